This design comes from an exercise in tuning for small area, a short achievable clock period and few clock cycles per item on the open sky130 flow, not from production work. Function was checked by simulation only, so behaviour that the tests miss may differ from the original. Runs are listed by start time; runs that overlapped did not see each other's results, and the first one shown may already differ from the original design. Some runs may be left out. An edit can pass the tests and still lose a function that they never use.

$ cat design/flow/config.mk
export PLATFORM = sky130hd
export DESIGN_NAME = exclusion_process_hop_step_unit
export DESIGN_NICKNAME = exclusion_process_hop_step_unit
export VERILOG_FILES = /design/flow/design.v
export SDC_FILE = /design/flow/constraint.sdc
export NUM_CORES = 4
export LEC_CHECK = 0
export CAP_MARGIN = 20
export CORE_MARGIN = 2
export CORE_UTILIZATION = 40
export PLACE_DENSITY = 0.6
export SLEW_MARGIN = 20
$ cat design/flow/constraint.sdc
create_clock -name core_clock -period 8.0 [get_ports {i_clk}]
set_input_delay 1.6000 -clock core_clock [delete_from_list [all_inputs] [get_ports {i_clk}]]
set_output_delay 1.6000 -clock core_clock [all_outputs]
set_load 0.01 [all_outputs]
$ cat design/flow/design.v
`default_nettype none
package ephs_pkg;
    localparam int RATE_W  = 16;
    localparam int PICK_W  = 16;
    localparam int MOVER_W = 4;
    localparam int LAND_W  = 6;
    localparam int SUM_W   = 21;
    localparam logic [RATE_W-1:0] RATE_RESET = 16'd256;
    localparam logic CMD_RESTART = 1'b0;
    localparam logic CMD_HOP     = 1'b1;
    localparam logic REG_LEFT_RATE  = 1'b0;
    localparam logic REG_RIGHT_RATE = 1'b1;
    typedef logic [3:0] t_state;
    localparam t_state ST_INIT = 4'd0;
    localparam t_state ST_IDLE = 4'd1;
    localparam t_state ST_MUL  = 4'd2;
    localparam t_state ST_ADD  = 4'd3;
    localparam t_state ST_TGT  = 4'd4;
    localparam t_state ST_SL   = 4'd5;
    localparam t_state ST_SR   = 4'd6;
    localparam t_state ST_RDM  = 4'd7;
    localparam t_state ST_RDP  = 4'd8;
    localparam t_state ST_UPD  = 4'd9;
    localparam t_state ST_WRM  = 4'd10;
    localparam t_state ST_WRP  = 4'd11;
    localparam t_state ST_DONE = 4'd12;
endpackage
`default_nettype wire
`default_nettype none
module ephs_slot_mem #(
    parameter int DEPTH = 16,
    parameter int WIDTH = 8,
    localparam int AW = (DEPTH > 1) ? $clog2(DEPTH) : 1
) (
    input  wire logic             i_clk,
    input  wire logic             i_we,
    input  wire logic [AW-1:0]    i_waddr,
    input  wire logic [WIDTH-1:0] i_wdata,
    input  wire logic             i_re,
    input  wire logic [AW-1:0]    i_raddr,
    output logic      [WIDTH-1:0] o_rdata
);
    logic [WIDTH-1:0] r_mem [DEPTH];
    logic [WIDTH-1:0] r_rdata;
    always_ff @(posedge i_clk) begin
        if (i_we) begin
            r_mem[i_waddr] <= i_wdata;
        end
    end
    always_ff @(posedge i_clk) begin
        if (i_re) begin
            r_rdata <= r_mem[i_raddr];
        end
    end
    assign o_rdata = r_rdata;
endmodule
`default_nettype wire
`default_nettype none
import ephs_pkg::*;
module exclusion_process_hop_step_unit #(
    parameter int SITES     = 64,
    parameter int PARTICLES = 16
) (
    input  wire logic              i_clk,
    input  wire logic              i_rst_n,
    input  wire logic              i_cfg_we,
    input  wire logic              i_cfg_index,
    input  wire logic [RATE_W-1:0] i_cfg_data,
    input  wire logic              i_in_valid,
    output logic                   o_in_stall,
    input  wire logic              i_cmd,
    input  wire logic [PICK_W-1:0] i_pick,
    output logic                   o_out_valid,
    input  wire logic              i_out_stall,
    output logic [MOVER_W-1:0]     o_mover,
    output logic                   o_went_right,
    output logic [LAND_W-1:0]      o_landing_site,
    output logic [SUM_W-1:0]       o_rate_sum,
    output logic                   o_stuck
);
    localparam int KW        = (PARTICLES > 1) ? $clog2(PARTICLES) : 1;
    localparam int PLACE_MAX = (SITES > PARTICLES) ? SITES : PARTICLES;
    localparam int PW        = $clog2(PLACE_MAX);
    localparam int EW        = PW + 2;
    localparam int CW        = $clog2(PARTICLES + 1);
    localparam int PRW       = CW + RATE_W;
    localparam int TW        = PRW + 1;
    localparam int GW        = TW + PICK_W;
    localparam logic [KW-1:0] LAST_K    = KW'(PARTICLES - 1);
    localparam logic [PW-1:0] LAST_SITE = PW'(SITES - 1);
    localparam logic          LAST_FREE = (PARTICLES < SITES);
    ephs_pkg::t_state r_state;
    ephs_pkg::t_state n_state;
    logic [KW-1:0]   r_k;
    logic            r_dir;
    logic            r_have_item;
    logic            r_final;
    logic            r_moved;
    logic            r_stuck;
    logic [CW-1:0]   r_cnt_l;
    logic [CW-1:0]   r_cnt_r;
    logic [RATE_W-1:0] r_left_rate;
    logic [RATE_W-1:0] r_right_rate;
    logic            r_out_valid;
    logic [PICK_W-1:0] r_pick;
    logic [PRW-1:0]  r_prod_l;
    logic [PRW-1:0]  r_prod_r;
    logic [TW-1:0]   r_total;
    logic [GW-1:0]   r_target;
    logic [TW-1:0]   r_cum;
    logic [EW-1:0]   r_ek;
    logic [EW-1:0]   r_em;
    logic [EW-1:0]   r_new_m;
    logic [EW-1:0]   r_new_p;
    logic [PW-1:0]   r_pn;
    logic [MOVER_W-1:0] r_o_mover;
    logic            r_o_right;
    logic [LAND_W-1:0] r_o_land;
    logic [SUM_W-1:0]  r_o_sum;
    logic            r_o_stuck;
    logic            mem_we;
    logic [KW-1:0]   mem_waddr;
    logic [EW-1:0]   mem_wdata;
    logic            mem_re;
    logic [KW-1:0]   mem_raddr;
    logic [EW-1:0]   mem_rdata;
    ephs_slot_mem #(
        .DEPTH (PARTICLES),
        .WIDTH (EW)
    ) u_slot_mem (
        .i_clk   (i_clk),
        .i_we    (mem_we),
        .i_waddr (mem_waddr),
        .i_wdata (mem_wdata),
        .i_re    (mem_re),
        .i_raddr (mem_raddr),
        .o_rdata (mem_rdata)
    );
    logic            in_xfer;
    logic            out_xfer;
    logic            out_free;
    logic            has_m;
    logic            has_p;
    logic            is_last;
    logic [RATE_W-1:0] slot_rate;
    logic [TW-1:0]   cum_n;
    logic            hit;
    logic [PW-1:0]   p_k;
    logic [PW-1:0]   pn;
    logic [PW:0]     pn_x;
    logic [PW:0]     pn1;
    logic [PW:0]     m_pl1;
    logic [PW:0]     p_pl;
    logic            new_kl;
    logic            new_kr;
    logic            new_mr;
    logic            new_pl;
    logic [CW-1:0]   cnt_l_n;
    logic [CW-1:0]   cnt_r_n;
    logic [KW+MOVER_W-1:0] k_ext;
    logic [PW+LAND_W-1:0]  pn_ext;
    logic [TW+SUM_W-1:0]   tot_ext;
    assign in_xfer  = i_in_valid && !o_in_stall;
    assign out_xfer = r_out_valid && !i_out_stall;
    assign out_free = !(r_out_valid && i_out_stall);
    assign has_m    = (r_k != '0);
    assign has_p    = (r_k != LAST_K);
    assign is_last  = (r_k == LAST_K);
    always_comb begin
        if (r_state == ST_SL) begin
            slot_rate = mem_rdata[1] ? r_left_rate : '0;
        end else begin
            slot_rate = mem_rdata[0] ? r_right_rate : '0;
        end
    end
    assign cum_n = r_cum + TW'(slot_rate);
    assign hit   = {cum_n, {PICK_W{1'b0}}} > r_target;
    assign p_k   = r_ek[EW-1:2];
    assign pn    = r_dir ? (p_k + PW'(1)) : (p_k - PW'(1));
    assign pn_x  = {1'b0, pn};
    assign pn1   = pn_x + (PW+1)'(1);
    assign m_pl1 = {1'b0, r_em[EW-1:2]} + (PW+1)'(1);
    assign p_pl  = {1'b0, mem_rdata[EW-1:2]};
    assign new_kl = (pn != '0) && (!has_m || m_pl1 != pn_x);
    assign new_kr = (pn != LAST_SITE) && (!has_p || p_pl != pn1);
    assign new_mr = (m_pl1 != pn_x);
    assign new_pl = (p_pl != pn1);
    assign cnt_l_n = r_cnt_l + CW'(new_kl) - CW'(r_ek[1])
                   + CW'(has_p && new_pl) - CW'(has_p && mem_rdata[1]);
    assign cnt_r_n = r_cnt_r + CW'(new_kr) - CW'(r_ek[0])
                   + CW'(has_m && new_mr) - CW'(has_m && r_em[0]);
    always_comb begin
        n_state   = r_state;
        mem_we    = 1'b0;
        mem_waddr = r_k;
        mem_wdata = r_new_m;
        mem_re    = 1'b0;
        mem_raddr = r_k + KW'(1);
        case (r_state)
            ST_INIT: begin
                mem_we    = 1'b1;
                mem_wdata = {PW'(r_k), 1'b0, LAST_FREE && is_last};
                if (is_last) begin
                    n_state = r_have_item ? ST_MUL : ST_IDLE;
                end
            end
            ST_IDLE: begin
                if (in_xfer) begin
                    n_state = (i_cmd == CMD_HOP) ? ST_MUL : ST_INIT;
                end
            end
            ST_MUL: n_state = ST_ADD;
            ST_ADD: n_state = r_final ? ST_DONE : ST_TGT;
            ST_TGT: begin
                mem_re    = 1'b1;
                mem_raddr = '0;
                n_state   = (r_total == '0) ? ST_DONE : ST_SL;
            end
            ST_SL: begin
                n_state = hit ? ST_RDM : ST_SR;
            end
            ST_SR: begin
                if (hit) begin
                    n_state = ST_RDM;
                end else if (is_last) begin
                    n_state = ST_DONE;
                end else begin
                    mem_re  = 1'b1;
                    n_state = ST_SL;
                end
            end
            ST_RDM: begin
                mem_re    = has_m;
                mem_raddr = r_k - KW'(1);
                n_state   = ST_RDP;
            end
            ST_RDP: begin
                mem_re  = has_p;
                n_state = ST_UPD;
            end
            ST_UPD: begin
                mem_we    = 1'b1;
                mem_wdata = {pn, new_kl, new_kr};
                n_state   = ST_WRM;
            end
            ST_WRM: begin
                mem_we    = has_m;
                mem_waddr = r_k - KW'(1);
                mem_wdata = r_new_m;
                n_state   = ST_WRP;
            end
            ST_WRP: begin
                mem_we    = has_p;
                mem_waddr = r_k + KW'(1);
                mem_wdata = r_new_p;
                n_state   = ST_MUL;
            end
            ST_DONE: begin
                if (out_free) begin
                    n_state = ST_IDLE;
                end
            end
            default: n_state = ST_IDLE;
        endcase
    end
    always_ff @(posedge i_clk) begin
        if (!i_rst_n) begin
            r_state      <= ST_INIT;
            r_k          <= '0;
            r_dir        <= 1'b0;
            r_have_item  <= 1'b0;
            r_final      <= 1'b0;
            r_moved      <= 1'b0;
            r_stuck      <= 1'b0;
            r_cnt_l      <= '0;
            r_cnt_r      <= CW'(LAST_FREE);
            r_left_rate  <= RATE_RESET;
            r_right_rate <= RATE_RESET;
            r_out_valid  <= 1'b0;
        end else begin
            r_state <= n_state;
            if (i_cfg_we) begin
                case (i_cfg_index)
                    REG_LEFT_RATE:  r_left_rate  <= i_cfg_data;
                    REG_RIGHT_RATE: r_right_rate <= i_cfg_data;
                    default: ;
                endcase
            end
            if (out_xfer) begin
                r_out_valid <= 1'b0;
            end
            case (r_state)
                ST_INIT: begin
                    r_k <= is_last ? '0 : (r_k + KW'(1));
                end
                ST_IDLE: begin
                    if (in_xfer) begin
                        r_have_item <= 1'b1;
                        r_moved     <= 1'b0;
                        r_stuck     <= 1'b0;
                        r_k         <= '0;
                        if (i_cmd == CMD_HOP) begin
                            r_final <= 1'b0;
                        end else begin
                            r_final <= 1'b1;
                            r_cnt_l <= '0;
                            r_cnt_r <= CW'(LAST_FREE);
                        end
                    end
                end
                ST_TGT: begin
                    r_k <= '0;
                    if (r_total == '0) begin
                        r_stuck <= 1'b1;
                    end
                end
                ST_SL: begin
                    if (hit) begin
                        r_dir <= 1'b0;
                    end
                end
                ST_SR: begin
                    if (hit) begin
                        r_dir <= 1'b1;
                    end else if (is_last) begin
                        r_stuck <= 1'b1;
                    end else begin
                        r_k <= r_k + KW'(1);
                    end
                end
                ST_UPD: begin
                    r_cnt_l <= cnt_l_n;
                    r_cnt_r <= cnt_r_n;
                end
                ST_WRP: begin
                    r_final <= 1'b1;
                    r_moved <= 1'b1;
                end
                ST_DONE: begin
                    if (out_free) begin
                        r_out_valid <= 1'b1;
                        r_have_item <= 1'b0;
                    end
                end
                default: ;
            endcase
        end
    end
    assign k_ext   = {{MOVER_W{1'b0}}, r_k};
    assign pn_ext  = {{LAND_W{1'b0}}, r_pn};
    assign tot_ext = {{SUM_W{1'b0}}, r_total};
    always_ff @(posedge i_clk) begin
        if (in_xfer) begin
            r_pick <= i_pick;
        end
        r_prod_l <= PRW'(r_cnt_l) * PRW'(r_left_rate);
        r_prod_r <= PRW'(r_cnt_r) * PRW'(r_right_rate);
        if (r_state == ST_ADD) begin
            r_total <= TW'(r_prod_l) + TW'(r_prod_r);
        end
        if (r_state == ST_TGT) begin
            r_target <= GW'(r_pick) * GW'(r_total);
            r_cum    <= '0;
        end
        if ((r_state == ST_SL || r_state == ST_SR) && !hit) begin
            r_cum <= cum_n;
        end
        if ((r_state == ST_SL || r_state == ST_SR) && hit) begin
            r_ek <= mem_rdata;
        end
        if (r_state == ST_RDP) begin
            r_em <= mem_rdata;
        end
        if (r_state == ST_UPD) begin
            r_pn    <= pn;
            r_new_m <= {r_em[EW-1:1], new_mr};
            r_new_p <= {mem_rdata[EW-1:2], new_pl, mem_rdata[0]};
        end
        if (r_state == ST_DONE && out_free) begin
            r_o_mover <= r_moved ? k_ext[MOVER_W-1:0] : '0;
            r_o_right <= r_moved && r_dir;
            r_o_land  <= r_moved ? pn_ext[LAND_W-1:0] : '0;
            r_o_sum   <= tot_ext[SUM_W-1:0];
            r_o_stuck <= r_stuck;
        end
    end
    assign o_in_stall     = (r_state != ST_IDLE);
    assign o_out_valid    = r_out_valid;
    assign o_mover        = r_o_mover;
    assign o_went_right   = r_o_right;
    assign o_landing_site = r_o_land;
    assign o_rate_sum     = r_o_sum;
    assign o_stuck        = r_o_stuck;
endmodule
`default_nettype wire
$ cat design/flow/run.sh
#!/bin/bash
# synth_recipe.tcl (not shown) runs the flow's synth.tcl, then flattens the netlist and writes it again
# the make line also repeats each setting of config.mk as NAME=value (left out here)
make -C /OpenROAD-flow-scripts/flow DESIGN_CONFIG=/design/flow/config.mk WORK_HOME=/design/flow/orfs CLKGATE_MAP_FILE= SYNTH_SCRIPT=/design/flow/synth_recipe.tcl finish
==> results of run 1 <==
-- through the flow --
| stage | cells | setup slack [ps] |
|---|---|---|
| finish | 4586 | 832 |
| global route | 4586 | 165 |
| CTS | 4586 | 701 |
| detailed placement | 4495 | 713 |
| global placement | 4495 | 756 |
| floorplan | 3388 | 1830 |
-- cell families after synthesis --
family	count (synthesis)
simple gates	1119
buf+inv	619
fa+ha+maj	616
compound gates	493
flops	403
xor+xnor	131
mux	7
-- sequential cells by signal (all words and copies together) (netlist names), 6 cells and up --
register / cells
r_cum: 22
r_ek: 8
r_em: 8
r_left_rate: 16
r_new_m: 8
r_new_p: 8
r_o_land: 6
r_o_sum: 21
r_pick: 16
r_pn: 6
r_prod_l: 21
r_prod_r: 21
r_right_rate: 16
r_target: 38
r_total: 22
u_slot_mem.r_mem: 128
u_slot_mem.r_rdata: 8
-- routing by layer --
| metal | vias up | share of wire | wire (µm) | global-route usage |
|---|---|---|---|---|
| li1 | 11181 | - | - | - |
| met1 | 11630 | 0.47 | 39200 | 0.288 |
| met2 | 629 | 0.45 | 37600 | 0.314 |
| met3 | 89 | 0.060 | 4980 | 0.0274 |
| met4 | 0 | 0.017 | 1370 | 0.0408 |
| met5 | - | 0 | 0 | 0 |
-- path summary, 6_finish.rpt --
check        startpoint   endpoint  slack, ps
min             r_stuck  r_o_stuck        440
min reg2reg     r_stuck  r_o_stuck        440
max reg2reg  r_state[2]  r_cum[19]        830
max          r_state[2]  r_cum[19]        830
-- critical path: stages (launching register included) --
cell and delay (ps):
dfxtp_1 690, inv_1 200, nor2_1 440, and3_1 670
a22o_1 250, ha_1 180, inv_1 60, fa_1 430
nor2b_1 160, o31a_1 200, o221a_2 220, o31a_1 180
o211ai_1 150, a31oi_1 330, o211ai_1 180, xnor2_1 160
ha_1 300, nand3_1 130, nor3_1 260, nand2_1 150
nor3_1 420, a31o_2 350, o21ai_0 150, a21oi_2 140
buf_4 340
-- layout make-up --
class | count | area [µm²] | share of cell area
inverter | 485 | 1820 | 0.0485
clock buffer | 63 | 1330 | 0.0355
multi-input combinational | 2366 | 20500 | 0.546
timing repair buffer | 107 | 986 | 0.0263
clock inverter | 28 | 339 | 0.00904
sequential | 403 | 11100 | 0.297
tap | 1134 | 1420 | 0.0378
-- cells in the mapped netlist, types with 8 or more instances --
library cell,n,area share
xor2_1,39,0.010
a22oi_1,11,0.0024
dfxtp_1,98,0.058
edfxtp_1,305,0.27
a22o_1,17,0.0044
a311oi_1,10,0.0026
a21o_1,41,0.0091
a21oi_1,111,0.016
and3_1,14,0.0026
o211ai_1,18,0.0040
a311o_1,8,0.0024
inv_1,484,0.054
o21a_1,23,0.0051
nand2_1,541,0.060
clkbuf_1,119,0.013
and2_1,278,0.051
o21bai_1,11,0.0024
xnor2_1,90,0.023
nand4_1,12,0.0022
nor4_1,12,0.0022
a211oi_1,41,0.0091
nor2_1,119,0.013
o21ai_0,67,0.0099
buf_2,13,0.0019
fa_1,371,0.22
nand3_1,45,0.0066
nand2b_1,13,0.0024
ha_1,245,0.091
a31oi_1,30,0.0055
nor3_1,32,0.0047
a21boi_0,41,0.0091
nor2b_1,26,0.0048
==> impl_metrics.tcl, run 1 <==
set metrics [dict create \
    viasPerCell 5.13 \
    critical_path.max_fanout 22 \
    synth_compound_area_frac 0.100 \
    finalCritPeriodShare 0.896 \
    layout.cells.most_common "nand2_1" \
    finalCriticalPeriod_ps 7170 \
    tightest_slew_ps 1030 \
    yosysWarnings 2 \
    cts_setup_buffers 0 \
    synth.distinct_cells 82 \
    htree_levels 2 \
    maxCapViolCount 0 \
    yosys.area_share.simple 0.156 \
    core_um2 83700 \
    grt_antenna_before_repair 1 \
    wirelength_um 83200 \
    synthAdderAreaFrac 0.310 \
    finalMaxSlewViolations 0 \
    yosysSeqAreaShare 0.328 \
    tns_ps 0 \
    drc 0 \
    start_kind "register" \
    ys_async_sr_fraction 0 \
    grt_max_degree 65 \
    fin_nets 4068 \
    cts_hold_buf 0 \
    numPortBuffers 73 \
    rr_worst_depth 24 \
    synthesis.area_um2 33900 \
    cts_sinks 403 \
    synth_edf_count 305 \
    fillerInstances 7974 \
    dr.pass1.iters 8 \
    outcome "timing/DRC/antenna clean" \
    die_w_um 295 \
    grt_pass1_wl_um 135000 \
    grt_overflow 0 \
    track_usage 0.197 \
    finalHoldViolCount 0 \
    vias 23529 \
    rsz0062_at_grt "false" \
    cts-root-buf "clkbuf_16" \
    synth_xor_area_frac 0.0345 \
    clock_path_buffers 3 \
    dp_hpwl_um 62300 \
    finalClockSkew_ps 66.4 \
    clock_latency_ps 630 \
    wl_per_cell_um 18.1 \
    fmax_mhz 140 \
    cts.repair.resized 0 \
    path_class "register to register" \
    worst_ep_required_time_ps 8250 \
    place.gp.congestion 0.824 \
    io-pin-count 74 \
    die-area_um2 87000 \
    area_growth_pct 10.7 \
    dpl_cell_area_um2 35800 \
    path_clk_slew_ps 60 \
    hold_slack_ps 444 \
    grt_pass1_vias 24059 \
    syn_inst 3388 \
    drive_gt1_frac 0.0414 \
    setup_viol 0 \
    endpoint_kind "register" \
    tritoncts "built" \
    hold_path_depth 0 \
    drt_iter0_drc 1755 \
    final_cell_mix "nand2_1, inv_1, fa_1" \
    initial_core_util 0.405 \
    yosys_most_used_dff "edfxtp_1" \
    design_area_um2 37500 \
    num_rows 106 \
    utilization 0.448 \
    fp.dieH_um 295 \
    avgSynthCellArea_um2 10.0 \
    diodes 0 \
    synth-seq-cells 403 \
    hp-class "register to register" \
    synth_mux_area_frac 0.00207 \
    relSlewSlack 0.316 \
    cp.arrival_ps 7420 \
    numCtsBuffers 50 \
    synth_comb_area_leader "adder cells" \
    final_antenna_net_count 0 \
]
Testbench counts, summed over its fixed seeds: cycles 312,978, items 8,982.
Power of run 1 is not shown: the default activity estimate is doubtful for this run.
==> run 2, diff against run 1 <==
==> design/flow/design.v (replaced) <==
`default_nettype none
package ephs_pkg;
    localparam int RATE_W  = 16;
    localparam int PICK_W  = 16;
    localparam int MOVER_W = 4;
    localparam int LAND_W  = 6;
    localparam int SUM_W   = 21;
    localparam logic [RATE_W-1:0] RATE_RESET = 16'd256;
    localparam logic CMD_RESTART = 1'b0;
    localparam logic CMD_HOP     = 1'b1;
    localparam logic REG_LEFT_RATE  = 1'b0;
    localparam logic REG_RIGHT_RATE = 1'b1;
    typedef logic [3:0] t_state;
    localparam t_state ST_INIT = 4'd0;
    localparam t_state ST_IDLE = 4'd1;
    localparam t_state ST_MUL  = 4'd2;
    localparam t_state ST_ADD  = 4'd3;
    localparam t_state ST_TGT  = 4'd4;
    localparam t_state ST_SL   = 4'd5;
    localparam t_state ST_SR   = 4'd6;
    localparam t_state ST_RDM  = 4'd7;
    localparam t_state ST_RDP  = 4'd8;
    localparam t_state ST_UPD  = 4'd9;
    localparam t_state ST_WRM  = 4'd10;
    localparam t_state ST_WRP  = 4'd11;
    localparam t_state ST_DONE = 4'd12;
endpackage
`default_nettype wire
`default_nettype none
module ephs_dmac (
    input  wire logic [15:0] pick,
    input  wire logic [20:0] tot,
    input  wire logic [4:0]  n0,
    input  wire logic [16:0] s,
    input  wire logic [15:0] nzrow,    
    output logic      [38:0] diff
);
    wire hs0 = (pick[0] & tot[18]) ^ (pick[10] & tot[8]);
    wire hc0 = (pick[0] & tot[18]) & (pick[10] & tot[8]);
    wire fs0 = (pick[0] & tot[19]) ^ (pick[10] & tot[9]) ^ (pick[11] & tot[8]);
    wire fc0 = ((pick[0] & tot[19]) & (pick[10] & tot[9])) | ((pick[0] & tot[19]) & (pick[11] & tot[8])) | ((pick[10] & tot[9]) & (pick[11] & tot[8]));
    wire hs1 = (pick[12] & tot[7]) ^ (pick[13] & tot[6]);
    wire hc1 = (pick[12] & tot[7]) & (pick[13] & tot[6]);
    wire fs1 = (pick[0] & tot[20]) ^ (pick[10] & tot[10]) ^ (pick[11] & tot[9]);
    wire fc1 = ((pick[0] & tot[20]) & (pick[10] & tot[10])) | ((pick[0] & tot[20]) & (pick[11] & tot[9])) | ((pick[10] & tot[10]) & (pick[11] & tot[9]));
    wire fs2 = (pick[12] & tot[8]) ^ (pick[13] & tot[7]) ^ (pick[14] & tot[6]);
    wire fc2 = ((pick[12] & tot[8]) & (pick[13] & tot[7])) | ((pick[12] & tot[8]) & (pick[14] & tot[6])) | ((pick[13] & tot[7]) & (pick[14] & tot[6]));
    wire hs2 = (pick[15] & tot[5]) ^ (pick[1] & tot[19]);
    wire hc2 = (pick[15] & tot[5]) & (pick[1] & tot[19]);
    wire fs3 = 1'b1 ^ (pick[10] & tot[11]) ^ (pick[11] & tot[10]);
    wire fc3 = (1'b1 & (pick[10] & tot[11])) | (1'b1 & (pick[11] & tot[10])) | ((pick[10] & tot[11]) & (pick[11] & tot[10]));
    wire fs4 = (pick[12] & tot[9]) ^ (pick[13] & tot[8]) ^ (pick[14] & tot[7]);
    wire fc4 = ((pick[12] & tot[9]) & (pick[13] & tot[8])) | ((pick[12] & tot[9]) & (pick[14] & tot[7])) | ((pick[13] & tot[8]) & (pick[14] & tot[7]));
    wire fs5 = (pick[15] & tot[6]) ^ (pick[1] & tot[20]) ^ (pick[2] & tot[19]);
    wire fc5 = ((pick[15] & tot[6]) & (pick[1] & tot[20])) | ((pick[15] & tot[6]) & (pick[2] & tot[19])) | ((pick[1] & tot[20]) & (pick[2] & tot[19]));
    wire fs6 = (pick[10] & tot[12]) ^ (pick[11] & tot[11]) ^ (pick[12] & tot[10]);
    wire fc6 = ((pick[10] & tot[12]) & (pick[11] & tot[11])) | ((pick[10] & tot[12]) & (pick[12] & tot[10])) | ((pick[11] & tot[11]) & (pick[12] & tot[10]));
    wire fs7 = (pick[13] & tot[9]) ^ (pick[14] & tot[8]) ^ (pick[15] & tot[7]);
    wire fc7 = ((pick[13] & tot[9]) & (pick[14] & tot[8])) | ((pick[13] & tot[9]) & (pick[15] & tot[7])) | ((pick[14] & tot[8]) & (pick[15] & tot[7]));
    wire fs8 = (pick[10] & tot[13]) ^ (pick[11] & tot[12]) ^ (pick[12] & tot[11]);
    wire fc8 = ((pick[10] & tot[13]) & (pick[11] & tot[12])) | ((pick[10] & tot[13]) & (pick[12] & tot[11])) | ((pick[11] & tot[12]) & (pick[12] & tot[11]));
    wire hs3 = (pick[0] & tot[13]) ^ (pick[10] & tot[3]);
    wire hc3 = (pick[0] & tot[13]) & (pick[10] & tot[3]);
    wire fs9 = (pick[0] & tot[14]) ^ (pick[10] & tot[4]) ^ (pick[11] & tot[3]);
    wire fc9 = ((pick[0] & tot[14]) & (pick[10] & tot[4])) | ((pick[0] & tot[14]) & (pick[11] & tot[3])) | ((pick[10] & tot[4]) & (pick[11] & tot[3]));
    wire hs4 = (pick[12] & tot[2]) ^ (pick[13] & tot[1]);
    wire hc4 = (pick[12] & tot[2]) & (pick[13] & tot[1]);
    wire fs10 = (pick[0] & tot[15]) ^ (pick[10] & tot[5]) ^ (pick[11] & tot[4]);
    wire fc10 = ((pick[0] & tot[15]) & (pick[10] & tot[5])) | ((pick[0] & tot[15]) & (pick[11] & tot[4])) | ((pick[10] & tot[5]) & (pick[11] & tot[4]));
    wire fs11 = (pick[12] & tot[3]) ^ (pick[13] & tot[2]) ^ (pick[14] & tot[1]);
    wire fc11 = ((pick[12] & tot[3]) & (pick[13] & tot[2])) | ((pick[12] & tot[3]) & (pick[14] & tot[1])) | ((pick[13] & tot[2]) & (pick[14] & tot[1]));
    wire hs5 = (pick[15] & tot[0]) ^ (pick[1] & tot[14]);
    wire hc5 = (pick[15] & tot[0]) & (pick[1] & tot[14]);
    wire fs12 = (pick[0] & tot[16]) ^ (pick[10] & tot[6]) ^ (pick[11] & tot[5]);
    wire fc12 = ((pick[0] & tot[16]) & (pick[10] & tot[6])) | ((pick[0] & tot[16]) & (pick[11] & tot[5])) | ((pick[10] & tot[6]) & (pick[11] & tot[5]));
    wire fs13 = (pick[12] & tot[4]) ^ (pick[13] & tot[3]) ^ (pick[14] & tot[2]);
    wire fc13 = ((pick[12] & tot[4]) & (pick[13] & tot[3])) | ((pick[12] & tot[4]) & (pick[14] & tot[2])) | ((pick[13] & tot[3]) & (pick[14] & tot[2]));
    wire fs14 = (pick[15] & tot[1]) ^ (pick[1] & tot[15]) ^ (pick[2] & tot[14]);
    wire fc14 = ((pick[15] & tot[1]) & (pick[1] & tot[15])) | ((pick[15] & tot[1]) & (pick[2] & tot[14])) | ((pick[1] & tot[15]) & (pick[2] & tot[14]));
    wire fs15 = (pick[3] & tot[13]) ^ (pick[4] & tot[12]) ^ (pick[5] & tot[11]);
    wire fc15 = ((pick[3] & tot[13]) & (pick[4] & tot[12])) | ((pick[3] & tot[13]) & (pick[5] & tot[11])) | ((pick[4] & tot[12]) & (pick[5] & tot[11]));
    wire fs16 = (pick[0] & tot[17]) ^ (pick[10] & tot[7]) ^ (pick[11] & tot[6]);
    wire fc16 = ((pick[0] & tot[17]) & (pick[10] & tot[7])) | ((pick[0] & tot[17]) & (pick[11] & tot[6])) | ((pick[10] & tot[7]) & (pick[11] & tot[6]));
    wire fs17 = (pick[12] & tot[5]) ^ (pick[13] & tot[4]) ^ (pick[14] & tot[3]);
    wire fc17 = ((pick[12] & tot[5]) & (pick[13] & tot[4])) | ((pick[12] & tot[5]) & (pick[14] & tot[3])) | ((pick[13] & tot[4]) & (pick[14] & tot[3]));
    wire fs18 = (pick[15] & tot[2]) ^ (pick[1] & tot[16]) ^ (pick[2] & tot[15]);
    wire fc18 = ((pick[15] & tot[2]) & (pick[1] & tot[16])) | ((pick[15] & tot[2]) & (pick[2] & tot[15])) | ((pick[1] & tot[16]) & (pick[2] & tot[15]));
    wire fs19 = (pick[3] & tot[14]) ^ (pick[4] & tot[13]) ^ (pick[5] & tot[12]);
    wire fc19 = ((pick[3] & tot[14]) & (pick[4] & tot[13])) | ((pick[3] & tot[14]) & (pick[5] & tot[12])) | ((pick[4] & tot[13]) & (pick[5] & tot[12]));
    wire fs20 = (pick[6] & tot[11]) ^ (pick[7] & tot[10]) ^ (pick[8] & tot[9]);
    wire fc20 = ((pick[6] & tot[11]) & (pick[7] & tot[10])) | ((pick[6] & tot[11]) & (pick[8] & tot[9])) | ((pick[7] & tot[10]) & (pick[8] & tot[9]));
    wire fs21 = (pick[11] & tot[7]) ^ (pick[12] & tot[6]) ^ (pick[13] & tot[5]);
    wire fc21 = ((pick[11] & tot[7]) & (pick[12] & tot[6])) | ((pick[11] & tot[7]) & (pick[13] & tot[5])) | ((pick[12] & tot[6]) & (pick[13] & tot[5]));
    wire fs22 = (pick[14] & tot[4]) ^ (pick[15] & tot[3]) ^ (pick[1] & tot[17]);
    wire fc22 = ((pick[14] & tot[4]) & (pick[15] & tot[3])) | ((pick[14] & tot[4]) & (pick[1] & tot[17])) | ((pick[15] & tot[3]) & (pick[1] & tot[17]));
    wire fs23 = (pick[2] & tot[16]) ^ (pick[3] & tot[15]) ^ (pick[4] & tot[14]);
    wire fc23 = ((pick[2] & tot[16]) & (pick[3] & tot[15])) | ((pick[2] & tot[16]) & (pick[4] & tot[14])) | ((pick[3] & tot[15]) & (pick[4] & tot[14]));
    wire fs24 = (pick[5] & tot[13]) ^ (pick[6] & tot[12]) ^ (pick[7] & tot[11]);
    wire fc24 = ((pick[5] & tot[13]) & (pick[6] & tot[12])) | ((pick[5] & tot[13]) & (pick[7] & tot[11])) | ((pick[6] & tot[12]) & (pick[7] & tot[11]));
    wire fs25 = (pick[8] & tot[10]) ^ (pick[9] & tot[9]) ^ ~(n0[0] & s[2]);
    wire fc25 = ((pick[8] & tot[10]) & (pick[9] & tot[9])) | ((pick[8] & tot[10]) & ~(n0[0] & s[2])) | ((pick[9] & tot[9]) & ~(n0[0] & s[2]));
    wire hs6 = ~(n0[1] & s[1]) ^ ~(n0[2] & s[0]);
    wire hc6 = ~(n0[1] & s[1]) & ~(n0[2] & s[0]);
    wire fs26 = (pick[14] & tot[5]) ^ (pick[15] & tot[4]) ^ (pick[1] & tot[18]);
    wire fc26 = ((pick[14] & tot[5]) & (pick[15] & tot[4])) | ((pick[14] & tot[5]) & (pick[1] & tot[18])) | ((pick[15] & tot[4]) & (pick[1] & tot[18]));
    wire fs27 = (pick[2] & tot[17]) ^ (pick[3] & tot[16]) ^ (pick[4] & tot[15]);
    wire fc27 = ((pick[2] & tot[17]) & (pick[3] & tot[16])) | ((pick[2] & tot[17]) & (pick[4] & tot[15])) | ((pick[3] & tot[16]) & (pick[4] & tot[15]));
    wire fs28 = (pick[5] & tot[14]) ^ (pick[6] & tot[13]) ^ (pick[7] & tot[12]);
    wire fc28 = ((pick[5] & tot[14]) & (pick[6] & tot[13])) | ((pick[5] & tot[14]) & (pick[7] & tot[12])) | ((pick[6] & tot[13]) & (pick[7] & tot[12]));
    wire fs29 = (pick[8] & tot[11]) ^ (pick[9] & tot[10]) ^ ~(n0[0] & s[3]);
    wire fc29 = ((pick[8] & tot[11]) & (pick[9] & tot[10])) | ((pick[8] & tot[11]) & ~(n0[0] & s[3])) | ((pick[9] & tot[10]) & ~(n0[0] & s[3]));
    wire fs30 = ~(n0[1] & s[2]) ^ ~(n0[2] & s[1]) ^ ~(n0[3] & s[0]);
    wire fc30 = (~(n0[1] & s[2]) & ~(n0[2] & s[1])) | (~(n0[1] & s[2]) & ~(n0[3] & s[0])) | (~(n0[2] & s[1]) & ~(n0[3] & s[0]));
    wire fs31 = nzrow[3] ^ hc0 ^ hs1;
    wire fc31 = (nzrow[3] & hc0) | (nzrow[3] & hs1) | (hc0 & hs1);
    wire fs32 = (pick[2] & tot[18]) ^ (pick[3] & tot[17]) ^ (pick[4] & tot[16]);
    wire fc32 = ((pick[2] & tot[18]) & (pick[3] & tot[17])) | ((pick[2] & tot[18]) & (pick[4] & tot[16])) | ((pick[3] & tot[17]) & (pick[4] & tot[16]));
    wire fs33 = (pick[5] & tot[15]) ^ (pick[6] & tot[14]) ^ (pick[7] & tot[13]);
    wire fc33 = ((pick[5] & tot[15]) & (pick[6] & tot[14])) | ((pick[5] & tot[15]) & (pick[7] & tot[13])) | ((pick[6] & tot[14]) & (pick[7] & tot[13]));
    wire fs34 = (pick[8] & tot[12]) ^ (pick[9] & tot[11]) ^ ~(n0[0] & s[4]);
    wire fc34 = ((pick[8] & tot[12]) & (pick[9] & tot[11])) | ((pick[8] & tot[12]) & ~(n0[0] & s[4])) | ((pick[9] & tot[11]) & ~(n0[0] & s[4]));
    wire fs35 = ~(n0[1] & s[3]) ^ ~(n0[2] & s[2]) ^ ~(n0[3] & s[1]);
    wire fc35 = (~(n0[1] & s[3]) & ~(n0[2] & s[2])) | (~(n0[1] & s[3]) & ~(n0[3] & s[1])) | (~(n0[2] & s[2]) & ~(n0[3] & s[1]));
    wire fs36 = ~(n0[4] & s[0]) ^ nzrow[4] ^ hc1;
    wire fc36 = (~(n0[4] & s[0]) & nzrow[4]) | (~(n0[4] & s[0]) & hc1) | (nzrow[4] & hc1);
    wire fs37 = hs2 ^ fc0 ^ fs1;
    wire fc37 = (hs2 & fc0) | (hs2 & fs1) | (fc0 & fs1);
    wire fs38 = (pick[3] & tot[18]) ^ (pick[4] & tot[17]) ^ (pick[5] & tot[16]);
    wire fc38 = ((pick[3] & tot[18]) & (pick[4] & tot[17])) | ((pick[3] & tot[18]) & (pick[5] & tot[16])) | ((pick[4] & tot[17]) & (pick[5] & tot[16]));
    wire fs39 = (pick[6] & tot[15]) ^ (pick[7] & tot[14]) ^ (pick[8] & tot[13]);
    wire fc39 = ((pick[6] & tot[15]) & (pick[7] & tot[14])) | ((pick[6] & tot[15]) & (pick[8] & tot[13])) | ((pick[7] & tot[14]) & (pick[8] & tot[13]));
    wire fs40 = (pick[9] & tot[12]) ^ ~(n0[0] & s[5]) ^ ~(n0[1] & s[4]);
    wire fc40 = ((pick[9] & tot[12]) & ~(n0[0] & s[5])) | ((pick[9] & tot[12]) & ~(n0[1] & s[4])) | (~(n0[0] & s[5]) & ~(n0[1] & s[4]));
    wire fs41 = ~(n0[2] & s[3]) ^ ~(n0[3] & s[2]) ^ ~(n0[4] & s[1]);
    wire fc41 = (~(n0[2] & s[3]) & ~(n0[3] & s[2])) | (~(n0[2] & s[3]) & ~(n0[4] & s[1])) | (~(n0[3] & s[2]) & ~(n0[4] & s[1]));
    wire fs42 = nzrow[5] ^ hc2 ^ fc1;
    wire fc42 = (nzrow[5] & hc2) | (nzrow[5] & fc1) | (hc2 & fc1);
    wire fs43 = fc2 ^ fs3 ^ fs4;
    wire fc43 = (fc2 & fs3) | (fc2 & fs4) | (fs3 & fs4);
    wire fs44 = (pick[2] & tot[20]) ^ (pick[3] & tot[19]) ^ (pick[4] & tot[18]);
    wire fc44 = ((pick[2] & tot[20]) & (pick[3] & tot[19])) | ((pick[2] & tot[20]) & (pick[4] & tot[18])) | ((pick[3] & tot[19]) & (pick[4] & tot[18]));
    wire fs45 = (pick[5] & tot[17]) ^ (pick[6] & tot[16]) ^ (pick[7] & tot[15]);
    wire fc45 = ((pick[5] & tot[17]) & (pick[6] & tot[16])) | ((pick[5] & tot[17]) & (pick[7] & tot[15])) | ((pick[6] & tot[16]) & (pick[7] & tot[15]));
    wire fs46 = (pick[8] & tot[14]) ^ (pick[9] & tot[13]) ^ ~(n0[0] & s[6]);
    wire fc46 = ((pick[8] & tot[14]) & (pick[9] & tot[13])) | ((pick[8] & tot[14]) & ~(n0[0] & s[6])) | ((pick[9] & tot[13]) & ~(n0[0] & s[6]));
    wire fs47 = ~(n0[1] & s[5]) ^ ~(n0[2] & s[4]) ^ ~(n0[3] & s[3]);
    wire fc47 = (~(n0[1] & s[5]) & ~(n0[2] & s[4])) | (~(n0[1] & s[5]) & ~(n0[3] & s[3])) | (~(n0[2] & s[4]) & ~(n0[3] & s[3]));
    wire fs48 = ~(n0[4] & s[2]) ^ nzrow[6] ^ fc3;
    wire fc48 = (~(n0[4] & s[2]) & nzrow[6]) | (~(n0[4] & s[2]) & fc3) | (nzrow[6] & fc3);
    wire fs49 = fc4 ^ fc5 ^ fs6;
    wire fc49 = (fc4 & fc5) | (fc4 & fs6) | (fc5 & fs6);
    wire fs50 = (pick[13] & tot[10]) ^ (pick[14] & tot[9]) ^ (pick[15] & tot[8]);
    wire fc50 = ((pick[13] & tot[10]) & (pick[14] & tot[9])) | ((pick[13] & tot[10]) & (pick[15] & tot[8])) | ((pick[14] & tot[9]) & (pick[15] & tot[8]));
    wire fs51 = (pick[3] & tot[20]) ^ (pick[4] & tot[19]) ^ (pick[5] & tot[18]);
    wire fc51 = ((pick[3] & tot[20]) & (pick[4] & tot[19])) | ((pick[3] & tot[20]) & (pick[5] & tot[18])) | ((pick[4] & tot[19]) & (pick[5] & tot[18]));
    wire fs52 = (pick[6] & tot[17]) ^ (pick[7] & tot[16]) ^ (pick[8] & tot[15]);
    wire fc52 = ((pick[6] & tot[17]) & (pick[7] & tot[16])) | ((pick[6] & tot[17]) & (pick[8] & tot[15])) | ((pick[7] & tot[16]) & (pick[8] & tot[15]));
    wire fs53 = (pick[9] & tot[14]) ^ ~(n0[0] & s[7]) ^ ~(n0[1] & s[6]);
    wire fc53 = ((pick[9] & tot[14]) & ~(n0[0] & s[7])) | ((pick[9] & tot[14]) & ~(n0[1] & s[6])) | (~(n0[0] & s[7]) & ~(n0[1] & s[6]));
    wire fs54 = ~(n0[2] & s[5]) ^ ~(n0[3] & s[4]) ^ ~(n0[4] & s[3]);
    wire fc54 = (~(n0[2] & s[5]) & ~(n0[3] & s[4])) | (~(n0[2] & s[5]) & ~(n0[4] & s[3])) | (~(n0[3] & s[4]) & ~(n0[4] & s[3]));
    wire fs55 = nzrow[7] ^ fc6 ^ fc7;
    wire fc55 = (nzrow[7] & fc6) | (nzrow[7] & fc7) | (fc6 & fc7);
    wire fs56 = (pick[10] & tot[14]) ^ (pick[11] & tot[13]) ^ (pick[12] & tot[12]);
    wire fc56 = ((pick[10] & tot[14]) & (pick[11] & tot[13])) | ((pick[10] & tot[14]) & (pick[12] & tot[12])) | ((pick[11] & tot[13]) & (pick[12] & tot[12]));
    wire fs57 = (pick[13] & tot[11]) ^ (pick[14] & tot[10]) ^ (pick[15] & tot[9]);
    wire fc57 = ((pick[13] & tot[11]) & (pick[14] & tot[10])) | ((pick[13] & tot[11]) & (pick[15] & tot[9])) | ((pick[14] & tot[10]) & (pick[15] & tot[9]));
    wire fs58 = (pick[4] & tot[20]) ^ (pick[5] & tot[19]) ^ (pick[6] & tot[18]);
    wire fc58 = ((pick[4] & tot[20]) & (pick[5] & tot[19])) | ((pick[4] & tot[20]) & (pick[6] & tot[18])) | ((pick[5] & tot[19]) & (pick[6] & tot[18]));
    wire fs59 = (pick[7] & tot[17]) ^ (pick[8] & tot[16]) ^ (pick[9] & tot[15]);
    wire fc59 = ((pick[7] & tot[17]) & (pick[8] & tot[16])) | ((pick[7] & tot[17]) & (pick[9] & tot[15])) | ((pick[8] & tot[16]) & (pick[9] & tot[15]));
    wire fs60 = ~(n0[0] & s[8]) ^ ~(n0[1] & s[7]) ^ ~(n0[2] & s[6]);
    wire fc60 = (~(n0[0] & s[8]) & ~(n0[1] & s[7])) | (~(n0[0] & s[8]) & ~(n0[2] & s[6])) | (~(n0[1] & s[7]) & ~(n0[2] & s[6]));
    wire fs61 = ~(n0[3] & s[5]) ^ ~(n0[4] & s[4]) ^ nzrow[8];
    wire fc61 = (~(n0[3] & s[5]) & ~(n0[4] & s[4])) | (~(n0[3] & s[5]) & nzrow[8]) | (~(n0[4] & s[4]) & nzrow[8]);
    wire fs62 = (pick[10] & tot[15]) ^ (pick[11] & tot[14]) ^ (pick[12] & tot[13]);
    wire fc62 = ((pick[10] & tot[15]) & (pick[11] & tot[14])) | ((pick[10] & tot[15]) & (pick[12] & tot[13])) | ((pick[11] & tot[14]) & (pick[12] & tot[13]));
    wire fs63 = (pick[13] & tot[12]) ^ (pick[14] & tot[11]) ^ (pick[15] & tot[10]);
    wire fc63 = ((pick[13] & tot[12]) & (pick[14] & tot[11])) | ((pick[13] & tot[12]) & (pick[15] & tot[10])) | ((pick[14] & tot[11]) & (pick[15] & tot[10]));
    wire fs64 = (pick[5] & tot[20]) ^ (pick[6] & tot[19]) ^ (pick[7] & tot[18]);
    wire fc64 = ((pick[5] & tot[20]) & (pick[6] & tot[19])) | ((pick[5] & tot[20]) & (pick[7] & tot[18])) | ((pick[6] & tot[19]) & (pick[7] & tot[18]));
    wire fs65 = (pick[8] & tot[17]) ^ (pick[9] & tot[16]) ^ ~(n0[0] & s[9]);
    wire fc65 = ((pick[8] & tot[17]) & (pick[9] & tot[16])) | ((pick[8] & tot[17]) & ~(n0[0] & s[9])) | ((pick[9] & tot[16]) & ~(n0[0] & s[9]));
    wire fs66 = ~(n0[1] & s[8]) ^ ~(n0[2] & s[7]) ^ ~(n0[3] & s[6]);
    wire fc66 = (~(n0[1] & s[8]) & ~(n0[2] & s[7])) | (~(n0[1] & s[8]) & ~(n0[3] & s[6])) | (~(n0[2] & s[7]) & ~(n0[3] & s[6]));
    wire fs67 = (pick[10] & tot[16]) ^ (pick[11] & tot[15]) ^ (pick[12] & tot[14]);
    wire fc67 = ((pick[10] & tot[16]) & (pick[11] & tot[15])) | ((pick[10] & tot[16]) & (pick[12] & tot[14])) | ((pick[11] & tot[15]) & (pick[12] & tot[14]));
    wire fs68 = (pick[13] & tot[13]) ^ (pick[14] & tot[12]) ^ (pick[15] & tot[11]);
    wire fc68 = ((pick[13] & tot[13]) & (pick[14] & tot[12])) | ((pick[13] & tot[13]) & (pick[15] & tot[11])) | ((pick[14] & tot[12]) & (pick[15] & tot[11]));
    wire fs69 = (pick[6] & tot[20]) ^ (pick[7] & tot[19]) ^ (pick[8] & tot[18]);
    wire fc69 = ((pick[6] & tot[20]) & (pick[7] & tot[19])) | ((pick[6] & tot[20]) & (pick[8] & tot[18])) | ((pick[7] & tot[19]) & (pick[8] & tot[18]));
    wire fs70 = (pick[9] & tot[17]) ^ ~(n0[0] & s[10]) ^ ~(n0[1] & s[9]);
    wire fc70 = ((pick[9] & tot[17]) & ~(n0[0] & s[10])) | ((pick[9] & tot[17]) & ~(n0[1] & s[9])) | (~(n0[0] & s[10]) & ~(n0[1] & s[9]));
    wire fs71 = (pick[10] & tot[17]) ^ (pick[11] & tot[16]) ^ (pick[12] & tot[15]);
    wire fc71 = ((pick[10] & tot[17]) & (pick[11] & tot[16])) | ((pick[10] & tot[17]) & (pick[12] & tot[15])) | ((pick[11] & tot[16]) & (pick[12] & tot[15]));
    wire fs72 = (pick[13] & tot[14]) ^ (pick[14] & tot[13]) ^ (pick[15] & tot[12]);
    wire fc72 = ((pick[13] & tot[14]) & (pick[14] & tot[13])) | ((pick[13] & tot[14]) & (pick[15] & tot[12])) | ((pick[14] & tot[13]) & (pick[15] & tot[12]));
    wire fs73 = (pick[7] & tot[20]) ^ (pick[8] & tot[19]) ^ (pick[9] & tot[18]);
    wire fc73 = ((pick[7] & tot[20]) & (pick[8] & tot[19])) | ((pick[7] & tot[20]) & (pick[9] & tot[18])) | ((pick[8] & tot[19]) & (pick[9] & tot[18]));
    wire fs74 = (pick[10] & tot[18]) ^ (pick[11] & tot[17]) ^ (pick[12] & tot[16]);
    wire fc74 = ((pick[10] & tot[18]) & (pick[11] & tot[17])) | ((pick[10] & tot[18]) & (pick[12] & tot[16])) | ((pick[11] & tot[17]) & (pick[12] & tot[16]));
    wire fs75 = (pick[13] & tot[15]) ^ (pick[14] & tot[14]) ^ (pick[15] & tot[13]);
    wire fc75 = ((pick[13] & tot[15]) & (pick[14] & tot[14])) | ((pick[13] & tot[15]) & (pick[15] & tot[13])) | ((pick[14] & tot[14]) & (pick[15] & tot[13]));
    wire fs76 = (pick[10] & tot[19]) ^ (pick[11] & tot[18]) ^ (pick[12] & tot[17]);
    wire fc76 = ((pick[10] & tot[19]) & (pick[11] & tot[18])) | ((pick[10] & tot[19]) & (pick[12] & tot[17])) | ((pick[11] & tot[18]) & (pick[12] & tot[17]));
    wire hs7 = (pick[0] & tot[9]) ^ (pick[1] & tot[8]);
    wire hc7 = (pick[0] & tot[9]) & (pick[1] & tot[8]);
    wire fs77 = (pick[0] & tot[10]) ^ (pick[10] & tot[0]) ^ (pick[1] & tot[9]);
    wire fc77 = ((pick[0] & tot[10]) & (pick[10] & tot[0])) | ((pick[0] & tot[10]) & (pick[1] & tot[9])) | ((pick[10] & tot[0]) & (pick[1] & tot[9]));
    wire hs8 = (pick[2] & tot[8]) ^ (pick[3] & tot[7]);
    wire hc8 = (pick[2] & tot[8]) & (pick[3] & tot[7]);
    wire fs78 = (pick[0] & tot[11]) ^ (pick[10] & tot[1]) ^ (pick[11] & tot[0]);
    wire fc78 = ((pick[0] & tot[11]) & (pick[10] & tot[1])) | ((pick[0] & tot[11]) & (pick[11] & tot[0])) | ((pick[10] & tot[1]) & (pick[11] & tot[0]));
    wire fs79 = (pick[1] & tot[10]) ^ (pick[2] & tot[9]) ^ (pick[3] & tot[8]);
    wire fc79 = ((pick[1] & tot[10]) & (pick[2] & tot[9])) | ((pick[1] & tot[10]) & (pick[3] & tot[8])) | ((pick[2] & tot[9]) & (pick[3] & tot[8]));
    wire hs9 = (pick[4] & tot[7]) ^ (pick[5] & tot[6]);
    wire hc9 = (pick[4] & tot[7]) & (pick[5] & tot[6]);
    wire fs80 = (pick[0] & tot[12]) ^ (pick[10] & tot[2]) ^ (pick[11] & tot[1]);
    wire fc80 = ((pick[0] & tot[12]) & (pick[10] & tot[2])) | ((pick[0] & tot[12]) & (pick[11] & tot[1])) | ((pick[10] & tot[2]) & (pick[11] & tot[1]));
    wire fs81 = (pick[12] & tot[0]) ^ (pick[1] & tot[11]) ^ (pick[2] & tot[10]);
    wire fc81 = ((pick[12] & tot[0]) & (pick[1] & tot[11])) | ((pick[12] & tot[0]) & (pick[2] & tot[10])) | ((pick[1] & tot[11]) & (pick[2] & tot[10]));
    wire fs82 = (pick[3] & tot[9]) ^ (pick[4] & tot[8]) ^ (pick[5] & tot[7]);
    wire fc82 = ((pick[3] & tot[9]) & (pick[4] & tot[8])) | ((pick[3] & tot[9]) & (pick[5] & tot[7])) | ((pick[4] & tot[8]) & (pick[5] & tot[7]));
    wire hs10 = (pick[6] & tot[6]) ^ (pick[7] & tot[5]);
    wire hc10 = (pick[6] & tot[6]) & (pick[7] & tot[5]);
    wire fs83 = (pick[11] & tot[2]) ^ (pick[12] & tot[1]) ^ (pick[13] & tot[0]);
    wire fc83 = ((pick[11] & tot[2]) & (pick[12] & tot[1])) | ((pick[11] & tot[2]) & (pick[13] & tot[0])) | ((pick[12] & tot[1]) & (pick[13] & tot[0]));
    wire fs84 = (pick[1] & tot[12]) ^ (pick[2] & tot[11]) ^ (pick[3] & tot[10]);
    wire fc84 = ((pick[1] & tot[12]) & (pick[2] & tot[11])) | ((pick[1] & tot[12]) & (pick[3] & tot[10])) | ((pick[2] & tot[11]) & (pick[3] & tot[10]));
    wire fs85 = (pick[4] & tot[9]) ^ (pick[5] & tot[8]) ^ (pick[6] & tot[7]);
    wire fc85 = ((pick[4] & tot[9]) & (pick[5] & tot[8])) | ((pick[4] & tot[9]) & (pick[6] & tot[7])) | ((pick[5] & tot[8]) & (pick[6] & tot[7]));
    wire fs86 = (pick[7] & tot[6]) ^ (pick[8] & tot[5]) ^ (pick[9] & tot[4]);
    wire fc86 = ((pick[7] & tot[6]) & (pick[8] & tot[5])) | ((pick[7] & tot[6]) & (pick[9] & tot[4])) | ((pick[8] & tot[5]) & (pick[9] & tot[4]));
    wire fs87 = (pick[14] & tot[0]) ^ (pick[1] & tot[13]) ^ (pick[2] & tot[12]);
    wire fc87 = ((pick[14] & tot[0]) & (pick[1] & tot[13])) | ((pick[14] & tot[0]) & (pick[2] & tot[12])) | ((pick[1] & tot[13]) & (pick[2] & tot[12]));
    wire fs88 = (pick[3] & tot[11]) ^ (pick[4] & tot[10]) ^ (pick[5] & tot[9]);
    wire fc88 = ((pick[3] & tot[11]) & (pick[4] & tot[10])) | ((pick[3] & tot[11]) & (pick[5] & tot[9])) | ((pick[4] & tot[10]) & (pick[5] & tot[9]));
    wire fs89 = (pick[6] & tot[8]) ^ (pick[7] & tot[7]) ^ (pick[8] & tot[6]);
    wire fc89 = ((pick[6] & tot[8]) & (pick[7] & tot[7])) | ((pick[6] & tot[8]) & (pick[8] & tot[6])) | ((pick[7] & tot[7]) & (pick[8] & tot[6]));
    wire fs90 = (pick[9] & tot[5]) ^ hc3 ^ hs4;
    wire fc90 = ((pick[9] & tot[5]) & hc3) | ((pick[9] & tot[5]) & hs4) | (hc3 & hs4);
    wire fs91 = (pick[2] & tot[13]) ^ (pick[3] & tot[12]) ^ (pick[4] & tot[11]);
    wire fc91 = ((pick[2] & tot[13]) & (pick[3] & tot[12])) | ((pick[2] & tot[13]) & (pick[4] & tot[11])) | ((pick[3] & tot[12]) & (pick[4] & tot[11]));
    wire fs92 = (pick[5] & tot[10]) ^ (pick[6] & tot[9]) ^ (pick[7] & tot[8]);
    wire fc92 = ((pick[5] & tot[10]) & (pick[6] & tot[9])) | ((pick[5] & tot[10]) & (pick[7] & tot[8])) | ((pick[6] & tot[9]) & (pick[7] & tot[8]));
    wire fs93 = (pick[8] & tot[7]) ^ (pick[9] & tot[6]) ^ hc4;
    wire fc93 = ((pick[8] & tot[7]) & (pick[9] & tot[6])) | ((pick[8] & tot[7]) & hc4) | ((pick[9] & tot[6]) & hc4);
    wire fs94 = hs5 ^ fc9 ^ fs10;
    wire fc94 = (hs5 & fc9) | (hs5 & fs10) | (fc9 & fs10);
    wire fs95 = (pick[6] & tot[10]) ^ (pick[7] & tot[9]) ^ (pick[8] & tot[8]);
    wire fc95 = ((pick[6] & tot[10]) & (pick[7] & tot[9])) | ((pick[6] & tot[10]) & (pick[8] & tot[8])) | ((pick[7] & tot[9]) & (pick[8] & tot[8]));
    wire fs96 = (pick[9] & tot[7]) ^ ~(n0[0] & s[0]) ^ nzrow[0];
    wire fc96 = ((pick[9] & tot[7]) & ~(n0[0] & s[0])) | ((pick[9] & tot[7]) & nzrow[0]) | (~(n0[0] & s[0]) & nzrow[0]);
    wire fs97 = hc5 ^ fc10 ^ fc11;
    wire fc97 = (hc5 & fc10) | (hc5 & fc11) | (fc10 & fc11);
    wire fs98 = fs12 ^ fs13 ^ fs14;
    wire fc98 = (fs12 & fs13) | (fs12 & fs14) | (fs13 & fs14);
    wire fs99 = (pick[9] & tot[8]) ^ ~(n0[0] & s[1]) ^ ~(n0[1] & s[0]);
    wire fc99 = ((pick[9] & tot[8]) & ~(n0[0] & s[1])) | ((pick[9] & tot[8]) & ~(n0[1] & s[0])) | (~(n0[0] & s[1]) & ~(n0[1] & s[0]));
    wire fs100 = nzrow[1] ^ fc12 ^ fc13;
    wire fc100 = (nzrow[1] & fc12) | (nzrow[1] & fc13) | (fc12 & fc13);
    wire fs101 = fc14 ^ fc15 ^ fs16;
    wire fc101 = (fc14 & fc15) | (fc14 & fs16) | (fc15 & fs16);
    wire fs102 = fs17 ^ fs18 ^ fs19;
    wire fc102 = (fs17 & fs18) | (fs17 & fs19) | (fs18 & fs19);
    wire fs103 = nzrow[2] ^ hs0 ^ hs6;
    wire fc103 = (nzrow[2] & hs0) | (nzrow[2] & hs6) | (hs0 & hs6);
    wire fs104 = fc16 ^ fc17 ^ fc18;
    wire fc104 = (fc16 & fc17) | (fc16 & fc18) | (fc17 & fc18);
    wire fs105 = fc19 ^ fc20 ^ fs21;
    wire fc105 = (fc19 & fc20) | (fc19 & fs21) | (fc20 & fs21);
    wire fs106 = fs22 ^ fs23 ^ fs24;
    wire fc106 = (fs22 & fs23) | (fs22 & fs24) | (fs23 & fs24);
    wire fs107 = hc6 ^ fc21 ^ fc22;
    wire fc107 = (hc6 & fc21) | (hc6 & fc22) | (fc21 & fc22);
    wire fs108 = fc23 ^ fc24 ^ fc25;
    wire fc108 = (fc23 & fc24) | (fc23 & fc25) | (fc24 & fc25);
    wire fs109 = fs0 ^ fs26 ^ fs27;
    wire fc109 = (fs0 & fs26) | (fs0 & fs27) | (fs26 & fs27);
    wire fs110 = fs28 ^ fs29 ^ fs30;
    wire fc110 = (fs28 & fs29) | (fs28 & fs30) | (fs29 & fs30);
    wire fs111 = fc26 ^ fc27 ^ fc28;
    wire fc111 = (fc26 & fc27) | (fc26 & fc28) | (fc27 & fc28);
    wire fs112 = fc29 ^ fc30 ^ fs2;
    wire fc112 = (fc29 & fc30) | (fc29 & fs2) | (fc30 & fs2);
    wire fs113 = fs32 ^ fs33 ^ fs34;
    wire fc113 = (fs32 & fs33) | (fs32 & fs34) | (fs33 & fs34);
    wire fs114 = fs35 ^ fc31 ^ fs36;
    wire fc114 = (fs35 & fc31) | (fs35 & fs36) | (fc31 & fs36);
    wire fs115 = fc32 ^ fc33 ^ fc34;
    wire fc115 = (fc32 & fc33) | (fc32 & fc34) | (fc33 & fc34);
    wire fs116 = fc35 ^ fs38 ^ fs39;
    wire fc116 = (fc35 & fs38) | (fc35 & fs39) | (fs38 & fs39);
    wire fs117 = fs40 ^ fs41 ^ fs5;
    wire fc117 = (fs40 & fs41) | (fs40 & fs5) | (fs41 & fs5);
    wire fs118 = fc36 ^ fc37 ^ fs42;
    wire fc118 = (fc36 & fc37) | (fc36 & fs42) | (fc37 & fs42);
    wire fs119 = fc38 ^ fc39 ^ fc40;
    wire fc119 = (fc38 & fc39) | (fc38 & fc40) | (fc39 & fc40);
    wire fs120 = fc41 ^ fs44 ^ fs45;
    wire fc120 = (fc41 & fs44) | (fc41 & fs45) | (fs44 & fs45);
    wire fs121 = fs46 ^ fs47 ^ fs7;
    wire fc121 = (fs46 & fs47) | (fs46 & fs7) | (fs47 & fs7);
    wire fs122 = fc42 ^ fc43 ^ fs48;
    wire fc122 = (fc42 & fc43) | (fc42 & fs48) | (fc43 & fs48);
    wire fs123 = fc44 ^ fc45 ^ fc46;
    wire fc123 = (fc44 & fc45) | (fc44 & fc46) | (fc45 & fc46);
    wire fs124 = fc47 ^ fs50 ^ fs51;
    wire fc124 = (fc47 & fs50) | (fc47 & fs51) | (fs50 & fs51);
    wire fs125 = fs52 ^ fs53 ^ fs54;
    wire fc125 = (fs52 & fs53) | (fs52 & fs54) | (fs53 & fs54);
    wire fs126 = fs8 ^ fc48 ^ fc49;
    wire fc126 = (fs8 & fc48) | (fs8 & fc49) | (fc48 & fc49);
    wire fs127 = fc50 ^ fc51 ^ fc52;
    wire fc127 = (fc50 & fc51) | (fc50 & fc52) | (fc51 & fc52);
    wire fs128 = fc53 ^ fc54 ^ fc8;
    wire fc128 = (fc53 & fc54) | (fc53 & fc8) | (fc54 & fc8);
    wire fs129 = fs56 ^ fs57 ^ fs58;
    wire fc129 = (fs56 & fs57) | (fs56 & fs58) | (fs57 & fs58);
    wire fs130 = fs59 ^ fs60 ^ fs61;
    wire fc130 = (fs59 & fs60) | (fs59 & fs61) | (fs60 & fs61);
    wire fs131 = ~(n0[4] & s[5]) ^ nzrow[9] ^ fc56;
    wire fc131 = (~(n0[4] & s[5]) & nzrow[9]) | (~(n0[4] & s[5]) & fc56) | (nzrow[9] & fc56);
    wire fs132 = fc57 ^ fc58 ^ fc59;
    wire fc132 = (fc57 & fc58) | (fc57 & fc59) | (fc58 & fc59);
    wire fs133 = fc60 ^ fs62 ^ fs63;
    wire fc133 = (fc60 & fs62) | (fc60 & fs63) | (fs62 & fs63);
    wire fs134 = fs64 ^ fs65 ^ fs66;
    wire fc134 = (fs64 & fs65) | (fs64 & fs66) | (fs65 & fs66);
    wire fs135 = ~(n0[2] & s[8]) ^ ~(n0[3] & s[7]) ^ ~(n0[4] & s[6]);
    wire fc135 = (~(n0[2] & s[8]) & ~(n0[3] & s[7])) | (~(n0[2] & s[8]) & ~(n0[4] & s[6])) | (~(n0[3] & s[7]) & ~(n0[4] & s[6]));
    wire fs136 = nzrow[10] ^ fc62 ^ fc63;
    wire fc136 = (nzrow[10] & fc62) | (nzrow[10] & fc63) | (fc62 & fc63);
    wire fs137 = fc64 ^ fc65 ^ fc66;
    wire fc137 = (fc64 & fc65) | (fc64 & fc66) | (fc65 & fc66);
    wire fs138 = fs67 ^ fs68 ^ fs69;
    wire fc138 = (fs67 & fs68) | (fs67 & fs69) | (fs68 & fs69);
    wire fs139 = ~(n0[0] & s[11]) ^ ~(n0[1] & s[10]) ^ ~(n0[2] & s[9]);
    wire fc139 = (~(n0[0] & s[11]) & ~(n0[1] & s[10])) | (~(n0[0] & s[11]) & ~(n0[2] & s[9])) | (~(n0[1] & s[10]) & ~(n0[2] & s[9]));
    wire fs140 = ~(n0[3] & s[8]) ^ ~(n0[4] & s[7]) ^ nzrow[11];
    wire fc140 = (~(n0[3] & s[8]) & ~(n0[4] & s[7])) | (~(n0[3] & s[8]) & nzrow[11]) | (~(n0[4] & s[7]) & nzrow[11]);
    wire fs141 = fc67 ^ fc68 ^ fc69;
    wire fc141 = (fc67 & fc68) | (fc67 & fc69) | (fc68 & fc69);
    wire fs142 = fc70 ^ fs71 ^ fs72;
    wire fc142 = (fc70 & fs71) | (fc70 & fs72) | (fs71 & fs72);
    wire fs143 = (pick[8] & tot[20]) ^ (pick[9] & tot[19]) ^ ~(n0[0] & s[12]);
    wire fc143 = ((pick[8] & tot[20]) & (pick[9] & tot[19])) | ((pick[8] & tot[20]) & ~(n0[0] & s[12])) | ((pick[9] & tot[19]) & ~(n0[0] & s[12]));
    wire fs144 = ~(n0[1] & s[11]) ^ ~(n0[2] & s[10]) ^ ~(n0[3] & s[9]);
    wire fc144 = (~(n0[1] & s[11]) & ~(n0[2] & s[10])) | (~(n0[1] & s[11]) & ~(n0[3] & s[9])) | (~(n0[2] & s[10]) & ~(n0[3] & s[9]));
    wire fs145 = ~(n0[4] & s[8]) ^ nzrow[12] ^ fc71;
    wire fc145 = (~(n0[4] & s[8]) & nzrow[12]) | (~(n0[4] & s[8]) & fc71) | (nzrow[12] & fc71);
    wire fs146 = fc72 ^ fc73 ^ fs74;
    wire fc146 = (fc72 & fc73) | (fc72 & fs74) | (fc73 & fs74);
    wire fs147 = (pick[13] & tot[16]) ^ (pick[14] & tot[15]) ^ (pick[15] & tot[14]);
    wire fc147 = ((pick[13] & tot[16]) & (pick[14] & tot[15])) | ((pick[13] & tot[16]) & (pick[15] & tot[14])) | ((pick[14] & tot[15]) & (pick[15] & tot[14]));
    wire fs148 = (pick[9] & tot[20]) ^ ~(n0[0] & s[13]) ^ ~(n0[1] & s[12]);
    wire fc148 = ((pick[9] & tot[20]) & ~(n0[0] & s[13])) | ((pick[9] & tot[20]) & ~(n0[1] & s[12])) | (~(n0[0] & s[13]) & ~(n0[1] & s[12]));
    wire fs149 = ~(n0[2] & s[11]) ^ ~(n0[3] & s[10]) ^ ~(n0[4] & s[9]);
    wire fc149 = (~(n0[2] & s[11]) & ~(n0[3] & s[10])) | (~(n0[2] & s[11]) & ~(n0[4] & s[9])) | (~(n0[3] & s[10]) & ~(n0[4] & s[9]));
    wire fs150 = nzrow[13] ^ fc74 ^ fc75;
    wire fc150 = (nzrow[13] & fc74) | (nzrow[13] & fc75) | (fc74 & fc75);
    wire fs151 = (pick[10] & tot[20]) ^ (pick[11] & tot[19]) ^ (pick[12] & tot[18]);
    wire fc151 = ((pick[10] & tot[20]) & (pick[11] & tot[19])) | ((pick[10] & tot[20]) & (pick[12] & tot[18])) | ((pick[11] & tot[19]) & (pick[12] & tot[18]));
    wire fs152 = (pick[13] & tot[17]) ^ (pick[14] & tot[16]) ^ (pick[15] & tot[15]);
    wire fc152 = ((pick[13] & tot[17]) & (pick[14] & tot[16])) | ((pick[13] & tot[17]) & (pick[15] & tot[15])) | ((pick[14] & tot[16]) & (pick[15] & tot[15]));
    wire fs153 = ~(n0[0] & s[14]) ^ ~(n0[1] & s[13]) ^ ~(n0[2] & s[12]);
    wire fc153 = (~(n0[0] & s[14]) & ~(n0[1] & s[13])) | (~(n0[0] & s[14]) & ~(n0[2] & s[12])) | (~(n0[1] & s[13]) & ~(n0[2] & s[12]));
    wire fs154 = ~(n0[3] & s[11]) ^ ~(n0[4] & s[10]) ^ nzrow[14];
    wire fc154 = (~(n0[3] & s[11]) & ~(n0[4] & s[10])) | (~(n0[3] & s[11]) & nzrow[14]) | (~(n0[4] & s[10]) & nzrow[14]);
    wire fs155 = (pick[11] & tot[20]) ^ (pick[12] & tot[19]) ^ (pick[13] & tot[18]);
    wire fc155 = ((pick[11] & tot[20]) & (pick[12] & tot[19])) | ((pick[11] & tot[20]) & (pick[13] & tot[18])) | ((pick[12] & tot[19]) & (pick[13] & tot[18]));
    wire fs156 = (pick[14] & tot[17]) ^ (pick[15] & tot[16]) ^ ~(n0[0] & s[15]);
    wire fc156 = ((pick[14] & tot[17]) & (pick[15] & tot[16])) | ((pick[14] & tot[17]) & ~(n0[0] & s[15])) | ((pick[15] & tot[16]) & ~(n0[0] & s[15]));
    wire fs157 = ~(n0[1] & s[14]) ^ ~(n0[2] & s[13]) ^ ~(n0[3] & s[12]);
    wire fc157 = (~(n0[1] & s[14]) & ~(n0[2] & s[13])) | (~(n0[1] & s[14]) & ~(n0[3] & s[12])) | (~(n0[2] & s[13]) & ~(n0[3] & s[12]));
    wire fs158 = 1'b1 ^ (pick[12] & tot[20]) ^ (pick[13] & tot[19]);
    wire fc158 = (1'b1 & (pick[12] & tot[20])) | (1'b1 & (pick[13] & tot[19])) | ((pick[12] & tot[20]) & (pick[13] & tot[19]));
    wire fs159 = (pick[14] & tot[18]) ^ (pick[15] & tot[17]) ^ ~(n0[0] & s[16]);
    wire fc159 = ((pick[14] & tot[18]) & (pick[15] & tot[17])) | ((pick[14] & tot[18]) & ~(n0[0] & s[16])) | ((pick[15] & tot[17]) & ~(n0[0] & s[16]));
    wire hs11 = (pick[0] & tot[6]) ^ (pick[1] & tot[5]);
    wire hc11 = (pick[0] & tot[6]) & (pick[1] & tot[5]);
    wire fs160 = (pick[0] & tot[7]) ^ (pick[1] & tot[6]) ^ (pick[2] & tot[5]);
    wire fc160 = ((pick[0] & tot[7]) & (pick[1] & tot[6])) | ((pick[0] & tot[7]) & (pick[2] & tot[5])) | ((pick[1] & tot[6]) & (pick[2] & tot[5]));
    wire hs12 = (pick[3] & tot[4]) ^ (pick[4] & tot[3]);
    wire hc12 = (pick[3] & tot[4]) & (pick[4] & tot[3]);
    wire fs161 = (pick[0] & tot[8]) ^ (pick[1] & tot[7]) ^ (pick[2] & tot[6]);
    wire fc161 = ((pick[0] & tot[8]) & (pick[1] & tot[7])) | ((pick[0] & tot[8]) & (pick[2] & tot[6])) | ((pick[1] & tot[7]) & (pick[2] & tot[6]));
    wire fs162 = (pick[3] & tot[5]) ^ (pick[4] & tot[4]) ^ (pick[5] & tot[3]);
    wire fc162 = ((pick[3] & tot[5]) & (pick[4] & tot[4])) | ((pick[3] & tot[5]) & (pick[5] & tot[3])) | ((pick[4] & tot[4]) & (pick[5] & tot[3]));
    wire hs13 = (pick[6] & tot[2]) ^ (pick[7] & tot[1]);
    wire hc13 = (pick[6] & tot[2]) & (pick[7] & tot[1]);
    wire fs163 = (pick[2] & tot[7]) ^ (pick[3] & tot[6]) ^ (pick[4] & tot[5]);
    wire fc163 = ((pick[2] & tot[7]) & (pick[3] & tot[6])) | ((pick[2] & tot[7]) & (pick[4] & tot[5])) | ((pick[3] & tot[6]) & (pick[4] & tot[5]));
    wire fs164 = (pick[5] & tot[4]) ^ (pick[6] & tot[3]) ^ (pick[7] & tot[2]);
    wire fc164 = ((pick[5] & tot[4]) & (pick[6] & tot[3])) | ((pick[5] & tot[4]) & (pick[7] & tot[2])) | ((pick[6] & tot[3]) & (pick[7] & tot[2]));
    wire fs165 = (pick[8] & tot[1]) ^ (pick[9] & tot[0]) ^ hs7;
    wire fc165 = ((pick[8] & tot[1]) & (pick[9] & tot[0])) | ((pick[8] & tot[1]) & hs7) | ((pick[9] & tot[0]) & hs7);
    wire fs166 = (pick[4] & tot[6]) ^ (pick[5] & tot[5]) ^ (pick[6] & tot[4]);
    wire fc166 = ((pick[4] & tot[6]) & (pick[5] & tot[5])) | ((pick[4] & tot[6]) & (pick[6] & tot[4])) | ((pick[5] & tot[5]) & (pick[6] & tot[4]));
    wire fs167 = (pick[7] & tot[3]) ^ (pick[8] & tot[2]) ^ (pick[9] & tot[1]);
    wire fc167 = ((pick[7] & tot[3]) & (pick[8] & tot[2])) | ((pick[7] & tot[3]) & (pick[9] & tot[1])) | ((pick[8] & tot[2]) & (pick[9] & tot[1]));
    wire fs168 = hc7 ^ hs8 ^ fs77;
    wire fc168 = (hc7 & hs8) | (hc7 & fs77) | (hs8 & fs77);
    wire fs169 = (pick[6] & tot[5]) ^ (pick[7] & tot[4]) ^ (pick[8] & tot[3]);
    wire fc169 = ((pick[6] & tot[5]) & (pick[7] & tot[4])) | ((pick[6] & tot[5]) & (pick[8] & tot[3])) | ((pick[7] & tot[4]) & (pick[8] & tot[3]));
    wire fs170 = (pick[9] & tot[2]) ^ hc8 ^ hs9;
    wire fc170 = ((pick[9] & tot[2]) & hc8) | ((pick[9] & tot[2]) & hs9) | (hc8 & hs9);
    wire fs171 = fc77 ^ fs78 ^ fs79;
    wire fc171 = (fc77 & fs78) | (fc77 & fs79) | (fs78 & fs79);
    wire fs172 = (pick[8] & tot[4]) ^ (pick[9] & tot[3]) ^ hc9;
    wire fc172 = ((pick[8] & tot[4]) & (pick[9] & tot[3])) | ((pick[8] & tot[4]) & hc9) | ((pick[9] & tot[3]) & hc9);
    wire fs173 = hs10 ^ fc78 ^ fc79;
    wire fc173 = (hs10 & fc78) | (hs10 & fc79) | (fc78 & fc79);
    wire fs174 = fs80 ^ fs81 ^ fs82;
    wire fc174 = (fs80 & fs81) | (fs80 & fs82) | (fs81 & fs82);
    wire fs175 = hc10 ^ hs3 ^ fc80;
    wire fc175 = (hc10 & hs3) | (hc10 & fc80) | (hs3 & fc80);
    wire fs176 = fc81 ^ fc82 ^ fs83;
    wire fc176 = (fc81 & fc82) | (fc81 & fs83) | (fc82 & fs83);
    wire fs177 = fs84 ^ fs85 ^ fs86;
    wire fc177 = (fs84 & fs85) | (fs84 & fs86) | (fs85 & fs86);
    wire fs178 = fc83 ^ fc84 ^ fc85;
    wire fc178 = (fc83 & fc84) | (fc83 & fc85) | (fc84 & fc85);
    wire fs179 = fc86 ^ fs87 ^ fs88;
    wire fc179 = (fc86 & fs87) | (fc86 & fs88) | (fs87 & fs88);
    wire fs180 = fs89 ^ fs9 ^ fs90;
    wire fc180 = (fs89 & fs9) | (fs89 & fs90) | (fs9 & fs90);
    wire fs181 = fc87 ^ fc88 ^ fc89;
    wire fc181 = (fc87 & fc88) | (fc87 & fc89) | (fc88 & fc89);
    wire fs182 = fs11 ^ fs91 ^ fs92;
    wire fc182 = (fs11 & fs91) | (fs11 & fs92) | (fs91 & fs92);
    wire fs183 = fc90 ^ fs93 ^ fs94;
    wire fc183 = (fc90 & fs93) | (fc90 & fs94) | (fs93 & fs94);
    wire fs184 = fc91 ^ fc92 ^ fs15;
    wire fc184 = (fc91 & fc92) | (fc91 & fs15) | (fc92 & fs15);
    wire fs185 = fs95 ^ fs96 ^ fc93;
    wire fc185 = (fs95 & fs96) | (fs95 & fc93) | (fs96 & fc93);
    wire fs186 = fc94 ^ fs97 ^ fs98;
    wire fc186 = (fc94 & fs97) | (fc94 & fs98) | (fs97 & fs98);
    wire fs187 = fc95 ^ fs20 ^ fs99;
    wire fc187 = (fc95 & fs20) | (fc95 & fs99) | (fs20 & fs99);
    wire fs188 = fc96 ^ fc97 ^ fc98;
    wire fc188 = (fc96 & fc97) | (fc96 & fc98) | (fc97 & fc98);
    wire fs189 = fs100 ^ fs101 ^ fs102;
    wire fc189 = (fs100 & fs101) | (fs100 & fs102) | (fs101 & fs102);
    wire fs190 = fc99 ^ fs25 ^ fc100;
    wire fc190 = (fc99 & fs25) | (fc99 & fc100) | (fs25 & fc100);
    wire fs191 = fs103 ^ fc101 ^ fc102;
    wire fc191 = (fs103 & fc101) | (fs103 & fc102) | (fc101 & fc102);
    wire fs192 = fs104 ^ fs105 ^ fs106;
    wire fc192 = (fs104 & fs105) | (fs104 & fs106) | (fs105 & fs106);
    wire fs193 = fc103 ^ fc104 ^ fs31;
    wire fc193 = (fc103 & fc104) | (fc103 & fs31) | (fc104 & fs31);
    wire fs194 = fc105 ^ fc106 ^ fs107;
    wire fc194 = (fc105 & fc106) | (fc105 & fs107) | (fc106 & fs107);
    wire fs195 = fs108 ^ fs109 ^ fs110;
    wire fc195 = (fs108 & fs109) | (fs108 & fs110) | (fs109 & fs110);
    wire fs196 = fc107 ^ fc108 ^ fc109;
    wire fc196 = (fc107 & fc108) | (fc107 & fc109) | (fc108 & fc109);
    wire fs197 = fc110 ^ fs111 ^ fs112;
    wire fc197 = (fc110 & fs111) | (fc110 & fs112) | (fs111 & fs112);
    wire fs198 = fs113 ^ fs37 ^ fs114;
    wire fc198 = (fs113 & fs37) | (fs113 & fs114) | (fs37 & fs114);
    wire fs199 = fc111 ^ fc112 ^ fc113;
    wire fc199 = (fc111 & fc112) | (fc111 & fc113) | (fc112 & fc113);
    wire fs200 = fs115 ^ fs116 ^ fs117;
    wire fc200 = (fs115 & fs116) | (fs115 & fs117) | (fs116 & fs117);
    wire fs201 = fs43 ^ fc114 ^ fs118;
    wire fc201 = (fs43 & fc114) | (fs43 & fs118) | (fc114 & fs118);
    wire fs202 = fc115 ^ fc116 ^ fc117;
    wire fc202 = (fc115 & fc116) | (fc115 & fc117) | (fc116 & fc117);
    wire fs203 = fs119 ^ fs120 ^ fs121;
    wire fc203 = (fs119 & fs120) | (fs119 & fs121) | (fs120 & fs121);
    wire fs204 = fs49 ^ fc118 ^ fs122;
    wire fc204 = (fs49 & fc118) | (fs49 & fs122) | (fc118 & fs122);
    wire fs205 = fc119 ^ fc120 ^ fc121;
    wire fc205 = (fc119 & fc120) | (fc119 & fc121) | (fc120 & fc121);
    wire fs206 = fs123 ^ fs55 ^ fs124;
    wire fc206 = (fs123 & fs55) | (fs123 & fs124) | (fs55 & fs124);
    wire fs207 = fs125 ^ fc122 ^ fs126;
    wire fc207 = (fs125 & fc122) | (fs125 & fs126) | (fc122 & fs126);
    wire fs208 = fc123 ^ fc55 ^ fc124;
    wire fc208 = (fc123 & fc55) | (fc123 & fc124) | (fc55 & fc124);
    wire fs209 = fc125 ^ fs127 ^ fs128;
    wire fc209 = (fc125 & fs127) | (fc125 & fs128) | (fs127 & fs128);
    wire fs210 = fs129 ^ fs130 ^ fc126;
    wire fc210 = (fs129 & fs130) | (fs129 & fc126) | (fs130 & fc126);
    wire fs211 = fc61 ^ fc127 ^ fc128;
    wire fc211 = (fc61 & fc127) | (fc61 & fc128) | (fc127 & fc128);
    wire fs212 = fc129 ^ fs131 ^ fs132;
    wire fc212 = (fc129 & fs131) | (fc129 & fs132) | (fs131 & fs132);
    wire fs213 = fs133 ^ fs134 ^ fc130;
    wire fc213 = (fs133 & fs134) | (fs133 & fc130) | (fs134 & fc130);
    wire fs214 = fs135 ^ fs70 ^ fc131;
    wire fc214 = (fs135 & fs70) | (fs135 & fc131) | (fs70 & fc131);
    wire fs215 = fc132 ^ fc133 ^ fc134;
    wire fc215 = (fc132 & fc133) | (fc132 & fc134) | (fc133 & fc134);
    wire fs216 = fs136 ^ fs137 ^ fs138;
    wire fc216 = (fs136 & fs137) | (fs136 & fs138) | (fs137 & fs138);
    wire fs217 = fc135 ^ fs139 ^ fs73;
    wire fc217 = (fc135 & fs139) | (fc135 & fs73) | (fs139 & fs73);
    wire fs218 = fs140 ^ fc136 ^ fc137;
    wire fc218 = (fs140 & fc136) | (fs140 & fc137) | (fc136 & fc137);
    wire fs219 = fc138 ^ fs141 ^ fs142;
    wire fc219 = (fc138 & fs141) | (fc138 & fs142) | (fs141 & fs142);
    wire fs220 = fc139 ^ fs143 ^ fs144;
    wire fc220 = (fc139 & fs143) | (fc139 & fs144) | (fs143 & fs144);
    wire fs221 = fs75 ^ fc140 ^ fc141;
    wire fc221 = (fs75 & fc140) | (fs75 & fc141) | (fc140 & fc141);
    wire fs222 = fc142 ^ fs145 ^ fs146;
    wire fc222 = (fc142 & fs145) | (fc142 & fs146) | (fs145 & fs146);
    wire fs223 = fc143 ^ fc144 ^ fs147;
    wire fc223 = (fc143 & fc144) | (fc143 & fs147) | (fc144 & fs147);
    wire fs224 = fs148 ^ fs149 ^ fs76;
    wire fc224 = (fs148 & fs149) | (fs148 & fs76) | (fs149 & fs76);
    wire fs225 = fc145 ^ fc146 ^ fs150;
    wire fc225 = (fc145 & fc146) | (fc145 & fs150) | (fc146 & fs150);
    wire fs226 = fc147 ^ fc148 ^ fc149;
    wire fc226 = (fc147 & fc148) | (fc147 & fc149) | (fc148 & fc149);
    wire fs227 = fc76 ^ fs151 ^ fs152;
    wire fc227 = (fc76 & fs151) | (fc76 & fs152) | (fs151 & fs152);
    wire fs228 = fs153 ^ fs154 ^ fc150;
    wire fc228 = (fs153 & fs154) | (fs153 & fc150) | (fs154 & fc150);
    wire fs229 = ~(n0[4] & s[11]) ^ nzrow[15] ^ fc151;
    wire fc229 = (~(n0[4] & s[11]) & nzrow[15]) | (~(n0[4] & s[11]) & fc151) | (nzrow[15] & fc151);
    wire fs230 = fc152 ^ fc153 ^ fs155;
    wire fc230 = (fc152 & fc153) | (fc152 & fs155) | (fc153 & fs155);
    wire fs231 = fs156 ^ fs157 ^ fc154;
    wire fc231 = (fs156 & fs157) | (fs156 & fc154) | (fs157 & fc154);
    wire fs232 = ~(n0[1] & s[15]) ^ ~(n0[2] & s[14]) ^ ~(n0[3] & s[13]);
    wire fc232 = (~(n0[1] & s[15]) & ~(n0[2] & s[14])) | (~(n0[1] & s[15]) & ~(n0[3] & s[13])) | (~(n0[2] & s[14]) & ~(n0[3] & s[13]));
    wire fs233 = ~(n0[4] & s[12]) ^ fc155 ^ fc156;
    wire fc233 = (~(n0[4] & s[12]) & fc155) | (~(n0[4] & s[12]) & fc156) | (fc155 & fc156);
    wire fs234 = fc157 ^ fs158 ^ fs159;
    wire fc234 = (fc157 & fs158) | (fc157 & fs159) | (fs158 & fs159);
    wire fs235 = (pick[13] & tot[20]) ^ (pick[14] & tot[19]) ^ (pick[15] & tot[18]);
    wire fc235 = ((pick[13] & tot[20]) & (pick[14] & tot[19])) | ((pick[13] & tot[20]) & (pick[15] & tot[18])) | ((pick[14] & tot[19]) & (pick[15] & tot[18]));
    wire fs236 = ~(n0[1] & s[16]) ^ ~(n0[2] & s[15]) ^ ~(n0[3] & s[14]);
    wire fc236 = (~(n0[1] & s[16]) & ~(n0[2] & s[15])) | (~(n0[1] & s[16]) & ~(n0[3] & s[14])) | (~(n0[2] & s[15]) & ~(n0[3] & s[14]));
    wire fs237 = ~(n0[4] & s[13]) ^ fc158 ^ fc159;
    wire fc237 = (~(n0[4] & s[13]) & fc158) | (~(n0[4] & s[13]) & fc159) | (fc158 & fc159);
    wire fs238 = (pick[14] & tot[20]) ^ (pick[15] & tot[19]) ^ ~(n0[2] & s[16]);
    wire fc238 = ((pick[14] & tot[20]) & (pick[15] & tot[19])) | ((pick[14] & tot[20]) & ~(n0[2] & s[16])) | ((pick[15] & tot[19]) & ~(n0[2] & s[16]));
    wire hs14 = (pick[0] & tot[4]) ^ (pick[1] & tot[3]);
    wire hc14 = (pick[0] & tot[4]) & (pick[1] & tot[3]);
    wire fs239 = (pick[0] & tot[5]) ^ (pick[1] & tot[4]) ^ (pick[2] & tot[3]);
    wire fc239 = ((pick[0] & tot[5]) & (pick[1] & tot[4])) | ((pick[0] & tot[5]) & (pick[2] & tot[3])) | ((pick[1] & tot[4]) & (pick[2] & tot[3]));
    wire hs15 = (pick[3] & tot[2]) ^ (pick[4] & tot[1]);
    wire hc15 = (pick[3] & tot[2]) & (pick[4] & tot[1]);
    wire fs240 = (pick[2] & tot[4]) ^ (pick[3] & tot[3]) ^ (pick[4] & tot[2]);
    wire fc240 = ((pick[2] & tot[4]) & (pick[3] & tot[3])) | ((pick[2] & tot[4]) & (pick[4] & tot[2])) | ((pick[3] & tot[3]) & (pick[4] & tot[2]));
    wire fs241 = (pick[5] & tot[1]) ^ (pick[6] & tot[0]) ^ hs11;
    wire fc241 = ((pick[5] & tot[1]) & (pick[6] & tot[0])) | ((pick[5] & tot[1]) & hs11) | ((pick[6] & tot[0]) & hs11);
    wire fs242 = (pick[5] & tot[2]) ^ (pick[6] & tot[1]) ^ (pick[7] & tot[0]);
    wire fc242 = ((pick[5] & tot[2]) & (pick[6] & tot[1])) | ((pick[5] & tot[2]) & (pick[7] & tot[0])) | ((pick[6] & tot[1]) & (pick[7] & tot[0]));
    wire fs243 = hc11 ^ hs12 ^ fs160;
    wire fc243 = (hc11 & hs12) | (hc11 & fs160) | (hs12 & fs160);
    wire fs244 = (pick[8] & tot[0]) ^ hc12 ^ hs13;
    wire fc244 = ((pick[8] & tot[0]) & hc12) | ((pick[8] & tot[0]) & hs13) | (hc12 & hs13);
    wire fs245 = fc160 ^ fs161 ^ fs162;
    wire fc245 = (fc160 & fs161) | (fc160 & fs162) | (fs161 & fs162);
    wire fs246 = hc13 ^ fc161 ^ fc162;
    wire fc246 = (hc13 & fc161) | (hc13 & fc162) | (fc161 & fc162);
    wire fs247 = fs163 ^ fs164 ^ fs165;
    wire fc247 = (fs163 & fs164) | (fs163 & fs165) | (fs164 & fs165);
    wire fs248 = fc163 ^ fc164 ^ fs166;
    wire fc248 = (fc163 & fc164) | (fc163 & fs166) | (fc164 & fs166);
    wire fs249 = fs167 ^ fc165 ^ fs168;
    wire fc249 = (fs167 & fc165) | (fs167 & fs168) | (fc165 & fs168);
    wire fs250 = fc166 ^ fc167 ^ fs169;
    wire fc250 = (fc166 & fc167) | (fc166 & fs169) | (fc167 & fs169);
    wire fs251 = fs170 ^ fc168 ^ fs171;
    wire fc251 = (fs170 & fc168) | (fs170 & fs171) | (fc168 & fs171);
    wire fs252 = fc169 ^ fc170 ^ fs172;
    wire fc252 = (fc169 & fc170) | (fc169 & fs172) | (fc170 & fs172);
    wire fs253 = fc171 ^ fs173 ^ fs174;
    wire fc253 = (fc171 & fs173) | (fc171 & fs174) | (fs173 & fs174);
    wire fs254 = fc172 ^ fc173 ^ fc174;
    wire fc254 = (fc172 & fc173) | (fc172 & fc174) | (fc173 & fc174);
    wire fs255 = fs175 ^ fs176 ^ fs177;
    wire fc255 = (fs175 & fs176) | (fs175 & fs177) | (fs176 & fs177);
    wire fs256 = fc175 ^ fc176 ^ fc177;
    wire fc256 = (fc175 & fc176) | (fc175 & fc177) | (fc176 & fc177);
    wire fs257 = fs178 ^ fs179 ^ fs180;
    wire fc257 = (fs178 & fs179) | (fs178 & fs180) | (fs179 & fs180);
    wire fs258 = fc178 ^ fc179 ^ fs181;
    wire fc258 = (fc178 & fc179) | (fc178 & fs181) | (fc179 & fs181);
    wire fs259 = fs182 ^ fc180 ^ fs183;
    wire fc259 = (fs182 & fc180) | (fs182 & fs183) | (fc180 & fs183);
    wire fs260 = fc181 ^ fc182 ^ fs184;
    wire fc260 = (fc181 & fc182) | (fc181 & fs184) | (fc182 & fs184);
    wire fs261 = fs185 ^ fc183 ^ fs186;
    wire fc261 = (fs185 & fc183) | (fs185 & fs186) | (fc183 & fs186);
    wire fs262 = fc184 ^ fs187 ^ fc185;
    wire fc262 = (fc184 & fs187) | (fc184 & fc185) | (fs187 & fc185);
    wire fs263 = fc186 ^ fs188 ^ fs189;
    wire fc263 = (fc186 & fs188) | (fc186 & fs189) | (fs188 & fs189);
    wire fs264 = fc187 ^ fc188 ^ fs190;
    wire fc264 = (fc187 & fc188) | (fc187 & fs190) | (fc188 & fs190);
    wire fs265 = fc189 ^ fs191 ^ fs192;
    wire fc265 = (fc189 & fs191) | (fc189 & fs192) | (fs191 & fs192);
    wire fs266 = fc190 ^ fc191 ^ fs193;
    wire fc266 = (fc190 & fc191) | (fc190 & fs193) | (fc191 & fs193);
    wire fs267 = fc192 ^ fs194 ^ fs195;
    wire fc267 = (fc192 & fs194) | (fc192 & fs195) | (fs194 & fs195);
    wire fs268 = fc193 ^ fc194 ^ fc195;
    wire fc268 = (fc193 & fc194) | (fc193 & fc195) | (fc194 & fc195);
    wire fs269 = fs196 ^ fs197 ^ fs198;
    wire fc269 = (fs196 & fs197) | (fs196 & fs198) | (fs197 & fs198);
    wire fs270 = fc196 ^ fc197 ^ fs199;
    wire fc270 = (fc196 & fc197) | (fc196 & fs199) | (fc197 & fs199);
    wire fs271 = fs200 ^ fc198 ^ fs201;
    wire fc271 = (fs200 & fc198) | (fs200 & fs201) | (fc198 & fs201);
    wire fs272 = fc199 ^ fc200 ^ fs202;
    wire fc272 = (fc199 & fc200) | (fc199 & fs202) | (fc200 & fs202);
    wire fs273 = fs203 ^ fc201 ^ fs204;
    wire fc273 = (fs203 & fc201) | (fs203 & fs204) | (fc201 & fs204);
    wire fs274 = fc202 ^ fc203 ^ fs205;
    wire fc274 = (fc202 & fc203) | (fc202 & fs205) | (fc203 & fs205);
    wire fs275 = fs206 ^ fc204 ^ fs207;
    wire fc275 = (fs206 & fc204) | (fs206 & fs207) | (fc204 & fs207);
    wire fs276 = fc205 ^ fc206 ^ fs208;
    wire fc276 = (fc205 & fc206) | (fc205 & fs208) | (fc206 & fs208);
    wire fs277 = fs209 ^ fc207 ^ fs210;
    wire fc277 = (fs209 & fc207) | (fs209 & fs210) | (fc207 & fs210);
    wire fs278 = fc208 ^ fc209 ^ fs211;
    wire fc278 = (fc208 & fc209) | (fc208 & fs211) | (fc209 & fs211);
    wire fs279 = fs212 ^ fs213 ^ fc210;
    wire fc279 = (fs212 & fs213) | (fs212 & fc210) | (fs213 & fc210);
    wire fs280 = fc211 ^ fc212 ^ fs214;
    wire fc280 = (fc211 & fc212) | (fc211 & fs214) | (fc212 & fs214);
    wire fs281 = fs215 ^ fc213 ^ fs216;
    wire fc281 = (fs215 & fc213) | (fs215 & fs216) | (fc213 & fs216);
    wire fs282 = fs217 ^ fc214 ^ fc215;
    wire fc282 = (fs217 & fc214) | (fs217 & fc215) | (fc214 & fc215);
    wire fs283 = fs218 ^ fc216 ^ fs219;
    wire fc283 = (fs218 & fc216) | (fs218 & fs219) | (fc216 & fs219);
    wire fs284 = fc217 ^ fs220 ^ fc218;
    wire fc284 = (fc217 & fs220) | (fc217 & fc218) | (fs220 & fc218);
    wire fs285 = fs221 ^ fc219 ^ fs222;
    wire fc285 = (fs221 & fc219) | (fs221 & fs222) | (fc219 & fs222);
    wire fs286 = fc220 ^ fs223 ^ fs224;
    wire fc286 = (fc220 & fs223) | (fc220 & fs224) | (fs223 & fs224);
    wire fs287 = fc221 ^ fc222 ^ fs225;
    wire fc287 = (fc221 & fc222) | (fc221 & fs225) | (fc222 & fs225);
    wire fs288 = fc223 ^ fc224 ^ fs226;
    wire fc288 = (fc223 & fc224) | (fc223 & fs226) | (fc224 & fs226);
    wire fs289 = fs227 ^ fc225 ^ fs228;
    wire fc289 = (fs227 & fc225) | (fs227 & fs228) | (fc225 & fs228);
    wire fs290 = fc226 ^ fc227 ^ fs229;
    wire fc290 = (fc226 & fc227) | (fc226 & fs229) | (fc227 & fs229);
    wire fs291 = fs230 ^ fs231 ^ fc228;
    wire fc291 = (fs230 & fs231) | (fs230 & fc228) | (fs231 & fc228);
    wire fs292 = fs232 ^ fc229 ^ fc230;
    wire fc292 = (fs232 & fc229) | (fs232 & fc230) | (fc229 & fc230);
    wire fs293 = fs233 ^ fc231 ^ fs234;
    wire fc293 = (fs233 & fc231) | (fs233 & fs234) | (fc231 & fs234);
    wire fs294 = fc232 ^ fs235 ^ fs236;
    wire fc294 = (fc232 & fs235) | (fc232 & fs236) | (fs235 & fs236);
    wire fs295 = fc233 ^ fc234 ^ fs237;
    wire fc295 = (fc233 & fc234) | (fc233 & fs237) | (fc234 & fs237);
    wire fs296 = ~(n0[3] & s[15]) ^ ~(n0[4] & s[14]) ^ fc235;
    wire fc296 = (~(n0[3] & s[15]) & ~(n0[4] & s[14])) | (~(n0[3] & s[15]) & fc235) | (~(n0[4] & s[14]) & fc235);
    wire fs297 = fc236 ^ fs238 ^ fc237;
    wire fc297 = (fc236 & fs238) | (fc236 & fc237) | (fs238 & fc237);
    wire fs298 = (pick[15] & tot[20]) ^ ~(n0[3] & s[16]) ^ ~(n0[4] & s[15]);
    wire fc298 = ((pick[15] & tot[20]) & ~(n0[3] & s[16])) | ((pick[15] & tot[20]) & ~(n0[4] & s[15])) | (~(n0[3] & s[16]) & ~(n0[4] & s[15]));
    wire hs16 = (pick[0] & tot[3]) ^ (pick[1] & tot[2]);
    wire hc16 = (pick[0] & tot[3]) & (pick[1] & tot[2]);
    wire fs299 = (pick[2] & tot[2]) ^ (pick[3] & tot[1]) ^ (pick[4] & tot[0]);
    wire fc299 = ((pick[2] & tot[2]) & (pick[3] & tot[1])) | ((pick[2] & tot[2]) & (pick[4] & tot[0])) | ((pick[3] & tot[1]) & (pick[4] & tot[0]));
    wire fs300 = (pick[5] & tot[0]) ^ hc14 ^ hs15;
    wire fc300 = ((pick[5] & tot[0]) & hc14) | ((pick[5] & tot[0]) & hs15) | (hc14 & hs15);
    wire fs301 = hc15 ^ fc239 ^ fs240;
    wire fc301 = (hc15 & fc239) | (hc15 & fs240) | (fc239 & fs240);
    wire fs302 = fc240 ^ fs242 ^ fc241;
    wire fc302 = (fc240 & fs242) | (fc240 & fc241) | (fs242 & fc241);
    wire fs303 = fc242 ^ fs244 ^ fc243;
    wire fc303 = (fc242 & fs244) | (fc242 & fc243) | (fs244 & fc243);
    wire fs304 = fc244 ^ fc245 ^ fs246;
    wire fc304 = (fc244 & fc245) | (fc244 & fs246) | (fc245 & fs246);
    wire fs305 = fc246 ^ fs248 ^ fc247;
    wire fc305 = (fc246 & fs248) | (fc246 & fc247) | (fs248 & fc247);
    wire fs306 = fc248 ^ fs250 ^ fc249;
    wire fc306 = (fc248 & fs250) | (fc248 & fc249) | (fs250 & fc249);
    wire fs307 = fc250 ^ fs252 ^ fc251;
    wire fc307 = (fc250 & fs252) | (fc250 & fc251) | (fs252 & fc251);
    wire fs308 = fc252 ^ fc253 ^ fs254;
    wire fc308 = (fc252 & fc253) | (fc252 & fs254) | (fc253 & fs254);
    wire fs309 = fc254 ^ fc255 ^ fs256;
    wire fc309 = (fc254 & fc255) | (fc254 & fs256) | (fc255 & fs256);
    wire fs310 = fc256 ^ fs258 ^ fc257;
    wire fc310 = (fc256 & fs258) | (fc256 & fc257) | (fs258 & fc257);
    wire fs311 = fc258 ^ fs260 ^ fc259;
    wire fc311 = (fc258 & fs260) | (fc258 & fc259) | (fs260 & fc259);
    wire fs312 = fc260 ^ fs262 ^ fc261;
    wire fc312 = (fc260 & fs262) | (fc260 & fc261) | (fs262 & fc261);
    wire fs313 = fc262 ^ fs264 ^ fc263;
    wire fc313 = (fc262 & fs264) | (fc262 & fc263) | (fs264 & fc263);
    wire fs314 = fc264 ^ fs266 ^ fc265;
    wire fc314 = (fc264 & fs266) | (fc264 & fc265) | (fs266 & fc265);
    wire fs315 = fc266 ^ fc267 ^ fs268;
    wire fc315 = (fc266 & fc267) | (fc266 & fs268) | (fc267 & fs268);
    wire fs316 = fc268 ^ fs270 ^ fc269;
    wire fc316 = (fc268 & fs270) | (fc268 & fc269) | (fs270 & fc269);
    wire fs317 = fc270 ^ fs272 ^ fc271;
    wire fc317 = (fc270 & fs272) | (fc270 & fc271) | (fs272 & fc271);
    wire fs318 = fc272 ^ fs274 ^ fc273;
    wire fc318 = (fc272 & fs274) | (fc272 & fc273) | (fs274 & fc273);
    wire fs319 = fc274 ^ fs276 ^ fc275;
    wire fc319 = (fc274 & fs276) | (fc274 & fc275) | (fs276 & fc275);
    wire fs320 = fc276 ^ fs278 ^ fc277;
    wire fc320 = (fc276 & fs278) | (fc276 & fc277) | (fs278 & fc277);
    wire fs321 = fc278 ^ fs280 ^ fs281;
    wire fc321 = (fc278 & fs280) | (fc278 & fs281) | (fs280 & fs281);
    wire fs322 = fc280 ^ fs282 ^ fc281;
    wire fc322 = (fc280 & fs282) | (fc280 & fc281) | (fs282 & fc281);
    wire fs323 = fc282 ^ fs284 ^ fc283;
    wire fc323 = (fc282 & fs284) | (fc282 & fc283) | (fs284 & fc283);
    wire fs324 = fs286 ^ fc284 ^ fc285;
    wire fc324 = (fs286 & fc284) | (fs286 & fc285) | (fc284 & fc285);
    wire fs325 = fc286 ^ fs288 ^ fc287;
    wire fc325 = (fc286 & fs288) | (fc286 & fc287) | (fs288 & fc287);
    wire fs326 = fc288 ^ fs290 ^ fc289;
    wire fc326 = (fc288 & fs290) | (fc288 & fc289) | (fs290 & fc289);
    wire fs327 = fc290 ^ fs292 ^ fs293;
    wire fc327 = (fc290 & fs292) | (fc290 & fs293) | (fs292 & fs293);
    wire fs328 = fs294 ^ fc292 ^ fc293;
    wire fc328 = (fs294 & fc292) | (fs294 & fc293) | (fc292 & fc293);
    wire fs329 = fc294 ^ fs296 ^ fc295;
    wire fc329 = (fc294 & fs296) | (fc294 & fc295) | (fs296 & fc295);
    wire fs330 = fc238 ^ fs298 ^ fc296;
    wire fc330 = (fc238 & fs298) | (fc238 & fc296) | (fs298 & fc296);
    wire hs17 = (pick[0] & tot[2]) ^ (pick[1] & tot[1]);
    wire hc17 = (pick[0] & tot[2]) & (pick[1] & tot[1]);
    wire fs331 = (pick[2] & tot[1]) ^ (pick[3] & tot[0]) ^ hs16;
    wire fc331 = ((pick[2] & tot[1]) & (pick[3] & tot[0])) | ((pick[2] & tot[1]) & hs16) | ((pick[3] & tot[0]) & hs16);
    wire fs332 = hc16 ^ hs14 ^ fs299;
    wire fc332 = (hc16 & hs14) | (hc16 & fs299) | (hs14 & fs299);
    wire fs333 = fc299 ^ fs239 ^ fs300;
    wire fc333 = (fc299 & fs239) | (fc299 & fs300) | (fs239 & fs300);
    wire fs334 = fc300 ^ fs241 ^ fs301;
    wire fc334 = (fc300 & fs241) | (fc300 & fs301) | (fs241 & fs301);
    wire fs335 = fc301 ^ fs243 ^ fs302;
    wire fc335 = (fc301 & fs243) | (fc301 & fs302) | (fs243 & fs302);
    wire fs336 = fs245 ^ fc302 ^ fs303;
    wire fc336 = (fs245 & fc302) | (fs245 & fs303) | (fc302 & fs303);
    wire fs337 = fc303 ^ fs247 ^ fs304;
    wire fc337 = (fc303 & fs247) | (fc303 & fs304) | (fs247 & fs304);
    wire fs338 = fc304 ^ fs249 ^ fs305;
    wire fc338 = (fc304 & fs249) | (fc304 & fs305) | (fs249 & fs305);
    wire fs339 = fs251 ^ fc305 ^ fs306;
    wire fc339 = (fs251 & fc305) | (fs251 & fs306) | (fc305 & fs306);
    wire fs340 = fs253 ^ fc306 ^ fs307;
    wire fc340 = (fs253 & fc306) | (fs253 & fs307) | (fc306 & fs307);
    wire fs341 = fs255 ^ fc307 ^ fs308;
    wire fc341 = (fs255 & fc307) | (fs255 & fs308) | (fc307 & fs308);
    wire fs342 = fc308 ^ fs257 ^ fs309;
    wire fc342 = (fc308 & fs257) | (fc308 & fs309) | (fs257 & fs309);
    wire fs343 = fc309 ^ fs259 ^ fs310;
    wire fc343 = (fc309 & fs259) | (fc309 & fs310) | (fs259 & fs310);
    wire fs344 = fs261 ^ fc310 ^ fs311;
    wire fc344 = (fs261 & fc310) | (fs261 & fs311) | (fc310 & fs311);
    wire fs345 = fs263 ^ fc311 ^ fs312;
    wire fc345 = (fs263 & fc311) | (fs263 & fs312) | (fc311 & fs312);
    wire fs346 = fs265 ^ fc312 ^ fs313;
    wire fc346 = (fs265 & fc312) | (fs265 & fs313) | (fc312 & fs313);
    wire fs347 = fs267 ^ fc313 ^ fs314;
    wire fc347 = (fs267 & fc313) | (fs267 & fs314) | (fc313 & fs314);
    wire fs348 = fs269 ^ fc314 ^ fs315;
    wire fc348 = (fs269 & fc314) | (fs269 & fs315) | (fc314 & fs315);
    wire fs349 = fc315 ^ fs271 ^ fs316;
    wire fc349 = (fc315 & fs271) | (fc315 & fs316) | (fs271 & fs316);
    wire fs350 = fs273 ^ fc316 ^ fs317;
    wire fc350 = (fs273 & fc316) | (fs273 & fs317) | (fc316 & fs317);
    wire fs351 = fs275 ^ fc317 ^ fs318;
    wire fc351 = (fs275 & fc317) | (fs275 & fs318) | (fc317 & fs318);
    wire fs352 = fs277 ^ fc318 ^ fs319;
    wire fc352 = (fs277 & fc318) | (fs277 & fs319) | (fc318 & fs319);
    wire fs353 = fs279 ^ fc319 ^ fs320;
    wire fc353 = (fs279 & fc319) | (fs279 & fs320) | (fc319 & fs320);
    wire fs354 = fc279 ^ fs321 ^ fc320;
    wire fc354 = (fc279 & fs321) | (fc279 & fc320) | (fs321 & fc320);
    wire fs355 = fs283 ^ fc321 ^ fs322;
    wire fc355 = (fs283 & fc321) | (fs283 & fs322) | (fc321 & fs322);
    wire fs356 = fs285 ^ fc322 ^ fs323;
    wire fc356 = (fs285 & fc322) | (fs285 & fs323) | (fc322 & fs323);
    wire fs357 = fs287 ^ fc323 ^ fs324;
    wire fc357 = (fs287 & fc323) | (fs287 & fs324) | (fc323 & fs324);
    wire fs358 = fs289 ^ fc324 ^ fs325;
    wire fc358 = (fs289 & fc324) | (fs289 & fs325) | (fc324 & fs325);
    wire fs359 = fs291 ^ fc325 ^ fs326;
    wire fc359 = (fs291 & fc325) | (fs291 & fs326) | (fc325 & fs326);
    wire fs360 = fc291 ^ fs327 ^ fc326;
    wire fc360 = (fc291 & fs327) | (fc291 & fc326) | (fs327 & fc326);
    wire fs361 = fs295 ^ fc327 ^ fs328;
    wire fc361 = (fs295 & fc327) | (fs295 & fs328) | (fc327 & fs328);
    wire fs362 = fs297 ^ fc328 ^ fs329;
    wire fc362 = (fs297 & fc328) | (fs297 & fs329) | (fc328 & fs329);
    wire fs363 = fc297 ^ fs330 ^ fc329;
    wire fc363 = (fc297 & fs330) | (fc297 & fc329) | (fs330 & fc329);
    wire fs364 = ~(n0[4] & s[16]) ^ fc298 ^ fc330;
    wire fc364 = (~(n0[4] & s[16]) & fc298) | (~(n0[4] & s[16]) & fc330) | (fc298 & fc330);
    wire [38:0] ra = {1'b1, fc364, fc363, fc362, fc361, fc360, fc359, fc358, fc357, fc356, fc355, fc354, fc353, fc352, fc351, fc350, fc349, fc348, fc347, fc346, fc345, fc344, fc343, fc342, fc341, fc340, fc339, fc338, fc337, fc336, fc335, fc334, fc333, fc332, fc331, hc17, hs17, (pick[0] & tot[1]), (pick[0] & tot[0])};
    wire [38:0] rb = {1'b0, 1'b0, fs364, fs363, fs362, fs361, fs360, fs359, fs358, fs357, fs356, fs355, fs354, fs353, fs352, fs351, fs350, fs349, fs348, fs347, fs346, fs345, fs344, fs343, fs342, fs341, fs340, fs339, fs338, fs337, fs336, fs335, fs334, fs333, fs332, fs331, (pick[2] & tot[0]), (pick[1] & tot[0]), 1'b0};
    assign diff = ra + rb;
endmodule
`default_nettype wire
`default_nettype none
import ephs_pkg::*;
module exclusion_process_hop_step_unit #(
    parameter int SITES     = 64,
    parameter int PARTICLES = 16
) (
    input  wire logic              i_clk,
    input  wire logic              i_rst_n,
    input  wire logic              i_cfg_we,
    input  wire logic              i_cfg_index,
    input  wire logic [RATE_W-1:0] i_cfg_data,
    input  wire logic              i_in_valid,
    output logic                   o_in_stall,
    input  wire logic              i_cmd,
    input  wire logic [PICK_W-1:0] i_pick,
    output logic                   o_out_valid,
    input  wire logic              i_out_stall,
    output logic [MOVER_W-1:0]     o_mover,
    output logic                   o_went_right,
    output logic [LAND_W-1:0]      o_landing_site,
    output logic [SUM_W-1:0]       o_rate_sum,
    output logic                   o_stuck
);
    logic [15:0]      r_lr;          
    logic [15:0]      r_rr;          
    logic [15:0][5:0] r_pos;         
    logic [4:0]       r_n;           
    logic [20:0]      r_tot;         
    logic             r_cfg_d;       
    logic             r_fix;         
    logic             r_iv;
    logic             r_icmd;
    logic [15:0]      r_ipick;
    logic [4:0]       r_in0;         
    logic             r_b;
    logic signed [22:0] r_d;
    logic [5:0][4:0]  r_gidx;        
    logic             r_ov;
    logic [3:0]       r_mover;
    logic             r_right;
    logic             r_stuck;
    logic out_free;
    logic fire_a;        
    logic fire_r;        
    logic fire_b;        
    logic take;
    logic accept;
    assign out_free   = !(r_ov && i_out_stall);
    assign fire_a     = r_iv && r_icmd && !r_b;
    assign fire_r     = r_iv && !r_icmd && !r_b && out_free;
    assign fire_b     = r_b && out_free;
    assign take       = fire_a || fire_r;
    assign o_in_stall = r_cfg_d || (r_iv && !take);
    assign accept     = i_in_valid && !o_in_stall;
    logic [16:0] s_sum;
    logic [16:0] r_s;            
    logic [18:0] r_xsr;          
    logic [18:0] r_xls;          
    logic [18:0] r_x2sr;         
    assign s_sum = r_s;
    logic [15:0][5:0] pdiff;
    always_comb begin
        pdiff[0] = 6'd0;
        for (int j = 1; j < 16; j++) pdiff[j] = r_pos[j] - r_pos[j-1];
    end
    logic [16:0] gz;     
    logic [16:0] g1;     
    logic [16:0] e;      
    always_comb begin
        gz[0]  = (r_pos[0] == 6'd0);
        g1[0]  = (r_pos[0] == 6'd1);
        for (int j = 1; j < 16; j++) begin
            gz[j] = (pdiff[j] == 6'd1);
            g1[j] = (pdiff[j] == 6'd2);
        end
        gz[16] = (r_pos[15] == 6'd63);
        g1[16] = (r_pos[15] == 6'd62);
        e = ~gz;
    end
    logic z;
    logic e16;
    assign z   = e[0];
    assign e16 = e[16];
    logic [4:0]  n_use;
    logic [19:0] pn;
    assign n_use = fire_r ? 5'd1 : r_n;
    assign pn    = i_pick * n_use;
    logic [15:0] zrow;
    logic [38:0] diff;
    assign zrow = r_cfg_d ? 16'd1 : (z ? r_lr : 16'd0);
    ephs_dmac u_dmac (
        .pick  (r_ipick),
        .tot   (r_tot),
        .n0    (r_in0),
        .s     (s_sum),
        .nzrow (~zrow),
        .diff  (diff)
    );
    logic [5:0]        cnt [17];
    logic [3:0]        loc [17];
    logic [5:0][4:0]   gidx;
    always_comb begin
        cnt[0] = 6'd2 - {1'b0, r_in0};
        for (int j = 1; j < 9; j++) begin
            cnt[j] = cnt[j-1] + {5'd0, e[j]};
        end
        loc[8] = 4'd0;
        for (int j = 9; j < 17; j++) begin
            loc[j] = loc[j-1] + {3'd0, e[j]};
            cnt[j] = cnt[8] + {2'd0, loc[j]};
        end
        for (int j = 0; j < 9; j++) loc[j] = 4'd0;
        for (int i = 0; i < 6; i++) begin
            gidx[i] = 5'd0;
            for (int j = 0; j < 17; j++) begin
                if (e[j] && cnt[j] == 6'(i)) gidx[i] = gidx[i] | 5'(j);
            end
        end
    end
    logic signed [22:0] xs, xl, xr, xsr, xls, x2s, x2sr;
    logic signed [22:0] nd;
    assign xs   = {6'd0, s_sum};
    assign xl   = {7'd0, r_lr};
    assign xr   = {7'd0, r_rr};
    assign xsr  = {4'd0, r_xsr};
    assign xls  = {4'd0, r_xls};
    assign x2s  = xs <<< 1;
    assign x2sr = {4'd0, r_x2sr};
    assign nd   = ~r_d;
    logic [9:0] t;       
    assign t[0] = nd >= x2s;
    assign t[1] = nd >= xls;
    assign t[2] = nd >= xs;
    assign t[3] = nd >= xl;
    assign t[4] = r_d[22];
    assign t[5] = r_d < xr;
    assign t[6] = r_d < xs;
    assign t[7] = r_d < xsr;
    assign t[8] = r_d < x2s;
    assign t[9] = r_d < x2sr;
    logic [5:0] isel;
    logic       side_r;
    assign isel[0] = t[0];
    assign isel[1] = t[2] & ~t[0];
    assign isel[2] = t[4] & ~t[2];
    assign isel[3] = t[6] & ~t[4];
    assign isel[4] = t[8] & ~t[6];
    assign isel[5] = ~t[8];
    assign side_r  = (t[1] & ~t[0]) | (t[3] & ~t[2]) | (t[5] & ~t[4]) | (t[7] & ~t[6])
                   | (t[9] & ~t[8]);
    logic [4:0]  g_sel;
    logic [16:0] sel_gap;
    always_comb begin
        g_sel = 5'd0;
        for (int i = 0; i < 6; i++) g_sel = g_sel | (r_gidx[i] & {5{isel[i]}});
        for (int j = 0; j < 17; j++) sel_gap[j] = (g_sel == 5'(j));
    end
    logic [15:0] mv_l;
    logic [15:0] mv_r;
    assign mv_l = side_r ? 16'd0 : sel_gap[15:0];
    assign mv_r = side_r ? sel_gap[16:1] : 16'd0;
    logic [3:0] mover;
    assign mover = side_r ? 4'(g_sel - 5'd1) : g_sel[3:0];
    logic [16:0] l_ap, l_am, l_bp, l_bm;
    logic [16:0] r_ap, r_am, r_bp, r_bm;
    always_comb begin
        for (int j = 0; j < 17; j++) begin
            l_am[j] = g1[j];
            l_bm[j] = (j >= 1) && g1[j];
            l_ap[j] = (j <= 14) && gz[(j < 16) ? j + 1 : 16];
            l_bp[j] = (j <= 15) && gz[(j < 16) ? j + 1 : 16];
            r_am[j] = (j <= 15) && g1[j];
            r_bm[j] = g1[j];
            r_ap[j] = (j >= 1) && gz[(j > 0) ? j - 1 : 0];
            r_bp[j] = (j >= 2) && gz[(j > 0) ? j - 1 : 0];
        end
    end
    logic d_ap, d_am, d_bp, d_bm;
    assign d_ap = |(sel_gap & (side_r ? r_ap : l_ap));
    assign d_am = |(sel_gap & (side_r ? r_am : l_am));
    assign d_bp = |(sel_gap & (side_r ? r_bp : l_bp));
    assign d_bm = |(sel_gap & (side_r ? r_bm : l_bm));
    logic da_p, da_m, db_p, db_m;
    assign da_p = d_ap & ~d_am;
    assign da_m = d_am & ~d_ap;
    assign db_p = d_bp & ~d_bm;
    assign db_m = d_bm & ~d_bp;
    logic [20:0] t_ps, t_ms, t_pl, t_ml, t_pr, t_mr;
    assign t_ps = r_tot + {4'd0, s_sum};
    assign t_ms = r_tot - {4'd0, s_sum};
    assign t_pl = r_tot + {5'd0, r_lr};
    assign t_ml = r_tot - {5'd0, r_lr};
    assign t_pr = r_tot + {5'd0, r_rr};
    assign t_mr = r_tot - {5'd0, r_rr};
    logic        c_ps, c_ms, c_pl, c_ml, c_pr, c_mr, c_0;
    logic [20:0] tot_new;
    always_comb begin
        if (r_fix) begin
            c_ps = 1'b0;
            c_ms = 1'b0;
            c_pl = z & ~e16;
            c_ml = ~z & e16;
            c_pr = 1'b0;
            c_mr = 1'b0;
        end else begin
            c_ps = da_p & db_p;
            c_ms = da_m & db_m;
            c_pl = da_p & ~db_p & ~db_m;
            c_ml = da_m & ~db_p & ~db_m;
            c_pr = db_p & ~da_p & ~da_m;
            c_mr = db_m & ~da_p & ~da_m;
        end
        c_0 = ~(c_ps | c_ms | c_pl | c_ml | c_pr | c_mr);
        tot_new = ({21{c_ps}} & t_ps) | ({21{c_ms}} & t_ms) | ({21{c_pl}} & t_pl)
                | ({21{c_ml}} & t_ml) | ({21{c_pr}} & t_pr) | ({21{c_mr}} & t_mr)
                | ({21{c_0}} & r_tot);
    end
    logic [4:0] n_hop;
    assign n_hop = r_n + {{4{db_m}}, db_p | db_m};
    logic [5:0] p_mv;
    logic [5:0] land;
    always_comb begin
        p_mv = 6'd0;
        for (int k = 0; k < 16; k++) p_mv = p_mv | ({6{mv_l[k] | mv_r[k]}} & r_pos[k]);
        land = p_mv + {{5{~side_r}}, 1'b1};
    end
    logic stuck;
    assign stuck = (r_tot == 21'd0);
    always_ff @(posedge i_clk) begin
        if (!i_rst_n) begin
            r_lr    <= RATE_RESET;
            r_rr    <= RATE_RESET;
            r_s     <= 17'd512;
            r_xsr   <= 19'd768;
            r_xls   <= 19'd768;
            r_x2sr  <= 19'd1280;
            for (int k = 0; k < 16; k++) r_pos[k] <= 6'(k);
            r_n     <= 5'd1;
            r_tot   <= 21'd256;
            r_cfg_d <= 1'b0;
            r_fix   <= 1'b0;
            r_iv    <= 1'b0;
            r_b     <= 1'b0;
            r_ov    <= 1'b0;
        end else begin
            r_cfg_d <= i_cfg_we;
            r_fix   <= r_cfg_d;
            if (i_cfg_we) begin
                if (i_cfg_index == REG_LEFT_RATE) begin
                    r_lr <= i_cfg_data;
                    r_s  <= {1'b0, i_cfg_data} + {1'b0, r_rr};
                end else begin
                    r_rr <= i_cfg_data;
                    r_s  <= {1'b0, r_lr} + {1'b0, i_cfg_data};
                end
            end
            if (accept)    r_iv <= 1'b1;
            else if (take) r_iv <= 1'b0;
            if (fire_a)      r_b <= 1'b1;
            else if (fire_b) r_b <= 1'b0;
            if (fire_r || fire_b)          r_ov <= 1'b1;
            else if (r_ov && !i_out_stall) r_ov <= 1'b0;
            if (r_cfg_d) begin
                r_xsr  <= {2'd0, r_s} + {3'd0, r_rr};
                r_xls  <= {2'd0, r_s} + {3'd0, r_lr};
                r_x2sr <= {1'd0, r_s, 1'b0} + {3'd0, r_rr};
            end
            if (r_cfg_d) begin
                r_tot <= ~diff[36:16];
            end else if (r_fix) begin
                r_tot <= tot_new;
            end else if (fire_r) begin
                r_pos <= {6'd15, 6'd14, 6'd13, 6'd12, 6'd11, 6'd10, 6'd9, 6'd8,
                          6'd7, 6'd6, 6'd5, 6'd4, 6'd3, 6'd2, 6'd1, 6'd0};
                r_n   <= 5'd1;
                r_tot <= {5'd0, r_rr};
            end else if (fire_b && !stuck) begin
                for (int k = 0; k < 16; k++) begin
                    if (mv_l[k] || mv_r[k]) r_pos[k] <= land;
                end
                r_n   <= n_hop;
                r_tot <= tot_new;
            end
        end
    end
    always_ff @(posedge i_clk) begin
        if (i_cfg_we) begin
            r_ipick <= 16'd0;
            r_in0   <= r_n;
        end else if (accept) begin
            r_icmd  <= i_cmd;
            r_ipick <= i_pick;
            r_in0   <= {1'b0, pn[19:16]};
        end
        if (fire_a) begin
            r_d    <= diff[38:16];
            r_gidx <= gidx;
        end
        if (fire_r) begin
            r_mover <= 4'd0;
            r_right <= 1'b0;
            r_stuck <= 1'b0;
        end else if (fire_b) begin
            r_mover <= stuck ? 4'd0 : mover;
            r_right <= !stuck && side_r;
            r_stuck <= stuck;
        end
    end
    assign o_out_valid    = r_ov;
    assign o_mover        = r_mover;
    assign o_went_right   = r_right;
    assign o_landing_site = r_stuck ? 6'd0 : r_pos[r_mover];
    assign o_rate_sum     = r_tot;
    assign o_stuck        = r_stuck;
endmodule
`default_nettype wire
==> impl_metrics.tcl, run 2 <==
set metrics [dict create \
    outcome "timing/DRC/antenna clean" \
    min_to "r_x2sr[16]" \
    path_class "register to register" \
    relSlewSlack 0.192 \
    r2r_end "r_tot[20]" \
    synthTopCellsByArea "fa_1, ha_1, dfxtp_1" \
    finalClockSkew_ps 74.4 \
    initial_core_util 0.404 \
    viasPerCell 5.86 \
    cts_sinks 312 \
    wirelength_um 181000 \
    design_area_um2 53300 \
    synth_edf_count 59 \
    cts-root-buf "clkbuf_16" \
    finalCritPeriodShare 0.969 \
    finalMaxSlewViolations 0 \
    synth.distinct_cells 134 \
    area_growth_pct 11.6 \
    finalCriticalPeriod_ps 7750 \
    yosysSeqAreaShare 0.143 \
    avgSynthCellArea_um2 8.24 \
    die-area_um2 122000 \
    multi_input_area_um2 37100 \
    crit_chain "nand2_1, fa_1, inv_1, fa_1, inv_1, fa_1, fa_1, fa_1, fa_1, inv_1, ha_1, o21ai_0, nand2b_1, a21oi_1, nor3_1, nand3_1, a31oi_1, o21ai_0, a21boi_0, o21a_1, o21a_1, nor3_1, nor2_1, o22ai_1" \
    synth_xor_area_frac 0.0305 \
    max_stage_delay_ps 940 \
    clock_path_buffers 3 \
    rr_worst_depth 24 \
    top_regs "r_pos: 96 flops, r_gidx: 30 flops, r_d: 23 flops" \
    numCtsBuffers 43 \
    yosysWarnings 3 \
    yosys_most_used_dff "dfxtp_1" \
    dr.pass1.iters 6 \
    dp_hpwl_um 144000 \
    worstHoldStart "r_x2sr[16]" \
    crit_start "r_tot[7]" \
    hp-class "register to register" \
    cts_hold_buf 0 \
    grt_antenna_before_repair 2 \
    tns_ps 0 \
    synthAdderAreaFrac 0.324 \
    largest_reg_flops 96 \
    syn_inst 5801 \
    synth_top_cell_area_share 0.184 \
    yosys.area_share.simple 0.201 \
    synth-seq-cells 312 \
    final_cell_mix "inv_1, nand2_1, ha_1" \
    drive_gt1_frac 0.0883 \
    fin_nets 6962 \
    numPortBuffers 73 \
    tightest_slew_ps 1200 \
    ff_latch_area_um2 6850 \
    core_um2 118000 \
    drc 0 \
    largest-register "r_pos" \
    worst_ep_required_time_ps 8490 \
    synth_common_cells "inv_1, nand2_1, ha_1" \
    dpl_cell_area_um2 51500 \
    place.gp.congestion 1.03 \
    fp.dieH_um 350 \
    grt_pass1_vias 43255 \
    fillerInstances 11801 \
    layout.cells.most_common "inv_1" \
    drt_iter0_drc 4039 \
    synth_compound_area_frac 0.180 \
    endpoint_kind "register" \
    synthesis.area_um2 47800 \
    cp.arrival_ps 8240 \
    rr_startpoint "r_tot[7]" \
    hold_path_depth 2 \
    final_cells 7518 \
    maxCapViolCount 0 \
    grt_overflow 0 \
    vias 44072 \
    final_antenna_net_count 0 \
    start_kind "register" \
    num_rows 126 \
    tritoncts "built" \
    grt_max_degree 69 \
    synth_comb_area_leader "adder cells" \
    fmax_mhz 129 \
    wl_per_cell_um 24.1 \
    synth_mux_area_frac 0.0362 \
    io-pin-count 74 \
    path_clk_slew_ps 60 \
    finalHoldViolCount 0 \
    clock_latency_ps 660 \
    critical_path.max_fanout 17 \
    setup_viol 0 \
    die_w_um 350 \
    dpl.cell_count 7428 \
    track_usage 0.295 \
    critPathSlowestCell "dfxtp_1" \
    yosysTopAreaCell "fa_1" \
    hold_slack_ps 459 \
    r2r_slack_ps 250 \
    grt_pass1_wl_um 274000 \
    synth.most_common_cell "inv_1" \
    ys_async_sr_fraction 0 \
    htree_levels 2 \
    cp_common_cell "fa_1" \
]
-- run 2: cell count changes after synthesis, sizes merged, moves of 62 or more --
cell,delta
nor2,+246
ha,+291
nand2,+71
mux2i,+84
inv,+327
fa,+68
nor3,+103
a21oi,+235
edfxtp,-246
clkbuf,+62
o21ai,+139
dfxtp,+155
nand3,+82
-- run 2: per-stage QoR --
stage / util / worst slack, ps
after floorplan: - / 751
final: 0.451 / 251
after global placement: 0.435 / 274
after CTS: 0.448 / 115
after global routing: 0.451 / -52.7
after detailed placement: 0.435 / 154
-- run 2: cell families (layout without fill, tap and decap cells) --
kind of cell             after synthesis  count (layout)
other                                  0               1
buffers and inverters               1052            1232
XOR/XNOR                             145             145
AND/OR/NAND/NOR                     1930            1930
AO/OA/AOI/OAI                       1254            1254
multiplexers                         132             132
flip-flops                           312             312
adder cells (fa/ha/maj)              976             976
-- run 2: critical path: cells and delay by family, from the launching register on --
family / cells / cell delay (ps)
DFF: 1 / 940
buffers and inverters: 3 / 150
and+or+nand+nor: 6 / 1370
adders and majority gates: 7 / 3400
AOI/OAI and AO/OA: 8 / 1720
-- run 2: worst max-delay path by stage --
| stage | endpoint | slack (ps) | cells past startpoint |
|---|---|---|---|
| floorplan | r_gidx[7] | 750 | 31 |
| CTS | r_gidx[11] | 110 | 29 |
| finish | r_tot[20] | 250 | 24 |
| global placement | r_gidx[11] | 270 | 29 |
| global route | r_tot[8] | -50 | 43 |
| detailed placement | r_gidx[11] | 150 | 29 |
-- run 2: timing repair --
action                                  CTS  global route
resized for setup                         0            42
endpoints found under the setup margin    0            91
setup buffers                             0            11
-- run 2: routing by layer --
layer / track usage / routed length (µm) / part of all wire
met4: 0.139 / 9650 / 0.053
met2: 0.483 / 82700 / 0.46
met3: 0.0478 / 13300 / 0.074
met5: 0 / 27 / 0.00015
met1: 0.380 / 75100 / 0.42
-- run 2: final cells by class --
| class | instances | share of cell area |
|---|---|---|
| Tap cell | 1536 | 0.0360 |
| Clock inverter | 19 | 0.00568 |
| Sequential cell | 312 | 0.128 |
| Inverter | 813 | 0.0574 |
| Multi-Input combinational cell | 4437 | 0.696 |
| Timing Repair Buffer | 341 | 0.0522 |
| Antenna cell | 1 | 0.0000469 |
| Clock buffer | 59 | 0.0238 |
Testbench counts for the RTL of run 2, summed over its fixed seeds: cycles 17,891, items 8,982.
Power of run 2 is not shown: the default activity estimate is doubtful for this run.
==> run 3, diff against run 2 <==
--- a/design/flow/design.v
+++ b/design/flow/design.v
@@ -840,9 +840,12 @@
     logic             r_icmd;
     logic [15:0]      r_ipick;
     logic [4:0]       r_in0;         
+    logic [4:0]       r_cm;          
+    logic [4:0]       r_cp;          
+    logic             r_pend;        
     logic             r_b;
-    logic signed [22:0] r_d;
-    logic [5:0][4:0]  r_gidx;        
+    logic signed [19:0] r_d;
+    logic [3:0][4:0]  r_gidx;        
     logic             r_ov;
     logic [3:0]       r_mover;
     logic             r_right;
@@ -862,9 +865,7 @@
     assign accept     = i_in_valid && !o_in_stall;
     logic [16:0] s_sum;
     logic [16:0] r_s;            
-    logic [18:0] r_xsr;          
-    logic [18:0] r_xls;          
-    logic [18:0] r_x2sr;         
+    logic [17:0] r_xsr;          
     assign s_sum = r_s;
     logic [15:0][5:0] pdiff;
     always_comb begin
@@ -891,8 +892,16 @@
     assign e16 = e[16];
     logic [4:0]  n_use;
     logic [19:0] pn;
-    assign n_use = fire_r ? 5'd1 : r_n;
+    logic [20:0] pnp;
+    logic [20:0] pnm;
+    logic [4:0]  c0, cp, cm;
+    assign n_use = (r_iv && !r_icmd) ? 5'd1 : r_n;    
     assign pn    = i_pick * n_use;
+    assign pnp   = {1'b0, pn} + {5'd0, i_pick};
+    assign pnm   = {1'b0, pn} - {5'd0, i_pick};
+    assign c0    = {1'b0, pn[19:16]};
+    assign cp    = pnp[20:16];
+    assign cm    = {1'b0, pnm[19:16]};
     logic [15:0] zrow;
     logic [38:0] diff;
     assign zrow = r_cfg_d ? 16'd1 : (z ? r_lr : 16'd0);
@@ -906,9 +915,9 @@
     );
     logic [5:0]        cnt [17];
     logic [3:0]        loc [17];
-    logic [5:0][4:0]   gidx;
+    logic [3:0][4:0]   gidx;
     always_comb begin
-        cnt[0] = 6'd2 - {1'b0, r_in0};
+        cnt[0] = 6'd1 - {1'b0, r_in0};
         for (int j = 1; j < 9; j++) begin
             cnt[j] = cnt[j-1] + {5'd0, e[j]};
         end
@@ -918,113 +927,103 @@
             cnt[j] = cnt[8] + {2'd0, loc[j]};
         end
         for (int j = 0; j < 9; j++) loc[j] = 4'd0;
-        for (int i = 0; i < 6; i++) begin
+        for (int i = 0; i < 4; i++) begin
             gidx[i] = 5'd0;
             for (int j = 0; j < 17; j++) begin
                 if (e[j] && cnt[j] == 6'(i)) gidx[i] = gidx[i] | 5'(j);
             end
         end
     end
-    logic signed [22:0] xs, xl, xr, xsr, xls, x2s, x2sr;
-    logic signed [22:0] nd;
-    assign xs   = {6'd0, s_sum};
-    assign xl   = {7'd0, r_lr};
-    assign xr   = {7'd0, r_rr};
-    assign xsr  = {4'd0, r_xsr};
-    assign xls  = {4'd0, r_xls};
-    assign x2s  = xs <<< 1;
-    assign x2sr = {4'd0, r_x2sr};
+    logic signed [19:0] xs, xl, xr, xsr;
+    logic signed [19:0] nd;
+    assign xs   = {3'd0, s_sum};
+    assign xl   = {4'd0, r_lr};
+    assign xr   = {4'd0, r_rr};
+    assign xsr  = {2'd0, r_xsr};
     assign nd   = ~r_d;
-    logic [9:0] t;       
-    assign t[0] = nd >= x2s;
-    assign t[1] = nd >= xls;
-    assign t[2] = nd >= xs;
-    assign t[3] = nd >= xl;
-    assign t[4] = r_d[22];
-    assign t[5] = r_d < xr;
-    assign t[6] = r_d < xs;
-    assign t[7] = r_d < xsr;
-    assign t[8] = r_d < x2s;
-    assign t[9] = r_d < x2sr;
-    logic [5:0] isel;
+    logic [5:0] t;       
+    assign t[0] = nd >= xs;
+    assign t[1] = nd >= xl;
+    assign t[2] = r_d[19];
+    assign t[3] = r_d < xr;
+    assign t[4] = r_d < xs;
+    assign t[5] = r_d < xsr;
+    logic [3:0] isel;
     logic       side_r;
     assign isel[0] = t[0];
     assign isel[1] = t[2] & ~t[0];
     assign isel[2] = t[4] & ~t[2];
-    assign isel[3] = t[6] & ~t[4];
-    assign isel[4] = t[8] & ~t[6];
-    assign isel[5] = ~t[8];
-    assign side_r  = (t[1] & ~t[0]) | (t[3] & ~t[2]) | (t[5] & ~t[4]) | (t[7] & ~t[6])
-                   | (t[9] & ~t[8]);
-    logic [4:0]  g_sel;
+    assign isel[3] = ~t[4];
+    assign side_r  = (t[1] & ~t[0]) | (t[3] & ~t[2]) | (t[5] & ~t[4]);
+    logic [16:0] gzr, gzl;       
+    assign gzr = {1'b0, gz[16:1]};
+    assign gzl = {gz[15:0], 1'b0};
+    logic [3:0][16:0] oh;
+    logic [3:0][3:0]  cl_l;      
+    logic [3:0][3:0]  cl_r;      
+    logic [3:0][3:0]  gm1;       
+    always_comb begin
+        for (int i = 0; i < 4; i++) begin
+            logic fg1, fzr, fzl;
+            for (int j = 0; j < 17; j++) oh[i][j] = (r_gidx[i] == 5'(j));
+            fg1 = |(oh[i] & g1);
+            fzr = |(oh[i] & gzr);
+            fzl = |(oh[i] & gzl);
+            cl_l[i] = {fzr & ~oh[i][15], fg1, fzr, fg1 & ~oh[i][0]};
+            cl_r[i] = {fzl, fg1 & ~oh[i][16], fzl & ~oh[i][1], fg1};
+            gm1[i]  = 4'(r_gidx[i] - 5'd1);
+        end
+    end
     logic [16:0] sel_gap;
+    logic [3:0]  cls;
+    logic [3:0]  mover;
     always_comb begin
-        g_sel = 5'd0;
-        for (int i = 0; i < 6; i++) g_sel = g_sel | (r_gidx[i] & {5{isel[i]}});
-        for (int j = 0; j < 17; j++) sel_gap[j] = (g_sel == 5'(j));
+        sel_gap = 17'd0;
+        cls     = 4'd0;
+        mover   = 4'd0;
+        for (int i = 0; i < 4; i++) begin
+            sel_gap = sel_gap | ({17{isel[i]}} & oh[i]);
+            cls     = cls | ({4{isel[i]}} & (side_r ? cl_r[i] : cl_l[i]));
+            mover   = mover | ({4{isel[i]}} & (side_r ? gm1[i] : r_gidx[i][3:0]));
+        end
     end
     logic [15:0] mv_l;
     logic [15:0] mv_r;
     assign mv_l = side_r ? 16'd0 : sel_gap[15:0];
     assign mv_r = side_r ? sel_gap[16:1] : 16'd0;
-    logic [3:0] mover;
-    assign mover = side_r ? 4'(g_sel - 5'd1) : g_sel[3:0];
-    logic [16:0] l_ap, l_am, l_bp, l_bm;
-    logic [16:0] r_ap, r_am, r_bp, r_bm;
-    always_comb begin
-        for (int j = 0; j < 17; j++) begin
-            l_am[j] = g1[j];
-            l_bm[j] = (j >= 1) && g1[j];
-            l_ap[j] = (j <= 14) && gz[(j < 16) ? j + 1 : 16];
-            l_bp[j] = (j <= 15) && gz[(j < 16) ? j + 1 : 16];
-            r_am[j] = (j <= 15) && g1[j];
-            r_bm[j] = g1[j];
-            r_ap[j] = (j >= 1) && gz[(j > 0) ? j - 1 : 0];
-            r_bp[j] = (j >= 2) && gz[(j > 0) ? j - 1 : 0];
-        end
-    end
-    logic d_ap, d_am, d_bp, d_bm;
-    assign d_ap = |(sel_gap & (side_r ? r_ap : l_ap));
-    assign d_am = |(sel_gap & (side_r ? r_am : l_am));
-    assign d_bp = |(sel_gap & (side_r ? r_bp : l_bp));
-    assign d_bm = |(sel_gap & (side_r ? r_bm : l_bm));
     logic da_p, da_m, db_p, db_m;
-    assign da_p = d_ap & ~d_am;
-    assign da_m = d_am & ~d_ap;
-    assign db_p = d_bp & ~d_bm;
-    assign db_m = d_bm & ~d_bp;
-    logic [20:0] t_ps, t_ms, t_pl, t_ml, t_pr, t_mr;
-    assign t_ps = r_tot + {4'd0, s_sum};
-    assign t_ms = r_tot - {4'd0, s_sum};
-    assign t_pl = r_tot + {5'd0, r_lr};
-    assign t_ml = r_tot - {5'd0, r_lr};
-    assign t_pr = r_tot + {5'd0, r_rr};
-    assign t_mr = r_tot - {5'd0, r_rr};
-    logic        c_ps, c_ms, c_pl, c_ml, c_pr, c_mr, c_0;
+    assign da_p = cls[3] & ~cls[2];
+    assign da_m = cls[2] & ~cls[3];
+    assign db_p = cls[1] & ~cls[0];
+    assign db_m = cls[0] & ~cls[1];
+    logic        use_s, use_l, use_r, neg;
+    logic [20:0] dmag;
     logic [20:0] tot_new;
     always_comb begin
         if (r_fix) begin
-            c_ps = 1'b0;
-            c_ms = 1'b0;
-            c_pl = z & ~e16;
-            c_ml = ~z & e16;
-            c_pr = 1'b0;
-            c_mr = 1'b0;
+            use_s = 1'b0;
+            use_l = z ^ e16;
+            use_r = 1'b0;
+            neg   = e16;
         end else begin
-            c_ps = da_p & db_p;
-            c_ms = da_m & db_m;
-            c_pl = da_p & ~db_p & ~db_m;
-            c_ml = da_m & ~db_p & ~db_m;
-            c_pr = db_p & ~da_p & ~da_m;
-            c_mr = db_m & ~da_p & ~da_m;
+            use_s = (da_p & db_p) | (da_m & db_m);
+            use_l = (da_p | da_m) & ~db_p & ~db_m;
+            use_r = (db_p | db_m) & ~da_p & ~da_m;
+            neg   = da_m | db_m;
         end
-        c_0 = ~(c_ps | c_ms | c_pl | c_ml | c_pr | c_mr);
-        tot_new = ({21{c_ps}} & t_ps) | ({21{c_ms}} & t_ms) | ({21{c_pl}} & t_pl)
-                | ({21{c_ml}} & t_ml) | ({21{c_pr}} & t_pr) | ({21{c_mr}} & t_mr)
-                | ({21{c_0}} & r_tot);
+        dmag = ({21{use_s}} & {4'd0, s_sum}) | ({21{use_l}} & {5'd0, r_lr})
+             | ({21{use_r}} & {5'd0, r_rr});
+        tot_new = r_tot + (dmag ^ {21{neg}}) + {20'd0, neg};
     end
-    logic [4:0] n_hop;
-    assign n_hop = r_n + {{4{db_m}}, db_p | db_m};
+    logic stuck;
+    assign stuck = (r_tot == 21'd0);
+    logic dn_p, dn_m;    
+    assign dn_p = db_p & ~stuck;
+    assign dn_m = db_m & ~stuck;
+    logic [4:0] n_p1, n_m1, n_hop;
+    assign n_p1  = r_n + 5'd1;
+    assign n_m1  = r_n - 5'd1;
+    assign n_hop = ({5{db_p}} & n_p1) | ({5{db_m}} & n_m1) | ({5{~db_p & ~db_m}} & r_n);
     logic [5:0] p_mv;
     logic [5:0] land;
     always_comb begin
@@ -1032,22 +1031,19 @@
         for (int k = 0; k < 16; k++) p_mv = p_mv | ({6{mv_l[k] | mv_r[k]}} & r_pos[k]);
         land = p_mv + {{5{~side_r}}, 1'b1};
     end
-    logic stuck;
-    assign stuck = (r_tot == 21'd0);
     always_ff @(posedge i_clk) begin
         if (!i_rst_n) begin
             r_lr    <= RATE_RESET;
             r_rr    <= RATE_RESET;
             r_s     <= 17'd512;
-            r_xsr   <= 19'd768;
-            r_xls   <= 19'd768;
-            r_x2sr  <= 19'd1280;
+            r_xsr   <= 18'd768;
             for (int k = 0; k < 16; k++) r_pos[k] <= 6'(k);
             r_n     <= 5'd1;
             r_tot   <= 21'd256;
             r_cfg_d <= 1'b0;
             r_fix   <= 1'b0;
             r_iv    <= 1'b0;
+            r_pend  <= 1'b0;
             r_b     <= 1'b0;
             r_ov    <= 1'b0;
         end else begin
@@ -1064,14 +1060,14 @@
             end
             if (accept)    r_iv <= 1'b1;
             else if (take) r_iv <= 1'b0;
+            if (accept)      r_pend <= (r_b || fire_a) && !fire_b;
+            else if (fire_b) r_pend <= 1'b0;
             if (fire_a)      r_b <= 1'b1;
             else if (fire_b) r_b <= 1'b0;
             if (fire_r || fire_b)          r_ov <= 1'b1;
             else if (r_ov && !i_out_stall) r_ov <= 1'b0;
             if (r_cfg_d) begin
-                r_xsr  <= {2'd0, r_s} + {3'd0, r_rr};
-                r_xls  <= {2'd0, r_s} + {3'd0, r_lr};
-                r_x2sr <= {1'd0, r_s, 1'b0} + {3'd0, r_rr};
+                r_xsr  <= {1'd0, r_s} + {2'd0, r_rr};
             end
             if (r_cfg_d) begin
                 r_tot <= ~diff[36:16];
@@ -1098,10 +1094,15 @@
         end else if (accept) begin
             r_icmd  <= i_cmd;
             r_ipick <= i_pick;
-            r_in0   <= {1'b0, pn[19:16]};
+            r_cm    <= cm;
+            r_cp    <= cp;
+            if (fire_b) r_in0 <= dn_p ? cp : dn_m ? cm : c0;
+            else        r_in0 <= c0;
+        end else if (fire_b && r_pend) begin
+            r_in0   <= dn_p ? r_cp : dn_m ? r_cm : r_in0;
         end
         if (fire_a) begin
-            r_d    <= diff[38:16];
+            r_d    <= diff[35:16];
             r_gidx <= gidx;
         end
         if (fire_r) begin
--- a/design/flow/config.mk
+++ b/design/flow/config.mk
@@ -5,6 +5,7 @@
 export SDC_FILE = /design/flow/constraint.sdc
 export NUM_CORES = 4
 export LEC_CHECK = 0
+export ABC_AREA = 1
 export CAP_MARGIN = 20
 export CORE_MARGIN = 2
 export CORE_UTILIZATION = 40
==> impl_metrics.tcl, run 3 <==
set metrics [dict create \
    outcome "timing/DRC/antenna clean" \
    cts_hold_buf 0 \
    clock_path_buffers 3 \
    synth_common_cells "nand2_1, inv_1, nor2_1" \
    setup_viol 0 \
    synth.most_common_cell "nand2_1" \
    area_growth_pct 9.07 \
    fillerInstances 11423 \
    crit_start "r_pos[6]" \
    cp_common_cell "ha_1" \
    io-pin-count 74 \
    yosysSeqAreaShare 0.136 \
    die-area_um2 113000 \
    yosysTopAreaCell "fa_1" \
    vias 42965 \
    tightest_slew_ps 1100 \
    dr_wl_met3_um 11800 \
    cts_sinks 272 \
    endpoint_kind "register" \
    grt_max_degree 94 \
    die_w_um 335 \
    drt_iter0_drc 3775 \
    synthAdderAreaFrac 0.312 \
    synthesis.area_um2 43900 \
    critPathSlowestCell "fa_1" \
    core_um2 109000 \
    diodes 0 \
    synth_mux_area_frac 0 \
    grt_pass1_vias 41319 \
    final_antenna_net_count 0 \
    r2r_end "r_gidx[0]" \
    largest-register "r_pos" \
    grt_overflow 0 \
    finalClockSkew_ps 30.0 \
    path_class "register to register" \
    hold_path_depth 2 \
    tritoncts "built" \
    wirelength_um 159000 \
    critical_path.max_fanout 8 \
    r2r_slack_ps 570 \
    finalMaxSlewViolations 0 \
    max_stage_delay_ps 410 \
    setup.worst_path.end "r_gidx[0]" \
    drive_gt1_frac 0.0489 \
    track_usage 0.280 \
    fmax_mhz 135 \
    synthTopCellsByArea "fa_1, nand2_1, inv_1" \
    fin_nets 7414 \
    dr.pass1.iters 8 \
    maxCapViolCount 0 \
    synth.distinct_cells 62 \
    path_buf_inv 5 \
    synth_xor_area_frac 0.0309 \
    clock_latency_ps 580 \
    wl_met1_um 66000 \
    synth_compound_area_frac 0.140 \
    wl_per_cell_um 19.9 \
    num_rows 121 \
    path_clk_slew_ps 60 \
    cts-root-buf "clkbuf_16" \
    synth_top_cell_area_share 0.196 \
    top_regs "r_pos: 96 flops, r_tot: 21 flops" \
    final_cell_mix "nand2_1, inv_1, nor2_1" \
    synth-seq-cells 272 \
    grt_pass1_wl_um 243000 \
    layout.cells.most_common "nand2_1" \
    fp.dieH_um 335 \
    largest_reg_flops 96 \
    synth_comb_area_leader "adder cells" \
    yosys.area_share.simple 0.243 \
    top_layer_used "met5" \
    numPortBuffers 73 \
    numCtsBuffers 37 \
    rsz0062_at_grt "false" \
    dp_hpwl_um 127000 \
    synth_edf_count 55 \
    htree_levels 2 \
    tns_ps 0 \
    syn_inst 6489 \
    cp.arrival_ps 7870 \
    ff_latch_area_um2 6000 \
    yosys_most_used_dff "dfxtp_1" \
    finalHoldViolCount 0 \
    hp-class "register to register" \
    grt_antenna_before_repair 2 \
    cp.depth 34 \
    ys_async_sr_fraction 0 \
    drc 0 \
    rr_startpoint "r_pos[6]" \
    place.gp.congestion 1.02 \
    start_kind "register" \
    multi_input_area_um2 32000 \
    rr_worst_depth 34 \
    yosysWarnings 3 \
    worst_ep_required_time_ps 8440 \
    avgSynthCellArea_um2 6.77 \
    viasPerCell 5.38 \
    finalCritPeriodShare 0.929 \
    crit_family "adder cells" \
    wl_met2_um 74400 \
    relSlewSlack 0.269 \
    finalCriticalPeriod_ps 7430 \
    initial_core_util 0.404 \
]
## run 3: worst min path at each step
stage / startpoint / to
final: r_xsr[17] / r_xsr[17]
after global placement: r_xsr[17] / r_xsr[17]
after floorplan: r_xsr[17] / r_xsr[17]
after global routing: r_xsr[17] / r_xsr[17]
after CTS: r_xsr[17] / r_xsr[17]
after detailed placement: r_xsr[17] / r_xsr[17]
## run 3: cell type report
cell class / count / share of cell area
multi-input combinational: 4624 / 0.667
clock inverter: 19 / 0.00394
inverter: 1399 / 0.110
sequential: 272 / 0.125
timing repair buffer: 204 / 0.0359
tap: 1414 / 0.0369
clock buffer: 48 / 0.0215
## run 3: worst min-delay path, stage by stage (launching register included)
cell	delay, ps
dfxtp_1	310
nand2_1	60
a21oi_1	60
## run 3: cell families after synthesis
| kind of cell | count (synthesis) |
|---|---|
| xor gates and xnor gates | 155 |
| DFF | 272 |
| AOI/OAI and AO/OA | 1088 |
| adders and majority gates | 837 |
| and+or+nand+nor | 2544 |
| buffers and inverters | 1593 |
## run 3: timing repair
item                                    4_1_cts  5_1_grt
resized for setup                             0       20
setup buffers                                 0        5
endpoints found under the setup margin        0       23
## run 3: layer usage
metal	GRT usage	up-vias
met1	0.363	20448
li1	-	20481
met2	0.476	1691
met4	0.101	2
met3	0.0374	343
met5	0	-
## run 3: stage by stage
step / cell area (µm²) / utilization / hold slack (ps) / std cells / setup WS, ps
floorplan: 43900 / - / 445 / 6489 / 797
global placement: 46600 / 0.428 / 460 / 7907 / 285
detailed placement: 46600 / 0.428 / 462 / 7907 / 174
CTS: 47800 / 0.439 / 471 / 7974 / 131
global route: 47900 / 0.440 / 491 / 7980 / 1.58
finish: 47900 / 0.440 / 471 / 7980 / 569
Testbench counts for the RTL of run 3, summed over its fixed seeds: cycles 17,891, items 8,982.
Power of run 3 is not shown: default switching activity piles up to over one toggle a cycle in this logic, so the estimate is an artifact.
==> run 4, diff against run 3 <==
--- a/design/flow/design.v
+++ b/design/flow/design.v
@@ -848,6 +848,7 @@
     logic [3:0][4:0]  r_gidx;        
     logic             r_ov;
     logic [3:0]       r_mover;
+    logic [5:0]       r_land;
     logic             r_right;
     logic             r_stuck;
     logic out_free;
@@ -942,12 +943,15 @@
     assign xsr  = {2'd0, r_xsr};
     assign nd   = ~r_d;
     logic [5:0] t;       
-    assign t[0] = nd >= xs;
-    assign t[1] = nd >= xl;
+    logic       lt0, lt1;
+    ephs_lt #(.W(20)) u_lt0 (.a(nd),  .b(xs),  .lt(lt0));
+    ephs_lt #(.W(20)) u_lt1 (.a(nd),  .b(xl),  .lt(lt1));
+    ephs_lt #(.W(20)) u_lt3 (.a(r_d), .b(xr),  .lt(t[3]));
+    ephs_lt #(.W(20)) u_lt4 (.a(r_d), .b(xs),  .lt(t[4]));
+    ephs_lt #(.W(20)) u_lt5 (.a(r_d), .b(xsr), .lt(t[5]));
+    assign t[0] = ~lt0;
+    assign t[1] = ~lt1;
     assign t[2] = r_d[19];
-    assign t[3] = r_d < xr;
-    assign t[4] = r_d < xs;
-    assign t[5] = r_d < xsr;
     logic [3:0] isel;
     logic       side_r;
     assign isel[0] = t[0];
@@ -1013,8 +1017,8 @@
         end
         dmag = ({21{use_s}} & {4'd0, s_sum}) | ({21{use_l}} & {5'd0, r_lr})
              | ({21{use_r}} & {5'd0, r_rr});
-        tot_new = r_tot + (dmag ^ {21{neg}}) + {20'd0, neg};
     end
+    ephs_add #(.W(21)) u_tot_add (.a(r_tot), .b(dmag ^ {21{neg}}), .ci(neg), .s(tot_new));
     logic stuck;
     assign stuck = (r_tot == 21'd0);
     logic dn_p, dn_m;    
@@ -1107,10 +1111,12 @@
         end
         if (fire_r) begin
             r_mover <= 4'd0;
+            r_land  <= 6'd0;
             r_right <= 1'b0;
             r_stuck <= 1'b0;
         end else if (fire_b) begin
             r_mover <= stuck ? 4'd0 : mover;
+            r_land  <= stuck ? 6'd0 : land;
             r_right <= !stuck && side_r;
             r_stuck <= stuck;
         end
@@ -1118,8 +1124,68 @@
     assign o_out_valid    = r_ov;
     assign o_mover        = r_mover;
     assign o_went_right   = r_right;
-    assign o_landing_site = r_stuck ? 6'd0 : r_pos[r_mover];
+    assign o_landing_site = r_land;
     assign o_rate_sum     = r_tot;
     assign o_stuck        = r_stuck;
 endmodule
+module ephs_lt #(
+    parameter int W = 20
+) (
+    input  wire logic [W-1:0] a,
+    input  wire logic [W-1:0] b,
+    output logic              lt
+);
+    logic [W-1:0] g [6];
+    logic [W-1:0] p [6];
+    always_comb begin
+        for (int i = 0; i < W; i++) begin
+            if (i == W - 1) g[0][i] = a[i] & ~b[i];
+            else            g[0][i] = ~a[i] & b[i];
+            p[0][i] = ~(a[i] ^ b[i]);
+        end
+        for (int k = 1; k < 6; k++) begin
+            for (int i = 0; i < W; i++) begin
+                if (i >= (1 << (k - 1))) begin
+                    g[k][i] = g[k-1][i] | (p[k-1][i] & g[k-1][i - (1 << (k - 1))]);
+                    p[k][i] = p[k-1][i] & p[k-1][i - (1 << (k - 1))];
+                end else begin
+                    g[k][i] = g[k-1][i];
+                    p[k][i] = p[k-1][i];
+                end
+            end
+        end
+        lt = g[5][W-1];
+    end
+endmodule
+module ephs_add #(
+    parameter int W = 21
+) (
+    input  wire logic [W-1:0] a,
+    input  wire logic [W-1:0] b,
+    input  wire logic         ci,
+    output logic      [W-1:0] s
+);
+    logic [W-1:0] g [6];
+    logic [W-1:0] p [6];
+    logic [W-1:0] hp;
+    always_comb begin
+        hp = a ^ b;
+        g[0] = a & b;
+        p[0] = hp;
+        g[0][0] = (a[0] & b[0]) | (hp[0] & ci);
+        for (int k = 1; k < 6; k++) begin
+            for (int i = 0; i < W; i++) begin
+                if (i >= (1 << (k - 1))) begin
+                    g[k][i] = g[k-1][i] | (p[k-1][i] & g[k-1][i - (1 << (k - 1))]);
+                    p[k][i] = p[k-1][i] & p[k-1][i - (1 << (k - 1))];
+                end else begin
+                    g[k][i] = g[k-1][i];
+                    p[k][i] = p[k-1][i];
+                end
+            end
+        end
+        s[0] = hp[0] ^ ci;
+        for (int i = 1; i < W; i++) s[i] = hp[i] ^ g[5][i-1];
+    end
+endmodule
 `default_nettype wire
==> impl_metrics.tcl, run 4 <==
set metrics [dict create \
    layout.cells.most_common "nand2_1" \
    maxCapViolCount 0 \
    hp-class "register to register" \
    synth_edf_count 55 \
    final_cell_mix "nand2_1, inv_1, nor2_1" \
    start_kind "register" \
    cts-root-buf "clkbuf_16" \
    wl_per_cell_um 19.9 \
    wirelength_um 152000 \
    num_rows 119 \
    viasPerCell 5.31 \
    yosys_most_used_dff "dfxtp_1" \
    die-area_um2 109000 \
    place.gp.congestion 0.990 \
    yosysTopAreaCell "fa_1" \
    synth_top_cell_area_share 0.202 \
    fp.dieH_um 331 \
    ys_async_sr_fraction 0 \
    fillerInstances 11063 \
    numCtsBuffers 37 \
    ff_latch_area_um2 6120 \
    relSlewSlack 0.259 \
    synth.distinct_cells 64 \
    area_growth_pct 9.19 \
    tritoncts "built" \
    finalHoldViolCount 0 \
    critPathSlowestCell "fa_1" \
    top_regs "r_pos: 96 flops, r_tot: 21 flops" \
    endpoint_kind "register" \
    path_class "register to register" \
    dr.pass1.iters 7 \
    multi_input_area_um2 31100 \
    grt_max_degree 81 \
    vias 40673 \
    numPortBuffers 73 \
    synthTopCellsByArea "fa_1, nand2_1, ha_1" \
    max_stage_delay_ps 410 \
    fmax_mhz 135 \
    critical_path.max_fanout 13 \
    synth_common_cells "nand2_1, inv_1, nor2_1" \
    grt_pass1_vias 40479 \
    cts_sinks 278 \
    grt_overflow 0 \
    cp.arrival_ps 7700 \
    largest-register "r_pos" \
    tightest_slew_ps 1100 \
    avgSynthCellArea_um2 6.90 \
    clock_path_buffers 3 \
    worst_ep_required_time_ps 8300 \
    drt_iter0_drc 3442 \
    fin_nets 7116 \
    setup_viol 0 \
    r2r_slack_ps 590 \
    finalMaxSlewViolations 0 \
    cp_common_cell "ha_1" \
    io-pin-count 74 \
    clock_latency_ps 580 \
    synthesis.area_um2 42700 \
    finalCriticalPeriod_ps 7410 \
    finalClockSkew_ps 34.0 \
    rsz0062_at_grt "false" \
    final_antenna_net_count 0 \
    path_clk_slew_ps 60 \
    drc 0 \
    drive_gt1_frac 0.0514 \
    track_usage 0.280 \
    yosysWarnings 9 \
    syn_inst 6185 \
    dp_hpwl_um 124000 \
    synth.most_common_cell "nand2_1" \
    core_um2 106000 \
    yosysSeqAreaShare 0.143 \
    die_w_um 331 \
    htree_levels 2 \
    finalCritPeriodShare 0.926 \
    synth-seq-cells 278 \
    tns_ps 0 \
    outcome "timing/DRC/antenna clean" \
    initial_core_util 0.404 \
    largest_reg_flops 96 \
    grt_pass1_wl_um 236000 \
    diodes 0 \
    grt_antenna_before_repair 7 \
]
[run 4: worst max-delay path: cells and delay by family (launching register included)]
| family | cells | cell delay (ps) |
|---|---|---|
| adders and majority gates | 11 | 3670 |
| buffers and inverters | 5 | 620 |
| and+or+nand+nor | 14 | 1880 |
| DFF | 1 | 390 |
| xor gates and xnor gates | 1 | 140 |
| AOI/OAI and AO/OA | 2 | 390 |
[run 4: cell families (layout without fill, tap and decap cells)]
logic type,Yosys count,count (layout),share of synthesized area
XOR/XNOR,160,160,0.0328
AO/OA/AOI/OAI,931,931,0.124
flip-flops,278,278,0.143
adder cells (fa/ha/maj),832,832,0.320
buffers and inverters,1459,1544,0.130
AND/OR/NAND/NOR,2525,2525,0.250
[run 4: area by class of cell]
cell class	instances	share of cell area
multi-input combinational	4448	0.666
clock buffer	50	0.0222
clock inverter	14	0.00212
tap	1391	0.0373
sequential	278	0.131
inverter	1268	0.102
timing repair buffer	212	0.0385
[run 4: per-layer routing]
| layer | global-route usage | vias to the layer above | wire [µm] |
|---|---|---|---|
| met1 | 0.364 | 19307 | 64900 |
| met5 | 0 | - | 53 |
| li1 | - | 19582 | - |
| met4 | 0.103 | 8 | 6140 |
| met3 | 0.0439 | 321 | 10800 |
| met2 | 0.470 | 1455 | 70500 |
[run 4: per-stage QoR]
| step | area [µm²] | std cells | util | setup slack [ps] | hold WS (ps) |
|---|---|---|---|---|---|
| 6_report | 46600 | 7661 | 0.442 | 594 | 462 |
| 5_1_grt | 46600 | 7661 | 0.442 | 3.57 | 483 |
| 4_1_cts | 46600 | 7661 | 0.441 | 406 | 469 |
| 3_5_place_dp | 45500 | 7597 | 0.431 | 82.6 | 450 |
| 3_3_place_gp | 45500 | 7597 | 0.431 | 175 | 446 |
| 2_1_floorplan | 42700 | 6185 | - | 1080 | 441 |
[run 4: final timing paths]
kind	start	cells past startpoint	endpoint
max reg2reg	r_pos[6]	33	r_gidx[16]
min	r_land[1]	2	r_land[1]
max	r_pos[6]	33	r_gidx[16]
min reg2reg	r_land[1]	2	r_land[1]
[run 4: what timing repair did]
action	4_1_cts	5_1_grt
gates resized for setup	0	6
hold buffers	0	0
setup endpoints to repair	0	18
setup buffers	0	0
Testbench counts for the RTL of run 4, summed over its fixed seeds: cycles 17,891, items 8,982.
Power of run 4 is left out for the same reason.
==> run 5, diff against run 4 <==
==> design/flow/design.v (replaced) <==
`default_nettype none
package ephs_pkg;
    localparam int RATE_W  = 16;
    localparam int PICK_W  = 16;
    localparam int MOVER_W = 4;
    localparam int LAND_W  = 6;
    localparam int SUM_W   = 21;
    localparam logic [RATE_W-1:0] RATE_RESET = 16'd256;
    localparam logic CMD_RESTART = 1'b0;
    localparam logic CMD_HOP     = 1'b1;
    localparam logic REG_LEFT_RATE  = 1'b0;
    localparam logic REG_RIGHT_RATE = 1'b1;
    typedef logic [3:0] t_state;
    localparam t_state ST_INIT = 4'd0;
    localparam t_state ST_IDLE = 4'd1;
    localparam t_state ST_MUL  = 4'd2;
    localparam t_state ST_ADD  = 4'd3;
    localparam t_state ST_TGT  = 4'd4;
    localparam t_state ST_SL   = 4'd5;
    localparam t_state ST_SR   = 4'd6;
    localparam t_state ST_RDM  = 4'd7;
    localparam t_state ST_RDP  = 4'd8;
    localparam t_state ST_UPD  = 4'd9;
    localparam t_state ST_WRM  = 4'd10;
    localparam t_state ST_WRP  = 4'd11;
    localparam t_state ST_DONE = 4'd12;
endpackage
`default_nettype wire
`default_nettype none
module ephs_dmac (
    input  wire logic [15:0] pick,
    input  wire logic [20:0] tot,
    input  wire logic [4:0]  n0,
    input  wire logic [16:0] s,
    input  wire logic [15:0] zrow,
    output logic      [38:0] ndiff
);
    wire [15:0] npick = ~pick;
    wire [20:0] ntot = ~tot;
    wire hs0 = ~((npick[0] | ntot[18]) ^ (npick[1] | ntot[17]));
    wire hc0 = (npick[0] | ntot[18]) | (npick[1] | ntot[17]);
    wire fs0, fc0;
    ephs_fa u_fa0 (.a((npick[0] | ntot[19])), .b((npick[1] | ntot[18])), .c((npick[2] | ntot[17])), .s(fs0), .co(fc0));
    wire hs1 = ~((npick[3] | ntot[16]) ^ (npick[4] | ntot[15]));
    wire hc1 = (npick[3] | ntot[16]) | (npick[4] | ntot[15]);
    wire fs1, fc1;
    ephs_fa u_fa1 (.a((npick[0] | ntot[20])), .b((npick[1] | ntot[19])), .c((npick[2] | ntot[18])), .s(fs1), .co(fc1));
    wire fs2, fc2;
    ephs_fa u_fa2 (.a((npick[3] | ntot[17])), .b((npick[4] | ntot[16])), .c((npick[5] | ntot[15])), .s(fs2), .co(fc2));
    wire hs2 = ~((npick[6] | ntot[14]) ^ (npick[7] | ntot[13]));
    wire hc2 = (npick[6] | ntot[14]) | (npick[7] | ntot[13]);
    wire fs3, fc3;
    ephs_fa u_fa3 (.a(1'b0), .b((npick[1] | ntot[20])), .c((npick[2] | ntot[19])), .s(fs3), .co(fc3));
    wire fs4, fc4;
    ephs_fa u_fa4 (.a((npick[3] | ntot[18])), .b((npick[4] | ntot[17])), .c((npick[5] | ntot[16])), .s(fs4), .co(fc4));
    wire fs5, fc5;
    ephs_fa u_fa5 (.a((npick[6] | ntot[15])), .b((npick[7] | ntot[14])), .c((npick[8] | ntot[13])), .s(fs5), .co(fc5));
    wire fs6, fc6;
    ephs_fa u_fa6 (.a((npick[2] | ntot[20])), .b((npick[3] | ntot[19])), .c((npick[4] | ntot[18])), .s(fs6), .co(fc6));
    wire fs7, fc7;
    ephs_fa u_fa7 (.a((npick[5] | ntot[17])), .b((npick[6] | ntot[16])), .c((npick[7] | ntot[15])), .s(fs7), .co(fc7));
    wire fs8, fc8;
    ephs_fa u_fa8 (.a((npick[3] | ntot[20])), .b((npick[4] | ntot[19])), .c((npick[5] | ntot[18])), .s(fs8), .co(fc8));
    wire hs3 = ~((npick[0] | ntot[13]) ^ (npick[1] | ntot[12]));
    wire hc3 = (npick[0] | ntot[13]) | (npick[1] | ntot[12]);
    wire fs9, fc9;
    ephs_fa u_fa9 (.a((npick[0] | ntot[14])), .b((npick[1] | ntot[13])), .c((npick[2] | ntot[12])), .s(fs9), .co(fc9));
    wire hs4 = ~((npick[3] | ntot[11]) ^ (npick[4] | ntot[10]));
    wire hc4 = (npick[3] | ntot[11]) | (npick[4] | ntot[10]);
    wire fs10, fc10;
    ephs_fa u_fa10 (.a((npick[0] | ntot[15])), .b((npick[1] | ntot[14])), .c((npick[2] | ntot[13])), .s(fs10), .co(fc10));
    wire fs11, fc11;
    ephs_fa u_fa11 (.a((npick[3] | ntot[12])), .b((npick[4] | ntot[11])), .c((npick[5] | ntot[10])), .s(fs11), .co(fc11));
    wire hs5 = ~((npick[6] | ntot[9]) ^ (npick[7] | ntot[8]));
    wire hc5 = (npick[6] | ntot[9]) | (npick[7] | ntot[8]);
    wire fs12, fc12;
    ephs_fa u_fa12 (.a((npick[0] | ntot[16])), .b((npick[1] | ntot[15])), .c((npick[2] | ntot[14])), .s(fs12), .co(fc12));
    wire fs13, fc13;
    ephs_fa u_fa13 (.a((npick[3] | ntot[13])), .b((npick[4] | ntot[12])), .c((npick[5] | ntot[11])), .s(fs13), .co(fc13));
    wire fs14, fc14;
    ephs_fa u_fa14 (.a((npick[6] | ntot[10])), .b((npick[7] | ntot[9])), .c((npick[8] | ntot[8])), .s(fs14), .co(fc14));
    wire fs15, fc15;
    ephs_fa u_fa15 (.a((npick[9] | ntot[7])), .b((npick[10] | ntot[6])), .c((npick[11] | ntot[5])), .s(fs15), .co(fc15));
    wire fs16, fc16;
    ephs_fa u_fa16 (.a((npick[0] | ntot[17])), .b((npick[1] | ntot[16])), .c((npick[2] | ntot[15])), .s(fs16), .co(fc16));
    wire fs17, fc17;
    ephs_fa u_fa17 (.a((npick[3] | ntot[14])), .b((npick[4] | ntot[13])), .c((npick[5] | ntot[12])), .s(fs17), .co(fc17));
    wire fs18, fc18;
    ephs_fa u_fa18 (.a((npick[6] | ntot[11])), .b((npick[7] | ntot[10])), .c((npick[8] | ntot[9])), .s(fs18), .co(fc18));
    wire fs19, fc19;
    ephs_fa u_fa19 (.a((npick[9] | ntot[8])), .b((npick[10] | ntot[7])), .c((npick[11] | ntot[6])), .s(fs19), .co(fc19));
    wire fs20, fc20;
    ephs_fa u_fa20 (.a((npick[12] | ntot[5])), .b((npick[13] | ntot[4])), .c((npick[14] | ntot[3])), .s(fs20), .co(fc20));
    wire fs21, fc21;
    ephs_fa u_fa21 (.a((npick[2] | ntot[16])), .b((npick[3] | ntot[15])), .c((npick[4] | ntot[14])), .s(fs21), .co(fc21));
    wire fs22, fc22;
    ephs_fa u_fa22 (.a((npick[5] | ntot[13])), .b((npick[6] | ntot[12])), .c((npick[7] | ntot[11])), .s(fs22), .co(fc22));
    wire fs23, fc23;
    ephs_fa u_fa23 (.a((npick[8] | ntot[10])), .b((npick[9] | ntot[9])), .c((npick[10] | ntot[8])), .s(fs23), .co(fc23));
    wire fs24, fc24;
    ephs_fa u_fa24 (.a((npick[11] | ntot[7])), .b((npick[12] | ntot[6])), .c((npick[13] | ntot[5])), .s(fs24), .co(fc24));
    wire fs25, fc25;
    ephs_fa u_fa25 (.a((npick[14] | ntot[4])), .b((npick[15] | ntot[3])), .c((n0[0] & s[2])), .s(fs25), .co(fc25));
    wire hs6 = ~((n0[1] & s[1]) ^ (n0[2] & s[0]));
    wire hc6 = (n0[1] & s[1]) | (n0[2] & s[0]);
    wire fs26, fc26;
    ephs_fa u_fa26 (.a((npick[5] | ntot[14])), .b((npick[6] | ntot[13])), .c((npick[7] | ntot[12])), .s(fs26), .co(fc26));
    wire fs27, fc27;
    ephs_fa u_fa27 (.a((npick[8] | ntot[11])), .b((npick[9] | ntot[10])), .c((npick[10] | ntot[9])), .s(fs27), .co(fc27));
    wire fs28, fc28;
    ephs_fa u_fa28 (.a((npick[11] | ntot[8])), .b((npick[12] | ntot[7])), .c((npick[13] | ntot[6])), .s(fs28), .co(fc28));
    wire fs29, fc29;
    ephs_fa u_fa29 (.a((npick[14] | ntot[5])), .b((npick[15] | ntot[4])), .c((n0[0] & s[3])), .s(fs29), .co(fc29));
    wire fs30, fc30;
    ephs_fa u_fa30 (.a((n0[1] & s[2])), .b((n0[2] & s[1])), .c((n0[3] & s[0])), .s(fs30), .co(fc30));
    wire fs31, fc31;
    ephs_fa u_fa31 (.a(zrow[3]), .b(hc0), .c(hs1), .s(fs31), .co(fc31));
    wire fs32, fc32;
    ephs_fa u_fa32 (.a((npick[8] | ntot[12])), .b((npick[9] | ntot[11])), .c((npick[10] | ntot[10])), .s(fs32), .co(fc32));
    wire fs33, fc33;
    ephs_fa u_fa33 (.a((npick[11] | ntot[9])), .b((npick[12] | ntot[8])), .c((npick[13] | ntot[7])), .s(fs33), .co(fc33));
    wire fs34, fc34;
    ephs_fa u_fa34 (.a((npick[14] | ntot[6])), .b((npick[15] | ntot[5])), .c((n0[0] & s[4])), .s(fs34), .co(fc34));
    wire fs35, fc35;
    ephs_fa u_fa35 (.a((n0[1] & s[3])), .b((n0[2] & s[2])), .c((n0[3] & s[1])), .s(fs35), .co(fc35));
    wire fs36, fc36;
    ephs_fa u_fa36 (.a((n0[4] & s[0])), .b(zrow[4]), .c(hc1), .s(fs36), .co(fc36));
    wire fs37, fc37;
    ephs_fa u_fa37 (.a(hs2), .b(fc0), .c(fs1), .s(fs37), .co(fc37));
    wire fs38, fc38;
    ephs_fa u_fa38 (.a((npick[9] | ntot[12])), .b((npick[10] | ntot[11])), .c((npick[11] | ntot[10])), .s(fs38), .co(fc38));
    wire fs39, fc39;
    ephs_fa u_fa39 (.a((npick[12] | ntot[9])), .b((npick[13] | ntot[8])), .c((npick[14] | ntot[7])), .s(fs39), .co(fc39));
    wire fs40, fc40;
    ephs_fa u_fa40 (.a((npick[15] | ntot[6])), .b((n0[0] & s[5])), .c((n0[1] & s[4])), .s(fs40), .co(fc40));
    wire fs41, fc41;
    ephs_fa u_fa41 (.a((n0[2] & s[3])), .b((n0[3] & s[2])), .c((n0[4] & s[1])), .s(fs41), .co(fc41));
    wire fs42, fc42;
    ephs_fa u_fa42 (.a(zrow[5]), .b(hc2), .c(fc1), .s(fs42), .co(fc42));
    wire fs43, fc43;
    ephs_fa u_fa43 (.a(fc2), .b(fs3), .c(fs4), .s(fs43), .co(fc43));
    wire fs44, fc44;
    ephs_fa u_fa44 (.a((npick[8] | ntot[14])), .b((npick[9] | ntot[13])), .c((npick[10] | ntot[12])), .s(fs44), .co(fc44));
    wire fs45, fc45;
    ephs_fa u_fa45 (.a((npick[11] | ntot[11])), .b((npick[12] | ntot[10])), .c((npick[13] | ntot[9])), .s(fs45), .co(fc45));
    wire fs46, fc46;
    ephs_fa u_fa46 (.a((npick[14] | ntot[8])), .b((npick[15] | ntot[7])), .c((n0[0] & s[6])), .s(fs46), .co(fc46));
    wire fs47, fc47;
    ephs_fa u_fa47 (.a((n0[1] & s[5])), .b((n0[2] & s[4])), .c((n0[3] & s[3])), .s(fs47), .co(fc47));
    wire fs48, fc48;
    ephs_fa u_fa48 (.a((n0[4] & s[2])), .b(zrow[6]), .c(fc3), .s(fs48), .co(fc48));
    wire fs49, fc49;
    ephs_fa u_fa49 (.a(fc4), .b(fc5), .c(fs6), .s(fs49), .co(fc49));
    wire fs50, fc50;
    ephs_fa u_fa50 (.a((npick[6] | ntot[17])), .b((npick[7] | ntot[16])), .c((npick[8] | ntot[15])), .s(fs50), .co(fc50));
    wire fs51, fc51;
    ephs_fa u_fa51 (.a((npick[9] | ntot[14])), .b((npick[10] | ntot[13])), .c((npick[11] | ntot[12])), .s(fs51), .co(fc51));
    wire fs52, fc52;
    ephs_fa u_fa52 (.a((npick[12] | ntot[11])), .b((npick[13] | ntot[10])), .c((npick[14] | ntot[9])), .s(fs52), .co(fc52));
    wire fs53, fc53;
    ephs_fa u_fa53 (.a((npick[15] | ntot[8])), .b((n0[0] & s[7])), .c((n0[1] & s[6])), .s(fs53), .co(fc53));
    wire fs54, fc54;
    ephs_fa u_fa54 (.a((n0[2] & s[5])), .b((n0[3] & s[4])), .c((n0[4] & s[3])), .s(fs54), .co(fc54));
    wire fs55, fc55;
    ephs_fa u_fa55 (.a(zrow[7]), .b(fc6), .c(fc7), .s(fs55), .co(fc55));
    wire fs56, fc56;
    ephs_fa u_fa56 (.a((npick[4] | ntot[20])), .b((npick[5] | ntot[19])), .c((npick[6] | ntot[18])), .s(fs56), .co(fc56));
    wire fs57, fc57;
    ephs_fa u_fa57 (.a((npick[7] | ntot[17])), .b((npick[8] | ntot[16])), .c((npick[9] | ntot[15])), .s(fs57), .co(fc57));
    wire fs58, fc58;
    ephs_fa u_fa58 (.a((npick[10] | ntot[14])), .b((npick[11] | ntot[13])), .c((npick[12] | ntot[12])), .s(fs58), .co(fc58));
    wire fs59, fc59;
    ephs_fa u_fa59 (.a((npick[13] | ntot[11])), .b((npick[14] | ntot[10])), .c((npick[15] | ntot[9])), .s(fs59), .co(fc59));
    wire fs60, fc60;
    ephs_fa u_fa60 (.a((n0[0] & s[8])), .b((n0[1] & s[7])), .c((n0[2] & s[6])), .s(fs60), .co(fc60));
    wire fs61, fc61;
    ephs_fa u_fa61 (.a((n0[3] & s[5])), .b((n0[4] & s[4])), .c(zrow[8]), .s(fs61), .co(fc61));
    wire fs62, fc62;
    ephs_fa u_fa62 (.a((npick[5] | ntot[20])), .b((npick[6] | ntot[19])), .c((npick[7] | ntot[18])), .s(fs62), .co(fc62));
    wire fs63, fc63;
    ephs_fa u_fa63 (.a((npick[8] | ntot[17])), .b((npick[9] | ntot[16])), .c((npick[10] | ntot[15])), .s(fs63), .co(fc63));
    wire fs64, fc64;
    ephs_fa u_fa64 (.a((npick[11] | ntot[14])), .b((npick[12] | ntot[13])), .c((npick[13] | ntot[12])), .s(fs64), .co(fc64));
    wire fs65, fc65;
    ephs_fa u_fa65 (.a((npick[14] | ntot[11])), .b((npick[15] | ntot[10])), .c((n0[0] & s[9])), .s(fs65), .co(fc65));
    wire fs66, fc66;
    ephs_fa u_fa66 (.a((n0[1] & s[8])), .b((n0[2] & s[7])), .c((n0[3] & s[6])), .s(fs66), .co(fc66));
    wire fs67, fc67;
    ephs_fa u_fa67 (.a((npick[6] | ntot[20])), .b((npick[7] | ntot[19])), .c((npick[8] | ntot[18])), .s(fs67), .co(fc67));
    wire fs68, fc68;
    ephs_fa u_fa68 (.a((npick[9] | ntot[17])), .b((npick[10] | ntot[16])), .c((npick[11] | ntot[15])), .s(fs68), .co(fc68));
    wire fs69, fc69;
    ephs_fa u_fa69 (.a((npick[12] | ntot[14])), .b((npick[13] | ntot[13])), .c((npick[14] | ntot[12])), .s(fs69), .co(fc69));
    wire fs70, fc70;
    ephs_fa u_fa70 (.a((npick[15] | ntot[11])), .b((n0[0] & s[10])), .c((n0[1] & s[9])), .s(fs70), .co(fc70));
    wire fs71, fc71;
    ephs_fa u_fa71 (.a((npick[7] | ntot[20])), .b((npick[8] | ntot[19])), .c((npick[9] | ntot[18])), .s(fs71), .co(fc71));
    wire fs72, fc72;
    ephs_fa u_fa72 (.a((npick[10] | ntot[17])), .b((npick[11] | ntot[16])), .c((npick[12] | ntot[15])), .s(fs72), .co(fc72));
    wire fs73, fc73;
    ephs_fa u_fa73 (.a((npick[13] | ntot[14])), .b((npick[14] | ntot[13])), .c((npick[15] | ntot[12])), .s(fs73), .co(fc73));
    wire fs74, fc74;
    ephs_fa u_fa74 (.a((npick[8] | ntot[20])), .b((npick[9] | ntot[19])), .c((npick[10] | ntot[18])), .s(fs74), .co(fc74));
    wire fs75, fc75;
    ephs_fa u_fa75 (.a((npick[11] | ntot[17])), .b((npick[12] | ntot[16])), .c((npick[13] | ntot[15])), .s(fs75), .co(fc75));
    wire fs76, fc76;
    ephs_fa u_fa76 (.a((npick[9] | ntot[20])), .b((npick[10] | ntot[19])), .c((npick[11] | ntot[18])), .s(fs76), .co(fc76));
    wire hs7 = ~((npick[0] | ntot[9]) ^ (npick[1] | ntot[8]));
    wire hc7 = (npick[0] | ntot[9]) | (npick[1] | ntot[8]);
    wire fs77, fc77;
    ephs_fa u_fa77 (.a((npick[0] | ntot[10])), .b((npick[1] | ntot[9])), .c((npick[2] | ntot[8])), .s(fs77), .co(fc77));
    wire hs8 = ~((npick[3] | ntot[7]) ^ (npick[4] | ntot[6]));
    wire hc8 = (npick[3] | ntot[7]) | (npick[4] | ntot[6]);
    wire fs78, fc78;
    ephs_fa u_fa78 (.a((npick[0] | ntot[11])), .b((npick[1] | ntot[10])), .c((npick[2] | ntot[9])), .s(fs78), .co(fc78));
    wire fs79, fc79;
    ephs_fa u_fa79 (.a((npick[3] | ntot[8])), .b((npick[4] | ntot[7])), .c((npick[5] | ntot[6])), .s(fs79), .co(fc79));
    wire hs9 = ~((npick[6] | ntot[5]) ^ (npick[7] | ntot[4]));
    wire hc9 = (npick[6] | ntot[5]) | (npick[7] | ntot[4]);
    wire fs80, fc80;
    ephs_fa u_fa80 (.a((npick[0] | ntot[12])), .b((npick[1] | ntot[11])), .c((npick[2] | ntot[10])), .s(fs80), .co(fc80));
    wire fs81, fc81;
    ephs_fa u_fa81 (.a((npick[3] | ntot[9])), .b((npick[4] | ntot[8])), .c((npick[5] | ntot[7])), .s(fs81), .co(fc81));
    wire fs82, fc82;
    ephs_fa u_fa82 (.a((npick[6] | ntot[6])), .b((npick[7] | ntot[5])), .c((npick[8] | ntot[4])), .s(fs82), .co(fc82));
    wire hs10 = ~((npick[9] | ntot[3]) ^ (npick[10] | ntot[2]));
    wire hc10 = (npick[9] | ntot[3]) | (npick[10] | ntot[2]);
    wire fs83, fc83;
    ephs_fa u_fa83 (.a((npick[2] | ntot[11])), .b((npick[3] | ntot[10])), .c((npick[4] | ntot[9])), .s(fs83), .co(fc83));
    wire fs84, fc84;
    ephs_fa u_fa84 (.a((npick[5] | ntot[8])), .b((npick[6] | ntot[7])), .c((npick[7] | ntot[6])), .s(fs84), .co(fc84));
    wire fs85, fc85;
    ephs_fa u_fa85 (.a((npick[8] | ntot[5])), .b((npick[9] | ntot[4])), .c((npick[10] | ntot[3])), .s(fs85), .co(fc85));
    wire fs86, fc86;
    ephs_fa u_fa86 (.a((npick[11] | ntot[2])), .b((npick[12] | ntot[1])), .c((npick[13] | ntot[0])), .s(fs86), .co(fc86));
    wire fs87, fc87;
    ephs_fa u_fa87 (.a((npick[5] | ntot[9])), .b((npick[6] | ntot[8])), .c((npick[7] | ntot[7])), .s(fs87), .co(fc87));
    wire fs88, fc88;
    ephs_fa u_fa88 (.a((npick[8] | ntot[6])), .b((npick[9] | ntot[5])), .c((npick[10] | ntot[4])), .s(fs88), .co(fc88));
    wire fs89, fc89;
    ephs_fa u_fa89 (.a((npick[11] | ntot[3])), .b((npick[12] | ntot[2])), .c((npick[13] | ntot[1])), .s(fs89), .co(fc89));
    wire fs90, fc90;
    ephs_fa u_fa90 (.a((npick[14] | ntot[0])), .b(hc3), .c(hs4), .s(fs90), .co(fc90));
    wire fs91, fc91;
    ephs_fa u_fa91 (.a((npick[8] | ntot[7])), .b((npick[9] | ntot[6])), .c((npick[10] | ntot[5])), .s(fs91), .co(fc91));
    wire fs92, fc92;
    ephs_fa u_fa92 (.a((npick[11] | ntot[4])), .b((npick[12] | ntot[3])), .c((npick[13] | ntot[2])), .s(fs92), .co(fc92));
    wire fs93, fc93;
    ephs_fa u_fa93 (.a((npick[14] | ntot[1])), .b((npick[15] | ntot[0])), .c(hc4), .s(fs93), .co(fc93));
    wire fs94, fc94;
    ephs_fa u_fa94 (.a(hs5), .b(fc9), .c(fs10), .s(fs94), .co(fc94));
    wire fs95, fc95;
    ephs_fa u_fa95 (.a((npick[12] | ntot[4])), .b((npick[13] | ntot[3])), .c((npick[14] | ntot[2])), .s(fs95), .co(fc95));
    wire fs96, fc96;
    ephs_fa u_fa96 (.a((npick[15] | ntot[1])), .b((n0[0] & s[0])), .c(zrow[0]), .s(fs96), .co(fc96));
    wire fs97, fc97;
    ephs_fa u_fa97 (.a(hc5), .b(fc10), .c(fc11), .s(fs97), .co(fc97));
    wire fs98, fc98;
    ephs_fa u_fa98 (.a(fs12), .b(fs13), .c(fs14), .s(fs98), .co(fc98));
    wire fs99, fc99;
    ephs_fa u_fa99 (.a((npick[15] | ntot[2])), .b((n0[0] & s[1])), .c((n0[1] & s[0])), .s(fs99), .co(fc99));
    wire fs100, fc100;
    ephs_fa u_fa100 (.a(zrow[1]), .b(fc12), .c(fc13), .s(fs100), .co(fc100));
    wire fs101, fc101;
    ephs_fa u_fa101 (.a(fc14), .b(fc15), .c(fs16), .s(fs101), .co(fc101));
    wire fs102, fc102;
    ephs_fa u_fa102 (.a(fs17), .b(fs18), .c(fs19), .s(fs102), .co(fc102));
    wire fs103, fc103;
    ephs_fa u_fa103 (.a(zrow[2]), .b(hs0), .c(hs6), .s(fs103), .co(fc103));
    wire fs104, fc104;
    ephs_fa u_fa104 (.a(fc16), .b(fc17), .c(fc18), .s(fs104), .co(fc104));
    wire fs105, fc105;
    ephs_fa u_fa105 (.a(fc19), .b(fc20), .c(fs21), .s(fs105), .co(fc105));
    wire fs106, fc106;
    ephs_fa u_fa106 (.a(fs22), .b(fs23), .c(fs24), .s(fs106), .co(fc106));
    wire fs107, fc107;
    ephs_fa u_fa107 (.a(hc6), .b(fc21), .c(fc22), .s(fs107), .co(fc107));
    wire fs108, fc108;
    ephs_fa u_fa108 (.a(fc23), .b(fc24), .c(fc25), .s(fs108), .co(fc108));
    wire fs109, fc109;
    ephs_fa u_fa109 (.a(fs26), .b(fs27), .c(fs28), .s(fs109), .co(fc109));
    wire fs110, fc110;
    ephs_fa u_fa110 (.a(fs0), .b(fs29), .c(fs30), .s(fs110), .co(fc110));
    wire fs111, fc111;
    ephs_fa u_fa111 (.a(fc26), .b(fc27), .c(fc28), .s(fs111), .co(fc111));
    wire fs112, fc112;
    ephs_fa u_fa112 (.a(fc29), .b(fc30), .c(fs32), .s(fs112), .co(fc112));
    wire fs113, fc113;
    ephs_fa u_fa113 (.a(fs33), .b(fs2), .c(fs34), .s(fs113), .co(fc113));
    wire fs114, fc114;
    ephs_fa u_fa114 (.a(fs35), .b(fc31), .c(fs36), .s(fs114), .co(fc114));
    wire fs115, fc115;
    ephs_fa u_fa115 (.a(fc32), .b(fc33), .c(fc34), .s(fs115), .co(fc115));
    wire fs116, fc116;
    ephs_fa u_fa116 (.a(fc35), .b(fs38), .c(fs39), .s(fs116), .co(fc116));
    wire fs117, fc117;
    ephs_fa u_fa117 (.a(fs5), .b(fs40), .c(fs41), .s(fs117), .co(fc117));
    wire fs118, fc118;
    ephs_fa u_fa118 (.a(fc36), .b(fc37), .c(fs42), .s(fs118), .co(fc118));
    wire fs119, fc119;
    ephs_fa u_fa119 (.a(fc38), .b(fc39), .c(fc40), .s(fs119), .co(fc119));
    wire fs120, fc120;
    ephs_fa u_fa120 (.a(fc41), .b(fs44), .c(fs45), .s(fs120), .co(fc120));
    wire fs121, fc121;
    ephs_fa u_fa121 (.a(fs7), .b(fs46), .c(fs47), .s(fs121), .co(fc121));
    wire fs122, fc122;
    ephs_fa u_fa122 (.a(fc42), .b(fc43), .c(fs48), .s(fs122), .co(fc122));
    wire fs123, fc123;
    ephs_fa u_fa123 (.a(fc44), .b(fc45), .c(fc46), .s(fs123), .co(fc123));
    wire fs124, fc124;
    ephs_fa u_fa124 (.a(fc47), .b(fs50), .c(fs51), .s(fs124), .co(fc124));
    wire fs125, fc125;
    ephs_fa u_fa125 (.a(fs52), .b(fs8), .c(fs53), .s(fs125), .co(fc125));
    wire fs126, fc126;
    ephs_fa u_fa126 (.a(fs54), .b(fc48), .c(fc49), .s(fs126), .co(fc126));
    wire fs127, fc127;
    ephs_fa u_fa127 (.a(fc50), .b(fc51), .c(fc52), .s(fs127), .co(fc127));
    wire fs128, fc128;
    ephs_fa u_fa128 (.a(fc8), .b(fc53), .c(fc54), .s(fs128), .co(fc128));
    wire fs129, fc129;
    ephs_fa u_fa129 (.a(fs56), .b(fs57), .c(fs58), .s(fs129), .co(fc129));
    wire fs130, fc130;
    ephs_fa u_fa130 (.a(fs59), .b(fs60), .c(fs61), .s(fs130), .co(fc130));
    wire fs131, fc131;
    ephs_fa u_fa131 (.a((n0[4] & s[5])), .b(zrow[9]), .c(fc56), .s(fs131), .co(fc131));
    wire fs132, fc132;
    ephs_fa u_fa132 (.a(fc57), .b(fc58), .c(fc59), .s(fs132), .co(fc132));
    wire fs133, fc133;
    ephs_fa u_fa133 (.a(fc60), .b(fs62), .c(fs63), .s(fs133), .co(fc133));
    wire fs134, fc134;
    ephs_fa u_fa134 (.a(fs64), .b(fc61), .c(fs65), .s(fs134), .co(fc134));
    wire fs135, fc135;
    ephs_fa u_fa135 (.a((n0[2] & s[8])), .b((n0[3] & s[7])), .c((n0[4] & s[6])), .s(fs135), .co(fc135));
    wire fs136, fc136;
    ephs_fa u_fa136 (.a(zrow[10]), .b(fc62), .c(fc63), .s(fs136), .co(fc136));
    wire fs137, fc137;
    ephs_fa u_fa137 (.a(fc64), .b(fc65), .c(fc66), .s(fs137), .co(fc137));
    wire fs138, fc138;
    ephs_fa u_fa138 (.a(fs67), .b(fs68), .c(fs69), .s(fs138), .co(fc138));
    wire fs139, fc139;
    ephs_fa u_fa139 (.a((n0[0] & s[11])), .b((n0[1] & s[10])), .c((n0[2] & s[9])), .s(fs139), .co(fc139));
    wire fs140, fc140;
    ephs_fa u_fa140 (.a((n0[3] & s[8])), .b((n0[4] & s[7])), .c(zrow[11]), .s(fs140), .co(fc140));
    wire fs141, fc141;
    ephs_fa u_fa141 (.a(fc67), .b(fc68), .c(fc69), .s(fs141), .co(fc141));
    wire fs142, fc142;
    ephs_fa u_fa142 (.a(fc70), .b(fs71), .c(fs72), .s(fs142), .co(fc142));
    wire fs143, fc143;
    ephs_fa u_fa143 (.a((npick[14] | ntot[14])), .b((npick[15] | ntot[13])), .c((n0[0] & s[12])), .s(fs143), .co(fc143));
    wire fs144, fc144;
    ephs_fa u_fa144 (.a((n0[1] & s[11])), .b((n0[2] & s[10])), .c((n0[3] & s[9])), .s(fs144), .co(fc144));
    wire fs145, fc145;
    ephs_fa u_fa145 (.a((n0[4] & s[8])), .b(zrow[12]), .c(fc71), .s(fs145), .co(fc145));
    wire fs146, fc146;
    ephs_fa u_fa146 (.a(fc72), .b(fc73), .c(fs74), .s(fs146), .co(fc146));
    wire fs147, fc147;
    ephs_fa u_fa147 (.a((npick[12] | ntot[17])), .b((npick[13] | ntot[16])), .c((npick[14] | ntot[15])), .s(fs147), .co(fc147));
    wire fs148, fc148;
    ephs_fa u_fa148 (.a((npick[15] | ntot[14])), .b((n0[0] & s[13])), .c((n0[1] & s[12])), .s(fs148), .co(fc148));
    wire fs149, fc149;
    ephs_fa u_fa149 (.a((n0[2] & s[11])), .b((n0[3] & s[10])), .c((n0[4] & s[9])), .s(fs149), .co(fc149));
    wire fs150, fc150;
    ephs_fa u_fa150 (.a(zrow[13]), .b(fc74), .c(fc75), .s(fs150), .co(fc150));
    wire fs151, fc151;
    ephs_fa u_fa151 (.a((npick[10] | ntot[20])), .b((npick[11] | ntot[19])), .c((npick[12] | ntot[18])), .s(fs151), .co(fc151));
    wire fs152, fc152;
    ephs_fa u_fa152 (.a((npick[13] | ntot[17])), .b((npick[14] | ntot[16])), .c((npick[15] | ntot[15])), .s(fs152), .co(fc152));
    wire fs153, fc153;
    ephs_fa u_fa153 (.a((n0[0] & s[14])), .b((n0[1] & s[13])), .c((n0[2] & s[12])), .s(fs153), .co(fc153));
    wire fs154, fc154;
    ephs_fa u_fa154 (.a((n0[3] & s[11])), .b((n0[4] & s[10])), .c(zrow[14]), .s(fs154), .co(fc154));
    wire fs155, fc155;
    ephs_fa u_fa155 (.a((npick[11] | ntot[20])), .b((npick[12] | ntot[19])), .c((npick[13] | ntot[18])), .s(fs155), .co(fc155));
    wire fs156, fc156;
    ephs_fa u_fa156 (.a((npick[14] | ntot[17])), .b((npick[15] | ntot[16])), .c((n0[0] & s[15])), .s(fs156), .co(fc156));
    wire fs157, fc157;
    ephs_fa u_fa157 (.a((n0[1] & s[14])), .b((n0[2] & s[13])), .c((n0[3] & s[12])), .s(fs157), .co(fc157));
    wire fs158, fc158;
    ephs_fa u_fa158 (.a(1'b0), .b((npick[12] | ntot[20])), .c((npick[13] | ntot[19])), .s(fs158), .co(fc158));
    wire fs159, fc159;
    ephs_fa u_fa159 (.a((npick[14] | ntot[18])), .b((npick[15] | ntot[17])), .c((n0[0] & s[16])), .s(fs159), .co(fc159));
    wire hs11 = ~((npick[0] | ntot[6]) ^ (npick[1] | ntot[5]));
    wire hc11 = (npick[0] | ntot[6]) | (npick[1] | ntot[5]);
    wire fs160, fc160;
    ephs_fa u_fa160 (.a((npick[0] | ntot[7])), .b((npick[1] | ntot[6])), .c((npick[2] | ntot[5])), .s(fs160), .co(fc160));
    wire hs12 = ~((npick[3] | ntot[4]) ^ (npick[4] | ntot[3]));
    wire hc12 = (npick[3] | ntot[4]) | (npick[4] | ntot[3]);
    wire fs161, fc161;
    ephs_fa u_fa161 (.a((npick[0] | ntot[8])), .b((npick[1] | ntot[7])), .c((npick[2] | ntot[6])), .s(fs161), .co(fc161));
    wire fs162, fc162;
    ephs_fa u_fa162 (.a((npick[3] | ntot[5])), .b((npick[4] | ntot[4])), .c((npick[5] | ntot[3])), .s(fs162), .co(fc162));
    wire hs13 = ~((npick[6] | ntot[2]) ^ (npick[7] | ntot[1]));
    wire hc13 = (npick[6] | ntot[2]) | (npick[7] | ntot[1]);
    wire fs163, fc163;
    ephs_fa u_fa163 (.a((npick[2] | ntot[7])), .b((npick[3] | ntot[6])), .c((npick[4] | ntot[5])), .s(fs163), .co(fc163));
    wire fs164, fc164;
    ephs_fa u_fa164 (.a((npick[5] | ntot[4])), .b((npick[6] | ntot[3])), .c((npick[7] | ntot[2])), .s(fs164), .co(fc164));
    wire fs165, fc165;
    ephs_fa u_fa165 (.a((npick[8] | ntot[1])), .b((npick[9] | ntot[0])), .c(hs7), .s(fs165), .co(fc165));
    wire fs166, fc166;
    ephs_fa u_fa166 (.a((npick[5] | ntot[5])), .b((npick[6] | ntot[4])), .c((npick[7] | ntot[3])), .s(fs166), .co(fc166));
    wire fs167, fc167;
    ephs_fa u_fa167 (.a((npick[8] | ntot[2])), .b((npick[9] | ntot[1])), .c((npick[10] | ntot[0])), .s(fs167), .co(fc167));
    wire fs168, fc168;
    ephs_fa u_fa168 (.a(hc7), .b(hs8), .c(fs77), .s(fs168), .co(fc168));
    wire fs169, fc169;
    ephs_fa u_fa169 (.a((npick[8] | ntot[3])), .b((npick[9] | ntot[2])), .c((npick[10] | ntot[1])), .s(fs169), .co(fc169));
    wire fs170, fc170;
    ephs_fa u_fa170 (.a((npick[11] | ntot[0])), .b(hc8), .c(hs9), .s(fs170), .co(fc170));
    wire fs171, fc171;
    ephs_fa u_fa171 (.a(fc77), .b(fs78), .c(fs79), .s(fs171), .co(fc171));
    wire fs172, fc172;
    ephs_fa u_fa172 (.a((npick[11] | ntot[1])), .b((npick[12] | ntot[0])), .c(hc9), .s(fs172), .co(fc172));
    wire fs173, fc173;
    ephs_fa u_fa173 (.a(hs10), .b(fc78), .c(fc79), .s(fs173), .co(fc173));
    wire fs174, fc174;
    ephs_fa u_fa174 (.a(fs80), .b(fs81), .c(fs82), .s(fs174), .co(fc174));
    wire fs175, fc175;
    ephs_fa u_fa175 (.a(hc10), .b(hs3), .c(fc80), .s(fs175), .co(fc175));
    wire fs176, fc176;
    ephs_fa u_fa176 (.a(fc81), .b(fc82), .c(fs83), .s(fs176), .co(fc176));
    wire fs177, fc177;
    ephs_fa u_fa177 (.a(fs84), .b(fs85), .c(fs86), .s(fs177), .co(fc177));
    wire fs178, fc178;
    ephs_fa u_fa178 (.a(fc83), .b(fc84), .c(fc85), .s(fs178), .co(fc178));
    wire fs179, fc179;
    ephs_fa u_fa179 (.a(fc86), .b(fs87), .c(fs88), .s(fs179), .co(fc179));
    wire fs180, fc180;
    ephs_fa u_fa180 (.a(fs89), .b(fs9), .c(fs90), .s(fs180), .co(fc180));
    wire fs181, fc181;
    ephs_fa u_fa181 (.a(fc87), .b(fc88), .c(fc89), .s(fs181), .co(fc181));
    wire fs182, fc182;
    ephs_fa u_fa182 (.a(fs91), .b(fs92), .c(fs11), .s(fs182), .co(fc182));
    wire fs183, fc183;
    ephs_fa u_fa183 (.a(fc90), .b(fs93), .c(fs94), .s(fs183), .co(fc183));
    wire fs184, fc184;
    ephs_fa u_fa184 (.a(fc91), .b(fc92), .c(fs95), .s(fs184), .co(fc184));
    wire fs185, fc185;
    ephs_fa u_fa185 (.a(fs15), .b(fs96), .c(fc93), .s(fs185), .co(fc185));
    wire fs186, fc186;
    ephs_fa u_fa186 (.a(fc94), .b(fs97), .c(fs98), .s(fs186), .co(fc186));
    wire fs187, fc187;
    ephs_fa u_fa187 (.a(fc95), .b(fs20), .c(fc96), .s(fs187), .co(fc187));
    wire fs188, fc188;
    ephs_fa u_fa188 (.a(fs99), .b(fc97), .c(fc98), .s(fs188), .co(fc188));
    wire fs189, fc189;
    ephs_fa u_fa189 (.a(fs100), .b(fs101), .c(fs102), .s(fs189), .co(fc189));
    wire fs190, fc190;
    ephs_fa u_fa190 (.a(fc99), .b(fs25), .c(fc100), .s(fs190), .co(fc190));
    wire fs191, fc191;
    ephs_fa u_fa191 (.a(fs103), .b(fc101), .c(fc102), .s(fs191), .co(fc191));
    wire fs192, fc192;
    ephs_fa u_fa192 (.a(fs104), .b(fs105), .c(fs106), .s(fs192), .co(fc192));
    wire fs193, fc193;
    ephs_fa u_fa193 (.a(fc103), .b(fc104), .c(fs31), .s(fs193), .co(fc193));
    wire fs194, fc194;
    ephs_fa u_fa194 (.a(fc105), .b(fc106), .c(fs107), .s(fs194), .co(fc194));
    wire fs195, fc195;
    ephs_fa u_fa195 (.a(fs108), .b(fs109), .c(fs110), .s(fs195), .co(fc195));
    wire fs196, fc196;
    ephs_fa u_fa196 (.a(fc107), .b(fc108), .c(fc109), .s(fs196), .co(fc196));
    wire fs197, fc197;
    ephs_fa u_fa197 (.a(fs111), .b(fc110), .c(fs112), .s(fs197), .co(fc197));
    wire fs198, fc198;
    ephs_fa u_fa198 (.a(fs37), .b(fs113), .c(fs114), .s(fs198), .co(fc198));
    wire fs199, fc199;
    ephs_fa u_fa199 (.a(fc111), .b(fc112), .c(fs115), .s(fs199), .co(fc199));
    wire fs200, fc200;
    ephs_fa u_fa200 (.a(fc113), .b(fs116), .c(fs43), .s(fs200), .co(fc200));
    wire fs201, fc201;
    ephs_fa u_fa201 (.a(fs117), .b(fc114), .c(fs118), .s(fs201), .co(fc201));
    wire fs202, fc202;
    ephs_fa u_fa202 (.a(fc115), .b(fc116), .c(fs119), .s(fs202), .co(fc202));
    wire fs203, fc203;
    ephs_fa u_fa203 (.a(fc117), .b(fs120), .c(fs49), .s(fs203), .co(fc203));
    wire fs204, fc204;
    ephs_fa u_fa204 (.a(fs121), .b(fc118), .c(fs122), .s(fs204), .co(fc204));
    wire fs205, fc205;
    ephs_fa u_fa205 (.a(fc119), .b(fc120), .c(fs55), .s(fs205), .co(fc205));
    wire fs206, fc206;
    ephs_fa u_fa206 (.a(fs123), .b(fc121), .c(fs124), .s(fs206), .co(fc206));
    wire fs207, fc207;
    ephs_fa u_fa207 (.a(fs125), .b(fc122), .c(fs126), .s(fs207), .co(fc207));
    wire fs208, fc208;
    ephs_fa u_fa208 (.a(fc55), .b(fc123), .c(fc124), .s(fs208), .co(fc208));
    wire fs209, fc209;
    ephs_fa u_fa209 (.a(fs127), .b(fs128), .c(fc125), .s(fs209), .co(fc209));
    wire fs210, fc210;
    ephs_fa u_fa210 (.a(fs129), .b(fs130), .c(fc126), .s(fs210), .co(fc210));
    wire fs211, fc211;
    ephs_fa u_fa211 (.a(fs66), .b(fc127), .c(fc128), .s(fs211), .co(fc211));
    wire fs212, fc212;
    ephs_fa u_fa212 (.a(fc129), .b(fs131), .c(fs132), .s(fs212), .co(fc212));
    wire fs213, fc213;
    ephs_fa u_fa213 (.a(fs133), .b(fc130), .c(fs134), .s(fs213), .co(fc213));
    wire fs214, fc214;
    ephs_fa u_fa214 (.a(fs135), .b(fs70), .c(fc131), .s(fs214), .co(fc214));
    wire fs215, fc215;
    ephs_fa u_fa215 (.a(fc132), .b(fc133), .c(fs136), .s(fs215), .co(fc215));
    wire fs216, fc216;
    ephs_fa u_fa216 (.a(fs137), .b(fc134), .c(fs138), .s(fs216), .co(fc216));
    wire fs217, fc217;
    ephs_fa u_fa217 (.a(fc135), .b(fs73), .c(fs139), .s(fs217), .co(fc217));
    wire fs218, fc218;
    ephs_fa u_fa218 (.a(fs140), .b(fc136), .c(fc137), .s(fs218), .co(fc218));
    wire fs219, fc219;
    ephs_fa u_fa219 (.a(fc138), .b(fs141), .c(fs142), .s(fs219), .co(fc219));
    wire fs220, fc220;
    ephs_fa u_fa220 (.a(fc139), .b(fs75), .c(fc140), .s(fs220), .co(fc220));
    wire fs221, fc221;
    ephs_fa u_fa221 (.a(fs143), .b(fs144), .c(fc141), .s(fs221), .co(fc221));
    wire fs222, fc222;
    ephs_fa u_fa222 (.a(fc142), .b(fs145), .c(fs146), .s(fs222), .co(fc222));
    wire fs223, fc223;
    ephs_fa u_fa223 (.a(fc143), .b(fc144), .c(fs147), .s(fs223), .co(fc223));
    wire fs224, fc224;
    ephs_fa u_fa224 (.a(fs76), .b(fs148), .c(fs149), .s(fs224), .co(fc224));
    wire fs225, fc225;
    ephs_fa u_fa225 (.a(fc145), .b(fc146), .c(fs150), .s(fs225), .co(fc225));
    wire fs226, fc226;
    ephs_fa u_fa226 (.a(fc147), .b(fc76), .c(fc148), .s(fs226), .co(fc226));
    wire fs227, fc227;
    ephs_fa u_fa227 (.a(fc149), .b(fs151), .c(fs152), .s(fs227), .co(fc227));
    wire fs228, fc228;
    ephs_fa u_fa228 (.a(fs153), .b(fs154), .c(fc150), .s(fs228), .co(fc228));
    wire fs229, fc229;
    ephs_fa u_fa229 (.a((n0[4] & s[11])), .b(zrow[15]), .c(fc151), .s(fs229), .co(fc229));
    wire fs230, fc230;
    ephs_fa u_fa230 (.a(fc152), .b(fc153), .c(fs155), .s(fs230), .co(fc230));
    wire fs231, fc231;
    ephs_fa u_fa231 (.a(fc154), .b(fs156), .c(fs157), .s(fs231), .co(fc231));
    wire fs232, fc232;
    ephs_fa u_fa232 (.a((n0[1] & s[15])), .b((n0[2] & s[14])), .c((n0[3] & s[13])), .s(fs232), .co(fc232));
    wire fs233, fc233;
    ephs_fa u_fa233 (.a((n0[4] & s[12])), .b(fc155), .c(fc156), .s(fs233), .co(fc233));
    wire fs234, fc234;
    ephs_fa u_fa234 (.a(fc157), .b(fs158), .c(fs159), .s(fs234), .co(fc234));
    wire fs235, fc235;
    ephs_fa u_fa235 (.a((npick[13] | ntot[20])), .b((npick[14] | ntot[19])), .c((npick[15] | ntot[18])), .s(fs235), .co(fc235));
    wire fs236, fc236;
    ephs_fa u_fa236 (.a((n0[1] & s[16])), .b((n0[2] & s[15])), .c((n0[3] & s[14])), .s(fs236), .co(fc236));
    wire fs237, fc237;
    ephs_fa u_fa237 (.a((n0[4] & s[13])), .b(fc158), .c(fc159), .s(fs237), .co(fc237));
    wire fs238, fc238;
    ephs_fa u_fa238 (.a((npick[14] | ntot[20])), .b((npick[15] | ntot[19])), .c((n0[2] & s[16])), .s(fs238), .co(fc238));
    wire hs14 = ~((npick[0] | ntot[4]) ^ (npick[1] | ntot[3]));
    wire hc14 = (npick[0] | ntot[4]) | (npick[1] | ntot[3]);
    wire fs239, fc239;
    ephs_fa u_fa239 (.a((npick[0] | ntot[5])), .b((npick[1] | ntot[4])), .c((npick[2] | ntot[3])), .s(fs239), .co(fc239));
    wire hs15 = ~((npick[3] | ntot[2]) ^ (npick[4] | ntot[1]));
    wire hc15 = (npick[3] | ntot[2]) | (npick[4] | ntot[1]);
    wire fs240, fc240;
    ephs_fa u_fa240 (.a((npick[2] | ntot[4])), .b((npick[3] | ntot[3])), .c((npick[4] | ntot[2])), .s(fs240), .co(fc240));
    wire fs241, fc241;
    ephs_fa u_fa241 (.a((npick[5] | ntot[1])), .b((npick[6] | ntot[0])), .c(hs11), .s(fs241), .co(fc241));
    wire fs242, fc242;
    ephs_fa u_fa242 (.a((npick[5] | ntot[2])), .b((npick[6] | ntot[1])), .c((npick[7] | ntot[0])), .s(fs242), .co(fc242));
    wire fs243, fc243;
    ephs_fa u_fa243 (.a(hc11), .b(hs12), .c(fs160), .s(fs243), .co(fc243));
    wire fs244, fc244;
    ephs_fa u_fa244 (.a((npick[8] | ntot[0])), .b(hc12), .c(hs13), .s(fs244), .co(fc244));
    wire fs245, fc245;
    ephs_fa u_fa245 (.a(fc160), .b(fs161), .c(fs162), .s(fs245), .co(fc245));
    wire fs246, fc246;
    ephs_fa u_fa246 (.a(hc13), .b(fc161), .c(fc162), .s(fs246), .co(fc246));
    wire fs247, fc247;
    ephs_fa u_fa247 (.a(fs163), .b(fs164), .c(fs165), .s(fs247), .co(fc247));
    wire fs248, fc248;
    ephs_fa u_fa248 (.a(fc163), .b(fc164), .c(fs166), .s(fs248), .co(fc248));
    wire fs249, fc249;
    ephs_fa u_fa249 (.a(fs167), .b(fc165), .c(fs168), .s(fs249), .co(fc249));
    wire fs250, fc250;
    ephs_fa u_fa250 (.a(fc166), .b(fc167), .c(fs169), .s(fs250), .co(fc250));
    wire fs251, fc251;
    ephs_fa u_fa251 (.a(fs170), .b(fc168), .c(fs171), .s(fs251), .co(fc251));
    wire fs252, fc252;
    ephs_fa u_fa252 (.a(fc169), .b(fc170), .c(fs172), .s(fs252), .co(fc252));
    wire fs253, fc253;
    ephs_fa u_fa253 (.a(fc171), .b(fs173), .c(fs174), .s(fs253), .co(fc253));
    wire fs254, fc254;
    ephs_fa u_fa254 (.a(fc172), .b(fc173), .c(fc174), .s(fs254), .co(fc254));
    wire fs255, fc255;
    ephs_fa u_fa255 (.a(fs175), .b(fs176), .c(fs177), .s(fs255), .co(fc255));
    wire fs256, fc256;
    ephs_fa u_fa256 (.a(fc175), .b(fc176), .c(fc177), .s(fs256), .co(fc256));
    wire fs257, fc257;
    ephs_fa u_fa257 (.a(fs178), .b(fs179), .c(fs180), .s(fs257), .co(fc257));
    wire fs258, fc258;
    ephs_fa u_fa258 (.a(fc178), .b(fc179), .c(fs181), .s(fs258), .co(fc258));
    wire fs259, fc259;
    ephs_fa u_fa259 (.a(fs182), .b(fc180), .c(fs183), .s(fs259), .co(fc259));
    wire fs260, fc260;
    ephs_fa u_fa260 (.a(fc181), .b(fc182), .c(fs184), .s(fs260), .co(fc260));
    wire fs261, fc261;
    ephs_fa u_fa261 (.a(fs185), .b(fc183), .c(fs186), .s(fs261), .co(fc261));
    wire fs262, fc262;
    ephs_fa u_fa262 (.a(fc184), .b(fs187), .c(fc185), .s(fs262), .co(fc262));
    wire fs263, fc263;
    ephs_fa u_fa263 (.a(fc186), .b(fs188), .c(fs189), .s(fs263), .co(fc263));
    wire fs264, fc264;
    ephs_fa u_fa264 (.a(fc187), .b(fc188), .c(fs190), .s(fs264), .co(fc264));
    wire fs265, fc265;
    ephs_fa u_fa265 (.a(fc189), .b(fs191), .c(fs192), .s(fs265), .co(fc265));
    wire fs266, fc266;
    ephs_fa u_fa266 (.a(fc190), .b(fc191), .c(fs193), .s(fs266), .co(fc266));
    wire fs267, fc267;
    ephs_fa u_fa267 (.a(fc192), .b(fs194), .c(fs195), .s(fs267), .co(fc267));
    wire fs268, fc268;
    ephs_fa u_fa268 (.a(fc193), .b(fc194), .c(fs196), .s(fs268), .co(fc268));
    wire fs269, fc269;
    ephs_fa u_fa269 (.a(fc195), .b(fs197), .c(fs198), .s(fs269), .co(fc269));
    wire fs270, fc270;
    ephs_fa u_fa270 (.a(fc196), .b(fc197), .c(fs199), .s(fs270), .co(fc270));
    wire fs271, fc271;
    ephs_fa u_fa271 (.a(fs200), .b(fc198), .c(fs201), .s(fs271), .co(fc271));
    wire fs272, fc272;
    ephs_fa u_fa272 (.a(fc199), .b(fc200), .c(fs202), .s(fs272), .co(fc272));
    wire fs273, fc273;
    ephs_fa u_fa273 (.a(fs203), .b(fc201), .c(fs204), .s(fs273), .co(fc273));
    wire fs274, fc274;
    ephs_fa u_fa274 (.a(fc202), .b(fc203), .c(fs205), .s(fs274), .co(fc274));
    wire fs275, fc275;
    ephs_fa u_fa275 (.a(fs206), .b(fc204), .c(fs207), .s(fs275), .co(fc275));
    wire fs276, fc276;
    ephs_fa u_fa276 (.a(fc205), .b(fc206), .c(fs208), .s(fs276), .co(fc276));
    wire fs277, fc277;
    ephs_fa u_fa277 (.a(fs209), .b(fc207), .c(fs210), .s(fs277), .co(fc277));
    wire fs278, fc278;
    ephs_fa u_fa278 (.a(fc208), .b(fc209), .c(fs211), .s(fs278), .co(fc278));
    wire fs279, fc279;
    ephs_fa u_fa279 (.a(fs212), .b(fs213), .c(fc210), .s(fs279), .co(fc279));
    wire fs280, fc280;
    ephs_fa u_fa280 (.a(fc211), .b(fc212), .c(fs214), .s(fs280), .co(fc280));
    wire fs281, fc281;
    ephs_fa u_fa281 (.a(fs215), .b(fc213), .c(fs216), .s(fs281), .co(fc281));
    wire fs282, fc282;
    ephs_fa u_fa282 (.a(fs217), .b(fc214), .c(fc215), .s(fs282), .co(fc282));
    wire fs283, fc283;
    ephs_fa u_fa283 (.a(fs218), .b(fc216), .c(fs219), .s(fs283), .co(fc283));
    wire fs284, fc284;
    ephs_fa u_fa284 (.a(fc217), .b(fs220), .c(fc218), .s(fs284), .co(fc284));
    wire fs285, fc285;
    ephs_fa u_fa285 (.a(fs221), .b(fc219), .c(fs222), .s(fs285), .co(fc285));
    wire fs286, fc286;
    ephs_fa u_fa286 (.a(fc220), .b(fs223), .c(fs224), .s(fs286), .co(fc286));
    wire fs287, fc287;
    ephs_fa u_fa287 (.a(fc221), .b(fc222), .c(fs225), .s(fs287), .co(fc287));
    wire fs288, fc288;
    ephs_fa u_fa288 (.a(fc223), .b(fs226), .c(fc224), .s(fs288), .co(fc288));
    wire fs289, fc289;
    ephs_fa u_fa289 (.a(fs227), .b(fc225), .c(fs228), .s(fs289), .co(fc289));
    wire fs290, fc290;
    ephs_fa u_fa290 (.a(fc226), .b(fc227), .c(fs229), .s(fs290), .co(fc290));
    wire fs291, fc291;
    ephs_fa u_fa291 (.a(fs230), .b(fs231), .c(fc228), .s(fs291), .co(fc291));
    wire fs292, fc292;
    ephs_fa u_fa292 (.a(fs232), .b(fc229), .c(fc230), .s(fs292), .co(fc292));
    wire fs293, fc293;
    ephs_fa u_fa293 (.a(fs233), .b(fc231), .c(fs234), .s(fs293), .co(fc293));
    wire fs294, fc294;
    ephs_fa u_fa294 (.a(fc232), .b(fs235), .c(fs236), .s(fs294), .co(fc294));
    wire fs295, fc295;
    ephs_fa u_fa295 (.a(fc233), .b(fs237), .c(fc234), .s(fs295), .co(fc295));
    wire fs296, fc296;
    ephs_fa u_fa296 (.a((n0[3] & s[15])), .b((n0[4] & s[14])), .c(fc235), .s(fs296), .co(fc296));
    wire fs297, fc297;
    ephs_fa u_fa297 (.a(fc236), .b(fs238), .c(fc237), .s(fs297), .co(fc297));
    wire fs298, fc298;
    ephs_fa u_fa298 (.a((npick[15] | ntot[20])), .b((n0[3] & s[16])), .c((n0[4] & s[15])), .s(fs298), .co(fc298));
    wire hs16 = ~((npick[0] | ntot[3]) ^ (npick[1] | ntot[2]));
    wire hc16 = (npick[0] | ntot[3]) | (npick[1] | ntot[2]);
    wire fs299, fc299;
    ephs_fa u_fa299 (.a((npick[2] | ntot[2])), .b((npick[3] | ntot[1])), .c((npick[4] | ntot[0])), .s(fs299), .co(fc299));
    wire fs300, fc300;
    ephs_fa u_fa300 (.a((npick[5] | ntot[0])), .b(hc14), .c(hs15), .s(fs300), .co(fc300));
    wire fs301, fc301;
    ephs_fa u_fa301 (.a(hc15), .b(fc239), .c(fs240), .s(fs301), .co(fc301));
    wire fs302, fc302;
    ephs_fa u_fa302 (.a(fc240), .b(fs242), .c(fc241), .s(fs302), .co(fc302));
    wire fs303, fc303;
    ephs_fa u_fa303 (.a(fc242), .b(fs244), .c(fc243), .s(fs303), .co(fc303));
    wire fs304, fc304;
    ephs_fa u_fa304 (.a(fc244), .b(fc245), .c(fs246), .s(fs304), .co(fc304));
    wire fs305, fc305;
    ephs_fa u_fa305 (.a(fc246), .b(fs248), .c(fc247), .s(fs305), .co(fc305));
    wire fs306, fc306;
    ephs_fa u_fa306 (.a(fc248), .b(fs250), .c(fc249), .s(fs306), .co(fc306));
    wire fs307, fc307;
    ephs_fa u_fa307 (.a(fc250), .b(fs252), .c(fc251), .s(fs307), .co(fc307));
    wire fs308, fc308;
    ephs_fa u_fa308 (.a(fc252), .b(fc253), .c(fs254), .s(fs308), .co(fc308));
    wire fs309, fc309;
    ephs_fa u_fa309 (.a(fc254), .b(fc255), .c(fs256), .s(fs309), .co(fc309));
    wire fs310, fc310;
    ephs_fa u_fa310 (.a(fc256), .b(fs258), .c(fc257), .s(fs310), .co(fc310));
    wire fs311, fc311;
    ephs_fa u_fa311 (.a(fc258), .b(fs260), .c(fc259), .s(fs311), .co(fc311));
    wire fs312, fc312;
    ephs_fa u_fa312 (.a(fc260), .b(fs262), .c(fc261), .s(fs312), .co(fc312));
    wire fs313, fc313;
    ephs_fa u_fa313 (.a(fc262), .b(fs264), .c(fc263), .s(fs313), .co(fc313));
    wire fs314, fc314;
    ephs_fa u_fa314 (.a(fc264), .b(fs266), .c(fc265), .s(fs314), .co(fc314));
    wire fs315, fc315;
    ephs_fa u_fa315 (.a(fc266), .b(fs268), .c(fc267), .s(fs315), .co(fc315));
    wire fs316, fc316;
    ephs_fa u_fa316 (.a(fc268), .b(fs270), .c(fc269), .s(fs316), .co(fc316));
    wire fs317, fc317;
    ephs_fa u_fa317 (.a(fc270), .b(fs272), .c(fc271), .s(fs317), .co(fc317));
    wire fs318, fc318;
    ephs_fa u_fa318 (.a(fc272), .b(fs274), .c(fc273), .s(fs318), .co(fc318));
    wire fs319, fc319;
    ephs_fa u_fa319 (.a(fc274), .b(fs276), .c(fc275), .s(fs319), .co(fc319));
    wire fs320, fc320;
    ephs_fa u_fa320 (.a(fc276), .b(fs278), .c(fc277), .s(fs320), .co(fc320));
    wire fs321, fc321;
    ephs_fa u_fa321 (.a(fc278), .b(fs280), .c(fs281), .s(fs321), .co(fc321));
    wire fs322, fc322;
    ephs_fa u_fa322 (.a(fc280), .b(fs282), .c(fc281), .s(fs322), .co(fc322));
    wire fs323, fc323;
    ephs_fa u_fa323 (.a(fc282), .b(fs284), .c(fc283), .s(fs323), .co(fc323));
    wire fs324, fc324;
    ephs_fa u_fa324 (.a(fs286), .b(fc284), .c(fc285), .s(fs324), .co(fc324));
    wire fs325, fc325;
    ephs_fa u_fa325 (.a(fc286), .b(fs288), .c(fc287), .s(fs325), .co(fc325));
    wire fs326, fc326;
    ephs_fa u_fa326 (.a(fc288), .b(fs290), .c(fc289), .s(fs326), .co(fc326));
    wire fs327, fc327;
    ephs_fa u_fa327 (.a(fc290), .b(fs292), .c(fs293), .s(fs327), .co(fc327));
    wire fs328, fc328;
    ephs_fa u_fa328 (.a(fs294), .b(fc292), .c(fc293), .s(fs328), .co(fc328));
    wire fs329, fc329;
    ephs_fa u_fa329 (.a(fs296), .b(fc294), .c(fc295), .s(fs329), .co(fc329));
    wire fs330, fc330;
    ephs_fa u_fa330 (.a(fc238), .b(fs298), .c(fc296), .s(fs330), .co(fc330));
    wire hs17 = ~((npick[0] | ntot[2]) ^ (npick[1] | ntot[1]));
    wire hc17 = (npick[0] | ntot[2]) | (npick[1] | ntot[1]);
    wire fs331, fc331;
    ephs_fa u_fa331 (.a((npick[2] | ntot[1])), .b((npick[3] | ntot[0])), .c(hs16), .s(fs331), .co(fc331));
    wire fs332, fc332;
    ephs_fa u_fa332 (.a(hc16), .b(hs14), .c(fs299), .s(fs332), .co(fc332));
    wire fs333, fc333;
    ephs_fa u_fa333 (.a(fc299), .b(fs239), .c(fs300), .s(fs333), .co(fc333));
    wire fs334, fc334;
    ephs_fa u_fa334 (.a(fc300), .b(fs241), .c(fs301), .s(fs334), .co(fc334));
    wire fs335, fc335;
    ephs_fa u_fa335 (.a(fc301), .b(fs243), .c(fs302), .s(fs335), .co(fc335));
    wire fs336, fc336;
    ephs_fa u_fa336 (.a(fs245), .b(fc302), .c(fs303), .s(fs336), .co(fc336));
    wire fs337, fc337;
    ephs_fa u_fa337 (.a(fc303), .b(fs247), .c(fs304), .s(fs337), .co(fc337));
    wire fs338, fc338;
    ephs_fa u_fa338 (.a(fc304), .b(fs249), .c(fs305), .s(fs338), .co(fc338));
    wire fs339, fc339;
    ephs_fa u_fa339 (.a(fs251), .b(fc305), .c(fs306), .s(fs339), .co(fc339));
    wire fs340, fc340;
    ephs_fa u_fa340 (.a(fs253), .b(fc306), .c(fs307), .s(fs340), .co(fc340));
    wire fs341, fc341;
    ephs_fa u_fa341 (.a(fs255), .b(fc307), .c(fs308), .s(fs341), .co(fc341));
    wire fs342, fc342;
    ephs_fa u_fa342 (.a(fc308), .b(fs257), .c(fs309), .s(fs342), .co(fc342));
    wire fs343, fc343;
    ephs_fa u_fa343 (.a(fc309), .b(fs259), .c(fs310), .s(fs343), .co(fc343));
    wire fs344, fc344;
    ephs_fa u_fa344 (.a(fs261), .b(fc310), .c(fs311), .s(fs344), .co(fc344));
    wire fs345, fc345;
    ephs_fa u_fa345 (.a(fs263), .b(fc311), .c(fs312), .s(fs345), .co(fc345));
    wire fs346, fc346;
    ephs_fa u_fa346 (.a(fs265), .b(fc312), .c(fs313), .s(fs346), .co(fc346));
    wire fs347, fc347;
    ephs_fa u_fa347 (.a(fs267), .b(fc313), .c(fs314), .s(fs347), .co(fc347));
    wire fs348, fc348;
    ephs_fa u_fa348 (.a(fs269), .b(fc314), .c(fs315), .s(fs348), .co(fc348));
    wire fs349, fc349;
    ephs_fa u_fa349 (.a(fc315), .b(fs271), .c(fs316), .s(fs349), .co(fc349));
    wire fs350, fc350;
    ephs_fa u_fa350 (.a(fs273), .b(fc316), .c(fs317), .s(fs350), .co(fc350));
    wire fs351, fc351;
    ephs_fa u_fa351 (.a(fs275), .b(fc317), .c(fs318), .s(fs351), .co(fc351));
    wire fs352, fc352;
    ephs_fa u_fa352 (.a(fs277), .b(fc318), .c(fs319), .s(fs352), .co(fc352));
    wire fs353, fc353;
    ephs_fa u_fa353 (.a(fs279), .b(fc319), .c(fs320), .s(fs353), .co(fc353));
    wire fs354, fc354;
    ephs_fa u_fa354 (.a(fc279), .b(fs321), .c(fc320), .s(fs354), .co(fc354));
    wire fs355, fc355;
    ephs_fa u_fa355 (.a(fs283), .b(fc321), .c(fs322), .s(fs355), .co(fc355));
    wire fs356, fc356;
    ephs_fa u_fa356 (.a(fs285), .b(fc322), .c(fs323), .s(fs356), .co(fc356));
    wire fs357, fc357;
    ephs_fa u_fa357 (.a(fs287), .b(fc323), .c(fs324), .s(fs357), .co(fc357));
    wire fs358, fc358;
    ephs_fa u_fa358 (.a(fs289), .b(fc324), .c(fs325), .s(fs358), .co(fc358));
    wire fs359, fc359;
    ephs_fa u_fa359 (.a(fs291), .b(fc325), .c(fs326), .s(fs359), .co(fc359));
    wire fs360, fc360;
    ephs_fa u_fa360 (.a(fc291), .b(fs327), .c(fc326), .s(fs360), .co(fc360));
    wire fs361, fc361;
    ephs_fa u_fa361 (.a(fs295), .b(fc327), .c(fs328), .s(fs361), .co(fc361));
    wire fs362, fc362;
    ephs_fa u_fa362 (.a(fs297), .b(fc328), .c(fs329), .s(fs362), .co(fc362));
    wire fs363, fc363;
    ephs_fa u_fa363 (.a(fc297), .b(fs330), .c(fc329), .s(fs363), .co(fc363));
    wire fs364, fc364;
    ephs_fa u_fa364 (.a((n0[4] & s[16])), .b(fc298), .c(fc330), .s(fs364), .co(fc364));
    wire [38:0] ra = {1'b0, fc364, fc363, fc362, fc361, fc360, fc359, fc358, fc357, fc356, fc355, fc354, fc353, fc352, fc351, fc350, fc349, fc348, fc347, fc346, fc345, fc344, fc343, fc342, fc341, fc340, fc339, fc338, fc337, fc336, fc335, fc334, fc333, fc332, fc331, hc17, hs17, (npick[0] | ntot[1]), (npick[0] | ntot[0])};
    wire [38:0] rb = {~1'b0, ~1'b0, fs364, fs363, fs362, fs361, fs360, fs359, fs358, fs357, fs356, fs355, fs354, fs353, fs352, fs351, fs350, fs349, fs348, fs347, fs346, fs345, fs344, fs343, fs342, fs341, fs340, fs339, fs338, fs337, fs336, fs335, fs334, fs333, fs332, fs331, (npick[2] | ntot[0]), (npick[1] | ntot[0]), ~1'b0};
    assign ndiff = ra + rb + 39'd1;
endmodule
module ephs_fa (
    input  wire logic a,
    input  wire logic b,
    input  wire logic c,
    output logic      s,
    output logic      co
);
    assign s  = a ^ b ^ c;
    assign co = (a & b) | (a & c) | (b & c);
endmodule
`default_nettype wire
`default_nettype none
import ephs_pkg::*;
module exclusion_process_hop_step_unit #(
    parameter int SITES     = 64,
    parameter int PARTICLES = 16
) (
    input  wire logic              i_clk,
    input  wire logic              i_rst_n,
    input  wire logic              i_cfg_we,
    input  wire logic              i_cfg_index,
    input  wire logic [RATE_W-1:0] i_cfg_data,
    input  wire logic              i_in_valid,
    output logic                   o_in_stall,
    input  wire logic              i_cmd,
    input  wire logic [PICK_W-1:0] i_pick,
    output logic                   o_out_valid,
    input  wire logic              i_out_stall,
    output logic [MOVER_W-1:0]     o_mover,
    output logic                   o_went_right,
    output logic [LAND_W-1:0]      o_landing_site,
    output logic [SUM_W-1:0]       o_rate_sum,
    output logic                   o_stuck
);
    logic [15:0]      r_lr;          
    logic [15:0]      r_rr;          
    logic [15:0][5:0] r_pos;         
    logic [4:0]       r_n;           
    logic [20:0]      r_tot;         
    logic             r_cfg_d;       
    logic             r_fix;         
    logic             r_iv;
    logic             r_icmd;
    logic [15:0]      r_ipick;
    logic [4:0]       r_in0;         
    logic             r_n0v;         
    logic [16:0]      r_e;           
    logic             r_b;
    logic             r_dneg;        
    logic [17:0]      r_mag;         
    logic [3:0][4:0]  r_gidx;        
    logic             r_ov;
    logic [3:0]       r_mover;
    logic [5:0]       r_land;
    logic             r_right;
    logic             r_stuck;
    logic out_free;
    logic fire_a;        
    logic fire_r;        
    logic fire_b;        
    logic take;
    logic accept;
    assign out_free   = !(r_ov && i_out_stall);
    assign fire_a     = r_iv && r_icmd && !r_b && r_n0v;
    assign fire_r     = r_iv && !r_icmd && !r_b && out_free;
    assign fire_b     = r_b && out_free;
    assign take       = fire_a || fire_r;
    assign o_in_stall = r_iv && !take;
    assign accept     = i_in_valid && !o_in_stall;
    logic [16:0] s_sum;
    logic [16:0] r_s;            
    logic [17:0] r_xsr;          
    assign s_sum = r_s;
    logic [15:0][5:0] pdiff;
    always_comb begin
        pdiff[0] = 6'd0;
        for (int j = 1; j < 16; j++) pdiff[j] = r_pos[j] - r_pos[j-1];
    end
    logic [16:0] gz;     
    logic [16:0] g1;     
    logic [16:0] e;      
    always_comb begin
        gz[0]  = ~r_e[0];
        g1[0]  = (r_pos[0] == 6'd1);
        for (int j = 1; j < 16; j++) begin
            gz[j] = ~r_e[j];
            g1[j] = (pdiff[j] == 6'd2);
        end
        gz[16] = ~r_e[16];
        g1[16] = (r_pos[15] == 6'd62);
    end
    assign e = r_e;
    logic z;
    logic e16;
    assign z   = e[0];
    assign e16 = e[16];
    logic        n0_calc;    
    logic [4:0]  n_use;
    logic [19:0] pn;
    logic [4:0]  c0, cp, cm;
    assign n0_calc = r_iv && !r_n0v;
    assign n_use = r_n;
    assign pn    = r_ipick * n_use;
    logic        cy_p, bw_m;
    assign cy_p  = pn[15:0] > ~r_ipick;      
    assign bw_m  = pn[15:0] < r_ipick;       
    assign c0    = {1'b0, pn[19:16]};
    assign cp    = c0 + {4'd0, cy_p};
    assign cm    = c0 - {4'd0, bw_m};
    logic [15:0] zrow;
    logic [38:0] ndiff;      
    assign zrow = r_cfg_d ? 16'd1 : (z ? r_lr : 16'd0);
    ephs_dmac u_dmac (
        .pick  (r_ipick),
        .tot   (r_tot),
        .n0    (r_in0),
        .s     (s_sum),
        .zrow  (zrow),
        .ndiff (ndiff)
    );
    logic [5:0]        cnt [17];
    logic [3:0]        loc [17];
    logic [3:0][4:0]   gidx;
    always_comb begin
        cnt[0] = 6'd1 - {1'b0, r_in0};
        for (int j = 1; j < 9; j++) begin
            cnt[j] = cnt[j-1] + {5'd0, e[j]};
        end
        loc[8] = 4'd0;
        for (int j = 9; j < 17; j++) begin
            loc[j] = loc[j-1] + {3'd0, e[j]};
            cnt[j] = cnt[8] + {2'd0, loc[j]};
        end
        for (int j = 0; j < 9; j++) loc[j] = 4'd0;
        for (int i = 0; i < 4; i++) begin
            gidx[i] = 5'd0;
            for (int j = 0; j < 17; j++) begin
                if (e[j] && cnt[j] == 6'(i)) gidx[i] = gidx[i] | 5'(j);
            end
        end
    end
    logic [5:0]       t;
    logic             dneg;
    logic [17:0]      mag;
    logic [2:0][17:0] cmp_b;
    logic [2:0]       cmp_lt;
    assign dneg  = r_dneg;
    assign mag   = r_mag;
    assign cmp_b = {r_xsr, {2'd0, dneg ? r_lr : r_rr}, {1'd0, s_sum}};
    always_comb begin
        for (int c = 0; c < 3; c++) begin
            logic [17:0] g, p, g2, p2;
            g = ~mag & cmp_b[c];
            p = ~(mag ^ cmp_b[c]);
            for (int k = 0; k < 5; k++) begin
                for (int i = 0; i < 18; i++) begin
                    if (i >= (1 << k)) begin
                        g2[i] = g[i] | (p[i] & g[i - (1 << k)]);
                        p2[i] = p[i] & p[i - (1 << k)];
                    end else begin
                        g2[i] = g[i];
                        p2[i] = p[i];
                    end
                end
                g = g2;
                p = p2;
            end
            cmp_lt[c] = g[17];
        end
    end
    assign t[0] = dneg & ~cmp_lt[0];
    assign t[1] = dneg & ~cmp_lt[1];
    assign t[2] = dneg;
    assign t[3] = dneg | cmp_lt[1];
    assign t[4] = dneg | cmp_lt[0];
    assign t[5] = dneg | cmp_lt[2];
    logic [3:0] isel;
    logic       side_r;
    assign isel[0] = t[0];
    assign isel[1] = t[2] & ~t[0];
    assign isel[2] = t[4] & ~t[2];
    assign isel[3] = ~t[4];
    assign side_r  = (t[1] & ~t[0]) | (t[3] & ~t[2]) | (t[5] & ~t[4]);
    logic [16:0] gzr, gzl;       
    assign gzr = {1'b0, gz[16:1]};
    assign gzl = {gz[15:0], 1'b0};
    logic [3:0][16:0] oh;
    logic [3:0][3:0]  cl_l;      
    logic [3:0][3:0]  cl_r;      
    logic [3:0][3:0]  gm1;       
    always_comb begin
        for (int i = 0; i < 4; i++) begin
            logic fg1, fzr, fzl;
            for (int j = 0; j < 17; j++) oh[i][j] = (r_gidx[i] == 5'(j));
            fg1 = |(oh[i] & g1);
            fzr = |(oh[i] & gzr);
            fzl = |(oh[i] & gzl);
            cl_l[i] = {fzr & ~oh[i][15], fg1, fzr, fg1 & ~oh[i][0]};
            cl_r[i] = {fzl, fg1 & ~oh[i][16], fzl & ~oh[i][1], fg1};
            gm1[i]  = 4'(r_gidx[i] - 5'd1);
        end
    end
    logic [16:0] sel_gap;
    logic [3:0]  cls;
    logic [3:0]  mover;
    always_comb begin
        sel_gap = 17'd0;
        cls     = 4'd0;
        mover   = 4'd0;
        for (int i = 0; i < 4; i++) begin
            sel_gap = sel_gap | ({17{isel[i]}} & oh[i]);
            cls     = cls | ({4{isel[i]}} & (side_r ? cl_r[i] : cl_l[i]));
            mover   = mover | ({4{isel[i]}} & (side_r ? gm1[i] : r_gidx[i][3:0]));
        end
    end
    logic [15:0] mv_l;
    logic [15:0] mv_r;
    assign mv_l = side_r ? 16'd0 : sel_gap[15:0];
    assign mv_r = side_r ? sel_gap[16:1] : 16'd0;
    logic da_p, da_m, db_p, db_m;
    assign da_p = cls[3] & ~cls[2];
    assign da_m = cls[2] & ~cls[3];
    assign db_p = cls[1] & ~cls[0];
    assign db_m = cls[0] & ~cls[1];
    logic        use_s, use_l, use_r, neg;
    logic [20:0] dmag;
    logic [20:0] tot_new;
    always_comb begin
        if (r_fix) begin
            use_s = 1'b0;
            use_l = z ^ e16;
            use_r = 1'b0;
            neg   = e16;
        end else begin
            use_s = (da_p & db_p) | (da_m & db_m);
            use_l = (da_p | da_m) & ~db_p & ~db_m;
            use_r = (db_p | db_m) & ~da_p & ~da_m;
            neg   = da_m | db_m;
        end
        dmag = ({21{use_s}} & {4'd0, s_sum}) | ({21{use_l}} & {5'd0, r_lr})
             | ({21{use_r}} & {5'd0, r_rr});
    end
    ephs_add21 u_tot_add (.a(r_tot), .b(dmag ^ {21{neg}}), .ci(neg), .s(tot_new));
    logic stuck;
    assign stuck = (r_tot == 21'd0);
    logic dn_p, dn_m;    
    assign dn_p = db_p & ~stuck;
    assign dn_m = db_m & ~stuck;
    logic [16:0] e_hop;
    logic [16:0] grow;
    assign grow  = side_r ? {1'b0, sel_gap[16:1]} : {sel_gap[15:0], 1'b0};
    assign e_hop = (sel_gap & ~g1) | (~sel_gap & (grow | r_e));
    logic [4:0] n_p1, n_m1, n_hop;
    assign n_p1  = r_n + 5'd1;
    assign n_m1  = r_n - 5'd1;
    assign n_hop = ({5{db_p}} & n_p1) | ({5{db_m}} & n_m1) | ({5{~db_p & ~db_m}} & r_n);
    logic [5:0] p_mv;
    logic [5:0] land;
    always_comb begin
        p_mv = 6'd0;
        for (int k = 0; k < 16; k++) p_mv = p_mv | ({6{mv_l[k] | mv_r[k]}} & r_pos[k]);
        land = p_mv + {{5{~side_r}}, 1'b1};
    end
    always_ff @(posedge i_clk) begin
        if (!i_rst_n) begin
            r_lr    <= RATE_RESET;
            r_rr    <= RATE_RESET;
            r_s     <= 17'd512;
            r_xsr   <= 18'd768;
            for (int k = 0; k < 16; k++) r_pos[k] <= 6'(k);
            r_n     <= 5'd1;
            r_tot   <= 21'd256;
            r_cfg_d <= 1'b0;
            r_fix   <= 1'b0;
            r_iv    <= 1'b0;
            r_n0v   <= 1'b0;
            r_e     <= 17'h10000;
            r_b     <= 1'b0;
            r_ov    <= 1'b0;
        end else begin
            r_cfg_d <= i_cfg_we;
            r_fix   <= r_cfg_d;
            if (i_cfg_we) begin
                if (i_cfg_index == REG_LEFT_RATE) begin
                    r_lr <= i_cfg_data;
                    r_s  <= {1'b0, i_cfg_data} + {1'b0, r_rr};
                end else begin
                    r_rr <= i_cfg_data;
                    r_s  <= {1'b0, r_lr} + {1'b0, i_cfg_data};
                end
            end
            if (accept)    r_iv <= 1'b1;
            else if (take) r_iv <= 1'b0;
            if (accept)                        r_n0v <= fire_r;    
            else if (n0_calc && (!r_b || fire_b)) r_n0v <= 1'b1;
            if (fire_a)      r_b <= 1'b1;
            else if (fire_b) r_b <= 1'b0;
            if (fire_r || fire_b)          r_ov <= 1'b1;
            else if (r_ov && !i_out_stall) r_ov <= 1'b0;
            if (r_cfg_d) begin
                r_xsr  <= {1'd0, r_s} + {2'd0, r_rr};
            end
            if (r_cfg_d) begin
                r_tot <= ndiff[36:16];
            end else if (fire_r) begin
                r_pos <= {6'd15, 6'd14, 6'd13, 6'd12, 6'd11, 6'd10, 6'd9, 6'd8,
                          6'd7, 6'd6, 6'd5, 6'd4, 6'd3, 6'd2, 6'd1, 6'd0};
                r_n   <= 5'd1;
                r_e   <= 17'h10000;
                r_tot <= {5'd0, r_rr};
            end else if (r_fix) begin
                r_tot <= tot_new;
            end else if (fire_b && !stuck) begin
                for (int k = 0; k < 16; k++) begin
                    if (mv_l[k] || mv_r[k]) r_pos[k] <= land;
                end
                r_n   <= n_hop;
                r_e   <= e_hop;
                r_tot <= tot_new;
            end
        end
    end
    always_ff @(posedge i_clk) begin
        if (i_cfg_we) begin
            r_ipick <= 16'd0;
            r_in0   <= r_n;
        end else if (accept) begin
            r_icmd  <= i_cmd;
            r_ipick <= i_pick;
            r_in0   <= 5'd0;
        end else if (n0_calc) begin
            r_in0   <= (fire_b && dn_p) ? cp : (fire_b && dn_m) ? cm : c0;
        end
        if (fire_a) begin
            r_dneg <= ~ndiff[35];
            r_mag  <= ndiff[33:16] ^ {18{ndiff[35]}};
            r_gidx <= gidx;
        end
        if (fire_r) begin
            r_mover <= 4'd0;
            r_land  <= 6'd0;
            r_right <= 1'b0;
            r_stuck <= 1'b0;
        end else if (fire_b) begin
            r_mover <= stuck ? 4'd0 : mover;
            r_land  <= stuck ? 6'd0 : land;
            r_right <= !stuck && side_r;
            r_stuck <= stuck;
        end
    end
    assign o_out_valid    = r_ov;
    assign o_mover        = r_mover;
    assign o_went_right   = r_right;
    assign o_landing_site = r_land;
    assign o_rate_sum     = r_tot;
    assign o_stuck        = r_stuck;
endmodule
module ephs_add21 (
    input  wire logic [20:0] a,
    input  wire logic [20:0] b,
    input  wire logic        ci,
    output logic      [20:0] s
);
    always_comb begin
        logic [20:0] g, p, g2, p2, hp;
        hp = a ^ b;
        g  = a & b;
        p  = hp;
        g[0] = (a[0] & b[0]) | (hp[0] & ci);
        for (int k = 0; k < 5; k++) begin
            for (int i = 0; i < 21; i++) begin
                if (i >= (1 << k)) begin
                    g2[i] = g[i] | (p[i] & g[i - (1 << k)]);
                    p2[i] = p[i] & p[i - (1 << k)];
                end else begin
                    g2[i] = g[i];
                    p2[i] = p[i];
                end
            end
            g = g2;
            p = p2;
        end
        s[0] = hp[0] ^ ci;
        for (int i = 1; i < 21; i++) s[i] = hp[i] ^ g[i-1];
    end
endmodule
`default_nettype wire
==> impl_metrics.tcl, run 5 <==
set metrics [dict create \
    outcome "timing/DRC/antenna clean" \
    hp-class "register to register" \
    cts_sinks 285 \
    io-pin-count 74 \
    critPathSlowestCell "dfxtp_1" \
    endpoint_kind "register" \
    fillerInstances 10895 \
    numCtsBuffers 34 \
    wl_met2_um 69100 \
    fp.dieH_um 329 \
    max_stage_delay_ps 940 \
    die_w_um 329 \
    grt_pass1_wl_um 234000 \
    finalClockSkew_ps 37.2 \
    drive_gt1_frac 0.0498 \
    tightest_slew_ps 1160 \
    finalCritPeriodShare 0.922 \
    initial_core_util 0.402 \
    r2r_end "r_in0[2]" \
    viasPerCell 5.33 \
    core_um2 105000 \
    path_clk_slew_ps 60 \
    relSlewSlack 0.220 \
    yosysSeqAreaShare 0.146 \
    final_cell_mix "nand2_1, inv_1, fa_1" \
    track_usage 0.281 \
    crit_start "r_ipick[5]" \
    top_layer_used "met4" \
    pre_cts_ws_ps 490 \
    yosysTopAreaCell "fa_1" \
    synthTopCellsByArea "fa_1, nand2_1, inv_1" \
    wl_per_cell_um 20.4 \
    wirelength_um 154000 \
    dpl_cell_area_um2 44700 \
    tns_ps 0 \
    cts-root-buf "clkbuf_16" \
    critical_path.max_fanout 15 \
    area_growth_pct 8.55 \
    grt_max_degree 65 \
    largest_reg_flops 96 \
    cp.arrival_ps 7690 \
    synth.most_common_cell "nand2_1" \
    clock_path_buffers 3 \
    dr.pass1.iters 6 \
    htree_levels 2 \
    yosysWarnings 4 \
    worst_ep_required_time_ps 8310 \
    syn_inst 6112 \
    place.gp.congestion 1.00 \
    clock_latency_ps 590 \
    die-area_um2 108000 \
    grt_overflow 0 \
    synth_edf_count 45 \
    rsz0062_at_grt "false" \
    design_area_um2 45900 \
    dr_wl_met3_um 12100 \
    rr_startpoint "r_ipick[5]" \
    yosys_most_used_dff "dfxtp_1" \
    cts_hold_buf 0 \
    path_class "register to register" \
    top_regs "r_pos: 96 flops, r_tot: 21 flops, r_gidx: 20 flops" \
    ys_async_sr_fraction 0 \
    setup_ws_ps 624 \
    drt_iter0_drc 3512 \
    drc 0 \
    finalCriticalPeriod_ps 7380 \
    synth_top_cell_area_share 0.197 \
    fin_nets 6950 \
    finalHoldViolCount 0 \
    r2r_slack_ps 620 \
    synth_common_cells "nand2_1, inv_1, fa_1" \
    avgSynthCellArea_um2 6.92 \
    grt_antenna_before_repair 0 \
    layout.cells.most_common "nand2_1" \
    dp_hpwl_um 121000 \
    synthesis.area_um2 42300 \
    start_kind "register" \
    hold_slack_ps 482 \
    vias 40193 \
    numPortBuffers 73 \
    synth-seq-cells 285 \
    fmax_mhz 136 \
    num_rows 119 \
    wl_met1_um 67200 \
    tritoncts "built" \
    final_antenna_net_count 0 \
    setup.worst_path.end "r_in0[2]" \
    synth.distinct_cells 65 \
    largest-register "r_pos" \
    maxCapViolCount 0 \
    finalMaxSlewViolations 0 \
    grt_pass1_vias 38744 \
    setup_viol 0 \
    rr_worst_depth 28 \
]
-- run 5: cell types whose count changed after synthesis, moves of 27 or more --
cell      previous run  this run
nor3_1              79        41
clkbuf_1           142       175
o22ai_1             30        57
nand3_1            266       206
nor2_1             501       397
nand2_1           1446      1397
o221ai_1            34         7
inv_1             1255      1310
-- run 5: worst min-delay path by stage --
stage	startpoint	end	slack, ps	depth (start not counted)
after CTS	r_land[3]	r_land[3]	490	2
after global placement	r_land[1]	r_land[1]	470	2
after global routing	r_land[3]	r_land[3]	500	2
after floorplan	r_xsr[9]	r_xsr[9]	440	2
final	r_land[3]	r_land[3]	480	2
after detailed placement	r_land[3]	r_land[3]	480	2
-- run 5: repair_timing --
item / CTS / global route
setup buffers: 0 / 4
endpoints found under the setup margin: 0 / 2
resized for setup: 0 / 2
-- run 5: routing by layer --
layer	up-vias	GRT usage
met2	1596	0.453
met5	-	0
li1	19148	-
met4	0	0.0875
met3	261	0.0400
met1	19188	0.388
-- run 5: cells by family after synthesis --
logic type / Yosys count / share of synthesized area
XOR/XNOR: 200 / 0.0414
flip-flops: 285 / 0.146
AO/OA/AOI/OAI: 999 / 0.135
AND/OR/NAND/NOR: 2290 / 0.230
adder cells (fa/ha/maj): 793 / 0.309
buffers and inverters: 1545 / 0.139
-- run 5: area by class of cell --
| class | instances | area (µm²) | area share |
|---|---|---|---|
| inverter | 1333 | 5010 | 0.109 |
| antenna | 1 | 2.50 | 0.0000545 |
| tap | 1391 | 1740 | 0.0379 |
| clock buffer | 50 | 1010 | 0.0221 |
| clock inverter | 11 | 144 | 0.00313 |
| timing repair buffer | 181 | 1560 | 0.0339 |
| multi-input combinational | 4283 | 30300 | 0.660 |
| sequential | 285 | 6160 | 0.134 |
-- run 5: worst max-delay path: cells and delay by family, from the launching register on --
family,cells,cell delay (ps)
and+or+nand+nor,6,1240
xor gates and xnor gates,1,190
buffers and inverters,3,550
AOI/OAI and AO/OA,12,2160
adders and majority gates,6,2040
DFF,1,940
-- run 5: metrics by stage --
step,instances,utilization
2_1_floorplan,6112,-
3_3_place_gp,7466,0.425
3_5_place_dp,7466,0.425
4_1_cts,7527,0.436
5_1_grt,7534,0.437
6_report,7535,0.437
Testbench counts for the RTL of run 5, summed over its fixed seeds: cycles 17,867, items 8,982.
Power of run 5 is not shown: the default activity estimate is doubtful for this run.
==> run 6, diff against run 5 <==
--- a/design/flow/config.mk
+++ b/design/flow/config.mk
@@ -11,3 +11,5 @@
 export CORE_UTILIZATION = 40
 export PLACE_DENSITY = 0.6
 export SLEW_MARGIN = 20
+export SYNTH_HIERARCHICAL = 1
+export SYNTH_MINIMUM_KEEP_SIZE = 0
==> impl_metrics.tcl, run 6 <==
set metrics [dict create \
    path_buf_inv 5 \
    syn_inst 5926 \
    htree_levels 2 \
    cts_sinks 285 \
    vias 40091 \
    avgSynthCellArea_um2 7.03 \
    cp.arrival_ps 7840 \
    largest-register "r_pos" \
    final_cells 7347 \
    grt_antenna_before_repair 1 \
    crit_family "compound AO/OA/AOI/OAI gates" \
    finalClockSkew_ps 58.0 \
    fin_nets 6773 \
    layout.cells.most_common "nand2_1" \
    wl_per_cell_um 21.1 \
    cp_common_cell "nand3_1" \
    rr_worst_depth 28 \
    io-pin-count 74 \
    maxCapViolCount 0 \
    final_cell_mix "nand2_1, inv_1, nor2_1" \
    tritoncts "built" \
    dpl_cell_area_um2 44000 \
    clock_latency_ps 630 \
    worst_ep_required_time_ps 8500 \
    max_stage_delay_ps 890 \
    num_rows 118 \
    r2r_end "r_tot[8]" \
    numCtsBuffers 40 \
    synthesis.area_um2 41600 \
    pre_cts_ws_ps 928 \
    rsz0062_at_grt "false" \
    finalMaxSlewViolations 0 \
    wirelength_um 155000 \
    setup_viol 0 \
    endpoint_kind "register" \
    tns_ps 0 \
    area_growth_pct 9.13 \
    critPathSlowestCell "edfxtp_1" \
    numPortBuffers 73 \
    relSlewSlack 0.133 \
    crit_start "r_dneg" \
    place.gp.congestion 0.994 \
    dp_hpwl_um 122000 \
    drc 0 \
    ff_latch_area_um2 6160 \
    drive_gt1_frac 0.0541 \
    top_regs "r_pos: 96 flops, r_tot: 21 flops, r_gidx: 20 flops" \
    track_usage 0.287 \
    setup.worst_path.end "r_tot[8]" \
    setup_ws_ps 668 \
    cts_setup_buffers 0 \
    finalHoldViolCount 0 \
    dr.pass1.iters 6 \
    cp.depth 28 \
    finalCriticalPeriod_ps 7330 \
    path_class "register to register" \
    dpl.cell_count 7274 \
    outcome "timing/DRC/antenna clean" \
    grt_overflow 0 \
    fillerInstances 10766 \
    cts.repair.resized 0 \
    die_w_um 327 \
    critical_path.max_fanout 35 \
    design_area_um2 45400 \
    die-area_um2 107000 \
    tightest_slew_ps 1270 \
    clock_path_buffers 3 \
    largest_reg_flops 96 \
    multi_input_area_um2 31300 \
    grt_pass1_vias 39411 \
    cts_hold_buf 0 \
    r2r_slack_ps 670 \
    path_clk_slew_ps 60 \
    cts-root-buf "clkbuf_16" \
    hp-class "register to register" \
    finalCritPeriodShare 0.917 \
    core_um2 103000 \
    drt_iter0_drc 3623 \
    rr_startpoint "r_dneg" \
    initial_core_util 0.403 \
    fp.dieH_um 327 \
    grt_max_degree 76 \
    final_antenna_net_count 0 \
    viasPerCell 5.46 \
    grt_pass1_wl_um 237000 \
    fmax_mhz 136 \
    diodes 0 \
    start_kind "register" \
    yosysWarnings 10 \
]
==> run 6: cell types whose count changed in the layout (fill, tap and decap cells not counted), moves of 22 or more <==
cell     previous run  this run
o21ai_0           342       288
inv_1            1308       877
nand3_1           205       227
nand2_1          1397      1651
a21oi_1           366       310
nor3_1             41        72
nor2_1            397       433
==> run 6: worst reg2reg max path: cells and delay by family (launching register included) <==
| kind | cells | cell delay (ps) |
|---|---|---|
| compound gates | 7 | 2140 |
| flops | 1 | 890 |
| simple gates | 11 | 1430 |
| buf+inv | 5 | 1140 |
| fa+ha+maj | 3 | 1250 |
| xor+xnor | 2 | 370 |
==> run 6: metrics by stage <==
| step | hold slack (ps) | util |
|---|---|---|
| after floorplan | 445 | - |
| after global placement | 458 | 0.426 |
| after detailed placement | 469 | 0.426 |
| after CTS | 481 | 0.440 |
| after global routing | 515 | 0.440 |
| final | 478 | 0.440 |
==> run 6: how the worst min path moves through the flow <==
stage / start / to / slack, ps / depth (start not counted)
2_1_floorplan: r_xsr[8] / r_xsr[8] / 440 / 2
3_3_place_gp: r_xsr[8] / r_xsr[8] / 460 / 2
3_5_place_dp: r_xsr[8] / r_xsr[8] / 470 / 2
4_1_cts: r_xsr[17] / r_xsr[17] / 480 / 2
5_1_grt: r_land[0] / r_land[0] / 510 / 2
6_report: r_xsr[8] / r_xsr[8] / 480 / 2
==> run 6: routing by layer <==
metal	global-route usage	vias up	routed length [µm]
li1	-	18970	-
met2	0.473	1600	71100
met3	0.0448	284	11600
met5	0	-	0
met1	0.380	19237	66200
met4	0.105	0	6290
==> run 6: final cells by class <==
type,instances,share of cell area
Multi-Input combinational cell,4532,0.689
Sequential cell,285,0.136
Inverter,905,0.0748
Tap cell,1380,0.0380
Timing Repair Buffer,172,0.0324
Clock buffer,53,0.0249
Clock inverter,20,0.00586
Power of run 6 is not shown: the default activity estimate is doubtful for this run.
==> run 7, diff against run 6 <==
--- a/design/flow/design.v
+++ b/design/flow/design.v
@@ -951,13 +951,13 @@
     logic [5:0]       t;
     logic             dneg;
     logic [17:0]      mag;
-    logic [2:0][17:0] cmp_b;
-    logic [2:0]       cmp_lt;
+    logic [3:0][17:0] cmp_b;
+    logic [3:0]       cmp_lt;
     assign dneg  = r_dneg;
     assign mag   = r_mag;
-    assign cmp_b = {r_xsr, {2'd0, dneg ? r_lr : r_rr}, {1'd0, s_sum}};
+    assign cmp_b = {r_xsr, {2'd0, r_rr}, {2'd0, r_lr}, {1'd0, s_sum}};
     always_comb begin
-        for (int c = 0; c < 3; c++) begin
+        for (int c = 0; c < 4; c++) begin
             logic [17:0] g, p, g2, p2;
             g = ~mag & cmp_b[c];
             p = ~(mag ^ cmp_b[c]);
@@ -980,9 +980,9 @@
     assign t[0] = dneg & ~cmp_lt[0];
     assign t[1] = dneg & ~cmp_lt[1];
     assign t[2] = dneg;
-    assign t[3] = dneg | cmp_lt[1];
+    assign t[3] = dneg | cmp_lt[2];
     assign t[4] = dneg | cmp_lt[0];
-    assign t[5] = dneg | cmp_lt[2];
+    assign t[5] = dneg | cmp_lt[3];
     logic [3:0] isel;
     logic       side_r;
     assign isel[0] = t[0];
==> impl_metrics.tcl, run 7 <==
set metrics [dict create \
    endpoint_kind "register" \
    clock_path_buffers 3 \
    fillerInstances 10759 \
    grt_overflow 0 \
    top_regs "r_pos: 96 flops, r_tot: 21 flops, r_gidx: 20 flops" \
    fin_nets 6767 \
    num_rows 118 \
    cts_setup_buffers 0 \
    place.gp.congestion 1.02 \
    grt_pass1_vias 39304 \
    clock_latency_ps 640 \
    setup_viol 0 \
    dr.pass1.iters 6 \
    finalHoldViolCount 0 \
    initial_core_util 0.403 \
    synthesis.area_um2 41700 \
    start_kind "register" \
    met3_usage 0.0337 \
    critPathSlowestCell "dfxtp_1" \
    avgSynthCellArea_um2 7.08 \
    die-area_um2 107000 \
    tns_ps 0 \
    cts_sinks 285 \
    path_buf_inv 2 \
    wirelength_um 161000 \
    io-pin-count 74 \
    core_um2 103000 \
    yosysWarnings 10 \
    tightest_slew_ps 1230 \
    syn_inst 5898 \
    numPortBuffers 73 \
    drt_iter0_drc 3621 \
    track_usage 0.296 \
    finalCriticalPeriod_ps 7030 \
    rsz0062_at_grt "false" \
    crit_chain "nand2_1, fa_1, fa_1, fa_1, fa_1, fa_1, fa_1, fa_1, ha_1, a21oi_1, o21ai_0, inv_1, nand2_1, a21oi_1, nand3_1, nand2_1, buf_4, xor2_1" \
    cts.repair.resized 0 \
    area_growth_pct 8.84 \
    path_clk_slew_ps 60 \
    final_cell_mix "nand2_1, inv_1, fa_1" \
    outcome "timing/DRC/antenna clean" \
    drc 0 \
    largest-register "r_pos" \
    tritoncts "built" \
    grt_pass1_wl_um 242000 \
    path_class "register to register" \
    largest_reg_flops 96 \
    dp_hpwl_um 127000 \
    hp-class "register to register" \
    top_usage_layer "met2" \
    die_w_um 327 \
    htree_levels 2 \
    viasPerCell 5.47 \
    drive_gt1_frac 0.0574 \
    grt_max_degree 90 \
    cts-root-buf "clkbuf_16" \
    layout.cells.most_common "nand2_1" \
    final_antenna_net_count 0 \
    wl_per_cell_um 21.9 \
    finalClockSkew_ps 50.9 \
    cts_hold_buf 0 \
    finalMaxSlewViolations 0 \
    maxCapViolCount 0 \
    finalCritPeriodShare 0.879 \
    fp.dieH_um 327 \
    diodes 0 \
    worst_ep_required_time_ps 8330 \
    grt_antenna_before_repair 2 \
    numCtsBuffers 38 \
    gr-usage-met1 0.382 \
    max_stage_delay_ps 1040 \
    crit_family "adder cells" \
    critical_path.max_fanout 20 \
    vias 40091 \
    relSlewSlack 0.167 \
    grt_util_met2 0.506 \
    cp.arrival_ps 7370 \
    fmax_mhz 142 \
    cp_common_cell "fa_1" \
]
run 7: area by class of cell:
type	count	area, µm²	share of cell area
clock buffer	54	1090	0.0241
sequential	285	6160	0.136
inverter	874	3280	0.0722
multi-input combinational	4542	31500	0.694
tap	1380	1730	0.0380
clock inverter	16	156	0.00344
timing repair buffer	174	1490	0.0327
run 7: per-layer routing:
layer,part of all wire,vias up
li1,-,18992
met1,0.42,19355
met2,0.47,1433
met3,0.063,309
met4,0.043,2
met5,0.000081,-
run 7: through the flow:
stage	std cells	utilization	cell area, µm²	setup slack, ps	hold slack [ps]
3_5_place_dp	7255	0.427	44200	1110	475
2_1_floorplan	5899	-	41700	1850	449
5_1_grt	7325	0.439	45400	375	511
6_report	7325	0.439	45400	966	487
4_1_cts	7325	0.439	45400	1050	485
3_3_place_gp	7255	0.427	44200	1080	473
run 7: worst register-to-register path, delay by kind of cell (launching register included):
kind,cells,cell delay [ps]
xor+xnor,1,560
simple gates,4,460
flops,1,1040
fa+ha+maj,8,3650
compound gates,3,550
buf+inv,2,460
run 7: worst paths after layout:
check,startpoint,end,slack [ps],depth (start not counted)
setup / recovery,r_tot[17],r_mag[17],970,18
hold / removal,r_land[3],r_land[3],490,2
setup reg to reg,r_tot[17],r_mag[17],970,18
hold reg to reg,r_land[3],r_land[3],490,2
Testbench counts for the RTL of run 7, summed over its fixed seeds: cycles 17,867, items 8,982.
Power of run 7 is not shown: the default activity estimate is doubtful for this run.
==> run 8, diff against run 7 <==
--- a/design/flow/config.mk
+++ b/design/flow/config.mk
@@ -8,8 +8,9 @@
 export ABC_AREA = 1
 export CAP_MARGIN = 20
 export CORE_MARGIN = 2
-export CORE_UTILIZATION = 40
-export PLACE_DENSITY = 0.6
+export CORE_UTILIZATION = 50
+export CTS_BUF_LIST = sky130_fd_sc_hd__clkbuf_8
+export PLACE_DENSITY = 0.7
 export SLEW_MARGIN = 20
 export SYNTH_HIERARCHICAL = 1
 export SYNTH_MINIMUM_KEEP_SIZE = 0
==> impl_metrics.tcl, run 8 <==
set metrics [dict create \
    numPortBuffers 73 \
    grt_util_met2 0.582 \
    finalClockSkew_ps 58.8 \
    finalCriticalPeriod_ps 7050 \
    finalMaxSlewViolations 0 \
    dp_hpwl_um 120000 \
    grt_pass1_vias 39834 \
    clock_path_buffers 3 \
    top_usage_layer "met2" \
    final_antenna_net_count 0 \
    rsz0062_at_grt "false" \
    clock_latency_ps 740 \
    numCtsBuffers 55 \
    synthesis.area_um2 41700 \
    fp.dieH_um 293 \
    finalHoldViolCount 0 \
    track_usage 0.350 \
    hold_path_depth 2 \
    cts_sinks 285 \
    grt_pass1_wl_um 232000 \
    endpoint_kind "register" \
    cts-root-buf "clkbuf_8" \
    r2r_slack_ps 950 \
    top_regs "r_pos: 96 flops, r_tot: 21 flops, r_gidx: 20 flops" \
    hp-class "register to register" \
    wl_per_cell_um 21.6 \
    yosysWarnings 10 \
    setup_viol 0 \
    cp.arrival_ps 7480 \
    dr.pass1.iters 7 \
    min_to "r_xsr[17]" \
    tritoncts "built" \
    io-pin-count 74 \
    max_stage_delay_ps 1080 \
    fmax_mhz 142 \
    drc 0 \
    num_rows 105 \
    syn_inst 5898 \
    place.gp.congestion 1.05 \
    vias 40504 \
    path_clk_slew_ps 60 \
    crit_family "adder cells" \
    cp_common_cell "fa_1" \
    largest_reg_flops 96 \
    outcome "timing/DRC/antenna clean" \
    cts_hold_buf 0 \
    rr_startpoint "r_tot[15]" \
    gr-usage-met1 0.442 \
    area_growth_pct 7.65 \
    grt_max_degree 87 \
    layout.cells.most_common "nand2_1" \
    start_kind "register" \
    ff_latch_area_um2 6160 \
    die_w_um 293 \
    rr_worst_depth 18 \
    drive_gt1_frac 0.0596 \
    die-area_um2 85800 \
    avgSynthCellArea_um2 7.08 \
    critPathSlowestCell "dfxtp_1" \
    htree_levels 2 \
    grt_antenna_before_repair 1 \
    critical_path.max_fanout 20 \
    core_um2 82400 \
    cts.repair.resized 0 \
    grt_overflow 0 \
    fin_nets 6766 \
    tns_ps 0 \
    worst_ep_required_time_ps 8430 \
    multi_input_area_um2 31500 \
    met3_usage 0.0573 \
    worstHoldStart "r_xsr[17]" \
    viasPerCell 5.76 \
    largest-register "r_pos" \
    path_class "register to register" \
    finalCritPeriodShare 0.881 \
    tightest_slew_ps 1230 \
    initial_core_util 0.507 \
    r2r_end "r_mag[17]" \
    maxCapViolCount 0 \
    relSlewSlack 0.178 \
    fillerInstances 8089 \
    drt_iter0_drc 4163 \
    final_cell_mix "nand2_1, inv_1, fa_1" \
    wirelength_um 152000 \
    crit_chain "nand2_1, fa_1, fa_1, fa_1, fa_1, fa_1, fa_1, fa_1, ha_1, a21oi_1, o21ai_0, inv_1, nand2_1, a21oi_1, nand3_1, nand2_1, buf_4, xor2_1" \
    cts_setup_buffers 0 \
    path_buf_inv 2 \
]
run 8: worst max path at each step:
| stage | from | endpoint | slack [ps] | cells after the start |
|---|---|---|---|---|
| after global placement | r_tot[15] | r_mag[17] | 1170 | 18 |
| after floorplan | r_n[2] | r_in0[2] | 1850 | 32 |
| after detailed placement | r_tot[14] | r_mag[17] | 1180 | 18 |
| after CTS | r_tot[14] | r_mag[17] | 1170 | 18 |
| final | r_tot[15] | r_mag[17] | 950 | 18 |
| after global routing | r_s[3] | r_tot[8] | 730 | 32 |
run 8: area by class of cell:
type | instances | share of cell area
inverter | 874 | 0.0730
sequential | 285 | 0.137
timing repair buffer | 156 | 0.0301
clock inverter | 30 | 0.00557
multi-input combinational | 4542 | 0.702
tap | 1070 | 0.0298
antenna | 1 | 0.0000557
clock buffer | 74 | 0.0227
run 8: metrics by stage:
stage               worst slack, ps  std cells  instance area, µm²   util  hold slack, ps
finish                          954       7032               44900  0.545             483
global route                    727       7032               44900  0.545             519
CTS                            1170       7030               44900  0.545             487
detailed placement             1180       6926               43600  0.530             467
global placement               1170       6926               43600  0.530             471
floorplan                      1850       5899               41700      -             449
run 8: routing by layer:
| metal | share of wire | up-vias |
|---|---|---|
| li1 | - | 19017 |
| met1 | 0.40 | 19201 |
| met2 | 0.46 | 1828 |
| met3 | 0.081 | 458 |
| met4 | 0.056 | 0 |
| met5 | 0 | - |
run 8: worst register-to-register path: cells and delay by family, from the launching register on:
kind | cells | cell delay (ps)
buf+inv | 2 | 460
compound gates | 3 | 610
flops | 1 | 1080
xor+xnor | 1 | 540
simple gates | 4 | 480
fa+ha+maj | 8 | 3590
Power of run 8 is not shown: the default activity estimate is doubtful for this run.
==> run 9, diff against run 8 <==
--- a/design/flow/config.mk
+++ b/design/flow/config.mk
@@ -11,6 +11,7 @@
 export CORE_UTILIZATION = 50
 export CTS_BUF_LIST = sky130_fd_sc_hd__clkbuf_8
 export PLACE_DENSITY = 0.7
+export SETUP_SLACK_MARGIN = 0.6
 export SLEW_MARGIN = 20
 export SYNTH_HIERARCHICAL = 1
 export SYNTH_MINIMUM_KEEP_SIZE = 0
==> impl_metrics.tcl, run 9 <==
set metrics [dict create \
    numCtsBuffers 55 \
    path_class "register to register" \
    die-area_um2 85800 \
    fp.dieH_um 293 \
    cts_sinks 285 \
    setup_viol 0 \
    grt_antenna_before_repair 1 \
    cts_setup_buffers 0 \
    rsz0062_at_grt "false" \
    dpl_cell_area_um2 43600 \
    tns_ps 0 \
    final_cell_mix "nand2_1, inv_1, fa_1" \
    wirelength_um 152000 \
    tritoncts "built" \
    io-pin-count 74 \
    outcome "timing/DRC/antenna clean" \
    maxCapViolCount 0 \
    grt_overflow 0 \
    drt_iter0_drc 4163 \
    finalCriticalPeriod_ps 7050 \
    grt_pass1_wl_um 232000 \
    path_buf_inv 2 \
    crit_family "adder cells" \
    cts_hold_buf 0 \
    finalClockSkew_ps 58.8 \
    synthesis.area_um2 41700 \
    hp-class "register to register" \
    endpoint_kind "register" \
    cts-root-buf "clkbuf_8" \
    fmax_mhz 142 \
    largest-register "r_pos" \
    finalCritPeriodShare 0.881 \
    dr.pass1.iters 7 \
    cp_common_cell "fa_1" \
    final_antenna_net_count 0 \
    avgSynthCellArea_um2 7.08 \
    grt_pass1_vias 39834 \
    wl_per_cell_um 21.6 \
    largest_reg_flops 96 \
    place.gp.congestion 1.05 \
    grt_max_degree 87 \
    fillerInstances 8089 \
    htree_levels 2 \
    core_um2 82400 \
    crit_start "r_tot[15]" \
    drc 0 \
    rr_startpoint "r_tot[15]" \
    viasPerCell 5.76 \
    drive_gt1_frac 0.0596 \
    worst_ep_required_time_ps 8430 \
    fin_nets 6766 \
    design_area_um2 44900 \
    initial_core_util 0.507 \
    dp_hpwl_um 120000 \
    track_usage 0.350 \
    worstHoldStart "r_xsr[17]" \
    start_kind "register" \
    clock_path_buffers 3 \
    tightest_slew_ps 1230 \
    finalMaxSlewViolations 0 \
    cp.arrival_ps 7480 \
    num_rows 105 \
    yosysWarnings 10 \
    cts.repair.resized 0 \
    max_stage_delay_ps 1080 \
    die_w_um 293 \
    clock_latency_ps 740 \
    relSlewSlack 0.178 \
    critPathSlowestCell "dfxtp_1" \
    critical_path.max_fanout 20 \
    finalHoldViolCount 0 \
    crit_chain "nand2_1, fa_1, fa_1, fa_1, fa_1, fa_1, fa_1, fa_1, ha_1, a21oi_1, o21ai_0, inv_1, nand2_1, a21oi_1, nand3_1, nand2_1, buf_4, xor2_1" \
    area_growth_pct 7.65 \
    vias 40504 \
    numPortBuffers 73 \
    layout.cells.most_common "nand2_1" \
    path_clk_slew_ps 60 \
    syn_inst 5898 \
    top_regs "r_pos: 96 flops, r_tot: 21 flops, r_gidx: 20 flops" \
]
## run 9: final cells by class
| class | count | area, µm² | area share |
|---|---|---|---|
| Sequential cell | 285 | 6160 | 0.137 |
| Clock inverter | 30 | 250 | 0.00557 |
| Clock buffer | 74 | 1020 | 0.0227 |
| Antenna cell | 1 | 2.50 | 0.0000557 |
| Timing Repair Buffer | 156 | 1350 | 0.0301 |
| Multi-Input combinational cell | 4542 | 31500 | 0.702 |
| Tap cell | 1070 | 1340 | 0.0298 |
| Inverter | 874 | 3280 | 0.0730 |
## run 9: path summary, 6_finish.rpt
path / cells past startpoint / slack [ps] / endpoint
max: 18 / 950 / r_mag[17]
min: 2 / 480 / r_xsr[17]
max reg2reg: 18 / 950 / r_mag[17]
min reg2reg: 2 / 480 / r_xsr[17]
## run 9: stage by stage
stage               instances  setup slack [ps]  hold slack, ps  utilization
floorplan                5899              1850             449            -
global placement         6926              1170             471        0.530
detailed placement       6926              1180             467        0.530
CTS                      7030              1170             487        0.545
global route             7032               727             519        0.545
finish                   7032               954             483        0.545
## run 9: routing by layer
metal | part of all wire | global-route usage
met2 | 0.46 | 0.582
met1 | 0.40 | 0.442
met3 | 0.081 | 0.0573
met5 | 0 | 0
met4 | 0.056 | 0.170
## run 9: worst reg2reg max path, cell delays in order, from the launching register on
cell     delay [ps]
dfxtp_1        1080
nand2_1         240
fa_1            460
fa_1            480
fa_1            550
fa_1            440
fa_1            400
fa_1            400
fa_1            490
ha_1            370
a21oi_1         260
o21ai_0         150
inv_1            80
nand2_1          60
a21oi_1         200
nand3_1         110
nand2_1          70
buf_4           380
xor2_1          540
Power of run 9 is not shown: the default activity estimate is doubtful for this run.
==> run 10, diff against run 9 <==
--- a/design/flow/config.mk
+++ b/design/flow/config.mk
@@ -11,7 +11,7 @@
 export CORE_UTILIZATION = 50
 export CTS_BUF_LIST = sky130_fd_sc_hd__clkbuf_8
 export PLACE_DENSITY = 0.7
-export SETUP_SLACK_MARGIN = 0.6
+export SETUP_SLACK_MARGIN = 1.2
 export SLEW_MARGIN = 20
 export SYNTH_HIERARCHICAL = 1
 export SYNTH_MINIMUM_KEEP_SIZE = 0
==> impl_metrics.tcl, run 10 <==
set metrics [dict create \
    largest-register "r_pos" \
    final_antenna_net_count 0 \
    syn_inst 5898 \
    multi_input_area_um2 31600 \
    largest_reg_flops 96 \
    fp.dieH_um 293 \
    dr.pass1.iters 6 \
    tritoncts "built" \
    yosysWarnings 10 \
    critPathSlowestCell "dfxtp_1" \
    finalMaxSlewViolations 0 \
    min_to "r_xsr[17]" \
    cp_common_cell "fa_1" \
    top_regs "r_pos: 96 flops, r_tot: 21 flops, r_gidx: 20 flops" \
    cts_hold_buf 0 \
    setup_ws_ps 1490 \
    wl_per_cell_um 21.6 \
    worst_ep_required_time_ps 8480 \
    path_class "register to register" \
    drive_gt1_frac 0.0642 \
    cp.arrival_ps 6990 \
    wirelength_um 152000 \
    worstHoldStart "r_xsr[17]" \
    r2r_end "r_mag[17]" \
    rsz0062_at_grt "true" \
    clock_latency_ps 730 \
    r2r_slack_ps 1490 \
    utilization 0.547 \
    finalClockSkew_ps 58.7 \
    core_um2 82400 \
    grt_overflow 0 \
    fin_nets 6770 \
    area_growth_pct 7.96 \
    finalCriticalPeriod_ps 6510 \
    grt_max_degree 87 \
    layout.cells.most_common "nand2_1" \
    pre_cts_ws_ps 1180 \
    grt_pass1_vias 39834 \
    die_w_um 293 \
    outcome "timing/DRC/antenna clean" \
    grt_pass1_wl_um 232000 \
    hold_path_depth 2 \
    fmax_mhz 154 \
    drt_iter0_drc 4055 \
    relSlewSlack 0.225 \
    viasPerCell 5.77 \
    htree_levels 2 \
    ff_latch_area_um2 6180 \
    fillerInstances 8075 \
    grt_antenna_before_repair 1 \
    dp_hpwl_um 120000 \
    initial_core_util 0.507 \
    finalCritPeriodShare 0.813 \
    endpoint_kind "register" \
    die-area_um2 85800 \
    path_buf_inv 3 \
    rr_worst_depth 19 \
    place.gp.congestion 1.05 \
    synthesis.area_um2 41700 \
    numCtsBuffers 55 \
    cts-root-buf "clkbuf_8" \
    setup_viol 0 \
    max_stage_delay_ps 600 \
    hp-class "register to register" \
    path_clk_slew_ps 60 \
    crit_family "adder cells" \
    clock_path_buffers 3 \
    io-pin-count 74 \
    rr_startpoint "r_tot[18]" \
    start_kind "register" \
    tns_ps 0 \
    numPortBuffers 73 \
    critical_path.max_fanout 20 \
    final_cell_mix "nand2_1, inv_1, fa_1" \
    cts_sinks 285 \
    tightest_slew_ps 1160 \
    avgSynthCellArea_um2 7.08 \
    crit_chain "buf_4, nand2_1, fa_1, fa_1, fa_1, fa_1, fa_1, fa_1, fa_1, ha_1, a21oi_1, o21ai_0, inv_1, nand2_1, a21oi_1, nand3_1, nand2_1, buf_6, xor2_2" \
    num_rows 105 \
    track_usage 0.350 \
    vias 40602 \
    drc 0 \
    maxCapViolCount 0 \
    finalHoldViolCount 0 \
]
[run 10: routing by layer]
layer | up-vias | track usage | part of all wire
met5 | - | 0 | 0
met4 | 0 | 0.170 | 0.057
met3 | 463 | 0.0573 | 0.081
met2 | 1872 | 0.582 | 0.46
met1 | 19255 | 0.442 | 0.40
li1 | 19012 | - | -
[run 10: what timing repair did]
action                     in CTS  in global routing
setup buffers                   0                  3
setup endpoints to repair       1                 39
pin swaps                       0                  2
cloned                          0                  1
gates resized for setup         3                 27
[run 10: worst max-delay path by stage]
stage | cells past startpoint | slack (ps) | to | from
after floorplan | 32 | 1850 | r_in0[2] | r_n[2]
after global placement | 18 | 1170 | r_mag[17] | r_tot[15]
after detailed placement | 18 | 1180 | r_mag[17] | r_tot[14]
after CTS | 18 | 1230 | r_mag[17] | r_tot[13]
after global routing | 33 | 1150 | r_tot[8] | r_pos[49]
final | 19 | 1490 | r_mag[17] | r_tot[18]
[run 10: area by class of cell]
type | count | share of cell area
repair buffers | 159 | 0.0311
flip-flops and latches | 285 | 0.137
clock buffers | 74 | 0.0226
well taps | 1070 | 0.0297
diodes | 1 | 0.0000555
clock inverters | 30 | 0.00555
inverters | 874 | 0.0728
multi-input cells | 4543 | 0.701
[run 10: through the flow]
step / cell area, µm² / hold slack [ps] / std cells
after floorplan: 41700 / 449 / 5899
after global placement: 43600 / 471 / 6926
after detailed placement: 43600 / 467 / 6926
after CTS: 44900 / 487 / 7030
after global routing: 45100 / 519 / 7036
final: 45100 / 485 / 7036
[run 10: worst reg2reg max path, cell delays in order, from the launching register on]
cell,delay [ps]
dfxtp_1,600
buf_4,330
nand2_1,120
fa_1,540
fa_1,430
fa_1,500
fa_1,400
fa_1,420
fa_1,520
fa_1,440
ha_1,370
a21oi_1,260
o21ai_0,150
inv_1,80
nand2_1,60
a21oi_1,200
nand3_1,110
nand2_1,90
buf_6,300
xor2_2,380
Power of run 10 is not shown: the default activity estimate is doubtful for this run.
==> run 11, diff against run 10 <==
--- a/design/flow/config.mk
+++ b/design/flow/config.mk
@@ -11,7 +11,7 @@
 export CORE_UTILIZATION = 50
 export CTS_BUF_LIST = sky130_fd_sc_hd__clkbuf_8
 export PLACE_DENSITY = 0.7
-export SETUP_SLACK_MARGIN = 1.2
+export SETUP_SLACK_MARGIN = 2.0
 export SLEW_MARGIN = 20
 export SYNTH_HIERARCHICAL = 1
 export SYNTH_MINIMUM_KEEP_SIZE = 0
==> impl_metrics.tcl, run 11 <==
set metrics [dict create \
    setup_viol 0 \
    clock_latency_ps 740 \
    max_stage_delay_ps 590 \
    largest-register "r_pos" \
    start_kind "register" \
    tns_ps 0 \
    initial_core_util 0.507 \
    numCtsBuffers 56 \
    critPathSlowestCell "fa_1" \
    syn_inst 5898 \
    rsz0062_at_grt "true" \
    grt_max_degree 89 \
    final_antenna_net_count 0 \
    dpl_cell_area_um2 43700 \
    grt_antenna_before_repair 3 \
    cp.arrival_ps 6430 \
    r2r_slack_ps 2010 \
    avgSynthCellArea_um2 7.08 \
    rr_startpoint "r_n[3]" \
    endpoint_kind "register" \
    die-area_um2 85800 \
    grt_pass1_wl_um 236000 \
    finalMaxSlewViolations 0 \
    track_usage 0.358 \
    drt_iter0_drc 3856 \
    wl_per_cell_um 22.2 \
    dr.pass1.iters 6 \
    relSlewSlack 0.304 \
    design_area_um2 46900 \
    maxCapViolCount 0 \
    top_regs "r_pos: 96 flops, r_tot: 21 flops, r_gidx: 20 flops" \
    hp-class "register to register" \
    layout.cells.most_common "nand2_1" \
    cts_sinks 285 \
    setup.worst_path.end "r_in0[2]" \
    cts-root-buf "clkbuf_8" \
    tightest_slew_ps 1040 \
    viasPerCell 5.77 \
    critical_path.max_fanout 5 \
    finalCritPeriodShare 0.749 \
    final_cell_mix "nand2_1, inv_1, fa_1" \
    numPortBuffers 73 \
    largest_reg_flops 96 \
    fmax_mhz 167 \
    drive_gt1_frac 0.109 \
    synthesis.area_um2 41700 \
    htree_levels 2 \
    die_w_um 293 \
    dp_hpwl_um 122000 \
    r2r_end "r_in0[2]" \
    path_class "register to register" \
    worst_ep_required_time_ps 8440 \
    finalCriticalPeriod_ps 5990 \
    path_clk_slew_ps 70 \
    finalClockSkew_ps 86.4 \
    yosysWarnings 10 \
    wirelength_um 158000 \
    crit_start "r_n[3]" \
    vias 41034 \
    place.gp.congestion 1.06 \
    fin_nets 6852 \
    rr_worst_depth 32 \
    finalHoldViolCount 0 \
    grt_pass1_vias 39964 \
    io-pin-count 74 \
    area_growth_pct 12.4 \
    grt_overflow 0 \
    core_um2 82400 \
    fp.dieH_um 293 \
    outcome "timing/DRC/antenna clean" \
    tritoncts "built" \
    drc 0 \
    clock_path_buffers 3 \
    num_rows 105 \
]
-- run 11: repair_timing --
item | CTS | global route
pin swaps | 10 | 78
setup endpoints to repair | 99 | 86
setup buffers | 17 | 58
gates cloned | 2 | 6
hold buffers | 0 | 0
resized for setup | 111 | 242
-- run 11: through the flow --
stage | util | worst slack, ps | hold slack [ps] | instances
floorplan | - | 2030 | 449 | 5899
global placement | 0.530 | 1100 | 457 | 6929
detailed placement | 0.530 | 971 | 463 | 6929
CTS | 0.549 | 1980 | 472 | 7049
global route | 0.569 | 1760 | 507 | 7114
finish | 0.569 | 2010 | 469 | 7114
-- run 11: area by class of cell --
class                      instances  area (µm²)
antenna                            1        2.50
clock buffer                      64         881
clock inverter                    37         214
fill                            7972       35500
inverter                         874        3300
multi-input combinational       4544       32700
sequential                       285        6270
tap                             1070        1340
timing repair buffer             238        2230
timing repair inverter             1        5.00
-- run 11: worst min path at each step --
stage / slack (ps) / startpoint / cells after the start / endpoint
floorplan: 450 / r_xsr[17] / 2 / r_xsr[17]
global placement: 460 / r_xsr[17] / 2 / r_xsr[17]
detailed placement: 460 / r_xsr[17] / 2 / r_xsr[17]
CTS: 470 / r_xsr[17] / 2 / r_xsr[17]
global route: 510 / r_land[3] / 2 / r_land[3]
finish: 470 / r_xsr[17] / 2 / r_xsr[17]
-- run 11: worst max-delay path: cells and delay by family (launching register included) --
kind            cells  cell delay [ps]
xor+xnor            1              110
buf+inv             4              330
flops               1              360
simple gates        9             1000
fa+ha+maj           7             2470
compound gates     11             1430
-- run 11: metal layers --
layer,track usage,vias to the layer above,routed length (µm)
met1,0.451,19563,63000
li1,-,19176,-
met2,0.608,1873,73800
met4,0.157,4,8360
met5,0,-,94
met3,0.0545,418,12600
Power of run 11 is not shown: the default activity estimate is doubtful for this run.
==> run 12, diff against run 11 <==
--- a/design/flow/config.mk
+++ b/design/flow/config.mk
@@ -11,7 +11,7 @@
 export CORE_UTILIZATION = 50
 export CTS_BUF_LIST = sky130_fd_sc_hd__clkbuf_8
 export PLACE_DENSITY = 0.7
-export SETUP_SLACK_MARGIN = 2.0
+export SETUP_SLACK_MARGIN = 2.8
 export SLEW_MARGIN = 20
 export SYNTH_HIERARCHICAL = 1
 export SYNTH_MINIMUM_KEEP_SIZE = 0
==> impl_metrics.tcl, run 12 <==
set metrics [dict create \
    clock_latency_ps 710 \
    numPortBuffers 73 \
    grt_max_degree 87 \
    initial_core_util 0.507 \
    fmax_mhz 170 \
    final_cell_mix "nand2_1, inv_1, fa_1" \
    dp_hpwl_um 121000 \
    setup_ws_ps 2120 \
    fin_nets 7046 \
    r2r_slack_ps 2120 \
    critPathSlowestCell "fa_2" \
    finalCriticalPeriod_ps 5880 \
    max_stage_delay_ps 600 \
    cts_sinks 285 \
    top_regs "r_pos: 96 flops, r_tot: 21 flops, r_gidx: 20 flops" \
    hp-class "register to register" \
    clock_path_buffers 3 \
    rsz0062_at_grt "true" \
    rr_startpoint "r_n[4]" \
    largest_reg_flops 96 \
    drc 0 \
    core_um2 82400 \
    fp.dieH_um 293 \
    die_w_um 293 \
    path_class "register to register" \
    crit_start "r_n[4]" \
    finalCritPeriodShare 0.736 \
    outcome "timing/DRC/antenna clean" \
    grt_pass1_wl_um 244000 \
    dpl_cell_area_um2 43900 \
    design_area_um2 51500 \
    worst_ep_required_time_ps 8420 \
    cp.arrival_ps 6300 \
    relSlewSlack 0.305 \
    grt_antenna_before_repair 6 \
    start_kind "register" \
    area_growth_pct 23.5 \
    htree_levels 2 \
    vias 42891 \
    place.gp.congestion 1.06 \
    num_rows 105 \
    min_to "r_land[3]" \
    r2r_end "r_in0[2]" \
    finalClockSkew_ps 70.0 \
    final_antenna_net_count 0 \
    tightest_slew_ps 1040 \
    wirelength_um 166000 \
    maxCapViolCount 0 \
    yosysWarnings 10 \
    drt_iter0_drc 4212 \
    viasPerCell 5.87 \
    cts_hold_buf 0 \
    fillerInstances 7304 \
    dr.pass1.iters 7 \
    tritoncts "built" \
    rr_worst_depth 29 \
    syn_inst 5898 \
    tns_ps 0 \
    synthesis.area_um2 41700 \
    path_clk_slew_ps 60 \
    endpoint_kind "register" \
    worstHoldStart "r_land[3]" \
    io-pin-count 74 \
    layout.cells.most_common "nand2_1" \
    drive_gt1_frac 0.207 \
    critical_path.max_fanout 8 \
    track_usage 0.369 \
    pre_cts_ws_ps 1020 \
    utilization 0.625 \
    avgSynthCellArea_um2 7.08 \
    die-area_um2 85800 \
    setup_viol 0 \
    wl_per_cell_um 22.7 \
    finalHoldViolCount 0 \
    grt_overflow 0 \
    finalMaxSlewViolations 0 \
    multi_input_area_um2 35100 \
    grt_pass1_vias 41567 \
    ff_latch_area_um2 6340 \
    numCtsBuffers 49 \
    cts-root-buf "clkbuf_8" \
    hold_path_depth 2 \
    largest-register "r_pos" \
]
[run 12: routing by layer]
metal | vias to the layer above | part of all wire | global-route usage
met2 | 2115 | 0.47 | 0.624
met5 | - | 0.00028 | 0.00113
li1 | 19561 | - | -
met4 | 8 | 0.064 | 0.190
met3 | 637 | 0.083 | 0.0591
met1 | 20570 | 0.38 | 0.455
[run 12: how the worst max path moves through the flow]
stage                to  depth (start not counted)
6_report       r_in0[2]                         29
5_1_grt        r_in0[2]                         31
4_1_cts        r_in0[2]                         30
3_5_place_dp   r_tot[8]                         29
3_3_place_gp   r_tot[8]                         29
2_1_floorplan  r_in0[2]                         33
[run 12: repair_timing]
item,in CTS,in global routing
setup buffers,176,114
resized for setup,427,514
pin swaps,152,311
hold endpoints to repair,0,0
endpoints found under the setup margin,151,145
gates cloned,5,2
[run 12: through the flow]
step | instances | hold WS [ps]
5_1_grt | 7306 | 508
3_5_place_dp | 6916 | 473
4_1_cts | 7189 | 488
6_report | 7308 | 486
2_1_floorplan | 5899 | 449
3_3_place_gp | 6916 | 467
[run 12: layout make-up]
type,count,share of cell area
multi-input combinational,4544,0.682
clock inverter,30,0.00396
antenna,3,0.000146
timing repair buffer,439,0.0828
sequential,285,0.123
clock buffer,62,0.0166
timing repair inverter,1,0.000170
tap,1070,0.0260
inverter,874,0.0652
[run 12: worst max-delay path: cells and delay by family (launching register included)]
kind | cells | cell delay [ps]
AOI/OAI and AO/OA | 9 | 1260
xor gates and xnor gates | 1 | 220
adders and majority gates | 7 | 2530
buffers and inverters | 3 | 200
DFF | 1 | 470
and+or+nand+nor | 9 | 940
Power of run 12 is not shown: the default activity estimate is doubtful for this run.
==> run 13, diff against run 12 <==
--- a/design/flow/design.v
+++ b/design/flow/design.v
@@ -29,98 +29,98 @@
 `default_nettype none
 module ephs_dmac (
     input  wire logic [15:0] pick,
+    input  wire logic [15:0] pickn,    
     input  wire logic [20:0] tot,
+    input  wire logic [20:0] totn,     
     input  wire logic [4:0]  n0,
     input  wire logic [16:0] s,
     input  wire logic [15:0] zrow,
     output logic      [38:0] ndiff
 );
-    wire [15:0] npick = ~pick;
-    wire [20:0] ntot = ~tot;
-    wire hs0 = ~((npick[0] | ntot[18]) ^ (npick[1] | ntot[17]));
-    wire hc0 = (npick[0] | ntot[18]) | (npick[1] | ntot[17]);
+    wire hs0 = ~((pickn[0] | ~tot[18]) ^ (pickn[1] | ~tot[17]));
+    wire hc0 = (pickn[0] | ~tot[18]) | (pickn[1] | ~tot[17]);
     wire fs0, fc0;
-    ephs_fa u_fa0 (.a((npick[0] | ntot[19])), .b((npick[1] | ntot[18])), .c((npick[2] | ntot[17])), .s(fs0), .co(fc0));
-    wire hs1 = ~((npick[3] | ntot[16]) ^ (npick[4] | ntot[15]));
-    wire hc1 = (npick[3] | ntot[16]) | (npick[4] | ntot[15]);
+    ephs_fa u_fa0 (.a((pickn[0] | ~tot[19])), .b((pickn[1] | ~tot[18])), .c((pickn[2] | ~tot[17])), .s(fs0), .co(fc0));
+    wire hs1 = ~((pickn[3] | ~tot[16]) ^ (pickn[4] | ~tot[15]));
+    wire hc1 = (pickn[3] | ~tot[16]) | (pickn[4] | ~tot[15]);
     wire fs1, fc1;
-    ephs_fa u_fa1 (.a((npick[0] | ntot[20])), .b((npick[1] | ntot[19])), .c((npick[2] | ntot[18])), .s(fs1), .co(fc1));
+    ephs_fa u_fa1 (.a((pickn[0] | ~tot[20])), .b((pickn[1] | ~tot[19])), .c((pickn[2] | ~tot[18])), .s(fs1), .co(fc1));
     wire fs2, fc2;
-    ephs_fa u_fa2 (.a((npick[3] | ntot[17])), .b((npick[4] | ntot[16])), .c((npick[5] | ntot[15])), .s(fs2), .co(fc2));
-    wire hs2 = ~((npick[6] | ntot[14]) ^ (npick[7] | ntot[13]));
-    wire hc2 = (npick[6] | ntot[14]) | (npick[7] | ntot[13]);
+    ephs_fa u_fa2 (.a((pickn[3] | ~tot[17])), .b((pickn[4] | ~tot[16])), .c((pickn[5] | ~tot[15])), .s(fs2), .co(fc2));
+    wire hs2 = ~((pickn[6] | ~tot[14]) ^ (pickn[7] | ~tot[13]));
+    wire hc2 = (pickn[6] | ~tot[14]) | (pickn[7] | ~tot[13]);
     wire fs3, fc3;
-    ephs_fa u_fa3 (.a(1'b0), .b((npick[1] | ntot[20])), .c((npick[2] | ntot[19])), .s(fs3), .co(fc3));
+    ephs_fa u_fa3 (.a(1'b0), .b((pickn[1] | ~tot[20])), .c((pickn[2] | ~tot[19])), .s(fs3), .co(fc3));
     wire fs4, fc4;
-    ephs_fa u_fa4 (.a((npick[3] | ntot[18])), .b((npick[4] | ntot[17])), .c((npick[5] | ntot[16])), .s(fs4), .co(fc4));
+    ephs_fa u_fa4 (.a((pickn[3] | ~tot[18])), .b((pickn[4] | ~tot[17])), .c((pickn[5] | ~tot[16])), .s(fs4), .co(fc4));
     wire fs5, fc5;
-    ephs_fa u_fa5 (.a((npick[6] | ntot[15])), .b((npick[7] | ntot[14])), .c((npick[8] | ntot[13])), .s(fs5), .co(fc5));
+    ephs_fa u_fa5 (.a((pickn[6] | ~tot[15])), .b((pickn[7] | ~tot[14])), .c((pickn[8] | totn[13])), .s(fs5), .co(fc5));
     wire fs6, fc6;
-    ephs_fa u_fa6 (.a((npick[2] | ntot[20])), .b((npick[3] | ntot[19])), .c((npick[4] | ntot[18])), .s(fs6), .co(fc6));
+    ephs_fa u_fa6 (.a((pickn[2] | ~tot[20])), .b((pickn[3] | ~tot[19])), .c((pickn[4] | ~tot[18])), .s(fs6), .co(fc6));
     wire fs7, fc7;
-    ephs_fa u_fa7 (.a((npick[5] | ntot[17])), .b((npick[6] | ntot[16])), .c((npick[7] | ntot[15])), .s(fs7), .co(fc7));
+    ephs_fa u_fa7 (.a((pickn[5] | ~tot[17])), .b((pickn[6] | ~tot[16])), .c((pickn[7] | ~tot[15])), .s(fs7), .co(fc7));
     wire fs8, fc8;
-    ephs_fa u_fa8 (.a((npick[3] | ntot[20])), .b((npick[4] | ntot[19])), .c((npick[5] | ntot[18])), .s(fs8), .co(fc8));
-    wire hs3 = ~((npick[0] | ntot[13]) ^ (npick[1] | ntot[12]));
-    wire hc3 = (npick[0] | ntot[13]) | (npick[1] | ntot[12]);
+    ephs_fa u_fa8 (.a((pickn[3] | ~tot[20])), .b((pickn[4] | ~tot[19])), .c((pickn[5] | ~tot[18])), .s(fs8), .co(fc8));
+    wire hs3 = ~((pickn[0] | ~tot[13]) ^ (pickn[1] | ~tot[12]));
+    wire hc3 = (pickn[0] | ~tot[13]) | (pickn[1] | ~tot[12]);
     wire fs9, fc9;
-    ephs_fa u_fa9 (.a((npick[0] | ntot[14])), .b((npick[1] | ntot[13])), .c((npick[2] | ntot[12])), .s(fs9), .co(fc9));
-    wire hs4 = ~((npick[3] | ntot[11]) ^ (npick[4] | ntot[10]));
-    wire hc4 = (npick[3] | ntot[11]) | (npick[4] | ntot[10]);
+    ephs_fa u_fa9 (.a((pickn[0] | ~tot[14])), .b((pickn[1] | ~tot[13])), .c((pickn[2] | ~tot[12])), .s(fs9), .co(fc9));
+    wire hs4 = ~((pickn[3] | ~tot[11]) ^ (~pick[4] | ~tot[10]));
+    wire hc4 = (pickn[3] | ~tot[11]) | (~pick[4] | ~tot[10]);
     wire fs10, fc10;
-    ephs_fa u_fa10 (.a((npick[0] | ntot[15])), .b((npick[1] | ntot[14])), .c((npick[2] | ntot[13])), .s(fs10), .co(fc10));
+    ephs_fa u_fa10 (.a((pickn[0] | ~tot[15])), .b((pickn[1] | ~tot[14])), .c((pickn[2] | ~tot[13])), .s(fs10), .co(fc10));
     wire fs11, fc11;
-    ephs_fa u_fa11 (.a((npick[3] | ntot[12])), .b((npick[4] | ntot[11])), .c((npick[5] | ntot[10])), .s(fs11), .co(fc11));
-    wire hs5 = ~((npick[6] | ntot[9]) ^ (npick[7] | ntot[8]));
-    wire hc5 = (npick[6] | ntot[9]) | (npick[7] | ntot[8]);
+    ephs_fa u_fa11 (.a((pickn[3] | ~tot[12])), .b((pickn[4] | ~tot[11])), .c((~pick[5] | ~tot[10])), .s(fs11), .co(fc11));
+    wire hs5 = ~((~pick[6] | ~tot[9]) ^ (~pick[7] | ~tot[8]));
+    wire hc5 = (~pick[6] | ~tot[9]) | (~pick[7] | ~tot[8]);
     wire fs12, fc12;
-    ephs_fa u_fa12 (.a((npick[0] | ntot[16])), .b((npick[1] | ntot[15])), .c((npick[2] | ntot[14])), .s(fs12), .co(fc12));
+    ephs_fa u_fa12 (.a((pickn[0] | ~tot[16])), .b((pickn[1] | ~tot[15])), .c((pickn[2] | ~tot[14])), .s(fs12), .co(fc12));
     wire fs13, fc13;
-    ephs_fa u_fa13 (.a((npick[3] | ntot[13])), .b((npick[4] | ntot[12])), .c((npick[5] | ntot[11])), .s(fs13), .co(fc13));
+    ephs_fa u_fa13 (.a((pickn[3] | ~tot[13])), .b((pickn[4] | ~tot[12])), .c((pickn[5] | ~tot[11])), .s(fs13), .co(fc13));
     wire fs14, fc14;
-    ephs_fa u_fa14 (.a((npick[6] | ntot[10])), .b((npick[7] | ntot[9])), .c((npick[8] | ntot[8])), .s(fs14), .co(fc14));
+    ephs_fa u_fa14 (.a((~pick[6] | ~tot[10])), .b((~pick[7] | ~tot[9])), .c((~pick[8] | totn[8])), .s(fs14), .co(fc14));
     wire fs15, fc15;
-    ephs_fa u_fa15 (.a((npick[9] | ntot[7])), .b((npick[10] | ntot[6])), .c((npick[11] | ntot[5])), .s(fs15), .co(fc15));
+    ephs_fa u_fa15 (.a((~pick[9] | totn[7])), .b((~pick[10] | totn[6])), .c((~pick[11] | totn[5])), .s(fs15), .co(fc15));
     wire fs16, fc16;
-    ephs_fa u_fa16 (.a((npick[0] | ntot[17])), .b((npick[1] | ntot[16])), .c((npick[2] | ntot[15])), .s(fs16), .co(fc16));
+    ephs_fa u_fa16 (.a((pickn[0] | ~tot[17])), .b((pickn[1] | ~tot[16])), .c((pickn[2] | ~tot[15])), .s(fs16), .co(fc16));
     wire fs17, fc17;
-    ephs_fa u_fa17 (.a((npick[3] | ntot[14])), .b((npick[4] | ntot[13])), .c((npick[5] | ntot[12])), .s(fs17), .co(fc17));
+    ephs_fa u_fa17 (.a((pickn[3] | ~tot[14])), .b((pickn[4] | ~tot[13])), .c((pickn[5] | ~tot[12])), .s(fs17), .co(fc17));
     wire fs18, fc18;
-    ephs_fa u_fa18 (.a((npick[6] | ntot[11])), .b((npick[7] | ntot[10])), .c((npick[8] | ntot[9])), .s(fs18), .co(fc18));
+    ephs_fa u_fa18 (.a((pickn[6] | ~tot[11])), .b((~pick[7] | ~tot[10])), .c((~pick[8] | totn[9])), .s(fs18), .co(fc18));
     wire fs19, fc19;
-    ephs_fa u_fa19 (.a((npick[9] | ntot[8])), .b((npick[10] | ntot[7])), .c((npick[11] | ntot[6])), .s(fs19), .co(fc19));
+    ephs_fa u_fa19 (.a((~pick[9] | totn[8])), .b((~pick[10] | totn[7])), .c((~pick[11] | totn[6])), .s(fs19), .co(fc19));
     wire fs20, fc20;
-    ephs_fa u_fa20 (.a((npick[12] | ntot[5])), .b((npick[13] | ntot[4])), .c((npick[14] | ntot[3])), .s(fs20), .co(fc20));
+    ephs_fa u_fa20 (.a((~pick[12] | totn[5])), .b((~pick[13] | totn[4])), .c((~pick[14] | totn[3])), .s(fs20), .co(fc20));
     wire fs21, fc21;
-    ephs_fa u_fa21 (.a((npick[2] | ntot[16])), .b((npick[3] | ntot[15])), .c((npick[4] | ntot[14])), .s(fs21), .co(fc21));
+    ephs_fa u_fa21 (.a((pickn[2] | ~tot[16])), .b((pickn[3] | ~tot[15])), .c((pickn[4] | ~tot[14])), .s(fs21), .co(fc21));
     wire fs22, fc22;
-    ephs_fa u_fa22 (.a((npick[5] | ntot[13])), .b((npick[6] | ntot[12])), .c((npick[7] | ntot[11])), .s(fs22), .co(fc22));
+    ephs_fa u_fa22 (.a((pickn[5] | ~tot[13])), .b((pickn[6] | ~tot[12])), .c((pickn[7] | ~tot[11])), .s(fs22), .co(fc22));
     wire fs23, fc23;
-    ephs_fa u_fa23 (.a((npick[8] | ntot[10])), .b((npick[9] | ntot[9])), .c((npick[10] | ntot[8])), .s(fs23), .co(fc23));
+    ephs_fa u_fa23 (.a((~pick[8] | totn[10])), .b((~pick[9] | totn[9])), .c((~pick[10] | totn[8])), .s(fs23), .co(fc23));
     wire fs24, fc24;
-    ephs_fa u_fa24 (.a((npick[11] | ntot[7])), .b((npick[12] | ntot[6])), .c((npick[13] | ntot[5])), .s(fs24), .co(fc24));
+    ephs_fa u_fa24 (.a((~pick[11] | totn[7])), .b((~pick[12] | totn[6])), .c((~pick[13] | totn[5])), .s(fs24), .co(fc24));
     wire fs25, fc25;
-    ephs_fa u_fa25 (.a((npick[14] | ntot[4])), .b((npick[15] | ntot[3])), .c((n0[0] & s[2])), .s(fs25), .co(fc25));
+    ephs_fa u_fa25 (.a((~pick[14] | totn[4])), .b((~pick[15] | totn[3])), .c((n0[0] & s[2])), .s(fs25), .co(fc25));
     wire hs6 = ~((n0[1] & s[1]) ^ (n0[2] & s[0]));
     wire hc6 = (n0[1] & s[1]) | (n0[2] & s[0]);
     wire fs26, fc26;
-    ephs_fa u_fa26 (.a((npick[5] | ntot[14])), .b((npick[6] | ntot[13])), .c((npick[7] | ntot[12])), .s(fs26), .co(fc26));
+    ephs_fa u_fa26 (.a((pickn[5] | ~tot[14])), .b((pickn[6] | ~tot[13])), .c((pickn[7] | ~tot[12])), .s(fs26), .co(fc26));
     wire fs27, fc27;
-    ephs_fa u_fa27 (.a((npick[8] | ntot[11])), .b((npick[9] | ntot[10])), .c((npick[10] | ntot[9])), .s(fs27), .co(fc27));
+    ephs_fa u_fa27 (.a((pickn[8] | totn[11])), .b((~pick[9] | totn[10])), .c((~pick[10] | totn[9])), .s(fs27), .co(fc27));
     wire fs28, fc28;
-    ephs_fa u_fa28 (.a((npick[11] | ntot[8])), .b((npick[12] | ntot[7])), .c((npick[13] | ntot[6])), .s(fs28), .co(fc28));
+    ephs_fa u_fa28 (.a((~pick[11] | totn[8])), .b((~pick[12] | totn[7])), .c((~pick[13] | totn[6])), .s(fs28), .co(fc28));
     wire fs29, fc29;
-    ephs_fa u_fa29 (.a((npick[14] | ntot[5])), .b((npick[15] | ntot[4])), .c((n0[0] & s[3])), .s(fs29), .co(fc29));
+    ephs_fa u_fa29 (.a((~pick[14] | totn[5])), .b((~pick[15] | totn[4])), .c((n0[0] & s[3])), .s(fs29), .co(fc29));
     wire fs30, fc30;
     ephs_fa u_fa30 (.a((n0[1] & s[2])), .b((n0[2] & s[1])), .c((n0[3] & s[0])), .s(fs30), .co(fc30));
     wire fs31, fc31;
     ephs_fa u_fa31 (.a(zrow[3]), .b(hc0), .c(hs1), .s(fs31), .co(fc31));
     wire fs32, fc32;
-    ephs_fa u_fa32 (.a((npick[8] | ntot[12])), .b((npick[9] | ntot[11])), .c((npick[10] | ntot[10])), .s(fs32), .co(fc32));
+    ephs_fa u_fa32 (.a((pickn[8] | totn[12])), .b((pickn[9] | totn[11])), .c((~pick[10] | totn[10])), .s(fs32), .co(fc32));
     wire fs33, fc33;
-    ephs_fa u_fa33 (.a((npick[11] | ntot[9])), .b((npick[12] | ntot[8])), .c((npick[13] | ntot[7])), .s(fs33), .co(fc33));
+    ephs_fa u_fa33 (.a((~pick[11] | totn[9])), .b((~pick[12] | totn[8])), .c((~pick[13] | totn[7])), .s(fs33), .co(fc33));
     wire fs34, fc34;
-    ephs_fa u_fa34 (.a((npick[14] | ntot[6])), .b((npick[15] | ntot[5])), .c((n0[0] & s[4])), .s(fs34), .co(fc34));
+    ephs_fa u_fa34 (.a((~pick[14] | totn[6])), .b((~pick[15] | totn[5])), .c((n0[0] & s[4])), .s(fs34), .co(fc34));
     wire fs35, fc35;
     ephs_fa u_fa35 (.a((n0[1] & s[3])), .b((n0[2] & s[2])), .c((n0[3] & s[1])), .s(fs35), .co(fc35));
     wire fs36, fc36;
@@ -128,11 +128,11 @@
     wire fs37, fc37;
     ephs_fa u_fa37 (.a(hs2), .b(fc0), .c(fs1), .s(fs37), .co(fc37));
     wire fs38, fc38;
-    ephs_fa u_fa38 (.a((npick[9] | ntot[12])), .b((npick[10] | ntot[11])), .c((npick[11] | ntot[10])), .s(fs38), .co(fc38));
+    ephs_fa u_fa38 (.a((pickn[9] | totn[12])), .b((pickn[10] | totn[11])), .c((~pick[11] | totn[10])), .s(fs38), .co(fc38));
     wire fs39, fc39;
-    ephs_fa u_fa39 (.a((npick[12] | ntot[9])), .b((npick[13] | ntot[8])), .c((npick[14] | ntot[7])), .s(fs39), .co(fc39));
+    ephs_fa u_fa39 (.a((~pick[12] | totn[9])), .b((~pick[13] | totn[8])), .c((~pick[14] | totn[7])), .s(fs39), .co(fc39));
     wire fs40, fc40;
-    ephs_fa u_fa40 (.a((npick[15] | ntot[6])), .b((n0[0] & s[5])), .c((n0[1] & s[4])), .s(fs40), .co(fc40));
+    ephs_fa u_fa40 (.a((~pick[15] | totn[6])), .b((n0[0] & s[5])), .c((n0[1] & s[4])), .s(fs40), .co(fc40));
     wire fs41, fc41;
     ephs_fa u_fa41 (.a((n0[2] & s[3])), .b((n0[3] & s[2])), .c((n0[4] & s[1])), .s(fs41), .co(fc41));
     wire fs42, fc42;
@@ -140,11 +140,11 @@
     wire fs43, fc43;
     ephs_fa u_fa43 (.a(fc2), .b(fs3), .c(fs4), .s(fs43), .co(fc43));
     wire fs44, fc44;
-    ephs_fa u_fa44 (.a((npick[8] | ntot[14])), .b((npick[9] | ntot[13])), .c((npick[10] | ntot[12])), .s(fs44), .co(fc44));
+    ephs_fa u_fa44 (.a((pickn[8] | totn[14])), .b((pickn[9] | totn[13])), .c((pickn[10] | totn[12])), .s(fs44), .co(fc44));
     wire fs45, fc45;
-    ephs_fa u_fa45 (.a((npick[11] | ntot[11])), .b((npick[12] | ntot[10])), .c((npick[13] | ntot[9])), .s(fs45), .co(fc45));
+    ephs_fa u_fa45 (.a((pickn[11] | totn[11])), .b((~pick[12] | totn[10])), .c((~pick[13] | totn[9])), .s(fs45), .co(fc45));
     wire fs46, fc46;
-    ephs_fa u_fa46 (.a((npick[14] | ntot[8])), .b((npick[15] | ntot[7])), .c((n0[0] & s[6])), .s(fs46), .co(fc46));
+    ephs_fa u_fa46 (.a((~pick[14] | totn[8])), .b((~pick[15] | totn[7])), .c((n0[0] & s[6])), .s(fs46), .co(fc46));
     wire fs47, fc47;
     ephs_fa u_fa47 (.a((n0[1] & s[5])), .b((n0[2] & s[4])), .c((n0[3] & s[3])), .s(fs47), .co(fc47));
     wire fs48, fc48;
@@ -152,113 +152,113 @@
     wire fs49, fc49;
     ephs_fa u_fa49 (.a(fc4), .b(fc5), .c(fs6), .s(fs49), .co(fc49));
     wire fs50, fc50;
-    ephs_fa u_fa50 (.a((npick[6] | ntot[17])), .b((npick[7] | ntot[16])), .c((npick[8] | ntot[15])), .s(fs50), .co(fc50));
+    ephs_fa u_fa50 (.a((pickn[6] | ~tot[17])), .b((pickn[7] | ~tot[16])), .c((pickn[8] | totn[15])), .s(fs50), .co(fc50));
     wire fs51, fc51;
-    ephs_fa u_fa51 (.a((npick[9] | ntot[14])), .b((npick[10] | ntot[13])), .c((npick[11] | ntot[12])), .s(fs51), .co(fc51));
+    ephs_fa u_fa51 (.a((pickn[9] | totn[14])), .b((pickn[10] | totn[13])), .c((pickn[11] | totn[12])), .s(fs51), .co(fc51));
     wire fs52, fc52;
-    ephs_fa u_fa52 (.a((npick[12] | ntot[11])), .b((npick[13] | ntot[10])), .c((npick[14] | ntot[9])), .s(fs52), .co(fc52));
+    ephs_fa u_fa52 (.a((pickn[12] | totn[11])), .b((~pick[13] | totn[10])), .c((~pick[14] | totn[9])), .s(fs52), .co(fc52));
     wire fs53, fc53;
-    ephs_fa u_fa53 (.a((npick[15] | ntot[8])), .b((n0[0] & s[7])), .c((n0[1] & s[6])), .s(fs53), .co(fc53));
+    ephs_fa u_fa53 (.a((~pick[15] | totn[8])), .b((n0[0] & s[7])), .c((n0[1] & s[6])), .s(fs53), .co(fc53));
     wire fs54, fc54;
     ephs_fa u_fa54 (.a((n0[2] & s[5])), .b((n0[3] & s[4])), .c((n0[4] & s[3])), .s(fs54), .co(fc54));
     wire fs55, fc55;
     ephs_fa u_fa55 (.a(zrow[7]), .b(fc6), .c(fc7), .s(fs55), .co(fc55));
     wire fs56, fc56;
-    ephs_fa u_fa56 (.a((npick[4] | ntot[20])), .b((npick[5] | ntot[19])), .c((npick[6] | ntot[18])), .s(fs56), .co(fc56));
+    ephs_fa u_fa56 (.a((pickn[4] | ~tot[20])), .b((pickn[5] | ~tot[19])), .c((pickn[6] | ~tot[18])), .s(fs56), .co(fc56));
     wire fs57, fc57;
-    ephs_fa u_fa57 (.a((npick[7] | ntot[17])), .b((npick[8] | ntot[16])), .c((npick[9] | ntot[15])), .s(fs57), .co(fc57));
+    ephs_fa u_fa57 (.a((pickn[7] | ~tot[17])), .b((pickn[8] | totn[16])), .c((pickn[9] | totn[15])), .s(fs57), .co(fc57));
     wire fs58, fc58;
-    ephs_fa u_fa58 (.a((npick[10] | ntot[14])), .b((npick[11] | ntot[13])), .c((npick[12] | ntot[12])), .s(fs58), .co(fc58));
+    ephs_fa u_fa58 (.a((pickn[10] | totn[14])), .b((pickn[11] | totn[13])), .c((pickn[12] | totn[12])), .s(fs58), .co(fc58));
     wire fs59, fc59;
-    ephs_fa u_fa59 (.a((npick[13] | ntot[11])), .b((npick[14] | ntot[10])), .c((npick[15] | ntot[9])), .s(fs59), .co(fc59));
+    ephs_fa u_fa59 (.a((pickn[13] | totn[11])), .b((~pick[14] | totn[10])), .c((~pick[15] | totn[9])), .s(fs59), .co(fc59));
     wire fs60, fc60;
     ephs_fa u_fa60 (.a((n0[0] & s[8])), .b((n0[1] & s[7])), .c((n0[2] & s[6])), .s(fs60), .co(fc60));
     wire fs61, fc61;
     ephs_fa u_fa61 (.a((n0[3] & s[5])), .b((n0[4] & s[4])), .c(zrow[8]), .s(fs61), .co(fc61));
     wire fs62, fc62;
-    ephs_fa u_fa62 (.a((npick[5] | ntot[20])), .b((npick[6] | ntot[19])), .c((npick[7] | ntot[18])), .s(fs62), .co(fc62));
+    ephs_fa u_fa62 (.a((pickn[5] | ~tot[20])), .b((pickn[6] | ~tot[19])), .c((pickn[7] | ~tot[18])), .s(fs62), .co(fc62));
     wire fs63, fc63;
-    ephs_fa u_fa63 (.a((npick[8] | ntot[17])), .b((npick[9] | ntot[16])), .c((npick[10] | ntot[15])), .s(fs63), .co(fc63));
+    ephs_fa u_fa63 (.a((pickn[8] | totn[17])), .b((pickn[9] | totn[16])), .c((pickn[10] | totn[15])), .s(fs63), .co(fc63));
     wire fs64, fc64;
-    ephs_fa u_fa64 (.a((npick[11] | ntot[14])), .b((npick[12] | ntot[13])), .c((npick[13] | ntot[12])), .s(fs64), .co(fc64));
+    ephs_fa u_fa64 (.a((pickn[11] | totn[14])), .b((pickn[12] | totn[13])), .c((pickn[13] | totn[12])), .s(fs64), .co(fc64));
     wire fs65, fc65;
-    ephs_fa u_fa65 (.a((npick[14] | ntot[11])), .b((npick[15] | ntot[10])), .c((n0[0] & s[9])), .s(fs65), .co(fc65));
+    ephs_fa u_fa65 (.a((pickn[14] | totn[11])), .b((~pick[15] | totn[10])), .c((n0[0] & s[9])), .s(fs65), .co(fc65));
     wire fs66, fc66;
     ephs_fa u_fa66 (.a((n0[1] & s[8])), .b((n0[2] & s[7])), .c((n0[3] & s[6])), .s(fs66), .co(fc66));
     wire fs67, fc67;
-    ephs_fa u_fa67 (.a((npick[6] | ntot[20])), .b((npick[7] | ntot[19])), .c((npick[8] | ntot[18])), .s(fs67), .co(fc67));
+    ephs_fa u_fa67 (.a((pickn[6] | ~tot[20])), .b((pickn[7] | ~tot[19])), .c((pickn[8] | totn[18])), .s(fs67), .co(fc67));
     wire fs68, fc68;
-    ephs_fa u_fa68 (.a((npick[9] | ntot[17])), .b((npick[10] | ntot[16])), .c((npick[11] | ntot[15])), .s(fs68), .co(fc68));
+    ephs_fa u_fa68 (.a((pickn[9] | totn[17])), .b((pickn[10] | totn[16])), .c((pickn[11] | totn[15])), .s(fs68), .co(fc68));
     wire fs69, fc69;
-    ephs_fa u_fa69 (.a((npick[12] | ntot[14])), .b((npick[13] | ntot[13])), .c((npick[14] | ntot[12])), .s(fs69), .co(fc69));
+    ephs_fa u_fa69 (.a((pickn[12] | totn[14])), .b((pickn[13] | totn[13])), .c((pickn[14] | totn[12])), .s(fs69), .co(fc69));
     wire fs70, fc70;
-    ephs_fa u_fa70 (.a((npick[15] | ntot[11])), .b((n0[0] & s[10])), .c((n0[1] & s[9])), .s(fs70), .co(fc70));
+    ephs_fa u_fa70 (.a((pickn[15] | totn[11])), .b((n0[0] & s[10])), .c((n0[1] & s[9])), .s(fs70), .co(fc70));
     wire fs71, fc71;
-    ephs_fa u_fa71 (.a((npick[7] | ntot[20])), .b((npick[8] | ntot[19])), .c((npick[9] | ntot[18])), .s(fs71), .co(fc71));
+    ephs_fa u_fa71 (.a((pickn[7] | ~tot[20])), .b((pickn[8] | totn[19])), .c((pickn[9] | totn[18])), .s(fs71), .co(fc71));
     wire fs72, fc72;
-    ephs_fa u_fa72 (.a((npick[10] | ntot[17])), .b((npick[11] | ntot[16])), .c((npick[12] | ntot[15])), .s(fs72), .co(fc72));
+    ephs_fa u_fa72 (.a((pickn[10] | totn[17])), .b((pickn[11] | totn[16])), .c((pickn[12] | totn[15])), .s(fs72), .co(fc72));
     wire fs73, fc73;
-    ephs_fa u_fa73 (.a((npick[13] | ntot[14])), .b((npick[14] | ntot[13])), .c((npick[15] | ntot[12])), .s(fs73), .co(fc73));
+    ephs_fa u_fa73 (.a((pickn[13] | totn[14])), .b((pickn[14] | totn[13])), .c((pickn[15] | totn[12])), .s(fs73), .co(fc73));
     wire fs74, fc74;
-    ephs_fa u_fa74 (.a((npick[8] | ntot[20])), .b((npick[9] | ntot[19])), .c((npick[10] | ntot[18])), .s(fs74), .co(fc74));
+    ephs_fa u_fa74 (.a((pickn[8] | totn[20])), .b((pickn[9] | totn[19])), .c((pickn[10] | totn[18])), .s(fs74), .co(fc74));
     wire fs75, fc75;
-    ephs_fa u_fa75 (.a((npick[11] | ntot[17])), .b((npick[12] | ntot[16])), .c((npick[13] | ntot[15])), .s(fs75), .co(fc75));
+    ephs_fa u_fa75 (.a((pickn[11] | totn[17])), .b((pickn[12] | totn[16])), .c((pickn[13] | totn[15])), .s(fs75), .co(fc75));
     wire fs76, fc76;
-    ephs_fa u_fa76 (.a((npick[9] | ntot[20])), .b((npick[10] | ntot[19])), .c((npick[11] | ntot[18])), .s(fs76), .co(fc76));
-    wire hs7 = ~((npick[0] | ntot[9]) ^ (npick[1] | ntot[8]));
-    wire hc7 = (npick[0] | ntot[9]) | (npick[1] | ntot[8]);
+    ephs_fa u_fa76 (.a((pickn[9] | totn[20])), .b((pickn[10] | totn[19])), .c((pickn[11] | totn[18])), .s(fs76), .co(fc76));
+    wire hs7 = ~((~pick[0] | ~tot[9]) ^ (~pick[1] | ~tot[8]));
+    wire hc7 = (~pick[0] | ~tot[9]) | (~pick[1] | ~tot[8]);
     wire fs77, fc77;
-    ephs_fa u_fa77 (.a((npick[0] | ntot[10])), .b((npick[1] | ntot[9])), .c((npick[2] | ntot[8])), .s(fs77), .co(fc77));
-    wire hs8 = ~((npick[3] | ntot[7]) ^ (npick[4] | ntot[6]));
-    wire hc8 = (npick[3] | ntot[7]) | (npick[4] | ntot[6]);
+    ephs_fa u_fa77 (.a((~pick[0] | ~tot[10])), .b((~pick[1] | ~tot[9])), .c((~pick[2] | ~tot[8])), .s(fs77), .co(fc77));
+    wire hs8 = ~((~pick[3] | ~tot[7]) ^ (~pick[4] | ~tot[6]));
+    wire hc8 = (~pick[3] | ~tot[7]) | (~pick[4] | ~tot[6]);
     wire fs78, fc78;
-    ephs_fa u_fa78 (.a((npick[0] | ntot[11])), .b((npick[1] | ntot[10])), .c((npick[2] | ntot[9])), .s(fs78), .co(fc78));
+    ephs_fa u_fa78 (.a((pickn[0] | ~tot[11])), .b((~pick[1] | ~tot[10])), .c((~pick[2] | ~tot[9])), .s(fs78), .co(fc78));
     wire fs79, fc79;
-    ephs_fa u_fa79 (.a((npick[3] | ntot[8])), .b((npick[4] | ntot[7])), .c((npick[5] | ntot[6])), .s(fs79), .co(fc79));
-    wire hs9 = ~((npick[6] | ntot[5]) ^ (npick[7] | ntot[4]));
-    wire hc9 = (npick[6] | ntot[5]) | (npick[7] | ntot[4]);
+    ephs_fa u_fa79 (.a((~pick[3] | ~tot[8])), .b((~pick[4] | ~tot[7])), .c((~pick[5] | ~tot[6])), .s(fs79), .co(fc79));
+    wire hs9 = ~((~pick[6] | ~tot[5]) ^ (~pick[7] | ~tot[4]));
+    wire hc9 = (~pick[6] | ~tot[5]) | (~pick[7] | ~tot[4]);
     wire fs80, fc80;
-    ephs_fa u_fa80 (.a((npick[0] | ntot[12])), .b((npick[1] | ntot[11])), .c((npick[2] | ntot[10])), .s(fs80), .co(fc80));
+    ephs_fa u_fa80 (.a((pickn[0] | ~tot[12])), .b((pickn[1] | ~tot[11])), .c((~pick[2] | ~tot[10])), .s(fs80), .co(fc80));
     wire fs81, fc81;
-    ephs_fa u_fa81 (.a((npick[3] | ntot[9])), .b((npick[4] | ntot[8])), .c((npick[5] | ntot[7])), .s(fs81), .co(fc81));
+    ephs_fa u_fa81 (.a((~pick[3] | ~tot[9])), .b((~pick[4] | ~tot[8])), .c((~pick[5] | ~tot[7])), .s(fs81), .co(fc81));
     wire fs82, fc82;
-    ephs_fa u_fa82 (.a((npick[6] | ntot[6])), .b((npick[7] | ntot[5])), .c((npick[8] | ntot[4])), .s(fs82), .co(fc82));
-    wire hs10 = ~((npick[9] | ntot[3]) ^ (npick[10] | ntot[2]));
-    wire hc10 = (npick[9] | ntot[3]) | (npick[10] | ntot[2]);
+    ephs_fa u_fa82 (.a((~pick[6] | ~tot[6])), .b((~pick[7] | ~tot[5])), .c((~pick[8] | totn[4])), .s(fs82), .co(fc82));
+    wire hs10 = ~((~pick[9] | totn[3]) ^ (~pick[10] | totn[2]));
+    wire hc10 = (~pick[9] | totn[3]) | (~pick[10] | totn[2]);
     wire fs83, fc83;
-    ephs_fa u_fa83 (.a((npick[2] | ntot[11])), .b((npick[3] | ntot[10])), .c((npick[4] | ntot[9])), .s(fs83), .co(fc83));
+    ephs_fa u_fa83 (.a((pickn[2] | ~tot[11])), .b((~pick[3] | ~tot[10])), .c((~pick[4] | ~tot[9])), .s(fs83), .co(fc83));
     wire fs84, fc84;
-    ephs_fa u_fa84 (.a((npick[5] | ntot[8])), .b((npick[6] | ntot[7])), .c((npick[7] | ntot[6])), .s(fs84), .co(fc84));
+    ephs_fa u_fa84 (.a((~pick[5] | ~tot[8])), .b((~pick[6] | ~tot[7])), .c((~pick[7] | ~tot[6])), .s(fs84), .co(fc84));
     wire fs85, fc85;
-    ephs_fa u_fa85 (.a((npick[8] | ntot[5])), .b((npick[9] | ntot[4])), .c((npick[10] | ntot[3])), .s(fs85), .co(fc85));
+    ephs_fa u_fa85 (.a((~pick[8] | totn[5])), .b((~pick[9] | totn[4])), .c((~pick[10] | totn[3])), .s(fs85), .co(fc85));
     wire fs86, fc86;
-    ephs_fa u_fa86 (.a((npick[11] | ntot[2])), .b((npick[12] | ntot[1])), .c((npick[13] | ntot[0])), .s(fs86), .co(fc86));
+    ephs_fa u_fa86 (.a((~pick[11] | totn[2])), .b((~pick[12] | totn[1])), .c((~pick[13] | totn[0])), .s(fs86), .co(fc86));
     wire fs87, fc87;
-    ephs_fa u_fa87 (.a((npick[5] | ntot[9])), .b((npick[6] | ntot[8])), .c((npick[7] | ntot[7])), .s(fs87), .co(fc87));
+    ephs_fa u_fa87 (.a((~pick[5] | ~tot[9])), .b((~pick[6] | ~tot[8])), .c((~pick[7] | ~tot[7])), .s(fs87), .co(fc87));
     wire fs88, fc88;
-    ephs_fa u_fa88 (.a((npick[8] | ntot[6])), .b((npick[9] | ntot[5])), .c((npick[10] | ntot[4])), .s(fs88), .co(fc88));
+    ephs_fa u_fa88 (.a((~pick[8] | totn[6])), .b((~pick[9] | totn[5])), .c((~pick[10] | totn[4])), .s(fs88), .co(fc88));
     wire fs89, fc89;
-    ephs_fa u_fa89 (.a((npick[11] | ntot[3])), .b((npick[12] | ntot[2])), .c((npick[13] | ntot[1])), .s(fs89), .co(fc89));
+    ephs_fa u_fa89 (.a((~pick[11] | totn[3])), .b((~pick[12] | totn[2])), .c((~pick[13] | totn[1])), .s(fs89), .co(fc89));
     wire fs90, fc90;
-    ephs_fa u_fa90 (.a((npick[14] | ntot[0])), .b(hc3), .c(hs4), .s(fs90), .co(fc90));
+    ephs_fa u_fa90 (.a((~pick[14] | totn[0])), .b(hc3), .c(hs4), .s(fs90), .co(fc90));
     wire fs91, fc91;
-    ephs_fa u_fa91 (.a((npick[8] | ntot[7])), .b((npick[9] | ntot[6])), .c((npick[10] | ntot[5])), .s(fs91), .co(fc91));
+    ephs_fa u_fa91 (.a((~pick[8] | totn[7])), .b((~pick[9] | totn[6])), .c((~pick[10] | totn[5])), .s(fs91), .co(fc91));
     wire fs92, fc92;
-    ephs_fa u_fa92 (.a((npick[11] | ntot[4])), .b((npick[12] | ntot[3])), .c((npick[13] | ntot[2])), .s(fs92), .co(fc92));
+    ephs_fa u_fa92 (.a((~pick[11] | totn[4])), .b((~pick[12] | totn[3])), .c((~pick[13] | totn[2])), .s(fs92), .co(fc92));
     wire fs93, fc93;
-    ephs_fa u_fa93 (.a((npick[14] | ntot[1])), .b((npick[15] | ntot[0])), .c(hc4), .s(fs93), .co(fc93));
+    ephs_fa u_fa93 (.a((~pick[14] | totn[1])), .b((~pick[15] | totn[0])), .c(hc4), .s(fs93), .co(fc93));
     wire fs94, fc94;
     ephs_fa u_fa94 (.a(hs5), .b(fc9), .c(fs10), .s(fs94), .co(fc94));
     wire fs95, fc95;
-    ephs_fa u_fa95 (.a((npick[12] | ntot[4])), .b((npick[13] | ntot[3])), .c((npick[14] | ntot[2])), .s(fs95), .co(fc95));
+    ephs_fa u_fa95 (.a((~pick[12] | totn[4])), .b((~pick[13] | totn[3])), .c((~pick[14] | totn[2])), .s(fs95), .co(fc95));
     wire fs96, fc96;
-    ephs_fa u_fa96 (.a((npick[15] | ntot[1])), .b((n0[0] & s[0])), .c(zrow[0]), .s(fs96), .co(fc96));
+    ephs_fa u_fa96 (.a((~pick[15] | totn[1])), .b((n0[0] & s[0])), .c(zrow[0]), .s(fs96), .co(fc96));
     wire fs97, fc97;
     ephs_fa u_fa97 (.a(hc5), .b(fc10), .c(fc11), .s(fs97), .co(fc97));
     wire fs98, fc98;
     ephs_fa u_fa98 (.a(fs12), .b(fs13), .c(fs14), .s(fs98), .co(fc98));
     wire fs99, fc99;
-    ephs_fa u_fa99 (.a((npick[15] | ntot[2])), .b((n0[0] & s[1])), .c((n0[1] & s[0])), .s(fs99), .co(fc99));
+    ephs_fa u_fa99 (.a((~pick[15] | totn[2])), .b((n0[0] & s[1])), .c((n0[1] & s[0])), .s(fs99), .co(fc99));
     wire fs100, fc100;
     ephs_fa u_fa100 (.a(zrow[1]), .b(fc12), .c(fc13), .s(fs100), .co(fc100));
     wire fs101, fc101;
@@ -346,7 +346,7 @@
     wire fs142, fc142;
     ephs_fa u_fa142 (.a(fc70), .b(fs71), .c(fs72), .s(fs142), .co(fc142));
     wire fs143, fc143;
-    ephs_fa u_fa143 (.a((npick[14] | ntot[14])), .b((npick[15] | ntot[13])), .c((n0[0] & s[12])), .s(fs143), .co(fc143));
+    ephs_fa u_fa143 (.a((pickn[14] | totn[14])), .b((pickn[15] | totn[13])), .c((n0[0] & s[12])), .s(fs143), .co(fc143));
     wire fs144, fc144;
     ephs_fa u_fa144 (.a((n0[1] & s[11])), .b((n0[2] & s[10])), .c((n0[3] & s[9])), .s(fs144), .co(fc144));
     wire fs145, fc145;
@@ -354,63 +354,63 @@
     wire fs146, fc146;
     ephs_fa u_fa146 (.a(fc72), .b(fc73), .c(fs74), .s(fs146), .co(fc146));
     wire fs147, fc147;
-    ephs_fa u_fa147 (.a((npick[12] | ntot[17])), .b((npick[13] | ntot[16])), .c((npick[14] | ntot[15])), .s(fs147), .co(fc147));
+    ephs_fa u_fa147 (.a((pickn[12] | totn[17])), .b((pickn[13] | totn[16])), .c((pickn[14] | totn[15])), .s(fs147), .co(fc147));
     wire fs148, fc148;
-    ephs_fa u_fa148 (.a((npick[15] | ntot[14])), .b((n0[0] & s[13])), .c((n0[1] & s[12])), .s(fs148), .co(fc148));
+    ephs_fa u_fa148 (.a((pickn[15] | totn[14])), .b((n0[0] & s[13])), .c((n0[1] & s[12])), .s(fs148), .co(fc148));
     wire fs149, fc149;
     ephs_fa u_fa149 (.a((n0[2] & s[11])), .b((n0[3] & s[10])), .c((n0[4] & s[9])), .s(fs149), .co(fc149));
     wire fs150, fc150;
     ephs_fa u_fa150 (.a(zrow[13]), .b(fc74), .c(fc75), .s(fs150), .co(fc150));
     wire fs151, fc151;
-    ephs_fa u_fa151 (.a((npick[10] | ntot[20])), .b((npick[11] | ntot[19])), .c((npick[12] | ntot[18])), .s(fs151), .co(fc151));
+    ephs_fa u_fa151 (.a((pickn[10] | totn[20])), .b((pickn[11] | totn[19])), .c((pickn[12] | totn[18])), .s(fs151), .co(fc151));
     wire fs152, fc152;
-    ephs_fa u_fa152 (.a((npick[13] | ntot[17])), .b((npick[14] | ntot[16])), .c((npick[15] | ntot[15])), .s(fs152), .co(fc152));
+    ephs_fa u_fa152 (.a((pickn[13] | totn[17])), .b((pickn[14] | totn[16])), .c((pickn[15] | totn[15])), .s(fs152), .co(fc152));
     wire fs153, fc153;
     ephs_fa u_fa153 (.a((n0[0] & s[14])), .b((n0[1] & s[13])), .c((n0[2] & s[12])), .s(fs153), .co(fc153));
     wire fs154, fc154;
     ephs_fa u_fa154 (.a((n0[3] & s[11])), .b((n0[4] & s[10])), .c(zrow[14]), .s(fs154), .co(fc154));
     wire fs155, fc155;
-    ephs_fa u_fa155 (.a((npick[11] | ntot[20])), .b((npick[12] | ntot[19])), .c((npick[13] | ntot[18])), .s(fs155), .co(fc155));
+    ephs_fa u_fa155 (.a((pickn[11] | totn[20])), .b((pickn[12] | totn[19])), .c((pickn[13] | totn[18])), .s(fs155), .co(fc155));
     wire fs156, fc156;
-    ephs_fa u_fa156 (.a((npick[14] | ntot[17])), .b((npick[15] | ntot[16])), .c((n0[0] & s[15])), .s(fs156), .co(fc156));
+    ephs_fa u_fa156 (.a((pickn[14] | totn[17])), .b((pickn[15] | totn[16])), .c((n0[0] & s[15])), .s(fs156), .co(fc156));
     wire fs157, fc157;
     ephs_fa u_fa157 (.a((n0[1] & s[14])), .b((n0[2] & s[13])), .c((n0[3] & s[12])), .s(fs157), .co(fc157));
     wire fs158, fc158;
-    ephs_fa u_fa158 (.a(1'b0), .b((npick[12] | ntot[20])), .c((npick[13] | ntot[19])), .s(fs158), .co(fc158));
+    ephs_fa u_fa158 (.a(1'b0), .b((pickn[12] | totn[20])), .c((pickn[13] | totn[19])), .s(fs158), .co(fc158));
     wire fs159, fc159;
-    ephs_fa u_fa159 (.a((npick[14] | ntot[18])), .b((npick[15] | ntot[17])), .c((n0[0] & s[16])), .s(fs159), .co(fc159));
-    wire hs11 = ~((npick[0] | ntot[6]) ^ (npick[1] | ntot[5]));
-    wire hc11 = (npick[0] | ntot[6]) | (npick[1] | ntot[5]);
+    ephs_fa u_fa159 (.a((pickn[14] | totn[18])), .b((pickn[15] | totn[17])), .c((n0[0] & s[16])), .s(fs159), .co(fc159));
+    wire hs11 = ~((~pick[0] | ~tot[6]) ^ (~pick[1] | ~tot[5]));
+    wire hc11 = (~pick[0] | ~tot[6]) | (~pick[1] | ~tot[5]);
     wire fs160, fc160;
-    ephs_fa u_fa160 (.a((npick[0] | ntot[7])), .b((npick[1] | ntot[6])), .c((npick[2] | ntot[5])), .s(fs160), .co(fc160));
-    wire hs12 = ~((npick[3] | ntot[4]) ^ (npick[4] | ntot[3]));
-    wire hc12 = (npick[3] | ntot[4]) | (npick[4] | ntot[3]);
+    ephs_fa u_fa160 (.a((~pick[0] | ~tot[7])), .b((~pick[1] | ~tot[6])), .c((~pick[2] | ~tot[5])), .s(fs160), .co(fc160));
+    wire hs12 = ~((~pick[3] | ~tot[4]) ^ (~pick[4] | ~tot[3]));
+    wire hc12 = (~pick[3] | ~tot[4]) | (~pick[4] | ~tot[3]);
     wire fs161, fc161;
-    ephs_fa u_fa161 (.a((npick[0] | ntot[8])), .b((npick[1] | ntot[7])), .c((npick[2] | ntot[6])), .s(fs161), .co(fc161));
+    ephs_fa u_fa161 (.a((~pick[0] | ~tot[8])), .b((~pick[1] | ~tot[7])), .c((~pick[2] | ~tot[6])), .s(fs161), .co(fc161));
     wire fs162, fc162;
-    ephs_fa u_fa162 (.a((npick[3] | ntot[5])), .b((npick[4] | ntot[4])), .c((npick[5] | ntot[3])), .s(fs162), .co(fc162));
-    wire hs13 = ~((npick[6] | ntot[2]) ^ (npick[7] | ntot[1]));
-    wire hc13 = (npick[6] | ntot[2]) | (npick[7] | ntot[1]);
+    ephs_fa u_fa162 (.a((~pick[3] | ~tot[5])), .b((~pick[4] | ~tot[4])), .c((~pick[5] | ~tot[3])), .s(fs162), .co(fc162));
+    wire hs13 = ~((~pick[6] | ~tot[2]) ^ (~pick[7] | ~tot[1]));
+    wire hc13 = (~pick[6] | ~tot[2]) | (~pick[7] | ~tot[1]);
     wire fs163, fc163;
-    ephs_fa u_fa163 (.a((npick[2] | ntot[7])), .b((npick[3] | ntot[6])), .c((npick[4] | ntot[5])), .s(fs163), .co(fc163));
+    ephs_fa u_fa163 (.a((~pick[2] | ~tot[7])), .b((~pick[3] | ~tot[6])), .c((~pick[4] | ~tot[5])), .s(fs163), .co(fc163));
     wire fs164, fc164;
-    ephs_fa u_fa164 (.a((npick[5] | ntot[4])), .b((npick[6] | ntot[3])), .c((npick[7] | ntot[2])), .s(fs164), .co(fc164));
+    ephs_fa u_fa164 (.a((~pick[5] | ~tot[4])), .b((~pick[6] | ~tot[3])), .c((~pick[7] | ~tot[2])), .s(fs164), .co(fc164));
     wire fs165, fc165;
-    ephs_fa u_fa165 (.a((npick[8] | ntot[1])), .b((npick[9] | ntot[0])), .c(hs7), .s(fs165), .co(fc165));
+    ephs_fa u_fa165 (.a((~pick[8] | totn[1])), .b((~pick[9] | totn[0])), .c(hs7), .s(fs165), .co(fc165));
     wire fs166, fc166;
-    ephs_fa u_fa166 (.a((npick[5] | ntot[5])), .b((npick[6] | ntot[4])), .c((npick[7] | ntot[3])), .s(fs166), .co(fc166));
+    ephs_fa u_fa166 (.a((~pick[5] | ~tot[5])), .b((~pick[6] | ~tot[4])), .c((~pick[7] | ~tot[3])), .s(fs166), .co(fc166));
     wire fs167, fc167;
-    ephs_fa u_fa167 (.a((npick[8] | ntot[2])), .b((npick[9] | ntot[1])), .c((npick[10] | ntot[0])), .s(fs167), .co(fc167));
+    ephs_fa u_fa167 (.a((~pick[8] | totn[2])), .b((~pick[9] | totn[1])), .c((~pick[10] | totn[0])), .s(fs167), .co(fc167));
     wire fs168, fc168;
     ephs_fa u_fa168 (.a(hc7), .b(hs8), .c(fs77), .s(fs168), .co(fc168));
     wire fs169, fc169;
-    ephs_fa u_fa169 (.a((npick[8] | ntot[3])), .b((npick[9] | ntot[2])), .c((npick[10] | ntot[1])), .s(fs169), .co(fc169));
+    ephs_fa u_fa169 (.a((~pick[8] | totn[3])), .b((~pick[9] | totn[2])), .c((~pick[10] | totn[1])), .s(fs169), .co(fc169));
     wire fs170, fc170;
-    ephs_fa u_fa170 (.a((npick[11] | ntot[0])), .b(hc8), .c(hs9), .s(fs170), .co(fc170));
+    ephs_fa u_fa170 (.a((~pick[11] | totn[0])), .b(hc8), .c(hs9), .s(fs170), .co(fc170));
     wire fs171, fc171;
     ephs_fa u_fa171 (.a(fc77), .b(fs78), .c(fs79), .s(fs171), .co(fc171));
     wire fs172, fc172;
-    ephs_fa u_fa172 (.a((npick[11] | ntot[1])), .b((npick[12] | ntot[0])), .c(hc9), .s(fs172), .co(fc172));
+    ephs_fa u_fa172 (.a((~pick[11] | totn[1])), .b((~pick[12] | totn[0])), .c(hc9), .s(fs172), .co(fc172));
     wire fs173, fc173;
     ephs_fa u_fa173 (.a(hs10), .b(fc78), .c(fc79), .s(fs173), .co(fc173));
     wire fs174, fc174;
@@ -536,29 +536,29 @@
     wire fs234, fc234;
     ephs_fa u_fa234 (.a(fc157), .b(fs158), .c(fs159), .s(fs234), .co(fc234));
     wire fs235, fc235;
-    ephs_fa u_fa235 (.a((npick[13] | ntot[20])), .b((npick[14] | ntot[19])), .c((npick[15] | ntot[18])), .s(fs235), .co(fc235));
+    ephs_fa u_fa235 (.a((pickn[13] | totn[20])), .b((pickn[14] | totn[19])), .c((pickn[15] | totn[18])), .s(fs235), .co(fc235));
     wire fs236, fc236;
     ephs_fa u_fa236 (.a((n0[1] & s[16])), .b((n0[2] & s[15])), .c((n0[3] & s[14])), .s(fs236), .co(fc236));
     wire fs237, fc237;
     ephs_fa u_fa237 (.a((n0[4] & s[13])), .b(fc158), .c(fc159), .s(fs237), .co(fc237));
     wire fs238, fc238;
-    ephs_fa u_fa238 (.a((npick[14] | ntot[20])), .b((npick[15] | ntot[19])), .c((n0[2] & s[16])), .s(fs238), .co(fc238));
-    wire hs14 = ~((npick[0] | ntot[4]) ^ (npick[1] | ntot[3]));
-    wire hc14 = (npick[0] | ntot[4]) | (npick[1] | ntot[3]);
+    ephs_fa u_fa238 (.a((pickn[14] | totn[20])), .b((pickn[15] | totn[19])), .c((n0[2] & s[16])), .s(fs238), .co(fc238));
+    wire hs14 = ~((~pick[0] | ~tot[4]) ^ (~pick[1] | ~tot[3]));
+    wire hc14 = (~pick[0] | ~tot[4]) | (~pick[1] | ~tot[3]);
     wire fs239, fc239;
-    ephs_fa u_fa239 (.a((npick[0] | ntot[5])), .b((npick[1] | ntot[4])), .c((npick[2] | ntot[3])), .s(fs239), .co(fc239));
-    wire hs15 = ~((npick[3] | ntot[2]) ^ (npick[4] | ntot[1]));
-    wire hc15 = (npick[3] | ntot[2]) | (npick[4] | ntot[1]);
+    ephs_fa u_fa239 (.a((~pick[0] | ~tot[5])), .b((~pick[1] | ~tot[4])), .c((~pick[2] | ~tot[3])), .s(fs239), .co(fc239));
+    wire hs15 = ~((~pick[3] | ~tot[2]) ^ (~pick[4] | ~tot[1]));
+    wire hc15 = (~pick[3] | ~tot[2]) | (~pick[4] | ~tot[1]);
     wire fs240, fc240;
-    ephs_fa u_fa240 (.a((npick[2] | ntot[4])), .b((npick[3] | ntot[3])), .c((npick[4] | ntot[2])), .s(fs240), .co(fc240));
+    ephs_fa u_fa240 (.a((~pick[2] | ~tot[4])), .b((~pick[3] | ~tot[3])), .c((~pick[4] | ~tot[2])), .s(fs240), .co(fc240));
     wire fs241, fc241;
-    ephs_fa u_fa241 (.a((npick[5] | ntot[1])), .b((npick[6] | ntot[0])), .c(hs11), .s(fs241), .co(fc241));
+    ephs_fa u_fa241 (.a((~pick[5] | ~tot[1])), .b((~pick[6] | ~tot[0])), .c(hs11), .s(fs241), .co(fc241));
     wire fs242, fc242;
-    ephs_fa u_fa242 (.a((npick[5] | ntot[2])), .b((npick[6] | ntot[1])), .c((npick[7] | ntot[0])), .s(fs242), .co(fc242));
+    ephs_fa u_fa242 (.a((~pick[5] | ~tot[2])), .b((~pick[6] | ~tot[1])), .c((~pick[7] | ~tot[0])), .s(fs242), .co(fc242));
     wire fs243, fc243;
     ephs_fa u_fa243 (.a(hc11), .b(hs12), .c(fs160), .s(fs243), .co(fc243));
     wire fs244, fc244;
-    ephs_fa u_fa244 (.a((npick[8] | ntot[0])), .b(hc12), .c(hs13), .s(fs244), .co(fc244));
+    ephs_fa u_fa244 (.a((~pick[8] | totn[0])), .b(hc12), .c(hs13), .s(fs244), .co(fc244));
     wire fs245, fc245;
     ephs_fa u_fa245 (.a(fc160), .b(fs161), .c(fs162), .s(fs245), .co(fc245));
     wire fs246, fc246;
@@ -666,13 +666,13 @@
     wire fs297, fc297;
     ephs_fa u_fa297 (.a(fc236), .b(fs238), .c(fc237), .s(fs297), .co(fc297));
     wire fs298, fc298;
-    ephs_fa u_fa298 (.a((npick[15] | ntot[20])), .b((n0[3] & s[16])), .c((n0[4] & s[15])), .s(fs298), .co(fc298));
-    wire hs16 = ~((npick[0] | ntot[3]) ^ (npick[1] | ntot[2]));
-    wire hc16 = (npick[0] | ntot[3]) | (npick[1] | ntot[2]);
+    ephs_fa u_fa298 (.a((pickn[15] | totn[20])), .b((n0[3] & s[16])), .c((n0[4] & s[15])), .s(fs298), .co(fc298));
+    wire hs16 = ~((~pick[0] | ~tot[3]) ^ (~pick[1] | ~tot[2]));
+    wire hc16 = (~pick[0] | ~tot[3]) | (~pick[1] | ~tot[2]);
     wire fs299, fc299;
-    ephs_fa u_fa299 (.a((npick[2] | ntot[2])), .b((npick[3] | ntot[1])), .c((npick[4] | ntot[0])), .s(fs299), .co(fc299));
+    ephs_fa u_fa299 (.a((~pick[2] | ~tot[2])), .b((~pick[3] | ~tot[1])), .c((~pick[4] | ~tot[0])), .s(fs299), .co(fc299));
     wire fs300, fc300;
-    ephs_fa u_fa300 (.a((npick[5] | ntot[0])), .b(hc14), .c(hs15), .s(fs300), .co(fc300));
+    ephs_fa u_fa300 (.a((~pick[5] | ~tot[0])), .b(hc14), .c(hs15), .s(fs300), .co(fc300));
     wire fs301, fc301;
     ephs_fa u_fa301 (.a(hc15), .b(fc239), .c(fs240), .s(fs301), .co(fc301));
     wire fs302, fc302;
@@ -733,10 +733,10 @@
     ephs_fa u_fa329 (.a(fs296), .b(fc294), .c(fc295), .s(fs329), .co(fc329));
     wire fs330, fc330;
     ephs_fa u_fa330 (.a(fc238), .b(fs298), .c(fc296), .s(fs330), .co(fc330));
-    wire hs17 = ~((npick[0] | ntot[2]) ^ (npick[1] | ntot[1]));
-    wire hc17 = (npick[0] | ntot[2]) | (npick[1] | ntot[1]);
+    wire hs17 = ~((~pick[0] | ~tot[2]) ^ (~pick[1] | ~tot[1]));
+    wire hc17 = (~pick[0] | ~tot[2]) | (~pick[1] | ~tot[1]);
     wire fs331, fc331;
-    ephs_fa u_fa331 (.a((npick[2] | ntot[1])), .b((npick[3] | ntot[0])), .c(hs16), .s(fs331), .co(fc331));
+    ephs_fa u_fa331 (.a((~pick[2] | ~tot[1])), .b((~pick[3] | ~tot[0])), .c(hs16), .s(fs331), .co(fc331));
     wire fs332, fc332;
     ephs_fa u_fa332 (.a(hc16), .b(hs14), .c(fs299), .s(fs332), .co(fc332));
     wire fs333, fc333;
@@ -803,8 +803,8 @@
     ephs_fa u_fa363 (.a(fc297), .b(fs330), .c(fc329), .s(fs363), .co(fc363));
     wire fs364, fc364;
     ephs_fa u_fa364 (.a((n0[4] & s[16])), .b(fc298), .c(fc330), .s(fs364), .co(fc364));
-    wire [38:0] ra = {1'b0, fc364, fc363, fc362, fc361, fc360, fc359, fc358, fc357, fc356, fc355, fc354, fc353, fc352, fc351, fc350, fc349, fc348, fc347, fc346, fc345, fc344, fc343, fc342, fc341, fc340, fc339, fc338, fc337, fc336, fc335, fc334, fc333, fc332, fc331, hc17, hs17, (npick[0] | ntot[1]), (npick[0] | ntot[0])};
-    wire [38:0] rb = {~1'b0, ~1'b0, fs364, fs363, fs362, fs361, fs360, fs359, fs358, fs357, fs356, fs355, fs354, fs353, fs352, fs351, fs350, fs349, fs348, fs347, fs346, fs345, fs344, fs343, fs342, fs341, fs340, fs339, fs338, fs337, fs336, fs335, fs334, fs333, fs332, fs331, (npick[2] | ntot[0]), (npick[1] | ntot[0]), ~1'b0};
+    wire [38:0] ra = {1'b0, fc364, fc363, fc362, fc361, fc360, fc359, fc358, fc357, fc356, fc355, fc354, fc353, fc352, fc351, fc350, fc349, fc348, fc347, fc346, fc345, fc344, fc343, fc342, fc341, fc340, fc339, fc338, fc337, fc336, fc335, fc334, fc333, fc332, fc331, hc17, hs17, (~pick[0] | ~tot[1]), (~pick[0] | ~tot[0])};
+    wire [38:0] rb = {~1'b0, ~1'b0, fs364, fs363, fs362, fs361, fs360, fs359, fs358, fs357, fs356, fs355, fs354, fs353, fs352, fs351, fs350, fs349, fs348, fs347, fs346, fs345, fs344, fs343, fs342, fs341, fs340, fs339, fs338, fs337, fs336, fs335, fs334, fs333, fs332, fs331, (~pick[2] | ~tot[0]), (~pick[1] | ~tot[0]), ~1'b0};
     assign ndiff = ra + rb + 39'd1;
 endmodule
 module ephs_fa (
@@ -846,11 +846,13 @@
     logic [15:0][5:0] r_pos;         
     logic [4:0]       r_n;           
     logic [20:0]      r_tot;         
+    logic [20:0]      r_totn;        
     logic             r_cfg_d;       
     logic             r_fix;         
     logic             r_iv;
     logic             r_icmd;
     logic [15:0]      r_ipick;
+    logic [15:0]      r_ipickn;      
     logic [4:0]       r_in0;         
     logic             r_n0v;         
     logic [16:0]      r_e;           
@@ -921,7 +923,9 @@
     assign zrow = r_cfg_d ? 16'd1 : (z ? r_lr : 16'd0);
     ephs_dmac u_dmac (
         .pick  (r_ipick),
+        .pickn (r_ipickn),
         .tot   (r_tot),
+        .totn  (r_totn),
         .n0    (r_in0),
         .s     (s_sum),
         .zrow  (zrow),
@@ -1009,16 +1013,34 @@
             gm1[i]  = 4'(r_gidx[i] - 5'd1);
         end
     end
+    logic [3:0][5:0] upd_l, upd_r;
+    always_comb begin
+        for (int i = 0; i < 4; i++) begin
+            for (int sd = 0; sd < 2; sd++) begin
+                logic [3:0] c;
+                logic ap, am, bp, bm;
+                c  = sd ? cl_r[i] : cl_l[i];
+                ap = c[3] & ~c[2];
+                am = c[2] & ~c[3];
+                bp = c[1] & ~c[0];
+                bm = c[0] & ~c[1];
+                if (sd == 1) upd_r[i] = {(ap & bp) | (am & bm), (ap | am) & ~bp & ~bm,
+                                         (bp | bm) & ~ap & ~am, am | bm, bp, bm};
+                else         upd_l[i] = {(ap & bp) | (am & bm), (ap | am) & ~bp & ~bm,
+                                         (bp | bm) & ~ap & ~am, am | bm, bp, bm};
+            end
+        end
+    end
     logic [16:0] sel_gap;
-    logic [3:0]  cls;
+    logic [5:0]  upd;
     logic [3:0]  mover;
     always_comb begin
         sel_gap = 17'd0;
-        cls     = 4'd0;
+        upd     = 6'd0;
         mover   = 4'd0;
         for (int i = 0; i < 4; i++) begin
             sel_gap = sel_gap | ({17{isel[i]}} & oh[i]);
-            cls     = cls | ({4{isel[i]}} & (side_r ? cl_r[i] : cl_l[i]));
+            upd     = upd | ({6{isel[i]}} & (side_r ? upd_r[i] : upd_l[i]));
             mover   = mover | ({4{isel[i]}} & (side_r ? gm1[i] : r_gidx[i][3:0]));
         end
     end
@@ -1026,11 +1048,9 @@
     logic [15:0] mv_r;
     assign mv_l = side_r ? 16'd0 : sel_gap[15:0];
     assign mv_r = side_r ? sel_gap[16:1] : 16'd0;
-    logic da_p, da_m, db_p, db_m;
-    assign da_p = cls[3] & ~cls[2];
-    assign da_m = cls[2] & ~cls[3];
-    assign db_p = cls[1] & ~cls[0];
-    assign db_m = cls[0] & ~cls[1];
+    logic db_p, db_m;
+    assign db_p = upd[1];
+    assign db_m = upd[0];
     logic        use_s, use_l, use_r, neg;
     logic [20:0] dmag;
     logic [20:0] tot_new;
@@ -1041,10 +1061,10 @@
             use_r = 1'b0;
             neg   = e16;
         end else begin
-            use_s = (da_p & db_p) | (da_m & db_m);
-            use_l = (da_p | da_m) & ~db_p & ~db_m;
-            use_r = (db_p | db_m) & ~da_p & ~da_m;
-            neg   = da_m | db_m;
+            use_s = upd[5];
+            use_l = upd[4];
+            use_r = upd[3];
+            neg   = upd[2];
         end
         dmag = ({21{use_s}} & {4'd0, s_sum}) | ({21{use_l}} & {5'd0, r_lr})
              | ({21{use_r}} & {5'd0, r_rr});
@@ -1079,6 +1099,7 @@
             for (int k = 0; k < 16; k++) r_pos[k] <= 6'(k);
             r_n     <= 5'd1;
             r_tot   <= 21'd256;
+            r_totn  <= ~21'd256;
             r_cfg_d <= 1'b0;
             r_fix   <= 1'b0;
             r_iv    <= 1'b0;
@@ -1110,32 +1131,38 @@
                 r_xsr  <= {1'd0, r_s} + {2'd0, r_rr};
             end
             if (r_cfg_d) begin
-                r_tot <= ndiff[36:16];
+                r_tot  <= ndiff[36:16];
+                r_totn <= ~ndiff[36:16];
             end else if (fire_r) begin
                 r_pos <= {6'd15, 6'd14, 6'd13, 6'd12, 6'd11, 6'd10, 6'd9, 6'd8,
                           6'd7, 6'd6, 6'd5, 6'd4, 6'd3, 6'd2, 6'd1, 6'd0};
                 r_n   <= 5'd1;
                 r_e   <= 17'h10000;
-                r_tot <= {5'd0, r_rr};
+                r_tot  <= {5'd0, r_rr};
+                r_totn <= ~{5'd0, r_rr};
             end else if (r_fix) begin
-                r_tot <= tot_new;
+                r_tot  <= tot_new;
+                r_totn <= ~tot_new;
             end else if (fire_b && !stuck) begin
                 for (int k = 0; k < 16; k++) begin
                     if (mv_l[k] || mv_r[k]) r_pos[k] <= land;
                 end
                 r_n   <= n_hop;
                 r_e   <= e_hop;
-                r_tot <= tot_new;
+                r_tot  <= tot_new;
+                r_totn <= ~tot_new;
             end
         end
     end
     always_ff @(posedge i_clk) begin
         if (i_cfg_we) begin
-            r_ipick <= 16'd0;
+            r_ipick  <= 16'd0;
+            r_ipickn <= 16'hffff;
             r_in0   <= r_n;
         end else if (accept) begin
             r_icmd  <= i_cmd;
-            r_ipick <= i_pick;
+            r_ipick  <= i_pick;
+            r_ipickn <= ~i_pick;
             r_in0   <= 5'd0;
         end else if (n0_calc) begin
             r_in0   <= (fire_b && dn_p) ? cp : (fire_b && dn_m) ? cm : c0;
--- a/design/flow/config.mk
+++ b/design/flow/config.mk
@@ -11,7 +11,7 @@
 export CORE_UTILIZATION = 50
 export CTS_BUF_LIST = sky130_fd_sc_hd__clkbuf_8
 export PLACE_DENSITY = 0.7
-export SETUP_SLACK_MARGIN = 2.8
+export SETUP_SLACK_MARGIN = 2.4
 export SLEW_MARGIN = 20
 export SYNTH_HIERARCHICAL = 1
 export SYNTH_MINIMUM_KEEP_SIZE = 0
==> impl_metrics.tcl, run 13 <==
set metrics [dict create \
    dr.pass1.iters 7 \
    finalMaxSlewViolations 0 \
    critPathSlowestCell "fa_2" \
    vias 43621 \
    avgSynthCellArea_um2 7.14 \
    maxCapViolCount 0 \
    fin_nets 7230 \
    drt_iter0_drc 4100 \
    viasPerCell 5.77 \
    max_stage_delay_ps 410 \
    drive_gt1_frac 0.158 \
    worst_ep_required_time_ps 8610 \
    cp.arrival_ps 6610 \
    largest_reg_flops 96 \
    numCtsBuffers 61 \
    rsz0062_at_grt "true" \
    largest-register "r_pos" \
    syn_inst 6111 \
    grt_overflow 0 \
    cts-root-buf "clkbuf_8" \
    finalClockSkew_ps 60.9 \
    fp.dieH_um 299 \
    outcome "timing/DRC/antenna clean" \
    cts_sinks 322 \
    track_usage 0.352 \
    final_antenna_net_count 0 \
    num_rows 108 \
    top_regs "r_pos: 96 flops, r_tot: 21 flops, r_totn: 21 flops" \
    tightest_slew_ps 1060 \
    tns_ps 0 \
    wirelength_um 160000 \
    drc 0 \
    grt_max_degree 86 \
    finalCritPeriodShare 0.750 \
    endpoint_kind "register" \
    io-pin-count 74 \
    fillerInstances 7885 \
    clock_path_buffers 3 \
    hp-class "register to register" \
    dp_hpwl_um 121000 \
    die-area_um2 89600 \
    path_class "register to register" \
    die_w_um 299 \
    critical_path.max_fanout 5 \
    synthesis.area_um2 43600 \
    numPortBuffers 73 \
    fmax_mhz 167 \
    grt_antenna_before_repair 2 \
    path_buf_inv 9 \
    finalCriticalPeriod_ps 6000 \
    core_um2 86600 \
    setup_viol 0 \
    start_kind "register" \
    layout.cells.most_common "nand2_1" \
    grt_pass1_vias 43323 \
    initial_core_util 0.504 \
    wl_per_cell_um 21.2 \
    final_cell_mix "nand2_1, inv_1, nor2_1" \
    finalHoldViolCount 0 \
    yosysWarnings 10 \
    place.gp.congestion 1.03 \
    relSlewSlack 0.294 \
    htree_levels 2 \
    grt_pass1_wl_um 246000 \
    tritoncts "built" \
    area_growth_pct 18.1 \
    path_clk_slew_ps 60 \
    clock_latency_ps 770 \
    crit_family "simple AND/OR/NAND/NOR gates" \
    cp_common_cell "buf_6" \
]
[run 13: cell type report]
type                            instances  area, µm²  share of cell area
Tap cell                             1155       1450              0.0280
Clock buffer                           73       1000              0.0195
Inverter                              941       3620              0.0702
Clock inverter                         41        245             0.00476
Timing Repair Buffer                  351       3160              0.0614
Sequential cell                       322       7030               0.136
Antenna cell                            1       2.50           0.0000486
Multi-Input combinational cell       4677      35000               0.680
[run 13: through the flow]
step	area, µm²	hold slack, ps	util	setup WS [ps]	std cells
after global routing	51500	467	0.595	1710	7561
after detailed placement	45600	447	0.527	1160	7230
final	51500	461	0.595	2000	7561
after CTS	50100	456	0.578	2170	7509
after floorplan	43800	426	-	2350	6112
after global placement	45600	444	0.527	1220	7230
[run 13: timing repair]
action                     4_1_cts  5_1_grt
hold buffers                     0        0
cloned                           3        3
setup endpoints to repair      153      150
setup buffers                  162       47
gates resized for setup        452      225
pin swaps                      221      143
[run 13: worst register-to-register path, delay by kind of cell, from the launching register on]
family          cells  cell delay, ps
compound gates      7            1470
fa+ha+maj           4            1310
xor+xnor            2             280
simple gates       17            1640
flops               1             350
buf+inv             9             850
[run 13: worst paths after layout]
check,slack (ps),cells after the start,to,start
hold / removal,460,2,r_totn[1],r_totn[1]
setup reg to reg,2000,39,r_tot[12],r_pos[67]
hold reg to reg,460,2,r_totn[1],r_totn[1]
setup / recovery,2000,39,r_tot[12],r_pos[67]
[run 13: metal layers]
metal,vias up,wire length (µm),track usage
li1,20165,-,-
met1,20674,60600,0.423
met2,2111,74800,0.587
met3,669,13600,0.0664
met4,2,11400,0.211
met5,-,11,0
Testbench counts for the RTL of run 13, summed over its fixed seeds: cycles 17,867, items 8,982.
Power of run 13 is not shown: the default activity estimate is doubtful for this run.
==> run 14, diff against run 13 <==
==> design/flow/design.v: back to that of run 7 <==
--- a/design/flow/config.mk
+++ b/design/flow/config.mk
@@ -11,7 +11,7 @@
 export CORE_UTILIZATION = 50
 export CTS_BUF_LIST = sky130_fd_sc_hd__clkbuf_8
 export PLACE_DENSITY = 0.7
-export SETUP_SLACK_MARGIN = 2.4
+export SETUP_SLACK_MARGIN = 2.2
 export SLEW_MARGIN = 20
 export SYNTH_HIERARCHICAL = 1
 export SYNTH_MINIMUM_KEEP_SIZE = 0
==> impl_metrics.tcl, run 14 <==
set metrics [dict create \
    clock_latency_ps 730 \
    cts-root-buf "clkbuf_8" \
    numCtsBuffers 56 \
    die-area_um2 85800 \
    cp_common_cell "ha_4" \
    core_um2 82400 \
    cts_sinks 285 \
    grt_antenna_before_repair 2 \
    worst_ep_required_time_ps 8550 \
    final_cells 7157 \
    cts_hold_buf 0 \
    top_regs "r_pos: 96 flops, r_tot: 21 flops, r_gidx: 20 flops" \
    final_antenna_net_count 0 \
    path_clk_slew_ps 60 \
    yosysWarnings 10 \
    hp-class "register to register" \
    dpl.cell_count 6932 \
    vias 41464 \
    start_kind "register" \
    outcome "timing/DRC/antenna clean" \
    dr.pass1.iters 6 \
    die_w_um 293 \
    grt_pass1_vias 40472 \
    rsz0062_at_grt "true" \
    finalCritPeriodShare 0.733 \
    io-pin-count 74 \
    tns_ps 0 \
    max_stage_delay_ps 570 \
    htree_levels 2 \
    fp.dieH_um 293 \
    fin_nets 6890 \
    hold_slack_ps 474 \
    syn_inst 5898 \
    critPathSlowestCell "fa_2" \
    initial_core_util 0.507 \
    viasPerCell 5.79 \
    largest-register "r_pos" \
    place.gp.congestion 1.06 \
    avgSynthCellArea_um2 7.08 \
    num_rows 105 \
    track_usage 0.356 \
    layout.cells.most_common "nand2_1" \
    fmax_mhz 171 \
    drt_iter0_drc 3569 \
    dp_hpwl_um 121000 \
    maxCapViolCount 0 \
    tritoncts "built" \
    critical_path.max_fanout 8 \
    endpoint_kind "register" \
    drive_gt1_frac 0.131 \
    clock_path_buffers 3 \
    wirelength_um 157000 \
    synthesis.area_um2 41700 \
    largest_reg_flops 96 \
    relSlewSlack 0.289 \
    finalMaxSlewViolations 0 \
    final_cell_mix "nand2_1, inv_1, fa_1" \
    finalCriticalPeriod_ps 5860 \
    cp.arrival_ps 6410 \
    numPortBuffers 73 \
    finalClockSkew_ps 54.2 \
    finalHoldViolCount 0 \
    setup_viol 0 \
    wl_per_cell_um 22.0 \
    area_growth_pct 15.1 \
    tightest_slew_ps 1070 \
    fillerInstances 7786 \
    grt_max_degree 87 \
    drc 0 \
    grt_overflow 0 \
    path_class "register to register" \
    grt_pass1_wl_um 235000 \
]
[run 14: metrics by stage]
step | area, µm² | setup WS, ps | utilization
finish | 48000 | 2140 | 0.583
floorplan | 41800 | 2200 | -
global route | 48000 | 1870 | 0.583
detailed placement | 43700 | 974 | 0.531
CTS | 46200 | 2120 | 0.561
global placement | 43700 | 1130 | 0.531
[run 14: what timing repair did]
| action | in CTS | in global routing |
|---|---|---|
| pin swaps | 56 | 109 |
| resized for setup | 205 | 293 |
| gates cloned | 6 | 3 |
| endpoints found under the setup margin | 113 | 70 |
| setup buffers | 45 | 64 |
[run 14: critical path: cells and delay by family, from the launching register on]
kind            cells  cell delay [ps]
xor+xnor            1              250
fa+ha+maj           7             2400
compound gates      7             1250
buf+inv             5              490
simple gates       10              980
flops               1              340
[run 14: final timing paths]
| kind | start | endpoint | slack, ps | depth (start not counted) |
|---|---|---|---|---|
| max | r_n[4] | r_in0[4] | 2140 | 30 |
| min | r_xsr[17] | r_xsr[17] | 470 | 2 |
| max reg2reg | r_n[4] | r_in0[4] | 2140 | 30 |
| min reg2reg | r_xsr[17] | r_xsr[17] | 470 | 2 |
[run 14: routing by layer]
layer,up-vias,GRT usage,wire length (µm)
li1,19260,-,-
met1,19892,0.444,62500
met2,1867,0.600,73300
met3,443,0.0566,12700
met4,2,0.175,8850
met5,-,0,13
[run 14: final cells by class]
cell class / instances / area [µm²] / share of cell area
well taps: 1070 / 1340 / 0.0279
clock inverters: 34 / 251 / 0.00524
clock buffers: 72 / 991 / 0.0206
repair inverters: 1 / 5.00 / 0.000104
repair buffers: 276 / 2720 / 0.0566
multi-input cells: 4544 / 33100 / 0.689
diodes: 1 / 2.50 / 0.0000521
inverters: 874 / 3300 / 0.0687
flip-flops and latches: 285 / 6320 / 0.132
Testbench counts for the RTL of run 14, summed over its fixed seeds: cycles 17,867, items 8,982.
Power of run 14 is not shown: the default activity estimate is doubtful for this run.
==> run 15, diff against run 14 <==
--- a/design/flow/config.mk
+++ b/design/flow/config.mk
@@ -8,10 +8,10 @@
 export ABC_AREA = 1
 export CAP_MARGIN = 20
 export CORE_MARGIN = 2
-export CORE_UTILIZATION = 50
+export CORE_UTILIZATION = 60
 export CTS_BUF_LIST = sky130_fd_sc_hd__clkbuf_8
-export PLACE_DENSITY = 0.7
-export SETUP_SLACK_MARGIN = 2.2
+export PLACE_DENSITY = 0.75
+export SETUP_SLACK_MARGIN = 2.0
 export SLEW_MARGIN = 20
 export SYNTH_HIERARCHICAL = 1
 export SYNTH_MINIMUM_KEEP_SIZE = 0
==> impl_metrics.tcl, run 15 <==
set metrics [dict create \
    outcome "timing/DRC/antenna clean" \
    cts-root-buf "clkbuf_8" \
    avgSynthCellArea_um2 7.08 \
    cts_hold_buf 0 \
    path_class "register to register" \
    finalCriticalPeriod_ps 6040 \
    dp_hpwl_um 117000 \
    yosysWarnings 10 \
    worst_ep_required_time_ps 8420 \
    initial_core_util 0.607 \
    vias 41580 \
    finalClockSkew_ps 53.4 \
    path_buf_inv 4 \
    setup_viol 0 \
    clock_path_buffers 3 \
    dr.pass1.iters 6 \
    tightest_slew_ps 1040 \
    finalMaxSlewViolations 0 \
    finalCritPeriodShare 0.756 \
    fmax_mhz 165 \
    critical_path.max_fanout 6 \
    final_cell_mix "nand2_1, inv_1, fa_1" \
    track_usage 0.418 \
    wirelength_um 153000 \
    htree_levels 2 \
    numPortBuffers 73 \
    top_regs "r_pos: 96 flops, r_tot: 21 flops, r_gidx: 20 flops" \
    grt_pass1_wl_um 228000 \
    grt_antenna_before_repair 1 \
    rsz0062_at_grt "true" \
    max_stage_delay_ps 600 \
    largest_reg_flops 96 \
    fp.dieH_um 268 \
    largest-register "r_pos" \
    core_um2 68700 \
    cp.arrival_ps 6460 \
    io-pin-count 74 \
    tns_ps 0 \
    grt_overflow 0 \
    grt_max_degree 87 \
    syn_inst 5898 \
    dpl_cell_area_um2 43500 \
    tritoncts "built" \
    finalHoldViolCount 0 \
    critPathSlowestCell "fa_1" \
    numCtsBuffers 54 \
    grt_pass1_vias 39862 \
    cts_sinks 285 \
    endpoint_kind "register" \
    place.gp.congestion 1.08 \
    drive_gt1_frac 0.105 \
    relSlewSlack 0.305 \
    drc 0 \
    synthesis.area_um2 41700 \
    layout.cells.most_common "nand2_1" \
    die-area_um2 71700 \
    maxCapViolCount 0 \
    viasPerCell 5.97 \
    final_antenna_net_count 0 \
    wl_per_cell_um 22.0 \
    drt_iter0_drc 4542 \
    num_rows 96 \
    hp-class "register to register" \
    design_area_um2 46700 \
    fin_nets 6845 \
    crit_family "adder cells" \
    clock_latency_ps 700 \
    area_growth_pct 12.0 \
    start_kind "register" \
    die_w_um 268 \
    path_clk_slew_ps 60 \
]
==> run 15: area by class of cell <==
type	instances	area [µm²]
Clock inverter	29	283
Antenna cell	1	2.50
Sequential cell	285	6250
Inverter	874	3310
Fill cell	6044	22000
Multi-Input combinational cell	4543	32500
Clock buffer	70	963
Timing Repair Buffer	235	2270
Tap cell	931	1160
==> run 15: metrics by stage <==
step                       util  setup WS, ps  instances  hold slack, ps
after global routing      0.680          1740       6968             490
after CTS                 0.661          1980       6911             469
after floorplan               -          2030       5899             449
after global placement    0.633          1070       6789             457
final                     0.680          1960       6968             466
after detailed placement  0.633           925       6790             460
==> run 15: final timing paths <==
kind / from / endpoint / slack [ps] / depth (start not counted)
worst max register to register: r_n[3] / r_in0[2] / 1960 / 32
worst min register to register: r_mover[1] / r_mover[1] / 470 / 2
worst max-delay path: r_n[3] / r_in0[2] / 1960 / 32
worst min-delay path: r_mover[1] / r_mover[1] / 470 / 2
==> run 15: timing repair <==
item | 4_1_cts | 5_1_grt
gates cloned | 1 | 5
setup buffers | 21 | 51
gates resized for setup | 125 | 207
endpoints found under the setup margin | 71 | 86
pin swaps | 15 | 69
endpoints found under the hold margin | 0 | 0
==> run 15: worst min-delay path, cell delays in order (launching register included) <==
cell,delay [ps]
dfxtp_1,310
nand2_1,60
a21oi_1,50
==> run 15: routing by layer <==
metal | routed length, µm | part of all wire | vias up | track usage
met1 | 57000 | 0.37 | 19565 | 0.508
met5 | 0 | 0 | - | 0
li1 | - | - | 19171 | -
met3 | 14600 | 0.095 | 607 | 0.0796
met4 | 11300 | 0.074 | 0 | 0.258
met2 | 70200 | 0.46 | 2237 | 0.688
Power of run 15 is not shown: the default activity estimate is doubtful for this run.
==> run 16, diff against run 15 <==
--- a/design/flow/config.mk
+++ b/design/flow/config.mk
@@ -8,10 +8,10 @@
 export ABC_AREA = 1
 export CAP_MARGIN = 20
 export CORE_MARGIN = 2
-export CORE_UTILIZATION = 60
+export CORE_UTILIZATION = 50
 export CTS_BUF_LIST = sky130_fd_sc_hd__clkbuf_8
-export PLACE_DENSITY = 0.75
-export SETUP_SLACK_MARGIN = 2.0
+export PLACE_DENSITY = 0.7
+export SETUP_SLACK_MARGIN = 1.7
 export SLEW_MARGIN = 20
 export SYNTH_HIERARCHICAL = 1
 export SYNTH_MINIMUM_KEEP_SIZE = 0
==> impl_metrics.tcl, run 16 <==
set metrics [dict create \
    layout.cells.most_common "nand2_1" \
    fin_nets 6796 \
    area_growth_pct 9.78 \
    tightest_slew_ps 1030 \
    clock_latency_ps 740 \
    rsz0062_at_grt "true" \
    grt_max_degree 87 \
    design_area_um2 45800 \
    initial_core_util 0.507 \
    dpl_cell_area_um2 43600 \
    cts-root-buf "clkbuf_8" \
    vias 40827 \
    max_stage_delay_ps 640 \
    synthesis.area_um2 41700 \
    crit_start "r_cfg_d" \
    r2r_slack_ps 1840 \
    fp.dieH_um 293 \
    final_antenna_net_count 0 \
    viasPerCell 5.78 \
    largest-register "r_pos" \
    dr.pass1.iters 7 \
    finalClockSkew_ps 60.9 \
    critPathSlowestCell "fa_1" \
    htree_levels 2 \
    outcome "timing/DRC/antenna clean" \
    top_regs "r_pos: 96 flops, r_tot: 21 flops, r_gidx: 20 flops" \
    finalMaxSlewViolations 0 \
    crit_chain "buf_4, nor2_1, fa_1, fa_1, fa_1, fa_1, fa_1, fa_1, ha_1, a21oi_1, o21ai_0, nand2_1, nand2_1, a21oi_1, nand2_1, nand2_1, nand2_1, xor2_1" \
    drt_iter0_drc 3978 \
    start_kind "register" \
    fmax_mhz 162 \
    setup_viol 0 \
    r2r_end "r_mag[14]" \
    tns_ps 0 \
    grt_pass1_wl_um 232000 \
    avgSynthCellArea_um2 7.08 \
    finalHoldViolCount 0 \
    final_cell_mix "nand2_1, inv_1, fa_1" \
    core_um2 82400 \
    yosysWarnings 10 \
    place.gp.congestion 1.05 \
    clock_path_buffers 3 \
    path_class "register to register" \
    grt_antenna_before_repair 2 \
    die-area_um2 85800 \
    hold_path_depth 2 \
    tritoncts "built" \
    relSlewSlack 0.311 \
    worstHoldStart "r_xsr[17]" \
    cp_common_cell "fa_1" \
    largest_reg_flops 96 \
    cts_sinks 285 \
    dp_hpwl_um 120000 \
    rr_worst_depth 18 \
    multi_input_area_um2 32000 \
    drc 0 \
    fillerInstances 7989 \
    path_clk_slew_ps 60 \
    num_rows 105 \
    endpoint_kind "register" \
    numPortBuffers 73 \
    drive_gt1_frac 0.0816 \
    finalCriticalPeriod_ps 6160 \
    track_usage 0.350 \
    grt_pass1_vias 39873 \
    min_to "r_xsr[17]" \
    critical_path.max_fanout 29 \
    hp-class "register to register" \
    io-pin-count 74 \
    maxCapViolCount 0 \
    ff_latch_area_um2 6220 \
    wirelength_um 154000 \
    finalCritPeriodShare 0.770 \
    syn_inst 5898 \
    numCtsBuffers 55 \
    worst_ep_required_time_ps 8440 \
    grt_overflow 0 \
    rr_startpoint "r_cfg_d" \
    die_w_um 293 \
    wl_per_cell_um 21.7 \
    cp.arrival_ps 6600 \
]
## run 16: critical path: cells and delay by family (launching register included)
family          cells  cell delay, ps
compound gates      3             630
fa+ha+maj           7            3360
simple gates        6             640
flops               1             590
xor+xnor            1             240
buf+inv             1             400
## run 16: worst max-delay path by stage
stage               slack, ps  cells past startpoint   endpoint
finish                   1840                     18  r_mag[14]
global route             1580                     31   r_in0[2]
CTS                      1630                     19  r_mag[17]
detailed placement       1180                     18  r_mag[17]
global placement         1170                     18  r_mag[17]
floorplan                1850                     32   r_in0[2]
## run 16: repair_timing
action                                  4_1_cts  5_1_grt
resized for setup                            37      135
cloned                                        0        2
pin swaps                                     1       18
hold buffers                                  0        0
setup buffers                                 2       26
endpoints found under the hold margin         0        0
endpoints found under the setup margin       60       65
## run 16: per-layer routing
| layer | wire, µm | global-route usage |
|---|---|---|
| met5 | 13 | 0 |
| met4 | 8470 | 0.172 |
| met3 | 12500 | 0.0612 |
| met2 | 71200 | 0.583 |
| met1 | 61300 | 0.439 |
## run 16: layout make-up
cell class / instances / area share
antenna: 1 / 0.0000546
clock buffer: 74 / 0.0222
clock inverter: 30 / 0.00546
inverter: 874 / 0.0719
multi-input combinational: 4543 / 0.698
sequential: 285 / 0.136
tap: 1070 / 0.0292
timing repair buffer: 185 / 0.0378
## run 16: per-stage QoR
step / setup slack [ps] / util / cells / hold WS [ps]
2_1_floorplan: 1850 / - / 5899 / 449
3_3_place_gp: 1170 / 0.530 / 6926 / 471
3_5_place_dp: 1180 / 0.530 / 6926 / 467
4_1_cts: 1630 / 0.547 / 7032 / 487
5_1_grt: 1580 / 0.556 / 7062 / 519
6_report: 1840 / 0.556 / 7062 / 483
Power of run 16 is not shown: the default activity estimate is doubtful for this run.

-- what the ideal ports hide --
Ports are ideal in the flow. The routed layouts listed here were re-timed in OpenROAD.
Step 1 sets driving cells, clkbuf_16 on the clock port and buf_2 on the other inputs (assumed; they add their load-dependent delay and slew).
Step 2 adds t to the input delays and takes it off the output delays; t is the mean of the earliest and latest rising clock arrival at the registers after step 1. Input paths then give back, and output paths get back, about the clock's delay inside the block.
Slacks: ideal / step 1 / step 2; pairs: ideal / step 1.
run | t (ns) | setup slack, ns | cell pins on the clock port's net
run 1 | 0.663 | 0.832 / 0.832 / 0.832 | 1
run 2 | 0.693 | 0.251 / 0.251 / 0.251 | 1
run 3 | 0.633 | 0.569 / 0.569 / 0.462 | 1
run 4 | 0.632 | 0.594 / 0.594 / 0.059 | 1
run 5 | 0.637 | 0.624 / 0.624 / 0.624 | 1
run 6 | 0.668 | 0.668 / 0.668 / 0.668 | 1
run 7 | 0.683 | 0.966 / 0.966 / 0.966 | 1
run 8 | 0.768 | 0.954 / 0.954 / 0.954 | 1
run 9 | 0.768 | 0.954 / 0.954 / 0.954 | 1
run 10 | 0.764 | 1.492 / 1.492 / 1.492 | 1
run 11 | 0.757 | 2.010 / 2.010 / 1.518 | 1
run 12 | 0.741 | 2.116 / 2.116 / 2.116 | 1
run 13 | 0.803 | 2.004 / 2.004 / 1.856 | 1
run 14 | 0.765 | 2.140 / 2.140 / 2.122 | 1
run 15 | 0.740 | 1.956 / 1.956 / 1.830 | 1
run 16 | 0.772 | 1.840 / 1.840 / 1.635 | 1
After both steps every run listed still meets setup and hold. For run 4, which loses most, drivers alone change the setup slack by 0.000 ns; drivers and shift together by -0.535 ns.
